Background: an optimization exercise with open tools, aiming at small area, a short achievable clock period and few clock cycles per item. Do not read the settings as production practice.
Where RTL was checked, it was by simulation tests only, not by an equivalence proof against the original.
Order is by start time. A run may have started before the one above it ended, and the first run may already hold edits.
The series may have gaps, and a smaller design here may also do less where the tests do not look.
The RTL of runs 1 to 8, 10 to 14, 18, 20 and 21 was laid out without a check of its function.
No activity file was given, so power comes from the tool's default toggle rates.

### flow/run.sh
#!/bin/bash
# synth_recipe.tcl (not shown) runs the flow's synth.tcl, then flattens the netlist and writes it again
# the make line also repeats each setting of config.mk as NAME=value (left out here)
make -C /OpenROAD-flow-scripts/flow DESIGN_CONFIG=/design/flow/config.mk WORK_HOME=/design/flow/orfs CLKGATE_MAP_FILE= SYNTH_SCRIPT=/design/flow/synth_recipe.tcl finish
### flow/design.v
package scmcv_pkg;
   localparam int NUM_SCENES_DEF   = 16;
   localparam int NUM_CHANNELS_DEF = 16;
   localparam logic [1:0] CMD_TICK   = 2'd0;
   localparam logic [1:0] CMD_SCENE  = 2'd1;
   localparam logic [1:0] CMD_MANUAL = 2'd2;
   localparam logic REG_BIPOLAR = 1'b0;
   localparam logic [14:0] FULL_MORPH    = 15'd20480;
   localparam int          HALF_MORPH    = 10240;
   localparam int          BIPOLAR_SHIFT = 10240;
   localparam logic [21:0] DIV5_MULT = 22'd3355444;
   localparam int          DIV5_BIAS = 200000;
   localparam int          QUOT_BIAS = 40000;
   typedef struct packed {
      logic [1:0]         cmd;
      logic signed [15:0] target_cv;
      logic [3:0]         target_knob;
      logic signed [15:0] current_cv;
      logic [3:0]         current_knob;
      logic signed [15:0] morph_cv;
      logic [14:0]        morph_knob;
      logic [15:0]        type_buttons;
      logic [15:0]        focus_mask;
      logic [3:0]         scene_slot;
      logic [3:0]         channel_slot;
      logic [14:0]        write_value;
   } req_type;
   typedef struct packed {
      logic [3:0]         channel;
      logic signed [15:0] cv_out;
      logic               type_light;
      logic               last;
   } rsp_type;
endpackage
module scmcv_ram #(
   parameter int ROWS = 17,
   parameter int CH   = 16,
   parameter int W    = 15,
   parameter int TAPS = 4
) (
   input  logic                 clock,
   input  logic [ROWS-1:0]      ins_row,
   input  logic [W-1:0]         ins_data,
   input  logic [TAPS-1:0]      tap_oh,
   output logic [ROWS*W-1:0]    tap_data
);
   localparam int STEP = CH / TAPS;
   for (genvar r = 0; r < ROWS; r++) begin : g_row
      logic [CH*W-1:0] q;
      always_ff @(posedge clock) begin
         q <= {ins_row[r] ? ins_data : q[W-1:0], q[CH*W-1:W]};
      end
      logic [W-1:0] t;
      always_comb begin
         t = '0;
         for (int k = 0; k < TAPS; k++) begin
            t = t | ({W{tap_oh[k]}} & q[k*STEP*W +: W]);
         end
      end
      assign tap_data[r*W +: W] = t;
   end
endmodule
import scmcv_pkg::*;
module scene_morph_cv_engine_core (
   input  logic        clock,
   input  logic        reset,
   input  logic        start,
   output logic        busy,
   input  scmcv_pkg::req_type req_payload,
   output logic        rsp_strobe,
   output scmcv_pkg::rsp_type rsp_payload,
   input  logic        psel,
   input  logic        penable,
   input  logic        pwrite,
   input  logic [2:0]  paddr,
   input  logic [31:0] pwdata,
   output logic [31:0] prdata,
   output logic        pready
);
   localparam int NE   = 3;     
   localparam int TAPS = 4;     
   localparam int ROWS = 17;    
   logic        busy_ff;
   logic        acc;
   logic        acc_ff;
   logic [1:0]  rq_cmd;
   logic [5:0]  rq_thi, rq_chi;      
   logic [3:0]  rq_tknob, rq_cknob;
   logic signed [16:0] rq_msum;      
   logic [15:0] rq_btn;
   logic [15:0] rq_focus;
   logic [3:0]  rq_sslot, rq_cslot;
   logic [14:0] rq_wval;
   function automatic logic [5:0] sel_hi(input logic [15:0] cv);
      logic [17:0] s;
      s = {{2{cv[15]}}, cv} + {cv[15], cv, 1'b0} + 18'd98304;
      sel_hi = s[17:12];
   endfunction
   function automatic logic [3:0] sel_idx(input logic [5:0] hi, input logic [3:0] knob);
      logic [6:0] t;
      t = {1'b0, hi} + {3'b000, knob};
      if (t < 7'd24)      sel_idx = 4'd0;
      else if (t > 7'd39) sel_idx = 4'd15;
      else                sel_idx = {~t[3], t[2:0]};
   endfunction
   assign busy = busy_ff;
   assign acc  = start & ~busy_ff;
   always_ff @(posedge clock) begin
      if (!busy_ff) begin
         rq_cmd   <= req_payload.cmd;
         rq_thi   <= sel_hi(req_payload.target_cv);
         rq_chi   <= sel_hi(req_payload.current_cv);
         rq_tknob <= req_payload.target_knob;
         rq_cknob <= req_payload.current_knob;
         rq_msum  <= {req_payload.morph_cv[15], req_payload.morph_cv}
                   + $signed({2'b00, req_payload.morph_knob});
         rq_btn   <= req_payload.type_buttons;
         rq_focus <= req_payload.focus_mask;
         rq_sslot <= req_payload.scene_slot;
         rq_cslot <= req_payload.channel_slot;
         rq_wval  <= req_payload.write_value;
      end
   end
   logic bipolar_ff;
   logic prd_ff;
   assign pready = 1'b1;
   assign prdata = {31'd0, prd_ff};
   always_ff @(posedge clock) begin
      if (reset) begin
         bipolar_ff <= 1'b0;
      end else if (psel && penable && pwrite && (paddr[2] == REG_BIPOLAR)) begin
         bipolar_ff <= pwdata[0];
      end
      prd_ff <= (paddr[2] == REG_BIPOLAR) & bipolar_ff;
   end
   logic        clr_ff;
   logic [3:0]  clr_cnt;
   logic [3:0]  ph;            
   logic [3:0]  pos;           
   logic [3:0]  c_rd;          
   logic [TAPS-1:0] tap_oh;
   logic        aligned;
   logic        reading_ff, wait_ff;
   logic [15:0] flags_ff, prev_ff;
   logic        tick_start;
   logic        rd_en;
   logic        wr_go;
   logic        tick_in, wr_in;
   assign tick_start = acc_ff && (rq_cmd == CMD_TICK);
   assign wr_go      = acc_ff && ((rq_cmd == CMD_SCENE) || (rq_cmd == CMD_MANUAL));
   assign rd_en      = reading_ff || ((tick_start || wait_ff) && aligned);
   assign tick_in    = acc && (req_payload.cmd == CMD_TICK);
   assign wr_in      = acc && ((req_payload.cmd == CMD_SCENE) || (req_payload.cmd == CMD_MANUAL));
   logic [NE-1:0] e_val;
   logic [4:0]    e_row [NE];
   logic [3:0]    e_ch  [NE];
   logic [14:0]   e_dat [NE];
   logic [4:0]    wr_row;
   logic [NE-1:0] wr_hit;
   logic [NE-1:0] wr_alloc;
   logic [NE-1:0] e_ins;
   logic [ROWS-1:0] ins_row;
   logic [14:0]   ins_data;
   assign wr_row = (rq_cmd == CMD_MANUAL) ? 5'd16 : {1'b0, rq_sslot};
   always_comb begin
      logic found;
      for (int e = 0; e < NE; e++) begin
         wr_hit[e] = wr_go && e_val[e] && (e_row[e] == wr_row) && (e_ch[e] == rq_cslot);
      end
      wr_alloc = '0;
      found    = |wr_hit;
      for (int e = 0; e < NE; e++) begin
         if (wr_go && !found && !e_val[e]) begin
            wr_alloc[e] = 1'b1;
            found       = 1'b1;
         end
      end
      e_ins    = '0;
      ins_row  = '0;
      ins_data = '0;
      found    = 1'b0;
      for (int e = 0; e < NE; e++) begin
         if (!found && e_val[e] && (e_ch[e] == ph)) begin
            e_ins[e] = 1'b1;
            found    = 1'b1;
            ins_data = e_dat[e];
            for (int r = 0; r < ROWS; r++) begin
               ins_row[r] = (e_row[e] == 5'(r));
            end
         end
      end
      if (clr_ff) begin
         ins_row  = '1;
         ins_data = '0;
      end
   end
   logic [2:0] e_cnt;         
   always_comb begin
      e_cnt = 3'(wr_go);
      for (int e = 0; e < NE; e++) begin
         e_cnt = e_cnt + 3'(e_val[e]);
      end
   end
   always_ff @(posedge clock) begin
      for (int e = 0; e < NE; e++) begin
         if (reset) begin
            e_val[e] <= 1'b0;
         end else if (wr_alloc[e]) begin
            e_val[e] <= 1'b1;
         end else if (e_ins[e] && !wr_hit[e]) begin
            e_val[e] <= 1'b0;
         end
         if (wr_alloc[e] || wr_hit[e]) begin
            e_dat[e] <= rq_wval;
         end
         if (wr_alloc[e]) begin
            e_row[e] <= wr_row;
            e_ch[e]  <= rq_cslot;
         end
      end
   end
   logic [ROWS*15-1:0] tap_data;
   scmcv_ram #(
      .ROWS (ROWS),
      .CH   (16),
      .W    (15),
      .TAPS (TAPS)
   ) u_store (
      .clock    (clock),
      .ins_row  (ins_row),
      .ins_data (ins_data),
      .tap_oh   (tap_oh),
      .tap_data (tap_data)
   );
   logic [3:0]  cur, tgt;
   logic [14:0] a_ring, b_ring, m_ring;
   logic [14:0] a_rd, b_rd;
   logic [15:0] flags_new;
   logic        foc;
   assign cur = sel_idx(rq_chi, rq_cknob);
   assign tgt = sel_idx(rq_thi, rq_tknob);
   assign flags_new = flags_ff ^ (rq_btn & ~prev_ff);
   assign foc = rq_focus[c_rd];
   always_comb begin
      a_ring = tap_data[cur*15 +: 15];
      b_ring = tap_data[tgt*15 +: 15];
      m_ring = tap_data[16*15 +: 15];
      for (int e = 0; e < NE; e++) begin
         if (e_val[e] && (e_ch[e] == c_rd)) begin
            if (e_row[e] == {1'b0, cur}) a_ring = e_dat[e];
            if (e_row[e] == {1'b0, tgt}) b_ring = e_dat[e];
            if (e_row[e] == 5'd16)       m_ring = e_dat[e];
         end
      end
      a_rd = foc ? m_ring : a_ring;
      b_rd = b_ring;
   end
   logic [14:0] m_ff, mc_ff;
   logic        mfull_ff;
   always_ff @(posedge clock) begin
      if (rq_msum < 17'sd0) begin
         m_ff     <= 15'd0;
         mc_ff    <= FULL_MORPH;
         mfull_ff <= 1'b0;
      end else if (rq_msum >= $signed({2'b00, FULL_MORPH})) begin
         m_ff     <= FULL_MORPH;
         mc_ff    <= 15'd0;
         mfull_ff <= 1'b1;
      end else begin
         m_ff     <= rq_msum[14:0];
         mc_ff    <= FULL_MORPH - rq_msum[14:0];
         mfull_ff <= 1'b0;
      end
   end
   logic        v1, v2, v3;
   logic [14:0] a1, b1;
   logic        foc1, fl1, fl2, fl3;
   logic [3:0]  c1, c2, c3;
   logic [29:0] n2;
   logic [15:0] out3;
   logic [14:0] mb, ma;
   logic [29:0] n_mul;
   logic [17:0] y2;
   logic [35:0] q2;
   logic [15:0] v_div;
   always_comb begin
      if (foc1) begin
         mb = 15'd0;
         ma = FULL_MORPH;
      end else if (fl1) begin
         mb = mfull_ff ? FULL_MORPH : 15'd0;
         ma = mfull_ff ? 15'd0 : FULL_MORPH;
      end else begin
         mb = m_ff;
         ma = mc_ff;
      end
   end
   logic [29:0] p_b, p_a;
   assign p_b   = mb * b1;
   assign p_a   = ma * a1;
   assign n_mul = p_b + p_a + 30'd10240;
   assign y2    = n2[29:12];
   assign q2    = 36'(y2) * 36'd52429;
   assign v_div = q2[33:18] - (bipolar_ff ? 16'd10240 : 16'd0);
   always_ff @(posedge clock) begin
      a1   <= a_rd;
      b1   <= b_rd;
      foc1 <= foc;
      fl1  <= flags_new[c_rd];
      c1   <= c_rd;
      n2   <= n_mul;
      fl2  <= fl1;
      c2   <= c1;
      out3 <= v_div;
      fl3  <= fl2;
      c3   <= c2;
   end
   assign rsp_strobe             = v3;
   assign rsp_payload.channel    = c3;
   assign rsp_payload.cv_out     = out3;
   assign rsp_payload.type_light = fl3;
   assign rsp_payload.last       = (c3 == 4'd15);
   logic [3:0] pos_next;
   logic       clr_next;
   logic       busy_next;
   assign pos_next = rd_en ? pos : pos - 4'd1;
   assign clr_next = reset || (clr_ff && (clr_cnt != 4'd15));
   always_comb begin
      busy_next = clr_next || tick_in
               || ((tick_start || wait_ff) && !aligned)
               || rd_en || v1 || v2
               || (e_cnt >= 3'(NE)) || ((e_cnt == 3'(NE - 1)) && wr_in);
   end
   always_ff @(posedge clock) begin
      if (reset) begin
         busy_ff    <= 1'b1;
         acc_ff     <= 1'b0;
         clr_ff     <= 1'b1;
         clr_cnt    <= 4'd0;
         ph         <= 4'd0;
         pos        <= 4'd0;
         c_rd       <= 4'd0;
         tap_oh     <= 4'b0001;
         aligned    <= 1'b1;
         reading_ff <= 1'b0;
         wait_ff    <= 1'b0;
         flags_ff   <= 16'd0;
         prev_ff    <= 16'd0;
         v1         <= 1'b0;
         v2         <= 1'b0;
         v3         <= 1'b0;
      end else begin
         busy_ff    <= busy_next;
         acc_ff     <= acc;
         clr_ff     <= clr_next;
         clr_cnt    <= clr_ff ? clr_cnt + 4'd1 : 4'd0;
         ph         <= ph + 4'd1;
         pos        <= pos_next;
         c_rd       <= rd_en ? c_rd + 4'd1 : c_rd;
         tap_oh     <= 4'b0001 << pos_next[3:2];
         aligned    <= (pos_next[1:0] == 2'd0);
         reading_ff <= rd_en && (c_rd != 4'd15);
         wait_ff    <= (tick_start || wait_ff) && !aligned;
         if (tick_start) begin
            flags_ff <= flags_new;
            prev_ff  <= rq_btn;
         end
         v1         <= rd_en;
         v2         <= v1;
         v3         <= v2;
      end
   end
endmodule
import scmcv_pkg::*;
module scmcv_top (
   input  logic        clock,
   input  logic        reset,
   input  logic        start,
   output logic        busy,
   input  logic [1:0]  req_cmd,
   input  logic [15:0] req_target_cv,
   input  logic [3:0]  req_target_knob,
   input  logic [15:0] req_current_cv,
   input  logic [3:0]  req_current_knob,
   input  logic [15:0] req_morph_cv,
   input  logic [14:0] req_morph_knob,
   input  logic [15:0] req_type_buttons,
   input  logic [15:0] req_focus_mask,
   input  logic [3:0]  req_scene_slot,
   input  logic [3:0]  req_channel_slot,
   input  logic [14:0] req_write_value,
   output logic        rsp_strobe,
   output logic [3:0]  rsp_channel,
   output logic [15:0] rsp_cv_out,
   output logic        rsp_type_light,
   output logic        rsp_last,
   input  logic        psel,
   input  logic        penable,
   input  logic        pwrite,
   input  logic [2:0]  paddr,
   input  logic [31:0] pwdata,
   output logic [31:0] prdata,
   output logic        pready
);
   scmcv_pkg::req_type req;
   scmcv_pkg::rsp_type rsp;
   assign req.cmd          = req_cmd;
   assign req.target_cv    = req_target_cv;
   assign req.target_knob  = req_target_knob;
   assign req.current_cv   = req_current_cv;
   assign req.current_knob = req_current_knob;
   assign req.morph_cv     = req_morph_cv;
   assign req.morph_knob   = req_morph_knob;
   assign req.type_buttons = req_type_buttons;
   assign req.focus_mask   = req_focus_mask;
   assign req.scene_slot   = req_scene_slot;
   assign req.channel_slot = req_channel_slot;
   assign req.write_value  = req_write_value;
   assign rsp_channel    = rsp.channel;
   assign rsp_cv_out     = rsp.cv_out;
   assign rsp_type_light = rsp.type_light;
   assign rsp_last       = rsp.last;
   scene_morph_cv_engine_core u_core (
      .clock       (clock),
      .reset       (reset),
      .start       (start),
      .busy        (busy),
      .req_payload (req),
      .rsp_strobe  (rsp_strobe),
      .rsp_payload (rsp),
      .psel        (psel),
      .penable     (penable),
      .pwrite      (pwrite),
      .paddr       (paddr),
      .pwdata      (pwdata),
      .prdata      (prdata),
      .pready      (pready)
   );
endmodule
### flow/constraint.sdc
create_clock -name core_clock -period 12.0 [get_ports {clock}]
set_input_delay 2.4000 -clock core_clock [delete_from_list [all_inputs] [get_ports {clock}]]
set_output_delay 2.4000 -clock core_clock [all_outputs]
set_load 0.01 [all_outputs]
### flow/config.mk
export PLATFORM = sky130hd
export DESIGN_NAME = scmcv_top
export DESIGN_NICKNAME = scmcv_top
export VERILOG_FILES = /design/flow/design.v
export SDC_FILE = /design/flow/constraint.sdc
export NUM_CORES = 4
export LEC_CHECK = 0
export CAP_MARGIN = 20
export CORE_MARGIN = 2
export CORE_UTILIZATION = 35
export PLACE_DENSITY = 0.55
export SLEW_MARGIN = 20
export SYNTH_MEMORY_MAX_BITS = 16384
==> metrics.md, run 1 <==
| Metric | Value |
|---|---|
| Total power | `28200 µW` |
| Setup TNS after final layout | `0 ns` |
| Final worst path period share | `0.740` |
| Clk buf depth | `4` |
| Critical Path Slowest Stage Cell | `nor4_1` |
| Post-DR wirelength/cell | `20.2 µm` |
| Grt total ovfl | `0` |
| Largest area contributor in the netlist | `dfxtp_1` |
| Via density | `4.57` |
| Overall routing resource usage | `0.159` |
| Sequential cell area fraction in the yosys report | `0.692` |
| Most frequent CP cell | `fa_1` |
| Final Hold Fails | `0` |
| Critical path startpoint category | `flip-flop` |
| P per Cell Area | `187 nW/µm²` |
| Vias in the first global route | `71900` |
| Cells after Synth | `9490` |
| I/O pin cnt | `226` |
| Leak | `0.0628 µW` |
| Main area contributors after synthesis | `dfxtp_1 65%, fa_1 7.5%, ha_1 3.9%, edfxtp_1 3.8%, mux2_2 2.4%` |
| Initial antenna violation count | `25` |
| Core area | `371000 µm²` |
| WP buf/inv | `6` |
| Port buffer count | `160` |
| Async set-or-reset flop fraction in the synthesized netlist | `0` |
| Detailed Place HPWL | `191000 µm` |
| Share of cells above drive strength 1 | `0.114` |
| Routed WL | `304000 µm` |
| Most frequent cells in the layout | `4251 x dfxtp_1, 661 x inv_1, 565 x nand2_1, 488 x fa_1, 404 x ha_1` |
| Ys Warns | `5` |
| TritonCTS clock tree | `built` |
| DP Area | `138000 µm²` |
| Initial cell density of the core | `0.351` |
| Hold WC Path Type | `flip-flop to flip-flop` |
| Synthesized flop and latch total | `4422` |
| Setup bufs post-CTS | `0` |
| EDFF count, synth | `166` |
| Unrepaired setup endpoints after global routing | `no` |
| Skew final | `0.105 ns` |
| Primary FF master, synth | `dfxtp_1` |
| CTS Sinks | `4422` |
| TritonRoute pass-1 iters | `8` |
| Mapped Area | `130000 µm²` |
| Status | `timing/DRC/antenna clean` |
| Post-DRT Antenna Nets | `0` |
| Share of the synthesized area in the top cell type | `0.654` |
| Finish-stage setup viols | `0` |
| Synth cell types | `93` |
| Via count | `68900` |
| Largest net degree at the start of global routing | `100` |
| Initial DRC count | `4393` |
| Die ar. | `377000 µm²` |
| Fin area | `151000 µm²` |
| TritonCTS buffer count | `394` |
| Crit path kind | `flip-flop to flip-flop` |
| Critical path arrival | `9.63 ns` |
| Max incr delay on CP | `0.58 ns` |
| Die Height | `614 µm` |
| Slew Viols, Final | `0` |
| Hold buffer count at CTS | `0` |
| Min cycle time layout | `8.87 ns` |
| Avg Cell Area, Syn | `13.7 µm²` |
| Register-to-register setup slack | `3.13 ns` |
| First-pass GRT wire length | `454000 µm` |
| Max-Cap Viols | `0` |
| Syn-to-layout area delta | `15.9%` |
| Worst-path clk slew | `0.08 ns` |
| GP Congestion | `0.852` |
| DIE WIDTH | `614 µm` |
| Final-stage net count | `10800` |
| Clock Latency Late Sink | `0.93 ns` |
| Root Buffer Master | `clkbuf_16` |
| Worst-path fanout max | `75` |
| Delay-heaviest family, CP | `adder cells` |
| Crit end category | `flip-flop` |
| Post-CTS sizing | `0` |
| Max frequency | `113 MHz` |
| Worst-margin pin slew | `1.20 ns` |
| Max-slew headroom | `0.201` |
| DRC viols | `0` |
| CTS H-Tree Depth | `5` |
| Number of fill cells | `34200` |
| FP Rows | `224` |
| Most common cell after layout, fill and taps aside | `dfxtp_1` |
| Max IR drop VDD | `0.000136 V` |
| Worst Path Required | `12.75 ns` |
==> final timing paths <==
check / startpoint / end / cells past startpoint
hold / removal: u_core.u_store.g_row[16].q[205]$_DFF_P_ / u_core.u_store.g_row[16].q[190]$_DFF_P_ / 0
setup / recovery: u_core.fl1$_DFF_P_ / u_core.n2[29]$_DFF_P_ / 28
setup reg to reg: u_core.fl1$_DFF_P_ / u_core.n2[29]$_DFF_P_ / 28
hold reg to reg: u_core.u_store.g_row[16].q[205]$_DFF_P_ / u_core.u_store.g_row[16].q[190]$_DFF_P_ / 0
==> state kept, by name, indices dropped and copies added (netlist names), 16 cells and up <==
| name | cells |
|---|---|
| u_core.u_store.g_row.q | 4080 |
| u_core.rq_focus | 16 |
| u_core.prev_ff | 16 |
| u_core.flags_ff | 16 |
| u_core.n2 | 18 |
| u_core.rq_btn | 16 |
| u_core.rq_msum | 17 |
| u_core.e_dat | 45 |
| u_core.out3 | 16 |
==> where the power goes <==
| part | internal, µW | leakage [µW] | switching, µW |
|---|---|---|---|
| sequential | 14800 | 0.0358 | 54.4 |
| combinational | 129 | 0.0204 | 458 |
| clock | 7420 | 0.00658 | 5360 |
==> per-stage QoR <==
step / hold slack (ns) / setup WS (ns) / instances / util
final: 0.266 / 3.13 / 15100 / 0.407
after global routing: 0.273 / 2.61 / 15100 / 0.407
after CTS: 0.274 / 3.01 / 15100 / 0.406
after detailed placement: 0.312 / 3.03 / 14400 / 0.370
after global placement: 0.310 / 3.00 / 14400 / 0.370
after floorplan: 0.310 / 4.44 / 9520 / -
==> worst register-to-register path, delay by kind of cell, from the launching register on <==
family | cells | cell delay, ns
AO/OA/AOI/OAI | 7 | 2.09
XOR/XNOR | 1 | 0.14
adder cells (fa/ha/maj) | 9 | 3.93
buffers and inverters | 6 | 0.73
flip-flops | 1 | 0.39
AND/OR/NAND/NOR | 5 | 1.47
==> per-layer routing <==
layer | GRT usage | wire [µm]
met1 | 0.218 | 140000
met5 | 0 | 20
met2 | 0.254 | 138000
met4 | 0.0533 | 9750
met3 | 0.0264 | 16100
==> cells in the mapped netlist, types with 77 or more instances <==
cell / number
a22oi_1: 368
and2_1: 77
nor2_1: 306
nand2_1: 565
fa_1: 488
inv_1: 662
xnor2_1: 98
ha_1: 404
edfxtp_1: 166
a21oi_1: 105
nand3_1: 117
mux2_2: 283
and3_1: 188
mux2i_1: 100
clkbuf_1: 283
a221oi_1: 113
dfxtp_1: 4256
==> cell type report <==
type | instances | area [µm²] | share of cell area
Clock buffer | 558 | 11400 | 0.0757
Timing Repair Buffer | 276 | 2500 | 0.0166
Sequential cell | 4422 | 90200 | 0.597
Inverter | 663 | 2490 | 0.0165
Multi-Input combinational cell | 4024 | 36200 | 0.240
Clock inverter | 157 | 1940 | 0.0129
Tap cell | 4972 | 6220 | 0.0412
Antenna cell | 11 | 27.5 | 0.000182
==> cell families (layout without fill, tap and decap cells) <==
| family | after synthesis | in the layout | share of synthesized area |
|---|---|---|---|
| adder cells (fa/ha/maj) | 892 | 892 | 0.114 |
| AO/OA/AOI/OAI | 1086 | 1086 | 0.0635 |
| multiplexers | 391 | 391 | 0.0335 |
| buffers and inverters | 1074 | 1654 | 0.0328 |
| AND/OR/NAND/NOR | 1449 | 1449 | 0.0521 |
| other | 2 | 43 | 0.0000577 |
| XOR/XNOR | 174 | 174 | 0.0117 |
| flip-flops | 4422 | 4422 | 0.692 |
==> inputs of run 2 (changes only) <==
==> flow/flow/run.sh (new file) <==
#!/bin/bash
# Standard ORFS layout, with repair_timing aiming below the design's period.
# Synthesis is the standard synthesis; the later steps are the standard
# steps with a setup margin (SETUP_SLACK_MARGIN) so that timing repair keeps
# working past the clock period's own target.
set -euo pipefail
MARGIN=$(cat flow/margin.txt)
bash standard.sh synth > synth.log 2>&1
bash standard.sh SETUP_SLACK_MARGIN=$MARGIN finish > layout.log 2>&1
==> flow/flow/margin.txt (new file) <==
5.0
==> flow/standard.sh (new file) <==
#!/bin/bash
# synth_recipe.tcl (not shown) runs the flow's synth.tcl, then flattens the netlist and writes it again
# the make line also repeats each setting of config.mk as NAME=value (left out here)
make -C /OpenROAD-flow-scripts/flow DESIGN_CONFIG=/design/flow/config.mk WORK_HOME=/design/flow/orfs CLKGATE_MAP_FILE= SYNTH_SCRIPT=/design/flow/synth_recipe.tcl "${@:-finish}"
removed: flow/run.sh
==> metrics.md, run 2 <==
| Metric | Value |
|---|---|
| Status | `timing/DRC/antenna clean` |
| Port buffer count | `160 (unchanged)` |
| Crit path kind | `flip-flop to flip-flop` |
| Synthesized flop and latch total | `4422 (unchanged)` |
| Crit end category | `flip-flop` |
| Post-DRT Antenna Nets | `0 (unchanged)` |
| CTS Sinks | `4422 (unchanged)` |
| Syn-to-layout area delta | `17.0%` |
| Critical Path Slowest Stage Cell | `fa_1` |
| Min setup slack post-route | `4.46 ns (+1.34 ns)` |
| Biggest registers after layout | `u_core.u_store.g_row.q (4080), u_core.e_dat (45), u_core.n2 (18)` |
| Share of cells above drive strength 1 | `0.127 (+0.0131)` |
| Most frequent CP cell | `fa_1` |
| CTS H-Tree Depth | `5 (unchanged)` |
| Hold buffer count at CTS | `0 (unchanged)` |
| Max frequency | `133 MHz (+18%)` |
| Worst Path Required | `12.76 ns (about the same)` |
| Clk buf depth | `4 (unchanged)` |
| Max-slew headroom | `0.278 (+0.0763)` |
| Max-Cap Viols | `0 (unchanged)` |
| First-pass GRT wire length | `451000 µm (-0.80%)` |
| FP Rows | `224 (unchanged)` |
| Min cycle time layout | `7.54 ns (-1.34 ns)` |
| Hold WC Path Type | `flip-flop to flip-flop` |
| EDFF count, synth | `166 (unchanged)` |
| Worst-margin pin slew | `1.08 ns (-0.115 ns)` |
| Unrepaired setup endpoints after global routing | `yes` |
| Slew Viols, Final | `0 (unchanged)` |
| Max incr delay on CP | `0.56 ns (-0.02 ns)` |
| Routed WL | `301000 µm (-1.1%)` |
| Avg Cell Area, Syn | `13.7 µm² (unchanged)` |
| Critical path startpoint category | `flip-flop` |
| DP Area | `138000 µm² (about the same)` |
| Finish-stage setup viols | `0 (unchanged)` |
| TritonCTS clock tree | `built` |
| Max IR drop VDD | `0.000131 V (-3.3%)` |
| Ys Warns | `5 (unchanged)` |
| GP Congestion | `0.862 (+1.1%)` |
| I/O pin cnt | `226 (unchanged)` |
| Synth cell types | `93 (unchanged)` |
| Initial cell density of the core | `0.351 (unchanged)` |
| DIE WIDTH | `614 µm (unchanged)` |
| Mapped Area | `130000 µm² (unchanged)` |
| Root Buffer Master | `clkbuf_16` |
| Most frequent cells after synthesis | `4256 x dfxtp_1, 662 x inv_1, 565 x nand2_1` |
| Largest net degree at the start of global routing | `104 (+4.0%)` |
| Worst-path clk slew | `0.07 ns (about the same)` |
| Via density | `4.57 (about the same)` |
| Initial antenna violation count | `22 (-12%)` |
| Post-DR wirelength/cell | `19.9 µm (-1.4%)` |
| Async set-or-reset flop fraction in the synthesized netlist | `0 (unchanged)` |
| Most common cell after layout, fill and taps aside | `dfxtp_1` |
| Share of the synthesized area in the top cell type | `0.654 (unchanged)` |
| WHS | `0.262 ns (-0.00357 ns)` |
| Fin area | `152000 µm² (+0.94%)` |
| Largest area contributor in the netlist | `dfxtp_1` |
| Vias in the first global route | `71700 (-0.21%)` |
| Setup TNS after final layout | `0 ns (unchanged)` |
| Critical path arrival | `8.30 ns (-1.33 ns)` |
| Reg with most FFs | `u_core.u_store.g_row.q` |
| Most numerous cell in the Yosys netlist | `dfxtp_1` |
| Primary FF master, synth | `dfxtp_1` |
| DRC viols | `0 (unchanged)` |
| Main area contributors after synthesis | `dfxtp_1 65%, fa_1 7.5%, ha_1 3.9%, edfxtp_1 3.8%, mux2_2 2.4%` |
| Register-to-register setup slack | `4.46 ns (+1.34 ns)` |
| Sequential cell area fraction in the yosys report | `0.692 (unchanged)` |
| Initial DRC count | `4840 (+10%)` |
| Worst-path fanout max | `8 (-89%)` |
| TritonRoute pass-1 iters | `8 (unchanged)` |
| Setup WS pre-CTS | `3.21 ns (+0.181 ns)` |
| Final worst path period share | `0.628 (-0.111)` |
| Clock Latency Late Sink | `0.89 ns (-0.04 ns)` |
| Final-stage net count | `10900 (+0.40%)` |
| Die ar. | `377000 µm² (unchanged)` |
| Grt total ovfl | `0 (unchanged)` |
| Via count | `69100 (+0.33%)` |
| Overall routing resource usage | `0.157 (-0.00219)` |
| Skew final | `0.0805 ns (-0.0241 ns)` |
| Detailed Place HPWL | `186000 µm (-2.6%)` |
| Cells after Synth | `9490 (unchanged)` |
| Final Hold Fails | `0 (unchanged)` |
| P per Cell Area | `187 nW/µm² (+0.11%)` |
| TritonCTS buffer count | `395 (+0.25%)` |
| Most frequent cells in the layout | `4244 x dfxtp_1, 654 x inv_1, 559 x nand2_1, 486 x fa_1, 409 x clkbuf_16` |
| Core area | `371000 µm² (unchanged)` |
| Max reg flops | `4080 (unchanged)` |
| Die Height | `614 µm (unchanged)` |
| Leak | `0.0634 µW (+0.96%)` |
run 2: cell counts after synthesis:
Identical to the previous run, type by type.
run 2: area by class of cell:
class,count,area (µm²)
Tap cell,4972,6220
Inverter,663,2490
Fill cell,33900,219000
Sequential cell,4422,90200
Clock inverter,159,2090
Multi-Input combinational cell,4025,36600
Antenna cell,7,17.5
Timing Repair Buffer,317,3100
Clock buffer,566,11700
run 2: routing by layer:
metal / track usage / vias to the layer above / routed length (µm)
li1: - / 32300 / -
met1: 0.215 / 34600 / 140000
met2: 0.253 / 1690 / 138000
met3: 0.0259 / 518 / 15500
met4: 0.0475 / 0 / 8290
met5: 0 / - / 0
run 2: path summary, 6_finish.rpt:
kind | start | endpoint | depth (start not counted)
min reg2reg | u_core.u_store.g_row[0].q[79]$_DFF_P_ | u_core.u_store.g_row[0].q[64]$_DFF_P_ | 0
max | u_core.fl1$_DFF_P_ | u_core.n2[24]$_DFF_P_ | 30
max reg2reg | u_core.fl1$_DFF_P_ | u_core.n2[24]$_DFF_P_ | 30
min | u_core.u_store.g_row[0].q[79]$_DFF_P_ | u_core.u_store.g_row[0].q[64]$_DFF_P_ | 0
run 2: repair_timing:
item	in CTS	in global routing
setup buffers	40	14
gates cloned	7	1
pin swaps	45	16
setup endpoints to repair	19	16
gates resized for setup	100	22
run 2: critical path: cells and delay by family (launching register included):
family,cells,cell delay (ns)
simple gates,5,0.54
fa+ha+maj,9,4.30
compound gates,6,1.29
buf+inv,9,0.81
flops,1,0.37
xor+xnor,1,0.11
run 2: per-stage QoR:
step	util	cells	power, µW
2_1_floorplan	-	9520	15400
3_3_place_gp	0.370	14300	15700
3_5_place_dp	0.370	14300	15800
4_1_cts	0.410	15100	28800
5_1_grt	0.410	15100	29400
6_report	0.410	15100	28500
run 2: cell families (layout without fill, tap and decap cells):
logic type | count (synthesis) | count (layout) | share of synthesized area
xor+xnor | 174 | 174 | 0.0117
simple gates | 1449 | 1450 | 0.0521
compound gates | 1086 | 1086 | 0.0635
other cells | 2 | 39 | 0.0000577
buf+inv | 1074 | 1705 | 0.0328
fa+ha+maj | 892 | 892 | 0.114
flops | 4422 | 4422 | 0.692
mux | 391 | 391 | 0.0335
run 2: report_power, final:
part | internal [µW] | switching, µW
sequential | 14800 | 67.7
clock | 7680 | 5400
combinational | 129 | 445
total | 22600 | 5910
==> inputs of run 3 (changes only) <==
--- a/flow/design.v
+++ b/flow/design.v
@@ -234,13 +234,18 @@
    );
    logic [3:0]  cur, tgt;
    logic [14:0] a_ring, b_ring, m_ring;
-   logic [14:0] a_rd, b_rd;
+   logic [14:0] a_rd;
+   logic [15:0] d_rd;
    logic [15:0] flags_new;
    logic        foc;
+   logic        fl_rd;
+   logic        mfull_rd;
    assign cur = sel_idx(rq_chi, rq_cknob);
    assign tgt = sel_idx(rq_thi, rq_tknob);
    assign flags_new = flags_ff ^ (rq_btn & ~prev_ff);
    assign foc = rq_focus[c_rd];
+   assign fl_rd = flags_new[c_rd];
+   assign mfull_rd = (rq_msum >= $signed({2'b00, FULL_MORPH}));
    always_comb begin
       a_ring = tap_data[cur*15 +: 15];
       b_ring = tap_data[tgt*15 +: 15];
@@ -253,73 +258,95 @@
          end
       end
       a_rd = foc ? m_ring : a_ring;
-      b_rd = b_ring;
+      d_rd = {1'b0, b_ring} - {1'b0, a_ring};
    end
-   logic [14:0] m_ff, mc_ff;
-   logic        mfull_ff;
+   logic [7:0] bd_one, bd_two, bd_neg;
    always_ff @(posedge clock) begin
+      logic [15:0] mm;
+      logic [16:0] mx;
       if (rq_msum < 17'sd0) begin
-         m_ff     <= 15'd0;
-         mc_ff    <= FULL_MORPH;
-         mfull_ff <= 1'b0;
+         mm = 16'd0;
       end else if (rq_msum >= $signed({2'b00, FULL_MORPH})) begin
-         m_ff     <= FULL_MORPH;
-         mc_ff    <= 15'd0;
-         mfull_ff <= 1'b1;
+         mm = {1'b0, FULL_MORPH};
       end else begin
-         m_ff     <= rq_msum[14:0];
-         mc_ff    <= FULL_MORPH - rq_msum[14:0];
-         mfull_ff <= 1'b0;
+         mm = {1'b0, rq_msum[14:0]};
+      end
+      mx = {mm, 1'b0};
+      for (int i = 0; i < 8; i++) begin
+         bd_one[i] <= mx[2*i+1] ^ mx[2*i];
+         bd_two[i] <= (mx[2*i+2] & ~mx[2*i+1] & ~mx[2*i]) | (~mx[2*i+2] & mx[2*i+1] & mx[2*i]);
+         bd_neg[i] <= mx[2*i+2] & ~(mx[2*i+1] & mx[2*i]);
       end
    end
    logic        v1, v2, v3;
-   logic [14:0] a1, b1;
-   logic        foc1, fl1, fl2, fl3;
+   logic [14:0] a1;
+   logic [15:0] d1;
+   logic        morph1, full1;
+   logic        fl1, fl2, fl3;
    logic [3:0]  c1, c2, c3;
+   logic        last1, last2, last3;
    logic [29:0] n2;
    logic [15:0] out3;
-   logic [14:0] mb, ma;
+   logic [7:0]  g_one, g_two, g_neg;
+   logic [16:0] pp [8];
+   logic [29:0] rows [8];
+   logic [29:0] nrow;
+   logic [29:0] arow0, arow1;
+   logic [29:0] kconst;
    logic [29:0] n_mul;
-   logic [17:0] y2;
-   logic [35:0] q2;
-   logic [15:0] v_div;
+   localparam logic [29:0] K_UNI = 30'(10240 + 20480 * 16384 - 32'h5555_0000);
+   localparam logic [29:0] K_BIP = 30'(10240 + 20480 * 16384 - 32'h5555_0000 - 20480 * 10240);
    always_comb begin
-      if (foc1) begin
-         mb = 15'd0;
-         ma = FULL_MORPH;
-      end else if (fl1) begin
-         mb = mfull_ff ? FULL_MORPH : 15'd0;
-         ma = mfull_ff ? 15'd0 : FULL_MORPH;
-      end else begin
-         mb = m_ff;
-         ma = mc_ff;
+      for (int i = 0; i < 8; i++) begin
+         g_one[i] = morph1 & bd_one[i];
+         g_two[i] = morph1 & bd_two[i];
+         g_neg[i] = morph1 & bd_neg[i];
       end
+      g_one[6] = g_one[6] | full1;
+      g_one[7] = g_one[7] | full1;
+      nrow = '0;
+      for (int i = 0; i < 8; i++) begin
+         logic [16:0] sel;
+         sel = ({17{g_one[i]}} & {d1[15], d1}) | ({17{g_two[i]}} & {d1, 1'b0});
+         pp[i] = sel ^ {17{g_neg[i]}};
+         rows[i] = 30'({~pp[i][16], pp[i][15:0]}) << (2 * i);
+         nrow[2*i] = g_neg[i];
+      end
+      arow0 = 30'(a1) << 14;
+      arow1 = 30'(a1) << 12;
+      kconst = bipolar_ff ? K_BIP : K_UNI;
    end
-   logic [29:0] p_b, p_a;
-   assign p_b   = mb * b1;
-   assign p_a   = ma * a1;
-   assign n_mul = p_b + p_a + 30'd10240;
-   assign y2    = n2[29:12];
-   assign q2    = 36'(y2) * 36'd52429;
-   assign v_div = q2[33:18] - (bipolar_ff ? 16'd10240 : 16'd0);
+   assign n_mul = rows[0] + rows[1] + rows[2] + rows[3] + rows[4] + rows[5] + rows[6] + rows[7]
+                + nrow + arow0 + arow1 + kconst;
+   logic [17:0] y2;
+   logic [33:0] q2;
+   logic [15:0] v_div;
+   assign y2 = n2[29:12];
+   assign q2 = 34'(y2) + (34'(y2) << 2) + (34'(y2) << 3) + (34'(y2) << 6) + (34'(y2) << 7)
+             + (34'(y2) << 10) + (34'(y2) << 11) + (34'(y2) << 14) + (34'(y2) << 15);
+   assign v_div = {q2[33:32] - 2'd1, q2[31:18]};
    always_ff @(posedge clock) begin
-      a1   <= a_rd;
-      b1   <= b_rd;
-      foc1 <= foc;
-      fl1  <= flags_new[c_rd];
-      c1   <= c_rd;
-      n2   <= n_mul;
-      fl2  <= fl1;
-      c2   <= c1;
-      out3 <= v_div;
-      fl3  <= fl2;
-      c3   <= c2;
+      a1     <= a_rd;
+      d1     <= d_rd;
+      morph1 <= !foc && !fl_rd;
+      full1  <= !foc && fl_rd && mfull_rd;
+      fl1    <= fl_rd;
+      c1     <= c_rd;
+      last1  <= (c_rd == 4'd15);
+      n2     <= n_mul;
+      fl2    <= fl1;
+      c2     <= c1;
+      last2  <= last1;
+      out3   <= v_div;
+      fl3    <= fl2;
+      c3     <= c2;
+      last3  <= last2;
    end
    assign rsp_strobe             = v3;
    assign rsp_payload.channel    = c3;
    assign rsp_payload.cv_out     = out3;
    assign rsp_payload.type_light = fl3;
-   assign rsp_payload.last       = (c3 == 4'd15);
+   assign rsp_payload.last       = last3;
    logic [3:0] pos_next;
    logic       clr_next;
    logic       busy_next;
==> flow/run.sh (new file) <==
#!/bin/bash
# synth_recipe.tcl (not shown) runs the flow's synth.tcl, then flattens the netlist and writes it again
# the make line also repeats each setting of config.mk as NAME=value (left out here)
make -C /OpenROAD-flow-scripts/flow DESIGN_CONFIG=/design/flow/config.mk WORK_HOME=/design/flow/orfs CLKGATE_MAP_FILE= SYNTH_SCRIPT=/design/flow/synth_recipe.tcl finish
removed: flow/flow/run.sh
removed: flow/flow/margin.txt
removed: flow/standard.sh
==> metrics.md, run 3 <==
| Metric | Value |
|---|---|
| Status | `timing/DRC/antenna clean` |
| Sequential cell area fraction in the yosys report | `0.732 (+0.0400)` |
| Main area contributors after synthesis | `dfxtp_1 69%, edfxtp_1 4.1%, fa_1 3.1%, a22oi_1 3.1%, ha_1 2.9%` |
| Mux contribution to synthesized area | `0.0286 (-0.00494)` |
| Synth cell types | `93 (unchanged)` |
| Max reg flops | `4080 (unchanged)` |
| Met1 GRT Util | `0.222 (+0.00672)` |
| HP Start | `u_core.u_store.g_row[1].q[226]$_DFF_P_` |
| Number of fill cells | `31700 (-6.4%)` |
| Ys Warns | `7 (+2)` |
| Clock Latency Late Sink | `0.97 ns (+0.08 ns)` |
| GRT busiest layer | `met2` |
| TritonCTS buffer count | `405 (+2.5%)` |
| Met3 Use GR | `0.0320 (+0.00603)` |
| Share of the synthesized area in the top cell type | `0.692 (+0.0378)` |
| FP Rows | `217 (-3.1%)` |
| DIE WIDTH | `597 µm (-2.8%)` |
| Setup TNS after final layout | `0 ns (unchanged)` |
| Most common cell after layout, fill and taps aside | `dfxtp_1` |
| Routed WL | `295000 µm (-1.9%)` |
| DRC viols | `0 (unchanged)` |
| Core area | `350000 µm² (-5.8%)` |
| Most numerous cell in the Yosys netlist | `dfxtp_1` |
| Via density | `4.74 (+3.7%)` |
| Worst Hold Depth | `0 (unchanged)` |
| Hold WC Path Type | `flip-flop to flip-flop` |
| Hold Path End | `u_core.u_store.g_row[1].q[211]$_DFF_P_` |
| Adder-cell share of the synthesized area | `0.0599 (-0.0540)` |
| Slew Viols, Final | `0 (unchanged)` |
| Critical path arrival | `9.28 ns (+0.98 ns)` |
| Storage cell area | `90200 µm² (about the same)` |
| Skew final | `0.0874 ns (+0.00691 ns)` |
| Finish-stage setup viols | `0 (unchanged)` |
| Worst R2R Start | `u_core.bd_neg[1]$_DFF_P_` |
| Largest family of logic cells by synthesized area | `compound AO/OA/AOI/OAI gates` |
| Leak | `0.0569 µW (-10%)` |
| Reg with most FFs | `u_core.u_store.g_row.q` |
| GP Congestion | `0.859 (-0.29%)` |
| Met2 usage | `0.255 (+0.00193)` |
| Hold buffer count at CTS | `0 (unchanged)` |
| Async set-or-reset flop fraction in the synthesized netlist | `0 (unchanged)` |
| Biggest registers after layout | `u_core.u_store.g_row.q (4080), u_core.e_dat (45), u_core.n2 (18)` |
| I/O pin cnt | `226 (unchanged)` |
| TritonCTS clock tree | `built` |
| Xor and xnor area share after synthesis | `0.0221 (+0.0104)` |
| Max incr delay on CP | `0.98 ns (+0.42 ns)` |
| Min cycle time layout | `8.49 ns (+0.957 ns)` |
| Initial DRC count | `4829 (-0.23%)` |
| Simple-gate area share of the yosys netlist | `0.0431 (-0.00898)` |
| P per Cell Area | `202 nW/µm² (+8.1%)` |
| Crit path kind | `flip-flop to flip-flop` |
| Grt total ovfl | `0 (unchanged)` |
| Primary FF master, synth | `dfxtp_1` |
| Avg Cell Area, Syn | `13.9 µm² (+1.3%)` |
| Max frequency | `118 MHz (-11%)` |
| Setup bufs post-CTS | `0 (-100%)` |
| Worst R2R Path Depth | `30 (unchanged)` |
| Worst-path fanout max | `18 (+10)` |
| Crit end category | `flip-flop` |
| EDFF count, synth | `166 (unchanged)` |
| Most frequent CP cell | `fa_1` |
| CTS Sinks | `4420 (-0.045%)` |
| Synthesized flop and latch total | `4420 (-0.045%)` |
| Port buffer count | `160 (unchanged)` |
| Via count | `66700 (-3.5%)` |
| Complex-gate fraction of the synthesized area | `0.0907 (+0.0273)` |
| Post-CTS sizing | `0 (-100%)` |
| Post-DRT Antenna Nets | `0 (unchanged)` |
| TritonRoute pass-1 iters | `8 (unchanged)` |
| Multi-input logic area | `30500 µm² (-16%)` |
| Overall routing resource usage | `0.162 (+0.00570)` |
| Max IR drop VDD | `0.000124 V (-5.5%)` |
| Worst-path clk slew | `0.06 ns (about the same)` |
| Syn-to-layout area delta | `17.1% (about the same)` |
| Most frequent cells after synthesis | `4254 x dfxtp_1, 501 x a22oi_1, 384 x nand2_1` |
| Final-stage net count | `9788 (-10%)` |
| Most frequent cells in the layout | `4248 x dfxtp_1, 501 x a22oi_1, 414 x clkbuf_16, 383 x nand2_1, 288 x ha_1` |
| Die Height | `597 µm (-2.8%)` |
| Post-DR wirelength/cell | `21.0 µm (+5.5%)` |
| Mapped Area | `123000 µm² (-5.5%)` |
| Reg2Reg Capture Point | `u_core.n2[29]$_DFF_P_` |
| Root Buffer Master | `clkbuf_16` |
| Final Hold Fails | `0 (unchanged)` |
| Detailed Place HPWL | `180000 µm (-3.0%)` |
| Critical Path Slowest Stage Cell | `dfxtp_1` |
| Die ar. | `356000 µm² (-5.5%)` |
| First-pass GRT wire length | `440000 µm (-2.3%)` |
| WHS | `0.270 ns (+0.00824 ns)` |
| Unrepaired setup endpoints after global routing | `no` |
| Initial cell density of the core | `0.352 (+0.00122)` |
| Worst-margin pin slew | `1.35 ns (+0.270 ns)` |
| Clk buf depth | `4 (unchanged)` |
| Largest area contributor in the netlist | `dfxtp_1` |
| Initial antenna violation count | `19 (-14%)` |
| Max-slew headroom | `0.0878 (-0.190)` |
| Vias in the first global route | `68400 (-4.6%)` |
| Share of cells above drive strength 1 | `0.120 (-0.00751)` |
| Largest net degree at the start of global routing | `119 (+14%)` |
| Register-to-register setup slack | `3.51 ns (-0.96 ns)` |
| Critical path startpoint category | `flip-flop` |
| CTS H-Tree Depth | `5 (unchanged)` |
| Max-Cap Viols | `0 (unchanged)` |
| Final worst path period share | `0.708 (+0.0797)` |
| Worst Path Required | `12.78 ns (+0.02 ns)` |
| Cells after Synth | `8849 (-6.8%)` |
run 3: cell types whose count changed in the layout (fill, tap and decap cells not counted), sizes merged, moves of 78 or more:
| cell | previous run | this run |
|---|---|---|
| fa | 488 | 188 |
| nand2 | 565 | 384 |
| a22oi | 368 | 501 |
| mux2i | 100 | 22 |
| and3 | 188 | 55 |
| xnor2 | 98 | 228 |
| inv | 681 | 294 |
| ha | 404 | 288 |
run 3: through the flow:
stage,cell area (µm²),util,setup slack (ns),total power (µW),std cells
floorplan,123000,-,4.13,15800,8879
finish,144000,0.412,3.51,29100,14100
global route,144000,0.412,2.95,30100,14100
CTS,144000,0.412,3.44,29400,14100
global placement,130000,0.372,3.47,16300,13300
detailed placement,130000,0.372,3.45,16300,13300
run 3: layout make-up:
type	count	share of cell area
Sequential cell	4420	0.626
Multi-Input combinational cell	3752	0.212
Clock buffer	587	0.0826
Tap cell	4599	0.0399
Timing Repair Buffer	287	0.0183
Clock inverter	145	0.0142
Inverter	277	0.00723
Antenna cell	8	0.000139
run 3: layer usage:
layer,vias up,share of wire
met4,6,0.034
li1,31100,-
met3,586,0.059
met2,1900,0.44
met1,33100,0.46
met5,-,0.00016
run 3: where the power goes:
part | leakage (µW) | switching, µW | total, µW | internal (µW)
combinational | 0.0142 | 725 | 1100 | 372
clock | 0.00684 | 5470 | 13200 | 7690
sequential | 0.0358 | 75.2 | 14900 | 14800
total | 0.0569 | 6270 | 29100 | 22900
run 3: worst max path at each step:
stage | start | end | depth (start not counted)
final | u_core.bd_neg[1]$_DFF_P_ | u_core.n2[29]$_DFF_P_ | 30
after CTS | u_core.bd_neg[1]$_DFF_P_ | u_core.n2[29]$_DFF_P_ | 30
after floorplan | u_core.bd_neg[1]$_DFF_P_ | u_core.n2[29]$_DFF_P_ | 32
after detailed placement | u_core.bd_neg[1]$_DFF_P_ | u_core.n2[29]$_DFF_P_ | 30
after global placement | u_core.bd_neg[1]$_DFF_P_ | u_core.n2[29]$_DFF_P_ | 30
after global routing | u_core.bd_neg[1]$_DFF_P_ | u_core.n2[29]$_DFF_P_ | 30
run 3: critical path: cells and delay by family, from the launching register on:
kind            cells  cell delay (ns)
buf+inv             1             0.05
compound gates     14             2.92
simple gates        4             0.63
xor+xnor            3             0.51
flops               1             0.98
fa+ha+maj           8             3.28
run 3: kinds of logic after synthesis:
logic type                 Yosys count
AOI/OAI and AO/OA                 1504
adders and majority gates          476
and+or+nand+nor                   1122
buffers and inverters              707
xor gates and xnor gates           309
muxes                              309
other                                2
DFF                               4420
==> inputs of run 4 (changes only) <==
--- a/flow/design.v
+++ b/flow/design.v
@@ -84,34 +84,35 @@
    logic        acc;
    logic        acc_ff;
    logic [1:0]  rq_cmd;
-   logic [5:0]  rq_thi, rq_chi;      
-   logic [3:0]  rq_tknob, rq_cknob;
+   logic [5:0]  rq_tt, rq_ct;        
    logic signed [16:0] rq_msum;      
    logic [15:0] rq_btn;
    logic [15:0] rq_focus;
    logic [3:0]  rq_sslot, rq_cslot;
    logic [14:0] rq_wval;
-   function automatic logic [5:0] sel_hi(input logic [15:0] cv);
-      logic [17:0] s;
-      s = {{2{cv[15]}}, cv} + {cv[15], cv, 1'b0} + 18'd98304;
-      sel_hi = s[17:12];
+   function automatic logic [15:0] sel_oh(input logic [5:0] t);
+      for (int i = 0; i < 16; i++) begin
+         if (i == 0)       sel_oh[i] = (t <= 6'd24);
+         else if (i == 15) sel_oh[i] = (t >= 6'd39);
+         else              sel_oh[i] = (t == 6'(24 + i));
+      end
    endfunction
-   function automatic logic [3:0] sel_idx(input logic [5:0] hi, input logic [3:0] knob);
-      logic [6:0] t;
-      t = {1'b0, hi} + {3'b000, knob};
-      if (t < 7'd24)      sel_idx = 4'd0;
-      else if (t > 7'd39) sel_idx = 4'd15;
-      else                sel_idx = {~t[3], t[2:0]};
+   function automatic logic [3:0] sel_bin(input logic [5:0] t);
+      if (t < 6'd24)      sel_bin = 4'd0;
+      else if (t > 6'd39) sel_bin = 4'd15;
+      else                sel_bin = {~t[3], t[2:0]};
    endfunction
+   logic [17:0] ct_sa, ct_sb, tt_sa, tt_sb;
+   logic [17:0] ct_s, tt_s;
+   assign ct_s = ct_sa + ct_sb;
+   assign tt_s = tt_sa + tt_sb;
    assign busy = busy_ff;
    assign acc  = start & ~busy_ff;
    always_ff @(posedge clock) begin
       if (!busy_ff) begin
          rq_cmd   <= req_payload.cmd;
-         rq_thi   <= sel_hi(req_payload.target_cv);
-         rq_chi   <= sel_hi(req_payload.current_cv);
-         rq_tknob <= req_payload.target_knob;
-         rq_cknob <= req_payload.current_knob;
+         rq_tt    <= tt_s[17:12];
+         rq_ct    <= ct_s[17:12];
          rq_msum  <= {req_payload.morph_cv[15], req_payload.morph_cv}
                    + $signed({2'b00, req_payload.morph_knob});
          rq_btn   <= req_payload.type_buttons;
@@ -233,6 +234,7 @@
       .tap_data (tap_data)
    );
    logic [3:0]  cur, tgt;
+   logic [15:0] cur_oh, tgt_oh;
    logic [14:0] a_ring, b_ring, m_ring;
    logic [14:0] a_rd;
    logic [15:0] d_rd;
@@ -240,15 +242,21 @@
    logic        foc;
    logic        fl_rd;
    logic        mfull_rd;
-   assign cur = sel_idx(rq_chi, rq_cknob);
-   assign tgt = sel_idx(rq_thi, rq_tknob);
+   assign cur    = sel_bin(rq_ct);
+   assign tgt    = sel_bin(rq_tt);
+   assign cur_oh = sel_oh(rq_ct);
+   assign tgt_oh = sel_oh(rq_tt);
    assign flags_new = flags_ff ^ (rq_btn & ~prev_ff);
    assign foc = rq_focus[c_rd];
    assign fl_rd = flags_new[c_rd];
    assign mfull_rd = (rq_msum >= $signed({2'b00, FULL_MORPH}));
    always_comb begin
-      a_ring = tap_data[cur*15 +: 15];
-      b_ring = tap_data[tgt*15 +: 15];
+      a_ring = '0;
+      b_ring = '0;
+      for (int r = 0; r < 16; r++) begin
+         a_ring = a_ring | ({15{cur_oh[r]}} & tap_data[r*15 +: 15]);
+         b_ring = b_ring | ({15{tgt_oh[r]}} & tap_data[r*15 +: 15]);
+      end
       m_ring = tap_data[16*15 +: 15];
       for (int e = 0; e < NE; e++) begin
          if (e_val[e] && (e_ch[e] == c_rd)) begin
@@ -288,14 +296,8 @@
    logic [29:0] n2;
    logic [15:0] out3;
    logic [7:0]  g_one, g_two, g_neg;
-   logic [16:0] pp [8];
-   logic [29:0] rows [8];
-   logic [29:0] nrow;
-   logic [29:0] arow0, arow1;
-   logic [29:0] kconst;
+   logic [29:0] mul_sa, mul_sb;
    logic [29:0] n_mul;
-   localparam logic [29:0] K_UNI = 30'(10240 + 20480 * 16384 - 32'h5555_0000);
-   localparam logic [29:0] K_BIP = 30'(10240 + 20480 * 16384 - 32'h5555_0000 - 20480 * 10240);
    always_comb begin
       for (int i = 0; i < 8; i++) begin
          g_one[i] = morph1 & bd_one[i];
@@ -304,27 +306,894 @@
       end
       g_one[6] = g_one[6] | full1;
       g_one[7] = g_one[7] | full1;
-      nrow = '0;
-      for (int i = 0; i < 8; i++) begin
-         logic [16:0] sel;
-         sel = ({17{g_one[i]}} & {d1[15], d1}) | ({17{g_two[i]}} & {d1, 1'b0});
-         pp[i] = sel ^ {17{g_neg[i]}};
-         rows[i] = 30'({~pp[i][16], pp[i][15:0]}) << (2 * i);
-         nrow[2*i] = g_neg[i];
-      end
-      arow0 = 30'(a1) << 14;
-      arow1 = 30'(a1) << 12;
-      kconst = bipolar_ff ? K_BIP : K_UNI;
    end
-   assign n_mul = rows[0] + rows[1] + rows[2] + rows[3] + rows[4] + rows[5] + rows[6] + rows[7]
-                + nrow + arow0 + arow1 + kconst;
+   assign n_mul = mul_sa + mul_sb;
    logic [17:0] y2;
    logic [33:0] q2;
    logic [15:0] v_div;
+   logic [33:0] div_sa, div_sb;
    assign y2 = n2[29:12];
-   assign q2 = 34'(y2) + (34'(y2) << 2) + (34'(y2) << 3) + (34'(y2) << 6) + (34'(y2) << 7)
-             + (34'(y2) << 10) + (34'(y2) << 11) + (34'(y2) << 14) + (34'(y2) << 15);
+   assign q2 = div_sa + div_sb;
    assign v_div = {q2[33:32] - 2'd1, q2[31:18]};
+   wire mt_w0 = ((g_one[0] & d1[0]) ^ g_neg[0]);
+   wire mt_w1 = (((g_one[0] & d1[1]) | (g_two[0] & d1[0])) ^ g_neg[0]);
+   wire mt_w2 = (((g_one[0] & d1[2]) | (g_two[0] & d1[1])) ^ g_neg[0]);
+   wire mt_w3 = (((g_one[0] & d1[3]) | (g_two[0] & d1[2])) ^ g_neg[0]);
+   wire mt_w4 = (((g_one[0] & d1[4]) | (g_two[0] & d1[3])) ^ g_neg[0]);
+   wire mt_w5 = (((g_one[0] & d1[5]) | (g_two[0] & d1[4])) ^ g_neg[0]);
+   wire mt_w6 = (((g_one[0] & d1[6]) | (g_two[0] & d1[5])) ^ g_neg[0]);
+   wire mt_w7 = (((g_one[0] & d1[7]) | (g_two[0] & d1[6])) ^ g_neg[0]);
+   wire mt_w8 = (((g_one[0] & d1[8]) | (g_two[0] & d1[7])) ^ g_neg[0]);
+   wire mt_w9 = (((g_one[0] & d1[9]) | (g_two[0] & d1[8])) ^ g_neg[0]);
+   wire mt_w10 = (((g_one[0] & d1[10]) | (g_two[0] & d1[9])) ^ g_neg[0]);
+   wire mt_w11 = (((g_one[0] & d1[11]) | (g_two[0] & d1[10])) ^ g_neg[0]);
+   wire mt_w12 = (((g_one[0] & d1[12]) | (g_two[0] & d1[11])) ^ g_neg[0]);
+   wire mt_w13 = (((g_one[0] & d1[13]) | (g_two[0] & d1[12])) ^ g_neg[0]);
+   wire mt_w14 = (((g_one[0] & d1[14]) | (g_two[0] & d1[13])) ^ g_neg[0]);
+   wire mt_w15 = (((g_one[0] & d1[15]) | (g_two[0] & d1[14])) ^ g_neg[0]);
+   wire mt_w16 = ~(((g_one[0] & d1[15]) | (g_two[0] & d1[15])) ^ g_neg[0]);
+   wire mt_w17 = ((g_one[1] & d1[0]) ^ g_neg[1]);
+   wire mt_w18 = (((g_one[1] & d1[1]) | (g_two[1] & d1[0])) ^ g_neg[1]);
+   wire mt_w19 = (((g_one[1] & d1[2]) | (g_two[1] & d1[1])) ^ g_neg[1]);
+   wire mt_w20 = (((g_one[1] & d1[3]) | (g_two[1] & d1[2])) ^ g_neg[1]);
+   wire mt_w21 = (((g_one[1] & d1[4]) | (g_two[1] & d1[3])) ^ g_neg[1]);
+   wire mt_w22 = (((g_one[1] & d1[5]) | (g_two[1] & d1[4])) ^ g_neg[1]);
+   wire mt_w23 = (((g_one[1] & d1[6]) | (g_two[1] & d1[5])) ^ g_neg[1]);
+   wire mt_w24 = (((g_one[1] & d1[7]) | (g_two[1] & d1[6])) ^ g_neg[1]);
+   wire mt_w25 = (((g_one[1] & d1[8]) | (g_two[1] & d1[7])) ^ g_neg[1]);
+   wire mt_w26 = (((g_one[1] & d1[9]) | (g_two[1] & d1[8])) ^ g_neg[1]);
+   wire mt_w27 = (((g_one[1] & d1[10]) | (g_two[1] & d1[9])) ^ g_neg[1]);
+   wire mt_w28 = (((g_one[1] & d1[11]) | (g_two[1] & d1[10])) ^ g_neg[1]);
+   wire mt_w29 = (((g_one[1] & d1[12]) | (g_two[1] & d1[11])) ^ g_neg[1]);
+   wire mt_w30 = (((g_one[1] & d1[13]) | (g_two[1] & d1[12])) ^ g_neg[1]);
+   wire mt_w31 = (((g_one[1] & d1[14]) | (g_two[1] & d1[13])) ^ g_neg[1]);
+   wire mt_w32 = (((g_one[1] & d1[15]) | (g_two[1] & d1[14])) ^ g_neg[1]);
+   wire mt_w33 = ~(((g_one[1] & d1[15]) | (g_two[1] & d1[15])) ^ g_neg[1]);
+   wire mt_w34 = ((g_one[2] & d1[0]) ^ g_neg[2]);
+   wire mt_w35 = (((g_one[2] & d1[1]) | (g_two[2] & d1[0])) ^ g_neg[2]);
+   wire mt_w36 = (((g_one[2] & d1[2]) | (g_two[2] & d1[1])) ^ g_neg[2]);
+   wire mt_w37 = (((g_one[2] & d1[3]) | (g_two[2] & d1[2])) ^ g_neg[2]);
+   wire mt_w38 = (((g_one[2] & d1[4]) | (g_two[2] & d1[3])) ^ g_neg[2]);
+   wire mt_w39 = (((g_one[2] & d1[5]) | (g_two[2] & d1[4])) ^ g_neg[2]);
+   wire mt_w40 = (((g_one[2] & d1[6]) | (g_two[2] & d1[5])) ^ g_neg[2]);
+   wire mt_w41 = (((g_one[2] & d1[7]) | (g_two[2] & d1[6])) ^ g_neg[2]);
+   wire mt_w42 = (((g_one[2] & d1[8]) | (g_two[2] & d1[7])) ^ g_neg[2]);
+   wire mt_w43 = (((g_one[2] & d1[9]) | (g_two[2] & d1[8])) ^ g_neg[2]);
+   wire mt_w44 = (((g_one[2] & d1[10]) | (g_two[2] & d1[9])) ^ g_neg[2]);
+   wire mt_w45 = (((g_one[2] & d1[11]) | (g_two[2] & d1[10])) ^ g_neg[2]);
+   wire mt_w46 = (((g_one[2] & d1[12]) | (g_two[2] & d1[11])) ^ g_neg[2]);
+   wire mt_w47 = (((g_one[2] & d1[13]) | (g_two[2] & d1[12])) ^ g_neg[2]);
+   wire mt_w48 = (((g_one[2] & d1[14]) | (g_two[2] & d1[13])) ^ g_neg[2]);
+   wire mt_w49 = (((g_one[2] & d1[15]) | (g_two[2] & d1[14])) ^ g_neg[2]);
+   wire mt_w50 = ~(((g_one[2] & d1[15]) | (g_two[2] & d1[15])) ^ g_neg[2]);
+   wire mt_w51 = ((g_one[3] & d1[0]) ^ g_neg[3]);
+   wire mt_w52 = (((g_one[3] & d1[1]) | (g_two[3] & d1[0])) ^ g_neg[3]);
+   wire mt_w53 = (((g_one[3] & d1[2]) | (g_two[3] & d1[1])) ^ g_neg[3]);
+   wire mt_w54 = (((g_one[3] & d1[3]) | (g_two[3] & d1[2])) ^ g_neg[3]);
+   wire mt_w55 = (((g_one[3] & d1[4]) | (g_two[3] & d1[3])) ^ g_neg[3]);
+   wire mt_w56 = (((g_one[3] & d1[5]) | (g_two[3] & d1[4])) ^ g_neg[3]);
+   wire mt_w57 = (((g_one[3] & d1[6]) | (g_two[3] & d1[5])) ^ g_neg[3]);
+   wire mt_w58 = (((g_one[3] & d1[7]) | (g_two[3] & d1[6])) ^ g_neg[3]);
+   wire mt_w59 = (((g_one[3] & d1[8]) | (g_two[3] & d1[7])) ^ g_neg[3]);
+   wire mt_w60 = (((g_one[3] & d1[9]) | (g_two[3] & d1[8])) ^ g_neg[3]);
+   wire mt_w61 = (((g_one[3] & d1[10]) | (g_two[3] & d1[9])) ^ g_neg[3]);
+   wire mt_w62 = (((g_one[3] & d1[11]) | (g_two[3] & d1[10])) ^ g_neg[3]);
+   wire mt_w63 = (((g_one[3] & d1[12]) | (g_two[3] & d1[11])) ^ g_neg[3]);
+   wire mt_w64 = (((g_one[3] & d1[13]) | (g_two[3] & d1[12])) ^ g_neg[3]);
+   wire mt_w65 = (((g_one[3] & d1[14]) | (g_two[3] & d1[13])) ^ g_neg[3]);
+   wire mt_w66 = (((g_one[3] & d1[15]) | (g_two[3] & d1[14])) ^ g_neg[3]);
+   wire mt_w67 = ~(((g_one[3] & d1[15]) | (g_two[3] & d1[15])) ^ g_neg[3]);
+   wire mt_w68 = ((g_one[4] & d1[0]) ^ g_neg[4]);
+   wire mt_w69 = (((g_one[4] & d1[1]) | (g_two[4] & d1[0])) ^ g_neg[4]);
+   wire mt_w70 = (((g_one[4] & d1[2]) | (g_two[4] & d1[1])) ^ g_neg[4]);
+   wire mt_w71 = (((g_one[4] & d1[3]) | (g_two[4] & d1[2])) ^ g_neg[4]);
+   wire mt_w72 = (((g_one[4] & d1[4]) | (g_two[4] & d1[3])) ^ g_neg[4]);
+   wire mt_w73 = (((g_one[4] & d1[5]) | (g_two[4] & d1[4])) ^ g_neg[4]);
+   wire mt_w74 = (((g_one[4] & d1[6]) | (g_two[4] & d1[5])) ^ g_neg[4]);
+   wire mt_w75 = (((g_one[4] & d1[7]) | (g_two[4] & d1[6])) ^ g_neg[4]);
+   wire mt_w76 = (((g_one[4] & d1[8]) | (g_two[4] & d1[7])) ^ g_neg[4]);
+   wire mt_w77 = (((g_one[4] & d1[9]) | (g_two[4] & d1[8])) ^ g_neg[4]);
+   wire mt_w78 = (((g_one[4] & d1[10]) | (g_two[4] & d1[9])) ^ g_neg[4]);
+   wire mt_w79 = (((g_one[4] & d1[11]) | (g_two[4] & d1[10])) ^ g_neg[4]);
+   wire mt_w80 = (((g_one[4] & d1[12]) | (g_two[4] & d1[11])) ^ g_neg[4]);
+   wire mt_w81 = (((g_one[4] & d1[13]) | (g_two[4] & d1[12])) ^ g_neg[4]);
+   wire mt_w82 = (((g_one[4] & d1[14]) | (g_two[4] & d1[13])) ^ g_neg[4]);
+   wire mt_w83 = (((g_one[4] & d1[15]) | (g_two[4] & d1[14])) ^ g_neg[4]);
+   wire mt_w84 = ~(((g_one[4] & d1[15]) | (g_two[4] & d1[15])) ^ g_neg[4]);
+   wire mt_w85 = ((g_one[5] & d1[0]) ^ g_neg[5]);
+   wire mt_w86 = (((g_one[5] & d1[1]) | (g_two[5] & d1[0])) ^ g_neg[5]);
+   wire mt_w87 = (((g_one[5] & d1[2]) | (g_two[5] & d1[1])) ^ g_neg[5]);
+   wire mt_w88 = (((g_one[5] & d1[3]) | (g_two[5] & d1[2])) ^ g_neg[5]);
+   wire mt_w89 = (((g_one[5] & d1[4]) | (g_two[5] & d1[3])) ^ g_neg[5]);
+   wire mt_w90 = (((g_one[5] & d1[5]) | (g_two[5] & d1[4])) ^ g_neg[5]);
+   wire mt_w91 = (((g_one[5] & d1[6]) | (g_two[5] & d1[5])) ^ g_neg[5]);
+   wire mt_w92 = (((g_one[5] & d1[7]) | (g_two[5] & d1[6])) ^ g_neg[5]);
+   wire mt_w93 = (((g_one[5] & d1[8]) | (g_two[5] & d1[7])) ^ g_neg[5]);
+   wire mt_w94 = (((g_one[5] & d1[9]) | (g_two[5] & d1[8])) ^ g_neg[5]);
+   wire mt_w95 = (((g_one[5] & d1[10]) | (g_two[5] & d1[9])) ^ g_neg[5]);
+   wire mt_w96 = (((g_one[5] & d1[11]) | (g_two[5] & d1[10])) ^ g_neg[5]);
+   wire mt_w97 = (((g_one[5] & d1[12]) | (g_two[5] & d1[11])) ^ g_neg[5]);
+   wire mt_w98 = (((g_one[5] & d1[13]) | (g_two[5] & d1[12])) ^ g_neg[5]);
+   wire mt_w99 = (((g_one[5] & d1[14]) | (g_two[5] & d1[13])) ^ g_neg[5]);
+   wire mt_w100 = (((g_one[5] & d1[15]) | (g_two[5] & d1[14])) ^ g_neg[5]);
+   wire mt_w101 = ~(((g_one[5] & d1[15]) | (g_two[5] & d1[15])) ^ g_neg[5]);
+   wire mt_w102 = ((g_one[6] & d1[0]) ^ g_neg[6]);
+   wire mt_w103 = (((g_one[6] & d1[1]) | (g_two[6] & d1[0])) ^ g_neg[6]);
+   wire mt_w104 = (((g_one[6] & d1[2]) | (g_two[6] & d1[1])) ^ g_neg[6]);
+   wire mt_w105 = (((g_one[6] & d1[3]) | (g_two[6] & d1[2])) ^ g_neg[6]);
+   wire mt_w106 = (((g_one[6] & d1[4]) | (g_two[6] & d1[3])) ^ g_neg[6]);
+   wire mt_w107 = (((g_one[6] & d1[5]) | (g_two[6] & d1[4])) ^ g_neg[6]);
+   wire mt_w108 = (((g_one[6] & d1[6]) | (g_two[6] & d1[5])) ^ g_neg[6]);
+   wire mt_w109 = (((g_one[6] & d1[7]) | (g_two[6] & d1[6])) ^ g_neg[6]);
+   wire mt_w110 = (((g_one[6] & d1[8]) | (g_two[6] & d1[7])) ^ g_neg[6]);
+   wire mt_w111 = (((g_one[6] & d1[9]) | (g_two[6] & d1[8])) ^ g_neg[6]);
+   wire mt_w112 = (((g_one[6] & d1[10]) | (g_two[6] & d1[9])) ^ g_neg[6]);
+   wire mt_w113 = (((g_one[6] & d1[11]) | (g_two[6] & d1[10])) ^ g_neg[6]);
+   wire mt_w114 = (((g_one[6] & d1[12]) | (g_two[6] & d1[11])) ^ g_neg[6]);
+   wire mt_w115 = (((g_one[6] & d1[13]) | (g_two[6] & d1[12])) ^ g_neg[6]);
+   wire mt_w116 = (((g_one[6] & d1[14]) | (g_two[6] & d1[13])) ^ g_neg[6]);
+   wire mt_w117 = (((g_one[6] & d1[15]) | (g_two[6] & d1[14])) ^ g_neg[6]);
+   wire mt_w118 = ~(((g_one[6] & d1[15]) | (g_two[6] & d1[15])) ^ g_neg[6]);
+   wire mt_w119 = ((g_one[7] & d1[0]) ^ g_neg[7]);
+   wire mt_w120 = (((g_one[7] & d1[1]) | (g_two[7] & d1[0])) ^ g_neg[7]);
+   wire mt_w121 = (((g_one[7] & d1[2]) | (g_two[7] & d1[1])) ^ g_neg[7]);
+   wire mt_w122 = (((g_one[7] & d1[3]) | (g_two[7] & d1[2])) ^ g_neg[7]);
+   wire mt_w123 = (((g_one[7] & d1[4]) | (g_two[7] & d1[3])) ^ g_neg[7]);
+   wire mt_w124 = (((g_one[7] & d1[5]) | (g_two[7] & d1[4])) ^ g_neg[7]);
+   wire mt_w125 = (((g_one[7] & d1[6]) | (g_two[7] & d1[5])) ^ g_neg[7]);
+   wire mt_w126 = (((g_one[7] & d1[7]) | (g_two[7] & d1[6])) ^ g_neg[7]);
+   wire mt_w127 = (((g_one[7] & d1[8]) | (g_two[7] & d1[7])) ^ g_neg[7]);
+   wire mt_w128 = (((g_one[7] & d1[9]) | (g_two[7] & d1[8])) ^ g_neg[7]);
+   wire mt_w129 = (((g_one[7] & d1[10]) | (g_two[7] & d1[9])) ^ g_neg[7]);
+   wire mt_w130 = (((g_one[7] & d1[11]) | (g_two[7] & d1[10])) ^ g_neg[7]);
+   wire mt_w131 = (((g_one[7] & d1[12]) | (g_two[7] & d1[11])) ^ g_neg[7]);
+   wire mt_w132 = (((g_one[7] & d1[13]) | (g_two[7] & d1[12])) ^ g_neg[7]);
+   wire mt_w133 = (((g_one[7] & d1[14]) | (g_two[7] & d1[13])) ^ g_neg[7]);
+   wire mt_w134 = (((g_one[7] & d1[15]) | (g_two[7] & d1[14])) ^ g_neg[7]);
+   wire mt_w135 = mt_w14 ^ mt_w29 ^ mt_w44;
+   wire mt_w136 = (mt_w14 & mt_w29) | (mt_w44 & (mt_w14 ^ mt_w29));
+   wire mt_w137 = mt_w15 ^ mt_w30 ^ mt_w45;
+   wire mt_w138 = (mt_w15 & mt_w30) | (mt_w45 & (mt_w15 ^ mt_w30));
+   wire mt_w139 = mt_w16 ^ mt_w31 ^ mt_w46;
+   wire mt_w140 = (mt_w16 & mt_w31) | (mt_w46 & (mt_w16 ^ mt_w31));
+   wire mt_w141 = mt_w61 ^ mt_w76;
+   wire mt_w142 = mt_w61 & mt_w76;
+   wire mt_w143 = mt_w32 ^ mt_w47 ^ mt_w62;
+   wire mt_w144 = (mt_w32 & mt_w47) | (mt_w62 & (mt_w32 ^ mt_w47));
+   wire mt_w145 = mt_w77 ^ mt_w92;
+   wire mt_w146 = mt_w77 & mt_w92;
+   wire mt_w147 = mt_w33 ^ mt_w48 ^ mt_w63;
+   wire mt_w148 = (mt_w33 & mt_w48) | (mt_w63 & (mt_w33 ^ mt_w48));
+   wire mt_w149 = mt_w49 ^ mt_w64;
+   wire mt_w150 = mt_w49 & mt_w64;
+   wire mt_w151 = mt_w10 ^ mt_w25;
+   wire mt_w152 = mt_w10 & mt_w25;
+   wire mt_w153 = mt_w11 ^ mt_w26 ^ mt_w41;
+   wire mt_w154 = (mt_w11 & mt_w26) | (mt_w41 & (mt_w11 ^ mt_w26));
+   wire mt_w155 = mt_w12 ^ mt_w27 ^ mt_w42;
+   wire mt_w156 = (mt_w12 & mt_w27) | (mt_w42 & (mt_w12 ^ mt_w27));
+   wire mt_w157 = mt_w57 ^ mt_w72 ^ mt_w87;
+   wire mt_w158 = (mt_w57 & mt_w72) | (mt_w87 & (mt_w57 ^ mt_w72));
+   wire mt_w159 = mt_w13 ^ mt_w28 ^ mt_w43;
+   wire mt_w160 = (mt_w13 & mt_w28) | (mt_w43 & (mt_w13 ^ mt_w28));
+   wire mt_w161 = mt_w58 ^ mt_w73 ^ mt_w88;
+   wire mt_w162 = (mt_w58 & mt_w73) | (mt_w88 & (mt_w58 ^ mt_w73));
+   wire mt_w163 = mt_w103 ^ a1[1];
+   wire mt_w164 = mt_w103 & a1[1];
+   wire mt_w165 = mt_w59 ^ mt_w74 ^ mt_w89;
+   wire mt_w166 = (mt_w59 & mt_w74) | (mt_w89 & (mt_w59 ^ mt_w74));
+   wire mt_w167 = mt_w104 ^ mt_w119 ^ g_neg[7];
+   wire mt_w168 = (mt_w104 & mt_w119) | (g_neg[7] & (mt_w104 ^ mt_w119));
+   wire mt_w169 = a1[0] ^ a1[2] ^ mt_w135;
+   wire mt_w170 = (a1[0] & a1[2]) | (mt_w135 & (a1[0] ^ a1[2]));
+   wire mt_w171 = mt_w136 ^ mt_w60 ^ mt_w75;
+   wire mt_w172 = (mt_w136 & mt_w60) | (mt_w75 & (mt_w136 ^ mt_w60));
+   wire mt_w173 = mt_w90 ^ mt_w105 ^ mt_w120;
+   wire mt_w174 = (mt_w90 & mt_w105) | (mt_w120 & (mt_w90 ^ mt_w105));
+   wire mt_w175 = a1[1] ^ a1[3] ^ mt_w137;
+   wire mt_w176 = (a1[1] & a1[3]) | (mt_w137 & (a1[1] ^ a1[3]));
+   wire mt_w177 = mt_w138 ^ mt_w91 ^ mt_w106;
+   wire mt_w178 = (mt_w138 & mt_w91) | (mt_w106 & (mt_w138 ^ mt_w91));
+   wire mt_w179 = mt_w121 ^ a1[2] ^ a1[4];
+   wire mt_w180 = (mt_w121 & a1[2]) | (a1[4] & (mt_w121 ^ a1[2]));
+   wire mt_w181 = 1'b1 ^ mt_w139 ^ mt_w141;
+   wire mt_w182 = (1'b1 & mt_w139) | (mt_w141 & (1'b1 ^ mt_w139));
+   wire mt_w183 = mt_w140 ^ mt_w142 ^ mt_w107;
+   wire mt_w184 = (mt_w140 & mt_w142) | (mt_w107 & (mt_w140 ^ mt_w142));
+   wire mt_w185 = mt_w122 ^ a1[3] ^ a1[5];
+   wire mt_w186 = (mt_w122 & a1[3]) | (a1[5] & (mt_w122 ^ a1[3]));
+   wire mt_w187 = 1'b1 ^ mt_w143 ^ mt_w145;
+   wire mt_w188 = (1'b1 & mt_w143) | (mt_w145 & (1'b1 ^ mt_w143));
+   wire mt_w189 = mt_w144 ^ mt_w146 ^ mt_w78;
+   wire mt_w190 = (mt_w144 & mt_w146) | (mt_w78 & (mt_w144 ^ mt_w146));
+   wire mt_w191 = mt_w93 ^ mt_w108 ^ mt_w123;
+   wire mt_w192 = (mt_w93 & mt_w108) | (mt_w123 & (mt_w93 ^ mt_w108));
+   wire mt_w193 = a1[4] ^ a1[6] ^ mt_w147;
+   wire mt_w194 = (a1[4] & a1[6]) | (mt_w147 & (a1[4] ^ a1[6]));
+   wire mt_w195 = mt_w148 ^ mt_w79 ^ mt_w94;
+   wire mt_w196 = (mt_w148 & mt_w79) | (mt_w94 & (mt_w148 ^ mt_w79));
+   wire mt_w197 = mt_w109 ^ mt_w124 ^ a1[5];
+   wire mt_w198 = (mt_w109 & mt_w124) | (a1[5] & (mt_w109 ^ mt_w124));
+   wire mt_w199 = a1[7] ^ 1'b1 ^ mt_w149;
+   wire mt_w200 = (a1[7] & 1'b1) | (mt_w149 & (a1[7] ^ 1'b1));
+   wire mt_w201 = mt_w150 ^ mt_w50 ^ mt_w65;
+   wire mt_w202 = (mt_w150 & mt_w50) | (mt_w65 & (mt_w150 ^ mt_w50));
+   wire mt_w203 = mt_w80 ^ mt_w95 ^ mt_w110;
+   wire mt_w204 = (mt_w80 & mt_w95) | (mt_w110 & (mt_w80 ^ mt_w95));
+   wire mt_w205 = mt_w125 ^ a1[6] ^ a1[8];
+   wire mt_w206 = (mt_w125 & a1[6]) | (a1[8] & (mt_w125 ^ a1[6]));
+   wire mt_w207 = mt_w66 ^ mt_w81 ^ mt_w96;
+   wire mt_w208 = (mt_w66 & mt_w81) | (mt_w96 & (mt_w66 ^ mt_w81));
+   wire mt_w209 = mt_w111 ^ mt_w126 ^ a1[7];
+   wire mt_w210 = (mt_w111 & mt_w126) | (a1[7] & (mt_w111 ^ mt_w126));
+   wire mt_w211 = a1[9] ^ 1'b1;
+   wire mt_w212 = a1[9] & 1'b1;
+   wire mt_w213 = mt_w67 ^ mt_w82 ^ mt_w97;
+   wire mt_w214 = (mt_w67 & mt_w82) | (mt_w97 & (mt_w67 ^ mt_w82));
+   wire mt_w215 = mt_w112 ^ mt_w127 ^ a1[8];
+   wire mt_w216 = (mt_w112 & mt_w127) | (a1[8] & (mt_w112 ^ mt_w127));
+   wire mt_w217 = mt_w83 ^ mt_w98 ^ mt_w113;
+   wire mt_w218 = (mt_w83 & mt_w98) | (mt_w113 & (mt_w83 ^ mt_w98));
+   wire mt_w219 = mt_w128 ^ a1[9];
+   wire mt_w220 = mt_w128 & a1[9];
+   wire mt_w221 = mt_w84 ^ mt_w99 ^ mt_w114;
+   wire mt_w222 = (mt_w84 & mt_w99) | (mt_w114 & (mt_w84 ^ mt_w99));
+   wire mt_w223 = mt_w100 ^ mt_w115;
+   wire mt_w224 = mt_w100 & mt_w115;
+   wire mt_w225 = mt_w101 ^ mt_w116;
+   wire mt_w226 = mt_w101 & mt_w116;
+   wire mt_w227 = mt_w6 ^ mt_w21;
+   wire mt_w228 = mt_w6 & mt_w21;
+   wire mt_w229 = mt_w7 ^ mt_w22;
+   wire mt_w230 = mt_w7 & mt_w22;
+   wire mt_w231 = mt_w8 ^ mt_w23 ^ mt_w38;
+   wire mt_w232 = (mt_w8 & mt_w23) | (mt_w38 & (mt_w8 ^ mt_w23));
+   wire mt_w233 = mt_w53 ^ mt_w68;
+   wire mt_w234 = mt_w53 & mt_w68;
+   wire mt_w235 = mt_w9 ^ mt_w24 ^ mt_w39;
+   wire mt_w236 = (mt_w9 & mt_w24) | (mt_w39 & (mt_w9 ^ mt_w24));
+   wire mt_w237 = mt_w54 ^ mt_w69;
+   wire mt_w238 = mt_w54 & mt_w69;
+   wire mt_w239 = mt_w40 ^ mt_w55 ^ mt_w70;
+   wire mt_w240 = (mt_w40 & mt_w55) | (mt_w70 & (mt_w40 ^ mt_w55));
+   wire mt_w241 = mt_w85 ^ g_neg[5] ^ mt_w151;
+   wire mt_w242 = (mt_w85 & g_neg[5]) | (mt_w151 & (mt_w85 ^ g_neg[5]));
+   wire mt_w243 = mt_w152 ^ mt_w56 ^ mt_w71;
+   wire mt_w244 = (mt_w152 & mt_w56) | (mt_w71 & (mt_w152 ^ mt_w56));
+   wire mt_w245 = mt_w86 ^ 1'b1 ^ mt_w153;
+   wire mt_w246 = (mt_w86 & 1'b1) | (mt_w153 & (mt_w86 ^ 1'b1));
+   wire mt_w247 = mt_w154 ^ mt_w102 ^ g_neg[6];
+   wire mt_w248 = (mt_w154 & mt_w102) | (g_neg[6] & (mt_w154 ^ mt_w102));
+   wire mt_w249 = a1[0] ^ mt_w155 ^ mt_w157;
+   wire mt_w250 = (a1[0] & mt_w155) | (mt_w157 & (a1[0] ^ mt_w155));
+   wire mt_w251 = mt_w156 ^ mt_w158 ^ 1'b1;
+   wire mt_w252 = (mt_w156 & mt_w158) | (1'b1 & (mt_w156 ^ mt_w158));
+   wire mt_w253 = mt_w159 ^ mt_w161 ^ mt_w163;
+   wire mt_w254 = (mt_w159 & mt_w161) | (mt_w163 & (mt_w159 ^ mt_w161));
+   wire mt_w255 = mt_w160 ^ mt_w162 ^ mt_w164;
+   wire mt_w256 = (mt_w160 & mt_w162) | (mt_w164 & (mt_w160 ^ mt_w162));
+   wire mt_w257 = mt_w165 ^ mt_w167 ^ mt_w169;
+   wire mt_w258 = (mt_w165 & mt_w167) | (mt_w169 & (mt_w165 ^ mt_w167));
+   wire mt_w259 = mt_w166 ^ mt_w168 ^ mt_w170;
+   wire mt_w260 = (mt_w166 & mt_w168) | (mt_w170 & (mt_w166 ^ mt_w168));
+   wire mt_w261 = mt_w171 ^ mt_w173 ^ mt_w175;
+   wire mt_w262 = (mt_w171 & mt_w173) | (mt_w175 & (mt_w171 ^ mt_w173));
+   wire mt_w263 = mt_w172 ^ mt_w174 ^ mt_w176;
+   wire mt_w264 = (mt_w172 & mt_w174) | (mt_w176 & (mt_w172 ^ mt_w174));
+   wire mt_w265 = mt_w177 ^ mt_w179 ^ mt_w181;
+   wire mt_w266 = (mt_w177 & mt_w179) | (mt_w181 & (mt_w177 ^ mt_w179));
+   wire mt_w267 = mt_w178 ^ mt_w180 ^ mt_w182;
+   wire mt_w268 = (mt_w178 & mt_w180) | (mt_w182 & (mt_w178 ^ mt_w180));
+   wire mt_w269 = mt_w183 ^ mt_w185 ^ mt_w187;
+   wire mt_w270 = (mt_w183 & mt_w185) | (mt_w187 & (mt_w183 ^ mt_w185));
+   wire mt_w271 = mt_w184 ^ mt_w186 ^ mt_w188;
+   wire mt_w272 = (mt_w184 & mt_w186) | (mt_w188 & (mt_w184 ^ mt_w186));
+   wire mt_w273 = mt_w189 ^ mt_w191 ^ mt_w193;
+   wire mt_w274 = (mt_w189 & mt_w191) | (mt_w193 & (mt_w189 ^ mt_w191));
+   wire mt_w275 = mt_w190 ^ mt_w192 ^ mt_w194;
+   wire mt_w276 = (mt_w190 & mt_w192) | (mt_w194 & (mt_w190 ^ mt_w192));
+   wire mt_w277 = mt_w195 ^ mt_w197 ^ mt_w199;
+   wire mt_w278 = (mt_w195 & mt_w197) | (mt_w199 & (mt_w195 ^ mt_w197));
+   wire mt_w279 = mt_w196 ^ mt_w198 ^ mt_w200;
+   wire mt_w280 = (mt_w196 & mt_w198) | (mt_w200 & (mt_w196 ^ mt_w198));
+   wire mt_w281 = mt_w201 ^ mt_w203 ^ mt_w205;
+   wire mt_w282 = (mt_w201 & mt_w203) | (mt_w205 & (mt_w201 ^ mt_w203));
+   wire mt_w283 = mt_w202 ^ mt_w204 ^ mt_w206;
+   wire mt_w284 = (mt_w202 & mt_w204) | (mt_w206 & (mt_w202 ^ mt_w204));
+   wire mt_w285 = mt_w207 ^ mt_w209 ^ mt_w211;
+   wire mt_w286 = (mt_w207 & mt_w209) | (mt_w211 & (mt_w207 ^ mt_w209));
+   wire mt_w287 = mt_w208 ^ mt_w210 ^ mt_w212;
+   wire mt_w288 = (mt_w208 & mt_w210) | (mt_w212 & (mt_w208 ^ mt_w210));
+   wire mt_w289 = a1[10] ^ mt_w213 ^ mt_w215;
+   wire mt_w290 = (a1[10] & mt_w213) | (mt_w215 & (a1[10] ^ mt_w213));
+   wire mt_w291 = mt_w214 ^ mt_w216 ^ a1[11];
+   wire mt_w292 = (mt_w214 & mt_w216) | (a1[11] & (mt_w214 ^ mt_w216));
+   wire mt_w293 = ~bipolar_ff ^ mt_w217 ^ mt_w219;
+   wire mt_w294 = (~bipolar_ff & mt_w217) | (mt_w219 & (~bipolar_ff ^ mt_w217));
+   wire mt_w295 = mt_w218 ^ mt_w220 ^ mt_w129;
+   wire mt_w296 = (mt_w218 & mt_w220) | (mt_w129 & (mt_w218 ^ mt_w220));
+   wire mt_w297 = a1[10] ^ a1[12] ^ mt_w221;
+   wire mt_w298 = (a1[10] & a1[12]) | (mt_w221 & (a1[10] ^ a1[12]));
+   wire mt_w299 = mt_w222 ^ mt_w130 ^ a1[11];
+   wire mt_w300 = (mt_w222 & mt_w130) | (a1[11] & (mt_w222 ^ mt_w130));
+   wire mt_w301 = a1[13] ^ 1'b1 ^ mt_w223;
+   wire mt_w302 = (a1[13] & 1'b1) | (mt_w223 & (a1[13] ^ 1'b1));
+   wire mt_w303 = mt_w224 ^ mt_w131 ^ a1[12];
+   wire mt_w304 = (mt_w224 & mt_w131) | (a1[12] & (mt_w224 ^ mt_w131));
+   wire mt_w305 = a1[14] ^ ~bipolar_ff ^ mt_w225;
+   wire mt_w306 = (a1[14] & ~bipolar_ff) | (mt_w225 & (a1[14] ^ ~bipolar_ff));
+   wire mt_w307 = mt_w226 ^ mt_w117 ^ mt_w132;
+   wire mt_w308 = (mt_w226 & mt_w117) | (mt_w132 & (mt_w226 ^ mt_w117));
+   wire mt_w309 = a1[13] ^ ~bipolar_ff;
+   wire mt_w310 = a1[13] & ~bipolar_ff;
+   wire mt_w311 = mt_w118 ^ mt_w133 ^ a1[14];
+   wire mt_w312 = (mt_w118 & mt_w133) | (a1[14] & (mt_w118 ^ mt_w133));
+   wire mt_w313 = mt_w4 ^ mt_w19;
+   wire mt_w314 = mt_w4 & mt_w19;
+   wire mt_w315 = mt_w5 ^ mt_w20;
+   wire mt_w316 = mt_w5 & mt_w20;
+   wire mt_w317 = mt_w36 ^ mt_w51 ^ g_neg[3];
+   wire mt_w318 = (mt_w36 & mt_w51) | (g_neg[3] & (mt_w36 ^ mt_w51));
+   wire mt_w319 = mt_w228 ^ mt_w37 ^ mt_w52;
+   wire mt_w320 = (mt_w228 & mt_w37) | (mt_w52 & (mt_w228 ^ mt_w37));
+   wire mt_w321 = mt_w230 ^ g_neg[4] ^ mt_w231;
+   wire mt_w322 = (mt_w230 & g_neg[4]) | (mt_w231 & (mt_w230 ^ g_neg[4]));
+   wire mt_w323 = mt_w232 ^ mt_w234 ^ mt_w235;
+   wire mt_w324 = (mt_w232 & mt_w234) | (mt_w235 & (mt_w232 ^ mt_w234));
+   wire mt_w325 = mt_w236 ^ mt_w238 ^ mt_w239;
+   wire mt_w326 = (mt_w236 & mt_w238) | (mt_w239 & (mt_w236 ^ mt_w238));
+   wire mt_w327 = mt_w240 ^ mt_w242 ^ mt_w243;
+   wire mt_w328 = (mt_w240 & mt_w242) | (mt_w243 & (mt_w240 ^ mt_w242));
+   wire mt_w329 = mt_w244 ^ mt_w246 ^ mt_w247;
+   wire mt_w330 = (mt_w244 & mt_w246) | (mt_w247 & (mt_w244 ^ mt_w246));
+   wire mt_w331 = mt_w248 ^ mt_w250 ^ mt_w251;
+   wire mt_w332 = (mt_w248 & mt_w250) | (mt_w251 & (mt_w248 ^ mt_w250));
+   wire mt_w333 = mt_w252 ^ mt_w254 ^ mt_w255;
+   wire mt_w334 = (mt_w252 & mt_w254) | (mt_w255 & (mt_w252 ^ mt_w254));
+   wire mt_w335 = mt_w256 ^ mt_w258 ^ mt_w259;
+   wire mt_w336 = (mt_w256 & mt_w258) | (mt_w259 & (mt_w256 ^ mt_w258));
+   wire mt_w337 = mt_w260 ^ mt_w262 ^ mt_w263;
+   wire mt_w338 = (mt_w260 & mt_w262) | (mt_w263 & (mt_w260 ^ mt_w262));
+   wire mt_w339 = mt_w264 ^ mt_w266 ^ mt_w267;
+   wire mt_w340 = (mt_w264 & mt_w266) | (mt_w267 & (mt_w264 ^ mt_w266));
+   wire mt_w341 = mt_w268 ^ mt_w270 ^ mt_w271;
+   wire mt_w342 = (mt_w268 & mt_w270) | (mt_w271 & (mt_w268 ^ mt_w270));
+   wire mt_w343 = mt_w272 ^ mt_w274 ^ mt_w275;
+   wire mt_w344 = (mt_w272 & mt_w274) | (mt_w275 & (mt_w272 ^ mt_w274));
+   wire mt_w345 = mt_w276 ^ mt_w278 ^ mt_w279;
+   wire mt_w346 = (mt_w276 & mt_w278) | (mt_w279 & (mt_w276 ^ mt_w278));
+   wire mt_w347 = mt_w280 ^ mt_w282 ^ mt_w283;
+   wire mt_w348 = (mt_w280 & mt_w282) | (mt_w283 & (mt_w280 ^ mt_w282));
+   wire mt_w349 = mt_w284 ^ mt_w286 ^ mt_w287;
+   wire mt_w350 = (mt_w284 & mt_w286) | (mt_w287 & (mt_w284 ^ mt_w286));
+   wire mt_w351 = mt_w288 ^ mt_w290 ^ mt_w291;
+   wire mt_w352 = (mt_w288 & mt_w290) | (mt_w291 & (mt_w288 ^ mt_w290));
+   wire mt_w353 = mt_w292 ^ mt_w294 ^ mt_w295;
+   wire mt_w354 = (mt_w292 & mt_w294) | (mt_w295 & (mt_w292 ^ mt_w294));
+   wire mt_w355 = mt_w296 ^ mt_w298 ^ mt_w299;
+   wire mt_w356 = (mt_w296 & mt_w298) | (mt_w299 & (mt_w296 ^ mt_w298));
+   wire mt_w357 = mt_w300 ^ mt_w302 ^ mt_w303;
+   wire mt_w358 = (mt_w300 & mt_w302) | (mt_w303 & (mt_w300 ^ mt_w302));
+   wire mt_w359 = mt_w304 ^ mt_w306 ^ mt_w307;
+   wire mt_w360 = (mt_w304 & mt_w306) | (mt_w307 & (mt_w304 ^ mt_w306));
+   wire mt_w361 = mt_w308 ^ mt_w310 ^ 1'b1;
+   wire mt_w362 = (mt_w308 & mt_w310) | (1'b1 & (mt_w308 ^ mt_w310));
+   wire mt_w363 = mt_w312 ^ mt_w134;
+   wire mt_w364 = mt_w312 & mt_w134;
+   wire mt_w365 = mt_w2 ^ mt_w17;
+   wire mt_w366 = mt_w2 & mt_w17;
+   wire mt_w367 = mt_w3 ^ mt_w18;
+   wire mt_w368 = mt_w3 & mt_w18;
+   wire mt_w369 = mt_w34 ^ g_neg[2] ^ mt_w313;
+   wire mt_w370 = (mt_w34 & g_neg[2]) | (mt_w313 & (mt_w34 ^ g_neg[2]));
+   wire mt_w371 = mt_w314 ^ mt_w35 ^ mt_w315;
+   wire mt_w372 = (mt_w314 & mt_w35) | (mt_w315 & (mt_w314 ^ mt_w35));
+   wire mt_w373 = mt_w316 ^ mt_w227 ^ mt_w317;
+   wire mt_w374 = (mt_w316 & mt_w227) | (mt_w317 & (mt_w316 ^ mt_w227));
+   wire mt_w375 = mt_w318 ^ mt_w229 ^ mt_w319;
+   wire mt_w376 = (mt_w318 & mt_w229) | (mt_w319 & (mt_w318 ^ mt_w229));
+   wire mt_w377 = mt_w320 ^ mt_w233 ^ mt_w321;
+   wire mt_w378 = (mt_w320 & mt_w233) | (mt_w321 & (mt_w320 ^ mt_w233));
+   wire mt_w379 = mt_w322 ^ mt_w237 ^ mt_w323;
+   wire mt_w380 = (mt_w322 & mt_w237) | (mt_w323 & (mt_w322 ^ mt_w237));
+   wire mt_w381 = mt_w324 ^ mt_w241 ^ mt_w325;
+   wire mt_w382 = (mt_w324 & mt_w241) | (mt_w325 & (mt_w324 ^ mt_w241));
+   wire mt_w383 = mt_w326 ^ mt_w245 ^ mt_w327;
+   wire mt_w384 = (mt_w326 & mt_w245) | (mt_w327 & (mt_w326 ^ mt_w245));
+   wire mt_w385 = mt_w328 ^ mt_w249 ^ mt_w329;
+   wire mt_w386 = (mt_w328 & mt_w249) | (mt_w329 & (mt_w328 ^ mt_w249));
+   wire mt_w387 = mt_w330 ^ mt_w253 ^ mt_w331;
+   wire mt_w388 = (mt_w330 & mt_w253) | (mt_w331 & (mt_w330 ^ mt_w253));
+   wire mt_w389 = mt_w332 ^ mt_w257 ^ mt_w333;
+   wire mt_w390 = (mt_w332 & mt_w257) | (mt_w333 & (mt_w332 ^ mt_w257));
+   wire mt_w391 = mt_w334 ^ mt_w261 ^ mt_w335;
+   wire mt_w392 = (mt_w334 & mt_w261) | (mt_w335 & (mt_w334 ^ mt_w261));
+   wire mt_w393 = mt_w336 ^ mt_w265 ^ mt_w337;
+   wire mt_w394 = (mt_w336 & mt_w265) | (mt_w337 & (mt_w336 ^ mt_w265));
+   wire mt_w395 = mt_w338 ^ mt_w269 ^ mt_w339;
+   wire mt_w396 = (mt_w338 & mt_w269) | (mt_w339 & (mt_w338 ^ mt_w269));
+   wire mt_w397 = mt_w340 ^ mt_w273 ^ mt_w341;
+   wire mt_w398 = (mt_w340 & mt_w273) | (mt_w341 & (mt_w340 ^ mt_w273));
+   wire mt_w399 = mt_w342 ^ mt_w277 ^ mt_w343;
+   wire mt_w400 = (mt_w342 & mt_w277) | (mt_w343 & (mt_w342 ^ mt_w277));
+   wire mt_w401 = mt_w344 ^ mt_w281 ^ mt_w345;
+   wire mt_w402 = (mt_w344 & mt_w281) | (mt_w345 & (mt_w344 ^ mt_w281));
+   wire mt_w403 = mt_w346 ^ mt_w285 ^ mt_w347;
+   wire mt_w404 = (mt_w346 & mt_w285) | (mt_w347 & (mt_w346 ^ mt_w285));
+   wire mt_w405 = mt_w348 ^ mt_w289 ^ mt_w349;
+   wire mt_w406 = (mt_w348 & mt_w289) | (mt_w349 & (mt_w348 ^ mt_w289));
+   wire mt_w407 = mt_w350 ^ mt_w293 ^ mt_w351;
+   wire mt_w408 = (mt_w350 & mt_w293) | (mt_w351 & (mt_w350 ^ mt_w293));
+   wire mt_w409 = mt_w352 ^ mt_w297 ^ mt_w353;
+   wire mt_w410 = (mt_w352 & mt_w297) | (mt_w353 & (mt_w352 ^ mt_w297));
+   wire mt_w411 = mt_w354 ^ mt_w301 ^ mt_w355;
+   wire mt_w412 = (mt_w354 & mt_w301) | (mt_w355 & (mt_w354 ^ mt_w301));
+   wire mt_w413 = mt_w356 ^ mt_w305 ^ mt_w357;
+   wire mt_w414 = (mt_w356 & mt_w305) | (mt_w357 & (mt_w356 ^ mt_w305));
+   wire mt_w415 = mt_w358 ^ mt_w309 ^ mt_w359;
+   wire mt_w416 = (mt_w358 & mt_w309) | (mt_w359 & (mt_w358 ^ mt_w309));
+   wire mt_w417 = mt_w360 ^ mt_w311 ^ mt_w361;
+   wire mt_w418 = (mt_w360 & mt_w311) | (mt_w361 & (mt_w360 ^ mt_w311));
+   wire mt_w419 = mt_w362 ^ 1'b1 ^ mt_w363;
+   wire mt_w420 = (mt_w362 & 1'b1) | (mt_w363 & (mt_w362 ^ 1'b1));
+   assign mul_sa[0] = mt_w0;
+   assign mul_sb[0] = g_neg[0];
+   assign mul_sa[1] = mt_w1;
+   assign mul_sb[1] = 1'b0;
+   assign mul_sa[2] = g_neg[1];
+   assign mul_sb[2] = mt_w365;
+   assign mul_sa[3] = mt_w366;
+   assign mul_sb[3] = mt_w367;
+   assign mul_sa[4] = mt_w368;
+   assign mul_sb[4] = mt_w369;
+   assign mul_sa[5] = mt_w370;
+   assign mul_sb[5] = mt_w371;
+   assign mul_sa[6] = mt_w372;
+   assign mul_sb[6] = mt_w373;
+   assign mul_sa[7] = mt_w374;
+   assign mul_sb[7] = mt_w375;
+   assign mul_sa[8] = mt_w376;
+   assign mul_sb[8] = mt_w377;
+   assign mul_sa[9] = mt_w378;
+   assign mul_sb[9] = mt_w379;
+   assign mul_sa[10] = mt_w380;
+   assign mul_sb[10] = mt_w381;
+   assign mul_sa[11] = mt_w382;
+   assign mul_sb[11] = mt_w383;
+   assign mul_sa[12] = mt_w384;
+   assign mul_sb[12] = mt_w385;
+   assign mul_sa[13] = mt_w386;
+   assign mul_sb[13] = mt_w387;
+   assign mul_sa[14] = mt_w388;
+   assign mul_sb[14] = mt_w389;
+   assign mul_sa[15] = mt_w390;
+   assign mul_sb[15] = mt_w391;
+   assign mul_sa[16] = mt_w392;
+   assign mul_sb[16] = mt_w393;
+   assign mul_sa[17] = mt_w394;
+   assign mul_sb[17] = mt_w395;
+   assign mul_sa[18] = mt_w396;
+   assign mul_sb[18] = mt_w397;
+   assign mul_sa[19] = mt_w398;
+   assign mul_sb[19] = mt_w399;
+   assign mul_sa[20] = mt_w400;
+   assign mul_sb[20] = mt_w401;
+   assign mul_sa[21] = mt_w402;
+   assign mul_sb[21] = mt_w403;
+   assign mul_sa[22] = mt_w404;
+   assign mul_sb[22] = mt_w405;
+   assign mul_sa[23] = mt_w406;
+   assign mul_sb[23] = mt_w407;
+   assign mul_sa[24] = mt_w408;
+   assign mul_sb[24] = mt_w409;
+   assign mul_sa[25] = mt_w410;
+   assign mul_sb[25] = mt_w411;
+   assign mul_sa[26] = mt_w412;
+   assign mul_sb[26] = mt_w413;
+   assign mul_sa[27] = mt_w414;
+   assign mul_sb[27] = mt_w415;
+   assign mul_sa[28] = mt_w416;
+   assign mul_sb[28] = mt_w417;
+   assign mul_sa[29] = mt_w418;
+   assign mul_sb[29] = mt_w419;
+   wire dt_w0 = y2[11] ^ y2[9];
+   wire dt_w1 = y2[11] & y2[9];
+   wire dt_w2 = y2[12] ^ y2[10] ^ y2[9];
+   wire dt_w3 = (y2[12] & y2[10]) | (y2[9] & (y2[12] ^ y2[10]));
+   wire dt_w4 = y2[13] ^ y2[11] ^ y2[10];
+   wire dt_w5 = (y2[13] & y2[11]) | (y2[10] & (y2[13] ^ y2[11]));
+   wire dt_w6 = y2[14] ^ y2[12] ^ y2[11];
+   wire dt_w7 = (y2[14] & y2[12]) | (y2[11] & (y2[14] ^ y2[12]));
+   wire dt_w8 = y2[8] ^ y2[7];
+   wire dt_w9 = y2[8] & y2[7];
+   wire dt_w10 = y2[15] ^ y2[13] ^ y2[12];
+   wire dt_w11 = (y2[15] & y2[13]) | (y2[12] & (y2[15] ^ y2[13]));
+   wire dt_w12 = y2[9] ^ y2[8] ^ y2[5];
+   wire dt_w13 = (y2[9] & y2[8]) | (y2[5] & (y2[9] ^ y2[8]));
+   wire dt_w14 = y2[4] ^ y2[1];
+   wire dt_w15 = y2[4] & y2[1];
+   wire dt_w16 = y2[16] ^ y2[14] ^ y2[13];
+   wire dt_w17 = (y2[16] & y2[14]) | (y2[13] & (y2[16] ^ y2[14]));
+   wire dt_w18 = y2[10] ^ y2[9] ^ y2[6];
+   wire dt_w19 = (y2[10] & y2[9]) | (y2[6] & (y2[10] ^ y2[9]));
+   wire dt_w20 = y2[5] ^ y2[2] ^ y2[1];
+   wire dt_w21 = (y2[5] & y2[2]) | (y2[1] & (y2[5] ^ y2[2]));
+   wire dt_w22 = y2[17] ^ y2[15] ^ y2[14];
+   wire dt_w23 = (y2[17] & y2[15]) | (y2[14] & (y2[17] ^ y2[15]));
+   wire dt_w24 = y2[11] ^ y2[10] ^ y2[7];
+   wire dt_w25 = (y2[11] & y2[10]) | (y2[7] & (y2[11] ^ y2[10]));
+   wire dt_w26 = y2[6] ^ y2[3] ^ y2[2];
+   wire dt_w27 = (y2[6] & y2[3]) | (y2[2] & (y2[6] ^ y2[3]));
+   wire dt_w28 = y2[16] ^ y2[15] ^ y2[12];
+   wire dt_w29 = (y2[16] & y2[15]) | (y2[12] & (y2[16] ^ y2[15]));
+   wire dt_w30 = y2[11] ^ y2[8] ^ y2[7];
+   wire dt_w31 = (y2[11] & y2[8]) | (y2[7] & (y2[11] ^ y2[8]));
+   wire dt_w32 = y2[4] ^ y2[3];
+   wire dt_w33 = y2[4] & y2[3];
+   wire dt_w34 = y2[17] ^ y2[16] ^ y2[13];
+   wire dt_w35 = (y2[17] & y2[16]) | (y2[13] & (y2[17] ^ y2[16]));
+   wire dt_w36 = y2[12] ^ y2[9] ^ y2[8];
+   wire dt_w37 = (y2[12] & y2[9]) | (y2[8] & (y2[12] ^ y2[9]));
+   wire dt_w38 = y2[5] ^ y2[4];
+   wire dt_w39 = y2[5] & y2[4];
+   wire dt_w40 = y2[17] ^ y2[14] ^ y2[13];
+   wire dt_w41 = (y2[17] & y2[14]) | (y2[13] & (y2[17] ^ y2[14]));
+   wire dt_w42 = y2[10] ^ y2[9] ^ y2[6];
+   wire dt_w43 = (y2[10] & y2[9]) | (y2[6] & (y2[10] ^ y2[9]));
+   wire dt_w44 = y2[15] ^ y2[14] ^ y2[11];
+   wire dt_w45 = (y2[15] & y2[14]) | (y2[11] & (y2[15] ^ y2[14]));
+   wire dt_w46 = y2[16] ^ y2[15];
+   wire dt_w47 = y2[16] & y2[15];
+   wire dt_w48 = y2[17] ^ y2[16];
+   wire dt_w49 = y2[17] & y2[16];
+   wire dt_w50 = y2[7] ^ y2[5];
+   wire dt_w51 = y2[7] & y2[5];
+   wire dt_w52 = y2[8] ^ y2[6] ^ y2[5];
+   wire dt_w53 = (y2[8] & y2[6]) | (y2[5] & (y2[8] ^ y2[6]));
+   wire dt_w54 = y2[9] ^ y2[7] ^ y2[6];
+   wire dt_w55 = (y2[9] & y2[7]) | (y2[6] & (y2[9] ^ y2[7]));
+   wire dt_w56 = y2[10] ^ y2[8] ^ y2[7];
+   wire dt_w57 = (y2[10] & y2[8]) | (y2[7] & (y2[10] ^ y2[8]));
+   wire dt_w58 = y2[4] ^ y2[3];
+   wire dt_w59 = y2[4] & y2[3];
+   wire dt_w60 = y2[8] ^ y2[5] ^ y2[4];
+   wire dt_w61 = (y2[8] & y2[5]) | (y2[4] & (y2[8] ^ y2[5]));
+   wire dt_w62 = y2[1] ^ y2[0] ^ dt_w0;
+   wire dt_w63 = (y2[1] & y2[0]) | (dt_w0 & (y2[1] ^ y2[0]));
+   wire dt_w64 = dt_w1 ^ y2[6] ^ y2[5];
+   wire dt_w65 = (dt_w1 & y2[6]) | (y2[5] & (dt_w1 ^ y2[6]));
+   wire dt_w66 = y2[2] ^ y2[1] ^ dt_w2;
+   wire dt_w67 = (y2[2] & y2[1]) | (dt_w2 & (y2[2] ^ y2[1]));
+   wire dt_w68 = dt_w3 ^ y2[7] ^ y2[6];
+   wire dt_w69 = (dt_w3 & y2[7]) | (y2[6] & (dt_w3 ^ y2[7]));
+   wire dt_w70 = y2[3] ^ y2[2] ^ dt_w4;
+   wire dt_w71 = (y2[3] & y2[2]) | (dt_w4 & (y2[3] ^ y2[2]));
+   wire dt_w72 = dt_w5 ^ y2[4] ^ y2[3];
+   wire dt_w73 = (dt_w5 & y2[4]) | (y2[3] & (dt_w5 ^ y2[4]));
+   wire dt_w74 = y2[0] ^ dt_w6 ^ dt_w8;
+   wire dt_w75 = (y2[0] & dt_w6) | (dt_w8 & (y2[0] ^ dt_w6));
+   wire dt_w76 = dt_w7 ^ dt_w9 ^ y2[0];
+   wire dt_w77 = (dt_w7 & dt_w9) | (y2[0] & (dt_w7 ^ dt_w9));
+   wire dt_w78 = dt_w10 ^ dt_w12 ^ dt_w14;
+   wire dt_w79 = (dt_w10 & dt_w12) | (dt_w14 & (dt_w10 ^ dt_w12));
+   wire dt_w80 = dt_w11 ^ dt_w13 ^ dt_w15;
+   wire dt_w81 = (dt_w11 & dt_w13) | (dt_w15 & (dt_w11 ^ dt_w13));
+   wire dt_w82 = dt_w16 ^ dt_w18 ^ dt_w20;
+   wire dt_w83 = (dt_w16 & dt_w18) | (dt_w20 & (dt_w16 ^ dt_w18));
+   wire dt_w84 = dt_w17 ^ dt_w19 ^ dt_w21;
+   wire dt_w85 = (dt_w17 & dt_w19) | (dt_w21 & (dt_w17 ^ dt_w19));
+   wire dt_w86 = dt_w22 ^ dt_w24 ^ dt_w26;
+   wire dt_w87 = (dt_w22 & dt_w24) | (dt_w26 & (dt_w22 ^ dt_w24));
+   wire dt_w88 = dt_w23 ^ dt_w25 ^ dt_w27;
+   wire dt_w89 = (dt_w23 & dt_w25) | (dt_w27 & (dt_w23 ^ dt_w25));
+   wire dt_w90 = dt_w28 ^ dt_w30 ^ dt_w32;
+   wire dt_w91 = (dt_w28 & dt_w30) | (dt_w32 & (dt_w28 ^ dt_w30));
+   wire dt_w92 = dt_w29 ^ dt_w31 ^ dt_w33;
+   wire dt_w93 = (dt_w29 & dt_w31) | (dt_w33 & (dt_w29 ^ dt_w31));
+   wire dt_w94 = dt_w34 ^ dt_w36 ^ dt_w38;
+   wire dt_w95 = (dt_w34 & dt_w36) | (dt_w38 & (dt_w34 ^ dt_w36));
+   wire dt_w96 = dt_w35 ^ dt_w37 ^ dt_w39;
+   wire dt_w97 = (dt_w35 & dt_w37) | (dt_w39 & (dt_w35 ^ dt_w37));
+   wire dt_w98 = y2[5] ^ dt_w40 ^ dt_w42;
+   wire dt_w99 = (y2[5] & dt_w40) | (dt_w42 & (y2[5] ^ dt_w40));
+   wire dt_w100 = dt_w41 ^ dt_w43 ^ y2[10];
+   wire dt_w101 = (dt_w41 & dt_w43) | (y2[10] & (dt_w41 ^ dt_w43));
+   wire dt_w102 = y2[7] ^ y2[6] ^ dt_w44;
+   wire dt_w103 = (y2[7] & y2[6]) | (dt_w44 & (y2[7] ^ y2[6]));
+   wire dt_w104 = dt_w45 ^ y2[12] ^ y2[11];
+   wire dt_w105 = (dt_w45 & y2[12]) | (y2[11] & (dt_w45 ^ y2[12]));
+   wire dt_w106 = y2[8] ^ y2[7] ^ dt_w46;
+   wire dt_w107 = (y2[8] & y2[7]) | (dt_w46 & (y2[8] ^ y2[7]));
+   wire dt_w108 = dt_w47 ^ y2[13] ^ y2[12];
+   wire dt_w109 = (dt_w47 & y2[13]) | (y2[12] & (dt_w47 ^ y2[13]));
+   wire dt_w110 = y2[9] ^ y2[8] ^ dt_w48;
+   wire dt_w111 = (y2[9] & y2[8]) | (dt_w48 & (y2[9] ^ y2[8]));
+   wire dt_w112 = dt_w49 ^ y2[17] ^ y2[14];
+   wire dt_w113 = (dt_w49 & y2[17]) | (y2[14] & (dt_w49 ^ y2[17]));
+   wire dt_w114 = y2[13] ^ y2[10] ^ y2[9];
+   wire dt_w115 = (y2[13] & y2[10]) | (y2[9] & (y2[13] ^ y2[10]));
+   wire dt_w116 = y2[15] ^ y2[14] ^ y2[11];
+   wire dt_w117 = (y2[15] & y2[14]) | (y2[11] & (y2[15] ^ y2[14]));
+   wire dt_w118 = y2[16] ^ y2[15];
+   wire dt_w119 = y2[16] & y2[15];
+   wire dt_w120 = y2[17] ^ y2[16];
+   wire dt_w121 = y2[17] & y2[16];
+   wire dt_w122 = y2[6] ^ y2[4];
+   wire dt_w123 = y2[6] & y2[4];
+   wire dt_w124 = y2[4] ^ y2[1] ^ y2[0];
+   wire dt_w125 = (y2[4] & y2[1]) | (y2[0] & (y2[4] ^ y2[1]));
+   wire dt_w126 = dt_w51 ^ y2[2] ^ y2[1];
+   wire dt_w127 = (dt_w51 & y2[2]) | (y2[1] & (dt_w51 ^ y2[2]));
+   wire dt_w128 = dt_w53 ^ y2[3] ^ y2[2];
+   wire dt_w129 = (dt_w53 & y2[3]) | (y2[2] & (dt_w53 ^ y2[3]));
+   wire dt_w130 = dt_w55 ^ y2[0] ^ dt_w56;
+   wire dt_w131 = (dt_w55 & y2[0]) | (dt_w56 & (dt_w55 ^ y2[0]));
+   wire dt_w132 = dt_w57 ^ dt_w59 ^ dt_w60;
+   wire dt_w133 = (dt_w57 & dt_w59) | (dt_w60 & (dt_w57 ^ dt_w59));
+   wire dt_w134 = dt_w61 ^ dt_w63 ^ dt_w64;
+   wire dt_w135 = (dt_w61 & dt_w63) | (dt_w64 & (dt_w61 ^ dt_w63));
+   wire dt_w136 = dt_w65 ^ dt_w67 ^ dt_w68;
+   wire dt_w137 = (dt_w65 & dt_w67) | (dt_w68 & (dt_w65 ^ dt_w67));
+   wire dt_w138 = dt_w69 ^ dt_w71 ^ dt_w72;
+   wire dt_w139 = (dt_w69 & dt_w71) | (dt_w72 & (dt_w69 ^ dt_w71));
+   wire dt_w140 = dt_w73 ^ dt_w75 ^ dt_w76;
+   wire dt_w141 = (dt_w73 & dt_w75) | (dt_w76 & (dt_w73 ^ dt_w75));
+   wire dt_w142 = dt_w77 ^ dt_w79 ^ dt_w80;
+   wire dt_w143 = (dt_w77 & dt_w79) | (dt_w80 & (dt_w77 ^ dt_w79));
+   wire dt_w144 = dt_w81 ^ dt_w83 ^ dt_w84;
+   wire dt_w145 = (dt_w81 & dt_w83) | (dt_w84 & (dt_w81 ^ dt_w83));
+   wire dt_w146 = dt_w85 ^ dt_w87 ^ dt_w88;
+   wire dt_w147 = (dt_w85 & dt_w87) | (dt_w88 & (dt_w85 ^ dt_w87));
+   wire dt_w148 = dt_w89 ^ dt_w91 ^ dt_w92;
+   wire dt_w149 = (dt_w89 & dt_w91) | (dt_w92 & (dt_w89 ^ dt_w91));
+   wire dt_w150 = dt_w93 ^ dt_w95 ^ dt_w96;
+   wire dt_w151 = (dt_w93 & dt_w95) | (dt_w96 & (dt_w93 ^ dt_w95));
+   wire dt_w152 = dt_w97 ^ dt_w99 ^ dt_w100;
+   wire dt_w153 = (dt_w97 & dt_w99) | (dt_w100 & (dt_w97 ^ dt_w99));
+   wire dt_w154 = dt_w101 ^ dt_w103 ^ dt_w104;
+   wire dt_w155 = (dt_w101 & dt_w103) | (dt_w104 & (dt_w101 ^ dt_w103));
+   wire dt_w156 = dt_w105 ^ dt_w107 ^ dt_w108;
+   wire dt_w157 = (dt_w105 & dt_w107) | (dt_w108 & (dt_w105 ^ dt_w107));
+   wire dt_w158 = dt_w109 ^ dt_w111 ^ dt_w112;
+   wire dt_w159 = (dt_w109 & dt_w111) | (dt_w112 & (dt_w109 ^ dt_w111));
+   wire dt_w160 = dt_w113 ^ dt_w115 ^ y2[10];
+   wire dt_w161 = (dt_w113 & dt_w115) | (y2[10] & (dt_w113 ^ dt_w115));
+   wire dt_w162 = dt_w117 ^ y2[12] ^ y2[11];
+   wire dt_w163 = (dt_w117 & y2[12]) | (y2[11] & (dt_w117 ^ y2[12]));
+   wire dt_w164 = dt_w119 ^ y2[13] ^ y2[12];
+   wire dt_w165 = (dt_w119 & y2[13]) | (y2[12] & (dt_w119 ^ y2[13]));
+   wire dt_w166 = dt_w121 ^ y2[17] ^ y2[14];
+   wire dt_w167 = (dt_w121 & y2[17]) | (y2[14] & (dt_w121 ^ y2[17]));
+   wire dt_w168 = y2[3] ^ y2[1];
+   wire dt_w169 = y2[3] & y2[1];
+   wire dt_w170 = y2[4] ^ y2[2] ^ y2[1];
+   wire dt_w171 = (y2[4] & y2[2]) | (y2[1] & (y2[4] ^ y2[2]));
+   wire dt_w172 = y2[5] ^ y2[3] ^ y2[2];
+   wire dt_w173 = (y2[5] & y2[3]) | (y2[2] & (y2[5] ^ y2[3]));
+   wire dt_w174 = y2[3] ^ y2[0] ^ dt_w122;
+   wire dt_w175 = (y2[3] & y2[0]) | (dt_w122 & (y2[3] ^ y2[0]));
+   wire dt_w176 = dt_w123 ^ dt_w50 ^ dt_w124;
+   wire dt_w177 = (dt_w123 & dt_w50) | (dt_w124 & (dt_w123 ^ dt_w50));
+   wire dt_w178 = dt_w125 ^ dt_w52 ^ dt_w126;
+   wire dt_w179 = (dt_w125 & dt_w52) | (dt_w126 & (dt_w125 ^ dt_w52));
+   wire dt_w180 = dt_w127 ^ dt_w54 ^ dt_w128;
+   wire dt_w181 = (dt_w127 & dt_w54) | (dt_w128 & (dt_w127 ^ dt_w54));
+   wire dt_w182 = dt_w129 ^ dt_w58 ^ dt_w130;
+   wire dt_w183 = (dt_w129 & dt_w58) | (dt_w130 & (dt_w129 ^ dt_w58));
+   wire dt_w184 = dt_w131 ^ dt_w62 ^ dt_w132;
+   wire dt_w185 = (dt_w131 & dt_w62) | (dt_w132 & (dt_w131 ^ dt_w62));
+   wire dt_w186 = dt_w133 ^ dt_w66 ^ dt_w134;
+   wire dt_w187 = (dt_w133 & dt_w66) | (dt_w134 & (dt_w133 ^ dt_w66));
+   wire dt_w188 = dt_w135 ^ dt_w70 ^ dt_w136;
+   wire dt_w189 = (dt_w135 & dt_w70) | (dt_w136 & (dt_w135 ^ dt_w70));
+   wire dt_w190 = dt_w137 ^ dt_w74 ^ dt_w138;
+   wire dt_w191 = (dt_w137 & dt_w74) | (dt_w138 & (dt_w137 ^ dt_w74));
+   wire dt_w192 = dt_w139 ^ dt_w78 ^ dt_w140;
+   wire dt_w193 = (dt_w139 & dt_w78) | (dt_w140 & (dt_w139 ^ dt_w78));
+   wire dt_w194 = dt_w141 ^ dt_w82 ^ dt_w142;
+   wire dt_w195 = (dt_w141 & dt_w82) | (dt_w142 & (dt_w141 ^ dt_w82));
+   wire dt_w196 = dt_w143 ^ dt_w86 ^ dt_w144;
+   wire dt_w197 = (dt_w143 & dt_w86) | (dt_w144 & (dt_w143 ^ dt_w86));
+   wire dt_w198 = dt_w145 ^ dt_w90 ^ dt_w146;
+   wire dt_w199 = (dt_w145 & dt_w90) | (dt_w146 & (dt_w145 ^ dt_w90));
+   wire dt_w200 = dt_w147 ^ dt_w94 ^ dt_w148;
+   wire dt_w201 = (dt_w147 & dt_w94) | (dt_w148 & (dt_w147 ^ dt_w94));
+   wire dt_w202 = dt_w149 ^ dt_w98 ^ dt_w150;
+   wire dt_w203 = (dt_w149 & dt_w98) | (dt_w150 & (dt_w149 ^ dt_w98));
+   wire dt_w204 = dt_w151 ^ dt_w102 ^ dt_w152;
+   wire dt_w205 = (dt_w151 & dt_w102) | (dt_w152 & (dt_w151 ^ dt_w102));
+   wire dt_w206 = dt_w153 ^ dt_w106 ^ dt_w154;
+   wire dt_w207 = (dt_w153 & dt_w106) | (dt_w154 & (dt_w153 ^ dt_w106));
+   wire dt_w208 = dt_w155 ^ dt_w110 ^ dt_w156;
+   wire dt_w209 = (dt_w155 & dt_w110) | (dt_w156 & (dt_w155 ^ dt_w110));
+   wire dt_w210 = dt_w157 ^ dt_w114 ^ dt_w158;
+   wire dt_w211 = (dt_w157 & dt_w114) | (dt_w158 & (dt_w157 ^ dt_w114));
+   wire dt_w212 = dt_w159 ^ dt_w116 ^ dt_w160;
+   wire dt_w213 = (dt_w159 & dt_w116) | (dt_w160 & (dt_w159 ^ dt_w116));
+   wire dt_w214 = dt_w161 ^ dt_w118 ^ dt_w162;
+   wire dt_w215 = (dt_w161 & dt_w118) | (dt_w162 & (dt_w161 ^ dt_w118));
+   wire dt_w216 = dt_w163 ^ dt_w120 ^ dt_w164;
+   wire dt_w217 = (dt_w163 & dt_w120) | (dt_w164 & (dt_w163 ^ dt_w120));
+   wire dt_w218 = dt_w165 ^ y2[13] ^ dt_w166;
+   wire dt_w219 = (dt_w165 & y2[13]) | (dt_w166 & (dt_w165 ^ y2[13]));
+   wire dt_w220 = dt_w167 ^ y2[15] ^ y2[14];
+   wire dt_w221 = (dt_w167 & y2[15]) | (y2[14] & (dt_w167 ^ y2[15]));
+   wire dt_w222 = y2[16] ^ y2[15];
+   wire dt_w223 = y2[16] & y2[15];
+   wire dt_w224 = y2[17] ^ y2[16];
+   wire dt_w225 = y2[17] & y2[16];
+   assign div_sa[0] = y2[0];
+   assign div_sb[0] = 1'b0;
+   assign div_sa[1] = y2[1];
+   assign div_sb[1] = 1'b0;
+   assign div_sa[2] = y2[2];
+   assign div_sb[2] = y2[0];
+   assign div_sa[3] = y2[0];
+   assign div_sb[3] = dt_w168;
+   assign div_sa[4] = dt_w169;
+   assign div_sb[4] = dt_w170;
+   assign div_sa[5] = dt_w171;
+   assign div_sb[5] = dt_w172;
+   assign div_sa[6] = dt_w173;
+   assign div_sb[6] = dt_w174;
+   assign div_sa[7] = dt_w175;
+   assign div_sb[7] = dt_w176;
+   assign div_sa[8] = dt_w177;
+   assign div_sb[8] = dt_w178;
+   assign div_sa[9] = dt_w179;
+   assign div_sb[9] = dt_w180;
+   assign div_sa[10] = dt_w181;
+   assign div_sb[10] = dt_w182;
+   assign div_sa[11] = dt_w183;
+   assign div_sb[11] = dt_w184;
+   assign div_sa[12] = dt_w185;
+   assign div_sb[12] = dt_w186;
+   assign div_sa[13] = dt_w187;
+   assign div_sb[13] = dt_w188;
+   assign div_sa[14] = dt_w189;
+   assign div_sb[14] = dt_w190;
+   assign div_sa[15] = dt_w191;
+   assign div_sb[15] = dt_w192;
+   assign div_sa[16] = dt_w193;
+   assign div_sb[16] = dt_w194;
+   assign div_sa[17] = dt_w195;
+   assign div_sb[17] = dt_w196;
+   assign div_sa[18] = dt_w197;
+   assign div_sb[18] = dt_w198;
+   assign div_sa[19] = dt_w199;
+   assign div_sb[19] = dt_w200;
+   assign div_sa[20] = dt_w201;
+   assign div_sb[20] = dt_w202;
+   assign div_sa[21] = dt_w203;
+   assign div_sb[21] = dt_w204;
+   assign div_sa[22] = dt_w205;
+   assign div_sb[22] = dt_w206;
+   assign div_sa[23] = dt_w207;
+   assign div_sb[23] = dt_w208;
+   assign div_sa[24] = dt_w209;
+   assign div_sb[24] = dt_w210;
+   assign div_sa[25] = dt_w211;
+   assign div_sb[25] = dt_w212;
+   assign div_sa[26] = dt_w213;
+   assign div_sb[26] = dt_w214;
+   assign div_sa[27] = dt_w215;
+   assign div_sb[27] = dt_w216;
+   assign div_sa[28] = dt_w217;
+   assign div_sb[28] = dt_w218;
+   assign div_sa[29] = dt_w219;
+   assign div_sb[29] = dt_w220;
+   assign div_sa[30] = dt_w221;
+   assign div_sb[30] = dt_w222;
+   assign div_sa[31] = dt_w223;
+   assign div_sb[31] = dt_w224;
+   assign div_sa[32] = dt_w225;
+   assign div_sb[32] = y2[17];
+   assign div_sa[33] = 1'b0;
+   assign div_sb[33] = 1'b0;
+   wire ct_w0 = req_payload.current_cv[15] ^ req_payload.current_cv[14];
+   wire ct_w1 = req_payload.current_cv[15] & req_payload.current_cv[14];
+   wire ct_w2 = req_payload.current_cv[15] ^ req_payload.current_cv[15];
+   wire ct_w3 = req_payload.current_cv[15] & req_payload.current_cv[15];
+   wire ct_w4 = req_payload.current_cv[12] ^ req_payload.current_cv[11];
+   wire ct_w5 = req_payload.current_cv[12] & req_payload.current_cv[11];
+   wire ct_w6 = req_payload.current_cv[13] ^ req_payload.current_cv[12] ^ req_payload.current_knob[1];
+   wire ct_w7 = (req_payload.current_cv[13] & req_payload.current_cv[12]) | (req_payload.current_knob[1] & (req_payload.current_cv[13] ^ req_payload.current_cv[12]));
+   wire ct_w8 = req_payload.current_cv[14] ^ req_payload.current_cv[13] ^ req_payload.current_knob[2];
+   wire ct_w9 = (req_payload.current_cv[14] & req_payload.current_cv[13]) | (req_payload.current_knob[2] & (req_payload.current_cv[14] ^ req_payload.current_cv[13]));
+   wire ct_w10 = req_payload.current_knob[3] ^ 1'b1 ^ ct_w0;
+   wire ct_w11 = (req_payload.current_knob[3] & 1'b1) | (ct_w0 & (req_payload.current_knob[3] ^ 1'b1));
+   wire ct_w12 = ct_w1 ^ 1'b1 ^ ct_w2;
+   wire ct_w13 = (ct_w1 & 1'b1) | (ct_w2 & (ct_w1 ^ 1'b1));
+   wire ct_w14 = ct_w3 ^ req_payload.current_cv[15] ^ req_payload.current_cv[15];
+   wire ct_w15 = (ct_w3 & req_payload.current_cv[15]) | (req_payload.current_cv[15] & (ct_w3 ^ req_payload.current_cv[15]));
+   assign ct_sa[0] = req_payload.current_cv[0];
+   assign ct_sb[0] = 1'b0;
+   assign ct_sa[1] = req_payload.current_cv[1];
+   assign ct_sb[1] = req_payload.current_cv[0];
+   assign ct_sa[2] = req_payload.current_cv[2];
+   assign ct_sb[2] = req_payload.current_cv[1];
+   assign ct_sa[3] = req_payload.current_cv[3];
+   assign ct_sb[3] = req_payload.current_cv[2];
+   assign ct_sa[4] = req_payload.current_cv[4];
+   assign ct_sb[4] = req_payload.current_cv[3];
+   assign ct_sa[5] = req_payload.current_cv[5];
+   assign ct_sb[5] = req_payload.current_cv[4];
+   assign ct_sa[6] = req_payload.current_cv[6];
+   assign ct_sb[6] = req_payload.current_cv[5];
+   assign ct_sa[7] = req_payload.current_cv[7];
+   assign ct_sb[7] = req_payload.current_cv[6];
+   assign ct_sa[8] = req_payload.current_cv[8];
+   assign ct_sb[8] = req_payload.current_cv[7];
+   assign ct_sa[9] = req_payload.current_cv[9];
+   assign ct_sb[9] = req_payload.current_cv[8];
+   assign ct_sa[10] = req_payload.current_cv[10];
+   assign ct_sb[10] = req_payload.current_cv[9];
+   assign ct_sa[11] = req_payload.current_cv[11];
+   assign ct_sb[11] = req_payload.current_cv[10];
+   assign ct_sa[12] = req_payload.current_knob[0];
+   assign ct_sb[12] = ct_w4;
+   assign ct_sa[13] = ct_w5;
+   assign ct_sb[13] = ct_w6;
+   assign ct_sa[14] = ct_w7;
+   assign ct_sb[14] = ct_w8;
+   assign ct_sa[15] = ct_w9;
+   assign ct_sb[15] = ct_w10;
+   assign ct_sa[16] = ct_w11;
+   assign ct_sb[16] = ct_w12;
+   assign ct_sa[17] = ct_w13;
+   assign ct_sb[17] = ct_w14;
+   wire tt_w0 = req_payload.target_cv[15] ^ req_payload.target_cv[14];
+   wire tt_w1 = req_payload.target_cv[15] & req_payload.target_cv[14];
+   wire tt_w2 = req_payload.target_cv[15] ^ req_payload.target_cv[15];
+   wire tt_w3 = req_payload.target_cv[15] & req_payload.target_cv[15];
+   wire tt_w4 = req_payload.target_cv[12] ^ req_payload.target_cv[11];
+   wire tt_w5 = req_payload.target_cv[12] & req_payload.target_cv[11];
+   wire tt_w6 = req_payload.target_cv[13] ^ req_payload.target_cv[12] ^ req_payload.target_knob[1];
+   wire tt_w7 = (req_payload.target_cv[13] & req_payload.target_cv[12]) | (req_payload.target_knob[1] & (req_payload.target_cv[13] ^ req_payload.target_cv[12]));
+   wire tt_w8 = req_payload.target_cv[14] ^ req_payload.target_cv[13] ^ req_payload.target_knob[2];
+   wire tt_w9 = (req_payload.target_cv[14] & req_payload.target_cv[13]) | (req_payload.target_knob[2] & (req_payload.target_cv[14] ^ req_payload.target_cv[13]));
+   wire tt_w10 = req_payload.target_knob[3] ^ 1'b1 ^ tt_w0;
+   wire tt_w11 = (req_payload.target_knob[3] & 1'b1) | (tt_w0 & (req_payload.target_knob[3] ^ 1'b1));
+   wire tt_w12 = tt_w1 ^ 1'b1 ^ tt_w2;
+   wire tt_w13 = (tt_w1 & 1'b1) | (tt_w2 & (tt_w1 ^ 1'b1));
+   wire tt_w14 = tt_w3 ^ req_payload.target_cv[15] ^ req_payload.target_cv[15];
+   wire tt_w15 = (tt_w3 & req_payload.target_cv[15]) | (req_payload.target_cv[15] & (tt_w3 ^ req_payload.target_cv[15]));
+   assign tt_sa[0] = req_payload.target_cv[0];
+   assign tt_sb[0] = 1'b0;
+   assign tt_sa[1] = req_payload.target_cv[1];
+   assign tt_sb[1] = req_payload.target_cv[0];
+   assign tt_sa[2] = req_payload.target_cv[2];
+   assign tt_sb[2] = req_payload.target_cv[1];
+   assign tt_sa[3] = req_payload.target_cv[3];
+   assign tt_sb[3] = req_payload.target_cv[2];
+   assign tt_sa[4] = req_payload.target_cv[4];
+   assign tt_sb[4] = req_payload.target_cv[3];
+   assign tt_sa[5] = req_payload.target_cv[5];
+   assign tt_sb[5] = req_payload.target_cv[4];
+   assign tt_sa[6] = req_payload.target_cv[6];
+   assign tt_sb[6] = req_payload.target_cv[5];
+   assign tt_sa[7] = req_payload.target_cv[7];
+   assign tt_sb[7] = req_payload.target_cv[6];
+   assign tt_sa[8] = req_payload.target_cv[8];
+   assign tt_sb[8] = req_payload.target_cv[7];
+   assign tt_sa[9] = req_payload.target_cv[9];
+   assign tt_sb[9] = req_payload.target_cv[8];
+   assign tt_sa[10] = req_payload.target_cv[10];
+   assign tt_sb[10] = req_payload.target_cv[9];
+   assign tt_sa[11] = req_payload.target_cv[11];
+   assign tt_sb[11] = req_payload.target_cv[10];
+   assign tt_sa[12] = req_payload.target_knob[0];
+   assign tt_sb[12] = tt_w4;
+   assign tt_sa[13] = tt_w5;
+   assign tt_sb[13] = tt_w6;
+   assign tt_sa[14] = tt_w7;
+   assign tt_sb[14] = tt_w8;
+   assign tt_sa[15] = tt_w9;
+   assign tt_sb[15] = tt_w10;
+   assign tt_sa[16] = tt_w11;
+   assign tt_sb[16] = tt_w12;
+   assign tt_sa[17] = tt_w13;
+   assign tt_sb[17] = tt_w14;
    always_ff @(posedge clock) begin
       a1     <= a_rd;
       d1     <= d_rd;
==> metrics.md, run 4 <==
| Metric | Value |
|---|---|
| Most frequent cells after synthesis | `4254 x dfxtp_1, 629 x a22oi_1, 406 x nand2_1` |
| Critical path startpoint category | `flip-flop` |
| WHS | `0.260 ns (-0.0106 ns)` |
| Crit end category | `flip-flop` |
| Post-DR wirelength/cell | `20.9 µm (-0.33%)` |
| Setup TNS after final layout | `0 ns (unchanged)` |
| Async set-or-reset flop fraction in the synthesized netlist | `0 (unchanged)` |
| Post-layout util | `0.412 (about the same)` |
| Synthesized flop and latch total | `4412 (-0.18%)` |
| Setup bufs post-CTS | `0 (unchanged)` |
| DRC viols | `0 (unchanged)` |
| Detailed Place HPWL | `177000 µm (-1.7%)` |
| Final Hold Fails | `0 (unchanged)` |
| TritonRoute pass-1 iters | `6 (-2)` |
| Adder-cell share of the synthesized area | `0.0535 (-0.00637)` |
| Min cycle time layout | `6.58 ns (-1.92 ns)` |
| Final worst path period share | `0.548 (-0.160)` |
| Ys Warns | `5 (-2)` |
| Routed WL | `285000 µm (-3.4%)` |
| Vias in the first global route | `64600 (-5.6%)` |
| Primary FF master, synth | `dfxtp_1` |
| Sequential cell area fraction in the yosys report | `0.748 (+0.0153)` |
| DIE WIDTH | `590 µm (-1.2%)` |
| Largest area contributor in the netlist | `dfxtp_1` |
| Mux contribution to synthesized area | `0.0325 (+0.00390)` |
| Worst-margin pin slew | `1.39 ns (+0.0315 ns)` |
| Worst Hold Depth | `0 (unchanged)` |
| Largest family of logic cells by synthesized area | `compound AO/OA/AOI/OAI gates` |
| Min setup slack post-route | `5.42 ns (+1.92 ns)` |
| P per Cell Area | `203 nW/µm² (+0.61%)` |
| Simple-gate area share of the yosys netlist | `0.0413 (-0.00185)` |
| Register-to-register setup slack | `5.42 ns (+1.92 ns)` |
| Reg with most FFs | `u_core.u_store.g_row.q` |
| Max IR drop VDD | `0.000137 V (+11%)` |
| Clock Latency Late Sink | `0.97 ns (about the same)` |
| Xor and xnor area share after synthesis | `0.0216 (-0.000549)` |
| Critical path arrival | `7.36 ns (-1.92 ns)` |
| Worst-path clk slew | `0.06 ns (about the same)` |
| Via density | `4.60 (-2.8%)` |
| Biggest registers after layout | `u_core.u_store.g_row.q (4080), u_core.e_dat (45), u_core.n2 (18)` |
| Most numerous cell in the Yosys netlist | `dfxtp_1` |
| Max-Cap Viols | `0 (unchanged)` |
| Hold WC Path Type | `flip-flop to flip-flop` |
| CTS H-Tree Depth | `5 (unchanged)` |
| Hold Path End | `u_core.u_store.g_row[12].q[148]$_DFF_P_` |
| TritonCTS buffer count | `406 (+0.25%)` |
| Worst Path Required | `12.78 ns (about the same)` |
| Skew final | `0.0936 ns (+0.00619 ns)` |
| Largest net degree at the start of global routing | `115 (-3.4%)` |
| Crit path kind | `flip-flop to flip-flop` |
| Most common cell after layout, fill and taps aside | `dfxtp_1` |
| EDFF count, synth | `158 (-4.8%)` |
| Root Buffer Master | `clkbuf_16` |
| FP Rows | `215 (-0.92%)` |
| Initial cell density of the core | `0.351 (-0.000842)` |
| Cells after Synth | `8395 (-5.1%)` |
| Hold buffer count at CTS | `0 (unchanged)` |
| Port buffer count | `160 (unchanged)` |
| Share of cells above drive strength 1 | `0.121 (+0.00120)` |
| Final-stage net count | `9300 (-5.0%)` |
| Max reg flops | `4080 (unchanged)` |
| I/O pin cnt | `226 (unchanged)` |
| Die ar. | `348000 µm² (-2.3%)` |
| Most frequent cells in the layout | `4248 x dfxtp_1, 629 x a22oi_1, 416 x clkbuf_16, 406 x nand2_1, 288 x inv_1` |
| Mapped Area | `120000 µm² (-2.3%)` |
| Complex-gate fraction of the synthesized area | `0.0794 (-0.0113)` |
| First-pass GRT wire length | `421000 µm (-4.3%)` |
| Unrepaired setup endpoints after global routing | `no` |
| Post-DRT Antenna Nets | `0 (unchanged)` |
| Grt total ovfl | `0 (unchanged)` |
| HP Start | `u_core.u_store.g_row[12].q[163]$_DFF_P_` |
| Core area | `342000 µm² (-2.1%)` |
| Max frequency | `152 MHz (+29%)` |
| GP Congestion | `0.826 (-3.8%)` |
| Leak | `0.0557 µW (-2.1%)` |
| Initial DRC count | `5132 (+6.3%)` |
| Finish-stage setup viols | `0 (unchanged)` |
| Worst-path fanout max | `15 (-3)` |
| Syn-to-layout area delta | `17.3%` |
| Share of the synthesized area in the top cell type | `0.708 (+0.0164)` |
| Setup WS pre-CTS | `5.42 ns (+1.96 ns)` |
| Max-slew headroom | `0.0686 (-0.0192)` |
| Reg2Reg Capture Point | `u_core.d1[14]$_DFF_P_` |
| Main area contributors after synthesis | `dfxtp_1 71%, edfxtp_1 3.9%, a22oi_1 3.9%, fa_1 3.5%, ha_1 1.9%` |
| Synth cell types | `113 (+22%)` |
| Via count | `62800 (-5.9%)` |
| Avg Cell Area, Syn | `14.3 µm² (+3.0%)` |
| Overall routing resource usage | `0.160 (-0.00203)` |
| Slew Viols, Final | `0 (unchanged)` |
| Clk buf depth | `4 (unchanged)` |
| Initial antenna violation count | `19 (unchanged)` |
| Worst R2R Path Depth | `20 (-33%)` |
| TritonCTS clock tree | `built` |
| CTS Sinks | `4412 (-0.18%)` |
| Post-CTS sizing | `0 (unchanged)` |
| Die Height | `590 µm (-1.2%)` |
| Status | `timing/DRC/antenna clean` |
| Worst R2R Start | `u_core.rq_tt[5]$_DFFE_PN_` |
==> run 4: changes by cell type after synthesis, sizes merged, moves of 53 or more <==
cell	delta
a22oi	+128
buf	+61
clkbuf	-113
ha	-110
nand3	-67
nor2	-69
o2111ai	-53
o211ai	-74
o21ai	-57
==> run 4: report_power, final <==
group          internal [µW]  switching (µW)  total [µW]  leakage, µW
clock                   7600            5460       13100      0.00685
sequential             14800            52.0       14800       0.0357
combinational            226             571         797       0.0131
total                  22600            6080       28700       0.0557
==> run 4: final cells by class <==
| class | count | area (µm²) |
|---|---|---|
| clock inverter | 150 | 1990 |
| clock buffer | 591 | 12000 |
| sequential | 4412 | 89900 |
| fill | 31100 | 201000 |
| multi-input combinational | 3346 | 27700 |
| inverter | 289 | 1090 |
| timing repair buffer | 288 | 2590 |
| antenna | 7 | 17.5 |
| tap | 4557 | 5700 |
==> run 4: worst max-delay path by stage <==
stage | start | end | slack, ns | cells past startpoint
2_1_floorplan | u_core.bd_neg[1]$_DFF_P_ | u_core.n2[22]$_DFF_P_ | 6.39 | 21
3_3_place_gp | u_core.morph1$_DFF_P_ | u_core.n2[22]$_DFF_P_ | 5.37 | 17
3_5_place_dp | u_core.morph1$_DFF_P_ | u_core.n2[22]$_DFF_P_ | 5.42 | 17
4_1_cts | u_core.morph1$_DFF_P_ | u_core.n2[22]$_DFF_P_ | 5.37 | 17
5_1_grt | u_core.morph1$_DFF_P_ | u_core.n2[22]$_DFF_P_ | 4.97 | 17
6_report | u_core.rq_tt[5]$_DFFE_PN_ | u_core.d1[14]$_DFF_P_ | 5.42 | 20
==> run 4: cell families (layout without fill, tap and decap cells) <==
kind of cell | count (synthesis) | after routing
adders and majority gates | 388 | 388
DFF | 4412 | 4412
xor gates and xnor gates | 295 | 295
AOI/OAI and AO/OA | 1292 | 1292
muxes | 327 | 327
buffers and inverters | 667 | 1318
other | 2 | 39
and+or+nand+nor | 1012 | 1012
==> run 4: metrics by stage <==
step	total power [µW]	instance area, µm²	std cells
2_1_floorplan	15500	120000	8425
3_3_place_gp	15900	127000	12900
3_5_place_dp	16000	127000	12900
4_1_cts	28900	141000	13600
5_1_grt	29600	141000	13600
6_report	28700	141000	13600
==> run 4: metal layers <==
metal | vias up | track usage | wire length [µm]
li1 | 29200 | - | -
met1 | 31100 | 0.219 | 129000
met2 | 2003 | 0.252 | 128000
met3 | 526 | 0.0357 | 19500
met4 | 6 | 0.0537 | 8760
met5 | - | 0 | 46
==> run 4: worst max-delay path, stage by stage (launching register included) <==
cell      delay (ns)
edfxtp_1        0.75
or4b_1          0.68
nor2_1          0.77
buf_4           0.50
a22oi_1         0.17
and4_1          0.25
and3_1          0.28
nand2_1         0.13
o211ai_1        0.10
a31o_1          0.27
ha_1            0.23
fa_1            0.47
nor2b_1         0.12
o21ai_0         0.12
a21boi_0        0.27
o21ai_0         0.18
a211oi_1        0.34
nor3_1          0.13
o41ai_1         0.41
a21oi_1         0.14
xnor2_1         0.13
==> inputs of run 5 (changes only) <==
==> flow/flow/run.sh (new file) <==
#!/bin/bash
# Standard ORFS layout, with repair_timing aiming below the design's period.
# Synthesis is the standard synthesis; the later steps are the standard
# steps with a setup margin (SETUP_SLACK_MARGIN) so that timing repair keeps
# working past the clock period's own target.
set -euo pipefail
MARGIN=$(cat flow/margin.txt)
bash standard.sh synth > synth.log 2>&1
bash standard.sh SETUP_SLACK_MARGIN=$MARGIN finish > layout.log 2>&1
==> flow/flow/margin.txt (new file) <==
8.0
==> flow/standard.sh (new file) <==
#!/bin/bash
# synth_recipe.tcl (not shown) runs the flow's synth.tcl, then flattens the netlist and writes it again
# the make line also repeats each setting of config.mk as NAME=value (left out here)
make -C /OpenROAD-flow-scripts/flow DESIGN_CONFIG=/design/flow/config.mk WORK_HOME=/design/flow/orfs CLKGATE_MAP_FILE= SYNTH_SCRIPT=/design/flow/synth_recipe.tcl "${@:-finish}"
removed: flow/run.sh
==> metrics.md, run 5 <==
| Metric | Value |
|---|---|
| Delay-heaviest family, CP | `adder cells` |
| Worst-path fanout max | `5 (-10)` |
| Crit end category | `flip-flop` |
| Skew final | `0.0680 ns (-0.0256 ns)` |
| Initial cell density of the core | `0.351 (unchanged)` |
| I/O pin cnt | `226 (unchanged)` |
| Detailed Place HPWL | `178000 µm (+0.66%)` |
| Most frequent cells in the layout | `4197 x dfxtp_1, 586 x a22oi_1, 417 x clkbuf_16, 379 x nand2_1, 276 x buf_4` |
| Overall routing resource usage | `0.169 (+0.00885)` |
| Vias in the first global route | `65700 (+1.7%)` |
| Port buffer count | `160 (unchanged)` |
| TritonCTS clock tree | `built` |
| Clock Latency Late Sink | `0.92 ns (-0.05 ns)` |
| Share of the synthesized area in the top cell type | `0.708 (unchanged)` |
| Share of cells above drive strength 1 | `0.183 (+0.0625)` |
| Final worst path period share | `0.437 (-0.111)` |
| Root Buffer Master | `clkbuf_16` |
| Routed WL | `304000 µm (+6.5%)` |
| Clk buf depth | `4 (unchanged)` |
| Async set-or-reset flop fraction in the synthesized netlist | `0 (unchanged)` |
| Syn-to-layout area delta | `21.8%` |
| Crit path kind | `flip-flop to flip-flop` |
| Max IR drop VDD | `0.000151 V (+10%)` |
| Main area contributors after synthesis | `dfxtp_1 71%, edfxtp_1 3.9%, a22oi_1 3.9%, fa_1 3.5%, ha_1 1.9%` |
| Via count | `64400 (+2.7%)` |
| Min cycle time layout | `5.24 ns (-1.34 ns)` |
| Via density | `4.63 (+0.52%)` |
| Grt total ovfl | `0 (unchanged)` |
| Cells after Synth | `8395 (unchanged)` |
| Worst Path Required | `12.76 ns (-0.02 ns)` |
| Worst-margin pin slew | `0.922 ns (-0.464 ns)` |
| CTS Sinks | `4412 (unchanged)` |
| Die ar. | `348000 µm² (unchanged)` |
| Finish-stage setup viols | `0 (unchanged)` |
| Primary FF master, synth | `dfxtp_1` |
| WP buf/inv | `3 (+2)` |
| WHS | `0.285 ns (+0.0252 ns)` |
| Hold buffer count at CTS | `0 (unchanged)` |
| Initial DRC count | `4856 (-5.4%)` |
| Finished Layout Cells | `13900 (+2.1%)` |
| Status | `timing/DRC/antenna clean` |
| Post-DR wirelength/cell | `21.8 µm (+4.3%)` |
| Reg with most FFs | `u_core.u_store.g_row.q` |
| Largest net degree at the start of global routing | `68 (-41%)` |
| Worst-path clk slew | `0.06 ns (about the same)` |
| Leak | `0.0580 µW (+4.2%)` |
| Max incr delay on CP | `0.52 ns (-0.25 ns)` |
| Max reg flops | `4080 (unchanged)` |
| Most common cell after layout, fill and taps aside | `dfxtp_1` |
| Setup TNS after final layout | `0 ns (unchanged)` |
| Most frequent cells after synthesis | `4254 x dfxtp_1, 629 x a22oi_1, 406 x nand2_1` |
| Avg Cell Area, Syn | `14.3 µm² (unchanged)` |
| Ys Warns | `5 (unchanged)` |
| TritonCTS buffer count | `402 (-0.99%)` |
| DP Cell Count | `12900 (-0.047%)` |
| FP Rows | `215 (unchanged)` |
| First-pass GRT wire length | `439000 µm (+4.3%)` |
| Critical path startpoint category | `flip-flop` |
| Synthesized flop and latch total | `4412 (unchanged)` |
| Largest area contributor in the netlist | `dfxtp_1` |
| Mapped Area | `120000 µm² (unchanged)` |
| Hold WC Path Type | `flip-flop to flip-flop` |
| EDFF count, synth | `158 (unchanged)` |
| GP Congestion | `0.838 (+1.4%)` |
| CTS H-Tree Depth | `5 (unchanged)` |
| Final Hold Fails | `0 (unchanged)` |
| DRC viols | `0 (unchanged)` |
| P per Cell Area | `199 nW/µm² (-2.2%)` |
| Most frequent CP cell | `fa_1` |
| Unrepaired setup endpoints after global routing | `yes` |
| Sequential cell area fraction in the yosys report | `0.748 (unchanged)` |
| Core area | `342000 µm² (unchanged)` |
| Synth cell types | `113 (unchanged)` |
| Crit-path cells | `buf_12 -> buf_4 -> o21ai_0 -> xnor2_1 -> and2_1 -> fa_1 -> fa_1 -> inv_1 -> fa_1 -> fa_1 -> fa_1 -> ha_1 -> nand4_1 -> o211ai_1 -> nand4_1 -> and3_1 -> a311o_1` |
| Biggest registers after layout | `u_core.u_store.g_row.q (4080), u_core.e_dat (45), u_core.n2 (18)` |
| Critical Path Slowest Stage Cell | `fa_1` |
| Post-layout util | `0.428 (+0.0161)` |
| Critical path arrival | `6.00 ns (-1.36 ns)` |
| Max frequency | `191 MHz (+26%)` |
| DIE WIDTH | `590 µm (unchanged)` |
| Most numerous cell in the Yosys netlist | `dfxtp_1` |
| Initial antenna violation count | `21 (+2)` |
| Max-Cap Viols | `0 (unchanged)` |
| TritonRoute pass-1 iters | `9 (+3)` |
| Final-stage net count | `9587 (+3.1%)` |
| Post-DRT Antenna Nets | `0 (unchanged)` |
| Max-slew headroom | `0.384 (+0.315)` |
| Die Height | `590 µm (unchanged)` |
| Slew Viols, Final | `0 (unchanged)` |
==> run 5: changes by cell type in the layout (fill, tap and decap cells not counted), sizes merged <==
| cell | previous run | this run |
|---|---|---|
| clkbuf | 591 | 590 |
| clkinv | 89 | 80 |
| bufinv | 29 | 40 |
| diode | 7 | 15 |
| inv | 311 | 306 |
| clkdlybuf4s50 | 159 | 112 |
| buf | 129 | 403 |
| bufbuf | 0 | 15 |
| dlygate4sd2 | 0 | 26 |
| dlymetal6s2s | 0 | 10 |
| clkdlybuf4s15 | 0 | 5 |
| clkinvlp | 10 | 14 |
==> run 5: area by class of cell <==
| cell class | count | area [µm²] |
|---|---|---|
| fillers | 30600 | 196000 |
| flip-flops and latches | 4412 | 90100 |
| multi-input cells | 3346 | 29400 |
| clock buffers | 582 | 11700 |
| repair buffers | 579 | 6300 |
| well taps | 4557 | 5700 |
| clock inverters | 151 | 2070 |
| inverters | 289 | 1100 |
| diodes | 15 | 37.5 |
==> run 5: layer usage <==
metal  up-vias  track usage  part of all wire
met5         -            0                 0
met2      2037        0.264              0.44
met4         0       0.0638             0.037
met3       588       0.0322             0.062
met1     32000        0.233              0.46
li1      29800            -                 -
==> run 5: what timing repair did <==
item,in CTS,in global routing
resized for setup,442,200
endpoints found under the setup margin,93,89
setup buffers,178,94
cloned,21,4
pin swaps,109,125
==> run 5: final timing paths <==
path                                            from                                endpoint  slack (ns)  cells past startpoint
max reg2reg                 u_core.bd_one[1]$_DFF_P_                   u_core.n2[29]$_DFF_P_        6.76                     17
min          u_core.u_store.g_row[16].q[107]$_DFF_P_  u_core.u_store.g_row[16].q[92]$_DFF_P_        0.28                      0
min reg2reg  u_core.u_store.g_row[16].q[107]$_DFF_P_  u_core.u_store.g_row[16].q[92]$_DFF_P_        0.28                      0
max                         u_core.bd_one[1]$_DFF_P_                   u_core.n2[29]$_DFF_P_        6.76                     17
==> run 5: logic make-up (layout without fill, tap and decap cells) <==
logic type / count (synthesis) / count (layout) / share of synthesized area
DFF: 4412 / 4412 / 0.748
AOI/OAI and AO/OA: 1292 / 1292 / 0.0794
and+or+nand+nor: 1012 / 1012 / 0.0413
buffers and inverters: 667 / 1601 / 0.0239
adders and majority gates: 388 / 388 / 0.0535
muxes: 327 / 327 / 0.0325
xor gates and xnor gates: 295 / 295 / 0.0216
other: 2 / 47 / 0.0000625
==> run 5: where the power goes <==
part | internal [µW] | switching (µW)
sequential | 14800 | 33.5
combinational | 509 | 785
clock | 7690 | 5370
==> run 5: per-stage QoR <==
step | setup WS [ns] | power [µW] | cell area [µm²]
2_1_floorplan | 6.96 | 15500 | 121000
3_3_place_gp | 5.67 | 16000 | 127000
3_5_place_dp | 5.70 | 16000 | 127000
4_1_cts | 6.66 | 29300 | 145000
5_1_grt | 6.55 | 30000 | 146000
6_report | 6.76 | 29100 | 146000
==> inputs of run 6 (changes only) <==
==> flow/flow/run.sh (replaced) <==
#!/bin/bash
# ORFS layout. Synthesis is the standard script with the adder-extraction step
# left out (ADDER_MAP_FILE empty), so ABC maps the adder logic itself. The layout
# steps run with a setup margin so timing repair keeps working below the period.
set -euo pipefail
bash standard.sh ADDER_MAP_FILE= synth > synth.log 2>&1
bash standard.sh SETUP_SLACK_MARGIN=8.0 finish > layout.log 2>&1
removed: flow/flow/margin.txt
==> metrics.md, run 6 <==
| Metric | Value |
|---|---|
| EDFF count, synth | `158 (unchanged)` |
| Delay-heaviest family, CP | `adder cells` |
| Most frequent cells after synthesis | `4254 x dfxtp_1, 486 x nand2_1, 431 x xnor2_1` |
| CTS Sinks | `4412 (unchanged)` |
| P per Cell Area | `189 nW/µm² (-4.8%)` |
| Critical path arrival | `6.91 ns (+0.91 ns)` |
| Worst-path fanout max | `2 (-3)` |
| DP Cell Count | `13400 (+4.3%)` |
| WHS | `0.271 ns (-0.0136 ns)` |
| Routed WL | `321000 µm (+5.7%)` |
| Post-layout util | `0.433 (+0.00507)` |
| Sequential cell area fraction in the yosys report | `0.737 (-0.0112)` |
| Storage cell area | `90100 µm² (about the same)` |
| Async set-or-reset flop fraction in the synthesized netlist | `0 (unchanged)` |
| Worst R2R Start | `u_core.tap_oh[3]$_SDFF_PP0_` |
| Unrepaired setup endpoints after global routing | `yes` |
| Clock Latency Late Sink | `0.96 ns (+0.04 ns)` |
| DRC viols | `0 (unchanged)` |
| Share of cells above drive strength 1 | `0.216 (+0.0326)` |
| Post-DR wirelength/cell | `22.1 µm (+1.1%)` |
| Finish-stage setup viols | `0 (unchanged)` |
| Max-slew headroom | `0.265 (-0.119)` |
| Die Height | `595 µm (+0.75%)` |
| Synthesized flop and latch total | `4412 (unchanged)` |
| Number of fill cells | `31100 (+1.6%)` |
| Most numerous cell in the Yosys netlist | `dfxtp_1` |
| FP Rows | `216 (+0.47%)` |
| Max incr delay on CP | `0.32 ns (-0.20 ns)` |
| Crit path kind | `primary input to flip-flop` |
| DP Area | `129000 µm² (+1.5%)` |
| Max-Cap Viols | `0 (unchanged)` |
| Via density | `4.85 (+4.8%)` |
| Main area contributors after synthesis | `dfxtp_1 70%, edfxtp_1 3.9%, xnor2_1 3.1%, mux2_2 2.4%, a22oi_1 2.2%` |
| Setup TNS after final layout | `0 ns (unchanged)` |
| Ys Warns | `5 (unchanged)` |
| TritonCTS clock tree | `built` |
| Mapped Area | `122000 µm² (+1.5%)` |
| Final worst path period share | `0.518 (+0.0816)` |
| TritonCTS buffer count | `394 (-2.0%)` |
| Initial cell density of the core | `0.352 (+0.000905)` |
| Max frequency | `161 MHz (-16%)` |
| Worst Path Required | `12.69 ns (-0.07 ns)` |
| Skew final | `0.105 ns (+0.0367 ns)` |
| Fin area | `150000 µm² (+2.5%)` |
| Most common cell after layout, fill and taps aside | `dfxtp_1` |
| Vias in the first global route | `69900 (+6.5%)` |
| HP Start | `u_core.u_store.g_row[16].q[37]$_DFF_P_` |
| Final-stage net count | `9810 (+2.3%)` |
| Detailed Place HPWL | `185000 µm (+4.1%)` |
| Primary FF master, synth | `dfxtp_1` |
| Port buffer count | `160 (unchanged)` |
| Clock share of power | `0.447 (about the same)` |
| Slew Viols, Final | `0 (unchanged)` |
| Multi-input logic area | `33600 µm² (+14%)` |
| Share of the synthesized area in the top cell type | `0.698 (-0.0106)` |
| Synth cell types | `119 (+5.3%)` |
| Cells after Synth | `9019 (+7.4%)` |
| Finished Layout Cells | `14600 (+4.5%)` |
| Overall routing resource usage | `0.174 (+0.00466)` |
| Core area | `347000 µm² (+1.3%)` |
| CTS H-Tree Depth | `5 (unchanged)` |
| Post-DRT Antenna Nets | `0 (unchanged)` |
| TritonRoute pass-1 iters | `12 (+3)` |
| Worst-path clk slew | `0.07 ns (about the same)` |
| Avg Cell Area, Syn | `13.5 µm² (-5.5%)` |
| Worst setup path startpoint | `req_morph_knob[0]` |
| Initial DRC count | `5351 (+10%)` |
| Combinational power share | `0.034 (-0.010)` |
| Internal power | `22400 µW (-2.6%)` |
| GP Congestion | `0.835 (-0.31%)` |
| Critical Path Slowest Stage Cell | `maj3_2` |
| Switching part of the total | `0.213 (+0.00102)` |
| I/O pin cnt | `226 (unchanged)` |
| Status | `timing/DRC/antenna clean` |
| Leak | `0.0571 µW (-1.6%)` |
| Max reg flops | `4080 (unchanged)` |
| Die ar. | `353000 µm² (+1.5%)` |
| Crit-path cells | `buf_4 -> nand2_4 -> a21oi_4 -> maj3_2 -> maj3_2 -> maj3_2 -> maj3_2 -> maj3_2 -> maj3_2 -> maj3_2 -> maj3_2 -> maj3_2 -> maj3_2 -> maj3_2 -> maj3_2 -> maj3_2 -> xor2_1` |
| Root Buffer Master | `clkbuf_16` |
| Max IR drop VDD | `0.000129 V (-15%)` |
| Syn-to-layout area delta | `23.0%` |
| Critical path startpoint category | `primary input` |
| Most frequent CP cell | `maj3_2` |
| Hold buffer count at CTS | `0 (unchanged)` |
| DIE WIDTH | `595 µm (+0.75%)` |
| Net switching power | `6070 µW (-2.0%)` |
| Via count | `70500 (+9.5%)` |
| Hold WC Path Type | `flip-flop to flip-flop` |
| Clk buf depth | `4 (unchanged)` |
| WP buf/inv | `1 (-2)` |
| Final Hold Fails | `0 (unchanged)` |
| Largest net degree at the start of global routing | `86 (+26%)` |
| Biggest registers after layout | `u_core.u_store.g_row.q (4080), u_core.e_dat (45), u_core.n2 (18)` |
| Initial antenna violation count | `20 (-4.8%)` |
| Crit end category | `flip-flop` |
| Grt total ovfl | `0 (unchanged)` |
| Largest area contributor in the netlist | `dfxtp_1` |
| Min cycle time layout | `6.22 ns (+0.979 ns)` |
| Reg with most FFs | `u_core.u_store.g_row.q` |
| First-pass GRT wire length | `464000 µm (+5.6%)` |
| Most frequent cells in the layout | `4204 x dfxtp_1, 457 x nand2_1, 414 x clkbuf_16, 378 x xnor2_1, 348 x buf_4` |
| Worst-margin pin slew | `1.10 ns (+0.181 ns)` |
| Sequential share of power | `0.519 (+0.012)` |
==> run 6: changes by cell type after synthesis, moves of 100 or more <==
| cell | delta |
|---|---|
| xnor2_1 | +231 |
| o21ai_0 | +148 |
| a22oi_1 | -264 |
| mux2_2 | +100 |
| fa_1 | -210 |
| ha_1 | -178 |
| a221oi_1 | +125 |
| inv_1 | -194 |
| xor2_1 | +105 |
| maj3_1 | +119 |
| nor2_1 | +148 |
==> run 6: worst register-to-register path, cell delays in order (launching register included) <==
cell,delay [ns]
dfxtp_4,0.46
buf_12,0.22
buf_12,0.18
buf_12,0.27
a221oi_1,1.29
o22ai_1,0.16
nor4_1,0.31
nand3_1,0.21
o21ai_0,0.15
o211ai_1,0.12
o21ai_0,0.20
maj3_2,0.33
a21oi_4,0.07
maj3_2,0.35
maj3_2,0.34
o21ai_2,0.15
maj3_2,0.25
maj3_2,0.23
o21ba_4,0.17
o21ai_4,0.06
maj3_2,0.29
==> run 6: stage by stage <==
step           total power (µW)  setup slack, ns
2_1_floorplan             15500             5.02
3_3_place_gp              15800             4.27
3_5_place_dp              15800             4.27
4_1_cts                   28600             5.72
5_1_grt                   29300             5.70
6_report                  28400             5.78
==> run 6: layer usage <==
layer / wire (µm) / global-route usage
met1: 144000 / 0.233
met2: 142000 / 0.271
met3: 21500 / 0.0374
met4: 13600 / 0.0756
met5: 38 / 0
==> run 6: repair_timing <==
item / in CTS / in global routing
pin swaps: 197 / 149
endpoints found under the setup margin: 113 / 58
setup buffers: 223 / 131
gates resized for setup: 670 / 272
gates cloned: 24 / 7
==> run 6: final timing paths <==
path	endpoint	slack, ns	depth (start not counted)
min reg2reg	u_core.u_store.g_row[16].q[22]$_DFF_P_	0.27	0
min	u_core.u_store.g_row[16].q[22]$_DFF_P_	0.27	0
max reg2reg	u_core.d1[15]$_DFF_P_	6.04	20
max	u_core.rq_msum[15]$_DFFE_PN_	5.78	17
==> run 6: layout make-up <==
| class | instances | share of cell area |
|---|---|---|
| clock inverters | 157 | 0.0128 |
| multi-input cells | 4078 | 0.224 |
| diodes | 11 | 0.000183 |
| clock buffers | 565 | 0.0765 |
| well taps | 4578 | 0.0382 |
| flip-flops and latches | 4412 | 0.600 |
| repair buffers | 657 | 0.0455 |
| inverters | 98 | 0.00263 |
==> run 6: kinds of logic after synthesis <==
family,Yosys count,synth area share
flops,4412,0.737
compound gates,1611,0.0956
simple gates,1262,0.0481
xor+xnor,687,0.0557
buf+inv,563,0.0205
mux,330,0.0305
fa+ha+maj,152,0.0128
other cells,2,0.0000615
==> run 6: power by group through the flow <==
stage	clock network (µW)	logic (µW)	registers, µW
after floorplan	0	403	15100
after global placement	0	652	15200
after detailed placement	0	659	15200
after CTS	12900	893	14800
after global routing	13500	1010	14800
final	12700	963	14800
==> inputs of run 7 (changes only) <==
--- a/flow/design.v
+++ b/flow/design.v
@@ -85,6 +85,8 @@
    logic        acc_ff;
    logic [1:0]  rq_cmd;
    logic [5:0]  rq_tt, rq_ct;        
+   logic [15:0] rq_mcv;
+   logic [14:0] rq_mknob;
    logic signed [16:0] rq_msum;      
    logic [15:0] rq_btn;
    logic [15:0] rq_focus;
@@ -106,6 +108,7 @@
    logic [17:0] ct_s, tt_s;
    assign ct_s = ct_sa + ct_sb;
    assign tt_s = tt_sa + tt_sb;
+   assign rq_msum = {rq_mcv[15], rq_mcv} + $signed({2'b00, rq_mknob});
    assign busy = busy_ff;
    assign acc  = start & ~busy_ff;
    always_ff @(posedge clock) begin
@@ -113,8 +116,8 @@
          rq_cmd   <= req_payload.cmd;
          rq_tt    <= tt_s[17:12];
          rq_ct    <= ct_s[17:12];
-         rq_msum  <= {req_payload.morph_cv[15], req_payload.morph_cv}
-                   + $signed({2'b00, req_payload.morph_knob});
+         rq_mcv   <= req_payload.morph_cv;
+         rq_mknob <= req_payload.morph_knob;
          rq_btn   <= req_payload.type_buttons;
          rq_focus <= req_payload.focus_mask;
          rq_sslot <= req_payload.scene_slot;
==> flow/flow/run.sh (replaced) <==
#!/bin/bash
# ORFS layout: the standard synthesis, then the standard steps with a setup
# margin (timing repair keeps working below the period) and larger clock-sink clusters.
set -euo pipefail
bash standard.sh synth > synth.log 2>&1
bash standard.sh SETUP_SLACK_MARGIN=8.0 CTS_BUF_LIST=sky130_fd_sc_hd__clkbuf_16 CTS_CLUSTER_SIZE=24 CTS_CLUSTER_DIAMETER=60 finish > layout.log 2>&1
==> metrics.md, run 7 <==
| Metric | Value |
|---|---|
| Final-stage net count | `9538 (-2.8%)` |
| I/O pin cnt | `226 (unchanged)` |
| Most frequent cells in the layout | `4202 x dfxtp_1, 634 x a22oi_1, 363 x nand2_1, 303 x buf_4, 292 x inv_1` |
| P per Cell Area | `174 nW/µm² (-8.0%)` |
| Internal power | `19100 µW (-15%)` |
| Final Hold Fails | `0 (unchanged)` |
| Primary FF master, synth | `dfxtp_1` |
| Detailed Place HPWL | `184000 µm (-0.68%)` |
| Max reg flops | `4080 (unchanged)` |
| Slew Viols, Final | `0 (unchanged)` |
| Max-Cap Viols | `0 (unchanged)` |
| Die ar. | `350000 µm² (-1.1%)` |
| CTS H-Tree Depth | `4 (-1)` |
| Biggest registers after layout | `u_core.u_store.g_row.q (4080), u_core.e_dat (45), u_core.n2 (18)` |
| Share of cells above drive strength 1 | `0.165 (-0.0511)` |
| Post-DR wirelength/cell | `23.0 µm (+4.2%)` |
| Worst-path clk slew | `0.08 ns (about the same)` |
| Critical path startpoint category | `flip-flop` |
| TritonRoute pass-1 iters | `7 (-5)` |
| Reg with most FFs | `u_core.u_store.g_row.q` |
| Total power | `24600 µW (-14%)` |
| Final worst path period share | `0.429 (-0.0895)` |
| Crit path kind | `flip-flop to flip-flop` |
| Synth cell types | `91 (-24%)` |
| Leak | `0.0545 µW (-4.6%)` |
| Hold WC Path Type | `flip-flop to flip-flop` |
| DP Area | `128000 µm² (-0.89%)` |
| Skew final | `0.108 ns (+0.00368 ns)` |
| Finished Layout Cells | `13700 (-6.2%)` |
| Register-to-register setup slack | `6.86 ns (+0.82 ns)` |
| Overall routing resource usage | `0.175 (+0.00132)` |
| Avg Cell Area, Syn | `14.2 µm² (+5.0%)` |
| Most frequent cells after synthesis | `4254 x dfxtp_1, 679 x a22oi_1, 370 x nand2_1` |
| DIE WIDTH | `591 µm (-0.55%)` |
| Worst Path Required | `12.81 ns (+0.12 ns)` |
| Sequential cell area fraction in the yosys report | `0.748 (+0.0117)` |
| Switching part of the total | `0.225 (+0.0116)` |
| Via density | `4.72 (-2.6%)` |
| Finish-stage setup viols | `0 (unchanged)` |
| Worst-path fanout max | `8 (+6)` |
| Largest area contributor in the netlist | `dfxtp_1` |
| Unrepaired setup endpoints after global routing | `yes` |
| First-pass GRT wire length | `452000 µm (-2.6%)` |
| Clk buf depth | `4 (unchanged)` |
| Initial cell density of the core | `0.352 (about the same)` |
| Net switching power | `5540 µW (-8.8%)` |
| Post-DRT Antenna Nets | `0 (unchanged)` |
| Initial antenna violation count | `19 (-5.0%)` |
| TritonCTS clock tree | `built` |
| Setup TNS after final layout | `0 ns (unchanged)` |
| Hold buffer count at CTS | `0 (unchanged)` |
| Combinational power share | `0.043 (+0.009)` |
| Vias in the first global route | `65200 (-6.8%)` |
| CTS Sinks | `4426 (+0.32%)` |
| Routed WL | `314000 µm (-2.3%)` |
| Setup WS pre-CTS | `5.37 ns (+1.09 ns)` |
| Max IR drop VDD | `0.000171 V (+33%)` |
| Largest net degree at the start of global routing | `68 (-21%)` |
| Most numerous cell in the Yosys netlist | `dfxtp_1` |
| Critical path arrival | `5.95 ns (-0.96 ns)` |
| Max-slew headroom | `0.289 (+0.0239)` |
| Min cycle time layout | `5.14 ns (-1.07 ns)` |
| Min setup slack post-route | `6.86 ns (+1.07 ns)` |
| Grt total ovfl | `0 (unchanged)` |
| Clock share of power | `0.354 (-0.093)` |
| Root Buffer Master | `clkbuf_16` |
| EDFF count, synth | `172 (+8.9%)` |
| Clock Latency Late Sink | `0.98 ns (+0.02 ns)` |
| FP Rows | `215 (-0.46%)` |
| Share of the synthesized area in the top cell type | `0.706 (+0.00777)` |
| Fin area | `141000 µm² (-5.9%)` |
| Die Height | `591 µm (-0.55%)` |
| DRC viols | `0 (unchanged)` |
| Sequential share of power | `0.603 (+0.084)` |
| TritonCTS buffer count | `238 (-40%)` |
| Max frequency | `194 MHz (+21%)` |
| Port buffer count | `160 (unchanged)` |
| Cells after Synth | `8491 (-5.9%)` |
| Synthesized flop and latch total | `4426 (+0.32%)` |
| Most common cell after layout, fill and taps aside | `dfxtp_1` |
| Crit end category | `flip-flop` |
| Number of fill cells | `31300 (+0.67%)` |
| Initial DRC count | `4963 (-7.3%)` |
| Ys Warns | `5 (unchanged)` |
| Mapped Area | `121000 µm² (-1.1%)` |
| Syn-to-layout area delta | `16.9%` |
| Via count | `64500 (-8.6%)` |
| Main area contributors after synthesis | `dfxtp_1 71%, edfxtp_1 4.3%, a22oi_1 4.2%, fa_1 3.5%, mux2_2 2.3%` |
| DP Cell Count | `13000 (-3.6%)` |
| Async set-or-reset flop fraction in the synthesized netlist | `0 (unchanged)` |
| Status | `timing/DRC/antenna clean` |
| Core area | `343000 µm² (-1.0%)` |
| Worst-margin pin slew | `1.07 ns (-0.0369 ns)` |
| GP Congestion | `0.820 (-1.8%)` |
[run 7: per-layer routing]
metal  global-route usage  wire (µm)  vias to the layer above
li1                     -          -                    29800
met1                0.248     147000                    32300
met2                0.273     140000                     1872
met3               0.0272      17600                      490
met4               0.0581      10200                        8
met5                    0         49                        -
[run 7: stage by stage]
step	hold WS, ns	util
finish	0.274	0.411
detailed placement	0.312	0.373
global route	0.271	0.411
floorplan	0.310	-
global placement	0.310	0.373
CTS	0.265	0.409
[run 7: what timing repair did]
action	in CTS	in global routing
setup endpoints to repair	124	112
setup buffers	260	57
gates cloned	22	1
gates resized for setup	611	104
hold endpoints to repair	0	0
pin swaps	149	89
[run 7: cell families (layout without fill, tap and decap cells)]
group	count (synthesis)	count (layout)	synth area share
fa+ha+maj	388	388	0.0533
xor+xnor	302	302	0.0220
flops	4426	4426	0.748
simple gates	929	930	0.0370
compound gates	1437	1437	0.0862
other cells	2	42	0.0000622
mux	314	314	0.0296
buf+inv	693	1262	0.0236
[run 7: path summary, 6_finish.rpt]
check / from / endpoint / depth (start not counted)
setup / recovery: u_core.d1[13]$_DFF_P_ / u_core.n2[29]$_DFF_P_ / 18
hold / removal: u_core.fl2$_DFF_P_ / u_core.fl3$_DFF_P_ / 0
setup reg to reg: u_core.d1[13]$_DFF_P_ / u_core.n2[29]$_DFF_P_ / 18
hold reg to reg: u_core.fl2$_DFF_P_ / u_core.fl3$_DFF_P_ / 0
[run 7: final cells by class]
| type | count | area (µm²) | area share |
|---|---|---|---|
| Sequential cell | 4426 | 90500 | 0.641 |
| Multi-Input combinational cell | 3403 | 29900 | 0.212 |
| Timing Repair Buffer | 614 | 6610 | 0.0468 |
| Clock buffer | 243 | 6080 | 0.0431 |
| Tap cell | 4557 | 5700 | 0.0404 |
| Clock inverter | 107 | 1220 | 0.00867 |
| Inverter | 298 | 1130 | 0.00800 |
| Antenna cell | 10 | 25.0 | 0.000177 |
[run 7: critical path, stage by stage, from the launching register on]
cell and delay (ns):
dfxtp_4 0.41, a22oi_2 0.18, xnor2_1 0.13, nand2_1 0.09
fa_1 0.51, fa_1 0.53, inv_2 0.05, fa_2 0.39
fa_1 0.50, fa_2 0.60, ha_4 0.22, a21oi_2 0.13
o21ai_2 0.09, a211o_1 0.27, o22a_1 0.20, a31oi_4 0.20
o21ai_1 0.13, o41ai_2 0.26, xnor2_1 0.16
[run 7: power groups by stage]
stage | combinational, µW | sequential [µW] | clock, µW
global route | 1100 | 14800 | 9430
detailed placement | 789 | 15200 | 0
global placement | 786 | 15200 | 0
finish | 1050 | 14800 | 8720
CTS | 1060 | 14800 | 8900
floorplan | 432 | 15200 | 0
==> inputs of run 8 (changes only) <==
--- a/flow/design.v
+++ b/flow/design.v
@@ -84,10 +84,10 @@
    logic        acc;
    logic        acc_ff;
    logic [1:0]  rq_cmd;
-   logic [5:0]  rq_tt, rq_ct;        
-   logic [15:0] rq_mcv;
-   logic [14:0] rq_mknob;
-   logic signed [16:0] rq_msum;      
+   logic [15:0] rq_cur_oh, rq_tgt_oh;    
+   logic [3:0]  rq_cur, rq_tgt;          
+   logic [7:0]  rq_bone, rq_btwo, rq_bneg;   
+   logic        rq_mfull;                
    logic [15:0] rq_btn;
    logic [15:0] rq_focus;
    logic [3:0]  rq_sslot, rq_cslot;
@@ -108,16 +108,37 @@
    logic [17:0] ct_s, tt_s;
    assign ct_s = ct_sa + ct_sb;
    assign tt_s = tt_sa + tt_sb;
-   assign rq_msum = {rq_mcv[15], rq_mcv} + $signed({2'b00, rq_mknob});
+   logic signed [16:0] in_msum;
+   logic [15:0] in_m;
+   logic [16:0] in_mx;
+   assign in_msum = {req_payload.morph_cv[15], req_payload.morph_cv}
+                  + $signed({2'b00, req_payload.morph_knob});
+   always_comb begin
+      if (in_msum < 17'sd0) begin
+         in_m = 16'd0;
+      end else if (in_msum >= $signed({2'b00, FULL_MORPH})) begin
+         in_m = {1'b0, FULL_MORPH};
+      end else begin
+         in_m = {1'b0, in_msum[14:0]};
+      end
+   end
+   assign in_mx = {in_m, 1'b0};
    assign busy = busy_ff;
    assign acc  = start & ~busy_ff;
    always_ff @(posedge clock) begin
       if (!busy_ff) begin
          rq_cmd   <= req_payload.cmd;
-         rq_tt    <= tt_s[17:12];
-         rq_ct    <= ct_s[17:12];
-         rq_mcv   <= req_payload.morph_cv;
-         rq_mknob <= req_payload.morph_knob;
+         rq_tgt_oh <= sel_oh(tt_s[17:12]);
+         rq_cur_oh <= sel_oh(ct_s[17:12]);
+         rq_tgt    <= sel_bin(tt_s[17:12]);
+         rq_cur    <= sel_bin(ct_s[17:12]);
+         rq_mfull  <= (in_msum >= $signed({2'b00, FULL_MORPH}));
+         for (int i = 0; i < 8; i++) begin
+            rq_bone[i] <= in_mx[2*i+1] ^ in_mx[2*i];
+            rq_btwo[i] <= (in_mx[2*i+2] & ~in_mx[2*i+1] & ~in_mx[2*i])
+                        | (~in_mx[2*i+2] & in_mx[2*i+1] & in_mx[2*i]);
+            rq_bneg[i] <= in_mx[2*i+2] & ~(in_mx[2*i+1] & in_mx[2*i]);
+         end
          rq_btn   <= req_payload.type_buttons;
          rq_focus <= req_payload.focus_mask;
          rq_sslot <= req_payload.scene_slot;
@@ -236,88 +257,56 @@
       .tap_oh   (tap_oh),
       .tap_data (tap_data)
    );
-   logic [3:0]  cur, tgt;
-   logic [15:0] cur_oh, tgt_oh;
    logic [14:0] a_ring, b_ring, m_ring;
    logic [14:0] a_rd;
    logic [15:0] d_rd;
+   logic [17:0] a5_rd;
    logic [15:0] flags_new;
    logic        foc;
    logic        fl_rd;
-   logic        mfull_rd;
-   assign cur    = sel_bin(rq_ct);
-   assign tgt    = sel_bin(rq_tt);
-   assign cur_oh = sel_oh(rq_ct);
-   assign tgt_oh = sel_oh(rq_tt);
+   logic        morph_rd, full_rd;
+   logic [17:0] a5_sa, a5_sb;
    assign flags_new = flags_ff ^ (rq_btn & ~prev_ff);
-   assign foc = rq_focus[c_rd];
-   assign fl_rd = flags_new[c_rd];
-   assign mfull_rd = (rq_msum >= $signed({2'b00, FULL_MORPH}));
+   assign foc       = rq_focus[c_rd];
+   assign fl_rd     = flags_new[c_rd];
+   assign morph_rd  = !foc && !fl_rd;
+   assign full_rd   = !foc && fl_rd && rq_mfull;
    always_comb begin
       a_ring = '0;
       b_ring = '0;
       for (int r = 0; r < 16; r++) begin
-         a_ring = a_ring | ({15{cur_oh[r]}} & tap_data[r*15 +: 15]);
-         b_ring = b_ring | ({15{tgt_oh[r]}} & tap_data[r*15 +: 15]);
+         a_ring = a_ring | ({15{rq_cur_oh[r]}} & tap_data[r*15 +: 15]);
+         b_ring = b_ring | ({15{rq_tgt_oh[r]}} & tap_data[r*15 +: 15]);
       end
       m_ring = tap_data[16*15 +: 15];
       for (int e = 0; e < NE; e++) begin
          if (e_val[e] && (e_ch[e] == c_rd)) begin
-            if (e_row[e] == {1'b0, cur}) a_ring = e_dat[e];
-            if (e_row[e] == {1'b0, tgt}) b_ring = e_dat[e];
-            if (e_row[e] == 5'd16)       m_ring = e_dat[e];
+            if (e_row[e] == {1'b0, rq_cur}) a_ring = e_dat[e];
+            if (e_row[e] == {1'b0, rq_tgt}) b_ring = e_dat[e];
+            if (e_row[e] == 5'd16)          m_ring = e_dat[e];
          end
       end
       a_rd = foc ? m_ring : a_ring;
       d_rd = {1'b0, b_ring} - {1'b0, a_ring};
    end
-   logic [7:0] bd_one, bd_two, bd_neg;
-   always_ff @(posedge clock) begin
-      logic [15:0] mm;
-      logic [16:0] mx;
-      if (rq_msum < 17'sd0) begin
-         mm = 16'd0;
-      end else if (rq_msum >= $signed({2'b00, FULL_MORPH})) begin
-         mm = {1'b0, FULL_MORPH};
-      end else begin
-         mm = {1'b0, rq_msum[14:0]};
-      end
-      mx = {mm, 1'b0};
-      for (int i = 0; i < 8; i++) begin
-         bd_one[i] <= mx[2*i+1] ^ mx[2*i];
-         bd_two[i] <= (mx[2*i+2] & ~mx[2*i+1] & ~mx[2*i]) | (~mx[2*i+2] & mx[2*i+1] & mx[2*i]);
-         bd_neg[i] <= mx[2*i+2] & ~(mx[2*i+1] & mx[2*i]);
-      end
-   end
+   assign a5_rd = a5_sa + a5_sb;
    logic        v1, v2, v3;
-   logic [14:0] a1;
+   logic [17:0] a51;
    logic [15:0] d1;
-   logic        morph1, full1;
+   logic [7:0]  g_one, g_two, g_neg;    
    logic        fl1, fl2, fl3;
    logic [3:0]  c1, c2, c3;
    logic        last1, last2, last3;
-   logic [29:0] n2;
+   logic [17:0] y2;
    logic [15:0] out3;
-   logic [7:0]  g_one, g_two, g_neg;
    logic [29:0] mul_sa, mul_sb;
    logic [29:0] n_mul;
-   always_comb begin
-      for (int i = 0; i < 8; i++) begin
-         g_one[i] = morph1 & bd_one[i];
-         g_two[i] = morph1 & bd_two[i];
-         g_neg[i] = morph1 & bd_neg[i];
-      end
-      g_one[6] = g_one[6] | full1;
-      g_one[7] = g_one[7] | full1;
-   end
    assign n_mul = mul_sa + mul_sb;
-   logic [17:0] y2;
    logic [33:0] q2;
    logic [15:0] v_div;
    logic [33:0] div_sa, div_sb;
-   assign y2 = n2[29:12];
    assign q2 = div_sa + div_sb;
-   assign v_div = {q2[33:32] - 2'd1, q2[31:18]};
+   assign v_div = q2[33:18];
    wire mt_w0 = ((g_one[0] & d1[0]) ^ g_neg[0]);
    wire mt_w1 = (((g_one[0] & d1[1]) | (g_two[0] & d1[0])) ^ g_neg[0]);
    wire mt_w2 = (((g_one[0] & d1[2]) | (g_two[0] & d1[1])) ^ g_neg[0]);
@@ -453,352 +442,378 @@
    wire mt_w132 = (((g_one[7] & d1[13]) | (g_two[7] & d1[12])) ^ g_neg[7]);
    wire mt_w133 = (((g_one[7] & d1[14]) | (g_two[7] & d1[13])) ^ g_neg[7]);
    wire mt_w134 = (((g_one[7] & d1[15]) | (g_two[7] & d1[14])) ^ g_neg[7]);
-   wire mt_w135 = mt_w14 ^ mt_w29 ^ mt_w44;
-   wire mt_w136 = (mt_w14 & mt_w29) | (mt_w44 & (mt_w14 ^ mt_w29));
-   wire mt_w137 = mt_w15 ^ mt_w30 ^ mt_w45;
-   wire mt_w138 = (mt_w15 & mt_w30) | (mt_w45 & (mt_w15 ^ mt_w30));
-   wire mt_w139 = mt_w16 ^ mt_w31 ^ mt_w46;
-   wire mt_w140 = (mt_w16 & mt_w31) | (mt_w46 & (mt_w16 ^ mt_w31));
-   wire mt_w141 = mt_w61 ^ mt_w76;
-   wire mt_w142 = mt_w61 & mt_w76;
-   wire mt_w143 = mt_w32 ^ mt_w47 ^ mt_w62;
-   wire mt_w144 = (mt_w32 & mt_w47) | (mt_w62 & (mt_w32 ^ mt_w47));
-   wire mt_w145 = mt_w77 ^ mt_w92;
-   wire mt_w146 = mt_w77 & mt_w92;
-   wire mt_w147 = mt_w33 ^ mt_w48 ^ mt_w63;
-   wire mt_w148 = (mt_w33 & mt_w48) | (mt_w63 & (mt_w33 ^ mt_w48));
-   wire mt_w149 = mt_w49 ^ mt_w64;
-   wire mt_w150 = mt_w49 & mt_w64;
-   wire mt_w151 = mt_w10 ^ mt_w25;
-   wire mt_w152 = mt_w10 & mt_w25;
-   wire mt_w153 = mt_w11 ^ mt_w26 ^ mt_w41;
-   wire mt_w154 = (mt_w11 & mt_w26) | (mt_w41 & (mt_w11 ^ mt_w26));
-   wire mt_w155 = mt_w12 ^ mt_w27 ^ mt_w42;
-   wire mt_w156 = (mt_w12 & mt_w27) | (mt_w42 & (mt_w12 ^ mt_w27));
-   wire mt_w157 = mt_w57 ^ mt_w72 ^ mt_w87;
-   wire mt_w158 = (mt_w57 & mt_w72) | (mt_w87 & (mt_w57 ^ mt_w72));
-   wire mt_w159 = mt_w13 ^ mt_w28 ^ mt_w43;
-   wire mt_w160 = (mt_w13 & mt_w28) | (mt_w43 & (mt_w13 ^ mt_w28));
-   wire mt_w161 = mt_w58 ^ mt_w73 ^ mt_w88;
-   wire mt_w162 = (mt_w58 & mt_w73) | (mt_w88 & (mt_w58 ^ mt_w73));
-   wire mt_w163 = mt_w103 ^ a1[1];
-   wire mt_w164 = mt_w103 & a1[1];
-   wire mt_w165 = mt_w59 ^ mt_w74 ^ mt_w89;
-   wire mt_w166 = (mt_w59 & mt_w74) | (mt_w89 & (mt_w59 ^ mt_w74));
-   wire mt_w167 = mt_w104 ^ mt_w119 ^ g_neg[7];
-   wire mt_w168 = (mt_w104 & mt_w119) | (g_neg[7] & (mt_w104 ^ mt_w119));
-   wire mt_w169 = a1[0] ^ a1[2] ^ mt_w135;
-   wire mt_w170 = (a1[0] & a1[2]) | (mt_w135 & (a1[0] ^ a1[2]));
-   wire mt_w171 = mt_w136 ^ mt_w60 ^ mt_w75;
-   wire mt_w172 = (mt_w136 & mt_w60) | (mt_w75 & (mt_w136 ^ mt_w60));
-   wire mt_w173 = mt_w90 ^ mt_w105 ^ mt_w120;
-   wire mt_w174 = (mt_w90 & mt_w105) | (mt_w120 & (mt_w90 ^ mt_w105));
-   wire mt_w175 = a1[1] ^ a1[3] ^ mt_w137;
-   wire mt_w176 = (a1[1] & a1[3]) | (mt_w137 & (a1[1] ^ a1[3]));
-   wire mt_w177 = mt_w138 ^ mt_w91 ^ mt_w106;
-   wire mt_w178 = (mt_w138 & mt_w91) | (mt_w106 & (mt_w138 ^ mt_w91));
-   wire mt_w179 = mt_w121 ^ a1[2] ^ a1[4];
-   wire mt_w180 = (mt_w121 & a1[2]) | (a1[4] & (mt_w121 ^ a1[2]));
-   wire mt_w181 = 1'b1 ^ mt_w139 ^ mt_w141;
-   wire mt_w182 = (1'b1 & mt_w139) | (mt_w141 & (1'b1 ^ mt_w139));
-   wire mt_w183 = mt_w140 ^ mt_w142 ^ mt_w107;
-   wire mt_w184 = (mt_w140 & mt_w142) | (mt_w107 & (mt_w140 ^ mt_w142));
-   wire mt_w185 = mt_w122 ^ a1[3] ^ a1[5];
-   wire mt_w186 = (mt_w122 & a1[3]) | (a1[5] & (mt_w122 ^ a1[3]));
-   wire mt_w187 = 1'b1 ^ mt_w143 ^ mt_w145;
-   wire mt_w188 = (1'b1 & mt_w143) | (mt_w145 & (1'b1 ^ mt_w143));
-   wire mt_w189 = mt_w144 ^ mt_w146 ^ mt_w78;
-   wire mt_w190 = (mt_w144 & mt_w146) | (mt_w78 & (mt_w144 ^ mt_w146));
-   wire mt_w191 = mt_w93 ^ mt_w108 ^ mt_w123;
-   wire mt_w192 = (mt_w93 & mt_w108) | (mt_w123 & (mt_w93 ^ mt_w108));
-   wire mt_w193 = a1[4] ^ a1[6] ^ mt_w147;
-   wire mt_w194 = (a1[4] & a1[6]) | (mt_w147 & (a1[4] ^ a1[6]));
-   wire mt_w195 = mt_w148 ^ mt_w79 ^ mt_w94;
-   wire mt_w196 = (mt_w148 & mt_w79) | (mt_w94 & (mt_w148 ^ mt_w79));
-   wire mt_w197 = mt_w109 ^ mt_w124 ^ a1[5];
-   wire mt_w198 = (mt_w109 & mt_w124) | (a1[5] & (mt_w109 ^ mt_w124));
-   wire mt_w199 = a1[7] ^ 1'b1 ^ mt_w149;
-   wire mt_w200 = (a1[7] & 1'b1) | (mt_w149 & (a1[7] ^ 1'b1));
-   wire mt_w201 = mt_w150 ^ mt_w50 ^ mt_w65;
-   wire mt_w202 = (mt_w150 & mt_w50) | (mt_w65 & (mt_w150 ^ mt_w50));
-   wire mt_w203 = mt_w80 ^ mt_w95 ^ mt_w110;
-   wire mt_w204 = (mt_w80 & mt_w95) | (mt_w110 & (mt_w80 ^ mt_w95));
-   wire mt_w205 = mt_w125 ^ a1[6] ^ a1[8];
-   wire mt_w206 = (mt_w125 & a1[6]) | (a1[8] & (mt_w125 ^ a1[6]));
-   wire mt_w207 = mt_w66 ^ mt_w81 ^ mt_w96;
-   wire mt_w208 = (mt_w66 & mt_w81) | (mt_w96 & (mt_w66 ^ mt_w81));
-   wire mt_w209 = mt_w111 ^ mt_w126 ^ a1[7];
-   wire mt_w210 = (mt_w111 & mt_w126) | (a1[7] & (mt_w111 ^ mt_w126));
-   wire mt_w211 = a1[9] ^ 1'b1;
-   wire mt_w212 = a1[9] & 1'b1;
-   wire mt_w213 = mt_w67 ^ mt_w82 ^ mt_w97;
-   wire mt_w214 = (mt_w67 & mt_w82) | (mt_w97 & (mt_w67 ^ mt_w82));
-   wire mt_w215 = mt_w112 ^ mt_w127 ^ a1[8];
-   wire mt_w216 = (mt_w112 & mt_w127) | (a1[8] & (mt_w112 ^ mt_w127));
-   wire mt_w217 = mt_w83 ^ mt_w98 ^ mt_w113;
-   wire mt_w218 = (mt_w83 & mt_w98) | (mt_w113 & (mt_w83 ^ mt_w98));
-   wire mt_w219 = mt_w128 ^ a1[9];
-   wire mt_w220 = mt_w128 & a1[9];
-   wire mt_w221 = mt_w84 ^ mt_w99 ^ mt_w114;
-   wire mt_w222 = (mt_w84 & mt_w99) | (mt_w114 & (mt_w84 ^ mt_w99));
-   wire mt_w223 = mt_w100 ^ mt_w115;
-   wire mt_w224 = mt_w100 & mt_w115;
-   wire mt_w225 = mt_w101 ^ mt_w116;
-   wire mt_w226 = mt_w101 & mt_w116;
-   wire mt_w227 = mt_w6 ^ mt_w21;
-   wire mt_w228 = mt_w6 & mt_w21;
-   wire mt_w229 = mt_w7 ^ mt_w22;
-   wire mt_w230 = mt_w7 & mt_w22;
-   wire mt_w231 = mt_w8 ^ mt_w23 ^ mt_w38;
-   wire mt_w232 = (mt_w8 & mt_w23) | (mt_w38 & (mt_w8 ^ mt_w23));
-   wire mt_w233 = mt_w53 ^ mt_w68;
-   wire mt_w234 = mt_w53 & mt_w68;
-   wire mt_w235 = mt_w9 ^ mt_w24 ^ mt_w39;
-   wire mt_w236 = (mt_w9 & mt_w24) | (mt_w39 & (mt_w9 ^ mt_w24));
-   wire mt_w237 = mt_w54 ^ mt_w69;
-   wire mt_w238 = mt_w54 & mt_w69;
-   wire mt_w239 = mt_w40 ^ mt_w55 ^ mt_w70;
-   wire mt_w240 = (mt_w40 & mt_w55) | (mt_w70 & (mt_w40 ^ mt_w55));
-   wire mt_w241 = mt_w85 ^ g_neg[5] ^ mt_w151;
-   wire mt_w242 = (mt_w85 & g_neg[5]) | (mt_w151 & (mt_w85 ^ g_neg[5]));
-   wire mt_w243 = mt_w152 ^ mt_w56 ^ mt_w71;
-   wire mt_w244 = (mt_w152 & mt_w56) | (mt_w71 & (mt_w152 ^ mt_w56));
-   wire mt_w245 = mt_w86 ^ 1'b1 ^ mt_w153;
-   wire mt_w246 = (mt_w86 & 1'b1) | (mt_w153 & (mt_w86 ^ 1'b1));
-   wire mt_w247 = mt_w154 ^ mt_w102 ^ g_neg[6];
-   wire mt_w248 = (mt_w154 & mt_w102) | (g_neg[6] & (mt_w154 ^ mt_w102));
-   wire mt_w249 = a1[0] ^ mt_w155 ^ mt_w157;
-   wire mt_w250 = (a1[0] & mt_w155) | (mt_w157 & (a1[0] ^ mt_w155));
-   wire mt_w251 = mt_w156 ^ mt_w158 ^ 1'b1;
-   wire mt_w252 = (mt_w156 & mt_w158) | (1'b1 & (mt_w156 ^ mt_w158));
-   wire mt_w253 = mt_w159 ^ mt_w161 ^ mt_w163;
-   wire mt_w254 = (mt_w159 & mt_w161) | (mt_w163 & (mt_w159 ^ mt_w161));
-   wire mt_w255 = mt_w160 ^ mt_w162 ^ mt_w164;
-   wire mt_w256 = (mt_w160 & mt_w162) | (mt_w164 & (mt_w160 ^ mt_w162));
-   wire mt_w257 = mt_w165 ^ mt_w167 ^ mt_w169;
-   wire mt_w258 = (mt_w165 & mt_w167) | (mt_w169 & (mt_w165 ^ mt_w167));
-   wire mt_w259 = mt_w166 ^ mt_w168 ^ mt_w170;
-   wire mt_w260 = (mt_w166 & mt_w168) | (mt_w170 & (mt_w166 ^ mt_w168));
-   wire mt_w261 = mt_w171 ^ mt_w173 ^ mt_w175;
-   wire mt_w262 = (mt_w171 & mt_w173) | (mt_w175 & (mt_w171 ^ mt_w173));
-   wire mt_w263 = mt_w172 ^ mt_w174 ^ mt_w176;
-   wire mt_w264 = (mt_w172 & mt_w174) | (mt_w176 & (mt_w172 ^ mt_w174));
-   wire mt_w265 = mt_w177 ^ mt_w179 ^ mt_w181;
-   wire mt_w266 = (mt_w177 & mt_w179) | (mt_w181 & (mt_w177 ^ mt_w179));
-   wire mt_w267 = mt_w178 ^ mt_w180 ^ mt_w182;
-   wire mt_w268 = (mt_w178 & mt_w180) | (mt_w182 & (mt_w178 ^ mt_w180));
-   wire mt_w269 = mt_w183 ^ mt_w185 ^ mt_w187;
-   wire mt_w270 = (mt_w183 & mt_w185) | (mt_w187 & (mt_w183 ^ mt_w185));
-   wire mt_w271 = mt_w184 ^ mt_w186 ^ mt_w188;
-   wire mt_w272 = (mt_w184 & mt_w186) | (mt_w188 & (mt_w184 ^ mt_w186));
-   wire mt_w273 = mt_w189 ^ mt_w191 ^ mt_w193;
-   wire mt_w274 = (mt_w189 & mt_w191) | (mt_w193 & (mt_w189 ^ mt_w191));
-   wire mt_w275 = mt_w190 ^ mt_w192 ^ mt_w194;
-   wire mt_w276 = (mt_w190 & mt_w192) | (mt_w194 & (mt_w190 ^ mt_w192));
-   wire mt_w277 = mt_w195 ^ mt_w197 ^ mt_w199;
-   wire mt_w278 = (mt_w195 & mt_w197) | (mt_w199 & (mt_w195 ^ mt_w197));
-   wire mt_w279 = mt_w196 ^ mt_w198 ^ mt_w200;
-   wire mt_w280 = (mt_w196 & mt_w198) | (mt_w200 & (mt_w196 ^ mt_w198));
-   wire mt_w281 = mt_w201 ^ mt_w203 ^ mt_w205;
-   wire mt_w282 = (mt_w201 & mt_w203) | (mt_w205 & (mt_w201 ^ mt_w203));
-   wire mt_w283 = mt_w202 ^ mt_w204 ^ mt_w206;
-   wire mt_w284 = (mt_w202 & mt_w204) | (mt_w206 & (mt_w202 ^ mt_w204));
-   wire mt_w285 = mt_w207 ^ mt_w209 ^ mt_w211;
-   wire mt_w286 = (mt_w207 & mt_w209) | (mt_w211 & (mt_w207 ^ mt_w209));
-   wire mt_w287 = mt_w208 ^ mt_w210 ^ mt_w212;
-   wire mt_w288 = (mt_w208 & mt_w210) | (mt_w212 & (mt_w208 ^ mt_w210));
-   wire mt_w289 = a1[10] ^ mt_w213 ^ mt_w215;
-   wire mt_w290 = (a1[10] & mt_w213) | (mt_w215 & (a1[10] ^ mt_w213));
-   wire mt_w291 = mt_w214 ^ mt_w216 ^ a1[11];
-   wire mt_w292 = (mt_w214 & mt_w216) | (a1[11] & (mt_w214 ^ mt_w216));
-   wire mt_w293 = ~bipolar_ff ^ mt_w217 ^ mt_w219;
-   wire mt_w294 = (~bipolar_ff & mt_w217) | (mt_w219 & (~bipolar_ff ^ mt_w217));
-   wire mt_w295 = mt_w218 ^ mt_w220 ^ mt_w129;
-   wire mt_w296 = (mt_w218 & mt_w220) | (mt_w129 & (mt_w218 ^ mt_w220));
-   wire mt_w297 = a1[10] ^ a1[12] ^ mt_w221;
-   wire mt_w298 = (a1[10] & a1[12]) | (mt_w221 & (a1[10] ^ a1[12]));
-   wire mt_w299 = mt_w222 ^ mt_w130 ^ a1[11];
-   wire mt_w300 = (mt_w222 & mt_w130) | (a1[11] & (mt_w222 ^ mt_w130));
-   wire mt_w301 = a1[13] ^ 1'b1 ^ mt_w223;
-   wire mt_w302 = (a1[13] & 1'b1) | (mt_w223 & (a1[13] ^ 1'b1));
-   wire mt_w303 = mt_w224 ^ mt_w131 ^ a1[12];
-   wire mt_w304 = (mt_w224 & mt_w131) | (a1[12] & (mt_w224 ^ mt_w131));
-   wire mt_w305 = a1[14] ^ ~bipolar_ff ^ mt_w225;
-   wire mt_w306 = (a1[14] & ~bipolar_ff) | (mt_w225 & (a1[14] ^ ~bipolar_ff));
-   wire mt_w307 = mt_w226 ^ mt_w117 ^ mt_w132;
-   wire mt_w308 = (mt_w226 & mt_w117) | (mt_w132 & (mt_w226 ^ mt_w117));
-   wire mt_w309 = a1[13] ^ ~bipolar_ff;
-   wire mt_w310 = a1[13] & ~bipolar_ff;
-   wire mt_w311 = mt_w118 ^ mt_w133 ^ a1[14];
-   wire mt_w312 = (mt_w118 & mt_w133) | (a1[14] & (mt_w118 ^ mt_w133));
-   wire mt_w313 = mt_w4 ^ mt_w19;
-   wire mt_w314 = mt_w4 & mt_w19;
-   wire mt_w315 = mt_w5 ^ mt_w20;
-   wire mt_w316 = mt_w5 & mt_w20;
-   wire mt_w317 = mt_w36 ^ mt_w51 ^ g_neg[3];
-   wire mt_w318 = (mt_w36 & mt_w51) | (g_neg[3] & (mt_w36 ^ mt_w51));
-   wire mt_w319 = mt_w228 ^ mt_w37 ^ mt_w52;
-   wire mt_w320 = (mt_w228 & mt_w37) | (mt_w52 & (mt_w228 ^ mt_w37));
-   wire mt_w321 = mt_w230 ^ g_neg[4] ^ mt_w231;
-   wire mt_w322 = (mt_w230 & g_neg[4]) | (mt_w231 & (mt_w230 ^ g_neg[4]));
-   wire mt_w323 = mt_w232 ^ mt_w234 ^ mt_w235;
-   wire mt_w324 = (mt_w232 & mt_w234) | (mt_w235 & (mt_w232 ^ mt_w234));
-   wire mt_w325 = mt_w236 ^ mt_w238 ^ mt_w239;
-   wire mt_w326 = (mt_w236 & mt_w238) | (mt_w239 & (mt_w236 ^ mt_w238));
-   wire mt_w327 = mt_w240 ^ mt_w242 ^ mt_w243;
-   wire mt_w328 = (mt_w240 & mt_w242) | (mt_w243 & (mt_w240 ^ mt_w242));
-   wire mt_w329 = mt_w244 ^ mt_w246 ^ mt_w247;
-   wire mt_w330 = (mt_w244 & mt_w246) | (mt_w247 & (mt_w244 ^ mt_w246));
-   wire mt_w331 = mt_w248 ^ mt_w250 ^ mt_w251;
-   wire mt_w332 = (mt_w248 & mt_w250) | (mt_w251 & (mt_w248 ^ mt_w250));
-   wire mt_w333 = mt_w252 ^ mt_w254 ^ mt_w255;
-   wire mt_w334 = (mt_w252 & mt_w254) | (mt_w255 & (mt_w252 ^ mt_w254));
-   wire mt_w335 = mt_w256 ^ mt_w258 ^ mt_w259;
-   wire mt_w336 = (mt_w256 & mt_w258) | (mt_w259 & (mt_w256 ^ mt_w258));
-   wire mt_w337 = mt_w260 ^ mt_w262 ^ mt_w263;
-   wire mt_w338 = (mt_w260 & mt_w262) | (mt_w263 & (mt_w260 ^ mt_w262));
-   wire mt_w339 = mt_w264 ^ mt_w266 ^ mt_w267;
-   wire mt_w340 = (mt_w264 & mt_w266) | (mt_w267 & (mt_w264 ^ mt_w266));
-   wire mt_w341 = mt_w268 ^ mt_w270 ^ mt_w271;
-   wire mt_w342 = (mt_w268 & mt_w270) | (mt_w271 & (mt_w268 ^ mt_w270));
-   wire mt_w343 = mt_w272 ^ mt_w274 ^ mt_w275;
-   wire mt_w344 = (mt_w272 & mt_w274) | (mt_w275 & (mt_w272 ^ mt_w274));
-   wire mt_w345 = mt_w276 ^ mt_w278 ^ mt_w279;
-   wire mt_w346 = (mt_w276 & mt_w278) | (mt_w279 & (mt_w276 ^ mt_w278));
-   wire mt_w347 = mt_w280 ^ mt_w282 ^ mt_w283;
-   wire mt_w348 = (mt_w280 & mt_w282) | (mt_w283 & (mt_w280 ^ mt_w282));
-   wire mt_w349 = mt_w284 ^ mt_w286 ^ mt_w287;
-   wire mt_w350 = (mt_w284 & mt_w286) | (mt_w287 & (mt_w284 ^ mt_w286));
-   wire mt_w351 = mt_w288 ^ mt_w290 ^ mt_w291;
-   wire mt_w352 = (mt_w288 & mt_w290) | (mt_w291 & (mt_w288 ^ mt_w290));
-   wire mt_w353 = mt_w292 ^ mt_w294 ^ mt_w295;
-   wire mt_w354 = (mt_w292 & mt_w294) | (mt_w295 & (mt_w292 ^ mt_w294));
-   wire mt_w355 = mt_w296 ^ mt_w298 ^ mt_w299;
-   wire mt_w356 = (mt_w296 & mt_w298) | (mt_w299 & (mt_w296 ^ mt_w298));
-   wire mt_w357 = mt_w300 ^ mt_w302 ^ mt_w303;
-   wire mt_w358 = (mt_w300 & mt_w302) | (mt_w303 & (mt_w300 ^ mt_w302));
-   wire mt_w359 = mt_w304 ^ mt_w306 ^ mt_w307;
-   wire mt_w360 = (mt_w304 & mt_w306) | (mt_w307 & (mt_w304 ^ mt_w306));
-   wire mt_w361 = mt_w308 ^ mt_w310 ^ 1'b1;
-   wire mt_w362 = (mt_w308 & mt_w310) | (1'b1 & (mt_w308 ^ mt_w310));
-   wire mt_w363 = mt_w312 ^ mt_w134;
-   wire mt_w364 = mt_w312 & mt_w134;
-   wire mt_w365 = mt_w2 ^ mt_w17;
-   wire mt_w366 = mt_w2 & mt_w17;
-   wire mt_w367 = mt_w3 ^ mt_w18;
-   wire mt_w368 = mt_w3 & mt_w18;
-   wire mt_w369 = mt_w34 ^ g_neg[2] ^ mt_w313;
-   wire mt_w370 = (mt_w34 & g_neg[2]) | (mt_w313 & (mt_w34 ^ g_neg[2]));
-   wire mt_w371 = mt_w314 ^ mt_w35 ^ mt_w315;
-   wire mt_w372 = (mt_w314 & mt_w35) | (mt_w315 & (mt_w314 ^ mt_w35));
-   wire mt_w373 = mt_w316 ^ mt_w227 ^ mt_w317;
-   wire mt_w374 = (mt_w316 & mt_w227) | (mt_w317 & (mt_w316 ^ mt_w227));
-   wire mt_w375 = mt_w318 ^ mt_w229 ^ mt_w319;
-   wire mt_w376 = (mt_w318 & mt_w229) | (mt_w319 & (mt_w318 ^ mt_w229));
-   wire mt_w377 = mt_w320 ^ mt_w233 ^ mt_w321;
-   wire mt_w378 = (mt_w320 & mt_w233) | (mt_w321 & (mt_w320 ^ mt_w233));
-   wire mt_w379 = mt_w322 ^ mt_w237 ^ mt_w323;
-   wire mt_w380 = (mt_w322 & mt_w237) | (mt_w323 & (mt_w322 ^ mt_w237));
-   wire mt_w381 = mt_w324 ^ mt_w241 ^ mt_w325;
-   wire mt_w382 = (mt_w324 & mt_w241) | (mt_w325 & (mt_w324 ^ mt_w241));
-   wire mt_w383 = mt_w326 ^ mt_w245 ^ mt_w327;
-   wire mt_w384 = (mt_w326 & mt_w245) | (mt_w327 & (mt_w326 ^ mt_w245));
-   wire mt_w385 = mt_w328 ^ mt_w249 ^ mt_w329;
-   wire mt_w386 = (mt_w328 & mt_w249) | (mt_w329 & (mt_w328 ^ mt_w249));
-   wire mt_w387 = mt_w330 ^ mt_w253 ^ mt_w331;
-   wire mt_w388 = (mt_w330 & mt_w253) | (mt_w331 & (mt_w330 ^ mt_w253));
-   wire mt_w389 = mt_w332 ^ mt_w257 ^ mt_w333;
-   wire mt_w390 = (mt_w332 & mt_w257) | (mt_w333 & (mt_w332 ^ mt_w257));
-   wire mt_w391 = mt_w334 ^ mt_w261 ^ mt_w335;
-   wire mt_w392 = (mt_w334 & mt_w261) | (mt_w335 & (mt_w334 ^ mt_w261));
-   wire mt_w393 = mt_w336 ^ mt_w265 ^ mt_w337;
-   wire mt_w394 = (mt_w336 & mt_w265) | (mt_w337 & (mt_w336 ^ mt_w265));
-   wire mt_w395 = mt_w338 ^ mt_w269 ^ mt_w339;
-   wire mt_w396 = (mt_w338 & mt_w269) | (mt_w339 & (mt_w338 ^ mt_w269));
-   wire mt_w397 = mt_w340 ^ mt_w273 ^ mt_w341;
-   wire mt_w398 = (mt_w340 & mt_w273) | (mt_w341 & (mt_w340 ^ mt_w273));
-   wire mt_w399 = mt_w342 ^ mt_w277 ^ mt_w343;
-   wire mt_w400 = (mt_w342 & mt_w277) | (mt_w343 & (mt_w342 ^ mt_w277));
-   wire mt_w401 = mt_w344 ^ mt_w281 ^ mt_w345;
-   wire mt_w402 = (mt_w344 & mt_w281) | (mt_w345 & (mt_w344 ^ mt_w281));
-   wire mt_w403 = mt_w346 ^ mt_w285 ^ mt_w347;
-   wire mt_w404 = (mt_w346 & mt_w285) | (mt_w347 & (mt_w346 ^ mt_w285));
-   wire mt_w405 = mt_w348 ^ mt_w289 ^ mt_w349;
-   wire mt_w406 = (mt_w348 & mt_w289) | (mt_w349 & (mt_w348 ^ mt_w289));
-   wire mt_w407 = mt_w350 ^ mt_w293 ^ mt_w351;
-   wire mt_w408 = (mt_w350 & mt_w293) | (mt_w351 & (mt_w350 ^ mt_w293));
-   wire mt_w409 = mt_w352 ^ mt_w297 ^ mt_w353;
-   wire mt_w410 = (mt_w352 & mt_w297) | (mt_w353 & (mt_w352 ^ mt_w297));
-   wire mt_w411 = mt_w354 ^ mt_w301 ^ mt_w355;
-   wire mt_w412 = (mt_w354 & mt_w301) | (mt_w355 & (mt_w354 ^ mt_w301));
-   wire mt_w413 = mt_w356 ^ mt_w305 ^ mt_w357;
-   wire mt_w414 = (mt_w356 & mt_w305) | (mt_w357 & (mt_w356 ^ mt_w305));
-   wire mt_w415 = mt_w358 ^ mt_w309 ^ mt_w359;
-   wire mt_w416 = (mt_w358 & mt_w309) | (mt_w359 & (mt_w358 ^ mt_w309));
-   wire mt_w417 = mt_w360 ^ mt_w311 ^ mt_w361;
-   wire mt_w418 = (mt_w360 & mt_w311) | (mt_w361 & (mt_w360 ^ mt_w311));
-   wire mt_w419 = mt_w362 ^ 1'b1 ^ mt_w363;
-   wire mt_w420 = (mt_w362 & 1'b1) | (mt_w363 & (mt_w362 ^ 1'b1));
+   wire mt_w135 = mt_w10 ^ mt_w25;
+   wire mt_w136 = mt_w10 & mt_w25;
+   wire mt_w137 = mt_w11 ^ mt_w26 ^ mt_w41;
+   wire mt_w138 = (mt_w11 & mt_w26) | (mt_w41 & (mt_w11 ^ mt_w26));
+   wire mt_w139 = mt_w12 ^ mt_w27 ^ mt_w42;
+   wire mt_w140 = (mt_w12 & mt_w27) | (mt_w42 & (mt_w12 ^ mt_w27));
+   wire mt_w141 = mt_w57 ^ mt_w72 ^ mt_w87;
+   wire mt_w142 = (mt_w57 & mt_w72) | (mt_w87 & (mt_w57 ^ mt_w72));
+   wire mt_w143 = mt_w13 ^ mt_w28 ^ mt_w43;
+   wire mt_w144 = (mt_w13 & mt_w28) | (mt_w43 & (mt_w13 ^ mt_w28));
+   wire mt_w145 = mt_w58 ^ mt_w73 ^ mt_w88;
+   wire mt_w146 = (mt_w58 & mt_w73) | (mt_w88 & (mt_w58 ^ mt_w73));
+   wire mt_w147 = mt_w103 ^ a51[1];
+   wire mt_w148 = mt_w103 & a51[1];
+   wire mt_w149 = mt_w14 ^ mt_w29 ^ mt_w44;
+   wire mt_w150 = (mt_w14 & mt_w29) | (mt_w44 & (mt_w14 ^ mt_w29));
+   wire mt_w151 = mt_w59 ^ mt_w74 ^ mt_w89;
+   wire mt_w152 = (mt_w59 & mt_w74) | (mt_w89 & (mt_w59 ^ mt_w74));
+   wire mt_w153 = mt_w104 ^ mt_w119 ^ a51[2];
+   wire mt_w154 = (mt_w104 & mt_w119) | (a51[2] & (mt_w104 ^ mt_w119));
+   wire mt_w155 = mt_w15 ^ mt_w30 ^ mt_w45;
+   wire mt_w156 = (mt_w15 & mt_w30) | (mt_w45 & (mt_w15 ^ mt_w30));
+   wire mt_w157 = mt_w60 ^ mt_w75 ^ mt_w90;
+   wire mt_w158 = (mt_w60 & mt_w75) | (mt_w90 & (mt_w60 ^ mt_w75));
+   wire mt_w159 = mt_w105 ^ mt_w120 ^ a51[3];
+   wire mt_w160 = (mt_w105 & mt_w120) | (a51[3] & (mt_w105 ^ mt_w120));
+   wire mt_w161 = mt_w16 ^ mt_w31 ^ mt_w46;
+   wire mt_w162 = (mt_w16 & mt_w31) | (mt_w46 & (mt_w16 ^ mt_w31));
+   wire mt_w163 = mt_w61 ^ mt_w76 ^ mt_w91;
+   wire mt_w164 = (mt_w61 & mt_w76) | (mt_w91 & (mt_w61 ^ mt_w76));
+   wire mt_w165 = mt_w106 ^ mt_w121 ^ a51[4];
+   wire mt_w166 = (mt_w106 & mt_w121) | (a51[4] & (mt_w106 ^ mt_w121));
+   wire mt_w167 = mt_w32 ^ mt_w47 ^ mt_w62;
+   wire mt_w168 = (mt_w32 & mt_w47) | (mt_w62 & (mt_w32 ^ mt_w47));
+   wire mt_w169 = mt_w77 ^ mt_w92 ^ mt_w107;
+   wire mt_w170 = (mt_w77 & mt_w92) | (mt_w107 & (mt_w77 ^ mt_w92));
+   wire mt_w171 = mt_w122 ^ a51[5] ^ 1'b1;
+   wire mt_w172 = (mt_w122 & a51[5]) | (1'b1 & (mt_w122 ^ a51[5]));
+   wire mt_w173 = mt_w33 ^ mt_w48 ^ mt_w63;
+   wire mt_w174 = (mt_w33 & mt_w48) | (mt_w63 & (mt_w33 ^ mt_w48));
+   wire mt_w175 = mt_w78 ^ mt_w93 ^ mt_w108;
+   wire mt_w176 = (mt_w78 & mt_w93) | (mt_w108 & (mt_w78 ^ mt_w93));
+   wire mt_w177 = mt_w123 ^ a51[6];
+   wire mt_w178 = mt_w123 & a51[6];
+   wire mt_w179 = mt_w49 ^ mt_w64 ^ mt_w79;
+   wire mt_w180 = (mt_w49 & mt_w64) | (mt_w79 & (mt_w49 ^ mt_w64));
+   wire mt_w181 = mt_w94 ^ mt_w109 ^ mt_w124;
+   wire mt_w182 = (mt_w94 & mt_w109) | (mt_w124 & (mt_w94 ^ mt_w109));
+   wire mt_w183 = a51[7] ^ 1'b1;
+   wire mt_w184 = a51[7] & 1'b1;
+   wire mt_w185 = mt_w50 ^ mt_w65 ^ mt_w80;
+   wire mt_w186 = (mt_w50 & mt_w65) | (mt_w80 & (mt_w50 ^ mt_w65));
+   wire mt_w187 = mt_w95 ^ mt_w110 ^ mt_w125;
+   wire mt_w188 = (mt_w95 & mt_w110) | (mt_w125 & (mt_w95 ^ mt_w110));
+   wire mt_w189 = mt_w66 ^ mt_w81 ^ mt_w96;
+   wire mt_w190 = (mt_w66 & mt_w81) | (mt_w96 & (mt_w66 ^ mt_w81));
+   wire mt_w191 = mt_w111 ^ mt_w126;
+   wire mt_w192 = mt_w111 & mt_w126;
+   wire mt_w193 = mt_w67 ^ mt_w82 ^ mt_w97;
+   wire mt_w194 = (mt_w67 & mt_w82) | (mt_w97 & (mt_w67 ^ mt_w82));
+   wire mt_w195 = mt_w83 ^ mt_w98;
+   wire mt_w196 = mt_w83 & mt_w98;
+   wire mt_w197 = mt_w6 ^ mt_w21;
+   wire mt_w198 = mt_w6 & mt_w21;
+   wire mt_w199 = mt_w7 ^ mt_w22;
+   wire mt_w200 = mt_w7 & mt_w22;
+   wire mt_w201 = mt_w8 ^ mt_w23 ^ mt_w38;
+   wire mt_w202 = (mt_w8 & mt_w23) | (mt_w38 & (mt_w8 ^ mt_w23));
+   wire mt_w203 = mt_w53 ^ mt_w68;
+   wire mt_w204 = mt_w53 & mt_w68;
+   wire mt_w205 = mt_w9 ^ mt_w24 ^ mt_w39;
+   wire mt_w206 = (mt_w9 & mt_w24) | (mt_w39 & (mt_w9 ^ mt_w24));
+   wire mt_w207 = mt_w54 ^ mt_w69;
+   wire mt_w208 = mt_w54 & mt_w69;
+   wire mt_w209 = mt_w40 ^ mt_w55 ^ mt_w70;
+   wire mt_w210 = (mt_w40 & mt_w55) | (mt_w70 & (mt_w40 ^ mt_w55));
+   wire mt_w211 = mt_w85 ^ g_neg[5] ^ mt_w135;
+   wire mt_w212 = (mt_w85 & g_neg[5]) | (mt_w135 & (mt_w85 ^ g_neg[5]));
+   wire mt_w213 = mt_w136 ^ mt_w56 ^ mt_w71;
+   wire mt_w214 = (mt_w136 & mt_w56) | (mt_w71 & (mt_w136 ^ mt_w56));
+   wire mt_w215 = mt_w86 ^ 1'b1 ^ mt_w137;
+   wire mt_w216 = (mt_w86 & 1'b1) | (mt_w137 & (mt_w86 ^ 1'b1));
+   wire mt_w217 = mt_w138 ^ mt_w102 ^ g_neg[6];
+   wire mt_w218 = (mt_w138 & mt_w102) | (g_neg[6] & (mt_w138 ^ mt_w102));
+   wire mt_w219 = a51[0] ^ mt_w139 ^ mt_w141;
+   wire mt_w220 = (a51[0] & mt_w139) | (mt_w141 & (a51[0] ^ mt_w139));
+   wire mt_w221 = mt_w140 ^ mt_w142 ^ 1'b1;
+   wire mt_w222 = (mt_w140 & mt_w142) | (1'b1 & (mt_w140 ^ mt_w142));
+   wire mt_w223 = mt_w143 ^ mt_w145 ^ mt_w147;
+   wire mt_w224 = (mt_w143 & mt_w145) | (mt_w147 & (mt_w143 ^ mt_w145));
+   wire mt_w225 = mt_w144 ^ mt_w146 ^ mt_w148;
+   wire mt_w226 = (mt_w144 & mt_w146) | (mt_w148 & (mt_w144 ^ mt_w146));
+   wire mt_w227 = mt_w149 ^ mt_w151 ^ mt_w153;
+   wire mt_w228 = (mt_w149 & mt_w151) | (mt_w153 & (mt_w149 ^ mt_w151));
+   wire mt_w229 = mt_w150 ^ mt_w152 ^ mt_w154;
+   wire mt_w230 = (mt_w150 & mt_w152) | (mt_w154 & (mt_w150 ^ mt_w152));
+   wire mt_w231 = mt_w155 ^ mt_w157 ^ mt_w159;
+   wire mt_w232 = (mt_w155 & mt_w157) | (mt_w159 & (mt_w155 ^ mt_w157));
+   wire mt_w233 = mt_w156 ^ mt_w158 ^ mt_w160;
+   wire mt_w234 = (mt_w156 & mt_w158) | (mt_w160 & (mt_w156 ^ mt_w158));
+   wire mt_w235 = mt_w161 ^ mt_w163 ^ mt_w165;
+   wire mt_w236 = (mt_w161 & mt_w163) | (mt_w165 & (mt_w161 ^ mt_w163));
+   wire mt_w237 = mt_w162 ^ mt_w164 ^ mt_w166;
+   wire mt_w238 = (mt_w162 & mt_w164) | (mt_w166 & (mt_w162 ^ mt_w164));
+   wire mt_w239 = mt_w167 ^ mt_w169 ^ mt_w171;
+   wire mt_w240 = (mt_w167 & mt_w169) | (mt_w171 & (mt_w167 ^ mt_w169));
+   wire mt_w241 = mt_w168 ^ mt_w170 ^ mt_w172;
+   wire mt_w242 = (mt_w168 & mt_w170) | (mt_w172 & (mt_w168 ^ mt_w170));
+   wire mt_w243 = mt_w173 ^ mt_w175 ^ mt_w177;
+   wire mt_w244 = (mt_w173 & mt_w175) | (mt_w177 & (mt_w173 ^ mt_w175));
+   wire mt_w245 = mt_w174 ^ mt_w176 ^ mt_w178;
+   wire mt_w246 = (mt_w174 & mt_w176) | (mt_w178 & (mt_w174 ^ mt_w176));
+   wire mt_w247 = mt_w179 ^ mt_w181 ^ mt_w183;
+   wire mt_w248 = (mt_w179 & mt_w181) | (mt_w183 & (mt_w179 ^ mt_w181));
+   wire mt_w249 = mt_w180 ^ mt_w182 ^ mt_w184;
+   wire mt_w250 = (mt_w180 & mt_w182) | (mt_w184 & (mt_w180 ^ mt_w182));
+   wire mt_w251 = a51[8] ^ mt_w185 ^ mt_w187;
+   wire mt_w252 = (a51[8] & mt_w185) | (mt_w187 & (a51[8] ^ mt_w185));
+   wire mt_w253 = mt_w186 ^ mt_w188 ^ a51[9];
+   wire mt_w254 = (mt_w186 & mt_w188) | (a51[9] & (mt_w186 ^ mt_w188));
+   wire mt_w255 = 1'b1 ^ mt_w189 ^ mt_w191;
+   wire mt_w256 = (1'b1 & mt_w189) | (mt_w191 & (1'b1 ^ mt_w189));
+   wire mt_w257 = mt_w190 ^ mt_w192 ^ mt_w112;
+   wire mt_w258 = (mt_w190 & mt_w192) | (mt_w112 & (mt_w190 ^ mt_w192));
+   wire mt_w259 = mt_w127 ^ a51[10] ^ mt_w193;
+   wire mt_w260 = (mt_w127 & a51[10]) | (mt_w193 & (mt_w127 ^ a51[10]));
+   wire mt_w261 = mt_w194 ^ mt_w113 ^ mt_w128;
+   wire mt_w262 = (mt_w194 & mt_w113) | (mt_w128 & (mt_w194 ^ mt_w113));
+   wire mt_w263 = a51[11] ^ ~bipolar_ff ^ mt_w195;
+   wire mt_w264 = (a51[11] & ~bipolar_ff) | (mt_w195 & (a51[11] ^ ~bipolar_ff));
+   wire mt_w265 = mt_w196 ^ mt_w84 ^ mt_w99;
+   wire mt_w266 = (mt_w196 & mt_w84) | (mt_w99 & (mt_w196 ^ mt_w84));
+   wire mt_w267 = mt_w114 ^ mt_w129 ^ a51[12];
+   wire mt_w268 = (mt_w114 & mt_w129) | (a51[12] & (mt_w114 ^ mt_w129));
+   wire mt_w269 = mt_w100 ^ mt_w115 ^ mt_w130;
+   wire mt_w270 = (mt_w100 & mt_w115) | (mt_w130 & (mt_w100 ^ mt_w115));
+   wire mt_w271 = a51[13] ^ 1'b1;
+   wire mt_w272 = a51[13] & 1'b1;
+   wire mt_w273 = mt_w101 ^ mt_w116 ^ mt_w131;
+   wire mt_w274 = (mt_w101 & mt_w116) | (mt_w131 & (mt_w101 ^ mt_w116));
+   wire mt_w275 = a51[14] ^ ~bipolar_ff;
+   wire mt_w276 = a51[14] & ~bipolar_ff;
+   wire mt_w277 = mt_w117 ^ mt_w132 ^ a51[15];
+   wire mt_w278 = (mt_w117 & mt_w132) | (a51[15] & (mt_w117 ^ mt_w132));
+   wire mt_w279 = mt_w118 ^ mt_w133;
+   wire mt_w280 = mt_w118 & mt_w133;
+   wire mt_w281 = mt_w4 ^ mt_w19;
+   wire mt_w282 = mt_w4 & mt_w19;
+   wire mt_w283 = mt_w5 ^ mt_w20;
+   wire mt_w284 = mt_w5 & mt_w20;
+   wire mt_w285 = mt_w36 ^ mt_w51 ^ g_neg[3];
+   wire mt_w286 = (mt_w36 & mt_w51) | (g_neg[3] & (mt_w36 ^ mt_w51));
+   wire mt_w287 = mt_w198 ^ mt_w37 ^ mt_w52;
+   wire mt_w288 = (mt_w198 & mt_w37) | (mt_w52 & (mt_w198 ^ mt_w37));
+   wire mt_w289 = mt_w200 ^ g_neg[4] ^ mt_w201;
+   wire mt_w290 = (mt_w200 & g_neg[4]) | (mt_w201 & (mt_w200 ^ g_neg[4]));
+   wire mt_w291 = mt_w202 ^ mt_w204 ^ mt_w205;
+   wire mt_w292 = (mt_w202 & mt_w204) | (mt_w205 & (mt_w202 ^ mt_w204));
+   wire mt_w293 = mt_w206 ^ mt_w208 ^ mt_w209;
+   wire mt_w294 = (mt_w206 & mt_w208) | (mt_w209 & (mt_w206 ^ mt_w208));
+   wire mt_w295 = mt_w210 ^ mt_w212 ^ mt_w213;
+   wire mt_w296 = (mt_w210 & mt_w212) | (mt_w213 & (mt_w210 ^ mt_w212));
+   wire mt_w297 = mt_w214 ^ mt_w216 ^ mt_w217;
+   wire mt_w298 = (mt_w214 & mt_w216) | (mt_w217 & (mt_w214 ^ mt_w216));
+   wire mt_w299 = mt_w218 ^ mt_w220 ^ mt_w221;
+   wire mt_w300 = (mt_w218 & mt_w220) | (mt_w221 & (mt_w218 ^ mt_w220));
+   wire mt_w301 = mt_w222 ^ mt_w224 ^ mt_w225;
+   wire mt_w302 = (mt_w222 & mt_w224) | (mt_w225 & (mt_w222 ^ mt_w224));
+   wire mt_w303 = mt_w226 ^ mt_w228 ^ mt_w229;
+   wire mt_w304 = (mt_w226 & mt_w228) | (mt_w229 & (mt_w226 ^ mt_w228));
+   wire mt_w305 = mt_w230 ^ mt_w232 ^ mt_w233;
+   wire mt_w306 = (mt_w230 & mt_w232) | (mt_w233 & (mt_w230 ^ mt_w232));
+   wire mt_w307 = mt_w234 ^ mt_w236 ^ mt_w237;
+   wire mt_w308 = (mt_w234 & mt_w236) | (mt_w237 & (mt_w234 ^ mt_w236));
+   wire mt_w309 = mt_w238 ^ mt_w240 ^ mt_w241;
+   wire mt_w310 = (mt_w238 & mt_w240) | (mt_w241 & (mt_w238 ^ mt_w240));
+   wire mt_w311 = mt_w242 ^ mt_w244 ^ mt_w245;
+   wire mt_w312 = (mt_w242 & mt_w244) | (mt_w245 & (mt_w242 ^ mt_w244));
+   wire mt_w313 = mt_w246 ^ mt_w248 ^ mt_w249;
+   wire mt_w314 = (mt_w246 & mt_w248) | (mt_w249 & (mt_w246 ^ mt_w248));
+   wire mt_w315 = mt_w250 ^ mt_w252 ^ mt_w253;
+   wire mt_w316 = (mt_w250 & mt_w252) | (mt_w253 & (mt_w250 ^ mt_w252));
+   wire mt_w317 = mt_w254 ^ mt_w256 ^ mt_w257;
+   wire mt_w318 = (mt_w254 & mt_w256) | (mt_w257 & (mt_w254 ^ mt_w256));
+   wire mt_w319 = mt_w258 ^ mt_w260 ^ mt_w261;
+   wire mt_w320 = (mt_w258 & mt_w260) | (mt_w261 & (mt_w258 ^ mt_w260));
+   wire mt_w321 = mt_w262 ^ mt_w264 ^ mt_w265;
+   wire mt_w322 = (mt_w262 & mt_w264) | (mt_w265 & (mt_w262 ^ mt_w264));
+   wire mt_w323 = mt_w266 ^ mt_w268 ^ mt_w269;
+   wire mt_w324 = (mt_w266 & mt_w268) | (mt_w269 & (mt_w266 ^ mt_w268));
+   wire mt_w325 = mt_w270 ^ mt_w272 ^ mt_w273;
+   wire mt_w326 = (mt_w270 & mt_w272) | (mt_w273 & (mt_w270 ^ mt_w272));
+   wire mt_w327 = mt_w274 ^ mt_w276 ^ ~bipolar_ff;
+   wire mt_w328 = (mt_w274 & mt_w276) | (~bipolar_ff & (mt_w274 ^ mt_w276));
+   wire mt_w329 = mt_w278 ^ a51[16] ^ 1'b1;
+   wire mt_w330 = (mt_w278 & a51[16]) | (1'b1 & (mt_w278 ^ a51[16]));
+   wire mt_w331 = mt_w280 ^ mt_w134 ^ a51[17];
+   wire mt_w332 = (mt_w280 & mt_w134) | (a51[17] & (mt_w280 ^ mt_w134));
+   wire mt_w333 = mt_w2 ^ mt_w17;
+   wire mt_w334 = mt_w2 & mt_w17;
+   wire mt_w335 = mt_w3 ^ mt_w18;
+   wire mt_w336 = mt_w3 & mt_w18;
+   wire mt_w337 = mt_w34 ^ g_neg[2] ^ mt_w281;
+   wire mt_w338 = (mt_w34 & g_neg[2]) | (mt_w281 & (mt_w34 ^ g_neg[2]));
+   wire mt_w339 = mt_w282 ^ mt_w35 ^ mt_w283;
+   wire mt_w340 = (mt_w282 & mt_w35) | (mt_w283 & (mt_w282 ^ mt_w35));
+   wire mt_w341 = mt_w284 ^ mt_w197 ^ mt_w285;
+   wire mt_w342 = (mt_w284 & mt_w197) | (mt_w285 & (mt_w284 ^ mt_w197));
+   wire mt_w343 = mt_w286 ^ mt_w199 ^ mt_w287;
+   wire mt_w344 = (mt_w286 & mt_w199) | (mt_w287 & (mt_w286 ^ mt_w199));
+   wire mt_w345 = mt_w288 ^ mt_w203 ^ mt_w289;
+   wire mt_w346 = (mt_w288 & mt_w203) | (mt_w289 & (mt_w288 ^ mt_w203));
+   wire mt_w347 = mt_w290 ^ mt_w207 ^ mt_w291;
+   wire mt_w348 = (mt_w290 & mt_w207) | (mt_w291 & (mt_w290 ^ mt_w207));
+   wire mt_w349 = mt_w292 ^ mt_w211 ^ mt_w293;
+   wire mt_w350 = (mt_w292 & mt_w211) | (mt_w293 & (mt_w292 ^ mt_w211));
+   wire mt_w351 = mt_w294 ^ mt_w215 ^ mt_w295;
+   wire mt_w352 = (mt_w294 & mt_w215) | (mt_w295 & (mt_w294 ^ mt_w215));
+   wire mt_w353 = mt_w296 ^ mt_w219 ^ mt_w297;
+   wire mt_w354 = (mt_w296 & mt_w219) | (mt_w297 & (mt_w296 ^ mt_w219));
+   wire mt_w355 = mt_w298 ^ mt_w223 ^ mt_w299;
+   wire mt_w356 = (mt_w298 & mt_w223) | (mt_w299 & (mt_w298 ^ mt_w223));
+   wire mt_w357 = mt_w300 ^ mt_w227 ^ mt_w301;
+   wire mt_w358 = (mt_w300 & mt_w227) | (mt_w301 & (mt_w300 ^ mt_w227));
+   wire mt_w359 = mt_w302 ^ mt_w231 ^ mt_w303;
+   wire mt_w360 = (mt_w302 & mt_w231) | (mt_w303 & (mt_w302 ^ mt_w231));
+   wire mt_w361 = mt_w304 ^ mt_w235 ^ mt_w305;
+   wire mt_w362 = (mt_w304 & mt_w235) | (mt_w305 & (mt_w304 ^ mt_w235));
+   wire mt_w363 = mt_w306 ^ mt_w239 ^ mt_w307;
+   wire mt_w364 = (mt_w306 & mt_w239) | (mt_w307 & (mt_w306 ^ mt_w239));
+   wire mt_w365 = mt_w308 ^ mt_w243 ^ mt_w309;
+   wire mt_w366 = (mt_w308 & mt_w243) | (mt_w309 & (mt_w308 ^ mt_w243));
+   wire mt_w367 = mt_w310 ^ mt_w247 ^ mt_w311;
+   wire mt_w368 = (mt_w310 & mt_w247) | (mt_w311 & (mt_w310 ^ mt_w247));
+   wire mt_w369 = mt_w312 ^ mt_w251 ^ mt_w313;
+   wire mt_w370 = (mt_w312 & mt_w251) | (mt_w313 & (mt_w312 ^ mt_w251));
+   wire mt_w371 = mt_w314 ^ mt_w255 ^ mt_w315;
+   wire mt_w372 = (mt_w314 & mt_w255) | (mt_w315 & (mt_w314 ^ mt_w255));
+   wire mt_w373 = mt_w316 ^ mt_w259 ^ mt_w317;
+   wire mt_w374 = (mt_w316 & mt_w259) | (mt_w317 & (mt_w316 ^ mt_w259));
+   wire mt_w375 = mt_w318 ^ mt_w263 ^ mt_w319;
+   wire mt_w376 = (mt_w318 & mt_w263) | (mt_w319 & (mt_w318 ^ mt_w263));
+   wire mt_w377 = mt_w320 ^ mt_w267 ^ mt_w321;
+   wire mt_w378 = (mt_w320 & mt_w267) | (mt_w321 & (mt_w320 ^ mt_w267));
+   wire mt_w379 = mt_w322 ^ mt_w271 ^ mt_w323;
+   wire mt_w380 = (mt_w322 & mt_w271) | (mt_w323 & (mt_w322 ^ mt_w271));
+   wire mt_w381 = mt_w324 ^ mt_w275 ^ mt_w325;
+   wire mt_w382 = (mt_w324 & mt_w275) | (mt_w325 & (mt_w324 ^ mt_w275));
+   wire mt_w383 = mt_w326 ^ mt_w277 ^ mt_w327;
+   wire mt_w384 = (mt_w326 & mt_w277) | (mt_w327 & (mt_w326 ^ mt_w277));
+   wire mt_w385 = mt_w328 ^ mt_w279 ^ mt_w329;
+   wire mt_w386 = (mt_w328 & mt_w279) | (mt_w329 & (mt_w328 ^ mt_w279));
+   wire mt_w387 = mt_w330 ^ 1'b1 ^ mt_w331;
+   wire mt_w388 = (mt_w330 & 1'b1) | (mt_w331 & (mt_w330 ^ 1'b1));
    assign mul_sa[0] = mt_w0;
    assign mul_sb[0] = g_neg[0];
    assign mul_sa[1] = mt_w1;
    assign mul_sb[1] = 1'b0;
    assign mul_sa[2] = g_neg[1];
-   assign mul_sb[2] = mt_w365;
-   assign mul_sa[3] = mt_w366;
-   assign mul_sb[3] = mt_w367;
-   assign mul_sa[4] = mt_w368;
-   assign mul_sb[4] = mt_w369;
-   assign mul_sa[5] = mt_w370;
-   assign mul_sb[5] = mt_w371;
-   assign mul_sa[6] = mt_w372;
-   assign mul_sb[6] = mt_w373;
-   assign mul_sa[7] = mt_w374;
-   assign mul_sb[7] = mt_w375;
-   assign mul_sa[8] = mt_w376;
-   assign mul_sb[8] = mt_w377;
-   assign mul_sa[9] = mt_w378;
-   assign mul_sb[9] = mt_w379;
-   assign mul_sa[10] = mt_w380;
-   assign mul_sb[10] = mt_w381;
-   assign mul_sa[11] = mt_w382;
-   assign mul_sb[11] = mt_w383;
-   assign mul_sa[12] = mt_w384;
-   assign mul_sb[12] = mt_w385;
-   assign mul_sa[13] = mt_w386;
-   assign mul_sb[13] = mt_w387;
-   assign mul_sa[14] = mt_w388;
-   assign mul_sb[14] = mt_w389;
-   assign mul_sa[15] = mt_w390;
-   assign mul_sb[15] = mt_w391;
-   assign mul_sa[16] = mt_w392;
-   assign mul_sb[16] = mt_w393;
-   assign mul_sa[17] = mt_w394;
-   assign mul_sb[17] = mt_w395;
-   assign mul_sa[18] = mt_w396;
-   assign mul_sb[18] = mt_w397;
-   assign mul_sa[19] = mt_w398;
-   assign mul_sb[19] = mt_w399;
-   assign mul_sa[20] = mt_w400;
-   assign mul_sb[20] = mt_w401;
-   assign mul_sa[21] = mt_w402;
-   assign mul_sb[21] = mt_w403;
-   assign mul_sa[22] = mt_w404;
-   assign mul_sb[22] = mt_w405;
-   assign mul_sa[23] = mt_w406;
-   assign mul_sb[23] = mt_w407;
-   assign mul_sa[24] = mt_w408;
-   assign mul_sb[24] = mt_w409;
-   assign mul_sa[25] = mt_w410;
-   assign mul_sb[25] = mt_w411;
-   assign mul_sa[26] = mt_w412;
-   assign mul_sb[26] = mt_w413;
-   assign mul_sa[27] = mt_w414;
-   assign mul_sb[27] = mt_w415;
-   assign mul_sa[28] = mt_w416;
-   assign mul_sb[28] = mt_w417;
-   assign mul_sa[29] = mt_w418;
-   assign mul_sb[29] = mt_w419;
+   assign mul_sb[2] = mt_w333;
+   assign mul_sa[3] = mt_w334;
+   assign mul_sb[3] = mt_w335;
+   assign mul_sa[4] = mt_w336;
+   assign mul_sb[4] = mt_w337;
+   assign mul_sa[5] = mt_w338;
+   assign mul_sb[5] = mt_w339;
+   assign mul_sa[6] = mt_w340;
+   assign mul_sb[6] = mt_w341;
+   assign mul_sa[7] = mt_w342;
+   assign mul_sb[7] = mt_w343;
+   assign mul_sa[8] = mt_w344;
+   assign mul_sb[8] = mt_w345;
+   assign mul_sa[9] = mt_w346;
+   assign mul_sb[9] = mt_w347;
+   assign mul_sa[10] = mt_w348;
+   assign mul_sb[10] = mt_w349;
+   assign mul_sa[11] = mt_w350;
+   assign mul_sb[11] = mt_w351;
+   assign mul_sa[12] = mt_w352;
+   assign mul_sb[12] = mt_w353;
+   assign mul_sa[13] = mt_w354;
+   assign mul_sb[13] = mt_w355;
+   assign mul_sa[14] = mt_w356;
+   assign mul_sb[14] = mt_w357;
+   assign mul_sa[15] = mt_w358;
+   assign mul_sb[15] = mt_w359;
+   assign mul_sa[16] = mt_w360;
+   assign mul_sb[16] = mt_w361;
+   assign mul_sa[17] = mt_w362;
+   assign mul_sb[17] = mt_w363;
+   assign mul_sa[18] = mt_w364;
+   assign mul_sb[18] = mt_w365;
+   assign mul_sa[19] = mt_w366;
+   assign mul_sb[19] = mt_w367;
+   assign mul_sa[20] = mt_w368;
+   assign mul_sb[20] = mt_w369;
+   assign mul_sa[21] = mt_w370;
+   assign mul_sb[21] = mt_w371;
+   assign mul_sa[22] = mt_w372;
+   assign mul_sb[22] = mt_w373;
+   assign mul_sa[23] = mt_w374;
+   assign mul_sb[23] = mt_w375;
+   assign mul_sa[24] = mt_w376;
+   assign mul_sb[24] = mt_w377;
+   assign mul_sa[25] = mt_w378;
+   assign mul_sb[25] = mt_w379;
+   assign mul_sa[26] = mt_w380;
+   assign mul_sb[26] = mt_w381;
+   assign mul_sa[27] = mt_w382;
+   assign mul_sb[27] = mt_w383;
+   assign mul_sa[28] = mt_w384;
+   assign mul_sb[28] = mt_w385;
+   assign mul_sa[29] = mt_w386;
+   assign mul_sb[29] = mt_w387;
+   wire at_w0 = a_rd[2] ^ a_rd[4];
+   wire at_w1 = a_rd[2] & a_rd[4];
+   wire at_w2 = a_rd[3] ^ a_rd[5];
+   wire at_w3 = a_rd[3] & a_rd[5];
+   wire at_w4 = a_rd[4] ^ a_rd[6];
+   wire at_w5 = a_rd[4] & a_rd[6];
+   wire at_w6 = a_rd[5] ^ a_rd[7];
+   wire at_w7 = a_rd[5] & a_rd[7];
+   wire at_w8 = a_rd[6] ^ a_rd[8];
+   wire at_w9 = a_rd[6] & a_rd[8];
+   wire at_w10 = a_rd[7] ^ a_rd[9];
+   wire at_w11 = a_rd[7] & a_rd[9];
+   wire at_w12 = a_rd[8] ^ a_rd[10];
+   wire at_w13 = a_rd[8] & a_rd[10];
+   wire at_w14 = a_rd[9] ^ a_rd[11];
+   wire at_w15 = a_rd[9] & a_rd[11];
+   wire at_w16 = a_rd[10] ^ a_rd[12];
+   wire at_w17 = a_rd[10] & a_rd[12];
+   wire at_w18 = a_rd[11] ^ a_rd[13];
+   wire at_w19 = a_rd[11] & a_rd[13];
+   wire at_w20 = a_rd[12] ^ a_rd[14];
+   wire at_w21 = a_rd[12] & a_rd[14];
+   assign a5_sa[0] = a_rd[0];
+   assign a5_sb[0] = 1'b0;
+   assign a5_sa[1] = a_rd[1];
+   assign a5_sb[1] = 1'b0;
+   assign a5_sa[2] = a_rd[0];
+   assign a5_sb[2] = a_rd[2];
+   assign a5_sa[3] = a_rd[1];
+   assign a5_sb[3] = a_rd[3];
+   assign a5_sa[4] = 1'b1;
+   assign a5_sb[4] = at_w0;
+   assign a5_sa[5] = at_w1;
+   assign a5_sb[5] = at_w2;
+   assign a5_sa[6] = at_w3;
+   assign a5_sb[6] = at_w4;
+   assign a5_sa[7] = at_w5;
+   assign a5_sb[7] = at_w6;
+   assign a5_sa[8] = at_w7;
+   assign a5_sb[8] = at_w8;
+   assign a5_sa[9] = at_w9;
+   assign a5_sb[9] = at_w10;
+   assign a5_sa[10] = at_w11;
+   assign a5_sb[10] = at_w12;
+   assign a5_sa[11] = at_w13;
+   assign a5_sb[11] = at_w14;
+   assign a5_sa[12] = at_w15;
+   assign a5_sb[12] = at_w16;
+   assign a5_sa[13] = at_w17;
+   assign a5_sb[13] = at_w18;
+   assign a5_sa[14] = at_w19;
+   assign a5_sb[14] = at_w20;
+   assign a5_sa[15] = at_w21;
+   assign a5_sb[15] = a_rd[13];
+   assign a5_sa[16] = a_rd[14];
+   assign a5_sb[16] = 1'b0;
+   assign a5_sa[17] = 1'b0;
+   assign a5_sb[17] = 1'b0;
    wire dt_w0 = y2[11] ^ y2[9];
    wire dt_w1 = y2[11] & y2[9];
    wire dt_w2 = y2[12] ^ y2[10] ^ y2[9];
@@ -1025,6 +1040,8 @@
    wire dt_w223 = y2[16] & y2[15];
    wire dt_w224 = y2[17] ^ y2[16];
    wire dt_w225 = y2[17] & y2[16];
+   wire dt_w226 = y2[17] ^ 1'b1;
+   wire dt_w227 = y2[17] & 1'b1;
    assign div_sa[0] = y2[0];
    assign div_sb[0] = 1'b0;
    assign div_sa[1] = y2[1];
@@ -1090,9 +1107,9 @@
    assign div_sa[31] = dt_w223;
    assign div_sb[31] = dt_w224;
    assign div_sa[32] = dt_w225;
-   assign div_sb[32] = y2[17];
-   assign div_sa[33] = 1'b0;
-   assign div_sb[33] = 1'b0;
+   assign div_sb[32] = dt_w226;
+   assign div_sa[33] = dt_w227;
+   assign div_sb[33] = 1'b1;
    wire ct_w0 = req_payload.current_cv[15] ^ req_payload.current_cv[14];
    wire ct_w1 = req_payload.current_cv[15] & req_payload.current_cv[14];
    wire ct_w2 = req_payload.current_cv[15] ^ req_payload.current_cv[15];
@@ -1198,14 +1215,19 @@
    assign tt_sa[17] = tt_w13;
    assign tt_sb[17] = tt_w14;
    always_ff @(posedge clock) begin
-      a1     <= a_rd;
+      a51    <= a5_rd;
       d1     <= d_rd;
-      morph1 <= !foc && !fl_rd;
-      full1  <= !foc && fl_rd && mfull_rd;
+      for (int i = 0; i < 8; i++) begin
+         g_one[i] <= morph_rd & rq_bone[i];
+         g_two[i] <= morph_rd & rq_btwo[i];
+         g_neg[i] <= morph_rd & rq_bneg[i];
+      end
+      g_one[6] <= (morph_rd & rq_bone[6]) | full_rd;
+      g_one[7] <= (morph_rd & rq_bone[7]) | full_rd;
       fl1    <= fl_rd;
       c1     <= c_rd;
       last1  <= (c_rd == 4'd15);
-      n2     <= n_mul;
+      y2     <= n_mul[29:12];
       fl2    <= fl1;
       c2     <= c1;
       last2  <= last1;
==> flow/flow/run.sh (replaced) <==
#!/bin/bash
# ORFS layout: the standard synthesis, then the standard steps with a setup
# margin (timing repair keeps working below the period) and larger clock-sink clusters.
set -euo pipefail
bash standard.sh synth > synth.log 2>&1
bash standard.sh SETUP_SLACK_MARGIN=8.0 CTS_BUF_LIST=sky130_fd_sc_hd__clkbuf_16 CTS_CLUSTER_SIZE=20 CTS_CLUSTER_DIAMETER=60 finish > layout.log 2>&1
==> metrics.md, run 8 <==
| Metric | Value |
|---|---|
| Routed WL | `316000 µm (+0.63%)` |
| Critical path startpoint category | `flip-flop` |
| Setup TNS after final layout | `0 ns (unchanged)` |
| Status | `timing/DRC/antenna clean` |
| Initial DRC count | `5115 (+3.1%)` |
| Grt total ovfl | `0 (unchanged)` |
| Worst-margin pin slew | `1.12 ns (+0.0582 ns)` |
| Worst Path Required | `12.73 ns (-0.08 ns)` |
| Synth cell types | `92 (+1.1%)` |
| CTS Sinks | `4448 (+0.50%)` |
| Most frequent cells in the layout | `4201 x dfxtp_1, 730 x a22oi_1, 352 x nand2_1, 345 x buf_4, 288 x clkbuf_16` |
| Critical path arrival | `5.55 ns (-0.40 ns)` |
| Crit end category | `flip-flop` |
| CTS H-Tree Depth | `5 (+1)` |
| Syn-to-layout area delta | `19.2%` |
| Most frequent cells after synthesis | `4255 x dfxtp_1, 850 x a22oi_1, 414 x nand2_1` |
| Vias in the first global route | `65800 (+0.91%)` |
| First-pass GRT wire length | `455000 µm (+0.66%)` |
| Register-to-register setup slack | `7.19 ns (+0.33 ns)` |
| Die Height | `591 µm (about the same)` |
| Overall routing resource usage | `0.176 (+0.00129)` |
| Critical Path Slowest Stage Cell | `dfxtp_4` |
| Crit-path cells | `buf_6 -> buf_16 -> buf_16 -> a22oi_2 -> nand2_2 -> a22oi_1 -> nand4_1 -> nor2_2 -> buf_6 -> a211oi_2 -> a21o_1 -> mux2i_4 -> mux2i_2 -> ha_1 -> a211oi_2 -> nor2b_1 -> o21a_1 -> o21a_1 -> o21a_2 -> o311ai_4 -> nand3_2 -> and3_4 -> o21a_1` |
| Core area | `343000 µm² (about the same)` |
| Worst-path clk slew | `0.08 ns (about the same)` |
| Most numerous cell in the Yosys netlist | `dfxtp_1` |
| Slew Viols, Final | `0 (unchanged)` |
| Mapped Area | `121000 µm² (-0.15%)` |
| Clk buf depth | `4 (unchanged)` |
| Most common cell after layout, fill and taps aside | `dfxtp_1` |
| TritonCTS clock tree | `built` |
| Root Buffer Master | `clkbuf_16` |
| Min cycle time layout | `4.81 ns (-0.329 ns)` |
| Sequential cell area fraction in the yosys report | `0.755 (+0.00655)` |
| Final Hold Fails | `0 (unchanged)` |
| I/O pin cnt | `226 (unchanged)` |
| Min setup slack post-route | `7.19 ns (+0.329 ns)` |
| Ys Warns | `5 (unchanged)` |
| Avg Cell Area, Syn | `14.4 µm² (+1.2%)` |
| Main area contributors after synthesis | `dfxtp_1 71%, a22oi_1 5.3%, edfxtp_1 4.8%, fa_1 3.3%, mux2_2 2.3%` |
| Fin area | `144000 µm² (+1.8%)` |
| Skew final | `0.0473 ns (-0.0611 ns)` |
| Max-slew headroom | `0.250 (-0.0388)` |
| Max frequency | `208 MHz (+6.8%)` |
| Clock Latency Late Sink | `0.87 ns (-0.11 ns)` |
| Via density | `4.76 (+0.86%)` |
| Post-layout util | `0.419 (+0.00758)` |
| Reg with most FFs | `u_core.u_store.g_row.q` |
| TritonCTS buffer count | `278 (+17%)` |
| EDFF count, synth | `193 (+12%)` |
| Largest area contributor in the netlist | `dfxtp_1` |
| Finish-stage setup viols | `0 (unchanged)` |
| TritonRoute pass-1 iters | `8 (+1)` |
| Via count | `65000 (+0.84%)` |
| Post-DRT Antenna Nets | `0 (unchanged)` |
| Detailed Place HPWL | `171000 µm (-7.3%)` |
| Unrepaired setup endpoints after global routing | `yes` |
| P per Cell Area | `179 nW/µm² (+2.9%)` |
| DP Area | `128000 µm² (about the same)` |
| Max reg flops | `4080 (unchanged)` |
| Number of fill cells | `30900 (-1.3%)` |
| Max incr delay on CP | `0.42 ns (-0.18 ns)` |
| Most frequent CP cell | `o21a_1` |
| Max-Cap Viols | `0 (unchanged)` |
| Leak | `0.0563 µW (+3.4%)` |
| Crit path kind | `flip-flop to flip-flop` |
| DIE WIDTH | `591 µm (about the same)` |
| Worst-path fanout max | `6 (-2)` |
| Primary FF master, synth | `dfxtp_1` |
| Synthesized flop and latch total | `4448 (+0.50%)` |
| Cells after Synth | `8374 (-1.4%)` |
| Hold buffer count at CTS | `0 (unchanged)` |
| Hold WC Path Type | `flip-flop to flip-flop` |
| Final-stage net count | `9582 (+0.46%)` |
| Port buffer count | `160 (unchanged)` |
| DRC viols | `0 (unchanged)` |
| FP Rows | `215 (unchanged)` |
| Final worst path period share | `0.401 (-0.0274)` |
| Biggest registers after layout | `u_core.u_store.g_row.q (4080), u_core.e_dat (45)` |
| Die ar. | `349000 µm² (-0.15%)` |
| Max IR drop VDD | `0.000115 V (-33%)` |
| Setup WS pre-CTS | `5.51 ns (+0.141 ns)` |
| Initial antenna violation count | `38 (+19)` |
| Post-DR wirelength/cell | `23.1 µm (+0.65%)` |
| Share of cells above drive strength 1 | `0.194 (+0.0294)` |
| Async set-or-reset flop fraction in the synthesized netlist | `0 (unchanged)` |
| Initial cell density of the core | `0.351 (about the same)` |
| Share of the synthesized area in the top cell type | `0.707 (+0.00125)` |
| GP Congestion | `0.833 (+1.6%)` |
| Largest net degree at the start of global routing | `65 (-4.4%)` |
run 8: area by class of cell:
| class | instances | area (µm²) | share of cell area |
|---|---|---|---|
| Multi-Input combinational cell | 3328 | 30500 | 0.212 |
| Clock buffer | 287 | 7180 | 0.0500 |
| Clock inverter | 51 | 505 | 0.00352 |
| Timing Repair Buffer | 677 | 7440 | 0.0518 |
| Sequential cell | 4448 | 91200 | 0.635 |
| Inverter | 282 | 1070 | 0.00744 |
| Antenna cell | 25 | 62.6 | 0.000436 |
| Tap cell | 4557 | 5700 | 0.0397 |
run 8: metal layers:
metal,global-route usage,part of all wire
met2,0.276,0.45
met3,0.0383,0.065
met1,0.239,0.45
met5,0,0.00040
met4,0.0678,0.042
run 8: logic make-up (layout without fill, tap and decap cells):
kind of cell,Yosys count,after routing,share of synthesized area
flip-flops,4448,4448,0.755
AO/OA/AOI/OAI,1272,1272,0.0780
AND/OR/NAND/NOR,992,994,0.0385
buffers and inverters,632,1297,0.0218
adder cells (fa/ha/maj),398,398,0.0537
multiplexers,329,330,0.0312
XOR/XNOR,301,302,0.0219
other,2,57,0.0000623
run 8: repair_timing:
action                                  CTS  global route
setup buffers                           317            48
gates resized for setup                 701           207
pin swaps                               268           154
endpoints found under the setup margin  166           152
cloned                                   48             1
run 8: stage by stage:
step | power, µW | hold WS [ns] | cells
2_1_floorplan | 15900 | 0.310 | 8404
3_3_place_gp | 16300 | 0.310 | 12900
3_5_place_dp | 16300 | 0.312 | 12900
4_1_cts | 25900 | 0.284 | 13600
5_1_grt | 26600 | 0.306 | 13600
6_report | 25700 | 0.290 | 13700
run 8: critical path: cells and delay by family (launching register included):
kind                       cells  cell delay, ns
muxes                          2            0.35
adders and majority gates      1            0.33
DFF                            1            0.42
and+or+nand+nor                6            0.86
buffers and inverters          4            0.68
AOI/OAI and AO/OA             10            2.00
run 8: power by group:
part | leakage [µW] | switching [µW] | internal, µW
clock network | 0.00379 | 4700 | 4390
logic | 0.0165 | 1030 | 726
registers | 0.0361 | 26.7 | 14900
total | 0.0563 | 5760 | 20000
run 8: path summary, 6_finish.rpt:
kind | from | endpoint | cells after the start
worst max-delay path | u_core.tap_oh[3]$_SDFF_PP0_ | u_core.a51[17]$_DFF_P_ | 23
worst min-delay path | u_core.u_store.g_row[15].q[87]$_DFF_P_ | u_core.u_store.g_row[15].q[72]$_DFF_P_ | 0
worst max register to register | u_core.tap_oh[3]$_SDFF_PP0_ | u_core.a51[17]$_DFF_P_ | 23
worst min register to register | u_core.u_store.g_row[15].q[87]$_DFF_P_ | u_core.u_store.g_row[15].q[72]$_DFF_P_ | 0
==> inputs of run 9 (changes only) <==
--- a/flow/design.v
+++ b/flow/design.v
@@ -265,7 +265,6 @@
    logic        foc;
    logic        fl_rd;
    logic        morph_rd, full_rd;
-   logic [17:0] a5_sa, a5_sb;
    assign flags_new = flags_ff ^ (rq_btn & ~prev_ff);
    assign foc       = rq_focus[c_rd];
    assign fl_rd     = flags_new[c_rd];
@@ -289,7 +288,7 @@
       a_rd = foc ? m_ring : a_ring;
       d_rd = {1'b0, b_ring} - {1'b0, a_ring};
    end
-   assign a5_rd = a5_sa + a5_sb;
+   assign a5_rd = {1'b0, a_rd, 2'b00} + {3'b000, a_rd};
    logic        v1, v2, v3;
    logic [17:0] a51;
    logic [15:0] d1;
@@ -323,7 +322,7 @@
    wire mt_w13 = (((g_one[0] & d1[13]) | (g_two[0] & d1[12])) ^ g_neg[0]);
    wire mt_w14 = (((g_one[0] & d1[14]) | (g_two[0] & d1[13])) ^ g_neg[0]);
    wire mt_w15 = (((g_one[0] & d1[15]) | (g_two[0] & d1[14])) ^ g_neg[0]);
-   wire mt_w16 = ~(((g_one[0] & d1[15]) | (g_two[0] & d1[15])) ^ g_neg[0]);
+   wire mt_w16 = (((g_one[0] & d1[15]) | (g_two[0] & d1[15])) ^ g_neg[0]);
    wire mt_w17 = ((g_one[1] & d1[0]) ^ g_neg[1]);
    wire mt_w18 = (((g_one[1] & d1[1]) | (g_two[1] & d1[0])) ^ g_neg[1]);
    wire mt_w19 = (((g_one[1] & d1[2]) | (g_two[1] & d1[1])) ^ g_neg[1]);
@@ -474,18 +473,18 @@
    wire mt_w164 = (mt_w61 & mt_w76) | (mt_w91 & (mt_w61 ^ mt_w76));
    wire mt_w165 = mt_w106 ^ mt_w121 ^ a51[4];
    wire mt_w166 = (mt_w106 & mt_w121) | (a51[4] & (mt_w106 ^ mt_w121));
-   wire mt_w167 = mt_w32 ^ mt_w47 ^ mt_w62;
-   wire mt_w168 = (mt_w32 & mt_w47) | (mt_w62 & (mt_w32 ^ mt_w47));
-   wire mt_w169 = mt_w77 ^ mt_w92 ^ mt_w107;
-   wire mt_w170 = (mt_w77 & mt_w92) | (mt_w107 & (mt_w77 ^ mt_w92));
-   wire mt_w171 = mt_w122 ^ a51[5] ^ 1'b1;
-   wire mt_w172 = (mt_w122 & a51[5]) | (1'b1 & (mt_w122 ^ a51[5]));
-   wire mt_w173 = mt_w33 ^ mt_w48 ^ mt_w63;
-   wire mt_w174 = (mt_w33 & mt_w48) | (mt_w63 & (mt_w33 ^ mt_w48));
-   wire mt_w175 = mt_w78 ^ mt_w93 ^ mt_w108;
-   wire mt_w176 = (mt_w78 & mt_w93) | (mt_w108 & (mt_w78 ^ mt_w93));
-   wire mt_w177 = mt_w123 ^ a51[6];
-   wire mt_w178 = mt_w123 & a51[6];
+   wire mt_w167 = mt_w16 ^ mt_w32 ^ mt_w47;
+   wire mt_w168 = (mt_w16 & mt_w32) | (mt_w47 & (mt_w16 ^ mt_w32));
+   wire mt_w169 = mt_w62 ^ mt_w77 ^ mt_w92;
+   wire mt_w170 = (mt_w62 & mt_w77) | (mt_w92 & (mt_w62 ^ mt_w77));
+   wire mt_w171 = mt_w107 ^ mt_w122 ^ a51[5];
+   wire mt_w172 = (mt_w107 & mt_w122) | (a51[5] & (mt_w107 ^ mt_w122));
+   wire mt_w173 = ~mt_w16 ^ mt_w33 ^ mt_w48;
+   wire mt_w174 = (~mt_w16 & mt_w33) | (mt_w48 & (~mt_w16 ^ mt_w33));
+   wire mt_w175 = mt_w63 ^ mt_w78 ^ mt_w93;
+   wire mt_w176 = (mt_w63 & mt_w78) | (mt_w93 & (mt_w63 ^ mt_w78));
+   wire mt_w177 = mt_w108 ^ mt_w123 ^ a51[6];
+   wire mt_w178 = (mt_w108 & mt_w123) | (a51[6] & (mt_w108 ^ mt_w123));
    wire mt_w179 = mt_w49 ^ mt_w64 ^ mt_w79;
    wire mt_w180 = (mt_w49 & mt_w64) | (mt_w79 & (mt_w49 ^ mt_w64));
    wire mt_w181 = mt_w94 ^ mt_w109 ^ mt_w124;
@@ -756,64 +755,6 @@
    assign mul_sb[28] = mt_w385;
    assign mul_sa[29] = mt_w386;
    assign mul_sb[29] = mt_w387;
-   wire at_w0 = a_rd[2] ^ a_rd[4];
-   wire at_w1 = a_rd[2] & a_rd[4];
-   wire at_w2 = a_rd[3] ^ a_rd[5];
-   wire at_w3 = a_rd[3] & a_rd[5];
-   wire at_w4 = a_rd[4] ^ a_rd[6];
-   wire at_w5 = a_rd[4] & a_rd[6];
-   wire at_w6 = a_rd[5] ^ a_rd[7];
-   wire at_w7 = a_rd[5] & a_rd[7];
-   wire at_w8 = a_rd[6] ^ a_rd[8];
-   wire at_w9 = a_rd[6] & a_rd[8];
-   wire at_w10 = a_rd[7] ^ a_rd[9];
-   wire at_w11 = a_rd[7] & a_rd[9];
-   wire at_w12 = a_rd[8] ^ a_rd[10];
-   wire at_w13 = a_rd[8] & a_rd[10];
-   wire at_w14 = a_rd[9] ^ a_rd[11];
-   wire at_w15 = a_rd[9] & a_rd[11];
-   wire at_w16 = a_rd[10] ^ a_rd[12];
-   wire at_w17 = a_rd[10] & a_rd[12];
-   wire at_w18 = a_rd[11] ^ a_rd[13];
-   wire at_w19 = a_rd[11] & a_rd[13];
-   wire at_w20 = a_rd[12] ^ a_rd[14];
-   wire at_w21 = a_rd[12] & a_rd[14];
-   assign a5_sa[0] = a_rd[0];
-   assign a5_sb[0] = 1'b0;
-   assign a5_sa[1] = a_rd[1];
-   assign a5_sb[1] = 1'b0;
-   assign a5_sa[2] = a_rd[0];
-   assign a5_sb[2] = a_rd[2];
-   assign a5_sa[3] = a_rd[1];
-   assign a5_sb[3] = a_rd[3];
-   assign a5_sa[4] = 1'b1;
-   assign a5_sb[4] = at_w0;
-   assign a5_sa[5] = at_w1;
-   assign a5_sb[5] = at_w2;
-   assign a5_sa[6] = at_w3;
-   assign a5_sb[6] = at_w4;
-   assign a5_sa[7] = at_w5;
-   assign a5_sb[7] = at_w6;
-   assign a5_sa[8] = at_w7;
-   assign a5_sb[8] = at_w8;
-   assign a5_sa[9] = at_w9;
-   assign a5_sb[9] = at_w10;
-   assign a5_sa[10] = at_w11;
-   assign a5_sb[10] = at_w12;
-   assign a5_sa[11] = at_w13;
-   assign a5_sb[11] = at_w14;
-   assign a5_sa[12] = at_w15;
-   assign a5_sb[12] = at_w16;
-   assign a5_sa[13] = at_w17;
-   assign a5_sb[13] = at_w18;
-   assign a5_sa[14] = at_w19;
-   assign a5_sb[14] = at_w20;
-   assign a5_sa[15] = at_w21;
-   assign a5_sb[15] = a_rd[13];
-   assign a5_sa[16] = a_rd[14];
-   assign a5_sb[16] = 1'b0;
-   assign a5_sa[17] = 1'b0;
-   assign a5_sb[17] = 1'b0;
    wire dt_w0 = y2[11] ^ y2[9];
    wire dt_w1 = y2[11] & y2[9];
    wire dt_w2 = y2[12] ^ y2[10] ^ y2[9];
==> metrics.md, run 9 <==
| Metric | Value |
|---|---|
| Hold buffer count at CTS | `0 (unchanged)` |
| GP Congestion | `0.845 (+1.5%)` |
| Routed WL | `316000 µm (-0.16%)` |
| DP Area | `128000 µm² (-0.30%)` |
| P per Cell Area | `179 nW/µm² (-0.35%)` |
| Critical path arrival | `5.42 ns (-0.13 ns)` |
| Most common cell after layout, fill and taps aside | `dfxtp_1` |
| WL met3 | `22500 µm (+9.3%)` |
| TritonCTS buffer count | `279 (+0.36%)` |
| First-pass GRT wire length | `449000 µm (-1.3%)` |
| Most numerous cell in the Yosys netlist | `dfxtp_1` |
| Vias in the first global route | `65500 (-0.52%)` |
| Critical path startpoint category | `primary input` |
| Total power | `25900 µW (+0.58%)` |
| Ys Warns | `5 (unchanged)` |
| Hold Path End | `u_core.u_store.g_row[12].q[96]$_DFF_P_` |
| Skew final | `0.0418 ns (-0.00550 ns)` |
| Unrepaired setup endpoints after global routing | `yes` |
| Async set-or-reset flop fraction in the synthesized netlist | `0 (unchanged)` |
| Critical Path Stages | `13 (-43%)` |
| Critical Path Slowest Stage Cell | `a221o_4` |
| WP buf/inv | `2 (-2)` |
| TritonCTS clock tree | `built` |
| Grt total ovfl | `0 (unchanged)` |
| Post-DR wirelength/cell | `23.0 µm (-0.82%)` |
| Via density | `4.75 (-0.26%)` |
| Max reg flops | `4080 (unchanged)` |
| CTS H-Tree Depth | `5 (unchanged)` |
| Final worst path period share | `0.399 (-0.00198)` |
| Core area | `342000 µm² (-0.16%)` |
| Leak | `0.0567 µW (+0.60%)` |
| FP Rows | `215 (unchanged)` |
| Mapped Area | `120000 µm² (-0.32%)` |
| Largest area contributor in the netlist | `dfxtp_1` |
| Die ar. | `348000 µm² (-0.31%)` |
| DRC viols | `0 (unchanged)` |
| Worst Path Required | `12.63 ns (-0.10 ns)` |
| Crit path kind | `primary input to flip-flop` |
| Sequential cell area fraction in the yosys report | `0.757 (+0.00239)` |
| Worst-path fanout max | `6 (unchanged)` |
| Finish-stage setup viols | `0 (unchanged)` |
| Slew Viols, Final | `0 (unchanged)` |
| Fin area | `145000 µm² (+0.92%)` |
| Highest routed layer | `met5` |
| Most frequent CP cell | `a2111oi_4` |
| Setup WS pre-CTS | `5.57 ns (+0.0655 ns)` |
| DR WL met2 | `139000 µm (-1.2%)` |
| Share of the synthesized area in the top cell type | `0.709 (+0.00224)` |
| Die Height | `590 µm (-0.16%)` |
| Worst R2R Path Depth | `21 (-8.7%)` |
| Hold WC Path Type | `flip-flop to flip-flop` |
| Port buffer count | `160 (unchanged)` |
| Delay-heaviest family, CP | `compound AO/OA/AOI/OAI gates` |
| Overall routing resource usage | `0.175 (-0.00159)` |
| Reg with most FFs | `u_core.u_store.g_row.q` |
| WHS | `0.305 ns (+0.0149 ns)` |
| Largest net degree at the start of global routing | `83 (+28%)` |
| Most frequent cells in the layout | `4189 x dfxtp_1, 646 x a22oi_1, 407 x buf_4, 327 x nand2_1, 298 x clkbuf_16` |
| Initial DRC count | `5405 (+5.7%)` |
| I/O pin cnt | `226 (unchanged)` |
| Primary FF master, synth | `dfxtp_1` |
| Setup TNS after final layout | `0 ns (unchanged)` |
| Synth cell types | `85 (-7.6%)` |
| Main area contributors after synthesis | `dfxtp_1 71%, a22oi_1 5.3%, edfxtp_1 4.8%, fa_1 3.3%, mux2_2 2.6%` |
| Avg Cell Area, Syn | `14.3 µm² (-0.62%)` |
| Crit end category | `flip-flop` |
| Initial antenna violation count | `41 (+7.9%)` |
| Worst-path clk slew | `0.08 ns (about the same)` |
| TritonRoute pass-1 iters | `6 (-2)` |
| Biggest registers after layout | `u_core.u_store.g_row.q (4080), u_core.e_dat (45)` |
| Detailed Place HPWL | `169000 µm (-0.79%)` |
| Max-slew headroom | `0.279 (+0.0293)` |
| Syn-to-layout area delta | `20.7%` |
| Clk buf depth | `4 (unchanged)` |
| DIE WIDTH | `590 µm (-0.16%)` |
| Max IR drop VDD | `0.000129 V (+12%)` |
| Via count | `65300 (+0.41%)` |
| Most frequent cells after synthesis | `4255 x dfxtp_1, 856 x a22oi_1, 405 x nand2_1` |
| Number of fill cells | `30600 (-0.88%)` |
| Clock Latency Late Sink | `0.86 ns (about the same)` |
| Max incr delay on CP | `0.50 ns (+0.08 ns)` |
| Crit-path cells | `buf_6 -> ha_4 -> fa_2 -> a21o_1 -> a21oi_2 -> o21ai_2 -> a2111oi_4 -> buf_4 -> o31ai_4 -> mux2_4 -> a221o_4 -> a2111oi_4 -> ha_2` |
| Min cycle time layout | `4.79 ns (-0.0238 ns)` |
| Min setup slack post-route | `7.21 ns (+0.0238 ns)` |
| HP Start | `u_core.u_store.g_row[12].q[111]$_DFF_P_` |
| Register-to-register setup slack | `7.22 ns (+0.03 ns)` |
| Root Buffer Master | `clkbuf_16` |
| Cells after Synth | `8400 (+0.31%)` |
| Worst R2R Start | `u_core.y2[1]$_DFF_P_` |
| Worst Hold Depth | `0 (unchanged)` |
| Max-Cap Viols | `0 (unchanged)` |
| Final Hold Fails | `0 (unchanged)` |
| Post-DRT Antenna Nets | `0 (unchanged)` |
| EDFF count, synth | `193 (unchanged)` |
| Initial cell density of the core | `0.351 (-0.000559)` |
| Multi-input logic area | `31100 µm² (+1.8%)` |
| Max frequency | `209 MHz (+0.50%)` |
| Status | `timing/DRC/antenna clean` |
| CTS Sinks | `4448 (unchanged)` |
| WL met1 | `140000 µm (-0.45%)` |
| Reg2Reg Capture Point | `u_core.out3[11]$_DFF_P_` |
| Worst-margin pin slew | `1.08 ns (-0.0427 ns)` |
| Share of cells above drive strength 1 | `0.228 (+0.0337)` |
| Final-stage net count | `9661 (+0.82%)` |
| Synthesized flop and latch total | `4448 (unchanged)` |
| Storage cell area | `91200 µm² (about the same)` |
==> run 9: area by class of cell <==
class,instances,area share
well taps,4557,0.0393
inverters,296,0.00795
diodes,21,0.000362
clock inverters,59,0.00388
repair buffers,745,0.0556
multi-input cells,3335,0.214
clock buffers,286,0.0494
flip-flops and latches,4448,0.629
==> run 9: what timing repair did <==
action / in CTS / in global routing
resized for setup: 806 / 471
endpoints found under the hold margin: 0 / 0
gates cloned: 41 / 12
pin swaps: 298 / 335
setup endpoints to repair: 169 / 160
setup buffers: 311 / 126
==> run 9: kinds of logic (layout without fill, tap and decap cells) <==
group,count (synthesis),count (layout),synth area share
flops,4448,4448,0.757
xor+xnor,308,308,0.0225
fa+ha+maj,387,387,0.0529
buf+inv,650,1386,0.0216
other cells,2,53,0.0000625
simple gates,1005,1007,0.0389
mux,303,304,0.0287
compound gates,1297,1297,0.0782
==> run 9: worst reg2reg max path, stage by stage (launching register included) <==
cell and delay, ns:
dfxtp_4 0.36, inv_1 0.06, fa_1 0.44, fa_2 0.55, inv_2 0.04, fa_2 0.55
fa_1 0.47, ha_4 0.21, a21o_1 0.21, a221oi_4 0.30, a21oi_2 0.13, a32o_2 0.26
a31o_4 0.23, a21oi_4 0.14, buf_4 0.13, buf_6 0.08, buf_4 0.09, buf_4 0.09
buf_4 0.10, buf_6 0.08, nand2_1 0.05, xor2_1 0.13
==> run 9: how the worst max path moves through the flow <==
| stage | from | to |
|---|---|---|
| finish | req_morph_knob[0] | u_core.rq_bone[7]$_DFFE_PN_ |
| global route | u_core.y2[6]$_DFF_P_ | u_core.out3[11]$_DFF_P_ |
| CTS | u_core.y2[13]$_DFF_P_ | u_core.out3[15]$_DFF_P_ |
| detailed placement | req_morph_cv[0] | u_core.rq_bone[7]$_DFFE_PN_ |
| global placement | req_morph_cv[0] | u_core.rq_bone[7]$_DFFE_PN_ |
| floorplan | req_morph_cv[0] | u_core.rq_bone[7]$_DFFE_PN_ |
==> run 9: power breakdown <==
group | internal (µW) | switching (µW) | total (µW)
logic | 830 | 1100 | 1930
clock network | 4350 | 4730 | 9080
registers | 14900 | 22.1 | 14900
==> run 9: layer usage <==
metal	global-route usage	vias up
li1	-	29800
met1	0.237	32500
met2	0.271	2272
met3	0.0397	699
met4	0.0675	10
met5	0	-
==> run 9: metrics by stage <==
step / util / instances
global placement: 0.373 / 12900
detailed placement: 0.373 / 12900
CTS: 0.414 / 13600
finish: 0.423 / 13700
floorplan: - / 8430
global route: 0.423 / 13700
Testbench counts for the RTL of run 9, summed over its fixed seeds: cycles 10,722, ticks 514.
## Run 10: large edit since run 9, in outline
flow/design.v: 1301 -> 1436 lines; modules unchanged: 2
  scene_morph_cv_engine_core: edited, 1172 -> 1307 lines, shown in part
==> module scene_morph_cv_engine_core as of run 10, first 53 of 1307 lines <==
module scene_morph_cv_engine_core (
   input  logic        clock,
   input  logic        reset,
   input  logic        start,
   output logic        busy,
   input  scmcv_pkg::req_type req_payload,
   output logic        rsp_strobe,
   output scmcv_pkg::rsp_type rsp_payload,
   input  logic        psel,
   input  logic        penable,
   input  logic        pwrite,
   input  logic [2:0]  paddr,
   input  logic [31:0] pwdata,
   output logic [31:0] prdata,
   output logic        pready
);
   localparam int NE   = 3;     
   localparam int TAPS = 8;     
   localparam int ROWS = 17;    
   logic        busy_ff;
   logic        acc;
   logic        acc_ff;
   logic [1:0]  rq_cmd;
   logic [15:0] rq_cur_oh, rq_tgt_oh;    
   logic [3:0]  rq_cur, rq_tgt;          
   logic [15:0] rq_mcv;
   logic [14:0] rq_mknob;
   logic [15:0] rq_btn;
   logic [15:0] rq_focus;
   logic [3:0]  rq_sslot, rq_cslot;
   logic [14:0] rq_wval;
   function automatic logic [15:0] sel_oh(input logic [5:0] t);
      for (int i = 0; i < 16; i++) begin
         if (i == 0)       sel_oh[i] = (t <= 6'd24);
         else if (i == 15) sel_oh[i] = (t >= 6'd39);
         else              sel_oh[i] = (t == 6'(24 + i));
      end
   endfunction
   function automatic logic [3:0] sel_bin(input logic [5:0] t);
      if (t < 6'd24)      sel_bin = 4'd0;
      else if (t > 6'd39) sel_bin = 4'd15;
      else                sel_bin = {~t[3], t[2:0]};
   endfunction
   logic [17:0] ct_sa, ct_sb, tt_sa, tt_sb;
   logic [17:0] ct_s, tt_s;
   assign ct_s = ct_sa + ct_sb;
   assign tt_s = tt_sa + tt_sb;
   assign busy = busy_ff;
   assign acc  = start & ~busy_ff;
   always_ff @(posedge clock) begin
      if (!busy_ff) begin
         rq_cmd   <= req_payload.cmd;
         rq_tgt_oh <= sel_oh(tt_s[17:12]);
==> metrics.md, run 10 <==
| Metric | Value |
|---|---|
| Status | `timing/DRC/antenna clean` |
| Port buffer count | `160 (unchanged)` |
| Final worst path period share | `0.349 (-0.0506)` |
| Async set-or-reset flop fraction in the synthesized netlist | `0 (unchanged)` |
| Xor and xnor area share after synthesis | `0.0190 (-0.00341)` |
| Post-DRT Antenna Nets | `0 (unchanged)` |
| Critical path arrival | `5.01 ns (-0.41 ns)` |
| Ys Warns | `5 (unchanged)` |
| Worst-path fanout max | `7 (+1)` |
| Final Hold Fails | `0 (unchanged)` |
| Core area | `368000 µm² (+7.5%)` |
| Routed WL | `341000 µm (+8.1%)` |
| Multi-input logic area | `32700 µm² (+5.4%)` |
| Critical path startpoint category | `flip-flop` |
| Die Height | `611 µm (+3.7%)` |
| Most frequent cells after synthesis | `4411 x dfxtp_1, 1330 x a22oi_1, 417 x inv_1` |
| DRC viols | `0 (unchanged)` |
| Grt total ovfl | `0 (unchanged)` |
| Skew final | `0.0947 ns (+0.0528 ns)` |
| Sequential share of power | `0.593 (+0.018)` |
| Crit path kind | `flip-flop to flip-flop` |
| Register-to-register setup slack | `7.82 ns (+0.60 ns)` |
| Vias in the first global route | `73900 (+13%)` |
| Initial antenna violation count | `29 (-29%)` |
| Setup TNS after final layout | `0 ns (unchanged)` |
| HP Start | `u_core.u_store.g_row[1].q[82]$_DFF_P_` |
| Via count | `73100 (+12%)` |
| Post-DR wirelength/cell | `23.5 µm (+2.3%)` |
| Min cycle time layout | `4.18 ns (-0.607 ns)` |
| Via density | `5.03 (+5.9%)` |
| Complex-gate fraction of the synthesized area | `0.106 (+0.0273)` |
| Share of the synthesized area in the top cell type | `0.684 (-0.0254)` |
| Worst-path clk slew | `0.08 ns (about the same)` |
| Initial cell density of the core | `0.351 (about the same)` |
| Simple-gate area share of the yosys netlist | `0.0424 (+0.00351)` |
| Fin area | `146000 µm² (+1.0%)` |
| Hold buffer count at CTS | `0 (unchanged)` |
| I/O pin cnt | `226 (unchanged)` |
| Reg with most FFs | `u_core.u_store.g_row.q` |
| Sequential cell area fraction in the yosys report | `0.730 (-0.0271)` |
| TritonCTS buffer count | `288 (+3.2%)` |
| Hold WC Path Type | `flip-flop to flip-flop` |
| Syn-to-layout area delta | `13.4%` |
| Storage cell area | `94400 µm² (+3.5%)` |
| Mux contribution to synthesized area | `0.0260 (-0.00268)` |
| Initial DRC count | `6516 (+21%)` |
| Most frequent CP cell | `fa_2` |
| Largest net degree at the start of global routing | `97 (+17%)` |
| Crit-path cells | `ha_4 -> inv_2 -> fa_2 -> nor2b_4 -> o31a_1 -> o211ai_1 -> and2_4 -> buf_6 -> a21oi_4 -> a21boi_4 -> a311oi_4 -> buf_12 -> buf_6 -> a221oi_2 -> a221o_1 -> fa_2 -> inv_2 -> fa_2` |
| Switching part of the total | `0.221 (-0.00467)` |
| Worst R2R Start | `u_core.rq_mknob[0]$_DFFE_PN_` |
| Primary FF master, synth | `dfxtp_1` |
| Share of cells above drive strength 1 | `0.115 (-0.113)` |
| Max-Cap Viols | `0 (unchanged)` |
| EDFF count, synth | `200 (+3.6%)` |
| Max frequency | `239 MHz (+15%)` |
| DP Area | `137000 µm² (+6.9%)` |
| Largest area contributor in the netlist | `dfxtp_1` |
| GP Congestion | `0.831 (-1.7%)` |
| Leak | `0.0558 µW (-1.6%)` |
| Max incr delay on CP | `0.53 ns (+0.03 ns)` |
| Main area contributors after synthesis | `dfxtp_1 68%, a22oi_1 7.7%, edfxtp_1 4.6%, fa_1 3.2%, mux2_2 2.3%` |
| Hold Path End | `u_core.u_store.g_row[1].q[67]$_DFF_P_` |
| Avg Cell Area, Syn | `13.8 µm² (-3.5%)` |
| Worst Path Required | `12.82 ns (+0.19 ns)` |
| Max reg flops | `4080 (unchanged)` |
| Die ar. | `374000 µm² (+7.5%)` |
| Worst Hold Depth | `0 (unchanged)` |
| Biggest registers after layout | `u_core.u_store.g_row.q (4080), u_core.mul_r (109), u_core.e_dat (45)` |
| DIE WIDTH | `611 µm (+3.7%)` |
| Most common cell after layout, fill and taps aside | `dfxtp_1` |
| Overall routing resource usage | `0.176 (+0.00151)` |
| Max-slew headroom | `0.238 (-0.0411)` |
| Net switching power | `5780 µW (-1.2%)` |
| Final-stage net count | `10100 (+5.0%)` |
| Combinational power share | `0.037 (-0.037)` |
| Crit end category | `flip-flop` |
| CTS Sinks | `4611 (+3.7%)` |
| Post-layout util | `0.398 (-0.0253)` |
| CTS H-Tree Depth | `5 (unchanged)` |
| Clock share of power | `0.369 (+0.019)` |
| Synth cell types | `97 (+14%)` |
| Worst-margin pin slew | `1.14 ns (+0.0600 ns)` |
| Cells after Synth | `9357 (+11%)` |
| Adder-cell share of the synthesized area | `0.0496 (-0.00327)` |
| Worst R2R Path Depth | `18 (-14%)` |
| Number of fill cells | `33800 (+11%)` |
| Mapped Area | `129000 µm² (+7.5%)` |
| Finish-stage setup viols | `0 (unchanged)` |
| Synthesized flop and latch total | `4611 (+3.7%)` |
| Most numerous cell in the Yosys netlist | `dfxtp_1` |
| Clk buf depth | `4 (unchanged)` |
| WHS | `0.280 ns (-0.0251 ns)` |
| Internal power | `20300 µW (+1.5%)` |
| Max IR drop VDD | `0.000118 V (-8.5%)` |
| TritonRoute pass-1 iters | `8 (+2)` |
| FP Rows | `223 (+3.7%)` |
| First-pass GRT wire length | `496000 µm (+11%)` |
| Root Buffer Master | `clkbuf_16` |
| Detailed Place HPWL | `197000 µm (+16%)` |
| Critical Path Slowest Stage Cell | `fa_2` |
| TritonCTS clock tree | `built` |
| Clock Latency Late Sink | `0.94 ns (+0.08 ns)` |
| P per Cell Area | `178 nW/µm² (-0.14%)` |
| Largest family of logic cells by synthesized area | `compound AO/OA/AOI/OAI gates` |
| Reg2Reg Capture Point | `u_core.mul_r[74]$_DFF_P_` |
| Most frequent cells in the layout | `4390 x dfxtp_1, 1322 x a22oi_1, 417 x inv_1, 321 x nand4_1, 299 x clkbuf_16` |
| Unrepaired setup endpoints after global routing | `yes` |
| Slew Viols, Final | `0 (unchanged)` |
## run 10: cell count changes in the layout (fill, tap and decap cells not counted), sizes merged, moves of 77 or more
cell   previous run  this run
inv             337       467
dfxtp          4255      4411
nand2           405       165
a22oi           856      1330
nor2            218       295
buf             588       214
nand4            78       321
## run 10: kinds of logic after synthesis
| logic type | Yosys count |
|---|---|
| buffers and inverters | 885 |
| other | 2 |
| multiplexers | 291 |
| AO/OA/AOI/OAI | 1842 |
| AND/OR/NAND/NOR | 1057 |
| adder cells (fa/ha/maj) | 389 |
| flip-flops | 4611 |
| XOR/XNOR | 280 |
## run 10: layout make-up
cell class | instances | share of cell area
Sequential cell | 4611 | 0.644
Inverter | 417 | 0.0107
Clock buffer | 299 | 0.0511
Multi-Input combinational cell | 3894 | 0.224
Tap cell | 4837 | 0.0413
Antenna cell | 17 | 0.000290
Clock inverter | 86 | 0.00569
Timing Repair Buffer | 371 | 0.0232
## run 10: critical path, delay by kind of cell, from the launching register on
family	cells	cell delay [ns]
fa+ha+maj	4	1.56
flops	1	0.39
compound gates	7	1.38
buf+inv	5	0.44
simple gates	2	0.31
## run 10: repair_timing
| item | 4_1_cts | 5_1_grt |
|---|---|---|
| endpoints found under the setup margin | 178 | 96 |
| resized for setup | 174 | 146 |
| setup buffers | 44 | 25 |
| pin swaps | 67 | 68 |
| gates cloned | 2 | 2 |
## run 10: power groups by stage
| stage | Sequential [µW] | Clock [µW] | Combinational, µW |
|---|---|---|---|
| 3_5_place_dp | 15900 | 0 | 921 |
| 6_report | 15500 | 9650 | 980 |
| 4_1_cts | 15500 | 9850 | 943 |
| 3_3_place_gp | 15900 | 0 | 919 |
| 5_1_grt | 15500 | 10400 | 1030 |
| 2_1_floorplan | 15800 | 0 | 490 |
## run 10: worst max-delay path by stage
stage | end | depth (start not counted) | start
final | u_core.mul_r[74]$_DFF_P_ | 18 | u_core.rq_mknob[0]$_DFFE_PN_
after global routing | u_core.mul_r[74]$_DFF_P_ | 18 | u_core.rq_mknob[0]$_DFFE_PN_
after CTS | u_core.mul_r[74]$_DFF_P_ | 17 | u_core.rq_mcv[0]$_DFFE_PN_
after detailed placement | u_core.rq_tgt_oh[12]$_DFFE_PN_ | 10 | req_target_cv[13]
after global placement | u_core.rq_tgt_oh[14]$_DFFE_PN_ | 10 | req_target_cv[13]
after floorplan | u_core.rq_tgt_oh[15]$_DFFE_PN_ | 9 | req_target_knob[1]
## run 10: per-layer routing
metal  global-route usage  share of wire  wire [µm]
met3               0.0382          0.069      23700
met5                    0        0.00012         40
met1                0.235           0.44     149000
met2                0.279           0.46     155000
met4               0.0690          0.038      13000
## run 10: metrics by stage
step / total power, µW / cells / setup slack [ns]
3_3_place_gp: 16800 / 14100 / 6.44
2_1_floorplan: 16300 / 9387 / 7.46
3_5_place_dp: 16800 / 14100 / 6.49
5_1_grt: 26900 / 14500 / 7.65
6_report: 26100 / 14500 / 7.82
4_1_cts: 26300 / 14500 / 7.80
==> inputs of run 11 (changes only) <==
--- a/flow/design.v
+++ b/flow/design.v
@@ -41,7 +41,7 @@
    input  logic                 clock,
    input  logic [ROWS-1:0]      ins_row,
    input  logic [W-1:0]         ins_data,
-   input  logic [TAPS-1:0]      tap_oh,
+   input  logic [ROWS*TAPS-1:0] tap_sel,
    output logic [ROWS*W-1:0]    tap_data
 );
    localparam int STEP = CH / TAPS;
@@ -54,7 +54,7 @@
       always_comb begin
          t = '0;
          for (int k = 0; k < TAPS; k++) begin
-            t = t | ({W{tap_oh[k]}} & q[k*STEP*W +: W]);
+            t = t | ({W{tap_sel[r*TAPS+k]}} & q[k*STEP*W +: W]);
          end
       end
       assign tap_data[r*W +: W] = t;
@@ -104,19 +104,23 @@
       else if (t > 6'd39) sel_bin = 4'd15;
       else                sel_bin = {~t[3], t[2:0]};
    endfunction
-   logic [17:0] ct_sa, ct_sb, tt_sa, tt_sb;
-   logic [17:0] ct_s, tt_s;
-   assign ct_s = ct_sa + ct_sb;
-   assign tt_s = tt_sa + tt_sb;
+   function automatic logic [5:0] sel_t(input logic [15:0] cv, input logic [3:0] knob);
+      logic [1:0] c;
+      c = 2'(cv[11:0] >= 12'd1366) + 2'(cv[11:0] >= 12'd2731);
+      sel_t = 6'(3 * $signed({{2{cv[15]}}, cv[15:12]}) + 24) + {2'b00, knob} + {4'b0000, c};
+   endfunction
+   logic [5:0] ct_t, tt_t;
+   assign ct_t = sel_t(req_payload.current_cv, req_payload.current_knob);
+   assign tt_t = sel_t(req_payload.target_cv, req_payload.target_knob);
    assign busy = busy_ff;
    assign acc  = start & ~busy_ff;
    always_ff @(posedge clock) begin
       if (!busy_ff) begin
          rq_cmd   <= req_payload.cmd;
-         rq_tgt_oh <= sel_oh(tt_s[17:12]);
-         rq_cur_oh <= sel_oh(ct_s[17:12]);
-         rq_tgt    <= sel_bin(tt_s[17:12]);
-         rq_cur    <= sel_bin(ct_s[17:12]);
+         rq_tgt_oh <= sel_oh(tt_t);
+         rq_cur_oh <= sel_oh(ct_t);
+         rq_tgt    <= sel_bin(tt_t);
+         rq_cur    <= sel_bin(ct_t);
          rq_mcv    <= req_payload.morph_cv;
          rq_mknob  <= req_payload.morph_knob;
          rq_btn   <= req_payload.type_buttons;
@@ -143,8 +147,11 @@
    logic [3:0]  ph;            
    logic [3:0]  pos;           
    logic [3:0]  c_rd;          
-   logic [TAPS-1:0] tap_oh;
    logic        aligned;
+   localparam int NG = 6;
+   logic [3:0]      pos_g [NG];
+   logic [TAPS-1:0] tap_g [NG];
+   logic [ROWS*TAPS-1:0] tap_sel;
    logic        reading_ff, wait_ff;
    logic [15:0] flags_ff, prev_ff;
    logic        tick_start;
@@ -234,13 +241,14 @@
       .clock    (clock),
       .ins_row  (ins_row),
       .ins_data (ins_data),
-      .tap_oh   (tap_oh),
+      .tap_sel  (tap_sel),
       .tap_data (tap_data)
    );
    logic signed [16:0] msum;
    logic [15:0] mcl;
    logic [16:0] mx;
    logic        mfull;
+   logic        mfull_ff;
    logic [7:0]  bd_one, bd_two, bd_neg;
    assign msum  = {rq_mcv[15], rq_mcv} + $signed({2'b00, rq_mknob});
    assign mfull = (msum >= $signed({2'b00, FULL_MORPH}));
@@ -255,6 +263,7 @@
    end
    assign mx = {mcl, 1'b0};
    always_ff @(posedge clock) begin
+      mfull_ff <= mfull;
       for (int i = 0; i < 8; i++) begin
          bd_one[i] <= mx[2*i+1] ^ mx[2*i];
          bd_two[i] <= (mx[2*i+2] & ~mx[2*i+1] & ~mx[2*i]) | (~mx[2*i+2] & mx[2*i+1] & mx[2*i]);
@@ -300,7 +309,7 @@
    assign d2  = {1'b0, b1} - {1'b0, a1};
    assign a52 = {1'b0, a1, 2'b00} + {3'b000, a1};
    assign morph2 = !foc1 && !fl1;
-   assign full2  = !foc1 && fl1 && mfull;
+   assign full2  = !foc1 && fl1 && mfull_ff;
    always_comb begin
       for (int i = 0; i < 8; i++) begin
          g_one[i] = morph2 & bd_one[i];
@@ -1178,110 +1187,6 @@
    assign div_sb[32] = dt_w226;
    assign div_sa[33] = dt_w227;
    assign div_sb[33] = 1'b1;
-   wire ct_w0 = req_payload.current_cv[15] ^ req_payload.current_cv[14];
-   wire ct_w1 = req_payload.current_cv[15] & req_payload.current_cv[14];
-   wire ct_w2 = req_payload.current_cv[15] ^ req_payload.current_cv[15];
-   wire ct_w3 = req_payload.current_cv[15] & req_payload.current_cv[15];
-   wire ct_w4 = req_payload.current_cv[12] ^ req_payload.current_cv[11];
-   wire ct_w5 = req_payload.current_cv[12] & req_payload.current_cv[11];
-   wire ct_w6 = req_payload.current_cv[13] ^ req_payload.current_cv[12] ^ req_payload.current_knob[1];
-   wire ct_w7 = (req_payload.current_cv[13] & req_payload.current_cv[12]) | (req_payload.current_knob[1] & (req_payload.current_cv[13] ^ req_payload.current_cv[12]));
-   wire ct_w8 = req_payload.current_cv[14] ^ req_payload.current_cv[13] ^ req_payload.current_knob[2];
-   wire ct_w9 = (req_payload.current_cv[14] & req_payload.current_cv[13]) | (req_payload.current_knob[2] & (req_payload.current_cv[14] ^ req_payload.current_cv[13]));
-   wire ct_w10 = req_payload.current_knob[3] ^ 1'b1 ^ ct_w0;
-   wire ct_w11 = (req_payload.current_knob[3] & 1'b1) | (ct_w0 & (req_payload.current_knob[3] ^ 1'b1));
-   wire ct_w12 = ct_w1 ^ 1'b1 ^ ct_w2;
-   wire ct_w13 = (ct_w1 & 1'b1) | (ct_w2 & (ct_w1 ^ 1'b1));
-   wire ct_w14 = ct_w3 ^ req_payload.current_cv[15] ^ req_payload.current_cv[15];
-   wire ct_w15 = (ct_w3 & req_payload.current_cv[15]) | (req_payload.current_cv[15] & (ct_w3 ^ req_payload.current_cv[15]));
-   assign ct_sa[0] = req_payload.current_cv[0];
-   assign ct_sb[0] = 1'b0;
-   assign ct_sa[1] = req_payload.current_cv[1];
-   assign ct_sb[1] = req_payload.current_cv[0];
-   assign ct_sa[2] = req_payload.current_cv[2];
-   assign ct_sb[2] = req_payload.current_cv[1];
-   assign ct_sa[3] = req_payload.current_cv[3];
-   assign ct_sb[3] = req_payload.current_cv[2];
-   assign ct_sa[4] = req_payload.current_cv[4];
-   assign ct_sb[4] = req_payload.current_cv[3];
-   assign ct_sa[5] = req_payload.current_cv[5];
-   assign ct_sb[5] = req_payload.current_cv[4];
-   assign ct_sa[6] = req_payload.current_cv[6];
-   assign ct_sb[6] = req_payload.current_cv[5];
-   assign ct_sa[7] = req_payload.current_cv[7];
-   assign ct_sb[7] = req_payload.current_cv[6];
-   assign ct_sa[8] = req_payload.current_cv[8];
-   assign ct_sb[8] = req_payload.current_cv[7];
-   assign ct_sa[9] = req_payload.current_cv[9];
-   assign ct_sb[9] = req_payload.current_cv[8];
-   assign ct_sa[10] = req_payload.current_cv[10];
-   assign ct_sb[10] = req_payload.current_cv[9];
-   assign ct_sa[11] = req_payload.current_cv[11];
-   assign ct_sb[11] = req_payload.current_cv[10];
-   assign ct_sa[12] = req_payload.current_knob[0];
-   assign ct_sb[12] = ct_w4;
-   assign ct_sa[13] = ct_w5;
-   assign ct_sb[13] = ct_w6;
-   assign ct_sa[14] = ct_w7;
-   assign ct_sb[14] = ct_w8;
-   assign ct_sa[15] = ct_w9;
-   assign ct_sb[15] = ct_w10;
-   assign ct_sa[16] = ct_w11;
-   assign ct_sb[16] = ct_w12;
-   assign ct_sa[17] = ct_w13;
-   assign ct_sb[17] = ct_w14;
-   wire tt_w0 = req_payload.target_cv[15] ^ req_payload.target_cv[14];
-   wire tt_w1 = req_payload.target_cv[15] & req_payload.target_cv[14];
-   wire tt_w2 = req_payload.target_cv[15] ^ req_payload.target_cv[15];
-   wire tt_w3 = req_payload.target_cv[15] & req_payload.target_cv[15];
-   wire tt_w4 = req_payload.target_cv[12] ^ req_payload.target_cv[11];
-   wire tt_w5 = req_payload.target_cv[12] & req_payload.target_cv[11];
-   wire tt_w6 = req_payload.target_cv[13] ^ req_payload.target_cv[12] ^ req_payload.target_knob[1];
-   wire tt_w7 = (req_payload.target_cv[13] & req_payload.target_cv[12]) | (req_payload.target_knob[1] & (req_payload.target_cv[13] ^ req_payload.target_cv[12]));
-   wire tt_w8 = req_payload.target_cv[14] ^ req_payload.target_cv[13] ^ req_payload.target_knob[2];
-   wire tt_w9 = (req_payload.target_cv[14] & req_payload.target_cv[13]) | (req_payload.target_knob[2] & (req_payload.target_cv[14] ^ req_payload.target_cv[13]));
-   wire tt_w10 = req_payload.target_knob[3] ^ 1'b1 ^ tt_w0;
-   wire tt_w11 = (req_payload.target_knob[3] & 1'b1) | (tt_w0 & (req_payload.target_knob[3] ^ 1'b1));
-   wire tt_w12 = tt_w1 ^ 1'b1 ^ tt_w2;
-   wire tt_w13 = (tt_w1 & 1'b1) | (tt_w2 & (tt_w1 ^ 1'b1));
-   wire tt_w14 = tt_w3 ^ req_payload.target_cv[15] ^ req_payload.target_cv[15];
-   wire tt_w15 = (tt_w3 & req_payload.target_cv[15]) | (req_payload.target_cv[15] & (tt_w3 ^ req_payload.target_cv[15]));
-   assign tt_sa[0] = req_payload.target_cv[0];
-   assign tt_sb[0] = 1'b0;
-   assign tt_sa[1] = req_payload.target_cv[1];
-   assign tt_sb[1] = req_payload.target_cv[0];
-   assign tt_sa[2] = req_payload.target_cv[2];
-   assign tt_sb[2] = req_payload.target_cv[1];
-   assign tt_sa[3] = req_payload.target_cv[3];
-   assign tt_sb[3] = req_payload.target_cv[2];
-   assign tt_sa[4] = req_payload.target_cv[4];
-   assign tt_sb[4] = req_payload.target_cv[3];
-   assign tt_sa[5] = req_payload.target_cv[5];
-   assign tt_sb[5] = req_payload.target_cv[4];
-   assign tt_sa[6] = req_payload.target_cv[6];
-   assign tt_sb[6] = req_payload.target_cv[5];
-   assign tt_sa[7] = req_payload.target_cv[7];
-   assign tt_sb[7] = req_payload.target_cv[6];
-   assign tt_sa[8] = req_payload.target_cv[8];
-   assign tt_sb[8] = req_payload.target_cv[7];
-   assign tt_sa[9] = req_payload.target_cv[9];
-   assign tt_sb[9] = req_payload.target_cv[8];
-   assign tt_sa[10] = req_payload.target_cv[10];
-   assign tt_sb[10] = req_payload.target_cv[9];
-   assign tt_sa[11] = req_payload.target_cv[11];
-   assign tt_sb[11] = req_payload.target_cv[10];
-   assign tt_sa[12] = req_payload.target_knob[0];
-   assign tt_sb[12] = tt_w4;
-   assign tt_sa[13] = tt_w5;
-   assign tt_sb[13] = tt_w6;
-   assign tt_sa[14] = tt_w7;
-   assign tt_sb[14] = tt_w8;
-   assign tt_sa[15] = tt_w9;
-   assign tt_sb[15] = tt_w10;
-   assign tt_sa[16] = tt_w11;
-   assign tt_sb[16] = tt_w12;
-   assign tt_sa[17] = tt_w13;
-   assign tt_sb[17] = tt_w14;
    always_ff @(posedge clock) begin
       a1      <= a_rd;
       b1      <= b_ring;
@@ -1313,6 +1218,24 @@
    assign rsp_payload.cv_out     = out6;
    assign rsp_payload.type_light = fl5;
    assign rsp_payload.last       = last5;
+   always_ff @(posedge clock) begin
+      for (int g = 0; g < NG; g++) begin
+         logic [3:0] pn;
+         pn = rd_en ? pos_g[g] : pos_g[g] - 4'd1;
+         if (reset) begin
+            pos_g[g] <= 4'd0;
+            tap_g[g] <= TAPS'(1);
+         end else begin
+            pos_g[g] <= pn;
+            tap_g[g] <= TAPS'(1) << pn[3:1];
+         end
+      end
+   end
+   always_comb begin
+      for (int r = 0; r < ROWS; r++) begin
+         tap_sel[r*TAPS +: TAPS] = tap_g[r / 3];
+      end
+   end
    logic [3:0] pos_next;
    logic       clr_next;
    logic       busy_next;
@@ -1333,7 +1256,6 @@
          ph         <= 4'd0;
          pos        <= 4'd0;
          c_rd       <= 4'd0;
-         tap_oh     <= TAPS'(1);
          aligned    <= 1'b1;
          reading_ff <= 1'b0;
          wait_ff    <= 1'b0;
@@ -1352,7 +1274,6 @@
          ph         <= ph + 4'd1;
          pos        <= pos_next;
          c_rd       <= rd_en ? c_rd + 4'd1 : c_rd;
-         tap_oh     <= TAPS'(1) << pos_next[3:1];
          aligned    <= (pos_next[0] == 1'b0);
          reading_ff <= rd_en && (c_rd != 4'd15);
          wait_ff    <= (tick_start || wait_ff) && !aligned;
==> metrics.md, run 11 <==
| Metric | Value |
|---|---|
| Worst R2R Start | `u_core.a1[0]$_DFF_P_` |
| CTS H-Tree Depth | `5 (unchanged)` |
| Initial DRC count | `6093 (-6.5%)` |
| Clk buf depth | `4 (unchanged)` |
| Max incr delay on CP | `0.61 ns (+0.08 ns)` |
| Max-slew headroom | `0.276 (+0.0383)` |
| Min cycle time layout | `4.77 ns (+0.583 ns)` |
| TritonRoute pass-1 iters | `13 (+5)` |
| Most frequent cells in the layout | `4412 x dfxtp_1, 1344 x a22oi_1, 442 x inv_1, 317 x nand4_1, 313 x clkbuf_16` |
| Grt total ovfl | `0 (unchanged)` |
| Crit-path cells | `clkdlybuf4s15_2 -> o21ai_2 -> fa_2 -> inv_2 -> ha_4 -> ha_4 -> inv_2 -> fa_2 -> inv_2 -> a21o_1 -> a21oi_4 -> xnor2_4 -> buf_12 -> buf_8 -> nand2b_4 -> a21boi_1` |
| TritonCTS clock tree | `built` |
| Hold Path End | `u_core.u_store.g_row[5].q[210]$_DFF_P_` |
| Most frequent cells after synthesis | `4473 x dfxtp_1, 1352 x a22oi_1, 419 x inv_1` |
| Hold buffer count at CTS | `0 (unchanged)` |
| Largest family of logic cells by synthesized area | `compound AO/OA/AOI/OAI gates` |
| Most frequent CP cell | `inv_2` |
| Worst R2R Path Depth | `15 (-3)` |
| Ys Warns | `7 (+2)` |
| Simple-gate area share of the yosys netlist | `0.0453 (+0.00289)` |
| Max frequency | `210 MHz (-12%)` |
| First-pass GRT wire length | `512000 µm (+3.3%)` |
| DIE WIDTH | `616 µm (+0.74%)` |
| Delay-heaviest family, CP | `adder cells` |
| Routed WL | `353000 µm (+3.4%)` |
| CTS Sinks | `4673 (+1.3%)` |
| Complex-gate fraction of the synthesized area | `0.104 (-0.00128)` |
| Async set-or-reset flop fraction in the synthesized netlist | `0 (unchanged)` |
| Avg Cell Area, Syn | `13.7 µm² (-0.51%)` |
| Hold WC Path Type | `flip-flop to flip-flop` |
| Sequential cell area fraction in the yosys report | `0.729 (-0.00132)` |
| WHS | `0.290 ns (+0.0100 ns)` |
| Via density | `4.92 (-2.1%)` |
| Worst-path fanout max | `4 (-3)` |
| Post-DRT Antenna Nets | `0 (unchanged)` |
| Finished Layout Cells | `14900 (+2.3%)` |
| Cells after Synth | `9546 (+2.0%)` |
| Skew final | `0.0696 ns (-0.0250 ns)` |
| Port buffer count | `160 (unchanged)` |
| HP Start | `u_core.u_store.g_row[5].q[225]$_DFF_P_` |
| Synth cell types | `97 (unchanged)` |
| DRC viols | `0 (unchanged)` |
| Mapped Area | `131000 µm² (+1.5%)` |
| Setup TNS after final layout | `0 ns (unchanged)` |
| Status | `timing/DRC/antenna clean` |
| Leak | `0.0571 µW (+2.3%)` |
| Max-Cap Viols | `0 (unchanged)` |
| Slew Viols, Final | `0 (unchanged)` |
| Final worst path period share | `0.397 (+0.0486)` |
| Final Hold Fails | `0 (unchanged)` |
| Share of the synthesized area in the top cell type | `0.683 (about the same)` |
| Crit path kind | `primary input to flip-flop` |
| Post-layout util | `0.400 (+0.00182)` |
| Overall routing resource usage | `0.181 (+0.00416)` |
| Syn-to-layout area delta | `13.6%` |
| Reg2Reg Capture Point | `u_core.mul_r[70]$_DFF_P_` |
| Largest net degree at the start of global routing | `88 (-9.3%)` |
| Unrepaired setup endpoints after global routing | `yes` |
| Mux contribution to synthesized area | `0.0271 (+0.00113)` |
| Clock Latency Late Sink | `0.95 ns (about the same)` |
| DP Cell Count | `14300 (+2.0%)` |
| TritonCTS buffer count | `308 (+6.9%)` |
| Vias in the first global route | `75000 (+1.5%)` |
| Adder-cell share of the synthesized area | `0.0488 (-0.000790)` |
| Most numerous cell in the Yosys netlist | `dfxtp_1` |
| Worst setup path startpoint | `req_target_cv[11]` |
| Initial cell density of the core | `0.352 (+0.00100)` |
| Core area | `372000 µm² (+1.2%)` |
| Xor and xnor area share after synthesis | `0.0183 (-0.000739)` |
| FP Rows | `224 (+0.45%)` |
| GP Congestion | `0.926 (+11%)` |
| Via count | `73100 (+0.11%)` |
| Worst Path Required | `12.66 ns (-0.16 ns)` |
| Detailed Place HPWL | `226000 µm (+15%)` |
| Critical path startpoint category | `primary input` |
| EDFF count, synth | `200 (unchanged)` |
| Critical path arrival | `5.43 ns (+0.42 ns)` |
| Primary FF master, synth | `dfxtp_1` |
| Crit end category | `flip-flop` |
| I/O pin cnt | `226 (unchanged)` |
| Register-to-register setup slack | `8.12 ns (+0.30 ns)` |
| Critical Path Slowest Stage Cell | `fa_2` |
| Initial antenna violation count | `25 (-14%)` |
| Die ar. | `379000 µm² (+1.5%)` |
| Post-DR wirelength/cell | `23.7 µm (+1.1%)` |
| Reg with most FFs | `u_core.u_store.g_row.q` |
| Final-stage net count | `10300 (+1.3%)` |
| Worst Hold Depth | `0 (unchanged)` |
| Max IR drop VDD | `0.000132 V (+12%)` |
| Die Height | `616 µm (+0.74%)` |
| Root Buffer Master | `clkbuf_16` |
| Biggest registers after layout | `u_core.u_store.g_row.q (4080), u_core.mul_r (109), u_core.tap_g (48)` |
| Synthesized flop and latch total | `4673 (+1.3%)` |
| Worst-margin pin slew | `1.09 ns (-0.0559 ns)` |
| Most common cell after layout, fill and taps aside | `dfxtp_1` |
| Share of cells above drive strength 1 | `0.112 (-0.00279)` |
| WP buf/inv | `6 (+1)` |
| Main area contributors after synthesis | `dfxtp_1 68%, a22oi_1 7.7%, edfxtp_1 4.6%, fa_1 3.2%, mux2_2 2.3%` |
| Largest area contributor in the netlist | `dfxtp_1` |
| Worst-path clk slew | `0.08 ns (about the same)` |
| Finish-stage setup viols | `0 (unchanged)` |
| Max reg flops | `4080 (unchanged)` |
| P per Cell Area | `185 nW/µm² (+3.8%)` |
run 11: worst max path at each step:
stage / end / cells after the start / slack [ns]
after floorplan: u_core.rq_tgt_oh[4]$_DFFE_PN_ / 17 / 6.81
after global placement: u_core.rq_tgt_oh[4]$_DFFE_PN_ / 14 / 4.98
after detailed placement: u_core.rq_tgt_oh[4]$_DFFE_PN_ / 14 / 5.03
after CTS: u_core.rq_tgt_oh[4]$_DFFE_PN_ / 21 / 7.17
after global routing: u_core.rq_tgt_oh[13]$_DFFE_PN_ / 23 / 7.12
final: u_core.rq_tgt[2]$_SDFFCE_PP0N_ / 16 / 7.23
run 11: where the power goes:
part           internal, µW  switching, µW
Clock                  5280           5330
Combinational           385            619
Sequential            15700            280
run 11: metal layers:
metal  track usage  routed length [µm]  vias up
met2         0.288              159000     2270
met5             0                  27        -
li1              -                   -    33600
met3        0.0340               22100      672
met4        0.0846               18200        4
met1         0.236              153000    36600
run 11: final cells by class:
cell class | count | area [µm²]
multi-input cells | 4015 | 32900
diodes | 11 | 27.5
clock inverters | 160 | 1820
flip-flops and latches | 4673 | 95700
repair buffers | 303 | 2790
inverters | 419 | 1580
fillers | 34300 | 224000
clock buffers | 313 | 7830
well taps | 4972 | 6220
run 11: kinds of logic (layout without fill, tap and decap cells):
family,after synthesis,after routing
flops,4673,4673
compound gates,1854,1855
simple gates,1153,1153
buf+inv,889,1195
fa+ha+maj,386,386
mux,315,315
xor+xnor,274,274
other cells,2,43
run 11: stage by stage:
step	worst slack [ns]	cell area (µm²)	total power (µW)
detailed placement	5.03	138000	17200
global placement	4.98	138000	17200
finish	7.23	149000	27600
global route	7.12	149000	28500
CTS	7.17	148000	27700
floorplan	6.81	131000	16700
run 11: worst register-to-register path: cells and delay by family (launching register included):
| kind | cells | cell delay (ns) |
|---|---|---|
| compound gates | 5 | 0.96 |
| xor+xnor | 1 | 0.13 |
| mux | 1 | 0.32 |
| buf+inv | 3 | 0.26 |
| simple gates | 1 | 0.18 |
| fa+ha+maj | 4 | 1.52 |
| flops | 1 | 0.40 |
run 11: what timing repair did:
action / in CTS / in global routing
pin swaps: 45 / 52
gates resized for setup: 175 / 88
setup endpoints to repair: 122 / 65
setup buffers: 23 / 16
gates cloned: 1 / 3
==> inputs of run 12 (changes only) <==
==> flow/flow/run.sh (replaced) <==
#!/bin/bash
# ORFS layout: the standard synthesis, then the standard steps with a setup
# margin (timing repair keeps working below the period) and larger clock-sink clusters.
set -euo pipefail
bash standard.sh synth > synth.log 2>&1
bash standard.sh SETUP_SLACK_MARGIN=8.0 CTS_BUF_LIST=sky130_fd_sc_hd__clkbuf_16 CTS_CLUSTER_SIZE=28 CTS_CLUSTER_DIAMETER=80 finish > layout.log 2>&1
==> metrics.md, run 12 <==
| Metric | Value |
|---|---|
| Hold WC Path Type | `flip-flop to flip-flop` |
| Critical path arrival | `5.53 ns (+0.10 ns)` |
| Largest area contributor in the netlist | `dfxtp_1` |
| TritonRoute pass-1 iters | `7 (-6)` |
| TritonCTS clock tree | `built` |
| Crit path kind | `primary input to flip-flop` |
| Synthesized flop and latch total | `4673 (unchanged)` |
| Primary FF master, synth | `dfxtp_1` |
| Mapped Area | `131000 µm² (unchanged)` |
| Worst-path clk slew | `0.10 ns (+0.02 ns)` |
| Critical path startpoint category | `primary input` |
| Worst-path fanout max | `4 (unchanged)` |
| Setup TNS after final layout | `0 ns (unchanged)` |
| Post-DRT Antenna Nets | `0 (unchanged)` |
| Initial DRC count | `6020 (-1.2%)` |
| Hold buffer count at CTS | `0 (unchanged)` |
| Final-stage net count | `10200 (-1.1%)` |
| Most frequent cells in the layout | `4412 x dfxtp_1, 1345 x a22oi_1, 433 x inv_1, 317 x nand4_1, 301 x nor2_1` |
| Leak | `0.0551 µW (-3.4%)` |
| Largest net degree at the start of global routing | `88 (unchanged)` |
| Sequential cell area fraction in the yosys report | `0.729 (unchanged)` |
| Overall routing resource usage | `0.179 (-0.00175)` |
| Final worst path period share | `0.404 (+0.00687)` |
| Biggest registers after layout | `u_core.u_store.g_row.q (4080), u_core.mul_r (109), u_core.tap_g (48)` |
| DIE WIDTH | `616 µm (unchanged)` |
| Unrepaired setup endpoints after global routing | `yes` |
| Slew Viols, Final | `0 (unchanged)` |
| Number of fill cells | `34600 (+0.86%)` |
| Share of cells above drive strength 1 | `0.0950 (-0.0170)` |
| Avg Cell Area, Syn | `13.7 µm² (unchanged)` |
| P per Cell Area | `172 nW/µm² (-7.0%)` |
| Async set-or-reset flop fraction in the synthesized netlist | `0 (unchanged)` |
| Reg with most FFs | `u_core.u_store.g_row.q` |
| Post-DR wirelength/cell | `23.9 µm (+0.60%)` |
| CTS Sinks | `4673 (unchanged)` |
| Root Buffer Master | `clkbuf_16` |
| Grt total ovfl | `0 (unchanged)` |
| CTS H-Tree Depth | `4 (-1)` |
| Cells after Synth | `9546 (unchanged)` |
| Setup WS pre-CTS | `5.03 ns (unchanged)` |
| Initial cell density of the core | `0.352 (unchanged)` |
| Finish-stage setup viols | `0 (unchanged)` |
| Final Hold Fails | `0 (unchanged)` |
| Fin area | `145000 µm² (-2.6%)` |
| Core area | `372000 µm² (unchanged)` |
| Most frequent cells after synthesis | `4473 x dfxtp_1, 1352 x a22oi_1, 419 x inv_1` |
| Die Height | `616 µm (unchanged)` |
| Port buffer count | `160 (unchanged)` |
| Most common cell after layout, fill and taps aside | `dfxtp_1` |
| Most numerous cell in the Yosys netlist | `dfxtp_1` |
| Max IR drop VDD | `0.000119 V (-10%)` |
| Storage cell area | `95700 µm² (unchanged)` |
| Crit end category | `flip-flop` |
| Min cycle time layout | `4.85 ns (+0.0825 ns)` |
| I/O pin cnt | `226 (unchanged)` |
| Detailed Place HPWL | `226000 µm (unchanged)` |
| DRC viols | `0 (unchanged)` |
| Worst-margin pin slew | `1.08 ns (-0.00833 ns)` |
| Max-Cap Viols | `0 (unchanged)` |
| Worst Path Required | `12.68 ns (+0.02 ns)` |
| Ys Warns | `7 (unchanged)` |
| Via density | `4.93 (+0.23%)` |
| Initial antenna violation count | `26 (+4.0%)` |
| Routed WL | `350000 µm (-0.84%)` |
| Multi-input logic area | `32900 µm² (about the same)` |
| Synth cell types | `97 (unchanged)` |
| DP Area | `138000 µm² (unchanged)` |
| Max-slew headroom | `0.282 (+0.00555)` |
| EDFF count, synth | `200 (unchanged)` |
| Status | `timing/DRC/antenna clean` |
| First-pass GRT wire length | `507000 µm (-1.1%)` |
| Share of the synthesized area in the top cell type | `0.683 (unchanged)` |
| Die ar. | `379000 µm² (unchanged)` |
| Max frequency | `206 MHz (-1.7%)` |
| Syn-to-layout area delta | `10.7%` |
| GP Congestion | `0.926 (unchanged)` |
| Skew final | `0.128 ns (+0.0585 ns)` |
| Max reg flops | `4080 (unchanged)` |
| Min setup slack post-route | `7.15 ns (-0.0825 ns)` |
| Vias in the first global route | `73700 (-1.8%)` |
| Clock Latency Late Sink | `0.98 ns (+0.03 ns)` |
| FP Rows | `224 (unchanged)` |
| Via count | `72300 (-1.2%)` |
| Clk buf depth | `4 (unchanged)` |
| Main area contributors after synthesis | `dfxtp_1 68%, a22oi_1 7.7%, edfxtp_1 4.6%, fa_1 3.2%, mux2_2 2.3%` |
| TritonCTS buffer count | `203 (-34%)` |
==> run 12: cell types whose count changed in the layout (fill, tap and decap cells not counted), moves of 7 or more <==
| cell | previous run | this run |
|---|---|---|
| clkbuf_16 | 313 | 208 |
| bufinv_16 | 19 | 4 |
| clkinv_1 | 15 | 1 |
| clkinv_2 | 15 | 1 |
| inv_6 | 20 | 7 |
| clkinv_8 | 12 | 2 |
| inv_1 | 442 | 433 |
| inv_8 | 10 | 2 |
| inv_12 | 10 | 3 |
==> run 12: metal layers <==
layer	up-vias	share of wire	global-route usage	wire, µm
met1	36300	0.44	0.238	154000
met3	590	0.060	0.0300	20900
li1	33200	-	-	-
met4	6	0.051	0.0831	17900
met2	2190	0.45	0.284	157000
met5	-	0.00013	0	47
==> run 12: cell families after synthesis <==
family	after synthesis	synth area share
flops	4673	0.729
compound gates	1854	0.104
simple gates	1153	0.0453
buf+inv	889	0.0273
fa+ha+maj	386	0.0488
mux	315	0.0271
xor+xnor	274	0.0183
other cells	2	0.0000573
==> run 12: where the power goes <==
part	internal, µW	switching [µW]
registers	15700	279
logic	359	612
clock network	3310	4750
total	19400	5640
==> run 12: timing repair <==
action	in CTS	in global routing
resized for setup	179	82
cloned	1	2
pin swaps	46	54
endpoints found under the setup margin	122	64
setup buffers	23	10
==> run 12: per-stage QoR <==
stage / power [µW] / util / hold slack [ns] / std cells
finish: 25000 / 0.390 / 0.228 / 14700
global route: 25800 / 0.390 / 0.254 / 14600
global placement: 17200 / 0.371 / 0.310 / 14300
detailed placement: 17200 / 0.371 / 0.312 / 14300
floorplan: 16700 / - / 0.310 / 9576
CTS: 25200 / 0.388 / 0.246 / 14600
==> run 12: final timing paths <==
kind | from | end | slack (ns) | cells past startpoint
worst max-delay path | req_target_cv[11] | u_core.rq_tgt[2]$_SDFFCE_PP0N_ | 7.15 | 17
worst min register to register | u_core.u_store.g_row[15].q[207]$_DFF_P_ | u_core.u_store.g_row[15].q[192]$_DFF_P_ | 0.23 | 0
worst min-delay path | u_core.u_store.g_row[15].q[207]$_DFF_P_ | u_core.u_store.g_row[15].q[192]$_DFF_P_ | 0.23 | 0
worst max register to register | u_core.a1[1]$_DFF_P_ | u_core.mul_r[66]$_DFF_P_ | 8.14 | 15
==> run 12: critical path, cell delays in order <==
cell	delay (ns)
clkdlybuf4s15_2	0.62
o21ai_2	0.15
fa_2	0.61
inv_2	0.04
ha_4	0.15
ha_4	0.15
inv_2	0.05
fa_2	0.19
inv_2	0.04
a21o_1	0.17
a21oi_4	0.20
xnor2_4	0.08
buf_6	0.14
buf_12	0.12
buf_8	0.13
nand2b_4	0.14
a21boi_1	0.12
==> run 12: area by class of cell <==
type / instances / share of cell area
Sequential cell: 4673 / 0.660
Multi-Input combinational cell: 4015 / 0.227
Tap cell: 4972 / 0.0429
Clock buffer: 208 / 0.0359
Timing Repair Buffer: 296 / 0.0186
Inverter: 419 / 0.0109
Clock inverter: 63 / 0.00521
Antenna cell: 7 / 0.000121
==> inputs of run 13 (changes only) <==
--- a/flow/design.v
+++ b/flow/design.v
@@ -92,35 +92,39 @@
    logic [15:0] rq_focus;
    logic [3:0]  rq_sslot, rq_cslot;
    logic [14:0] rq_wval;
-   function automatic logic [15:0] sel_oh(input logic [5:0] t);
-      for (int i = 0; i < 16; i++) begin
-         if (i == 0)       sel_oh[i] = (t <= 6'd24);
-         else if (i == 15) sel_oh[i] = (t >= 6'd39);
-         else              sel_oh[i] = (t == 6'(24 + i));
+   function automatic logic ge_const(input logic [11:0] x, input logic [11:0] k);
+      logic eq;
+      ge_const = 1'b0;
+      eq = 1'b1;
+      for (int i = 11; i >= 0; i--) begin
+         if (!k[i]) begin
+            ge_const = ge_const | (eq & x[i]);
+            eq = eq & ~x[i];
+         end else begin
+            eq = eq & x[i];
+         end
       end
+      ge_const = ge_const | eq;
    endfunction
-   function automatic logic [3:0] sel_bin(input logic [5:0] t);
-      if (t < 6'd24)      sel_bin = 4'd0;
-      else if (t > 6'd39) sel_bin = 4'd15;
-      else                sel_bin = {~t[3], t[2:0]};
-   endfunction
-   function automatic logic [5:0] sel_t(input logic [15:0] cv, input logic [3:0] knob);
-      logic [1:0] c;
-      c = 2'(cv[11:0] >= 12'd1366) + 2'(cv[11:0] >= 12'd2731);
-      sel_t = 6'(3 * $signed({{2{cv[15]}}, cv[15:12]}) + 24) + {2'b00, knob} + {4'b0000, c};
+   function automatic logic [3:0] sel_idx(input logic [15:0] cv, input logic [3:0] knob);
+      logic [11:0] l;
+      l = sel_lut(cv[15:12], knob);
+      if (ge_const(cv[11:0], 12'd2731))      sel_idx = l[11:8];
+      else if (ge_const(cv[11:0], 12'd1366)) sel_idx = l[7:4];
+      else                                    sel_idx = l[3:0];
    endfunction
-   logic [5:0] ct_t, tt_t;
-   assign ct_t = sel_t(req_payload.current_cv, req_payload.current_knob);
-   assign tt_t = sel_t(req_payload.target_cv, req_payload.target_knob);
+   logic [3:0] ct_i, tt_i;
+   assign ct_i = sel_idx(req_payload.current_cv, req_payload.current_knob);
+   assign tt_i = sel_idx(req_payload.target_cv, req_payload.target_knob);
    assign busy = busy_ff;
    assign acc  = start & ~busy_ff;
    always_ff @(posedge clock) begin
       if (!busy_ff) begin
          rq_cmd   <= req_payload.cmd;
-         rq_tgt_oh <= sel_oh(tt_t);
-         rq_cur_oh <= sel_oh(ct_t);
-         rq_tgt    <= sel_bin(tt_t);
-         rq_cur    <= sel_bin(ct_t);
+         rq_tgt_oh <= 16'd1 << tt_i;
+         rq_cur_oh <= 16'd1 << ct_i;
+         rq_tgt    <= tt_i;
+         rq_cur    <= ct_i;
          rq_mcv    <= req_payload.morph_cv;
          rq_mknob  <= req_payload.morph_knob;
          rq_btn   <= req_payload.type_buttons;
@@ -1187,6 +1191,267 @@
    assign div_sb[32] = dt_w226;
    assign div_sa[33] = dt_w227;
    assign div_sb[33] = 1'b1;
+   function automatic logic [11:0] sel_lut(input logic [3:0] hi, input logic [3:0] knob);
+      case ({hi, knob})
+         8'h00: sel_lut = 12'h210;
+         8'h01: sel_lut = 12'h321;
+         8'h02: sel_lut = 12'h432;
+         8'h03: sel_lut = 12'h543;
+         8'h04: sel_lut = 12'h654;
+         8'h05: sel_lut = 12'h765;
+         8'h06: sel_lut = 12'h876;
+         8'h07: sel_lut = 12'h987;
+         8'h08: sel_lut = 12'ha98;
+         8'h09: sel_lut = 12'hba9;
+         8'h0a: sel_lut = 12'hcba;
+         8'h0b: sel_lut = 12'hdcb;
+         8'h0c: sel_lut = 12'hedc;
+         8'h0d: sel_lut = 12'hfed;
+         8'h0e: sel_lut = 12'hffe;
+         8'h0f: sel_lut = 12'hfff;
+         8'h10: sel_lut = 12'h543;
+         8'h11: sel_lut = 12'h654;
+         8'h12: sel_lut = 12'h765;
+         8'h13: sel_lut = 12'h876;
+         8'h14: sel_lut = 12'h987;
+         8'h15: sel_lut = 12'ha98;
+         8'h16: sel_lut = 12'hba9;
+         8'h17: sel_lut = 12'hcba;
+         8'h18: sel_lut = 12'hdcb;
+         8'h19: sel_lut = 12'hedc;
+         8'h1a: sel_lut = 12'hfed;
+         8'h1b: sel_lut = 12'hffe;
+         8'h1c: sel_lut = 12'hfff;
+         8'h1d: sel_lut = 12'hfff;
+         8'h1e: sel_lut = 12'hfff;
+         8'h1f: sel_lut = 12'hfff;
+         8'h20: sel_lut = 12'h876;
+         8'h21: sel_lut = 12'h987;
+         8'h22: sel_lut = 12'ha98;
+         8'h23: sel_lut = 12'hba9;
+         8'h24: sel_lut = 12'hcba;
+         8'h25: sel_lut = 12'hdcb;
+         8'h26: sel_lut = 12'hedc;
+         8'h27: sel_lut = 12'hfed;
+         8'h28: sel_lut = 12'hffe;
+         8'h29: sel_lut = 12'hfff;
+         8'h2a: sel_lut = 12'hfff;
+         8'h2b: sel_lut = 12'hfff;
+         8'h2c: sel_lut = 12'hfff;
+         8'h2d: sel_lut = 12'hfff;
+         8'h2e: sel_lut = 12'hfff;
+         8'h2f: sel_lut = 12'hfff;
+         8'h30: sel_lut = 12'hba9;
+         8'h31: sel_lut = 12'hcba;
+         8'h32: sel_lut = 12'hdcb;
+         8'h33: sel_lut = 12'hedc;
+         8'h34: sel_lut = 12'hfed;
+         8'h35: sel_lut = 12'hffe;
+         8'h36: sel_lut = 12'hfff;
+         8'h37: sel_lut = 12'hfff;
+         8'h38: sel_lut = 12'hfff;
+         8'h39: sel_lut = 12'hfff;
+         8'h3a: sel_lut = 12'hfff;
+         8'h3b: sel_lut = 12'hfff;
+         8'h3c: sel_lut = 12'hfff;
+         8'h3d: sel_lut = 12'hfff;
+         8'h3e: sel_lut = 12'hfff;
+         8'h3f: sel_lut = 12'hfff;
+         8'h40: sel_lut = 12'hedc;
+         8'h41: sel_lut = 12'hfed;
+         8'h42: sel_lut = 12'hffe;
+         8'h43: sel_lut = 12'hfff;
+         8'h44: sel_lut = 12'hfff;
+         8'h45: sel_lut = 12'hfff;
+         8'h46: sel_lut = 12'hfff;
+         8'h47: sel_lut = 12'hfff;
+         8'h48: sel_lut = 12'hfff;
+         8'h49: sel_lut = 12'hfff;
+         8'h4a: sel_lut = 12'hfff;
+         8'h4b: sel_lut = 12'hfff;
+         8'h4c: sel_lut = 12'hfff;
+         8'h4d: sel_lut = 12'hfff;
+         8'h4e: sel_lut = 12'hfff;
+         8'h4f: sel_lut = 12'hfff;
+         8'h50: sel_lut = 12'hfff;
+         8'h51: sel_lut = 12'hfff;
+         8'h52: sel_lut = 12'hfff;
+         8'h53: sel_lut = 12'hfff;
+         8'h54: sel_lut = 12'hfff;
+         8'h55: sel_lut = 12'hfff;
+         8'h56: sel_lut = 12'hfff;
+         8'h57: sel_lut = 12'hfff;
+         8'h58: sel_lut = 12'hfff;
+         8'h59: sel_lut = 12'hfff;
+         8'h5a: sel_lut = 12'hfff;
+         8'h5b: sel_lut = 12'hfff;
+         8'h5c: sel_lut = 12'hfff;
+         8'h5d: sel_lut = 12'hfff;
+         8'h5e: sel_lut = 12'hfff;
+         8'h5f: sel_lut = 12'hfff;
+         8'h60: sel_lut = 12'hfff;
+         8'h61: sel_lut = 12'hfff;
+         8'h62: sel_lut = 12'hfff;
+         8'h63: sel_lut = 12'hfff;
+         8'h64: sel_lut = 12'hfff;
+         8'h65: sel_lut = 12'hfff;
+         8'h66: sel_lut = 12'hfff;
+         8'h67: sel_lut = 12'hfff;
+         8'h68: sel_lut = 12'hfff;
+         8'h69: sel_lut = 12'hfff;
+         8'h6a: sel_lut = 12'hfff;
+         8'h6b: sel_lut = 12'hfff;
+         8'h6c: sel_lut = 12'hfff;
+         8'h6d: sel_lut = 12'hfff;
+         8'h6e: sel_lut = 12'hfff;
+         8'h6f: sel_lut = 12'hfff;
+         8'h70: sel_lut = 12'hfff;
+         8'h71: sel_lut = 12'hfff;
+         8'h72: sel_lut = 12'hfff;
+         8'h73: sel_lut = 12'hfff;
+         8'h74: sel_lut = 12'hfff;
+         8'h75: sel_lut = 12'hfff;
+         8'h76: sel_lut = 12'hfff;
+         8'h77: sel_lut = 12'hfff;
+         8'h78: sel_lut = 12'hfff;
+         8'h79: sel_lut = 12'hfff;
+         8'h7a: sel_lut = 12'hfff;
+         8'h7b: sel_lut = 12'hfff;
+         8'h7c: sel_lut = 12'hfff;
+         8'h7d: sel_lut = 12'hfff;
+         8'h7e: sel_lut = 12'hfff;
+         8'h7f: sel_lut = 12'hfff;
+         8'h80: sel_lut = 12'h000;
+         8'h81: sel_lut = 12'h000;
+         8'h82: sel_lut = 12'h000;
+         8'h83: sel_lut = 12'h000;
+         8'h84: sel_lut = 12'h000;
+         8'h85: sel_lut = 12'h000;
+         8'h86: sel_lut = 12'h000;
+         8'h87: sel_lut = 12'h000;
+         8'h88: sel_lut = 12'h000;
+         8'h89: sel_lut = 12'h000;
+         8'h8a: sel_lut = 12'h000;
+         8'h8b: sel_lut = 12'h000;
+         8'h8c: sel_lut = 12'h000;
+         8'h8d: sel_lut = 12'h000;
+         8'h8e: sel_lut = 12'h000;
+         8'h8f: sel_lut = 12'h000;
+         8'h90: sel_lut = 12'h000;
+         8'h91: sel_lut = 12'h000;
+         8'h92: sel_lut = 12'h000;
+         8'h93: sel_lut = 12'h000;
+         8'h94: sel_lut = 12'h000;
+         8'h95: sel_lut = 12'h000;
+         8'h96: sel_lut = 12'h000;
+         8'h97: sel_lut = 12'h000;
+         8'h98: sel_lut = 12'h000;
+         8'h99: sel_lut = 12'h000;
+         8'h9a: sel_lut = 12'h000;
+         8'h9b: sel_lut = 12'h000;
+         8'h9c: sel_lut = 12'h000;
+         8'h9d: sel_lut = 12'h000;
+         8'h9e: sel_lut = 12'h000;
+         8'h9f: sel_lut = 12'h000;
+         8'ha0: sel_lut = 12'h000;
+         8'ha1: sel_lut = 12'h000;
+         8'ha2: sel_lut = 12'h000;
+         8'ha3: sel_lut = 12'h000;
+         8'ha4: sel_lut = 12'h000;
+         8'ha5: sel_lut = 12'h000;
+         8'ha6: sel_lut = 12'h000;
+         8'ha7: sel_lut = 12'h000;
+         8'ha8: sel_lut = 12'h000;
+         8'ha9: sel_lut = 12'h000;
+         8'haa: sel_lut = 12'h000;
+         8'hab: sel_lut = 12'h000;
+         8'hac: sel_lut = 12'h000;
+         8'had: sel_lut = 12'h000;
+         8'hae: sel_lut = 12'h000;
+         8'haf: sel_lut = 12'h000;
+         8'hb0: sel_lut = 12'h000;
+         8'hb1: sel_lut = 12'h000;
+         8'hb2: sel_lut = 12'h000;
+         8'hb3: sel_lut = 12'h000;
+         8'hb4: sel_lut = 12'h000;
+         8'hb5: sel_lut = 12'h000;
+         8'hb6: sel_lut = 12'h000;
+         8'hb7: sel_lut = 12'h000;
+         8'hb8: sel_lut = 12'h000;
+         8'hb9: sel_lut = 12'h000;
+         8'hba: sel_lut = 12'h000;
+         8'hbb: sel_lut = 12'h000;
+         8'hbc: sel_lut = 12'h000;
+         8'hbd: sel_lut = 12'h000;
+         8'hbe: sel_lut = 12'h100;
+         8'hbf: sel_lut = 12'h210;
+         8'hc0: sel_lut = 12'h000;
+         8'hc1: sel_lut = 12'h000;
+         8'hc2: sel_lut = 12'h000;
+         8'hc3: sel_lut = 12'h000;
+         8'hc4: sel_lut = 12'h000;
+         8'hc5: sel_lut = 12'h000;
+         8'hc6: sel_lut = 12'h000;
+         8'hc7: sel_lut = 12'h000;
+         8'hc8: sel_lut = 12'h000;
+         8'hc9: sel_lut = 12'h000;
+         8'hca: sel_lut = 12'h000;
+         8'hcb: sel_lut = 12'h100;
+         8'hcc: sel_lut = 12'h210;
+         8'hcd: sel_lut = 12'h321;
+         8'hce: sel_lut = 12'h432;
+         8'hcf: sel_lut = 12'h543;
+         8'hd0: sel_lut = 12'h000;
+         8'hd1: sel_lut = 12'h000;
+         8'hd2: sel_lut = 12'h000;
+         8'hd3: sel_lut = 12'h000;
+         8'hd4: sel_lut = 12'h000;
+         8'hd5: sel_lut = 12'h000;
+         8'hd6: sel_lut = 12'h000;
+         8'hd7: sel_lut = 12'h000;
+         8'hd8: sel_lut = 12'h100;
+         8'hd9: sel_lut = 12'h210;
+         8'hda: sel_lut = 12'h321;
+         8'hdb: sel_lut = 12'h432;
+         8'hdc: sel_lut = 12'h543;
+         8'hdd: sel_lut = 12'h654;
+         8'hde: sel_lut = 12'h765;
+         8'hdf: sel_lut = 12'h876;
+         8'he0: sel_lut = 12'h000;
+         8'he1: sel_lut = 12'h000;
+         8'he2: sel_lut = 12'h000;
+         8'he3: sel_lut = 12'h000;
+         8'he4: sel_lut = 12'h000;
+         8'he5: sel_lut = 12'h100;
+         8'he6: sel_lut = 12'h210;
+         8'he7: sel_lut = 12'h321;
+         8'he8: sel_lut = 12'h432;
+         8'he9: sel_lut = 12'h543;
+         8'hea: sel_lut = 12'h654;
+         8'heb: sel_lut = 12'h765;
+         8'hec: sel_lut = 12'h876;
+         8'hed: sel_lut = 12'h987;
+         8'hee: sel_lut = 12'ha98;
+         8'hef: sel_lut = 12'hba9;
+         8'hf0: sel_lut = 12'h000;
+         8'hf1: sel_lut = 12'h000;
+         8'hf2: sel_lut = 12'h100;
+         8'hf3: sel_lut = 12'h210;
+         8'hf4: sel_lut = 12'h321;
+         8'hf5: sel_lut = 12'h432;
+         8'hf6: sel_lut = 12'h543;
+         8'hf7: sel_lut = 12'h654;
+         8'hf8: sel_lut = 12'h765;
+         8'hf9: sel_lut = 12'h876;
+         8'hfa: sel_lut = 12'h987;
+         8'hfb: sel_lut = 12'ha98;
+         8'hfc: sel_lut = 12'hba9;
+         8'hfd: sel_lut = 12'hcba;
+         8'hfe: sel_lut = 12'hdcb;
+         8'hff: sel_lut = 12'hedc;
+         default: sel_lut = 12'h000;
+      endcase
+   endfunction
    always_ff @(posedge clock) begin
       a1      <= a_rd;
       b1      <= b_ring;
==> flow/flow/run.sh (replaced) <==
#!/bin/bash
# ORFS layout: the standard synthesis, then the standard steps with a setup
# margin (timing repair keeps working below the period) and larger clock-sink clusters.
set -euo pipefail
bash standard.sh synth > synth.log 2>&1
bash standard.sh SETUP_SLACK_MARGIN=8.3 CTS_BUF_LIST=sky130_fd_sc_hd__clkbuf_16 CTS_CLUSTER_SIZE=20 CTS_CLUSTER_DIAMETER=60 finish > layout.log 2>&1
==> metrics.md, run 13 <==
| Metric | Value |
|---|---|
| Grt total ovfl | `0 (unchanged)` |
| Max IR drop VDD | `0.000120 V (+1.1%)` |
| Internal power | `21100 µW (+9.0%)` |
| Max frequency | `255 MHz (+24%)` |
| Post-layout util | `0.404 (+0.0143)` |
| Root Buffer Master | `clkbuf_16` |
| Largest net degree at the start of global routing | `72 (-18%)` |
| Finish-stage setup viols | `0 (unchanged)` |
| Final Hold Fails | `0 (unchanged)` |
| Skew final | `0.0852 ns (-0.0429 ns)` |
| Slew Viols, Final | `0 (unchanged)` |
| Ys Warns | `7 (unchanged)` |
| Hold buffer count at CTS | `0 (unchanged)` |
| DRC viols | `0 (unchanged)` |
| Clock Latency Late Sink | `0.94 ns (-0.04 ns)` |
| Unrepaired setup endpoints after global routing | `yes` |
| Detailed Place HPWL | `230000 µm (+1.5%)` |
| TritonCTS clock tree | `built` |
| Port buffer count | `160 (unchanged)` |
| Largest area contributor in the netlist | `dfxtp_1` |
| Critical path startpoint category | `primary input` |
| Synth cell types | `102 (+5.2%)` |
| I/O pin cnt | `226 (unchanged)` |
| TritonCTS buffer count | `308 (+52%)` |
| Initial DRC count | `6901 (+15%)` |
| Max-slew headroom | `0.310 (+0.0284)` |
| Sequential cell area fraction in the yosys report | `0.715 (-0.0133)` |
| Min cycle time layout | `3.92 ns (-0.932 ns)` |
| Avg Cell Area, Syn | `13.4 µm² (-2.5%)` |
| Die Height | `622 µm (+0.92%)` |
| Hold WC Path Type | `flip-flop to flip-flop` |
| Final-stage net count | `10700 (+5.7%)` |
| Most numerous cell in the Yosys netlist | `dfxtp_1` |
| Max reg flops | `4080 (unchanged)` |
| Total power | `27300 µW (+9.1%)` |
| Core area | `379000 µm² (+1.9%)` |
| Register-to-register setup slack | `8.21 ns (+0.07 ns)` |
| Net switching power | `6180 µW (+9.5%)` |
| EDFF count, synth | `200 (unchanged)` |
| Worst-path clk slew | `0.08 ns (-0.02 ns)` |
| Via density | `5.03 (+2.1%)` |
| Worst Path Required | `12.70 ns (+0.02 ns)` |
| Main area contributors after synthesis | `dfxtp_1 67%, a22oi_1 7.8%, edfxtp_1 4.5%, fa_1 3.0%, mux2_2 2.4%` |
| Share of cells above drive strength 1 | `0.135 (+0.0404)` |
| TritonRoute pass-1 iters | `9 (+2)` |
| Leak | `0.0582 µW (+5.6%)` |
| Reg with most FFs | `u_core.u_store.g_row.q` |
| Worst Hold Depth | `0 (unchanged)` |
| Switching part of the total | `0.227 (+0.000849)` |
| Vias in the first global route | `79200 (+7.5%)` |
| FP Rows | `226 (+0.89%)` |
| Syn-to-layout area delta | `14.8%` |
| Combinational power share | `0.032 (-0.007)` |
| Overall routing resource usage | `0.182 (+0.00349)` |
| Worst-path fanout max | `6 (+2)` |
| Critical path arrival | `4.62 ns (-0.91 ns)` |
| Post-DRT Antenna Nets | `0 (unchanged)` |
| Post-DR wirelength/cell | `23.8 µm (-0.44%)` |
| Biggest registers after layout | `u_core.u_store.g_row.q (4080), u_core.mul_r (109), u_core.tap_g (48)` |
| P per Cell Area | `178 nW/µm² (+3.3%)` |
| Routed WL | `365000 µm (+4.5%)` |
| Max-Cap Viols | `0 (unchanged)` |
| Worst-margin pin slew | `1.03 ns (-0.0425 ns)` |
| Via count | `77400 (+7.1%)` |
| Die ar. | `387000 µm² (+1.9%)` |
| Crit end category | `flip-flop` |
| CTS H-Tree Depth | `5 (+1)` |
| Initial cell density of the core | `0.352 (about the same)` |
| Finished Layout Cells | `15400 (+5.0%)` |
| Clock share of power | `0.383 (+0.061)` |
| Clk buf depth | `4 (unchanged)` |
| Synthesized flop and latch total | `4673 (unchanged)` |
| Worst R2R Path Depth | `17 (+2)` |
| Primary FF master, synth | `dfxtp_1` |
| Most frequent cells in the layout | `4394 x dfxtp_1, 1359 x a22oi_1, 448 x inv_1, 328 x nand4_1, 313 x clkbuf_16` |
| First-pass GRT wire length | `531000 µm (+4.8%)` |
| Most common cell after layout, fill and taps aside | `dfxtp_1` |
| CTS Sinks | `4673 (unchanged)` |
| DIE WIDTH | `622 µm (+0.92%)` |
| Final worst path period share | `0.326 (-0.0777)` |
| GP Congestion | `0.912 (-1.5%)` |
| Initial antenna violation count | `25 (-3.8%)` |
| Async set-or-reset flop fraction in the synthesized netlist | `0 (unchanged)` |
| Cells after Synth | `9976 (+4.5%)` |
| Most frequent cells after synthesis | `4473 x dfxtp_1, 1381 x a22oi_1, 439 x inv_1` |
| Crit path kind | `primary input to flip-flop` |
| Setup TNS after final layout | `0 ns (unchanged)` |
| Status | `timing/DRC/antenna clean` |
| DP Cell Count | `14800 (+3.0%)` |
| Sequential share of power | `0.585 (-0.054)` |
| Share of the synthesized area in the top cell type | `0.671 (-0.0125)` |
| Mapped Area | `134000 µm² (+1.9%)` |
==> run 13: cell count changes after synthesis, moves of 16 or more <==
cell | previous run | this run
nor3_1 | 55 | 72
a211oi_1 | 21 | 40
nand2_1 | 179 | 248
clkbuf_1 | 384 | 410
a21oi_1 | 145 | 171
a22oi_1 | 1352 | 1381
o211ai_1 | 4 | 24
inv_1 | 419 | 439
a22o_1 | 24 | 8
o21ai_0 | 87 | 138
o22ai_1 | 6 | 23
==> run 13: final timing paths <==
check / endpoint / from
min: u_core.u_store.g_row[11].q[191]$_DFF_P_ / u_core.u_store.g_row[11].q[206]$_DFF_P_
max reg2reg: u_core.mul_r[70]$_DFF_P_ / u_core.b1[0]$_DFF_P_
min reg2reg: u_core.u_store.g_row[11].q[191]$_DFF_P_ / u_core.u_store.g_row[11].q[206]$_DFF_P_
max: u_core.rq_tgt_oh[15]$_SDFFCE_PN0N_ / req_target_knob[1]
==> run 13: cell type report <==
class	count	area, µm²
fill	35000	226000
sequential	4673	95700
multi-input combinational	4381	36000
clock buffer	311	7780
tap	5016	6280
timing repair buffer	395	4000
inverter	443	1740
clock inverter	158	1710
antenna	2	5.00
==> run 13: critical path: stages <==
cell and delay (ns):
buf_12 0.08, clkinvlp_4 0.10, ha_4 0.20, ha_4 0.27
inv_2 0.03, a211o_1 0.26, a211oi_2 0.22, a21oi_1 0.06
mux2_4 0.28, o221ai_4 0.28, and2_4 0.25, and3b_1 0.18
==> run 13: timing repair <==
action | in CTS | in global routing
setup endpoints to repair | 190 | 156
pin swaps | 81 | 99
setup buffers | 83 | 47
cloned | 10 | 2
resized for setup | 400 | 197
==> run 13: metrics by stage <==
stage | cell area, µm² | hold WS (ns) | setup slack, ns
after floorplan | 134000 | 0.310 | 7.31
after global placement | 141000 | 0.310 | 5.67
after detailed placement | 141000 | 0.312 | 5.67
after CTS | 152000 | 0.274 | 8.10
after global routing | 153000 | 0.293 | 8.07
final | 153000 | 0.279 | 8.08
==> run 13: power by group through the flow <==
stage	Clock, µW	Combinational, µW	Sequential (µW)
after floorplan	0	580	16100
after global placement	0	787	16300
after detailed placement	0	790	16300
after CTS	10700	835	15900
after global routing	11300	943	16000
final	10400	877	16000
==> run 13: logic make-up after synthesis <==
group,after synthesis,share of synthesized area
AO/OA/AOI/OAI,2033,0.111
XOR/XNOR,277,0.0182
adder cells (fa/ha/maj),373,0.0462
buffers and inverters,953,0.0287
flip-flops,4673,0.715
multiplexers,343,0.0292
other,2,0.0000562
AND/OR/NAND/NOR,1322,0.0514
==> run 13: layer usage <==
metal,up-vias,GRT usage,share of wire
li1,35400,-,-
met1,38600,0.244,0.44
met2,2663,0.285,0.44
met3,762,0.0348,0.066
met4,0,0.0857,0.050
met5,-,0,0
==> inputs of run 14 (changes only) <==
==> flow/flow/run.sh (replaced) <==
#!/bin/bash
# ORFS layout: the standard synthesis, then the standard steps with a setup
# margin (timing repair keeps working below the period) and larger clock-sink clusters.
set -euo pipefail
bash standard.sh synth > synth.log 2>&1
bash standard.sh SETUP_SLACK_MARGIN=8.7 CTS_BUF_LIST=sky130_fd_sc_hd__clkbuf_16 CTS_CLUSTER_SIZE=20 CTS_CLUSTER_DIAMETER=60 finish > layout.log 2>&1
==> metrics.md, run 14 <==
| Metric | Value |
|---|---|
| Post-DR wirelength/cell | `23.8 µm (+0.17%)` |
| Unrepaired setup endpoints after global routing | `yes` |
| Root Buffer Master | `clkbuf_16` |
| Status | `timing/DRC/antenna clean` |
| Detailed Place HPWL | `231000 µm (+0.45%)` |
| Biggest registers after layout | `u_core.u_store.g_row.q (4080), u_core.mul_r (109), u_core.tap_g (48)` |
| Routed WL | `369000 µm (+1.1%)` |
| Most frequent cells in the layout | `4381 x dfxtp_1, 1335 x a22oi_1, 402 x inv_1, 328 x nand4_1, 320 x clkbuf_16` |
| TritonRoute pass-1 iters | `8 (-1)` |
| Worst-path fanout max | `6 (unchanged)` |
| Vias in the first global route | `80100 (+1.1%)` |
| Critical path startpoint category | `primary input` |
| Min cycle time layout | `3.92 ns (+0.00397 ns)` |
| Leak | `0.0590 µW (+1.4%)` |
| DIE WIDTH | `622 µm (unchanged)` |
| Syn-to-layout area delta | `16.3%` |
| Max frequency | `255 MHz (-0.10%)` |
| Largest family of logic cells by synthesized area | `compound AO/OA/AOI/OAI gates` |
| Post-DRT Antenna Nets | `0 (unchanged)` |
| Clock Latency Late Sink | `0.95 ns (about the same)` |
| First-pass GRT wire length | `540000 µm (+1.5%)` |
| Setup TNS after final layout | `0 ns (unchanged)` |
| Slew Viols, Final | `0 (unchanged)` |
| Xor and xnor area share after synthesis | `0.0182 (unchanged)` |
| Ys Warns | `7 (unchanged)` |
| Finish-stage setup viols | `0 (unchanged)` |
| Largest net degree at the start of global routing | `67 (-6.9%)` |
| Initial DRC count | `7176 (+4.0%)` |
| CTS Sinks | `4673 (unchanged)` |
| Most frequent cells after synthesis | `4473 x dfxtp_1, 1381 x a22oi_1, 439 x inv_1` |
| Via count | `77900 (+0.68%)` |
| TritonCTS buffer count | `309 (+0.32%)` |
| Die ar. | `387000 µm² (unchanged)` |
| Core area | `379000 µm² (unchanged)` |
| Share of cells above drive strength 1 | `0.166 (+0.0309)` |
| Simple-gate area share of the yosys netlist | `0.0514 (unchanged)` |
| Worst-margin pin slew | `1.10 ns (+0.0662 ns)` |
| Synthesized flop and latch total | `4673 (unchanged)` |
| Clk buf depth | `4 (unchanged)` |
| Hold WC Path Type | `flip-flop to flip-flop` |
| Final worst path period share | `0.327 (+0.000331)` |
| Max IR drop VDD | `0.000116 V (-3.5%)` |
| DP Cell Count | `14800 (+0.041%)` |
| Max-Cap Viols | `0 (unchanged)` |
| GP Congestion | `0.896 (-1.8%)` |
| I/O pin cnt | `226 (unchanged)` |
| Post-layout util | `0.409 (+0.00542)` |
| Overall routing resource usage | `0.185 (+0.00263)` |
| Initial cell density of the core | `0.352 (unchanged)` |
| Synth cell types | `102 (unchanged)` |
| Skew final | `0.0804 ns (-0.00482 ns)` |
| Finished Layout Cells | `15500 (+0.90%)` |
| Port buffer count | `160 (unchanged)` |
| Adder-cell share of the synthesized area | `0.0462 (unchanged)` |
| Share of the synthesized area in the top cell type | `0.671 (unchanged)` |
| Critical path arrival | `4.60 ns (-0.02 ns)` |
| TritonCTS clock tree | `built` |
| Final-stage net count | `10900 (+1.1%)` |
| Async set-or-reset flop fraction in the synthesized netlist | `0 (unchanged)` |
| Crit path kind | `primary input to flip-flop` |
| CTS H-Tree Depth | `5 (unchanged)` |
| Mapped Area | `134000 µm² (unchanged)` |
| Largest area contributor in the netlist | `dfxtp_1` |
| Main area contributors after synthesis | `dfxtp_1 67%, a22oi_1 7.8%, edfxtp_1 4.5%, fa_1 3.0%, mux2_2 2.4%` |
| Die Height | `622 µm (unchanged)` |
| Grt total ovfl | `0 (unchanged)` |
| Register-to-register setup slack | `8.26 ns (+0.05 ns)` |
| Avg Cell Area, Syn | `13.4 µm² (unchanged)` |
| DRC viols | `0 (unchanged)` |
| Initial antenna violation count | `26 (+4.0%)` |
| Primary FF master, synth | `dfxtp_1` |
| Worst-path clk slew | `0.08 ns (about the same)` |
| FP Rows | `226 (unchanged)` |
| Sequential cell area fraction in the yosys report | `0.715 (unchanged)` |
| Most common cell after layout, fill and taps aside | `dfxtp_1` |
| Most numerous cell in the Yosys netlist | `dfxtp_1` |
| Cells after Synth | `9976 (unchanged)` |
| Complex-gate fraction of the synthesized area | `0.111 (unchanged)` |
| Worst Path Required | `12.68 ns (-0.02 ns)` |
| EDFF count, synth | `200 (unchanged)` |
| Max reg flops | `4080 (unchanged)` |
| Crit end category | `flip-flop` |
| Max-slew headroom | `0.266 (-0.0441)` |
| Via density | `5.02 (-0.22%)` |
| P per Cell Area | `176 nW/µm² (-1.0%)` |
| Final Hold Fails | `0 (unchanged)` |
| Mux contribution to synthesized area | `0.0292 (unchanged)` |
| Reg with most FFs | `u_core.u_store.g_row.q` |
==> run 14: cell counts after synthesis <==
No cell type changed its count.
==> run 14: layout make-up <==
type,count,area [µm²]
repair buffers,514,5030
multi-input cells,4382,36900
flip-flops and latches,4673,95800
diodes,18,45.0
clock buffers,318,7960
clock inverters,154,1620
fillers,34900,224000
inverters,443,1760
well taps,5016,6280
==> run 14: critical path, stage by stage <==
cell,delay (ns)
buf_12,0.10
inv_12,0.03
ha_4,0.18
ha_4,0.27
inv_2,0.02
a211o_1,0.26
a211oi_2,0.26
a21oi_1,0.07
mux2_4,0.28
o221ai_4,0.29
and2_4,0.26
and3b_1,0.18
==> run 14: power breakdown <==
| group | switching, µW | total (µW) | internal (µW) | leakage, µW |
|---|---|---|---|---|
| combinational | 556 | 897 | 342 | 0.0163 |
| clock | 5360 | 10500 | 5150 | 0.00479 |
| sequential | 277 | 15900 | 15700 | 0.0379 |
| total | 6190 | 27400 | 21200 | 0.0590 |
==> run 14: logic make-up (layout without fill, tap and decap cells) <==
| family | Yosys count | count (layout) |
|---|---|---|
| flip-flops | 4673 | 4673 |
| AO/OA/AOI/OAI | 2033 | 2033 |
| AND/OR/NAND/NOR | 1322 | 1323 |
| buffers and inverters | 953 | 1429 |
| adder cells (fa/ha/maj) | 373 | 373 |
| multiplexers | 343 | 343 |
| XOR/XNOR | 277 | 278 |
| other | 2 | 50 |
==> run 14: metrics by stage <==
stage          total power (µW)  cell area [µm²]  hold WS [ns]  worst slack (ns)
3_5_place_dp              17100           141000         0.312              5.65
2_1_floorplan             16700           134000         0.310              7.31
5_1_grt                   28300           155000         0.257              8.11
3_3_place_gp              17100           141000         0.309              5.53
4_1_cts                   27600           154000         0.248              8.10
6_report                  27400           155000         0.254              8.08
==> run 14: worst paths after layout <==
| path | endpoint | startpoint | cells after the start |
|---|---|---|---|
| setup / recovery | u_core.rq_tgt_oh[7]$_SDFFCE_PP0N_ | req_target_knob[0] | 12 |
| hold / removal | u_core.u_store.g_row[9].q[160]$_DFF_P_ | u_core.u_store.g_row[9].q[175]$_DFF_P_ | 0 |
| setup reg to reg | u_core.mul_r[70]$_DFF_P_ | u_core.a1[0]$_DFF_P_ | 14 |
| hold reg to reg | u_core.u_store.g_row[9].q[160]$_DFF_P_ | u_core.u_store.g_row[9].q[175]$_DFF_P_ | 0 |
==> run 14: repair_timing <==
action | CTS | global route
endpoints found under the setup margin | 336 | 346
setup buffers | 170 | 71
resized for setup | 637 | 225
gates cloned | 14 | 2
pin swaps | 193 | 203
hold buffers | 0 | 0
==> run 14: layer usage <==
metal / vias to the layer above / wire length, µm / track usage / share of wire
met4: 2 / 19100 / 0.0836 / 0.052
li1: 35600 / - / - / -
met5: - / 13 / 0 / 0.000035
met1: 39000 / 161000 / 0.246 / 0.44
met2: 2578 / 165000 / 0.294 / 0.45
met3: 805 / 24500 / 0.0334 / 0.066
==> inputs of run 15 (changes only) <==
--- a/flow/design.v
+++ b/flow/design.v
@@ -84,11 +84,10 @@
    logic        acc;
    logic        acc_ff;
    logic [1:0]  rq_cmd;
-   logic [15:0] rq_cur_oh, rq_tgt_oh;    
-   logic [3:0]  rq_cur, rq_tgt;          
+   logic [11:0] rq_cur_l, rq_tgt_l;      
+   logic [1:0]  rq_cur_c, rq_tgt_c;      
    logic [15:0] rq_mcv;
    logic [14:0] rq_mknob;
-   logic [15:0] rq_btn;
    logic [15:0] rq_focus;
    logic [3:0]  rq_sslot, rq_cslot;
    logic [14:0] rq_wval;
@@ -106,29 +105,24 @@
       end
       ge_const = ge_const | eq;
    endfunction
-   function automatic logic [3:0] sel_idx(input logic [15:0] cv, input logic [3:0] knob);
-      logic [11:0] l;
-      l = sel_lut(cv[15:12], knob);
-      if (ge_const(cv[11:0], 12'd2731))      sel_idx = l[11:8];
-      else if (ge_const(cv[11:0], 12'd1366)) sel_idx = l[7:4];
-      else                                    sel_idx = l[3:0];
+   function automatic logic [3:0] sel_pick(input logic [11:0] l, input logic [1:0] c);
+      if (c[1])      sel_pick = l[11:8];
+      else if (c[0]) sel_pick = l[7:4];
+      else           sel_pick = l[3:0];
    endfunction
-   logic [3:0] ct_i, tt_i;
-   assign ct_i = sel_idx(req_payload.current_cv, req_payload.current_knob);
-   assign tt_i = sel_idx(req_payload.target_cv, req_payload.target_knob);
    assign busy = busy_ff;
    assign acc  = start & ~busy_ff;
    always_ff @(posedge clock) begin
       if (!busy_ff) begin
          rq_cmd   <= req_payload.cmd;
-         rq_tgt_oh <= 16'd1 << tt_i;
-         rq_cur_oh <= 16'd1 << ct_i;
-         rq_tgt    <= tt_i;
-         rq_cur    <= ct_i;
+         rq_tgt_l  <= sel_lut(req_payload.target_cv[15:12], req_payload.target_knob);
+         rq_cur_l  <= sel_lut(req_payload.current_cv[15:12], req_payload.current_knob);
+         rq_tgt_c  <= {ge_const(req_payload.target_cv[11:0], 12'd2731),
+                       ge_const(req_payload.target_cv[11:0], 12'd1366)};
+         rq_cur_c  <= {ge_const(req_payload.current_cv[11:0], 12'd2731),
+                       ge_const(req_payload.current_cv[11:0], 12'd1366)};
          rq_mcv    <= req_payload.morph_cv;
          rq_mknob  <= req_payload.morph_knob;
-         rq_btn   <= req_payload.type_buttons;
-         rq_focus <= req_payload.focus_mask;
          rq_sslot <= req_payload.scene_slot;
          rq_cslot <= req_payload.channel_slot;
          rq_wval  <= req_payload.write_value;
@@ -274,14 +268,25 @@
          bd_neg[i] <= mx[2*i+2] & ~(mx[2*i+1] & mx[2*i]);
       end
    end
+   always_ff @(posedge clock) begin
+      if (!busy_ff) begin
+         rq_focus <= req_payload.focus_mask;
+      end else if (rd_en) begin
+         rq_focus <= {1'b0, rq_focus[15:1]};
+      end
+   end
+   logic [3:0]  rq_cur, rq_tgt;
+   logic [15:0] rq_cur_oh, rq_tgt_oh;
+   assign rq_cur    = sel_pick(rq_cur_l, rq_cur_c);
+   assign rq_tgt    = sel_pick(rq_tgt_l, rq_tgt_c);
+   assign rq_cur_oh = 16'd1 << rq_cur;
+   assign rq_tgt_oh = 16'd1 << rq_tgt;
    logic [14:0] a_ring, b_ring, m_ring;
    logic [14:0] a_rd;
-   logic [15:0] flags_new;
    logic        foc;
    logic        fl_rd;
-   assign flags_new = flags_ff ^ (rq_btn & ~prev_ff);
-   assign foc       = rq_focus[c_rd];
-   assign fl_rd     = flags_new[c_rd];
+   assign foc       = rq_focus[0];
+   assign fl_rd     = flags_ff[c_rd];
    always_comb begin
       a_ring = '0;
       b_ring = '0;
@@ -1542,9 +1547,9 @@
          aligned    <= (pos_next[0] == 1'b0);
          reading_ff <= rd_en && (c_rd != 4'd15);
          wait_ff    <= (tick_start || wait_ff) && !aligned;
-         if (tick_start) begin
-            flags_ff <= flags_new;
-            prev_ff  <= rq_btn;
+         if (tick_in) begin
+            flags_ff <= flags_ff ^ (req_payload.type_buttons & ~prev_ff);
+            prev_ff  <= req_payload.type_buttons;
          end
          p1         <= rd_en;
          p2         <= p1;
==> flow/flow/run.sh (replaced) <==
#!/bin/bash
# ORFS layout: the standard synthesis, then the standard steps with a setup
# margin (timing repair keeps working below the period) and larger clock-sink clusters.
set -euo pipefail
bash standard.sh synth > synth.log 2>&1
bash standard.sh SETUP_SLACK_MARGIN=8.3 CTS_BUF_LIST=sky130_fd_sc_hd__clkbuf_16 CTS_CLUSTER_SIZE=20 CTS_CLUSTER_DIAMETER=60 finish > layout.log 2>&1
==> metrics.md, run 15 <==
| Metric | Value |
|---|---|
| Worst Path Required | `12.76 ns (+0.08 ns)` |
| Mapped Area | `133000 µm² (-0.18%)` |
| Clock Latency Late Sink | `0.93 ns (-0.02 ns)` |
| Unrepaired setup endpoints after global routing | `yes` |
| Internal power | `21000 µW (-0.95%)` |
| CTS Sinks | `4645 (-0.60%)` |
| Worst-path clk slew | `0.08 ns (about the same)` |
| DR WL met2 | `164000 µm (-0.65%)` |
| Detailed Place HPWL | `234000 µm (+1.5%)` |
| Sequential cell area fraction in the yosys report | `0.710 (-0.00500)` |
| WL met1 | `162000 µm (+0.82%)` |
| Synth cell types | `97 (-4.9%)` |
| Biggest registers after layout | `u_core.u_store.g_row.q (4080), u_core.mul_r (109), u_core.tap_g (48)` |
| DRC viols | `0 (unchanged)` |
| CTS H-Tree Depth | `5 (unchanged)` |
| FP Rows | `226 (unchanged)` |
| Core area | `379000 µm² (-0.15%)` |
| Primary FF master, synth | `dfxtp_1` |
| Post-DR wirelength/cell | `23.8 µm (-0.11%)` |
| Routed WL | `365000 µm (-1.1%)` |
| Reg with most FFs | `u_core.u_store.g_row.q` |
| Initial DRC count | `6572 (-8.4%)` |
| Vias in the first global route | `78900 (-1.5%)` |
| Critical path startpoint category | `flip-flop` |
| Switching part of the total | `0.225 (-0.00132)` |
| Reg2Reg Capture Point | `u_core.mul_r[58]$_DFF_P_` |
| Max reg flops | `4080 (unchanged)` |
| WL met3 | `22600 µm (-7.8%)` |
| Most frequent cells after synthesis | `4473 x dfxtp_1, 1220 x a22oi_1, 368 x inv_1` |
| Initial antenna violation count | `24 (-7.7%)` |
| Max frequency | `256 MHz (+0.31%)` |
| Skew final | `0.0659 ns (-0.0145 ns)` |
| Worst-margin pin slew | `1.23 ns (+0.127 ns)` |
| Root Buffer Master | `clkbuf_16` |
| Leak | `0.0568 µW (-3.8%)` |
| Crit path kind | `flip-flop to flip-flop` |
| Share of the synthesized area in the top cell type | `0.672 (+0.00122)` |
| Main area contributors after synthesis | `dfxtp_1 67%, a22oi_1 6.9%, edfxtp_1 3.9%, fa_1 3.0%, mux2_2 2.2%` |
| Final Hold Fails | `0 (unchanged)` |
| Cells after Synth | `9991 (+0.15%)` |
| Most frequent cells in the layout | `4396 x dfxtp_1, 1203 x a22oi_1, 365 x inv_1, 328 x nor2_1, 314 x clkbuf_16` |
| First-pass GRT wire length | `533000 µm (-1.3%)` |
| Synthesized flop and latch total | `4645 (-0.60%)` |
| Die Height | `621 µm (about the same)` |
| Avg Cell Area, Syn | `13.3 µm² (-0.33%)` |
| Largest area contributor in the netlist | `dfxtp_1` |
| Status | `timing/DRC/antenna clean` |
| Worst-path fanout max | `5 (-1)` |
| Overall routing resource usage | `0.183 (-0.00232)` |
| Clk buf depth | `4 (unchanged)` |
| Finish-stage setup viols | `0 (unchanged)` |
| Async set-or-reset flop fraction in the synthesized netlist | `0 (unchanged)` |
| TritonCTS buffer count | `305 (-1.3%)` |
| Multi-input logic area | `36000 µm² (-2.3%)` |
| Grt total ovfl | `0 (unchanged)` |
| Setup WS pre-CTS | `6.62 ns (+0.970 ns)` |
| Via count | `77700 (-0.35%)` |
| Most common cell after layout, fill and taps aside | `dfxtp_1` |
| Largest net degree at the start of global routing | `62 (-7.5%)` |
| Slew Viols, Final | `0 (unchanged)` |
| Register-to-register setup slack | `8.09 ns (-0.17 ns)` |
| Final-stage net count | `10700 (-1.2%)` |
| Combinational power share | `0.035 (+0.002)` |
| Setup TNS after final layout | `0 ns (unchanged)` |
| Min setup slack post-route | `8.09 ns (+0.0121 ns)` |
| Port buffer count | `160 (unchanged)` |
| Number of fill cells | `35100 (+0.60%)` |
| P per Cell Area | `179 nW/µm² (+1.4%)` |
| Min cycle time layout | `3.91 ns (-0.0121 ns)` |
| Max-slew headroom | `0.180 (-0.0855)` |
| GP Congestion | `0.937 (+4.6%)` |
| Final worst path period share | `0.326 (-0.00101)` |
| Critical path arrival | `4.67 ns (+0.07 ns)` |
| Die ar. | `386000 µm² (-0.18%)` |
| Worst R2R Start | `u_core.b1[0]$_DFF_P_` |
| WHS | `0.303 ns (+0.0486 ns)` |
| EDFF count, synth | `172 (-14%)` |
| TritonCTS clock tree | `built` |
| Most numerous cell in the Yosys netlist | `dfxtp_1` |
| Syn-to-layout area delta | `13.6%` |
| TritonRoute pass-1 iters | `8 (unchanged)` |
| Post-DRT Antenna Nets | `0 (unchanged)` |
| I/O pin cnt | `226 (unchanged)` |
| Via density | `5.05 (+0.63%)` |
| Hold WC Path Type | `flip-flop to flip-flop` |
| Max IR drop VDD | `0.000117 V (+1.1%)` |
| Storage cell area | `94900 µm² (-0.95%)` |
| Highest routed layer | `met5` |
| Share of cells above drive strength 1 | `0.127 (-0.0398)` |
| DIE WIDTH | `621 µm (about the same)` |
| Hold Path End | `u_core.u_store.g_row[9].q[213]$_DFF_P_` |
| Worst R2R Path Depth | `17 (+3)` |
| Ys Warns | `7 (unchanged)` |
| Max-Cap Viols | `0 (unchanged)` |
| Hold buffer count at CTS | `0 (unchanged)` |
| Net switching power | `6090 µW (-1.7%)` |
| Initial cell density of the core | `0.352 (about the same)` |
| Sequential share of power | `0.584 (about the same)` |
| Clock share of power | `0.381 (-0.003)` |
| Worst Hold Depth | `0 (unchanged)` |
| Crit end category | `flip-flop` |
| HP Start | `u_core.u_store.g_row[9].q[228]$_DFF_P_` |
-- run 15: changes by cell type in the layout (fill, tap and decap cells not counted), moves of 37 or more --
cell     previous run  this run
nand4_1           328       207
nand2_1           236       287
a21oi_1           143       220
a22oi_1          1335      1203
and4_1              0       123
o22ai_1            21        99
buf_4             273       218
inv_1             402       365
xnor2_1           146       195
fa_2               54        16
nor2_1            276       328
fa_1              147       185
-- run 15: layout make-up --
cell class                 count  share of cell area
antenna                       13            0.000215
multi-input combinational   4471               0.238
clock inverter               134             0.00954
clock buffer                 313              0.0517
inverter                     371             0.00934
tap                         5016              0.0414
timing repair buffer         403              0.0233
sequential                  4645               0.626
-- run 15: kinds of logic after synthesis --
family	count (synthesis)	synth area share
adder cells (fa/ha/maj)	372	0.0462
AND/OR/NAND/NOR	1402	0.0573
AO/OA/AOI/OAI	2054	0.111
flip-flops	4645	0.710
other	2	0.0000563
XOR/XNOR	281	0.0186
multiplexers	327	0.0279
buffers and inverters	908	0.0281
-- run 15: layer usage --
layer  vias up  GRT usage
met4         4     0.0819
met2      2671      0.287
met3       733     0.0310
met1     38800      0.246
met5         -          0
li1      35500          -
-- run 15: critical path, stage by stage (launching register included) --
cell	delay, ns
dfxtp_2	0.32
inv_2	0.06
ha_4	0.15
inv_2	0.04
fa_2	0.34
a21o_1	0.20
a211oi_2	0.25
o21ai_2	0.15
a311oi_4	0.23
buf_6	0.16
nor2_4	0.06
xnor2_4	0.21
buf_6	0.15
a22oi_2	0.17
mux2i_2	0.32
fa_1	0.48
inv_2	0.07
fa_2	0.42
-- run 15: worst max-delay path by stage --
stage | startpoint | endpoint
after floorplan | req_target_knob[0] | u_core.rq_tgt_l[9]$_DFFE_PN_
after global placement | req_current_knob[2] | u_core.rq_cur_l[6]$_DFFE_PN_
after detailed placement | req_current_knob[2] | u_core.rq_cur_l[9]$_DFFE_PN_
after CTS | u_core.a1[0]$_DFF_P_ | u_core.mul_r[62]$_DFF_P_
after global routing | u_core.a1[1]$_DFF_P_ | u_core.mul_r[46]$_DFF_P_
final | u_core.b1[0]$_DFF_P_ | u_core.mul_r[58]$_DFF_P_
-- run 15: what timing repair did --
item / CTS / global route
hold endpoints to repair: 0 / 0
setup buffers: 54 / 38
pin swaps: 44 / 65
cloned: 2 / 4
setup endpoints to repair: 263 / 171
resized for setup: 215 / 153
-- run 15: metrics by stage --
step           instance area, µm²  cells   util  power (µW)
3_5_place_dp               141000  14800  0.371       17100
3_3_place_gp               140000  14800  0.371       17100
2_1_floorplan              134000  10000      -       16700
4_1_cts                    151000  15300  0.397       27300
5_1_grt                    151000  15400  0.400       28000
6_report                   151000  15400  0.400       27100
-- run 15: power by group through the flow --
stage	Combinational, µW	Sequential (µW)	Clock (µW)
after CTS	955	15800	10500
after global routing	1050	15800	11100
final	960	15800	10300
after global placement	967	16200	0
after detailed placement	975	16200	0
after floorplan	663	16000	0
Testbench counts for the RTL of run 15, summed over its fixed seeds: cycles 11,540, ticks 514.
==> inputs of run 16 (changes only) <==
==> flow/flow/run.sh (replaced) <==
#!/bin/bash
# ORFS layout: the standard synthesis, then the standard steps with a setup
# margin (timing repair keeps working below the period) and larger clock-sink clusters.
set -euo pipefail
bash standard.sh synth > synth.log 2>&1
bash standard.sh SETUP_SLACK_MARGIN=8.3 CTS_BUF_LIST=sky130_fd_sc_hd__clkbuf_16 CTS_CLUSTER_SIZE=24 CTS_CLUSTER_DIAMETER=70 finish > layout.log 2>&1
==> metrics.md, run 16 <==
| Metric | Value |
|---|---|
| Status | `timing/DRC/antenna clean` |
| Critical path startpoint category | `flip-flop` |
| Share of cells above drive strength 1 | `0.116 (-0.0109)` |
| Core area | `379000 µm² (unchanged)` |
| Share of the synthesized area in the top cell type | `0.672 (unchanged)` |
| Switching part of the total | `0.224 (-0.00104)` |
| Reg with most FFs | `u_core.u_store.g_row.q` |
| Worst R2R Path Depth | `16 (-1)` |
| Finish-stage setup viols | `0 (unchanged)` |
| Initial antenna violation count | `26 (+8.3%)` |
| DP Cell Count | `14800 (unchanged)` |
| Number of fill cells | `35400 (+0.75%)` |
| Syn-to-layout area delta | `11.5%` |
| Detailed Place HPWL | `234000 µm (unchanged)` |
| P per Cell Area | `169 nW/µm² (-5.5%)` |
| Via count | `77000 (-0.90%)` |
| DIE WIDTH | `621 µm (unchanged)` |
| Setup TNS after final layout | `0 ns (unchanged)` |
| Final worst path period share | `0.330 (+0.00376)` |
| Hold buffer count at CTS | `0 (unchanged)` |
| Worst R2R Start | `u_core.b1[0]$_DFF_P_` |
| Finished Layout Cells | `15200 (-0.95%)` |
| Hold Path End | `u_core.u_store.g_row[9].q[213]$_DFF_P_` |
| Crit end category | `flip-flop` |
| Port buffer count | `160 (unchanged)` |
| Mux contribution to synthesized area | `0.0279 (unchanged)` |
| Synthesized flop and latch total | `4645 (unchanged)` |
| Grt total ovfl | `0 (unchanged)` |
| Crit path kind | `flip-flop to flip-flop` |
| CTS Sinks | `4645 (unchanged)` |
| Worst-path clk slew | `0.09 ns (about the same)` |
| Critical path arrival | `4.80 ns (+0.13 ns)` |
| Min cycle time layout | `3.95 ns (+0.0451 ns)` |
| Root Buffer Master | `clkbuf_16` |
| Die Height | `621 µm (unchanged)` |
| Combinational power share | `0.038 (+0.003)` |
| Most common cell after layout, fill and taps aside | `dfxtp_1` |
| Net switching power | `5620 µW (-7.6%)` |
| EDFF count, synth | `172 (unchanged)` |
| Clock share of power | `0.333 (-0.048)` |
| Final Hold Fails | `0 (unchanged)` |
| Mapped Area | `133000 µm² (unchanged)` |
| Skew final | `0.0877 ns (+0.0218 ns)` |
| Max IR drop VDD | `0.000145 V (+23%)` |
| Initial cell density of the core | `0.352 (unchanged)` |
| Adder-cell share of the synthesized area | `0.0462 (unchanged)` |
| Post-DRT Antenna Nets | `0 (unchanged)` |
| Avg Cell Area, Syn | `13.3 µm² (unchanged)` |
| Synth cell types | `97 (unchanged)` |
| Most frequent cells after synthesis | `4473 x dfxtp_1, 1220 x a22oi_1, 368 x inv_1` |
| FP Rows | `226 (unchanged)` |
| Max reg flops | `4080 (unchanged)` |
| Routed WL | `363000 µm (-0.64%)` |
| Reg2Reg Capture Point | `u_core.mul_r[74]$_DFF_P_` |
| Slew Viols, Final | `0 (unchanged)` |
| Unrepaired setup endpoints after global routing | `yes` |
| Ys Warns | `7 (unchanged)` |
| Via density | `5.06 (about the same)` |
| TritonCTS buffer count | `229 (-25%)` |
| GP Congestion | `0.937 (unchanged)` |
| First-pass GRT wire length | `528000 µm (-0.85%)` |
| Xor and xnor area share after synthesis | `0.0186 (unchanged)` |
| Complex-gate fraction of the synthesized area | `0.111 (unchanged)` |
| Clk buf depth | `4 (unchanged)` |
| Largest area contributor in the netlist | `dfxtp_1` |
| Most numerous cell in the Yosys netlist | `dfxtp_1` |
| Worst Path Required | `12.84 ns (+0.08 ns)` |
| Clock Latency Late Sink | `0.96 ns (+0.03 ns)` |
| CTS H-Tree Depth | `4 (-1)` |
| Hold WC Path Type | `flip-flop to flip-flop` |
| Post-layout util | `0.392 (-0.00722)` |
| Register-to-register setup slack | `8.05 ns (-0.05 ns)` |
| Leak | `0.0554 µW (-2.4%)` |
| Vias in the first global route | `78000 (-1.2%)` |
| Max-Cap Viols | `0 (unchanged)` |
| Worst-margin pin slew | `1.22 ns (-0.00297 ns)` |
| Final-stage net count | `10700 (-0.66%)` |
| Die ar. | `386000 µm² (unchanged)` |
| Post-DR wirelength/cell | `23.9 µm (+0.32%)` |
| Max frequency | `253 MHz (-1.1%)` |
| HP Start | `u_core.u_store.g_row[9].q[228]$_DFF_P_` |
| Largest net degree at the start of global routing | `62 (unchanged)` |
| DRC viols | `0 (unchanged)` |
| Initial DRC count | `6874 (+4.6%)` |
| Worst Hold Depth | `0 (unchanged)` |
| Worst setup path startpoint | `u_core.b1[0]$_DFF_P_` |
| Largest family of logic cells by synthesized area | `compound AO/OA/AOI/OAI gates` |
| Overall routing resource usage | `0.181 (-0.00137)` |
| Internal power | `19500 µW (-7.1%)` |
| Max-slew headroom | `0.182 (+0.00198)` |
| Async set-or-reset flop fraction in the synthesized netlist | `0 (unchanged)` |
| Sequential share of power | `0.629 (+0.045)` |
| Simple-gate area share of the yosys netlist | `0.0573 (unchanged)` |
| Primary FF master, synth | `dfxtp_1` |
| Worst-path fanout max | `6 (+1)` |
| I/O pin cnt | `226 (unchanged)` |
| Cells after Synth | `9991 (unchanged)` |
| Sequential cell area fraction in the yosys report | `0.710 (unchanged)` |
| Biggest registers after layout | `u_core.u_store.g_row.q (4080), u_core.mul_r (109), u_core.tap_g (48)` |
| Most frequent cells in the layout | `4397 x dfxtp_1, 1203 x a22oi_1, 365 x inv_1, 328 x nor2_1, 288 x nand2_1` |
| Main area contributors after synthesis | `dfxtp_1 67%, a22oi_1 6.9%, edfxtp_1 3.9%, fa_1 3.0%, mux2_2 2.2%` |
| TritonCTS clock tree | `built` |
| TritonRoute pass-1 iters | `11 (+3)` |
==> run 16: changes by cell type in the layout (fill, tap and decap cells not counted), sizes merged, moves of 3 or more <==
| cell | before | now |
|---|---|---|
| clkbuf | 317 | 236 |
| clkinv | 46 | 12 |
| clkinvlp | 10 | 3 |
| diode | 13 | 16 |
| buf | 270 | 275 |
| bufinv | 10 | 0 |
| inv | 439 | 416 |
==> run 16: routing by layer <==
| metal | share of wire | track usage | vias up |
|---|---|---|---|
| li1 | - | - | 35200 |
| met1 | 0.45 | 0.245 | 38500 |
| met3 | 0.063 | 0.0298 | 688 |
| met4 | 0.043 | 0.0761 | 8 |
| met2 | 0.45 | 0.287 | 2541 |
| met5 | 0.00013 | 0 | - |
==> run 16: worst max-delay path, cell delays in order (launching register included) <==
cell and delay (ns):
dfxtp_2 0.32, inv_2 0.06, ha_4 0.15, inv_2 0.04, fa_2 0.33, a21o_1 0.19, a211oi_2 0.27, o21ai_2 0.16
a311oi_4 0.23, buf_6 0.16, nor2_4 0.05, xnor2_4 0.30, a22oi_2 0.13, mux2_4 0.34, fa_1 0.56, inv_2 0.05
fa_2 0.55
==> run 16: how the worst max path moves through the flow <==
| stage | end | slack, ns | depth (start not counted) |
|---|---|---|---|
| final | u_core.mul_r[74]$_DFF_P_ | 8.05 | 16 |
| after global routing | u_core.mul_r[62]$_DFF_P_ | 7.92 | 16 |
| after CTS | u_core.mul_r[74]$_DFF_P_ | 7.99 | 15 |
| after detailed placement | u_core.rq_cur_l[9]$_DFFE_PN_ | 6.62 | 9 |
| after global placement | u_core.rq_cur_l[6]$_DFFE_PN_ | 6.65 | 8 |
| after floorplan | u_core.rq_tgt_l[9]$_DFFE_PN_ | 8.27 | 10 |
==> run 16: layout make-up <==
type / instances / area (µm²) / share of cell area
repair buffers: 408 / 3570 / 0.0240
multi-input cells: 4471 / 36100 / 0.243
well taps: 5016 / 6280 / 0.0422
flip-flops and latches: 4645 / 94900 / 0.638
clock inverters: 60 / 621 / 0.00417
clock buffers: 233 / 5830 / 0.0392
inverters: 371 / 1420 / 0.00953
diodes: 16 / 40.0 / 0.000269
==> run 16: cell families after synthesis <==
kind of cell             count (synthesis)
flip-flops                            4645
AO/OA/AOI/OAI                         2054
AND/OR/NAND/NOR                       1402
buffers and inverters                  908
adder cells (fa/ha/maj)                372
multiplexers                           327
XOR/XNOR                               281
other                                    2
==> run 16: power groups by stage <==
stage / clock (µW) / sequential [µW] / combinational, µW
4_1_cts: 8560 / 15800 / 956
5_1_grt: 9090 / 15800 / 1050
6_report: 8360 / 15800 / 957
3_5_place_dp: 0 / 16200 / 975
2_1_floorplan: 0 / 16000 / 663
3_3_place_gp: 0 / 16200 / 967
==> run 16: timing repair <==
item | in CTS | in global routing
cloned | 2 | 3
setup endpoints to repair | 306 | 169
setup buffers | 52 | 46
pin swaps | 38 | 61
gates resized for setup | 212 | 159
==> run 16: through the flow <==
stage               instance area (µm²)  total power [µW]  hold WS [ns]  setup slack [ns]
finish                           149000             25100         0.287              8.05
detailed placement               141000             17100         0.312              6.62
CTS                              148000             25300         0.286              7.99
global placement                 140000             17100         0.310              6.65
floorplan                        134000             16700         0.310              8.27
global route                     149000             25900         0.295              7.92
==> inputs of run 17 (changes only) <==
==> flow/flow/run.sh (replaced) <==
#!/bin/bash
# ORFS layout: the standard synthesis, then the standard steps with a setup
# margin (timing repair keeps working below the period) and larger clock-sink clusters.
set -euo pipefail
bash standard.sh synth > synth.log 2>&1
bash standard.sh SETUP_SLACK_MARGIN=8.3 CTS_BUF_LIST=sky130_fd_sc_hd__clkbuf_16 CTS_CLUSTER_SIZE=24 CTS_CLUSTER_DIAMETER=70 CORE_UTILIZATION=65 PLACE_DENSITY=0.80 finish > layout.log 2>&1
==> metrics.md, run 17 <==
| Metric | Value |
|---|---|
| Initial DRC count | `8804 (+28%)` |
| Hold WC Path Type | `flip-flop to flip-flop` |
| Status | `timing/DRC/antenna clean` |
| Vias in the first global route | `79500 (+1.9%)` |
| Hold buffer count at CTS | `0 (unchanged)` |
| Worst-margin pin slew | `1.24 ns (+0.0174 ns)` |
| P per Cell Area | `171 nW/µm² (+1.2%)` |
| Cells after Synth | `9991 (unchanged)` |
| DR WL met2 | `152000 µm (-7.0%)` |
| Worst Path Required | `12.76 ns (-0.08 ns)` |
| Sequential cell area fraction in the yosys report | `0.710 (unchanged)` |
| Post-DR wirelength/cell | `26.4 µm (+11%)` |
| Detailed Place HPWL | `214000 µm (-8.6%)` |
| Most numerous cell in the Yosys netlist | `dfxtp_1` |
| Max IR drop VDD | `0.000177 V (+22%)` |
| WL met1 | `140000 µm (-14%)` |
| Largest area contributor in the netlist | `dfxtp_1` |
| Post-layout util | `0.712 (+0.320)` |
| FP Rows | `166 (-27%)` |
| Internal power | `19300 µW (-0.76%)` |
| WL met3 | `30100 µm (+33%)` |
| Most frequent cells in the layout | `4401 x dfxtp_1, 1197 x a22oi_1, 357 x inv_1, 327 x nor2_1, 288 x nand2_1` |
| Clk buf depth | `3 (-1)` |
| Combinational power share | `0.042 (+0.004)` |
| Post-DRT Antenna Nets | `0 (unchanged)` |
| TritonCTS buffer count | `221 (-3.5%)` |
| Unrepaired setup endpoints after global routing | `yes` |
| Die Height | `457 µm (-26%)` |
| Clock Latency Late Sink | `0.93 ns (-0.03 ns)` |
| Main area contributors after synthesis | `dfxtp_1 67%, a22oi_1 6.9%, edfxtp_1 3.9%, fa_1 3.0%, mux2_2 2.2%` |
| TritonRoute pass-1 iters | `21 (+10)` |
| Max reg flops | `4080 (unchanged)` |
| Grt total ovfl | `0 (unchanged)` |
| I/O pin cnt | `226 (unchanged)` |
| DP Area | `138000 µm² (-2.1%)` |
| Setup TNS after final layout | `0 ns (unchanged)` |
| Max-Cap Viols | `0 (unchanged)` |
| Ys Warns | `7 (unchanged)` |
| Most common cell after layout, fill and taps aside | `dfxtp_1` |
| Primary FF master, synth | `dfxtp_1` |
| Slew Viols, Final | `0 (unchanged)` |
| Min cycle time layout | `3.90 ns (-0.0514 ns)` |
| Async set-or-reset flop fraction in the synthesized netlist | `0 (unchanged)` |
| Max frequency | `256 MHz (+1.3%)` |
| DIE WIDTH | `457 µm (-26%)` |
| CTS Sinks | `4645 (unchanged)` |
| Switching part of the total | `0.222 (-0.00217)` |
| Biggest registers after layout | `u_core.u_store.g_row.q (4080), u_core.mul_r (109), u_core.tap_g (48)` |
| Root Buffer Master | `clkbuf_16` |
| Sequential share of power | `0.631 (+0.002)` |
| Multi-input logic area | `36000 µm² (about the same)` |
| Port buffer count | `160 (unchanged)` |
| Core area | `204000 µm² (-46%)` |
| Skew final | `0.0683 ns (-0.0194 ns)` |
| Final-stage net count | `10600 (-0.23%)` |
| Synthesized flop and latch total | `4645 (unchanged)` |
| Share of cells above drive strength 1 | `0.114 (-0.00171)` |
| Initial cell density of the core | `0.653 (+0.301)` |
| Syn-to-layout area delta | `9.03%` |
| DRC viols | `0 (unchanged)` |
| Via density | `6.13 (+21%)` |
| Worst R2R Path Depth | `16 (unchanged)` |
| Via count | `78800 (+2.4%)` |
| Largest net degree at the start of global routing | `85 (+37%)` |
| CTS H-Tree Depth | `4 (unchanged)` |
| GP Congestion | `1.02 (+8.4%)` |
| Storage cell area | `94800 µm² (about the same)` |
| Worst-path fanout max | `5 (-1)` |
| Share of the synthesized area in the top cell type | `0.672 (unchanged)` |
| Number of fill cells | `12900 (-63%)` |
| Avg Cell Area, Syn | `13.3 µm² (unchanged)` |
| Crit path kind | `flip-flop to flip-flop` |
| Synth cell types | `97 (unchanged)` |
| First-pass GRT wire length | `500000 µm (-5.4%)` |
| Worst-path clk slew | `0.09 ns (about the same)` |
| Most frequent cells after synthesis | `4473 x dfxtp_1, 1220 x a22oi_1, 368 x inv_1` |
| Critical path startpoint category | `flip-flop` |
| Finish-stage setup viols | `0 (unchanged)` |
| Final Hold Fails | `0 (unchanged)` |
| Max-slew headroom | `0.164 (-0.0181)` |
| Crit end category | `flip-flop` |
| TritonCTS clock tree | `built` |
| Net switching power | `5510 µW (-2.0%)` |
| Final worst path period share | `0.325 (-0.00429)` |
| Reg with most FFs | `u_core.u_store.g_row.q` |
| Highest routed layer | `met5` |
| Leak | `0.0553 µW (-0.26%)` |
| Routed WL | `340000 µm (-6.4%)` |
| Clock share of power | `0.327 (-0.006)` |
| Die ar. | `209000 µm² (-46%)` |
| EDFF count, synth | `172 (unchanged)` |
| Fin area | `145000 µm² (-2.2%)` |
| Worst Hold Depth | `0 (unchanged)` |
| Mapped Area | `133000 µm² (unchanged)` |
| Overall routing resource usage | `0.316 (+0.135)` |
| Initial antenna violation count | `23 (-12%)` |
| WHS | `0.285 ns (-0.00229 ns)` |
| Critical path arrival | `4.66 ns (-0.14 ns)` |
| Total power | `24800 µW (-1.0%)` |
## run 17: cells by family (layout without fill, tap and decap cells)
kind of cell,Yosys count,in the layout,synth area share
other cells,2,42,0.0000563
compound gates,2054,2055,0.111
fa+ha+maj,372,372,0.0462
flops,4645,4645,0.710
simple gates,1402,1404,0.0573
buf+inv,908,1040,0.0281
mux,327,327,0.0279
xor+xnor,281,282,0.0186
## run 17: layer usage
metal | global-route usage | vias up
met5 | 0 | -
met4 | 0.159 | 6
met3 | 0.0729 | 866
met2 | 0.485 | 3694
met1 | 0.423 | 39100
li1 | - | 35200
## run 17: power by group through the flow
stage | Combinational (µW) | Sequential [µW] | Clock, µW
detailed placement | 1030 | 16100 | 0
finish | 1040 | 15700 | 8120
global route | 1110 | 15700 | 8720
global placement | 1010 | 16000 | 0
floorplan | 663 | 16000 | 0
CTS | 1020 | 15700 | 8170
## run 17: metrics by stage
step                      std cells  setup WS [ns]
after floorplan               10000           8.27
after global placement        12500           6.68
after detailed placement      12500           6.59
after CTS                     12800           8.05
after global routing          12800           8.00
final                         12900           8.10
## run 17: final cells by class
type                    instances  area share
flip-flops and latches       4645       0.652
multi-input cells            4472       0.248
clock buffers                 222      0.0382
repair buffers                390      0.0236
well taps                    2688      0.0231
inverters                     371     0.00968
clock inverters                57     0.00492
diodes                         10    0.000172
## run 17: final timing paths
path / from / endpoint / slack, ns
max reg2reg: u_core.a1[0]$_DFF_P_ / u_core.mul_r[50]$_DFF_P_ / 8.10
min reg2reg: u_core.u_store.g_row[4].q[116]$_DFF_P_ / u_core.u_store.g_row[4].q[101]$_DFF_P_ / 0.28
max: u_core.a1[0]$_DFF_P_ / u_core.mul_r[50]$_DFF_P_ / 8.10
min: u_core.u_store.g_row[4].q[116]$_DFF_P_ / u_core.u_store.g_row[4].q[101]$_DFF_P_ / 0.28
## run 17: critical path, cell delays in order, from the launching register on
cell	delay, ns
dfxtp_4	0.37
ha_4	0.15
inv_2	0.05
fa_2	0.35
a21o_1	0.21
a211oi_4	0.28
o21ai_4	0.12
a311oi_4	0.24
buf_6	0.16
nor2_4	0.05
xnor2_4	0.17
buf_6	0.15
a22oi_2	0.18
mux2i_2	0.31
fa_2	0.50
inv_2	0.07
fa_2	0.41
## run 17: what timing repair did
action | CTS | global route
setup buffers | 40 | 38
pin swaps | 35 | 56
resized for setup | 234 | 133
gates cloned | 2 | 6
endpoints found under the setup margin | 203 | 150
==> inputs of run 18 (changes only) <==
--- a/flow/design.v
+++ b/flow/design.v
@@ -246,7 +246,6 @@
    logic [15:0] mcl;
    logic [16:0] mx;
    logic        mfull;
-   logic        mfull_ff;
    logic [7:0]  bd_one, bd_two, bd_neg;
    assign msum  = {rq_mcv[15], rq_mcv} + $signed({2'b00, rq_mknob});
    assign mfull = (msum >= $signed({2'b00, FULL_MORPH}));
@@ -258,14 +257,11 @@
       end else begin
          mcl = {1'b0, msum[14:0]};
       end
-   end
-   assign mx = {mcl, 1'b0};
-   always_ff @(posedge clock) begin
-      mfull_ff <= mfull;
+      mx = {mcl, 1'b0};
       for (int i = 0; i < 8; i++) begin
-         bd_one[i] <= mx[2*i+1] ^ mx[2*i];
-         bd_two[i] <= (mx[2*i+2] & ~mx[2*i+1] & ~mx[2*i]) | (~mx[2*i+2] & mx[2*i+1] & mx[2*i]);
-         bd_neg[i] <= mx[2*i+2] & ~(mx[2*i+1] & mx[2*i]);
+         bd_one[i] = mx[2*i+1] ^ mx[2*i];
+         bd_two[i] = (mx[2*i+2] & ~mx[2*i+1] & ~mx[2*i]) | (~mx[2*i+2] & mx[2*i+1] & mx[2*i]);
+         bd_neg[i] = mx[2*i+2] & ~(mx[2*i+1] & mx[2*i]);
       end
    end
    always_ff @(posedge clock) begin
@@ -307,26 +303,26 @@
    localparam int MUL_BITS = 111;
    logic        p1, p2, p3, p4, p5;
    logic [14:0] a1, b1;
-   logic        foc1, fl1, fl2, fl3, fl4, fl5;
+   logic        fl1, fl2, fl3, fl4, fl5;
    logic [3:0]  c1, c2, c3, c4, c5;
    logic        last1, last2, last3, last4, last5;
    logic [15:0] d2;
    logic [17:0] a52;
-   logic [7:0]  g_one, g_two, g_neg;
-   logic        morph2, full2;
+   logic [7:0]  g_one, g_two, g_neg;      
+   logic        morph_rd, full_rd;
    logic [MUL_BITS-1:0] mul_st, mul_r;
    assign d2  = {1'b0, b1} - {1'b0, a1};
    assign a52 = {1'b0, a1, 2'b00} + {3'b000, a1};
-   assign morph2 = !foc1 && !fl1;
-   assign full2  = !foc1 && fl1 && mfull_ff;
-   always_comb begin
+   assign morph_rd = !foc && !fl_rd;
+   assign full_rd  = !foc && fl_rd && mfull;
+   always_ff @(posedge clock) begin
       for (int i = 0; i < 8; i++) begin
-         g_one[i] = morph2 & bd_one[i];
-         g_two[i] = morph2 & bd_two[i];
-         g_neg[i] = morph2 & bd_neg[i];
+         g_one[i] <= morph_rd & bd_one[i];
+         g_two[i] <= morph_rd & bd_two[i];
+         g_neg[i] <= morph_rd & bd_neg[i];
       end
-      g_one[6] = g_one[6] | full2;
-      g_one[7] = g_one[7] | full2;
+      g_one[6] <= (morph_rd & bd_one[6]) | full_rd;
+      g_one[7] <= (morph_rd & bd_one[7]) | full_rd;
    end
    logic [29:0] mul_sa, mul_sb;
    logic [29:0] n_mul;
@@ -1460,7 +1456,6 @@
    always_ff @(posedge clock) begin
       a1      <= a_rd;
       b1      <= b_ring;
-      foc1    <= foc;
       fl1     <= fl_rd;
       c1      <= c_rd;
       last1   <= (c_rd == 4'd15);
==> flow/flow/run.sh (replaced) <==
#!/bin/bash
# ORFS layout: the standard synthesis, then the standard steps with a setup
# margin (timing repair keeps working below the period) and larger clock-sink clusters.
set -euo pipefail
bash standard.sh synth > synth.log 2>&1
bash standard.sh SETUP_SLACK_MARGIN=8.3 CTS_BUF_LIST=sky130_fd_sc_hd__clkbuf_16 CTS_CLUSTER_SIZE=24 CTS_CLUSTER_DIAMETER=70 CORE_UTILIZATION=55 PLACE_DENSITY=0.70 finish > layout.log 2>&1
==> metrics.md, run 18 <==
| Metric | Value |
|---|---|
| Worst Path Required | `12.82 ns (+0.06 ns)` |
| Initial antenna violation count | `19 (-17%)` |
| Most frequent cells after synthesis | `4471 x dfxtp_1, 1218 x a22oi_1, 376 x clkbuf_1` |
| Critical path startpoint category | `flip-flop` |
| Vias in the first global route | `75600 (-4.9%)` |
| First-pass GRT wire length | `487000 µm (-2.6%)` |
| I/O pin cnt | `226 (unchanged)` |
| CTS Sinks | `4643 (-0.043%)` |
| Leak | `0.0549 µW (-0.67%)` |
| Port buffer count | `160 (unchanged)` |
| Worst-path clk slew | `0.09 ns (about the same)` |
| Main area contributors after synthesis | `dfxtp_1 68%, a22oi_1 6.9%, edfxtp_1 3.9%, fa_1 3.0%, mux2_2 1.8%` |
| Most common cell after layout, fill and taps aside | `dfxtp_1` |
| Final Hold Fails | `0 (unchanged)` |
| Largest area contributor in the netlist | `dfxtp_1` |
| Most numerous cell in the Yosys netlist | `dfxtp_1` |
| DRC viols | `0 (unchanged)` |
| Root Buffer Master | `clkbuf_16` |
| Max incr delay on CP | `0.62 ns (+0.12 ns)` |
| Setup WS pre-CTS | `6.99 ns (+0.396 ns)` |
| Hold Path End | `u_core.u_store.g_row[10].q[160]$_DFF_P_` |
| Final worst path period share | `0.346 (+0.0204)` |
| Max frequency | `241 MHz (-5.9%)` |
| Biggest registers after layout | `u_core.u_store.g_row.q (4080), u_core.mul_r (109), u_core.tap_g (48)` |
| Primary FF master, synth | `dfxtp_1` |
| Avg Cell Area, Syn | `13.5 µm² (+0.92%)` |
| Core area | `240000 µm² (+18%)` |
| Reg2Reg Capture Point | `u_core.mul_r[54]$_DFF_P_` |
| Syn-to-layout area delta | `9.41%` |
| Cells after Synth | `9834 (-1.6%)` |
| TritonCTS clock tree | `built` |
| Slew Viols, Final | `0 (unchanged)` |
| Max-slew headroom | `0.180 (+0.0154)` |
| Critical Path Slowest Stage Cell | `fa_2` |
| Max-Cap Viols | `0 (unchanged)` |
| TritonCTS buffer count | `224 (+1.4%)` |
| Setup TNS after final layout | `0 ns (unchanged)` |
| Largest net degree at the start of global routing | `85 (unchanged)` |
| Worst-path fanout max | `8 (+3)` |
| Critical path arrival | `4.97 ns (+0.31 ns)` |
| Hold buffer count at CTS | `0 (unchanged)` |
| Routed WL | `332000 µm (-2.3%)` |
| Worst setup path startpoint | `u_core.b1[0]$_DFF_P_` |
| Async set-or-reset flop fraction in the synthesized netlist | `0 (unchanged)` |
| Clk buf depth | `3 (unchanged)` |
| Unrepaired setup endpoints after global routing | `yes` |
| Post-DR wirelength/cell | `25.2 µm (-4.6%)` |
| Min setup slack post-route | `7.85 ns (-0.245 ns)` |
| P per Cell Area | `173 nW/µm² (+0.91%)` |
| Initial cell density of the core | `0.552 (-0.101)` |
| Final-stage net count | `10500 (-1.7%)` |
| FP Rows | `180 (+8.4%)` |
| Min cycle time layout | `4.15 ns (+0.245 ns)` |
| Status | `timing/DRC/antenna clean` |
| Skew final | `0.0914 ns (+0.0231 ns)` |
| Synth cell types | `95 (-2.1%)` |
| Sequential cell area fraction in the yosys report | `0.715 (+0.00447)` |
| CTS H-Tree Depth | `4 (unchanged)` |
| DP Area | `137000 µm² (about the same)` |
| Die ar. | `245000 µm² (+17%)` |
| Max reg flops | `4080 (unchanged)` |
| Fin area | `145000 µm² (-0.33%)` |
| Reg with most FFs | `u_core.u_store.g_row.q` |
| Register-to-register setup slack | `7.85 ns (-0.24 ns)` |
| Mapped Area | `132000 µm² (-0.67%)` |
| Synthesized flop and latch total | `4643 (-0.043%)` |
| GP Congestion | `0.953 (-6.3%)` |
| Post-DRT Antenna Nets | `0 (unchanged)` |
| Worst Hold Depth | `0 (unchanged)` |
| Crit-path cells | `inv_2 -> ha_4 -> inv_2 -> fa_2 -> a211o_1 -> a2111oi_4 -> nor3_4 -> a211oi_2 -> or3_4 -> xnor2_4 -> buf_12 -> buf_6 -> a22oi_2 -> xor2_2 -> fa_2 -> inv_2 -> fa_2` |
| Ys Warns | `7 (unchanged)` |
| Grt total ovfl | `0 (unchanged)` |
| Worst R2R Path Depth | `17 (+1)` |
| Via density | `5.76 (-6.1%)` |
| Crit end category | `flip-flop` |
| Overall routing resource usage | `0.265 (-0.0515)` |
| Finish-stage setup viols | `0 (unchanged)` |
| Hold WC Path Type | `flip-flop to flip-flop` |
| Share of the synthesized area in the top cell type | `0.676 (+0.00421)` |
| Max IR drop VDD | `0.000150 V (-15%)` |
| Clock Latency Late Sink | `0.96 ns (+0.03 ns)` |
| Detailed Place HPWL | `214000 µm (+0.24%)` |
| Via count | `75800 (-3.8%)` |
| TritonRoute pass-1 iters | `9 (-57%)` |
| Share of cells above drive strength 1 | `0.102 (-0.0121)` |
| Die Height | `495 µm (+8.3%)` |
| HP Start | `u_core.u_store.g_row[10].q[175]$_DFF_P_` |
| Most frequent cells in the layout | `4396 x dfxtp_1, 1197 x a22oi_1, 357 x inv_1, 261 x nor2_1, 230 x nand2_1` |
| Initial DRC count | `6889 (-22%)` |
| Worst-margin pin slew | `1.23 ns (-0.0133 ns)` |
| Crit path kind | `flip-flop to flip-flop` |
| Worst R2R Start | `u_core.b1[0]$_DFF_P_` |
| DIE WIDTH | `495 µm (+8.3%)` |
| EDFF count, synth | `172 (unchanged)` |
[run 18: cell count changes after synthesis, moves of 25 or more]
cell and change:
nor2_1 -71, a21oi_1 -47, mux2_2 -48, nand2_1 -57, clkbuf_1 +25, mux2_1 +46
[run 18: cell type report]
class | instances | area, µm²
Antenna cell | 3 | 7.51
Inverter | 359 | 1370
Tap cell | 3185 | 3990
Clock inverter | 61 | 887
Sequential cell | 4643 | 94800
Fill cell | 18500 | 95200
Clock buffer | 225 | 5630
Timing Repair Buffer | 357 | 3150
Multi-Input combinational cell | 4335 | 35100
[run 18: through the flow]
step	hold slack (ns)	cells	total power, µW	util
after floorplan	0.310	9864	16600	-
after global placement	0.310	12800	17100	0.572
after detailed placement	0.312	12800	17100	0.572
after CTS	0.271	13100	25100	0.602
after global routing	0.276	13200	25700	0.603
final	0.267	13200	25000	0.603
[run 18: where the power goes]
group          total [µW]  switching [µW]  internal [µW]
Clock                8270            4770           3500
Sequential          15700             111          15600
Combinational        1030             701            331
[run 18: cells by family after synthesis]
family / after synthesis / share of synthesized area
AO/OA/AOI/OAI: 2038 / 0.111
XOR/XNOR: 296 / 0.0196
adder cells (fa/ha/maj): 372 / 0.0465
buffers and inverters: 888 / 0.0270
flip-flops: 4643 / 0.715
multiplexers: 330 / 0.0283
other: 2 / 0.0000567
AND/OR/NAND/NOR: 1265 / 0.0528
[run 18: layer usage]
layer / wire [µm] / GRT usage / share of wire / up-vias
met4: 14600 / 0.112 / 0.044 / 2
li1: - / - / - / 34600
met1: 149000 / 0.375 / 0.45 / 37900
met2: 144000 / 0.396 / 0.43 / 2716
met5: 51 / 0 / 0.00015 / -
met3: 24300 / 0.0525 / 0.073 / 593
[run 18: how the worst max path moves through the flow]
stage,endpoint,slack (ns),cells past startpoint
3_3_place_gp,u_core.rq_cur_l[6]$_DFFE_PN_,6.98,10
4_1_cts,u_core.mul_r[62]$_DFF_P_,7.96,17
5_1_grt,u_core.mul_r[54]$_DFF_P_,7.73,17
2_1_floorplan,u_core.rq_tgt_l[1]$_DFFE_PN_,8.19,7
6_report,u_core.mul_r[54]$_DFF_P_,7.85,17
3_5_place_dp,u_core.rq_tgt_l[6]$_DFFE_PN_,6.99,8
[run 18: timing repair]
item | 4_1_cts | 5_1_grt
setup buffers | 30 | 17
setup endpoints to repair | 164 | 159
gates resized for setup | 206 | 78
gates cloned | 0 | 4
pin swaps | 14 | 15
endpoints found under the hold margin | 0 | 0
[run 18: critical path: cells and delay by family, from the launching register on]
family | cells | cell delay, ns
adder cells (fa/ha/maj) | 4 | 1.61
AO/OA/AOI/OAI | 4 | 1.05
buffers and inverters | 5 | 0.40
XOR/XNOR | 2 | 0.34
flip-flops | 1 | 0.33
AND/OR/NAND/NOR | 2 | 0.28
==> inputs of run 19 (changes only) <==
==> flow/design.v: back to that of run 15 <==
==> metrics.md, run 19 <==
| Metric | Value |
|---|---|
| WP buf/inv | `3 (-2)` |
| Primary FF master, synth | `dfxtp_1` |
| Worst R2R Start | `u_core.a1[0]$_DFF_P_` |
| Hold WC Path Type | `flip-flop to flip-flop` |
| Port buffer count | `160 (unchanged)` |
| Clock Latency Late Sink | `0.95 ns (about the same)` |
| Most numerous cell in the Yosys netlist | `dfxtp_1` |
| Largest area contributor in the netlist | `dfxtp_1` |
| Via count | `77400 (+2.0%)` |
| Grt total ovfl | `0 (unchanged)` |
| Die ar. | `246000 µm² (+0.67%)` |
| Post-DRT Antenna Nets | `0 (unchanged)` |
| Main area contributors after synthesis | `dfxtp_1 67%, a22oi_1 6.9%, edfxtp_1 3.9%, fa_1 3.0%, mux2_2 2.2%` |
| Setup WS pre-CTS | `6.76 ns (-0.228 ns)` |
| Max-slew headroom | `0.212 (+0.0322)` |
| Synth cell types | `97 (+2.1%)` |
| DR WL met2 | `151000 µm (+5.1%)` |
| Post-layout util | `0.607 (+0.00363)` |
| Setup TNS after final layout | `0 ns (unchanged)` |
| Most common cell after layout, fill and taps aside | `dfxtp_1` |
| Worst-path fanout max | `6 (-2)` |
| Critical path startpoint category | `flip-flop` |
| Register-to-register setup slack | `8.06 ns (+0.21 ns)` |
| Ys Warns | `7 (unchanged)` |
| Min setup slack post-route | `8.06 ns (+0.212 ns)` |
| Worst Path Required | `12.86 ns (+0.04 ns)` |
| Share of the synthesized area in the top cell type | `0.672 (-0.00421)` |
| Hold buffer count at CTS | `0 (unchanged)` |
| DRC viols | `0 (unchanged)` |
| Delay-heaviest family, CP | `adder cells` |
| Share of cells above drive strength 1 | `0.113 (+0.0112)` |
| Highest routed layer | `met5` |
| Initial cell density of the core | `0.554 (+0.00215)` |
| Reg2Reg Capture Point | `u_core.mul_r[74]$_DFF_P_` |
| Skew final | `0.0926 ns (+0.00123 ns)` |
| Synthesized flop and latch total | `4645 (+0.043%)` |
| Overall routing resource usage | `0.268 (+0.00303)` |
| GP Congestion | `0.969 (+1.7%)` |
| CTS Sinks | `4645 (+0.043%)` |
| Max-Cap Viols | `0 (unchanged)` |
| TritonCTS clock tree | `built` |
| Via density | `5.79 (+0.50%)` |
| Post-DR wirelength/cell | `25.2 µm (about the same)` |
| Worst Hold Depth | `0 (unchanged)` |
| Initial DRC count | `7420 (+7.7%)` |
| Finish-stage setup viols | `0 (unchanged)` |
| TritonCTS buffer count | `226 (+0.89%)` |
| I/O pin cnt | `226 (unchanged)` |
| Worst R2R Path Depth | `15 (-2)` |
| Crit path kind | `flip-flop to flip-flop` |
| Critical Path Slowest Stage Cell | `fa_2` |
| Routed WL | `337000 µm (+1.5%)` |
| P per Cell Area | `171 nW/µm² (-0.77%)` |
| Slew Viols, Final | `0 (unchanged)` |
| Root Buffer Master | `clkbuf_16` |
| Final worst path period share | `0.328 (-0.0177)` |
| Worst-path clk slew | `0.09 ns (about the same)` |
| HP Start | `u_core.u_store.g_row[4].q[139]$_DFF_P_` |
| Worst-margin pin slew | `1.17 ns (-0.0564 ns)` |
| Leak | `0.0554 µW (+0.83%)` |
| Cells after Synth | `9991 (+1.6%)` |
| DP Cell Count | `13000 (+1.2%)` |
| TritonRoute pass-1 iters | `6 (-3)` |
| FP Rows | `180 (unchanged)` |
| Min cycle time layout | `3.94 ns (-0.212 ns)` |
| Finished Layout Cells | `13400 (+1.5%)` |
| Most frequent cells after synthesis | `4473 x dfxtp_1, 1220 x a22oi_1, 368 x inv_1` |
| Crit-path cells | `ha_4 -> inv_2 -> fa_2 -> a21o_1 -> a211oi_4 -> o21ai_4 -> a311o_1 -> o211ai_1 -> buf_6 -> a22oi_2 -> xnor2_1 -> nand2_1 -> fa_2 -> inv_2 -> fa_2` |
| Reg with most FFs | `u_core.u_store.g_row.q` |
| Syn-to-layout area delta | `9.64%` |
| Status | `timing/DRC/antenna clean` |
| Vias in the first global route | `77000 (+1.9%)` |
| Detailed Place HPWL | `217000 µm (+1.0%)` |
| DIE WIDTH | `496 µm (+0.33%)` |
| EDFF count, synth | `172 (unchanged)` |
| WL met3 | `23600 µm (-3.0%)` |
| Die Height | `496 µm (+0.33%)` |
| CTS H-Tree Depth | `4 (unchanged)` |
| Critical path arrival | `4.79 ns (-0.18 ns)` |
| Core area | `241000 µm² (+0.28%)` |
| Unrepaired setup endpoints after global routing | `yes` |
| First-pass GRT wire length | `495000 µm (+1.8%)` |
| Avg Cell Area, Syn | `13.3 µm² (-0.91%)` |
| Hold Path End | `u_core.u_store.g_row[4].q[124]$_DFF_P_` |
| Max incr delay on CP | `0.58 ns (-0.04 ns)` |
| Initial antenna violation count | `26 (+7)` |
| Final Hold Fails | `0 (unchanged)` |
| Biggest registers after layout | `u_core.u_store.g_row.q (4080), u_core.mul_r (109), u_core.tap_g (48)` |
| WL met1 | `148000 µm (-0.67%)` |
| Clk buf depth | `3 (unchanged)` |
| Async set-or-reset flop fraction in the synthesized netlist | `0 (unchanged)` |
| Max IR drop VDD | `0.000165 V (+10%)` |
| Max reg flops | `4080 (unchanged)` |
| Most frequent cells in the layout | `4410 x dfxtp_1, 1202 x a22oi_1, 357 x inv_1, 328 x nor2_1, 288 x nand2_1` |
| Most frequent CP cell | `fa_2` |
| Largest net degree at the start of global routing | `63 (-26%)` |
| Mapped Area | `133000 µm² (+0.67%)` |
| Sequential cell area fraction in the yosys report | `0.710 (-0.00447)` |
| Max frequency | `254 MHz (+5.4%)` |
| Crit end category | `flip-flop` |
| Final-stage net count | `10700 (+1.8%)` |
## run 19: layout make-up
| cell class | count | area [µm²] |
|---|---|---|
| sequential | 4645 | 94800 |
| fill | 18200 | 94600 |
| multi-input combinational | 4471 | 35900 |
| tap | 3185 | 3990 |
| clock buffer | 227 | 5680 |
| antenna | 9 | 22.5 |
| clock inverter | 66 | 875 |
| timing repair buffer | 396 | 3430 |
| inverter | 371 | 1410 |
## run 19: kinds of logic after synthesis
| family | after synthesis | synth area share |
|---|---|---|
| DFF | 4645 | 0.710 |
| AOI/OAI and AO/OA | 2054 | 0.111 |
| and+or+nand+nor | 1402 | 0.0573 |
| buffers and inverters | 908 | 0.0281 |
| adders and majority gates | 372 | 0.0462 |
| muxes | 327 | 0.0279 |
| xor gates and xnor gates | 281 | 0.0186 |
| other | 2 | 0.0000563 |
## run 19: worst max path at each step
stage / from / to / depth (start not counted)
4_1_cts: u_core.a1[0]$_DFF_P_ / u_core.mul_r[58]$_DFF_P_ / 16
2_1_floorplan: req_target_knob[0] / u_core.rq_tgt_l[9]$_DFFE_PN_ / 10
3_5_place_dp: req_current_knob[2] / u_core.rq_cur_l[6]$_DFFE_PN_ / 8
6_report: u_core.a1[0]$_DFF_P_ / u_core.mul_r[74]$_DFF_P_ / 15
5_1_grt: u_core.a1[0]$_DFF_P_ / u_core.mul_r[38]$_DFF_P_ / 17
3_3_place_gp: req_current_knob[2] / u_core.rq_cur_l[6]$_DFFE_PN_ / 8
## run 19: timing repair
action	4_1_cts	5_1_grt
pin swaps	32	65
gates resized for setup	197	151
setup buffers	35	38
endpoints found under the setup margin	262	164
gates cloned	3	4
## run 19: metal layers
metal  vias up  GRT usage
li1      35200          -
met1     38700      0.374
met2      2851      0.414
met3       647     0.0477
met4         4      0.106
met5         -          0
## run 19: stage by stage
step	area, µm²	hold slack (ns)	power (µW)
after detailed placement	138000	0.312	17100
after floorplan	134000	0.310	16700
after global placement	138000	0.310	17100
after CTS	145000	0.242	25100
final	146000	0.256	25000
after global routing	146000	0.266	25800
## run 19: power by group
group / switching [µW] / leakage [µW] / internal [µW]
Sequential: 93.5 / 0.0376 / 15600
Combinational: 721 / 0.0145 / 333
Clock: 4770 / 0.00324 / 3510
Total: 5590 / 0.0554 / 19400
Testbench counts for the RTL of run 19, summed over its fixed seeds: cycles 11,540, ticks 514.
## Run 20: large edit since run 19, in outline
flow/design.v: 1627 -> 2032 lines; modules unchanged: 2
  scene_morph_cv_engine_core: edited, 1498 -> 1903 lines, shown in part
==> module scene_morph_cv_engine_core, changes in run 20, first 51 of 1632 lines <==
@@ -180,30 +180,36 @@
       .tap_data (tap_data)
    );
    logic signed [16:0] msum;
-   logic [15:0] mcl;
-   logic [16:0] mx;
+   logic [16:0] mcsum;
+   logic [15:0] mcl, mccl;
    logic        mfull;
-   logic        mfull_ff;
    logic [7:0]  bd_one, bd_two, bd_neg;
+   logic [7:0]  bc_one, bc_two, bc_neg;
+   function automatic logic [23:0] booth(input logic [15:0] m);
+      logic [16:0] x;
+      x = {m, 1'b0};
+      for (int i = 0; i < 8; i++) begin
+         booth[i]      = x[2*i+1] ^ x[2*i];
+         booth[8 + i]  = (x[2*i+2] & ~x[2*i+1] & ~x[2*i]) | (~x[2*i+2] & x[2*i+1] & x[2*i]);
+         booth[16 + i] = x[2*i+2] & ~(x[2*i+1] & x[2*i]);
+      end
+   endfunction
    assign msum  = {rq_mcv[15], rq_mcv} + $signed({2'b00, rq_mknob});
+   assign mcsum = 17'd20480 - {rq_mcv[15], rq_mcv} - {2'b00, rq_mknob};
    assign mfull = (msum >= $signed({2'b00, FULL_MORPH}));
    always_comb begin
       if (msum < 17'sd0) begin
-         mcl = 16'd0;
+         mcl  = 16'd0;
+         mccl = {1'b0, FULL_MORPH};
       end else if (mfull) begin
-         mcl = {1'b0, FULL_MORPH};
+         mcl  = {1'b0, FULL_MORPH};
+         mccl = 16'd0;
       end else begin
-         mcl = {1'b0, msum[14:0]};
-      end
-   end
-   assign mx = {mcl, 1'b0};
-   always_ff @(posedge clock) begin
-      mfull_ff <= mfull;
-      for (int i = 0; i < 8; i++) begin
-         bd_one[i] <= mx[2*i+1] ^ mx[2*i];
-         bd_two[i] <= (mx[2*i+2] & ~mx[2*i+1] & ~mx[2*i]) | (~mx[2*i+2] & mx[2*i+1] & mx[2*i]);
-         bd_neg[i] <= mx[2*i+2] & ~(mx[2*i+1] & mx[2*i]);
+         mcl  = {1'b0, msum[14:0]};
+         mccl = {1'b0, mcsum[14:0]};
       end
+      {bd_neg, bd_two, bd_one} = booth(mcl);
+      {bc_neg, bc_two, bc_one} = booth(mccl);
    end
    always_ff @(posedge clock) begin
==> flow/flow/run.sh (replaced) <==
#!/bin/bash
# ORFS layout: the standard synthesis, then the standard steps with a setup
# margin (timing repair keeps working below the period) and larger clock-sink clusters.
set -euo pipefail
bash standard.sh synth > synth.log 2>&1
bash standard.sh SETUP_SLACK_MARGIN=8.3 CTS_BUF_LIST=sky130_fd_sc_hd__clkbuf_16 CTS_CLUSTER_SIZE=24 CTS_CLUSTER_DIAMETER=70 CORE_UTILIZATION=65 PLACE_DENSITY=0.80 finish > layout.log 2>&1
==> metrics.md, run 20 <==
| Metric | Value |
|---|---|
| Clock share of power | `0.329 (-0.002)` |
| Worst Path Required | `9.60 ns (-3.26 ns)` |
| Switching part of the total | `0.225 (+0.00204)` |
| Min setup slack post-route | `8.14 ns (+0.0801 ns)` |
| TritonCTS clock tree | `built` |
| Multi-input logic area | `38400 µm² (+7.0%)` |
| TritonRoute pass-1 iters | `10 (+4)` |
| Most numerous cell in the Yosys netlist | `dfxtp_1` |
| Final worst path period share | `0.321 (-0.00668)` |
| Async set-or-reset flop fraction in the synthesized netlist | `0 (unchanged)` |
| Min cycle time layout | `3.86 ns (-0.0801 ns)` |
| Via density | `6.18 (+6.7%)` |
| Critical path startpoint category | `flip-flop` |
| Worst setup path startpoint | `u_core.busy_ff$_SDFF_PP1_` |
| Finish-stage setup viols | `0 (unchanged)` |
| Max IR drop VDD | `0.000168 V (+1.6%)` |
| Most frequent cells in the layout | `4440 x dfxtp_1, 1235 x a22oi_1, 359 x inv_1, 311 x fa_1, 289 x nor2_1` |
| Combinational power share | `0.046 (+0.004)` |
| Most common cell after layout, fill and taps aside | `dfxtp_1` |
| DRC viols | `0 (unchanged)` |
| Largest net degree at the start of global routing | `73 (+16%)` |
| Storage cell area | `95400 µm² (+0.62%)` |
| Max reg flops | `4080 (unchanged)` |
| Largest area contributor in the netlist | `dfxtp_1` |
| Mapped Area | `137000 µm² (+2.8%)` |
| Ys Warns | `7 (unchanged)` |
| Root Buffer Master | `clkbuf_16` |
| Initial antenna violation count | `24 (-7.7%)` |
| Reg with most FFs | `u_core.u_store.g_row.q` |
| Primary FF master, synth | `dfxtp_1` |
| Hold WC Path Type | `flip-flop to flip-flop` |
| Unrepaired setup endpoints after global routing | `yes` |
| Worst-margin pin slew | `1.22 ns (+0.0478 ns)` |
| Clk buf depth | `3 (unchanged)` |
| Routed WL | `358000 µm (+6.3%)` |
| Core area | `210000 µm² (-13%)` |
| FP Rows | `168 (-6.7%)` |
| CTS Sinks | `4674 (+0.62%)` |
| Via count | `81100 (+4.9%)` |
| Max-Cap Viols | `0 (unchanged)` |
| WL met3 | `33100 µm (+41%)` |
| Detailed Place HPWL | `226000 µm (+4.4%)` |
| Share of the synthesized area in the top cell type | `0.657 (-0.0144)` |
| Initial cell density of the core | `0.654 (+0.100)` |
| DR WL met2 | `160000 µm (+6.2%)` |
| Worst-path clk slew | `0.09 ns (about the same)` |
| CTS H-Tree Depth | `4 (unchanged)` |
| Die ar. | `215000 µm² (-13%)` |
| Cells after Synth | `10200 (+2.3%)` |
| Post-DR wirelength/cell | `27.3 µm (+8.1%)` |
| Crit path kind | `flip-flop to output pin` |
| WL met1 | `148000 µm (-0.16%)` |
| Slew Viols, Final | `0 (unchanged)` |
| Worst R2R Start | `u_core.tap_g[1][6]$_SDFF_PP0_` |
| Highest routed layer | `met5` |
| Vias in the first global route | `81800 (+6.2%)` |
| Syn-to-layout area delta | `8.46%` |
| P per Cell Area | `170 nW/µm² (-0.78%)` |
| Initial DRC count | `9127 (+23%)` |
| EDFF count, synth | `172 (unchanged)` |
| Critical path arrival | `1.46 ns (-3.33 ns)` |
| Internal power | `19600 µW (+0.67%)` |
| Leak | `0.0559 µW (+0.96%)` |
| Share of cells above drive strength 1 | `0.0950 (-0.0180)` |
| Main area contributors after synthesis | `dfxtp_1 66%, a22oi_1 6.8%, fa_1 4.6%, edfxtp_1 3.8%, mux2_2 2.1%` |
| Sequential cell area fraction in the yosys report | `0.695 (-0.0154)` |
| Status | `timing/DRC/antenna clean` |
| Avg Cell Area, Syn | `13.4 µm² (+0.51%)` |
| Biggest registers after layout | `u_core.u_store.g_row.q (4080), u_core.mul_r (118), u_core.tap_g (48)` |
| Most frequent cells after synthesis | `4502 x dfxtp_1, 1235 x a22oi_1, 449 x clkbuf_1` |
| Max frequency | `259 MHz (+2.1%)` |
| Sequential share of power | `0.625 (-0.002)` |
| Clock Latency Late Sink | `0.95 ns (about the same)` |
| Crit end category | `output pin` |
| I/O pin cnt | `226 (unchanged)` |
| Setup WS pre-CTS | `6.80 ns (+0.0440 ns)` |
| Final-stage net count | `10900 (+2.7%)` |
| Number of fill cells | `13500 (-26%)` |
| Grt total ovfl | `0 (unchanged)` |
| First-pass GRT wire length | `526000 µm (+6.1%)` |
| Synthesized flop and latch total | `4674 (+0.62%)` |
| Skew final | `0.0904 ns (-0.00223 ns)` |
| Net switching power | `5690 µW (+1.9%)` |
| Synth cell types | `94 (-3.1%)` |
| Post-layout util | `0.709 (+0.102)` |
| TritonCTS buffer count | `226 (unchanged)` |
| Final Hold Fails | `0 (unchanged)` |
| Port buffer count | `160 (unchanged)` |
| Worst-path fanout max | `5 (-1)` |
| Die Height | `463 µm (-6.7%)` |
| Setup TNS after final layout | `0 ns (unchanged)` |
| Overall routing resource usage | `0.325 (+0.0575)` |
| GP Congestion | `0.969 (about the same)` |
| DIE WIDTH | `463 µm (-6.7%)` |
| HP Start | `u_core.u_store.g_row[5].q[22]$_DFF_P_` |
| Post-DRT Antenna Nets | `0 (unchanged)` |
| Max-slew headroom | `0.180 (-0.0321)` |
==> run 20: cell types whose count changed after synthesis, moves of 41 or more <==
cell and delta:
nor2_1 -41, o22ai_1 +165, nand2_1 -69, xnor2_1 +67, clkbuf_1 +98, xor2_1 +42
nand4_1 -143, fa_1 +112, and4_1 +120
==> run 20: metal layers <==
| layer | track usage | up-vias |
|---|---|---|
| met4 | 0.138 | 2 |
| met3 | 0.0799 | 768 |
| met1 | 0.441 | 40800 |
| met2 | 0.500 | 3819 |
| li1 | - | 35800 |
| met5 | 0 | - |
==> run 20: cells by family after synthesis <==
logic type / share of synthesized area
adder cells (fa/ha/maj): 0.0629
XOR/XNOR: 0.0248
AND/OR/NAND/NOR: 0.0519
other: 0.0000548
multiplexers: 0.0265
flip-flops: 0.695
AO/OA/AOI/OAI: 0.111
buffers and inverters: 0.0280
==> run 20: area by class of cell <==
type / count / share of cell area
Inverter: 366 / 0.00951
Clock buffer: 226 / 0.0380
Tap cell: 2805 / 0.0236
Multi-Input combinational cell: 4623 / 0.259
Sequential cell: 4674 / 0.641
Antenna cell: 10 / 0.000168
Clock inverter: 56 / 0.00553
Timing Repair Buffer: 377 / 0.0231
==> run 20: stage by stage <==
step	instance area (µm²)	std cells	total power (µW)	hold slack [ns]
2_1_floorplan	137000	10300	16800	0.310
3_3_place_gp	141000	12800	17300	0.310
3_5_place_dp	141000	12800	17300	0.312
4_1_cts	148000	13100	25300	0.262
5_1_grt	149000	13100	25900	0.271
6_report	149000	13100	25300	0.259
==> run 20: power by group through the flow <==
stage	clock network [µW]	logic [µW]	registers (µW)
2_1_floorplan	0	724	16100
3_3_place_gp	0	1120	16100
3_5_place_dp	0	1140	16200
4_1_cts	8360	1120	15800
5_1_grt	8890	1240	15800
6_report	8310	1150	15800
==> run 20: worst paths after layout <==
kind,end,slack [ns],depth (start not counted)
max,busy,8.14,2
max reg2reg,u_core.b1[3]$_DFF_P_,8.29,8
min,u_core.u_store.g_row[5].q[7]$_DFF_P_,0.26,0
min reg2reg,u_core.u_store.g_row[5].q[7]$_DFF_P_,0.26,0
==> run 20: critical path, cell delays in order, from the launching register on <==
cell	delay [ns]
dfxtp_4	0.36
buf_12	0.12
buf_6	0.11
==> run 20: what timing repair did <==
action,in CTS,in global routing
gates cloned,1,3
setup endpoints to repair,126,120
hold endpoints to repair,0,0
pin swaps,13,9
setup buffers,42,31
hold buffers,0,0
resized for setup,158,74
==> inputs of run 21 (changes only) <==
==> flow/flow/run.sh (replaced) <==
#!/bin/bash
# ORFS layout: the standard synthesis, then the standard steps with a setup
# margin (timing repair keeps working below the period) and larger clock-sink clusters.
set -euo pipefail
bash standard.sh synth > synth.log 2>&1
bash standard.sh SETUP_SLACK_MARGIN=8.3 CTS_BUF_LIST=sky130_fd_sc_hd__clkbuf_16 CTS_CLUSTER_SIZE=24 CTS_CLUSTER_DIAMETER=70 CORE_UTILIZATION=55 PLACE_DENSITY=0.70 finish > layout.log 2>&1
==> metrics.md, run 21 <==
| Metric | Value |
|---|---|
| First-pass GRT wire length | `518000 µm (-1.4%)` |
| Most common cell after layout, fill and taps aside | `dfxtp_1` |
| Min cycle time layout | `3.89 ns (+0.0349 ns)` |
| Crit path kind | `flip-flop to output pin` |
| Unrepaired setup endpoints after global routing | `yes` |
| Share of cells above drive strength 1 | `0.0927 (-0.00230)` |
| TritonCTS buffer count | `227 (+0.44%)` |
| Max-Cap Viols | `0 (unchanged)` |
| Leak | `0.0558 µW (-0.25%)` |
| TritonRoute pass-1 iters | `9 (-1)` |
| Min setup slack post-route | `8.11 ns (-0.0349 ns)` |
| Synth cell types | `94 (unchanged)` |
| Core area | `248000 µm² (+18%)` |
| Largest area contributor in the netlist | `dfxtp_1` |
| Clk buf depth | `3 (unchanged)` |
| Status | `timing/DRC/antenna clean` |
| EDFF count, synth | `172 (unchanged)` |
| Setup WS pre-CTS | `6.77 ns (-0.0342 ns)` |
| CTS Sinks | `4674 (unchanged)` |
| TritonCTS clock tree | `built` |
| Most frequent cells after synthesis | `4502 x dfxtp_1, 1235 x a22oi_1, 449 x clkbuf_1` |
| Avg Cell Area, Syn | `13.4 µm² (unchanged)` |
| GP Congestion | `0.979 (+1.0%)` |
| Clock Latency Late Sink | `0.96 ns (about the same)` |
| Biggest registers after layout | `u_core.u_store.g_row.q (4080), u_core.mul_r (118), u_core.tap_g (48)` |
| Detailed Place HPWL | `229000 µm (+1.1%)` |
| Routed WL | `355000 µm (-1.0%)` |
| Final Hold Fails | `0 (unchanged)` |
| Sequential cell area fraction in the yosys report | `0.695 (unchanged)` |
| Max reg flops | `4080 (unchanged)` |
| Syn-to-layout area delta | `8.79%` |
| DP Area | `142000 µm² (+0.45%)` |
| P per Cell Area | `170 nW/µm² (about the same)` |
| Max-slew headroom | `0.239 (+0.0589)` |
| Critical path startpoint category | `flip-flop` |
| Worst-margin pin slew | `1.14 ns (-0.0798 ns)` |
| Initial DRC count | `7562 (-17%)` |
| Finish-stage setup viols | `0 (unchanged)` |
| Most numerous cell in the Yosys netlist | `dfxtp_1` |
| Grt total ovfl | `0 (unchanged)` |
| Async set-or-reset flop fraction in the synthesized netlist | `0 (unchanged)` |
| Total power | `25300 µW (+0.33%)` |
| Synthesized flop and latch total | `4674 (unchanged)` |
| Overall routing resource usage | `0.274 (-0.0511)` |
| Initial cell density of the core | `0.552 (-0.102)` |
| Max IR drop VDD | `0.000156 V (-7.0%)` |
| Most frequent cells in the layout | `4435 x dfxtp_1, 1235 x a22oi_1, 358 x inv_1, 312 x fa_1, 290 x nor2_1` |
| DIE WIDTH | `503 µm (+8.6%)` |
| Ys Warns | `7 (unchanged)` |
| Cells after Synth | `10200 (unchanged)` |
| CTS H-Tree Depth | `4 (unchanged)` |
| Post-DRT Antenna Nets | `0 (unchanged)` |
| Via count | `79200 (-2.4%)` |
| Hold WC Path Type | `flip-flop to flip-flop` |
| Slew Viols, Final | `0 (unchanged)` |
| Initial antenna violation count | `30 (+25%)` |
| Crit end category | `output pin` |
| Post-DR wirelength/cell | `26.0 µm (-4.6%)` |
| Reg with most FFs | `u_core.u_store.g_row.q` |
| Fin area | `149000 µm² (+0.31%)` |
| Die ar. | `253000 µm² (+18%)` |
| Main area contributors after synthesis | `dfxtp_1 66%, a22oi_1 6.8%, fa_1 4.6%, edfxtp_1 3.8%, mux2_2 2.1%` |
| Final worst path period share | `0.324 (+0.00291)` |
| I/O pin cnt | `226 (unchanged)` |
| Die Height | `503 µm (+8.6%)` |
| Root Buffer Master | `clkbuf_16` |
| Number of fill cells | `19100 (+41%)` |
| Share of the synthesized area in the top cell type | `0.657 (unchanged)` |
| Critical path arrival | `1.49 ns (+0.03 ns)` |
| Max frequency | `257 MHz (-0.90%)` |
| FP Rows | `183 (+8.9%)` |
| Via density | `5.81 (-5.9%)` |
| Primary FF master, synth | `dfxtp_1` |
| DRC viols | `0 (unchanged)` |
| Vias in the first global route | `79100 (-3.2%)` |
| Worst Path Required | `9.60 ns (about the same)` |
| Port buffer count | `160 (unchanged)` |
| Setup TNS after final layout | `0 ns (unchanged)` |
| Skew final | `0.0783 ns (-0.0120 ns)` |
| Final-stage net count | `10900 (-0.34%)` |
| Worst-path clk slew | `0.09 ns (about the same)` |
| Hold buffer count at CTS | `0 (unchanged)` |
| Worst-path fanout max | `2 (-3)` |
| Mapped Area | `137000 µm² (unchanged)` |
| Largest net degree at the start of global routing | `81 (+11%)` |
[run 21: metrics by stage]
step | utilization | hold slack [ns] | std cells
floorplan | - | 0.310 | 10300
global placement | 0.572 | 0.310 | 13300
detailed placement | 0.572 | 0.312 | 13300
CTS | 0.599 | 0.259 | 13600
global route | 0.601 | 0.270 | 13600
finish | 0.601 | 0.269 | 13600
[run 21: cell type report]
class	count	area, µm²	area share
Sequential cell	4674	95400	0.640
Tap cell	3330	4170	0.0279
Antenna cell	6	15.0	0.000101
Multi-Input combinational cell	4623	38500	0.258
Clock buffer	231	5780	0.0388
Inverter	366	1410	0.00948
Timing Repair Buffer	339	3030	0.0203
Clock inverter	54	878	0.00589
[run 21: timing repair]
item,CTS,global route
setup endpoints to repair,150,125
cloned,1,2
resized for setup,156,70
pin swaps,7,6
setup buffers,23,14
[run 21: worst paths after layout]
check	from	slack [ns]	end	depth (start not counted)
setup / recovery	u_core.busy_ff$_SDFF_PP1_	8.11	busy	2
hold / removal	u_core.u_store.g_row[7].q[234]$_DFF_P_	0.27	u_core.u_store.g_row[7].q[219]$_DFF_P_	0
setup reg to reg	u_core.rq_cur_c[0]$_DFFE_PN_	8.34	u_core.a1[2]$_DFF_P_	8
hold reg to reg	u_core.u_store.g_row[7].q[234]$_DFF_P_	0.27	u_core.u_store.g_row[7].q[219]$_DFF_P_	0
[run 21: critical path, stage by stage, from the launching register on]
cell and delay [ns]:
dfxtp_4 0.36, buf_12 0.13, buf_6 0.11
[run 21: where the power goes]
part,switching [µW],internal (µW),total (µW)
combinational,729,372,1100
sequential,141,15700,15800
clock,4820,3580,8400
[run 21: per-layer routing]
metal / share of wire / vias up / track usage
met5: 0.00014 / - / 0
met4: 0.048 / 8 / 0.123
met3: 0.087 / 690 / 0.0668
met2: 0.43 / 3237 / 0.406
met1: 0.44 / 39600 / 0.382
li1: - / 35700 / -
[run 21: logic make-up after synthesis]
kind of cell               after synthesis  share of synthesized area
buffers and inverters                  956                     0.0280
AOI/OAI and AO/OA                     2140                      0.111
adders and majority gates              501                     0.0629
xor gates and xnor gates               388                     0.0248
DFF                                   4674                      0.695
muxes                                  317                     0.0265
other                                    2                  0.0000548
and+or+nand+nor                       1245                     0.0519
==> inputs of run 22 (changes only) <==
--- a/flow/design.v
+++ b/flow/design.v
@@ -80,7 +80,8 @@
    localparam int NE   = 3;     
    localparam int TAPS = 8;     
    localparam int ROWS = 17;    
-   logic        busy_ff;
+   logic        busy_ff;       
+   logic        idle_ff;       
    logic        acc;
    logic        acc_ff;
    logic [1:0]  rq_cmd;
@@ -111,9 +112,9 @@
       else           sel_pick = l[3:0];
    endfunction
    assign busy = busy_ff;
-   assign acc  = start & ~busy_ff;
+   assign acc  = start & idle_ff;
    always_ff @(posedge clock) begin
-      if (!busy_ff) begin
+      if (idle_ff) begin
          rq_cmd   <= req_payload.cmd;
          rq_tgt_l  <= sel_lut(req_payload.target_cv[15:12], req_payload.target_knob);
          rq_cur_l  <= sel_lut(req_payload.current_cv[15:12], req_payload.current_knob);
@@ -275,7 +276,7 @@
       {bc_neg, bc_two, bc_one} = booth(mccl);
    end
    always_ff @(posedge clock) begin
-      if (!busy_ff) begin
+      if (idle_ff) begin
          rq_focus <= req_payload.focus_mask;
       end else if (rd_en) begin
          rq_focus <= {1'b0, rq_focus[15:1]};
@@ -1925,6 +1926,7 @@
    always_ff @(posedge clock) begin
       if (reset) begin
          busy_ff    <= 1'b1;
+         idle_ff    <= 1'b0;
          acc_ff     <= 1'b0;
          clr_ff     <= 1'b1;
          clr_cnt    <= 4'd0;
@@ -1943,6 +1945,7 @@
          p5         <= 1'b0;
       end else begin
          busy_ff    <= busy_next;
+         idle_ff    <= !busy_next;
          acc_ff     <= acc;
          clr_ff     <= clr_next;
          clr_cnt    <= clr_ff ? clr_cnt + 4'd1 : 4'd0;
==> metrics.md, run 22 <==
| Metric | Value |
|---|---|
| Hold WC Path Type | `flip-flop to flip-flop` |
| Cells after Synth | `10300 (+0.63%)` |
| Max reg flops | `4080 (unchanged)` |
| Detailed Place HPWL | `223000 µm (-2.6%)` |
| CTS Sinks | `4675 (+0.021%)` |
| Slew Viols, Final | `0 (unchanged)` |
| Crit end category | `output pin` |
| Critical path startpoint category | `flip-flop` |
| Crit-path cells | `buf_6` |
| Avg Cell Area, Syn | `13.4 µm² (-0.26%)` |
| Port buffer count | `160 (unchanged)` |
| Syn-to-layout area delta | `8.61%` |
| Leak | `0.0573 µW (+2.7%)` |
| Max incr delay on CP | `0.33 ns (-0.03 ns)` |
| Worst-path fanout max | `1 (-1)` |
| Overall routing resource usage | `0.267 (-0.00700)` |
| Initial DRC count | `7535 (-0.36%)` |
| GP Congestion | `0.977 (-0.14%)` |
| Max-slew headroom | `0.230 (-0.00830)` |
| Initial cell density of the core | `0.553 (+0.000990)` |
| WHS | `0.283 ns (+0.0146 ns)` |
| Post-layout util | `0.601 (about the same)` |
| Post-DRT Antenna Nets | `0 (unchanged)` |
| Core area | `249000 µm² (+0.18%)` |
| Biggest registers after layout | `u_core.u_store.g_row.q (4080), u_core.mul_r (118), u_core.tap_g (48)` |
| Worst Path Required | `9.60 ns (about the same)` |
| Adder-cell share of the synthesized area | `0.0626 (-0.000228)` |
| Mapped Area | `138000 µm² (+0.36%)` |
| Main area contributors after synthesis | `dfxtp_1 66%, a22oi_1 7.9%, fa_1 4.6%, edfxtp_1 3.8%, ha_1 1.7%` |
| EDFF count, synth | `172 (unchanged)` |
| Max-Cap Viols | `0 (unchanged)` |
| Largest net degree at the start of global routing | `67 (-17%)` |
| Grt total ovfl | `0 (unchanged)` |
| Delay-heaviest family, CP | `flip-flops` |
| Max IR drop VDD | `0.000161 V (+3.0%)` |
| Root Buffer Master | `clkbuf_16` |
| Initial antenna violation count | `17 (-43%)` |
| TritonCTS buffer count | `223 (-1.8%)` |
| Most frequent cells in the layout | `4443 x dfxtp_1, 1445 x a22oi_1, 382 x inv_1, 313 x nand4_1, 312 x fa_1` |
| Skew final | `0.0695 ns (-0.00880 ns)` |
| Sequential cell area fraction in the yosys report | `0.693 (-0.00238)` |
| Routed WL | `348000 µm (-1.8%)` |
| Most common cell after layout, fill and taps aside | `dfxtp_1` |
| CTS H-Tree Depth | `4 (unchanged)` |
| Share of the synthesized area in the top cell type | `0.655 (-0.00224)` |
| Final worst path period share | `0.312 (-0.0119)` |
| TritonCTS clock tree | `built` |
| Max frequency | `267 MHz (+3.8%)` |
| Reg with most FFs | `u_core.u_store.g_row.q` |
| Via count | `79400 (+0.30%)` |
| TritonRoute pass-1 iters | `12 (+3)` |
| Largest family of logic cells by synthesized area | `compound AO/OA/AOI/OAI gates` |
| DP Area | `142000 µm² (+0.37%)` |
| Hold buffer count at CTS | `0 (unchanged)` |
| Crit path kind | `flip-flop to output pin` |
| Clock Latency Late Sink | `0.93 ns (-0.03 ns)` |
| Worst-path clk slew | `0.09 ns (about the same)` |
| Finish-stage setup viols | `0 (unchanged)` |
| Critical Path Slowest Stage Cell | `dfxtp_2` |
| Status | `timing/DRC/antenna clean` |
| P per Cell Area | `168 nW/µm² (-0.93%)` |
| WP buf/inv | `1 (-1)` |
| Simple-gate area share of the yosys netlist | `0.0522 (+0.000348)` |
| Ys Warns | `7 (unchanged)` |
| Most numerous cell in the Yosys netlist | `dfxtp_1` |
| Synthesized flop and latch total | `4675 (+0.021%)` |
| Final Hold Fails | `0 (unchanged)` |
| Unrepaired setup endpoints after global routing | `yes` |
| Mux contribution to synthesized area | `0.0275 (+0.000959)` |
| Fin area | `149000 µm² (+0.20%)` |
| DIE WIDTH | `504 µm (+0.18%)` |
| Final-stage net count | `11000 (+0.54%)` |
| DRC viols | `0 (unchanged)` |
| Vias in the first global route | `80200 (+1.4%)` |
| Die Height | `504 µm (+0.18%)` |
| Clk buf depth | `3 (unchanged)` |
| Worst-margin pin slew | `1.15 ns (+0.00541 ns)` |
| Most frequent cells after synthesis | `4503 x dfxtp_1, 1445 x a22oi_1, 431 x clkbuf_1` |
| Critical path arrival | `1.35 ns (-0.14 ns)` |
| Post-DR wirelength/cell | `25.4 µm (-2.3%)` |
| Async set-or-reset flop fraction in the synthesized netlist | `0 (unchanged)` |
| Primary FF master, synth | `dfxtp_1` |
| Via density | `5.80 (-0.25%)` |
| FP Rows | `183 (unchanged)` |
| Min cycle time layout | `3.75 ns (-0.143 ns)` |
| Xor and xnor area share after synthesis | `0.0244 (-0.000408)` |
| Die ar. | `254000 µm² (+0.36%)` |
| Setup TNS after final layout | `0 ns (unchanged)` |
| Largest area contributor in the netlist | `dfxtp_1` |
| First-pass GRT wire length | `516000 µm (-0.47%)` |
| Synth cell types | `105 (+12%)` |
| Complex-gate fraction of the synthesized area | `0.111 (+0.000289)` |
| Share of cells above drive strength 1 | `0.0898 (-0.00295)` |
| I/O pin cnt | `226 (unchanged)` |
## run 22: cell count changes in the layout (fill, tap and decap cells not counted), moves of 17 or more
cell / change
a211oi_1: -25
a21oi_1: +22
o22ai_1: -238
nand2_1: +48
mux2_1: +84
nor3_1: +41
mux2_2: -70
o21a_1: -17
and4_1: -235
nand4_1: +249
inv_1: +24
a22oi_1: +210
nor4_4: +30
nor4_1: -67
## run 22: worst reg2reg max path, delay by kind of cell, from the launching register on
| kind | cells | cell delay, ns |
|---|---|---|
| AOI/OAI and AO/OA | 4 | 0.88 |
| DFF | 1 | 0.64 |
| muxes | 1 | 0.17 |
| and+or+nand+nor | 3 | 1.39 |
| buffers and inverters | 1 | 0.39 |
## run 22: final timing paths
kind | cells after the start | from | to | slack [ns]
hold / removal | 0 | u_core.u_store.g_row[2].q[238]$_DFF_P_ | u_core.u_store.g_row[2].q[223]$_DFF_P_ | 0.28
hold reg to reg | 0 | u_core.u_store.g_row[2].q[238]$_DFF_P_ | u_core.u_store.g_row[2].q[223]$_DFF_P_ | 0.28
setup / recovery | 1 | u_core.c5[3]$_DFF_P_ | rsp_channel[3] | 8.25
setup reg to reg | 9 | u_core.tap_g[5][7]$_SDFF_PP0_ | u_core.a1[7]$_DFF_P_ | 8.32
## run 22: final cells by class
class | count | area, µm²
Antenna cell | 21 | 52.6
Clock buffer | 225 | 5630
Sequential cell | 4675 | 95400
Clock inverter | 57 | 778
Multi-Input combinational cell | 4671 | 39000
Timing Repair Buffer | 334 | 2960
Fill cell | 19200 | 99200
Inverter | 385 | 1480
Tap cell | 3330 | 4170
## run 22: cell families (layout without fill, tap and decap cells)
kind of cell / count (synthesis) / count (layout)
xor+xnor: 383 / 383
simple gates: 1319 / 1320
fa+ha+maj: 501 / 501
other cells: 2 / 53
buf+inv: 972 / 1001
mux: 331 / 331
compound gates: 2104 / 2104
flops: 4675 / 4675
## run 22: layer usage
| metal | GRT usage | routed length [µm] | vias to the layer above |
|---|---|---|---|
| met5 | 0 | 11 | - |
| met1 | 0.375 | 153000 | 39700 |
| met2 | 0.396 | 149000 | 3263 |
| li1 | - | - | 35800 |
| met4 | 0.122 | 16700 | 2 |
| met3 | 0.0571 | 28800 | 701 |
## run 22: power by group
part / switching, µW / internal [µW] / leakage (µW)
logic: 782 / 369 / 0.0162
clock network: 4760 / 3460 / 0.00316
registers: 82.2 / 15700 / 0.0379
## run 22: stage by stage
stage / power [µW] / std cells / worst slack, ns
floorplan: 16800 / 10300 / 8.16
CTS: 25300 / 13700 / 8.17
finish: 25200 / 13700 / 8.25
global route: 25900 / 13700 / 8.17
detailed placement: 17300 / 13400 / 6.68
global placement: 17300 / 13400 / 6.65
## run 22: what timing repair did
| item | CTS | global route |
|---|---|---|
| pin swaps | 6 | 25 |
| endpoints found under the setup margin | 156 | 107 |
| cloned | 1 | 1 |
| setup buffers | 10 | 16 |
| resized for setup | 177 | 68 |
Testbench counts for the RTL of run 22, summed over its fixed seeds: cycles 11,540, ticks 514.
==> inputs of run 23 (changes only) <==
==> flow/flow/run.sh (replaced) <==
#!/bin/bash
# ORFS layout: the standard synthesis, then the standard steps with a setup
# margin (timing repair keeps working below the period) and larger clock-sink clusters.
set -euo pipefail
bash standard.sh synth > synth.log 2>&1
bash standard.sh SETUP_SLACK_MARGIN=8.3 CTS_BUF_LIST=sky130_fd_sc_hd__clkbuf_16 CTS_CLUSTER_SIZE=24 CTS_CLUSTER_DIAMETER=70 CORE_UTILIZATION=65 PLACE_DENSITY=0.80 finish > layout.log 2>&1
==> metrics.md, run 23 <==
| Metric | Value |
|---|---|
| Max frequency | `265 MHz (-0.56%)` |
| FP Rows | `168 (-8.2%)` |
| Most frequent cells after synthesis | `4503 x dfxtp_1, 1445 x a22oi_1, 431 x clkbuf_1` |
| WL met3 | `33300 µm (+16%)` |
| Unrepaired setup endpoints after global routing | `yes` |
| Mapped Area | `138000 µm² (unchanged)` |
| Largest family of logic cells by synthesized area | `compound AO/OA/AOI/OAI gates` |
| Synthesized flop and latch total | `4675 (unchanged)` |
| Async set-or-reset flop fraction in the synthesized netlist | `0 (unchanged)` |
| Internal power | `19600 µW (+0.28%)` |
| Die Height | `464 µm (-7.9%)` |
| DRC viols | `0 (unchanged)` |
| Synth cell types | `105 (unchanged)` |
| Post-DRT Antenna Nets | `0 (unchanged)` |
| Worst-margin pin slew | `1.20 ns (+0.0551 ns)` |
| Syn-to-layout area delta | `8.42%` |
| Final worst path period share | `0.314 (+0.00177)` |
| P per Cell Area | `169 nW/µm² (+0.48%)` |
| Worst Path Required | `9.60 ns (about the same)` |
| Crit-path cells | `buf_6` |
| Largest net degree at the start of global routing | `70 (+4.5%)` |
| Skew final | `0.0750 ns (+0.00549 ns)` |
| Max IR drop VDD | `0.000174 V (+8.1%)` |
| Root Buffer Master | `clkbuf_16` |
| Max-slew headroom | `0.197 (-0.0333)` |
| Adder-cell share of the synthesized area | `0.0626 (unchanged)` |
| Share of cells above drive strength 1 | `0.0934 (+0.00362)` |
| Highest routed layer | `met5` |
| Die ar. | `215000 µm² (-15%)` |
| Via count | `80900 (+1.8%)` |
| Complex-gate fraction of the synthesized area | `0.111 (unchanged)` |
| Share of the synthesized area in the top cell type | `0.655 (unchanged)` |
| Sequential share of power | `0.625 (-0.002)` |
| Most common cell after layout, fill and taps aside | `dfxtp_1` |
| Biggest registers after layout | `u_core.u_store.g_row.q (4080), u_core.mul_r (118), u_core.tap_g (48)` |
| Vias in the first global route | `81600 (+1.8%)` |
| Delay-heaviest family, CP | `flip-flops` |
| Worst-path fanout max | `1 (unchanged)` |
| Initial cell density of the core | `0.655 (+0.102)` |
| Reg with most FFs | `u_core.u_store.g_row.q` |
| Max incr delay on CP | `0.33 ns (about the same)` |
| Primary FF master, synth | `dfxtp_1` |
| Leak | `0.0575 µW (+0.43%)` |
| Critical path arrival | `1.37 ns (+0.02 ns)` |
| Combinational power share | `0.046 (about the same)` |
| Port buffer count | `160 (unchanged)` |
| Critical Path Slowest Stage Cell | `dfxtp_2` |
| Final-stage net count | `11000 (+0.33%)` |
| Most numerous cell in the Yosys netlist | `dfxtp_1` |
| Avg Cell Area, Syn | `13.4 µm² (unchanged)` |
| Worst-path clk slew | `0.09 ns (about the same)` |
| Largest area contributor in the netlist | `dfxtp_1` |
| EDFF count, synth | `172 (unchanged)` |
| Net switching power | `5640 µW (+0.37%)` |
| TritonRoute pass-1 iters | `10 (-2)` |
| Clock share of power | `0.329 (+0.002)` |
| Sequential cell area fraction in the yosys report | `0.693 (unchanged)` |
| I/O pin cnt | `226 (unchanged)` |
| Routed WL | `353000 µm (+1.3%)` |
| Overall routing resource usage | `0.319 (+0.0524)` |
| Post-DR wirelength/cell | `26.7 µm (+5.1%)` |
| Mux contribution to synthesized area | `0.0275 (unchanged)` |
| Main area contributors after synthesis | `dfxtp_1 66%, a22oi_1 7.9%, fa_1 4.6%, edfxtp_1 3.8%, ha_1 1.7%` |
| Detailed Place HPWL | `222000 µm (-0.53%)` |
| Final Hold Fails | `0 (unchanged)` |
| First-pass GRT wire length | `520000 µm (+0.77%)` |
| Hold WC Path Type | `flip-flop to flip-flop` |
| TritonCTS buffer count | `224 (+0.45%)` |
| Most frequent cells in the layout | `4442 x dfxtp_1, 1445 x a22oi_1, 384 x inv_1, 313 x nand4_1, 313 x fa_1` |
| CTS H-Tree Depth | `4 (unchanged)` |
| Setup TNS after final layout | `0 ns (unchanged)` |
| Xor and xnor area share after synthesis | `0.0244 (unchanged)` |
| Cells after Synth | `10300 (unchanged)` |
| WP buf/inv | `1 (unchanged)` |
| Crit path kind | `flip-flop to output pin` |
| Critical path startpoint category | `flip-flop` |
| Simple-gate area share of the yosys netlist | `0.0522 (unchanged)` |
| Max reg flops | `4080 (unchanged)` |
| Status | `timing/DRC/antenna clean` |
| Core area | `210000 µm² (-16%)` |
| Switching part of the total | `0.224 (about the same)` |
| TritonCTS clock tree | `built` |
| Max-Cap Viols | `0 (unchanged)` |
| Initial DRC count | `8816 (+17%)` |
| Clock Latency Late Sink | `0.95 ns (+0.02 ns)` |
| Clk buf depth | `3 (unchanged)` |
| Slew Viols, Final | `0 (unchanged)` |
| DIE WIDTH | `464 µm (-7.9%)` |
| Hold buffer count at CTS | `0 (unchanged)` |
| Crit end category | `output pin` |
| CTS Sinks | `4675 (unchanged)` |
| DR WL met2 | `157000 µm (+5.2%)` |
| Via density | `6.12 (+5.6%)` |
| Grt total ovfl | `0 (unchanged)` |
| Finish-stage setup viols | `0 (unchanged)` |
| WL met1 | `145000 µm (-5.4%)` |
| Initial antenna violation count | `22 (+5)` |
| Post-layout util | `0.710 (+0.109)` |
| GP Congestion | `0.974 (-0.32%)` |
| Ys Warns | `7 (unchanged)` |
| Min cycle time layout | `3.77 ns (+0.0212 ns)` |
run 23: layout make-up:
| cell class | instances | area (µm²) |
|---|---|---|
| flip-flops and latches | 4675 | 95400 |
| fillers | 13300 | 60800 |
| multi-input cells | 4672 | 39100 |
| clock buffers | 224 | 5610 |
| well taps | 2805 | 3510 |
| repair buffers | 368 | 3180 |
| inverters | 385 | 1500 |
| clock inverters | 61 | 898 |
| diodes | 17 | 42.5 |
run 23: what timing repair did:
action / CTS / global route
setup buffers: 16 / 48
cloned: 1 / 2
resized for setup: 173 / 74
pin swaps: 8 / 34
setup endpoints to repair: 127 / 128
run 23: path summary, 6_finish.rpt:
path | end | depth (start not counted) | slack [ns] | from
max | rsp_type_light | 1 | 8.23 | u_core.fl5$_DFF_P_
min | u_core.u_store.g_row[16].q[32]$_DFF_P_ | 0 | 0.28 | u_core.u_store.g_row[16].q[47]$_DFF_P_
max reg2reg | u_core.y3[17]$_DFF_P_ | 12 | 8.33 | u_core.mul_r[22]$_DFF_P_
min reg2reg | u_core.u_store.g_row[16].q[32]$_DFF_P_ | 0 | 0.28 | u_core.u_store.g_row[16].q[47]$_DFF_P_
run 23: through the flow:
| step | instance area, µm² | cells | setup slack [ns] | total power [µW] | hold WS, ns |
|---|---|---|---|---|---|
| 6_report | 149000 | 13200 | 8.23 | 25200 | 0.283 |
| 5_1_grt | 149000 | 13200 | 8.17 | 25900 | 0.295 |
| 3_3_place_gp | 142000 | 12800 | 6.71 | 17300 | 0.310 |
| 3_5_place_dp | 142000 | 12800 | 6.76 | 17300 | 0.312 |
| 4_1_cts | 148000 | 13100 | 8.17 | 25300 | 0.284 |
| 2_1_floorplan | 138000 | 10300 | 8.16 | 16800 | 0.310 |
run 23: worst register-to-register path: stages, from the launching register on:
cell	delay, ns
dfxtp_1	0.39
fa_1	0.47
fa_1	0.54
ha_4	0.30
nand4_1	0.15
a211oi_2	0.26
o2111ai_1	0.13
o211ai_1	0.26
a211oi_2	0.13
buf_4	0.17
o31ai_4	0.34
a31oi_2	0.18
a31o_2	0.24
run 23: per-layer routing:
metal	vias to the layer above	global-route usage
li1	35900	-
met1	40400	0.435
met2	3868	0.490
met3	738	0.0723
met4	6	0.144
met5	-	0
run 23: power by group through the flow:
stage          logic (µW)  registers, µW  clock network (µW)
2_1_floorplan         733          16100                   0
3_3_place_gp         1130          16100                   0
3_5_place_dp         1150          16100                   0
4_1_cts              1130          15800                8360
5_1_grt              1260          15800                8900
6_report             1160          15800                8300
run 23: kinds of logic (layout without fill, tap and decap cells):
| family | Yosys count | after routing |
|---|---|---|
| other | 2 | 49 |
| and+or+nand+nor | 1319 | 1321 |
| AOI/OAI and AO/OA | 2104 | 2104 |
| DFF | 4675 | 4675 |
| buffers and inverters | 972 | 1038 |
| xor gates and xnor gates | 383 | 383 |
| muxes | 331 | 331 |
| adders and majority gates | 501 | 501 |
==> inputs of run 24 (changes only) <==
==> flow/flow/run.sh (replaced) <==
#!/bin/bash
# ORFS layout with the standard synthesis, then the standard ORFS steps with:
#  - larger clock-sink clusters of clkbuf_16 for a smaller clock tree;
#  - a denser placement.
# Each step's full output goes to synth.log and layout.log here (and ORFS's own logs).
set -euo pipefail
bash standard.sh synth > synth.log 2>&1
bash standard.sh SETUP_SLACK_MARGIN=8.3 CTS_BUF_LIST=sky130_fd_sc_hd__clkbuf_16 CTS_CLUSTER_SIZE=24 CTS_CLUSTER_DIAMETER=70 CORE_UTILIZATION=55 PLACE_DENSITY=0.70 finish > layout.log 2>&1
==> metrics.md, run 24 <==
| Metric | Value |
|---|---|
| FP Rows | `183 (+8.9%)` |
| TritonRoute pass-1 iters | `12 (+2)` |
| Simple-gate area share of the yosys netlist | `0.0522 (unchanged)` |
| Syn-to-layout area delta | `8.61%` |
| Hold WC Path Type | `flip-flop to flip-flop` |
| Final-stage net count | `11000 (-0.33%)` |
| Core area | `249000 µm² (+18%)` |
| Via density | `5.80 (-5.3%)` |
| Worst-path fanout max | `1 (unchanged)` |
| Vias in the first global route | `80200 (-1.7%)` |
| Most numerous cell in the Yosys netlist | `dfxtp_1` |
| Reg with most FFs | `u_core.u_store.g_row.q` |
| Most frequent cells after synthesis | `4503 x dfxtp_1, 1445 x a22oi_1, 431 x clkbuf_1` |
| Min setup slack post-route | `8.25 ns (+0.0212 ns)` |
| Skew final | `0.0695 ns (-0.00549 ns)` |
| TritonCTS buffer count | `223 (-0.45%)` |
| EDFF count, synth | `172 (unchanged)` |
| Complex-gate fraction of the synthesized area | `0.111 (unchanged)` |
| Biggest registers after layout | `u_core.u_store.g_row.q (4080), u_core.mul_r (118), u_core.tap_g (48)` |
| DP Area | `142000 µm² (+0.51%)` |
| CTS H-Tree Depth | `4 (unchanged)` |
| First-pass GRT wire length | `516000 µm (-0.76%)` |
| Mapped Area | `138000 µm² (unchanged)` |
| Storage cell area | `95400 µm² (about the same)` |
| TritonCTS clock tree | `built` |
| Max-Cap Viols | `0 (unchanged)` |
| Async set-or-reset flop fraction in the synthesized netlist | `0 (unchanged)` |
| Finished Layout Cells | `13700 (+3.7%)` |
| GP Congestion | `0.977 (+0.32%)` |
| Final Hold Fails | `0 (unchanged)` |
| Worst-path clk slew | `0.09 ns (about the same)` |
| Largest net degree at the start of global routing | `67 (-4.3%)` |
| DP Cell Count | `13400 (+4.1%)` |
| Max reg flops | `4080 (unchanged)` |
| Xor and xnor area share after synthesis | `0.0244 (unchanged)` |
| Slew Viols, Final | `0 (unchanged)` |
| DRC viols | `0 (unchanged)` |
| Worst-margin pin slew | `1.15 ns (-0.0551 ns)` |
| Synth cell types | `105 (unchanged)` |
| Initial antenna violation count | `17 (-23%)` |
| I/O pin cnt | `226 (unchanged)` |
| Status | `timing/DRC/antenna clean` |
| Crit-path cells | `buf_6` |
| Primary FF master, synth | `dfxtp_1` |
| Cells after Synth | `10300 (unchanged)` |
| Mux contribution to synthesized area | `0.0275 (unchanged)` |
| Largest area contributor in the netlist | `dfxtp_1` |
| Max IR drop VDD | `0.000161 V (-7.5%)` |
| Detailed Place HPWL | `223000 µm (+0.53%)` |
| Grt total ovfl | `0 (unchanged)` |
| Avg Cell Area, Syn | `13.4 µm² (unchanged)` |
| Max frequency | `267 MHz (+0.57%)` |
| Fin area | `149000 µm² (+0.18%)` |
| Setup WS pre-CTS | `6.68 ns (-0.0885 ns)` |
| Most common cell after layout, fill and taps aside | `dfxtp_1` |
| Unrepaired setup endpoints after global routing | `yes` |
| Overall routing resource usage | `0.267 (-0.0524)` |
| Clk buf depth | `3 (unchanged)` |
| Delay-heaviest family, CP | `flip-flops` |
| Leak | `0.0573 µW (-0.43%)` |
| Finish-stage setup viols | `0 (unchanged)` |
| Setup TNS after final layout | `0 ns (unchanged)` |
| Clock Latency Late Sink | `0.93 ns (-0.02 ns)` |
| Ys Warns | `7 (unchanged)` |
| P per Cell Area | `168 nW/µm² (-0.48%)` |
| Number of fill cells | `19200 (+45%)` |
| Routed WL | `348000 µm (-1.3%)` |
| Root Buffer Master | `clkbuf_16` |
| Hold buffer count at CTS | `0 (unchanged)` |
| Synthesized flop and latch total | `4675 (unchanged)` |
| Post-layout util | `0.601 (-0.109)` |
| Initial cell density of the core | `0.553 (-0.102)` |
| CTS Sinks | `4675 (unchanged)` |
| DIE WIDTH | `504 µm (+8.6%)` |
| Crit end category | `output pin` |
| Share of cells above drive strength 1 | `0.0898 (-0.00362)` |
| Max-slew headroom | `0.230 (+0.0333)` |
| Sequential cell area fraction in the yosys report | `0.693 (unchanged)` |
| Critical Path Slowest Stage Cell | `dfxtp_2` |
| Crit path kind | `flip-flop to output pin` |
| Worst Path Required | `9.60 ns (about the same)` |
| WP buf/inv | `1 (unchanged)` |
| Final worst path period share | `0.312 (-0.00177)` |
| Max incr delay on CP | `0.33 ns (about the same)` |
| Via count | `79400 (-1.8%)` |
| Largest family of logic cells by synthesized area | `compound AO/OA/AOI/OAI gates` |
| Main area contributors after synthesis | `dfxtp_1 66%, a22oi_1 7.9%, fa_1 4.6%, edfxtp_1 3.8%, ha_1 1.7%` |
| Die ar. | `254000 µm² (+18%)` |
| Min cycle time layout | `3.75 ns (-0.0212 ns)` |
| Post-DR wirelength/cell | `25.4 µm (-4.9%)` |
| Critical path arrival | `1.35 ns (-0.02 ns)` |
| Port buffer count | `160 (unchanged)` |
| Die Height | `504 µm (+8.6%)` |
| Share of the synthesized area in the top cell type | `0.655 (unchanged)` |
| Post-DRT Antenna Nets | `0 (unchanged)` |
| Critical path startpoint category | `flip-flop` |
| Most frequent cells in the layout | `4443 x dfxtp_1, 1445 x a22oi_1, 382 x inv_1, 313 x nand4_1, 312 x fa_1` |
| Multi-input logic area | `39000 µm² (-0.18%)` |
| Adder-cell share of the synthesized area | `0.0626 (unchanged)` |
| Initial DRC count | `7535 (-15%)` |
run 24: cell counts after synthesis:
No cell type changed its count.
run 24: what timing repair did:
item | 4_1_cts | 5_1_grt
cloned | 1 | 1
setup endpoints to repair | 156 | 107
pin swaps | 6 | 25
resized for setup | 177 | 68
setup buffers | 10 | 16
run 24: cells by family (layout without fill, tap and decap cells):
kind of cell               Yosys count  count (layout)
adders and majority gates          501             501
muxes                              331             331
AOI/OAI and AO/OA                 2104            2104
and+or+nand+nor                   1319            1320
buffers and inverters              972            1001
xor gates and xnor gates           383             383
DFF                               4675            4675
other                                2              53
run 24: layer usage:
metal / wire [µm] / part of all wire / global-route usage
met1: 153000 / 0.44 / 0.375
met2: 149000 / 0.43 / 0.396
met3: 28800 / 0.083 / 0.0571
met4: 16700 / 0.048 / 0.122
met5: 11 / 0.000032 / 0
run 24: final cells by class:
type | count | area share
Sequential cell | 4675 | 0.638
Clock buffer | 225 | 0.0377
Multi-Input combinational cell | 4671 | 0.261
Tap cell | 3330 | 0.0279
Timing Repair Buffer | 334 | 0.0198
Antenna cell | 21 | 0.000352
Clock inverter | 57 | 0.00521
Inverter | 385 | 0.00993
run 24: through the flow:
step	total power (µW)	hold WS, ns
3_3_place_gp	17300	0.310
3_5_place_dp	17300	0.312
5_1_grt	25900	0.289
6_report	25200	0.283
4_1_cts	25300	0.268
2_1_floorplan	16800	0.310
run 24: path summary, 6_finish.rpt:
| path | start | to | slack [ns] | cells past startpoint |
|---|---|---|---|---|
| worst max-delay path | u_core.c5[3]$_DFF_P_ | rsp_channel[3] | 8.25 | 1 |
| worst min-delay path | u_core.u_store.g_row[2].q[238]$_DFF_P_ | u_core.u_store.g_row[2].q[223]$_DFF_P_ | 0.28 | 0 |
| worst max register to register | u_core.tap_g[5][7]$_SDFF_PP0_ | u_core.a1[7]$_DFF_P_ | 8.32 | 9 |
| worst min register to register | u_core.u_store.g_row[2].q[238]$_DFF_P_ | u_core.u_store.g_row[2].q[223]$_DFF_P_ | 0.28 | 0 |
run 24: power by group:
part / switching, µW / total (µW) / internal, µW
combinational: 782 / 1150 / 369
clock: 4760 / 8220 / 3460
sequential: 82.2 / 15800 / 15700
total: 5620 / 25200 / 19500
==> inputs of run 25 (changes only) <==
==> flow/flow/run.sh (replaced) <==
#!/bin/bash
# ORFS layout with the standard synthesis, then the standard ORFS steps with:
#  - larger clock-sink clusters of clkbuf_16 for a smaller clock tree;
#  - a denser placement.
# Each step's full output goes to synth.log and layout.log here (and ORFS's own logs).
set -euo pipefail
bash standard.sh synth > synth.log 2>&1
bash standard.sh SETUP_SLACK_MARGIN=8.5 CTS_BUF_LIST=sky130_fd_sc_hd__clkbuf_16 CTS_CLUSTER_SIZE=24 CTS_CLUSTER_DIAMETER=70 CORE_UTILIZATION=55 PLACE_DENSITY=0.70 finish > layout.log 2>&1
==> metrics.md, run 25 <==
| Metric | Value |
|---|---|
| Most common cell after layout, fill and taps aside | `dfxtp_1` |
| Max-Cap Viols | `0 (unchanged)` |
| TritonCTS buffer count | `226 (+1.3%)` |
| Crit path kind | `flip-flop to output pin` |
| Biggest registers after layout | `u_core.u_store.g_row.q (4080), u_core.mul_r (118), u_core.tap_g (48)` |
| Max IR drop VDD | `0.000161 V (+0.21%)` |
| Avg Cell Area, Syn | `13.4 µm² (unchanged)` |
| CTS H-Tree Depth | `4 (unchanged)` |
| Delay-heaviest family, CP | `flip-flops` |
| Port buffer count | `160 (unchanged)` |
| FP Rows | `183 (unchanged)` |
| Primary FF master, synth | `dfxtp_1` |
| Synth cell types | `105 (unchanged)` |
| Cells after Synth | `10300 (unchanged)` |
| Finished Layout Cells | `13800 (+0.45%)` |
| Via count | `79600 (+0.19%)` |
| DRC viols | `0 (unchanged)` |
| Sequential cell area fraction in the yosys report | `0.693 (unchanged)` |
| Most frequent cells in the layout | `4417 x dfxtp_1, 1445 x a22oi_1, 373 x inv_1, 313 x nand4_1, 311 x fa_1` |
| DIE WIDTH | `504 µm (unchanged)` |
| Xor and xnor area share after synthesis | `0.0244 (unchanged)` |
| Initial cell density of the core | `0.553 (unchanged)` |
| Die Height | `504 µm (unchanged)` |
| Core area | `249000 µm² (unchanged)` |
| EDFF count, synth | `172 (unchanged)` |
| Adder-cell share of the synthesized area | `0.0626 (unchanged)` |
| Worst-margin pin slew | `1.11 ns (-0.0404 ns)` |
| Max frequency | `262 MHz (-1.8%)` |
| Initial DRC count | `7801 (+3.5%)` |
| Crit-path cells | `buf_6` |
| Net switching power | `5670 µW (+0.78%)` |
| Share of cells above drive strength 1 | `0.105 (+0.0148)` |
| Max-slew headroom | `0.258 (+0.0271)` |
| Vias in the first global route | `80200 (-0.021%)` |
| Internal power | `19600 µW (+0.58%)` |
| Most frequent cells after synthesis | `4503 x dfxtp_1, 1445 x a22oi_1, 431 x clkbuf_1` |
| Largest net degree at the start of global routing | `68 (+1.5%)` |
| Complex-gate fraction of the synthesized area | `0.111 (unchanged)` |
| Worst R2R Path Depth | `9 (unchanged)` |
| Largest family of logic cells by synthesized area | `compound AO/OA/AOI/OAI gates` |
| DP Cell Count | `13400 (-0.037%)` |
| TritonRoute pass-1 iters | `12 (unchanged)` |
| Worst-path fanout max | `1 (unchanged)` |
| Leak | `0.0579 µW (+1.0%)` |
| Skew final | `0.0801 ns (+0.0105 ns)` |
| Worst-path clk slew | `0.09 ns (about the same)` |
| Status | `timing/DRC/antenna clean` |
| Critical Path Slowest Stage Cell | `dfxtp_4` |
| Simple-gate area share of the yosys netlist | `0.0522 (unchanged)` |
| Via density | `5.78 (-0.26%)` |
| Grt total ovfl | `0 (unchanged)` |
| Finish-stage setup viols | `0 (unchanged)` |
| Critical path arrival | `1.42 ns (+0.07 ns)` |
| Die ar. | `254000 µm² (unchanged)` |
| Post-DRT Antenna Nets | `0 (unchanged)` |
| Clk buf depth | `3 (unchanged)` |
| Initial antenna violation count | `25 (+8)` |
| P per Cell Area | `168 nW/µm² (-0.27%)` |
| Worst Path Required | `9.60 ns (about the same)` |
| WP buf/inv | `1 (unchanged)` |
| Switching part of the total | `0.224 (+0.000343)` |
| Max incr delay on CP | `0.37 ns (+0.04 ns)` |
| Overall routing resource usage | `0.266 (-0.000885)` |
| Post-layout util | `0.606 (+0.00540)` |
| Critical Path Stages | `1 (unchanged)` |
| Hold WC Path Type | `flip-flop to flip-flop` |
| Worst Hold Depth | `0 (unchanged)` |
| Ys Warns | `7 (unchanged)` |
| Share of the synthesized area in the top cell type | `0.655 (unchanged)` |
| Min cycle time layout | `3.82 ns (+0.0690 ns)` |
| Combinational power share | `0.046 (about the same)` |
| Max reg flops | `4080 (unchanged)` |
| Largest area contributor in the netlist | `dfxtp_1` |
| Total power | `25300 µW (+0.62%)` |
| Routed WL | `349000 µm (+0.14%)` |
| Clock Latency Late Sink | `0.99 ns (+0.06 ns)` |
| Slew Viols, Final | `0 (unchanged)` |
| Final-stage net count | `11000 (+0.60%)` |
| Setup TNS after final layout | `0 ns (unchanged)` |
| Detailed Place HPWL | `222000 µm (-0.61%)` |
| Post-DR wirelength/cell | `25.4 µm (-0.31%)` |
| Synthesized flop and latch total | `4675 (unchanged)` |
| Most numerous cell in the Yosys netlist | `dfxtp_1` |
| Crit end category | `output pin` |
| First-pass GRT wire length | `514000 µm (-0.29%)` |
| TritonCTS clock tree | `built` |
| Clock share of power | `0.330 (+0.003)` |
| Critical path startpoint category | `flip-flop` |
| Final Hold Fails | `0 (unchanged)` |
| GP Congestion | `0.950 (-2.8%)` |
| Hold buffer count at CTS | `0 (unchanged)` |
| I/O pin cnt | `226 (unchanged)` |
| Sequential share of power | `0.623 (-0.004)` |
| Async set-or-reset flop fraction in the synthesized netlist | `0 (unchanged)` |
| Mapped Area | `138000 µm² (unchanged)` |
| Unrepaired setup endpoints after global routing | `yes` |
| Mux contribution to synthesized area | `0.0275 (unchanged)` |
| Root Buffer Master | `clkbuf_16` |
| Main area contributors after synthesis | `dfxtp_1 66%, a22oi_1 7.9%, fa_1 4.6%, edfxtp_1 3.8%, ha_1 1.7%` |
| Reg with most FFs | `u_core.u_store.g_row.q` |
| CTS Sinks | `4675 (unchanged)` |
| Final worst path period share | `0.318 (+0.00575)` |
| Syn-to-layout area delta | `9.59%` |
run 25: changes by cell type in the layout (fill, tap and decap cells not counted), moves of 9 or more:
| cell | before | now |
|---|---|---|
| nor3_2 | 17 | 26 |
| dfxtp_2 | 54 | 79 |
| o21ai_1 | 13 | 28 |
| buf_4 | 163 | 214 |
| o21ai_0 | 115 | 100 |
| dfxtp_1 | 4443 | 4417 |
| ha_4 | 6 | 18 |
| buf_12 | 7 | 16 |
| inv_1 | 382 | 373 |
| nor3_1 | 94 | 82 |
| nor3b_2 | 2 | 14 |
| nor3b_1 | 22 | 10 |
| ha_1 | 175 | 166 |
run 25: cell families (layout without fill, tap and decap cells):
group / after synthesis / in the layout
other: 2 / 48
XOR/XNOR: 383 / 383
AND/OR/NAND/NOR: 1319 / 1321
flip-flops: 4675 / 4675
buffers and inverters: 972 / 1067
AO/OA/AOI/OAI: 2104 / 2104
multiplexers: 331 / 331
adder cells (fa/ha/maj): 501 / 501
run 25: metal layers:
layer	part of all wire	wire length, µm	track usage
met1	0.44	152000	0.369
met2	0.43	151000	0.400
met3	0.084	29400	0.0593
met4	0.047	16200	0.118
met5	0.00022	78	0
run 25: per-stage QoR:
stage	worst slack [ns]	hold WS, ns	cell area (µm²)
after detailed placement	6.52	0.312	143000
final	8.18	0.280	151000
after CTS	8.12	0.282	150000
after global placement	6.47	0.310	143000
after floorplan	8.17	0.310	138000
after global routing	8.13	0.286	151000
run 25: area by class of cell:
type	instances	area, µm²
Fill cell	19000	97900
Sequential cell	4675	95400
Multi-Input combinational cell	4672	39400
Clock buffer	227	5680
Tap cell	3330	4170
Timing Repair Buffer	396	3580
Inverter	385	1510
Clock inverter	59	962
Antenna cell	16	40.0
run 25: power groups by stage:
| stage | Combinational (µW) | Clock (µW) | Sequential (µW) |
|---|---|---|---|
| floorplan | 740 | 0 | 16100 |
| finish | 1170 | 8370 | 15800 |
| global route | 1270 | 9050 | 15800 |
| CTS | 1160 | 8490 | 15800 |
| global placement | 1150 | 0 | 16100 |
| detailed placement | 1170 | 0 | 16100 |
run 25: path summary, 6_finish.rpt:
path / start / endpoint / slack [ns]
setup / recovery: u_core.busy_ff$_SDFF_PP1_ / busy / 8.18
hold / removal: u_core.u_store.g_row[6].q[209]$_DFF_P_ / u_core.u_store.g_row[6].q[194]$_DFF_P_ / 0.28
setup reg to reg: u_core.tap_g[1][3]$_SDFF_PP0_ / u_core.a1[10]$_DFF_P_ / 8.36
hold reg to reg: u_core.u_store.g_row[6].q[209]$_DFF_P_ / u_core.u_store.g_row[6].q[194]$_DFF_P_ / 0.28
run 25: repair_timing:
action	CTS	global route
gates resized for setup	226	102
cloned	2	5
setup buffers	48	41
endpoints found under the hold margin	0	0
pin swaps	24	47
endpoints found under the setup margin	179	148

==> re-timing with driven ports <==
The results above use ideal ports. As a check the final layouts listed here were re-extracted and re-timed, cells and wires unchanged. Step 1 (the two cells are an assumption about what drives the block):
set clk [get_ports {clock}]
set_driving_cell -lib_cell sky130_fd_sc_hd__clkbuf_16 $clk
set_driving_cell -lib_cell sky130_fd_sc_hd__buf_2 [delete_from_list [all_inputs] $clk]
Step 2 moves the port delays by t, midway between the first and last clock arrival at a register: inputs arrive t later, outputs are due t later. That takes back most of the time a late clock gives input paths. a / b / c = no drivers / after step 1 / after step 2; a / b = the first two.
| run | t, ns | setup slack, ns | worst slew at a driven data input, ns |
|---|---|---|---|
| run 1 | 0.975 | 3.126 / 3.126 / 3.126 | 0.19 |
| run 2 | 0.949 | 4.464 / 4.464 / 4.464 | 0.15 |
| run 3 | 1.033 | 3.507 / 3.507 / 3.507 | 0.13 |
| run 4 | 1.006 | 5.425 / 5.425 / 5.425 | 0.09 |
| run 5 | 0.975 | 6.761 / 6.761 / 6.761 | 0.14 |
| run 6 | 1.021 | 5.782 / 5.855 / 4.834 | 0.07 |
| run 7 | 1.018 | 6.857 / 6.857 / 6.857 | 0.13 |
| run 8 | 0.944 | 7.185 / 7.185 / 6.564 | 0.11 |
| run 9 | 0.952 | 7.209 / 7.218 / 6.310 | 0.19 |
| run 10 | 0.998 | 7.817 / 7.817 / 6.989 | 0.12 |
| run 11 | 1.006 | 7.233 / 7.304 / 6.298 | 0.20 |
| run 12 | 1.002 | 7.151 / 7.218 / 6.217 | 0.20 |
| run 13 | 1.000 | 8.083 / 8.087 / 7.112 | 0.13 |
| run 14 | 1.010 | 8.079 / 8.072 / 7.062 | 0.16 |
| run 15 | 0.992 | 8.091 / 8.091 / 7.411 | 0.06 |
| run 16 | 1.024 | 8.046 / 8.046 / 7.382 | 0.06 |
| run 17 | 0.991 | 8.097 / 8.035 / 7.474 | 0.08 |
| run 18 | 1.016 | 7.852 / 7.852 / 7.406 | 0.10 |
| run 19 | 1.002 | 8.065 / 8.029 / 7.453 | 0.06 |
| run 20 | 0.990 | 8.145 / 8.050 / 7.426 | 0.13 |
| run 21 | 1.024 | 8.110 / 7.994 / 7.421 | 0.11 |
| run 22 | 1.000 | 8.253 / 8.151 / 7.444 | 0.08 |
| run 23 | 1.006 | 8.232 / 8.135 / 7.375 | 0.09 |
| run 24 | 1.000 | 8.253 / 8.151 / 7.444 | 0.08 |
| run 25 | 1.024 | 8.184 / 8.099 / 7.428 | 0.07 |
After both steps every run listed still meets setup and hold. For run 14, which loses most, drivers alone change the setup slack by -0.007 ns; drivers and shift together by -1.017 ns.
